This design comes from an exercise in tuning for a short achievable clock period and few clock cycles per item on the open sky130 flow, not from production work. RTL that was checked went through simulation tests only; none was proved equivalent to the original. Order is by start time. A run may have started before the one above it ended, and the first run may already hold edits. Not every run is shown, and edits may drop behaviour that the tests do not exercise. For runs 2 to 5, 8 to 14, 16 and 17, only the layout was checked, not whether the RTL still works. The flow treats the clock pin as an ideal source, which a real chip does not have.

==> flow/design.v <==
module data_cache #(
   parameter int unsigned LINES = 16,
   parameter int unsigned WORDS = 4
) (
   input  logic        clk,
   input  logic        reset,
   input  logic        MemWrite,
   input  logic        MemRead,
   input  logic [31:0] addr,
   input  logic [31:0] wdata,
   output logic [31:0] rdata,
   output logic        memstall,
   output logic        mem_req,
   output logic        mem_we,
   output logic [31:0] mem_addr,
   output logic [31:0] mem_wdata,
   input  logic [31:0] mem_rdata,
   input  logic        mem_ack
);
   localparam int unsigned IW = $clog2(LINES);
   localparam int unsigned TW = 28 - IW;
   localparam logic [1:0]  LAST_WORD = 2'(WORDS - 1);
   typedef enum logic [1:0] {
      IDLE,
      REFILL,
      WRITE,
      DONE
   } state_t;
   state_t             state_q, state_d;
   logic [1:0]         cnt_q, cnt_d;
   logic [LINES-1:0]   valid_q, valid_d;
   logic [TW-1:0]      tag_mem  [LINES];
   logic [31:0]        data_mem [LINES][WORDS];
   logic [IW-1:0]      idx;
   logic [TW-1:0]      tag;
   logic [1:0]         off;
   logic               hit;
   logic               data_we;
   logic [1:0]         data_word;
   logic [31:0]        data_wval;
   logic               tag_we;
   logic [1:0]         unused_addr_lsbs;
   assign idx = addr[3+IW:4];
   assign tag = addr[31:4+IW];
   assign off = addr[3:2];
   assign hit = valid_q[idx] && (tag_mem[idx] == tag);
   assign unused_addr_lsbs = addr[1:0];
   always_comb begin
      state_d   = state_q;
      cnt_d     = cnt_q;
      valid_d   = valid_q;
      data_we   = 1'b0;
      data_word = '0;
      data_wval = '0;
      tag_we    = 1'b0;
      rdata     = '0;
      memstall  = 1'b0;
      mem_req   = 1'b0;
      mem_we    = 1'b0;
      mem_addr  = '0;
      mem_wdata = '0;
      if (reset) begin
         unique case (state_q)
            IDLE: begin
               if (MemWrite) begin
                  memstall = 1'b1;
                  state_d  = WRITE;
               end else if (MemRead) begin
                  if (hit) begin
                     rdata = data_mem[idx][off];
                  end else begin
                     memstall     = 1'b1;
                     state_d      = REFILL;
                     cnt_d        = '0;
                     valid_d[idx] = 1'b0;
                  end
               end
            end
            REFILL: begin
               memstall = 1'b1;
               mem_req  = 1'b1;
               mem_addr = {addr[31:4], cnt_q, 2'b00};
               if (mem_ack) begin
                  data_we   = 1'b1;
                  data_word = cnt_q;
                  data_wval = mem_rdata;
                  cnt_d     = cnt_q + 2'd1;
                  if (cnt_q == LAST_WORD) begin
                     tag_we       = 1'b1;
                     valid_d[idx] = 1'b1;
                     cnt_d        = '0;
                     state_d      = IDLE;
                  end
               end
            end
            WRITE: begin
               memstall  = 1'b1;
               mem_req   = 1'b1;
               mem_we    = 1'b1;
               mem_addr  = {addr[31:2], 2'b00};
               mem_wdata = wdata;
               if (mem_ack) begin
                  if (hit) begin
                     data_we   = 1'b1;
                     data_word = off;
                     data_wval = wdata;
                  end
                  state_d = DONE;
               end
            end
            DONE: begin
               state_d = IDLE;
            end
            default: begin
               state_d = IDLE;
            end
         endcase
      end
   end
   always_ff @(posedge clk or negedge reset) begin
      if (!reset) begin
         state_q <= IDLE;
         cnt_q   <= '0;
         valid_q <= '0;
      end else begin
         state_q <= state_d;
         cnt_q   <= cnt_d;
         valid_q <= valid_d;
      end
   end
   always_ff @(posedge clk) begin
      if (data_we) begin
         data_mem[idx][data_word] <= data_wval;
      end
      if (tag_we) begin
         tag_mem[idx] <= tag;
      end
   end
endmodule
==> flow/run.sh <==
#!/bin/bash
# synth_recipe.tcl (not shown) runs the flow's synth.tcl, then flattens the netlist and writes it again
# the make line also repeats each setting of config.mk as NAME=value (left out here)
make -C /OpenROAD-flow-scripts/flow DESIGN_CONFIG=/design/flow/config.mk WORK_HOME=/design/flow/orfs CLKGATE_MAP_FILE= SYNTH_SCRIPT=/design/flow/synth_recipe.tcl finish
==> flow/config.mk <==
export PLATFORM = sky130hd
export DESIGN_NAME = data_cache
export DESIGN_NICKNAME = data_cache
export VERILOG_FILES = /design/flow/design.v
export SDC_FILE = /design/flow/constraint.sdc
export NUM_CORES = 4
export LEC_CHECK = 0
export CAP_MARGIN = 20
export CORE_MARGIN = 2
export CORE_UTILIZATION = 40
export SLEW_MARGIN = 20
==> flow/constraint.sdc <==
create_clock -name core_clock -period 6.5 [get_ports {clk}]
set_input_delay 1.3000 -clock core_clock [delete_from_list [all_inputs] [get_ports {clk}]]
set_output_delay 1.3000 -clock core_clock [all_outputs]
set_load 0.01 [all_outputs]
==> metrics.json, run 1 <==
{
  "chipWidth": {"value": 495, "unit": "microns"},
  "area_growth": {"value": 18.0, "unit": "%"},
  "timing.final.ws_setup": {"value": 0.190, "unit": "ns"},
  "muxShareOfSynthArea": {"value": 0.189},
  "slew_worst_pin": {"value": 1.03, "unit": "ns"},
  "largest_family_of_logic_cells_by_synthesized_area": {"value": "multiplexers"},
  "synth_largest_type_area_fraction": {"value": 0.758},
  "reg2reg_depth": {"value": 12},
  "drc_violations": {"value": 0},
  "critPathArrivalTime": {"value": 5.01, "unit": "ns"},
  "slew_violations": {"value": 0},
  "die-area": {"value": 245000, "unit": "sq um"},
  "clock_skew": {"value": 0.0778, "unit": "ns"},
  "detailedPlace.worstSlack": {"value": -0.0461, "unit": "ns"},
  "post-route-period-util": {"value": 0.971},
  "cts_num_sinks": {"value": 2452},
  "path_class": {"value": "in2out"},
  "detail_route.first_pass.iterations": {"value": 5},
  "finalSetupViolCount": {"value": 0},
  "syn-instance-count": {"value": 4108},
  "vias_after_detailed_routing": {"value": 46200},
  "syn-mean-instance-area": {"value": 23.4, "unit": "sq um"},
  "detailed_place_hpwl": {"value": 145000, "unit": "microns"},
  "core-area": {"value": 240000, "unit": "sq um"},
  "asyncSetResetFlopFracSynth": {"value": 0.00816},
  "gp_weighted_congestion": {"value": 0.796},
  "biggest_fanout_along_the_worst_timing_path": {"value": 37},
  "post_route_cells_drive_above_1_share": {"value": 0.326},
  "floorplan.io_pins": {"value": 200},
  "worstSetupEndpointType": {"value": "primary output"},
  "worst_hold_path.num_cells": {"value": 1},
  "cp-start-kind": {"value": "input port"},
  "class_of_the_most_critical_hold_timing_path": {"value": "reg2reg"},
  "cts_made_buffers": {"value": 237},
  "io_buffer_count": {"value": 195},
  "critPathSlowestCell": {"value": "sky130_fd_sc_hd__clkdlybuf4s50_1"},
  "syn-cell-area": {"value": 96300, "unit": "sq um"},
  "post-synth-top-area-cell": {"value": "sky130_fd_sc_hd__edfxtp_1"},
  "cts_tree": {"value": "built"},
  "yosys.area_share.xor_xnor": {"value": 0.00282},
  "crit_start": {"value": "addr[5]"},
  "number_of_enable_flip_flop_cells_after_synthesis": {"value": 2432},
  "ant_nets": {"value": 0},
  "commonest_register_cell_after_synthesis": {"value": "sky130_fd_sc_hd__edfxtp_1"},
  "vert_die_dim": {"value": 495, "unit": "microns"},
  "run_status": {"value": "timing/DRC/antenna clean"},
  "critical_path.top_delay_family": {"value": "buffers and inverters"},
  "global_route_wire_length_before_repair": {"value": 354000, "unit": "microns"},
  "ys.warnings.count": {"value": 1},
  "synthTopCellsByArea": {"value": "sky130_fd_sc_hd__edfxtp_1, sky130_fd_sc_hd__mux4_2, sky130_fd_sc_hd__mux2i_1"},
  "detail_route.iter0.violations": {"value": 4806},
  "yosysUniqueCellTypes": {"value": 72},
  "final_layout_net_count": {"value": 4718},
  "final-hold-violation-count": {"value": 0},
  "clk_transition_reported_paths": {"value": 0.06, "unit": "ns"},
  "cts_max_path_buffers": {"value": 3},
  "synth_most_common_cell": {"value": "sky130_fd_sc_hd__edfxtp_1"},
  "average_wire_per_cell_in_the_routed_design": {"value": 31.2, "unit": "microns"},
  "synth-adder-area-share": {"value": 0.00156},
  "ys_top_cells_by_count": {"value": "sky130_fd_sc_hd__edfxtp_1, sky130_fd_sc_hd__mux4_2, sky130_fd_sc_hd__clkbuf_1, sky130_fd_sc_hd__mux2i_1, sky130_fd_sc_hd__nor2_1"},
  "crit_required": {"value": 5.20, "unit": "ns"},
  "grt.total_usage": {"value": 0.204},
  "fmax": {"value": 158, "unit": "MHz"},
  "synth_simple_gate_area_share": {"value": 0.0199},
  "grt_pass1_vias": {"value": 47200},
  "sequential_fraction_of_the_synthesis_area": {"value": 0.763},
  "cts.htree.levels": {"value": 4},
  "timing.max_cap.violations": {"value": 0},
  "critPathMaxStageDelay": {"value": 0.56, "unit": "ns"},
  "share_of_the_synthesized_area_in_compound_gates_ao_oa_aoi_oai": {"value": 0.0111},
  "placementRows": {"value": 180},
  "placed_cell_area": {"value": 106000, "unit": "sq um"},
  "drt_wl_total": {"value": 250000, "unit": "microns"},
  "fin_area": {"value": 114000, "unit": "sq um"},
  "worstReg2RegStart": {"value": "tag_mem[13][1]$_DFFE_PP_"},
  "postSynthRegisterBits": {"value": 2452},
  "timing.max_slew.rel_slack": {"value": 0.310},
  "initial_utilization": {"value": 0.401},
  "crit_buf_inv": {"value": 5},
  "critical_path_cell_count": {"value": 14},
  "clock_latency": {"value": 0.90, "unit": "ns"},
  "cp_cell_sequence": {"value": "buf_8 -> buf_16 -> buf_4 -> or2_2 -> o221ai_1 -> o22ai_1 -> xnor2_1 -> and3_1 -> o211ai_1 -> nor3_1 -> nand4_1 -> buf_12 -> nor2b_1 -> clkdlybuf4s50_1"},
  "grt_antenna_before_repair": {"value": 8},
  "period_minus_slack": {"value": 6.31, "unit": "ns"},
  "global_route.overflow_total": {"value": 0},
  "grt_max_degree": {"value": 72},
  "cts-root-buf": {"value": "sky130_fd_sc_hd__clkbuf_16"},
  "vias_per_cell": {"value": 5.77}
}
-- registers in the layout (all words and copies together) (netlist names), named ones only --
register / cells
cnt_q: 2
data_mem: 2048
state_q: 2
tag_mem: 384
-- stage by stage --
stage	util	hold WS (ns)	std cells	TNS [ns]
2_1_floorplan	-	0.475	4109	-430.01
3_3_place_gp	0.440	0.486	7550	0
3_5_place_dp	0.440	0.495	7550	-0.309
4_1_cts	0.473	0.504	7997	0
5_1_grt	0.473	0.520	7998	-0.00164
6_report	0.473	0.507	8007	0
-- timing repair --
item | in CTS | in global routing
hold buffers | 0 | 0
pin swaps | 0 | 1
setup endpoints to repair | 29 | 32
resized for setup | 1 | 7
setup buffers | 0 | 1
-- area by class of cell --
cell class / count / area (sq um)
Sequential cell: 2452 / 73500
Tap cell: 3185 / 3990
Clock buffer: 284 / 6160
Clock inverter: 163 / 1860
Antenna cell: 9 / 22.5
Timing Repair Buffer: 486 / 5450
Fill cell: 19500 / 126000
Multi-Input combinational cell: 1408 / 22600
Inverter: 20 / 85.1
-- layer usage --
metal,wire (microns),global-route usage,vias up
li1,-,-,18700
met1,102000,0.283,25400
met2,125000,0.341,1653
met3,16800,0.0310,343
met4,5710,0.0464,4
met5,27,0,-
-- path summary, 6_finish.rpt --
| path | endpoint | slack [ns] |
|---|---|---|
| worst max-delay path | rdata[18] | 0.19 |
| worst min-delay path | flip-flop | 0.51 |
| worst max register to register | data_mem[45][10]$_DFFE_PP_ | 1.81 |
| worst min register to register | flip-flop | 0.51 |
| max in group asynchronous | asynchronous set/reset pin | 5.51 |
| min in group asynchronous | asynchronous set/reset pin | 0.54 |
-- cell families (layout without fill, tap and decap cells) --
group | Yosys count | after routing
AOI/OAI and AO/OA | 137 | 137
and+or+nand+nor | 337 | 337
adders and majority gates | 12 | 12
xor gates and xnor gates | 31 | 31
DFF | 2452 | 2452
muxes | 889 | 889
other | 1 | 11
buffers and inverters | 249 | 953
-- placed cells by master (no fill, tap or decap), types with 11 or more instances in the layout --
cell	instances
sky130_fd_sc_hd__nor2_4	49
sky130_fd_sc_hd__clkbuf_1	42
sky130_fd_sc_hd__mux2i_1	113
sky130_fd_sc_hd__and2_1	34
sky130_fd_sc_hd__dfrtp_1	20
sky130_fd_sc_hd__clkinvlp_4	13
sky130_fd_sc_hd__nor4b_4	16
sky130_fd_sc_hd__nor2b_1	39
sky130_fd_sc_hd__a21oi_1	11
sky130_fd_sc_hd__mux4_2	739
sky130_fd_sc_hd__clkinv_1	44
sky130_fd_sc_hd__nand2_1	52
sky130_fd_sc_hd__buf_4	189
sky130_fd_sc_hd__clkinv_2	52
sky130_fd_sc_hd__buf_12	102
sky130_fd_sc_hd__nor4_2	15
sky130_fd_sc_hd__mux2_2	37
sky130_fd_sc_hd__a22o_1	11
sky130_fd_sc_hd__clkbuf_16	237
sky130_fd_sc_hd__clkdlybuf4s50_1	188
sky130_fd_sc_hd__and3_1	41
sky130_fd_sc_hd__xnor2_1	23
sky130_fd_sc_hd__nor4_4	18
sky130_fd_sc_hd__nor2_1	17
sky130_fd_sc_hd__ha_1	11
sky130_fd_sc_hd__nor2_2	13
sky130_fd_sc_hd__bufinv_16	31
sky130_fd_sc_hd__o22ai_1	27
sky130_fd_sc_hd__edfxtp_1	2432
sky130_fd_sc_hd__inv_1	17
-- worst register-to-register path: stages, from the launching register on --
cell and delay [ns]:
sky130_fd_sc_hd__edfxtp_1 0.36, sky130_fd_sc_hd__mux4_2 0.48, sky130_fd_sc_hd__mux2i_1 0.19, sky130_fd_sc_hd__xnor2_1 0.19, sky130_fd_sc_hd__o221ai_1 0.23, sky130_fd_sc_hd__a2111oi_2 0.29, sky130_fd_sc_hd__o211ai_1 0.30, sky130_fd_sc_hd__buf_4 0.25
sky130_fd_sc_hd__o41ai_2 0.42, sky130_fd_sc_hd__nand3_4 0.15, sky130_fd_sc_hd__buf_12 0.28, sky130_fd_sc_hd__nor4_2 0.70, sky130_fd_sc_hd__buf_4 0.45
Testbench counts, summed over its fixed seeds: cycles 130,302, accesses 20,000.
Power of run 1 is not shown: the default activity estimate is doubtful for this run.
==> run 2: changes to the inputs <==
==> flow/design.v (replaced) <==
module data_cache (
   input  logic        clk,
   input  logic        reset,
   input  logic        MemWrite,
   input  logic        MemRead,
   input  logic [31:0] addr,
   input  logic [31:0] wdata,
   output logic [31:0] rdata,
   output logic        memstall,
   output logic        mem_req,
   output logic        mem_we,
   output logic [31:0] mem_addr,
   output logic [31:0] mem_wdata,
   input  logic [31:0] mem_rdata,
   input  logic        mem_ack
);
   logic        s_idle_q, s_ref_q, s_wr_q, s_ret_q;
   logic        first_q;    
   logic        last_q;     
   logic        sh_q;       
   logic [1:0]  ma_lo_q;
   logic        mem_req_q;
   logic [31:0] rdata_q;
   logic [31:0] wd_q;
   logic [63:0] wsel_q;     
   logic [15:0] valid_q;
   logic [23:0] tag_mem  [16];
   logic [31:0] data_mem [64];
   logic [3:0]  idx;
   logic [1:0]  off;
   logic [23:0] tag;
   logic        hit;
   logic        start_wr;
   logic        wr_go;
   logic [31:0] wr_val;
   logic [1:0]  unused_addr_lsbs;
   assign idx = addr[7:4];
   assign off = addr[3:2];
   assign tag = addr[31:8];
   assign hit = valid_q[idx] && (tag_mem[idx] == tag);
   assign unused_addr_lsbs = addr[1:0];
   assign start_wr  = s_idle_q && MemWrite && reset;
   assign rdata     = rdata_q;
   assign memstall  = !(s_ret_q || ((s_wr_q || (s_ref_q && last_q)) && mem_ack));
   assign mem_req   = mem_req_q || start_wr;
   assign mem_we    = !s_ref_q;
   assign mem_addr  = {addr[31:4], s_ref_q ? ma_lo_q : off, 2'b00};
   assign mem_wdata = wdata;
   always_ff @(posedge clk or negedge reset) begin
      if (!reset) begin
         s_idle_q  <= 1'b1;
         s_ref_q   <= 1'b0;
         s_wr_q    <= 1'b0;
         s_ret_q   <= 1'b0;
         mem_req_q <= 1'b0;
         valid_q   <= '0;
      end else begin
         if (s_idle_q) begin
            if (MemWrite) begin
               s_idle_q  <= 1'b0;
               s_wr_q    <= 1'b1;
               mem_req_q <= 1'b1;
            end else if (MemRead) begin
               s_idle_q <= 1'b0;
               if (hit) begin
                  s_ret_q <= 1'b1;
               end else begin
                  s_ref_q   <= 1'b1;
                  mem_req_q <= 1'b1;
               end
            end
         end
         if (s_ref_q && first_q) valid_q[idx] <= 1'b0;
         if (s_ref_q && mem_ack && last_q) begin
            s_ref_q      <= 1'b0;
            s_idle_q     <= 1'b1;
            mem_req_q    <= 1'b0;
            valid_q[idx] <= 1'b1;
         end
         if (s_wr_q && mem_ack) begin
            s_wr_q    <= 1'b0;
            s_idle_q  <= 1'b1;
            mem_req_q <= 1'b0;
         end
         if (s_ret_q) begin
            s_ret_q  <= 1'b0;
            s_idle_q <= 1'b1;
         end
      end
   end
   assign wr_go  = (s_ref_q && mem_ack) || sh_q;
   assign wr_val = s_ref_q ? mem_rdata : wd_q;
   always_ff @(posedge clk) begin
      sh_q <= 1'b0;
      if (s_idle_q) begin
         rdata_q <= data_mem[{idx, off}];
         wd_q    <= wdata;
         ma_lo_q <= off;
         wsel_q  <= 64'd1 << {idx, off};
         first_q <= 1'b1;
         last_q  <= 1'b0;
         sh_q    <= MemWrite && hit;
      end
      if (s_ref_q && first_q) tag_mem[idx] <= tag;
      if (s_ref_q && mem_ack) begin
         if (first_q) rdata_q <= mem_rdata;
         ma_lo_q <= ma_lo_q + 2'd1;
         for (int l = 0; l < 16; l++) wsel_q[4*l +: 4] <= {wsel_q[4*l +: 3], wsel_q[4*l + 3]};
         first_q <= 1'b0;
         last_q  <= (ma_lo_q + 2'd2 == off);
      end
      for (int k = 0; k < 64; k++) begin
         if (wr_go && wsel_q[k]) data_mem[k] <= wr_val;
      end
   end
endmodule
--- a/flow/config.mk
+++ b/flow/config.mk
@@ -7,5 +7,8 @@
 export LEC_CHECK = 0
+export ABC_CLOCK_PERIOD_IN_PS = 2000
 export CAP_MARGIN = 20
 export CORE_MARGIN = 2
-export CORE_UTILIZATION = 40
+export CORE_UTILIZATION = 55
+export SETUP_SLACK_MARGIN = 4.0
 export SLEW_MARGIN = 20
+export TNS_END_PERCENT = 10
==> run 2 against run 1 <==
Maximum frequency rose by 86%; clock skew fell by 0.036 ns; die area fell by 27%; wire length rose by 62%; core utilization rose by 22 points; flip-flop and latch count rose by 134; global-route usage rose by 24 points; largest cell class unchanged; setup slack improved by 2.9 ns; register-to-register slack improved by 1.5 ns; via count rose by 41%.
==> metrics.json, run 2 <==
{
  "commonest_register_cell_after_synthesis": {"value": "sky130_fd_sc_hd__edfxtp_1"},
  "synth_most_common_cell": {"value": "sky130_fd_sc_hd__edfxtp_1"},
  "final_layout_net_count": {"value": 6427, "change": "+36%"},
  "drt_wl_total": {"value": 405000, "unit": "microns", "change": "+62%"},
  "muxShareOfSynthArea": {"value": 0.0305, "change": "-0.158"},
  "gp_weighted_congestion": {"value": 0.865, "change": "+8.7%"},
  "cts.htree.levels": {"value": 5, "change": "+1"},
  "largest_family_of_logic_cells_by_synthesized_area": {"value": "compound AO/OA/AOI/OAI gates"},
  "number_of_hold_repair_buffers_added_at_the_cts_stage": {"value": 0, "change": "unchanged"},
  "sequential_fraction_of_the_synthesis_area": {"value": 0.800, "change": "+0.0369"},
  "grt_setup_unrepaired": {"value": "true"},
  "detail_route.iter0.violations": {"value": 14800, "change": "+210%"},
  "grt_pass1_vias": {"value": 58700, "change": "+24%"},
  "finalSetupViolCount": {"value": 0, "change": "unchanged"},
  "area_growth": {"value": 25.9, "unit": "%"},
  "ant_nets": {"value": 0, "change": "unchanged"},
  "cp-start-kind": {"value": "input port"},
  "slew_worst_pin": {"value": 1.30, "unit": "ns", "change": "+0.269 ns"},
  "yosysUniqueCellTypes": {"value": 78, "change": "+8.3%"},
  "average_wire_per_cell_in_the_routed_design": {"value": 45.7, "unit": "microns", "change": "+46%"},
  "most-common-layout-cells": {"value": "sky130_fd_sc_hd__edfxtp_1, sky130_fd_sc_hd__a22oi_1, sky130_fd_sc_hd__buf_4"},
  "fmax": {"value": 294, "unit": "MHz", "change": "+86%"},
  "synth_simple_gate_area_share": {"value": 0.0548, "change": "+0.0348"},
  "ys.warnings.count": {"value": 2, "change": "+1"},
  "run_status": {"value": "timing/DRC/antenna clean"},
  "post-synth-top-area-cell": {"value": "sky130_fd_sc_hd__edfxtp_1"},
  "initial_utilization": {"value": 0.554, "change": "+0.153"},
  "grt.total_usage": {"value": 0.443, "change": "+0.240"},
  "core-area": {"value": 174000, "unit": "sq um", "change": "-28%"},
  "grt_max_degree": {"value": 70, "change": "-2.8%"},
  "largestRegisters": {"value": "data_mem (2048), tag_mem (384), wsel_q (64)"},
  "biggest_fanout_along_the_worst_timing_path": {"value": 16, "change": "-57%"},
  "fin_tns_setup": {"value": 0, "unit": "ns", "change": "unchanged"},
  "clock_skew": {"value": 0.0420, "unit": "ns", "change": "-0.0358 ns"},
  "path_class": {"value": "in2out"},
  "placedCellCount": {"value": 7813, "change": "+3.5%"},
  "drc_violations": {"value": 0, "change": "unchanged"},
  "synth-adder-area-share": {"value": 0.000648, "change": "-0.000910"},
  "timing.max_slew.rel_slack": {"value": 0.132, "change": "-0.177"},
  "cts_made_buffers": {"value": 283, "change": "+19%"},
  "crit_required": {"value": 5.20, "unit": "ns", "change": "about the same"},
  "global_route.overflow_total": {"value": 0, "change": "unchanged"},
  "syn-instance-count": {"value": 5398, "change": "+31%"},
  "vias_after_detailed_routing": {"value": 65200, "change": "+41%"},
  "post-route-period-util": {"value": 0.523, "change": "-0.448"},
  "worstSetupEndpointType": {"value": "primary output"},
  "synthTopCellsByArea": {"value": "sky130_fd_sc_hd__edfxtp_1, sky130_fd_sc_hd__a22oi_1, sky130_fd_sc_hd__mux4_2"},
  "global_route_wire_length_before_repair": {"value": 525000, "unit": "microns", "change": "+48%"},
  "floorplan.io_pins": {"value": 200, "change": "unchanged"},
  "share_of_the_synthesized_area_in_compound_gates_ao_oa_aoi_oai": {"value": 0.0919, "change": "+0.0807"},
  "layout_commonest_cell": {"value": "sky130_fd_sc_hd__edfxtp_1"},
  "yosys.area_share.xor_xnor": {"value": 0.00291, "change": "+0.0000863"},
  "final_core_util": {"value": 0.698, "change": "+0.225"},
  "vert_die_dim": {"value": 423, "unit": "microns", "change": "-15%"},
  "period_minus_slack": {"value": 3.40, "unit": "ns", "change": "-2.91 ns"},
  "vias_per_cell": {"value": 7.35, "change": "+28%"},
  "number_of_enable_flip_flop_cells_after_synthesis": {"value": 2531, "change": "+4.1%"},
  "largest_register": {"value": "data_mem"},
  "finalNonFillerCells": {"value": 8868, "change": "+11%"},
  "largest_reg_flops": {"value": 2048, "change": "unchanged"},
  "asyncSetResetFlopFracSynth": {"value": 0.00812, "change": "-0.0000360"},
  "chipWidth": {"value": 423, "unit": "microns", "change": "-15%"},
  "cts_num_sinks": {"value": 2586, "change": "+5.5%"},
  "syn-mean-instance-area": {"value": 17.9, "unit": "sq um", "change": "-24%"},
  "final-hold-violation-count": {"value": 0, "change": "unchanged"},
  "cts_max_path_buffers": {"value": 4, "change": "+1"},
  "detail_route.first_pass.iterations": {"value": 9, "change": "+4"},
  "clock_latency": {"value": 0.95, "unit": "ns", "change": "+0.05 ns"},
  "die-area": {"value": 179000, "unit": "sq um", "change": "-27%"},
  "placementRows": {"value": 153, "change": "-15%"},
  "postSynthRegisterBits": {"value": 2586, "change": "+5.5%"},
  "grt_antenna_before_repair": {"value": 21, "change": "+13"},
  "post_route_cells_drive_above_1_share": {"value": 0.298, "change": "-0.0285"},
  "cts-root-buf": {"value": "sky130_fd_sc_hd__clkbuf_16"},
  "synth_largest_type_area_fraction": {"value": 0.788, "change": "+0.0296"},
  "syn-cell-area": {"value": 96500, "unit": "sq um", "change": "+0.16%"},
  "cts_tree": {"value": "built"},
  "slew_violations": {"value": 0, "change": "unchanged"},
  "timing.max_cap.violations": {"value": 0, "change": "unchanged"},
  "io_buffer_count": {"value": 195, "change": "unchanged"},
  "clk_transition_reported_paths": {"value": 0.06, "unit": "ns", "change": "about the same"},
  "class_of_the_most_critical_hold_timing_path": {"value": "in2async"},
  "critPathArrivalTime": {"value": 2.10, "unit": "ns", "change": "-2.91 ns"},
  "detailed_place_hpwl": {"value": 207000, "unit": "microns", "change": "+43%"},
  "ys_top_cells_by_count": {"value": "sky130_fd_sc_hd__edfxtp_1, sky130_fd_sc_hd__a22oi_1, sky130_fd_sc_hd__nand2_1, sky130_fd_sc_hd__clkbuf_1, sky130_fd_sc_hd__nor2_1"}
}
## run 2: cell count changes after synthesis, sizes merged, moves of 94 or more
cell | before | now
edfxtp | 2432 | 2531
buf | 97 | 191
mux4 | 739 | 86
a22oi | 10 | 875
nand4 | 5 | 116
o21ai | 13 | 109
nand2 | 52 | 304
## run 2: kinds of logic after synthesis
group / count (synthesis)
AOI/OAI and AO/OA: 1191
xor gates and xnor gates: 32
adders and majority gates: 5
buffers and inverters: 377
DFF: 2586
muxes: 180
other: 1
and+or+nand+nor: 1026
## run 2: layout make-up
cell class	count	area, sq um
Antenna cell	27	67.6
Clock buffer	354	7480
Clock inverter	126	991
Fill cell	10900	52500
Inverter	16	95.1
Multi-Input combinational cell	2444	20900
Sequential cell	2586	77300
Tap cell	2325	2910
Timing Repair Buffer	989	11800
Timing Repair inverter	1	8.76
## run 2: worst max-delay path, stage by stage
cell	delay (ns)
sky130_fd_sc_hd__buf_6	0.15
sky130_fd_sc_hd__buf_8	0.17
sky130_fd_sc_hd__mux2_4	0.32
sky130_fd_sc_hd__buf_6	0.13
## run 2: final timing paths
check | start | endpoint | slack (ns) | cells after the start
setup / recovery | addr[3] | mem_addr[3] | 3.10 | 4
hold reg to reg | s_ret_q$_DFF_PN0_ | s_ret_q$_DFF_PN0_ | 0.50 | 1
min in group core_clock | s_ret_q$_DFF_PN0_ | s_ret_q$_DFF_PN0_ | 0.50 | 1
hold / removal | reset | valid_q[1]$_DFF_PN0_ | 0.39 | 2
setup reg to reg | s_ref_q$_DFFE_PN0P_ | data_mem[58][13]$_DFFE_PP_ | 3.33 | 8
max in group asynchronous | reset | valid_q[8]$_DFF_PN0_ | 5.85 | 2
## run 2: routing by layer
layer,GRT usage,vias to the layer above,share of wire
li1,-,24000,-
met2,0.629,6758,0.42
met5,0,-,0.00093
met4,0.236,32,0.069
met1,0.594,32800,0.33
met3,0.173,1534,0.17
## run 2: stage by stage
stage	setup slack (ns)	hold slack, ns	instance area (sq um)
after floorplan	2.40	0.423	97600
after global placement	1.00	0.441	103000
after detailed placement	0.965	0.441	103000
after CTS	3.05	0.360	119000
after global routing	3.07	0.366	121000
final	3.10	0.389	122000
## run 2: timing repair
action | CTS | global route
resized for setup | 1234 | 344
cloned | 41 | 8
setup buffers | 390 | 104
pin swaps | 220 | 166
endpoints found under the setup margin | 3895 | 2168
Power of run 2 is not shown: the default activity estimate is doubtful for this run.
==> run 3: changes to the inputs <==
--- a/flow/design.v
+++ b/flow/design.v
@@ -17,7 +17,7 @@
    logic        s_idle_q, s_ref_q, s_wr_q, s_ret_q;
-   logic        first_q;    
-   logic        last_q;     
+   logic        ackret_q;   
+   logic        mem_req_q;
+   logic        mem_we_q;
+   logic [1:0]  x_q;        
    logic        sh_q;       
-   logic [1:0]  ma_lo_q;
-   logic        mem_req_q;
    logic [31:0] rdata_q;
@@ -27,3 +27,3 @@
    logic [23:0] tag_mem  [16];
-   logic [31:0] data_mem [64];
+   logic [31:0] data_mem [16][4];
    logic [3:0]  idx;
@@ -32,3 +32,5 @@
    logic        hit;
-   logic        start_wr;
+   logic [31:0] line_word [16];
+   logic [31:0] quad_word [4];
+   logic [31:0] rd_word;
    logic        wr_go;
@@ -41,8 +43,12 @@
    assign unused_addr_lsbs = addr[1:0];
-   assign start_wr  = s_idle_q && MemWrite && reset;
+   always_comb begin
+      for (int i = 0; i < 16; i++) line_word[i] = data_mem[i][off];
+      for (int j = 0; j < 4; j++) quad_word[j] = line_word[{j[1:0], idx[1:0]}];
+      rd_word = quad_word[idx[3:2]];
+   end
    assign rdata     = rdata_q;
-   assign memstall  = !(s_ret_q || ((s_wr_q || (s_ref_q && last_q)) && mem_ack));
-   assign mem_req   = mem_req_q || start_wr;
-   assign mem_we    = !s_ref_q;
-   assign mem_addr  = {addr[31:4], s_ref_q ? ma_lo_q : off, 2'b00};
+   assign memstall  = !(s_ret_q || (ackret_q && mem_ack));
+   assign mem_req   = mem_req_q || (s_idle_q && MemWrite && reset);
+   assign mem_we    = mem_we_q;
+   assign mem_addr  = {addr[31:4], off ^ x_q, 2'b00};
    assign mem_wdata = wdata;
@@ -54,3 +60,6 @@
          s_ret_q   <= 1'b0;
+         ackret_q  <= 1'b0;
          mem_req_q <= 1'b0;
+         mem_we_q  <= 1'b1;
+         x_q       <= 2'd0;
          valid_q   <= '0;
@@ -61,2 +70,3 @@
                s_wr_q    <= 1'b1;
+               ackret_q  <= 1'b1;
                mem_req_q <= 1'b1;
@@ -69,2 +79,3 @@
                   mem_req_q <= 1'b1;
+                  mem_we_q  <= 1'b0;
                end
@@ -72,8 +83,13 @@
          end
-         if (s_ref_q && first_q) valid_q[idx] <= 1'b0;
-         if (s_ref_q && mem_ack && last_q) begin
-            s_ref_q      <= 1'b0;
-            s_idle_q     <= 1'b1;
-            mem_req_q    <= 1'b0;
-            valid_q[idx] <= 1'b1;
+         if (s_ref_q && x_q == 2'd0) valid_q[idx] <= 1'b0;
+         if (s_ref_q && mem_ack) begin
+            x_q      <= {x_q[0], ~x_q[1]};
+            ackret_q <= (x_q == 2'd3);
+            if (x_q == 2'd2) begin
+               s_ref_q      <= 1'b0;
+               s_idle_q     <= 1'b1;
+               mem_req_q    <= 1'b0;
+               mem_we_q     <= 1'b1;
+               valid_q[idx] <= 1'b1;
+            end
          end
@@ -82,2 +98,3 @@
             s_idle_q  <= 1'b1;
+            ackret_q  <= 1'b0;
             mem_req_q <= 1'b0;
@@ -95,20 +112,20 @@
       if (s_idle_q) begin
-         rdata_q <= data_mem[{idx, off}];
+         rdata_q <= rd_word;
          wd_q    <= wdata;
-         ma_lo_q <= off;
          wsel_q  <= 64'd1 << {idx, off};
-         first_q <= 1'b1;
-         last_q  <= 1'b0;
          sh_q    <= MemWrite && hit;
       end
-      if (s_ref_q && first_q) tag_mem[idx] <= tag;
+      if (s_ref_q && x_q == 2'd0) tag_mem[idx] <= tag;
       if (s_ref_q && mem_ack) begin
-         if (first_q) rdata_q <= mem_rdata;
-         ma_lo_q <= ma_lo_q + 2'd1;
-         for (int l = 0; l < 16; l++) wsel_q[4*l +: 4] <= {wsel_q[4*l +: 3], wsel_q[4*l + 3]};
-         first_q <= 1'b0;
-         last_q  <= (ma_lo_q + 2'd2 == off);
+         if (x_q == 2'd0) rdata_q <= mem_rdata;
+         for (int l = 0; l < 16; l++) begin
+            for (int w = 0; w < 4; w++) begin
+               wsel_q[4*l + w] <= wsel_q[4*l + (w ^ {1'b0, ~x_q[1] ^ x_q[0]} ^ {x_q[0] ^ x_q[1], 1'b0})];
+            end
+         end
       end
-      for (int k = 0; k < 64; k++) begin
-         if (wr_go && wsel_q[k]) data_mem[k] <= wr_val;
+      for (int i = 0; i < 16; i++) begin
+         for (int w = 0; w < 4; w++) begin
+            if (wr_go && wsel_q[4*i + w]) data_mem[i][w] <= wr_val;
+         end
       end
--- a/flow/config.mk
+++ b/flow/config.mk
@@ -7,3 +7,3 @@
 export LEC_CHECK = 0
-export ABC_CLOCK_PERIOD_IN_PS = 2000
+export ABC_CLOCK_PERIOD_IN_PS = 1500
 export CAP_MARGIN = 20
==> run 3 against run 2 <==
Synthesized cell count down 12%; largest cell class unchanged; synthesized area is 4.6% higher; critical endpoint is now rdata_q[7]$_DFF_P_; critical path depth rose by 8; still clean; wire length fell by 30%.
==> metrics.json, run 3 <==
{
  "run_status": {"value": "timing/DRC/antenna clean"},
  "class_of_the_most_critical_hold_timing_path": {"value": "in2async"},
  "path_class": {"value": "in2reg"},
  "ys_top_cells_by_count": {"value": "sky130_fd_sc_hd__edfxtp_1, sky130_fd_sc_hd__mux4_2, sky130_fd_sc_hd__nand2_1, sky130_fd_sc_hd__clkbuf_1, sky130_fd_sc_hd__mux2i_1"},
  "clk_transition_reported_paths": {"value": 0.06, "unit": "ns", "change": "about the same"},
  "cp-start-kind": {"value": "input port"},
  "gr-max-usage-layer": {"value": "met2"},
  "most-common-layout-cells": {"value": "sky130_fd_sc_hd__edfxtp_1, sky130_fd_sc_hd__mux4_2, sky130_fd_sc_hd__buf_4"},
  "timing.max_slew.rel_slack": {"value": 0.208, "change": "+0.0760"},
  "drc_violations": {"value": 0, "change": "unchanged"},
  "area_growth": {"value": 20.9, "unit": "%"},
  "io_buffer_count": {"value": 195, "change": "unchanged"},
  "detailed_place_hpwl": {"value": 148000, "unit": "microns", "change": "-29%"},
  "fmax": {"value": 295, "unit": "MHz", "change": "+0.31%"},
  "detail_route.first_pass.iterations": {"value": 8, "change": "-1"},
  "worstSetupEndpointType": {"value": "flip-flop"},
  "ys.warnings.count": {"value": 4, "change": "+2"},
  "syn-mean-instance-area": {"value": 21.2, "unit": "sq um", "change": "+18%"},
  "commonest_register_cell_after_synthesis": {"value": "sky130_fd_sc_hd__edfxtp_1"},
  "vert_die_dim": {"value": 432, "unit": "microns", "change": "+2.2%"},
  "asyncSetResetFlopFracSynth": {"value": 0.00967, "change": "+0.00155"},
  "fin_tns_setup": {"value": 0, "unit": "ns", "change": "unchanged"},
  "clock_skew": {"value": 0.0387, "unit": "ns", "change": "-0.00333 ns"},
  "average_wire_per_cell_in_the_routed_design": {"value": 35.4, "unit": "microns", "change": "-22%"},
  "grt_max_degree": {"value": 65, "change": "-7.1%"},
  "largest_reg_flops": {"value": 2048, "change": "unchanged"},
  "grt_use_met1": {"value": 0.452, "change": "-0.142"},
  "global_route_wire_length_before_repair": {"value": 394000, "unit": "microns", "change": "-25%"},
  "timing.max_cap.violations": {"value": 0, "change": "unchanged"},
  "grt.total_usage": {"value": 0.304, "change": "-0.139"},
  "grt_pass1_vias": {"value": 51600, "change": "-12%"},
  "syn-instance-count": {"value": 4764, "change": "-12%"},
  "yosysUniqueCellTypes": {"value": 58, "change": "-26%"},
  "finalSetupViolCount": {"value": 0, "change": "unchanged"},
  "synthTopCellsByArea": {"value": "sky130_fd_sc_hd__edfxtp_1, sky130_fd_sc_hd__mux4_2, sky130_fd_sc_hd__mux2i_1"},
  "period_minus_slack": {"value": 3.39, "unit": "ns", "change": "-0.0103 ns"},
  "finalNonFillerCells": {"value": 8052, "change": "-9.2%"},
  "slew_violations": {"value": 0, "change": "unchanged"},
  "post_route_cells_drive_above_1_share": {"value": 0.350, "change": "+0.0520"},
  "postSynthRegisterBits": {"value": 2586, "change": "unchanged"},
  "vias_per_cell": {"value": 6.59, "change": "-10%"},
  "cts_made_buffers": {"value": 284, "change": "+0.35%"},
  "gr-usage-met3": {"value": 0.0630, "change": "-0.110"},
  "die-area": {"value": 187000, "unit": "sq um", "change": "+4.5%"},
  "largestRegisters": {"value": "data_mem (2048), tag_mem (384), wsel_q (64)"},
  "final_layout_net_count": {"value": 5589, "change": "-13%"},
  "post-route-period-util": {"value": 0.521, "change": "-0.00159"},
  "grt_setup_unrepaired": {"value": "true"},
  "floorplan.io_pins": {"value": 200, "change": "unchanged"},
  "slew_worst_pin": {"value": 1.18, "unit": "ns", "change": "-0.117 ns"},
  "ant_nets": {"value": 0, "change": "unchanged"},
  "synth_largest_type_area_fraction": {"value": 0.753, "change": "-0.0352"},
  "placedCellCount": {"value": 7258, "change": "-7.1%"},
  "number_of_hold_repair_buffers_added_at_the_cts_stage": {"value": 0, "change": "unchanged"},
  "largest_register": {"value": "data_mem"},
  "cts_tree": {"value": "built"},
  "final-hold-violation-count": {"value": 0, "change": "unchanged"},
  "cts-root-buf": {"value": "sky130_fd_sc_hd__clkbuf_16"},
  "clock_latency": {"value": 0.94, "unit": "ns", "change": "about the same"},
  "post-synth-top-area-cell": {"value": "sky130_fd_sc_hd__edfxtp_1"},
  "crit_required": {"value": 7.27, "unit": "ns", "change": "+2.07 ns"},
  "globalRouteMet2Util": {"value": 0.464, "change": "-0.164"},
  "final_core_util": {"value": 0.668, "change": "-0.0305"},
  "chipWidth": {"value": 432, "unit": "microns", "change": "+2.2%"},
  "cts.htree.levels": {"value": 5, "change": "unchanged"},
  "cts_max_path_buffers": {"value": 4, "change": "unchanged"},
  "gp_weighted_congestion": {"value": 0.860, "change": "-0.62%"},
  "vias_after_detailed_routing": {"value": 53000, "change": "-19%"},
  "global_route.overflow_total": {"value": 0, "change": "unchanged"},
  "cts_num_sinks": {"value": 2586, "change": "unchanged"},
  "grt_antenna_before_repair": {"value": 13, "change": "-38%"},
  "biggest_fanout_along_the_worst_timing_path": {"value": 11, "change": "-5"},
  "synth_most_common_cell": {"value": "sky130_fd_sc_hd__edfxtp_1"},
  "placementRows": {"value": 157, "change": "+2.6%"},
  "reg2reg_depth": {"value": 9, "change": "+1"},
  "detail_route.iter0.violations": {"value": 7144, "change": "-52%"},
  "critPathArrivalTime": {"value": 4.15, "unit": "ns", "change": "+2.05 ns"},
  "core-area": {"value": 183000, "unit": "sq um", "change": "+5.0%"},
  "number_of_enable_flip_flop_cells_after_synthesis": {"value": 2528, "change": "-0.12%"},
  "sequential_fraction_of_the_synthesis_area": {"value": 0.765, "change": "-0.0350"},
  "layout_commonest_cell": {"value": "sky130_fd_sc_hd__edfxtp_1"},
  "drt_wl_total": {"value": 285000, "unit": "microns", "change": "-30%"},
  "initial_utilization": {"value": 0.552, "change": "-0.00225"},
  "syn-cell-area": {"value": 101000, "unit": "sq um", "change": "+4.6%"}
}
## run 3: changes by cell type after synthesis, moves of 74 or more
cell	change
sky130_fd_sc_hd__a21oi_1	+112
sky130_fd_sc_hd__a22o_1	+90
sky130_fd_sc_hd__a22oi_1	-840
sky130_fd_sc_hd__and3_1	-131
sky130_fd_sc_hd__mux2i_1	+115
sky130_fd_sc_hd__mux4_2	+515
sky130_fd_sc_hd__nand2_1	-138
sky130_fd_sc_hd__nand4_1	-113
sky130_fd_sc_hd__nor2_1	-74
## run 3: cell families (layout without fill, tap and decap cells)
group,after synthesis,after routing,synth area share
AOI/OAI and AO/OA,582,582,0.0387
xor gates and xnor gates,41,41,0.00356
adders and majority gates,9,9,0.00112
buffers and inverters,362,1243,0.0182
DFF,2586,2586,0.765
muxes,795,795,0.155
other,1,4,0.0000372
and+or+nand+nor,388,407,0.0182
## run 3: path summary, 6_finish.rpt
path	from	end	slack (ns)
max in group asynchronous	reset	s_idle_q$_DFF_PN1_	5.81
max reg2reg	data_mem[23][24]$_DFFE_PP_	rdata_q[24]$_DFF_P_	3.47
min reg2reg	valid_q[14]$_DFF_PN0_	valid_q[14]$_DFF_PN0_	0.50
min	reset	valid_q[11]$_DFF_PN0_	0.44
min in group core_clock	valid_q[14]$_DFF_PN0_	valid_q[14]$_DFF_PN0_	0.50
max	addr[3]	rdata_q[7]$_DFF_P_	3.11
## run 3: worst max-delay path, stage by stage
cell and delay (ns):
sky130_fd_sc_hd__buf_16 0.13, sky130_fd_sc_hd__buf_16 0.16, sky130_fd_sc_hd__buf_12 0.15, sky130_fd_sc_hd__buf_16 0.15, sky130_fd_sc_hd__mux4_2 0.30, sky130_fd_sc_hd__a22o_4 0.30
sky130_fd_sc_hd__a21oi_4 0.18, sky130_fd_sc_hd__o21ai_4 0.10, sky130_fd_sc_hd__a222oi_1 0.99, sky130_fd_sc_hd__a211oi_1 0.12, sky130_fd_sc_hd__a21oi_1 0.17, sky130_fd_sc_hd__a21oi_1 0.08
## run 3: routing by layer
layer,part of all wire,wire [microns]
met2,0.47,133000
met1,0.41,116000
met3,0.096,27500
met4,0.028,8030
met5,0.00022,64
## run 3: through the flow
| stage | setup slack [ns] | area (sq um) | hold slack [ns] |
|---|---|---|---|
| 2_1_floorplan | 2.73 | 101000 | 0.441 |
| 3_3_place_gp | 1.35 | 107000 | 0.470 |
| 3_5_place_dp | 1.35 | 107000 | 0.476 |
| 4_1_cts | 3.25 | 120000 | 0.392 |
| 5_1_grt | 3.12 | 122000 | 0.418 |
| 6_report | 3.11 | 122000 | 0.441 |
## run 3: final cells by class
cell class | instances | area (sq um)
multi-input cells | 1836 | 23900
fillers | 11900 | 60700
repair buffers | 755 | 9450
inverters | 16 | 77.6
flip-flops and latches | 2586 | 77200
diodes | 2 | 5.00
well taps | 2385 | 2980
clock inverters | 119 | 867
clock buffers | 353 | 7490
## run 3: timing repair
item / CTS / global route
resized for setup: 941 / 241
endpoints found under the setup margin: 2665 / 2437
setup buffers: 159 / 81
cloned: 65 / 13
pin swaps: 94 / 78
Power of run 3 is not shown: the default activity estimate is doubtful for this run.
==> run 4: changes to the inputs <==
--- a/flow/config.mk
+++ b/flow/config.mk
@@ -11,4 +11,3 @@
 export CORE_UTILIZATION = 55
-export SETUP_SLACK_MARGIN = 4.0
+export SETUP_SLACK_MARGIN = 3.6
 export SLEW_MARGIN = 20
-export TNS_END_PERCENT = 10
==> run 4 against run 3 <==
Setup slack worse by 0.26 ns; wire length up 0.52%; register-to-register slack worse by 0.24 ns; maximum frequency down 7.1%; critical endpoint is now rdata_q[14]$_DFF_P_; sequential share of layout area about the same; final cell count up 0.79%; global-route usage up 0.43 points; synthesized area unchanged; critical path type unchanged; die area unchanged.
==> metrics.json, run 4 <==
{
  "critPathArrivalTime": {"value": 4.40, "unit": "ns", "change": "+0.25 ns"},
  "cts_made_buffers": {"value": 288, "change": "+1.4%"},
  "synth_most_common_cell": {"value": "sky130_fd_sc_hd__edfxtp_1"},
  "path_class": {"value": "in2reg"},
  "detailedPlace.worstSlack": {"value": 1.17, "unit": "ns", "change": "-0.179 ns"},
  "grt_antenna_before_repair": {"value": 20, "change": "+7"},
  "class_of_the_most_critical_hold_timing_path": {"value": "in2async"},
  "clock_skew": {"value": 0.0368, "unit": "ns", "change": "-0.00189 ns"},
  "ant_nets": {"value": 0, "change": "unchanged"},
  "route.met3.wl": {"value": 26400, "unit": "microns", "change": "-3.9%"},
  "fin_tns_setup": {"value": 0, "unit": "ns", "change": "unchanged"},
  "seq_area": {"value": 77200, "unit": "sq um", "change": "about the same"},
  "drc_violations": {"value": 0, "change": "unchanged"},
  "vias_per_cell": {"value": 6.57, "change": "-0.22%"},
  "grt.total_usage": {"value": 0.309, "change": "+0.00429"},
  "sequential_fraction_of_the_synthesis_area": {"value": 0.765, "change": "unchanged"},
  "finalNonFillerCells": {"value": 8116, "change": "+0.79%"},
  "core-area": {"value": 183000, "unit": "sq um", "change": "unchanged"},
  "syn-mean-instance-area": {"value": 21.2, "unit": "sq um", "change": "unchanged"},
  "critPathMaxStageDelay": {"value": 1.01, "unit": "ns", "change": "+0.02 ns"},
  "met1_length": {"value": 115000, "unit": "microns", "change": "-1.3%"},
  "num-fill-cells": {"value": 12000, "change": "+0.47%"},
  "cts_max_path_buffers": {"value": 4, "change": "unchanged"},
  "slew_worst_pin": {"value": 1.20, "unit": "ns", "change": "+0.0126 ns"},
  "largest_register": {"value": "data_mem"},
  "fmax": {"value": 274, "unit": "MHz", "change": "-7.1%"},
  "multi_input_area": {"value": 24000, "unit": "sq um", "change": "+0.37%"},
  "chipWidth": {"value": 432, "unit": "microns", "change": "unchanged"},
  "layout_commonest_cell": {"value": "sky130_fd_sc_hd__edfxtp_1"},
  "worstSetupEndpointType": {"value": "flip-flop"},
  "cts.htree.levels": {"value": 5, "change": "unchanged"},
  "slew_violations": {"value": 0, "change": "unchanged"},
  "final_layout_net_count": {"value": 5643, "change": "+0.97%"},
  "drt_wl_total": {"value": 287000, "unit": "microns", "change": "+0.52%"},
  "cts-root-buf": {"value": "sky130_fd_sc_hd__clkbuf_16"},
  "most-common-layout-cells": {"value": "sky130_fd_sc_hd__edfxtp_1, sky130_fd_sc_hd__mux4_2, sky130_fd_sc_hd__buf_4"},
  "timing.max_cap.violations": {"value": 0, "change": "unchanged"},
  "run_status": {"value": "timing/DRC/antenna clean"},
  "asyncSetResetFlopFracSynth": {"value": 0.00967, "change": "unchanged"},
  "largestRegisters": {"value": "data_mem (2048), tag_mem (384), wsel_q (64)"},
  "met2_wirelength_from_detailed_routing": {"value": 136000, "unit": "microns", "change": "+2.3%"},
  "largest_reg_flops": {"value": 2048, "change": "unchanged"},
  "gp_weighted_congestion": {"value": 0.799, "change": "-7.0%"},
  "vias_after_detailed_routing": {"value": 53300, "change": "+0.58%"},
  "detail_route.iter0.violations": {"value": 7154, "change": "+0.14%"},
  "initial_utilization": {"value": 0.552, "change": "unchanged"},
  "grt_setup_unrepaired": {"value": "true"},
  "vert_die_dim": {"value": 432, "unit": "microns", "change": "unchanged"},
  "placedCellCount": {"value": 7265, "change": "+0.096%"},
  "cts_tree": {"value": "built"},
  "clk_transition_reported_paths": {"value": 0.06, "unit": "ns", "change": "about the same"},
  "postSynthRegisterBits": {"value": 2586, "change": "unchanged"},
  "post-route-period-util": {"value": 0.561, "change": "+0.0400"},
  "number_of_hold_repair_buffers_added_at_the_cts_stage": {"value": 0, "change": "unchanged"},
  "global_route_wire_length_before_repair": {"value": 399000, "unit": "microns", "change": "+1.3%"},
  "average_wire_per_cell_in_the_routed_design": {"value": 35.3, "unit": "microns", "change": "-0.28%"},
  "period_minus_slack": {"value": 3.65, "unit": "ns", "change": "+0.260 ns"},
  "placementRows": {"value": 157, "change": "unchanged"},
  "post_route_cells_drive_above_1_share": {"value": 0.353, "change": "+0.00378"},
  "number_of_enable_flip_flop_cells_after_synthesis": {"value": 2528, "change": "unchanged"},
  "syn-cell-area": {"value": 101000, "unit": "sq um", "change": "unchanged"},
  "die-area": {"value": 187000, "unit": "sq um", "change": "unchanged"},
  "final-hold-violation-count": {"value": 0, "change": "unchanged"},
  "global_route.overflow_total": {"value": 0, "change": "unchanged"},
  "ys.warnings.count": {"value": 4, "change": "unchanged"},
  "syn-instance-count": {"value": 4764, "change": "unchanged"},
  "area_growth": {"value": 20.9, "unit": "%", "change": "about the same"},
  "synthTopCellsByArea": {"value": "sky130_fd_sc_hd__edfxtp_1, sky130_fd_sc_hd__mux4_2, sky130_fd_sc_hd__mux2i_1"},
  "cp-start-kind": {"value": "input port"},
  "highest_layer": {"value": "met5"},
  "grt_max_degree": {"value": 69, "change": "+6.2%"},
  "ys_top_cells_by_count": {"value": "sky130_fd_sc_hd__edfxtp_1, sky130_fd_sc_hd__mux4_2, sky130_fd_sc_hd__nand2_1, sky130_fd_sc_hd__clkbuf_1, sky130_fd_sc_hd__mux2i_1"},
  "cts_num_sinks": {"value": 2586, "change": "unchanged"},
  "clock_latency": {"value": 0.92, "unit": "ns", "change": "-0.02 ns"},
  "synth_largest_type_area_fraction": {"value": 0.753, "change": "unchanged"},
  "cp_cell_sequence": {"value": "buf_16 -> buf_16 -> buf_4 -> mux4_2 -> a22o_1 -> a21oi_4 -> o21ai_2 -> a222oi_1 -> a211oi_1 -> buf_4 -> a21oi_1 -> a21oi_1"},
  "critPathSlowestCell": {"value": "sky130_fd_sc_hd__a222oi_1"},
  "commonest_register_cell_after_synthesis": {"value": "sky130_fd_sc_hd__edfxtp_1"},
  "timing.final.ws_setup": {"value": 2.85, "unit": "ns", "change": "-0.260 ns"},
  "yosysUniqueCellTypes": {"value": 58, "change": "unchanged"},
  "grt_pass1_vias": {"value": 51800, "change": "+0.33%"},
  "detail_route.first_pass.iterations": {"value": 9, "change": "+1"},
  "crit_required": {"value": 7.26, "unit": "ns", "change": "about the same"},
  "finalSetupViolCount": {"value": 0, "change": "unchanged"},
  "detailed_place_hpwl": {"value": 148000, "unit": "microns", "change": "about the same"},
  "io_buffer_count": {"value": 195, "change": "unchanged"},
  "biggest_fanout_along_the_worst_timing_path": {"value": 11, "change": "unchanged"},
  "floorplan.io_pins": {"value": 200, "change": "unchanged"},
  "timing.max_slew.rel_slack": {"value": 0.202, "change": "-0.00616"},
  "post-synth-top-area-cell": {"value": "sky130_fd_sc_hd__edfxtp_1"}
}
run 4: layer usage:
metal | GRT usage | up-vias
met4 | 0.0965 | 4
met3 | 0.0555 | 433
met2 | 0.480 | 2775
li1 | - | 21500
met1 | 0.451 | 28600
met5 | 0 | -
run 4: area by class of cell:
class / count / share of cell area
Tap cell: 2385 / 0.0245
Clock inverter: 118 / 0.00636
Multi-Input combinational cell: 1842 / 0.197
Antenna cell: 5 / 0.000103
Inverter: 16 / 0.000554
Sequential cell: 2586 / 0.633
Clock buffer: 365 / 0.0631
Timing Repair Buffer: 799 / 0.0758
run 4: final timing paths:
| check | startpoint | to | slack, ns | cells past startpoint |
|---|---|---|---|---|
| max | addr[2] | rdata_q[14]$_DFF_P_ | 2.85 | 12 |
| min | reset | s_wr_q$_DFFE_PN0P_ | 0.46 | 2 |
| max reg2reg | data_mem[27][14]$_DFFE_PP_ | rdata_q[14]$_DFF_P_ | 3.23 | 10 |
| min reg2reg | valid_q[5]$_DFF_PN0_ | valid_q[5]$_DFF_PN0_ | 0.50 | 1 |
| max in group asynchronous | reset | s_idle_q$_DFF_PN1_ | 5.80 | 3 |
| min in group core_clock | valid_q[5]$_DFF_PN0_ | valid_q[5]$_DFF_PN0_ | 0.50 | 1 |
run 4: logic make-up after synthesis:
group,Yosys count,synth area share
adder cells (fa/ha/maj),9,0.00112
multiplexers,795,0.155
XOR/XNOR,41,0.00356
flip-flops,2586,0.765
other,1,0.0000372
AND/OR/NAND/NOR,388,0.0182
AO/OA/AOI/OAI,582,0.0387
buffers and inverters,362,0.0182
run 4: what timing repair did:
item	4_1_cts	5_1_grt
pin swaps	95	96
setup buffers	238	56
gates resized for setup	1060	123
endpoints found under the setup margin	2250	105
gates cloned	65	2
run 4: worst max-delay path, delay by kind of cell:
family / cells / cell delay [ns]
buf+inv: 4 / 0.62
mux: 1 / 0.49
compound gates: 7 / 1.94
run 4: metrics by stage:
step           hold WS [ns]  utilization  cell area, sq um
6_report              0.460        0.668            122000
5_1_grt               0.418        0.668            122000
4_1_cts               0.436        0.662            121000
3_5_place_dp          0.481        0.587            107000
3_3_place_gp          0.471        0.587            107000
2_1_floorplan         0.453            -            102000
Power of run 4 is not shown: the default activity estimate is doubtful for this run.
==> run 5: changes to the inputs <==
--- a/flow/config.mk
+++ b/flow/config.mk
@@ -11,3 +11,3 @@
 export CORE_UTILIZATION = 55
-export SETUP_SLACK_MARGIN = 3.6
+export SETUP_SLACK_MARGIN = 3.45
 export SLEW_MARGIN = 20
==> run 5 against run 4 <==
Synthesized area did not move; critical path type unchanged; global-route usage down 0.83 points; wire length fell by 1.7%; clock-buffer cell count down 18; worst hold slack got worse by 0.030 ns; clock skew up 0.0078 ns; final area down 0.27%; non-clock buffer count is 58 lower; die area did not move; still clean on timing, DRC and antenna; critical path depth is the same; final cell count is 0.91% lower.
==> metrics.json, run 5 <==
{
  "gp_weighted_congestion": {"value": 0.835, "change": "+4.4%"},
  "cts_tree": {"value": "built"},
  "synth_most_common_cell": {"value": "sky130_fd_sc_hd__edfxtp_1"},
  "largestRegisters": {"value": "data_mem (2048), tag_mem (384), wsel_q (64)"},
  "die-area": {"value": 187000, "unit": "sq um", "change": "unchanged"},
  "class_of_the_most_critical_hold_timing_path": {"value": "in2async"},
  "syn-mean-instance-area": {"value": 21.2, "unit": "sq um", "change": "unchanged"},
  "syn-cell-area": {"value": 101000, "unit": "sq um", "change": "unchanged"},
  "cts_made_buffers": {"value": 283, "change": "-1.7%"},
  "io_buffer_count": {"value": 195, "change": "unchanged"},
  "ant_nets": {"value": 0, "change": "unchanged"},
  "cp-start-kind": {"value": "input port"},
  "timing.max_cap.violations": {"value": 0, "change": "unchanged"},
  "detailed_place_hpwl": {"value": 145000, "unit": "microns", "change": "-1.6%"},
  "biggest_fanout_along_the_worst_timing_path": {"value": 7, "change": "-4"},
  "met1_length": {"value": 114000, "unit": "microns", "change": "-0.81%"},
  "slew_violations": {"value": 0, "change": "unchanged"},
  "finalSetupViolCount": {"value": 0, "change": "unchanged"},
  "ys.warnings.count": {"value": 4, "change": "unchanged"},
  "grt_max_degree": {"value": 85, "change": "+23%"},
  "syn-instance-count": {"value": 4764, "change": "unchanged"},
  "most-common-layout-cells": {"value": "sky130_fd_sc_hd__edfxtp_1, sky130_fd_sc_hd__mux4_2, sky130_fd_sc_hd__buf_4"},
  "number_of_hold_repair_buffers_added_at_the_cts_stage": {"value": 0, "change": "unchanged"},
  "final_core_util": {"value": 0.666, "change": "-0.00182"},
  "timing.max_slew.rel_slack": {"value": 0.139, "change": "-0.0628"},
  "final-hold-violation-count": {"value": 0, "change": "unchanged"},
  "core-area": {"value": 183000, "unit": "sq um", "change": "unchanged"},
  "detail_route.iter0.violations": {"value": 7220, "change": "+0.92%"},
  "vias_per_cell": {"value": 6.55, "change": "-0.29%"},
  "largest_register": {"value": "data_mem"},
  "post_route_worst_hold_slack": {"value": 0.430, "unit": "ns", "change": "-0.0303 ns"},
  "grt.total_usage": {"value": 0.300, "change": "-0.00830"},
  "initial_utilization": {"value": 0.552, "change": "unchanged"},
  "highest_layer": {"value": "met5"},
  "critPathMaxStageDelay": {"value": 1.05, "unit": "ns", "change": "+0.04 ns"},
  "floorplan.io_pins": {"value": 200, "change": "unchanged"},
  "drt_wl_total": {"value": 282000, "unit": "microns", "change": "-1.7%"},
  "vert_die_dim": {"value": 432, "unit": "microns", "change": "unchanged"},
  "worstSetupEndpointType": {"value": "flip-flop"},
  "sequential_fraction_of_the_synthesis_area": {"value": 0.765, "change": "unchanged"},
  "post-route-period-util": {"value": 0.565, "change": "+0.00373"},
  "largest_reg_flops": {"value": 2048, "change": "unchanged"},
  "detailedPlace.worstSlack": {"value": 1.20, "unit": "ns", "change": "+0.0303 ns"},
  "global_route.overflow_total": {"value": 0, "change": "unchanged"},
  "commonest_register_cell_after_synthesis": {"value": "sky130_fd_sc_hd__edfxtp_1"},
  "critical_path_cell_count": {"value": 12, "change": "unchanged"},
  "clock_skew": {"value": 0.0446, "unit": "ns", "change": "+0.00776 ns"},
  "slew_worst_pin": {"value": 1.29, "unit": "ns", "change": "+0.0942 ns"},
  "area_growth": {"value": 20.6, "unit": "%"},
  "critical_path.top_delay_family": {"value": "compound AO/OA/AOI/OAI gates"},
  "synth_largest_type_area_fraction": {"value": 0.753, "change": "unchanged"},
  "yosysUniqueCellTypes": {"value": 58, "change": "unchanged"},
  "global_route_wire_length_before_repair": {"value": 389000, "unit": "microns", "change": "-2.5%"},
  "grt_pass1_vias": {"value": 51100, "change": "-1.3%"},
  "fmax": {"value": 272, "unit": "MHz", "change": "-0.66%"},
  "cp_cell_sequence": {"value": "buf_16 -> buf_16 -> buf_16 -> buf_12 -> mux4_2 -> a21oi_4 -> o21ai_1 -> buf_4 -> a222oi_1 -> a211oi_2 -> a21oi_1 -> a21oi_1"},
  "timing.critical_path.mode_cell": {"value": "sky130_fd_sc_hd__buf_16"},
  "postSynthRegisterBits": {"value": 2586, "change": "unchanged"},
  "layout_commonest_cell": {"value": "sky130_fd_sc_hd__edfxtp_1"},
  "cts.htree.levels": {"value": 5, "change": "unchanged"},
  "vias_after_detailed_routing": {"value": 52700, "change": "-1.2%"},
  "asyncSetResetFlopFracSynth": {"value": 0.00967, "change": "unchanged"},
  "grt_setup_unrepaired": {"value": "true"},
  "run_status": {"value": "timing/DRC/antenna clean"},
  "post_route_cells_drive_above_1_share": {"value": 0.351, "change": "-0.00257"},
  "average_wire_per_cell_in_the_routed_design": {"value": 35.0, "unit": "microns", "change": "-0.76%"},
  "path_class": {"value": "in2reg"},
  "timing.final.ws_setup": {"value": 2.83, "unit": "ns", "change": "-0.0242 ns"},
  "grt_antenna_before_repair": {"value": 14, "change": "-30%"},
  "critPathSlowestCell": {"value": "sky130_fd_sc_hd__a222oi_1"},
  "reg2reg_depth": {"value": 4, "change": "-6"},
  "chipWidth": {"value": 432, "unit": "microns", "change": "unchanged"},
  "cts_max_path_buffers": {"value": 4, "change": "unchanged"},
  "ys_top_cells_by_count": {"value": "sky130_fd_sc_hd__edfxtp_1, sky130_fd_sc_hd__mux4_2, sky130_fd_sc_hd__nand2_1, sky130_fd_sc_hd__clkbuf_1, sky130_fd_sc_hd__mux2i_1"},
  "clk_transition_reported_paths": {"value": 0.06, "unit": "ns", "change": "about the same"},
  "period_minus_slack": {"value": 3.67, "unit": "ns", "change": "+0.0242 ns"},
  "post-synth-top-area-cell": {"value": "sky130_fd_sc_hd__edfxtp_1"},
  "clock_latency": {"value": 0.94, "unit": "ns", "change": "+0.02 ns"},
  "synthTopCellsByArea": {"value": "sky130_fd_sc_hd__edfxtp_1, sky130_fd_sc_hd__mux4_2, sky130_fd_sc_hd__mux2i_1"},
  "met2_wirelength_from_detailed_routing": {"value": 132000, "unit": "microns", "change": "-3.0%"},
  "drc_violations": {"value": 0, "change": "unchanged"},
  "number_of_enable_flip_flop_cells_after_synthesis": {"value": 2528, "change": "unchanged"},
  "crit_required": {"value": 7.28, "unit": "ns", "change": "+0.02 ns"},
  "final_layout_net_count": {"value": 5581, "change": "-1.1%"},
  "cts_num_sinks": {"value": 2586, "change": "unchanged"},
  "route.met3.wl": {"value": 26600, "unit": "microns", "change": "+0.84%"},
  "crit_buf_inv": {"value": 5, "change": "+1"},
  "fin_tns_setup": {"value": 0, "unit": "ns", "change": "unchanged"},
  "critPathArrivalTime": {"value": 4.45, "unit": "ns", "change": "+0.05 ns"},
  "detail_route.first_pass.iterations": {"value": 13, "change": "+4"},
  "cts-root-buf": {"value": "sky130_fd_sc_hd__clkbuf_16"},
  "placementRows": {"value": 157, "change": "unchanged"}
}
==> run 5: area by class of cell <==
cell class                 instances  area [sq um]
antenna                            3          7.51
clock buffer                     347          7490
clock inverter                   121          1190
fill                           12000         61100
inverter                          16          67.6
multi-input combinational       1843         24200
sequential                      2586         77200
tap                             2385          2980
timing repair buffer             741          8500
==> run 5: what timing repair did <==
| item | 4_1_cts | 5_1_grt |
|---|---|---|
| gates resized for setup | 839 | 188 |
| hold endpoints to repair | 0 | 0 |
| endpoints found under the setup margin | 1355 | 423 |
| cloned | 64 | 10 |
| pin swaps | 105 | 124 |
| setup buffers | 152 | 109 |
==> run 5: metrics by stage <==
stage	instances	cell area, sq um
after global placement	7230	107000
after global routing	8040	122000
final	8042	122000
after CTS	7916	120000
after floorplan	4765	102000
after detailed placement	7232	107000
==> run 5: kinds of logic (layout without fill, tap and decap cells) <==
kind of cell / count (synthesis) / count (layout) / synth area share
flip-flops: 2586 / 2586 / 0.765
multiplexers: 795 / 795 / 0.155
AO/OA/AOI/OAI: 582 / 582 / 0.0387
AND/OR/NAND/NOR: 388 / 414 / 0.0182
buffers and inverters: 362 / 1225 / 0.0182
XOR/XNOR: 41 / 41 / 0.00356
adder cells (fa/ha/maj): 9 / 9 / 0.00112
other: 1 / 5 / 0.0000372
==> run 5: final timing paths <==
check / slack [ns] / end / from
hold / removal: 0.43 / s_ref_q$_DFF_PN0_ / reset
setup / recovery: 2.83 / rdata_q[21]$_DFF_P_ / addr[2]
min in group core_clock: 0.50 / valid_q[14]$_DFF_PN0_ / valid_q[14]$_DFF_PN0_
setup reg to reg: 3.11 / tag_mem[7][10]$_DFFE_PP_ / s_ref_q$_DFF_PN0_
hold reg to reg: 0.50 / valid_q[14]$_DFF_PN0_ / valid_q[14]$_DFF_PN0_
max in group asynchronous: 5.81 / valid_q[6]$_DFF_PN0_ / reset
==> run 5: routing by layer <==
metal / vias up / track usage
met5: - / 0
met4: 2 / 0.0933
met3: 424 / 0.0544
met2: 2726 / 0.459
met1: 28200 / 0.447
li1: 21400 / -
Power of run 5 is not shown: the default activity estimate is doubtful for this run.
==> run 6: changes to the inputs <==
--- a/flow/design.v
+++ b/flow/design.v
@@ -43,7 +43,12 @@
    assign unused_addr_lsbs = addr[1:0];
-   always_comb begin
-      for (int i = 0; i < 16; i++) line_word[i] = data_mem[i][off];
-      for (int j = 0; j < 4; j++) quad_word[j] = line_word[{j[1:0], idx[1:0]}];
-      rd_word = quad_word[idx[3:2]];
+   for (genvar i = 0; i < 16; i++) begin : g_line
+      dc_mux4 u_mux (.d0(data_mem[i][0]), .d1(data_mem[i][1]), .d2(data_mem[i][2]),
+                     .d3(data_mem[i][3]), .sel(off), .y(line_word[i]));
    end
+   for (genvar j = 0; j < 4; j++) begin : g_quad
+      dc_mux4 u_mux (.d0(line_word[4*j]), .d1(line_word[4*j+1]), .d2(line_word[4*j+2]),
+                     .d3(line_word[4*j+3]), .sel(idx[1:0]), .y(quad_word[j]));
+   end
+   dc_mux4 u_rd_mux (.d0(quad_word[0]), .d1(quad_word[1]), .d2(quad_word[2]),
+                     .d3(quad_word[3]), .sel(idx[3:2]), .y(rd_word));
    assign rdata     = rdata_q;
@@ -133 +138,18 @@
 endmodule
+module dc_mux4 (
+   input  logic [31:0] d0,
+   input  logic [31:0] d1,
+   input  logic [31:0] d2,
+   input  logic [31:0] d3,
+   input  logic [1:0]  sel,
+   output logic [31:0] y
+);
+   always_comb begin
+      unique case (sel)
+         2'd0: y = d0;
+         2'd1: y = d1;
+         2'd2: y = d2;
+         default: y = d3;
+      endcase
+   end
+endmodule
--- a/flow/config.mk
+++ b/flow/config.mk
@@ -11,3 +11,4 @@
 export CORE_UTILIZATION = 55
-export SETUP_SLACK_MARGIN = 3.45
+export SETUP_SLACK_MARGIN = 3.5
 export SLEW_MARGIN = 20
+export SYNTH_HIERARCHICAL = 1
==> run 6 against run 5 <==
Die area increased by 1.1%; via count decreased by 4.9%; synthesized area increased by 1.1%; clock skew decreased by 0.00072 ns; worst hold slack improved by 0.047 ns; global-route usage increased by 0.075 points; critical endpoint is now rdata_q[0]$_DFF_P_; sequential share of layout area increased by 0.76 points; clock-buffer cell count increased by 17; synthesized cell count decreased by 9.9%; largest cell class unchanged; core utilization decreased by 1.6 points; final area decreased by 1.2%; register-to-register slack improved by 0.18 ns; still clean.
==> metrics.json, run 6 <==
{
  "seq_area": {"value": 77200, "unit": "sq um", "change": "about the same"},
  "synth_most_common_cell": {"value": "sky130_fd_sc_hd__edfxtp_1"},
  "largest_register": {"value": "data_mem"},
  "syn-mean-instance-area": {"value": 23.8, "unit": "sq um", "change": "+12%"},
  "run_status": {"value": "timing/DRC/antenna clean"},
  "path_class": {"value": "in2reg"},
  "synth_largest_type_area_fraction": {"value": 0.744, "change": "-0.00804"},
  "global_route.overflow_total": {"value": 0, "change": "unchanged"},
  "grt_pass1_vias": {"value": 49300, "change": "-3.6%"},
  "synthTopCellsByArea": {"value": "sky130_fd_sc_hd__edfxtp_1, sky130_fd_sc_hd__mux4_2, sky130_fd_sc_hd__mux4_1"},
  "worstSetupEndpointType": {"value": "flip-flop"},
  "clock_skew": {"value": 0.0439, "unit": "ns", "change": "-0.000717 ns"},
  "cp-start-kind": {"value": "input port"},
  "timing.max_slew.rel_slack": {"value": 0.277, "change": "+0.138"},
  "grt_setup_unrepaired": {"value": "true"},
  "ys_top_cells_by_count": {"value": "sky130_fd_sc_hd__edfxtp_1, sky130_fd_sc_hd__mux4_2, sky130_fd_sc_hd__mux2i_1, sky130_fd_sc_hd__nand2_1, sky130_fd_sc_hd__o21ai_0"},
  "cts_num_sinks": {"value": 2586, "change": "unchanged"},
  "fin_area": {"value": 120000, "unit": "sq um", "change": "-1.2%"},
  "slew_violations": {"value": 0, "change": "unchanged"},
  "post-route-period-util": {"value": 0.520, "change": "-0.0446"},
  "grt.total_usage": {"value": 0.301, "change": "+0.000745"},
  "most-common-layout-cells": {"value": "sky130_fd_sc_hd__edfxtp_1, sky130_fd_sc_hd__mux4_2, sky130_fd_sc_hd__clkbuf_16"},
  "grt_antenna_before_repair": {"value": 23, "change": "+9"},
  "biggest_fanout_along_the_worst_timing_path": {"value": 5, "change": "-2"},
  "detail_route.iter0.violations": {"value": 6749, "change": "-6.5%"},
  "largest_reg_flops": {"value": 2048, "change": "unchanged"},
  "crit_start": {"value": "addr[2]"},
  "class_of_the_most_critical_hold_timing_path": {"value": "in2async"},
  "detail_route.first_pass.iterations": {"value": 7, "change": "-6"},
  "ant_nets": {"value": 0, "change": "unchanged"},
  "layout_commonest_cell": {"value": "sky130_fd_sc_hd__edfxtp_1"},
  "placementRows": {"value": 158, "change": "+0.64%"},
  "number_of_enable_flip_flop_cells_after_synthesis": {"value": 2528, "change": "unchanged"},
  "regToRegEndpoint": {"value": "s_wr_q$_DFFE_PN0P_"},
  "vias_per_cell": {"value": 6.55, "change": "-0.12%"},
  "chipWidth": {"value": 435, "unit": "microns", "change": "+0.53%"},
  "initial_utilization": {"value": 0.552, "change": "about the same"},
  "yosysUniqueCellTypes": {"value": 71, "change": "+22%"},
  "asyncSetResetFlopFracSynth": {"value": 0.00967, "change": "unchanged"},
  "fin_tns_setup": {"value": 0, "unit": "ns", "change": "unchanged"},
  "clock_latency": {"value": 0.93, "unit": "ns", "change": "about the same"},
  "period_minus_slack": {"value": 3.38, "unit": "ns", "change": "-0.290 ns"},
  "clk_transition_reported_paths": {"value": 0.06, "unit": "ns", "change": "about the same"},
  "reg2reg_depth": {"value": 23, "change": "+19"},
  "average_wire_per_cell_in_the_routed_design": {"value": 36.9, "unit": "microns", "change": "+5.2%"},
  "slew_worst_pin": {"value": 1.08, "unit": "ns", "change": "-0.206 ns"},
  "sequential_fraction_of_the_synthesis_area": {"value": 0.757, "change": "-0.00818"},
  "grt_max_degree": {"value": 122, "change": "+44%"},
  "timing.max_cap.violations": {"value": 0, "change": "unchanged"},
  "global_route_wire_length_before_repair": {"value": 388000, "unit": "microns", "change": "-0.29%"},
  "die-area": {"value": 189000, "unit": "sq um", "change": "+1.1%"},
  "postSynthRegisterBits": {"value": 2586, "change": "unchanged"},
  "ys.warnings.count": {"value": 12, "change": "+8"},
  "critPathArrivalTime": {"value": 4.16, "unit": "ns", "change": "-0.29 ns"},
  "syn-instance-count": {"value": 4292, "change": "-9.9%"},
  "drc_violations": {"value": 0, "change": "unchanged"},
  "placed_cell_area": {"value": 107000, "unit": "sq um", "change": "-0.25%"},
  "cp_cell_sequence": {"value": "buf_16 -> buf_16 -> buf_12 -> buf_12 -> buf_12 -> buf_12 -> buf_16 -> mux4_2 -> mux4_2 -> mux4_2 -> mux2i_1 -> o21ai_1"},
  "crit_required": {"value": 7.28, "unit": "ns", "change": "about the same"},
  "cts.htree.levels": {"value": 5, "change": "unchanged"},
  "finalSetupViolCount": {"value": 0, "change": "unchanged"},
  "cts_max_path_buffers": {"value": 4, "change": "unchanged"},
  "drt_wl_total": {"value": 282000, "unit": "microns", "change": "+0.17%"},
  "core-area": {"value": 185000, "unit": "sq um", "change": "+1.2%"},
  "syn-cell-area": {"value": 102000, "unit": "sq um", "change": "+1.1%"},
  "commonest_register_cell_after_synthesis": {"value": "sky130_fd_sc_hd__edfxtp_1"},
  "number_of_hold_repair_buffers_added_at_the_cts_stage": {"value": 0, "change": "unchanged"},
  "timing.critical_path.mode_cell": {"value": "sky130_fd_sc_hd__buf_12"},
  "worst-r2r-setup-slack": {"value": 3.29, "unit": "ns", "change": "+0.18 ns"},
  "io_buffer_count": {"value": 195, "change": "unchanged"},
  "cts-root-buf": {"value": "sky130_fd_sc_hd__clkbuf_16"},
  "fmax": {"value": 296, "unit": "MHz", "change": "+8.6%"},
  "vias_after_detailed_routing": {"value": 50100, "change": "-4.9%"},
  "post_route_cells_drive_above_1_share": {"value": 0.365, "change": "+0.0145"},
  "critPathMaxStageDelay": {"value": 0.67, "unit": "ns", "change": "-0.38 ns"},
  "floorplan.io_pins": {"value": 200, "change": "unchanged"},
  "worstReg2RegStart": {"value": "s_idle_q$_DFF_PN1_"},
  "vert_die_dim": {"value": 435, "unit": "microns", "change": "+0.53%"},
  "num-fill-cells": {"value": 12200, "change": "+1.9%"},
  "largestRegisters": {"value": "data_mem (2048), tag_mem (384), wsel_q (64)"},
  "detailed_place_hpwl": {"value": 146000, "unit": "microns", "change": "+0.52%"},
  "cts_tree": {"value": "built"},
  "area_growth": {"value": 17.9, "unit": "%"},
  "multi_input_area": {"value": 23000, "unit": "sq um", "change": "-4.9%"},
  "post-synth-top-area-cell": {"value": "sky130_fd_sc_hd__edfxtp_1"},
  "final-hold-violation-count": {"value": 0, "change": "unchanged"},
  "final_layout_net_count": {"value": 5092, "change": "-8.8%"},
  "cts_made_buffers": {"value": 285, "change": "+0.71%"},
  "endpoint": {"value": "rdata_q[0]$_DFF_P_"},
  "critPathSlowestCell": {"value": "sky130_fd_sc_hd__mux4_2"},
  "gp_weighted_congestion": {"value": 0.797, "change": "-4.6%"}
}
## run 6: worst min-delay path by stage
stage	to	slack, ns	cells after the start
3_3_place_gp	s_ret_q$_DFF_PN0_	0.47	1
2_1_floorplan	s_ret_q$_DFF_PN0_	0.43	1
3_5_place_dp	s_ret_q$_DFF_PN0_	0.47	1
5_1_grt	x_q[1]$_DFFE_PN0P_	0.45	2
6_report	valid_q[2]$_DFF_PN0_	0.48	3
4_1_cts	valid_q[2]$_DFF_PN0_	0.42	3
## run 6: cells by family after synthesis
group,count (synthesis),share of synthesized area
fa+ha+maj,8,0.000982
other cells,1,0.0000368
compound gates,202,0.0125
simple gates,232,0.0117
buf+inv,300,0.0269
mux,936,0.188
xor+xnor,27,0.00232
flops,2586,0.757
## run 6: through the flow
| stage | setup slack, ns | hold slack, ns | utilization | cells |
|---|---|---|---|---|
| finish | 3.12 | 0.477 | 0.650 | 7654 |
| floorplan | 2.52 | 0.434 | - | 4293 |
| detailed placement | 1.09 | 0.465 | 0.577 | 6863 |
| global placement | 1.08 | 0.467 | 0.577 | 6863 |
| CTS | 2.88 | 0.424 | 0.646 | 7593 |
| global route | 3.11 | 0.452 | 0.650 | 7644 |
## run 6: area by class of cell
class                           instances  area share
Sequential cell                      2586       0.642
Multi-Input combinational cell       1420       0.191
Timing Repair Buffer                  677      0.0703
Clock buffer                          364      0.0635
Tap cell                             2480      0.0258
Clock inverter                        104     0.00583
Inverter                               13    0.000656
Antenna cell                           10    0.000208
## run 6: critical path, delay by kind of cell
family | cells | cell delay, ns
buffers and inverters | 7 | 0.87
multiplexers | 4 | 1.87
AO/OA/AOI/OAI | 1 | 0.07
## run 6: per-module statistics from Yosys (local to each module, per instance)
module / cells inside / times used / flops+latches / area, sq um
dc_mux4: 39 / 21 / 0 / 815
data_cache: 3473 / 1 / 2586 / 84900
## run 6: layer usage
layer	vias up	track usage	wire length [microns]
li1	19800	-	-
met1	27500	0.440	113000
met2	2423	0.469	135000
met3	402	0.0630	26400
met4	10	0.0812	7670
met5	-	0	78
## run 6: what timing repair did
| item | in CTS | in global routing |
|---|---|---|
| cloned | 72 | 10 |
| resized for setup | 715 | 70 |
| endpoints found under the hold margin | 0 | 0 |
| pin swaps | 18 | 12 |
| setup buffers | 190 | 40 |
| endpoints found under the setup margin | 2277 | 226 |
Testbench counts for the RTL of run 6, summed over its fixed seeds: cycles 119,935, accesses 20,000.
Power of run 6 is not shown: the default activity estimate is doubtful for this run.
==> run 7: changes to the inputs <==
--- a/flow/config.mk
+++ b/flow/config.mk
@@ -10,3 +10,3 @@
 export CORE_MARGIN = 2
-export CORE_UTILIZATION = 55
+export CORE_UTILIZATION = 70
 export SETUP_SLACK_MARGIN = 3.5
==> run 7 against run 6 <==
Synthesized area stayed put; worst hold slack improved by 0.030 ns; setup slack gained 0.026 ns; global-route usage increased by 7.5 points; critical path type unchanged; highest routed layer unchanged.
==> metrics.json, run 7 <==
{
  "critPathSlowestCell": {"value": "sky130_fd_sc_hd__mux4_2"},
  "syn-mean-instance-area": {"value": 23.8, "unit": "sq um", "change": "unchanged"},
  "highest_layer": {"value": "met5"},
  "global_route.overflow_total": {"value": 0, "change": "unchanged"},
  "drt_wl_total": {"value": 279000, "unit": "microns", "change": "-1.1%"},
  "clock_latency": {"value": 0.90, "unit": "ns", "change": "-0.03 ns"},
  "placementRows": {"value": 140, "change": "-11%"},
  "grt_antenna_before_repair": {"value": 12, "change": "-48%"},
  "synthTopCellsByArea": {"value": "sky130_fd_sc_hd__edfxtp_1, sky130_fd_sc_hd__mux4_2, sky130_fd_sc_hd__mux4_1"},
  "cp_cell_sequence": {"value": "buf_16 -> buf_16 -> buf_16 -> buf_12 -> buf_16 -> mux4_2 -> mux4_2 -> mux4_2 -> mux2i_1 -> o21ai_1"},
  "initial_utilization": {"value": 0.702, "change": "+0.151"},
  "placed_cell_area": {"value": 106000, "unit": "sq um", "change": "-0.89%"},
  "route.met3.wl": {"value": 37000, "unit": "microns", "change": "+40%"},
  "grt.total_usage": {"value": 0.376, "change": "+0.0752"},
  "syn-cell-area": {"value": 102000, "unit": "sq um", "change": "unchanged"},
  "final_layout_net_count": {"value": 4983, "change": "-2.1%"},
  "period_minus_slack": {"value": 3.35, "unit": "ns", "change": "-0.0259 ns"},
  "timing.max_slew.rel_slack": {"value": 0.173, "change": "-0.104"},
  "cp-start-kind": {"value": "input port"},
  "critPathMaxStageDelay": {"value": 0.63, "unit": "ns", "change": "-0.04 ns"},
  "global_route_wire_length_before_repair": {"value": 382000, "unit": "microns", "change": "-1.6%"},
  "vias_per_cell": {"value": 7.32, "change": "+12%"},
  "yosys.area_share.xor_xnor": {"value": 0.00232, "change": "unchanged"},
  "finalSetupViolCount": {"value": 0, "change": "unchanged"},
  "largest_reg_flops": {"value": 2048, "change": "unchanged"},
  "ys.warnings.count": {"value": 12, "change": "unchanged"},
  "post-route-period-util": {"value": 0.516, "change": "-0.00398"},
  "asyncSetResetFlopFracSynth": {"value": 0.00967, "change": "unchanged"},
  "largestRegisters": {"value": "data_mem (2048), tag_mem (384), wsel_q (64)"},
  "run_status": {"value": "timing/DRC/antenna clean"},
  "timing.final.ws_setup": {"value": 3.15, "unit": "ns", "change": "+0.0259 ns"},
  "cts_max_path_buffers": {"value": 3, "change": "-1"},
  "cts-root-buf": {"value": "sky130_fd_sc_hd__clkbuf_16"},
  "largest_register": {"value": "data_mem"},
  "critPathArrivalTime": {"value": 4.10, "unit": "ns", "change": "-0.06 ns"},
  "share_of_the_synthesized_area_in_compound_gates_ao_oa_aoi_oai": {"value": 0.0125, "change": "unchanged"},
  "yosysUniqueCellTypes": {"value": 71, "change": "unchanged"},
  "clk_transition_reported_paths": {"value": 0.06, "unit": "ns", "change": "about the same"},
  "vias_after_detailed_routing": {"value": 51200, "change": "+2.3%"},
  "muxShareOfSynthArea": {"value": 0.188, "change": "unchanged"},
  "multi_input_area": {"value": 23200, "unit": "sq um", "change": "+1.1%"},
  "commonest_register_cell_after_synthesis": {"value": "sky130_fd_sc_hd__edfxtp_1"},
  "synth-adder-area-share": {"value": 0.000982, "change": "unchanged"},
  "area_growth": {"value": 15.8, "unit": "%"},
  "detailedPlace.worstSlack": {"value": 1.41, "unit": "ns", "change": "+0.317 ns"},
  "met2_wirelength_from_detailed_routing": {"value": 136000, "unit": "microns", "change": "+0.99%"},
  "fin_tns_setup": {"value": 0, "unit": "ns", "change": "unchanged"},
  "crit_buf_inv": {"value": 5, "change": "-2"},
  "path_class": {"value": "in2reg"},
  "detailed_place_hpwl": {"value": 134000, "unit": "microns", "change": "-8.5%"},
  "final-hold-violation-count": {"value": 0, "change": "unchanged"},
  "gp_weighted_congestion": {"value": 0.805, "change": "+1.1%"},
  "synth_simple_gate_area_share": {"value": 0.0117, "change": "unchanged"},
  "num-fill-cells": {"value": 6533, "change": "-46%"},
  "slew_violations": {"value": 0, "change": "unchanged"},
  "number_of_hold_repair_buffers_added_at_the_cts_stage": {"value": 0, "change": "unchanged"},
  "cts_num_sinks": {"value": 2586, "change": "unchanged"},
  "class_of_the_most_critical_hold_timing_path": {"value": "reg2reg"},
  "biggest_fanout_along_the_worst_timing_path": {"value": 8, "change": "+3"},
  "largest_family_of_logic_cells_by_synthesized_area": {"value": "multiplexers"},
  "sequential_fraction_of_the_synthesis_area": {"value": 0.757, "change": "unchanged"},
  "detail_route.first_pass.iterations": {"value": 6, "change": "-1"},
  "cts_made_buffers": {"value": 240, "change": "-16%"},
  "post-synth-top-area-cell": {"value": "sky130_fd_sc_hd__edfxtp_1"},
  "grt_setup_unrepaired": {"value": "true"},
  "average_wire_per_cell_in_the_routed_design": {"value": 39.8, "unit": "microns", "change": "+8.1%"},
  "clock_skew": {"value": 0.0399, "unit": "ns", "change": "-0.00393 ns"},
  "drc_violations": {"value": 0, "change": "unchanged"},
  "cts_tree": {"value": "built"},
  "floorplan.io_pins": {"value": 200, "change": "unchanged"},
  "number_of_enable_flip_flop_cells_after_synthesis": {"value": 2528, "change": "unchanged"},
  "final_core_util": {"value": 0.813, "change": "+0.163"},
  "seq_area": {"value": 77200, "unit": "sq um", "change": "about the same"},
  "postSynthRegisterBits": {"value": 2586, "change": "unchanged"},
  "timing.critical_path.mode_cell": {"value": "sky130_fd_sc_hd__buf_16"},
  "io_buffer_count": {"value": 195, "change": "unchanged"},
  "most-common-layout-cells": {"value": "sky130_fd_sc_hd__edfxtp_1, sky130_fd_sc_hd__mux4_2, sky130_fd_sc_hd__clkbuf_16"},
  "core-area": {"value": 145000, "unit": "sq um", "change": "-21%"},
  "die-area": {"value": 149000, "unit": "sq um", "change": "-21%"},
  "synth_largest_type_area_fraction": {"value": 0.744, "change": "unchanged"},
  "cts.htree.levels": {"value": 4, "change": "-1"},
  "post_route_cells_drive_above_1_share": {"value": 0.357, "change": "-0.00872"},
  "timing.max_cap.violations": {"value": 0, "change": "unchanged"},
  "fmax": {"value": 298, "unit": "MHz", "change": "+0.77%"},
  "slew_worst_pin": {"value": 1.24, "unit": "ns", "change": "+0.156 ns"},
  "vert_die_dim": {"value": 386, "unit": "microns", "change": "-11%"},
  "ant_nets": {"value": 0, "change": "unchanged"},
  "critical_path.top_delay_family": {"value": "multiplexers"},
  "grt_max_degree": {"value": 97, "change": "-20%"},
  "syn-instance-count": {"value": 4292, "change": "unchanged"},
  "met1_length": {"value": 95400, "unit": "microns", "change": "-16%"},
  "synth_most_common_cell": {"value": "sky130_fd_sc_hd__edfxtp_1"},
  "ys_top_cells_by_count": {"value": "sky130_fd_sc_hd__edfxtp_1, sky130_fd_sc_hd__mux4_2, sky130_fd_sc_hd__mux2i_1, sky130_fd_sc_hd__nand2_1, sky130_fd_sc_hd__o21ai_0"},
  "worstSetupEndpointType": {"value": "flip-flop"},
  "crit_required": {"value": 7.24, "unit": "ns", "change": "-0.04 ns"},
  "layout_commonest_cell": {"value": "sky130_fd_sc_hd__edfxtp_1"},
  "detail_route.iter0.violations": {"value": 7911, "change": "+17%"},
  "fin_area": {"value": 118000, "unit": "sq um", "change": "-1.8%"},
  "grt_pass1_vias": {"value": 50300, "change": "+2.0%"},
  "chipWidth": {"value": 386, "unit": "microns", "change": "-11%"}
}
## run 7: cell count changes in the layout (fill, tap and decap cells not counted), moves of 12 or more
cell,delta
sky130_fd_sc_hd__clkbuf_16,-44
sky130_fd_sc_hd__mux2_2,-26
sky130_fd_sc_hd__buf_12,-16
sky130_fd_sc_hd__buf_4,-28
sky130_fd_sc_hd__mux2_4,+26
sky130_fd_sc_hd__nor2b_4,+13
sky130_fd_sc_hd__buf_6,-25
sky130_fd_sc_hd__clkinv_2,+12
## run 7: Yosys stat by module (local to each module, per instance)
module	copies in the design	cell area, sq um	flops+latches
dc_mux4	21	815	0
data_cache	1	84900	2586
## run 7: kinds of logic after synthesis
family                     count (synthesis)
other                                      1
buffers and inverters                    300
adders and majority gates                  8
muxes                                    936
xor gates and xnor gates                  27
and+or+nand+nor                          232
DFF                                     2586
AOI/OAI and AO/OA                        202
## run 7: through the flow
| stage | std cells | hold slack, ns |
|---|---|---|
| after floorplan | 4293 | 0.434 |
| final | 7003 | 0.507 |
| after CTS | 6910 | 0.496 |
| after detailed placement | 6264 | 0.467 |
| after global routing | 6998 | 0.515 |
| after global placement | 6262 | 0.456 |
## run 7: path summary, 6_finish.rpt
kind / from / to / slack [ns] / cells after the start
max in group asynchronous: reset / mem_we_q$_DFF_PN1_ / 5.69 / 3
min in group asynchronous: reset / valid_q[1]$_DFF_PN0_ / 0.54 / 2
worst max-delay path: addr[2] / rdata_q[27]$_DFF_P_ / 3.15 / 10
worst min-delay path: valid_q[4]$_DFF_PN0_ / valid_q[4]$_DFF_PN0_ / 0.51 / 2
worst max register to register: tag_mem[12][12]$_DFFE_PP_ / mem_we_q$_DFF_PN1_ / 3.28 / 7
worst min register to register: valid_q[4]$_DFF_PN0_ / valid_q[4]$_DFF_PN0_ / 0.51 / 2
## run 7: repair_timing
action                                  in CTS  in global routing
cloned                                      69                 15
pin swaps                                    8                 19
resized for setup                          682                 83
endpoints found under the setup margin    2264                399
setup buffers                              129                 69
## run 7: cell type report
cell class / count / share of cell area
Sequential cell: 2586 / 0.654
Multi-Input combinational cell: 1430 / 0.197
Timing Repair Buffer: 603 / 0.0632
Clock buffer: 317 / 0.0547
Tap cell: 1917 / 0.0203
Clock inverter: 131 / 0.0104
Inverter: 13 / 0.000604
Antenna cell: 6 / 0.000127
## run 7: routing by layer
| metal | up-vias | global-route usage |
|---|---|---|
| met5 | - | 0 |
| met4 | 4 | 0.129 |
| met3 | 576 | 0.0826 |
| met2 | 4036 | 0.592 |
| met1 | 27000 | 0.538 |
| li1 | 19600 | - |
## run 7: worst min-delay path, stage by stage (launching register included)
cell and delay [ns]:
sky130_fd_sc_hd__dfrtp_1 0.35, sky130_fd_sc_hd__o21ai_1 0.06, sky130_fd_sc_hd__o21ai_1 0.06
Power of run 7 is not shown: the default activity estimate is doubtful for this run.
==> run 8: changes to the inputs <==
--- a/flow/design.v
+++ b/flow/design.v
@@ -32,4 +32,6 @@
    logic        hit;
-   logic [31:0] line_word [16];
-   logic [31:0] quad_word [4];
+   logic [15:0] idx_oh;     
+   logic [3:0]  off_oh;     
+   logic [15:0] tag_eq;     
+   logic [15:0][31:0] line_word;
    logic [31:0] rd_word;
@@ -41,14 +43,16 @@
    assign tag = addr[31:8];
-   assign hit = valid_q[idx] && (tag_mem[idx] == tag);
+   always_comb begin
+      for (int i = 0; i < 16; i++) idx_oh[i] = (idx == i[3:0]);
+      for (int w = 0; w < 4; w++) off_oh[w] = (off == w[1:0]);
+   end
+   for (genvar i = 0; i < 16; i++) begin : g_eq
+      dc_eq24 u_eq (.a(tag_mem[i]), .b(tag), .eq(tag_eq[i]));
+   end
+   assign hit = |(idx_oh & valid_q & tag_eq);
    assign unused_addr_lsbs = addr[1:0];
    for (genvar i = 0; i < 16; i++) begin : g_line
-      dc_mux4 u_mux (.d0(data_mem[i][0]), .d1(data_mem[i][1]), .d2(data_mem[i][2]),
-                     .d3(data_mem[i][3]), .sel(off), .y(line_word[i]));
+      dc_sel4 u_sel (.d0(data_mem[i][0]), .d1(data_mem[i][1]), .d2(data_mem[i][2]),
+                     .d3(data_mem[i][3]), .s(off_oh), .y(line_word[i]));
    end
-   for (genvar j = 0; j < 4; j++) begin : g_quad
-      dc_mux4 u_mux (.d0(line_word[4*j]), .d1(line_word[4*j+1]), .d2(line_word[4*j+2]),
-                     .d3(line_word[4*j+3]), .sel(idx[1:0]), .y(quad_word[j]));
-   end
-   dc_mux4 u_rd_mux (.d0(quad_word[0]), .d1(quad_word[1]), .d2(quad_word[2]),
-                     .d3(quad_word[3]), .sel(idx[3:2]), .y(rd_word));
+   dc_sel16 u_rd_sel (.d(line_word), .s(idx_oh), .y(rd_word));
    assign rdata     = rdata_q;
@@ -119,3 +123,3 @@
          wd_q    <= wdata;
-         wsel_q  <= 64'd1 << {idx, off};
+         for (int i = 0; i < 16; i++) wsel_q[4*i +: 4] <= idx_oh[i] ? off_oh : 4'd0;
          sh_q    <= MemWrite && hit;
@@ -138,3 +142,10 @@
 endmodule
-module dc_mux4 (
+module dc_eq24 (
+   input  logic [23:0] a,
+   input  logic [23:0] b,
+   output logic        eq
+);
+   assign eq = (a == b);
+endmodule
+module dc_sel4 (
    input  logic [31:0] d0,
@@ -143,3 +154,10 @@
    input  logic [31:0] d3,
-   input  logic [1:0]  sel,
+   input  logic [3:0]  s,
+   output logic [31:0] y
+);
+   assign y = ({32{s[0]}} & d0) | ({32{s[1]}} & d1) | ({32{s[2]}} & d2) | ({32{s[3]}} & d3);
+endmodule
+module dc_sel16 (
+   input  logic [15:0][31:0] d,
+   input  logic [15:0] s,
    output logic [31:0] y
@@ -147,8 +165,4 @@
    always_comb begin
-      unique case (sel)
-         2'd0: y = d0;
-         2'd1: y = d1;
-         2'd2: y = d2;
-         default: y = d3;
-      endcase
+      y = '0;
+      for (int i = 0; i < 16; i++) y = y | ({32{s[i]}} & d[i]);
    end
==> run 8 against run 7 <==
Still clean; global-route usage shrank 1.6 points; critical path depth down 6; maximum frequency up 6.7%; synthesized area fell by 2.5%; final cell count increased by 18%; worst hold slack got worse by 0.064 ns; via count rose by 12%; sequential share of layout area increased by 2.4 points; final area fell by 3.5%; clock-buffer cell count fell by 17; die area decreased by 2.5%; clock skew shrank 0.014 ns; critical endpoint is now mem_req; highest routed layer unchanged.
==> metrics.json, run 8 <==
{
  "run_status": {"value": "timing/DRC/antenna clean"},
  "cts_tree": {"value": "built"},
  "largestRegisters": {"value": "data_mem (2048), tag_mem (384), wsel_q (64)"},
  "crit_start": {"value": "reset"},
  "global_route_wire_length_before_repair": {"value": 378000, "unit": "microns", "change": "-1.0%"},
  "detail_route.first_pass.iterations": {"value": 6, "change": "unchanged"},
  "clk_transition_reported_paths": {"value": 0.06, "unit": "ns", "change": "about the same"},
  "grt.total_usage": {"value": 0.361, "change": "-0.0158"},
  "num-fill-cells": {"value": 7342, "change": "+12%"},
  "number_of_hold_repair_buffers_added_at_the_cts_stage": {"value": 0, "change": "unchanged"},
  "worstReg2RegStart": {"value": "s_ref_q$_DFF_PN0_"},
  "most-common-layout-cells": {"value": "sky130_fd_sc_hd__edfxtp_1, sky130_fd_sc_hd__a22oi_1, sky130_fd_sc_hd__nand2_1"},
  "vert_die_dim": {"value": 381, "unit": "microns", "change": "-1.3%"},
  "sequential_fraction_of_the_synthesis_area": {"value": 0.777, "change": "+0.0197"},
  "largest_reg_flops": {"value": 2048, "change": "unchanged"},
  "crit_buf_inv": {"value": 3, "change": "-2"},
  "floorplan.io_pins": {"value": 200, "change": "unchanged"},
  "critPathSlowestCell": {"value": "sky130_fd_sc_hd__a31o_4"},
  "slew_worst_pin": {"value": 1.16, "unit": "ns", "change": "-0.0776 ns"},
  "ant_nets": {"value": 0, "change": "unchanged"},
  "clock_skew": {"value": 0.0262, "unit": "ns", "change": "-0.0137 ns"},
  "grt_antenna_before_repair": {"value": 2, "change": "-10"},
  "grt_pass1_vias": {"value": 56100, "change": "+12%"},
  "core-area": {"value": 141000, "unit": "sq um", "change": "-2.7%"},
  "vias_per_cell": {"value": 6.95, "change": "-5.0%"},
  "chipWidth": {"value": 381, "unit": "microns", "change": "-1.3%"},
  "worst-r2r-setup-slack": {"value": 3.62, "unit": "ns", "change": "+0.34 ns"},
  "layout_commonest_cell": {"value": "sky130_fd_sc_hd__edfxtp_1"},
  "biggest_fanout_along_the_worst_timing_path": {"value": 2, "change": "-6"},
  "area_growth": {"value": 14.7, "unit": "%"},
  "detailed_place_hpwl": {"value": 141000, "unit": "microns", "change": "+5.2%"},
  "synth_largest_type_area_fraction": {"value": 0.764, "change": "+0.0194"},
  "asyncSetResetFlopFracSynth": {"value": 0.00967, "change": "unchanged"},
  "synthTopCellsByArea": {"value": "sky130_fd_sc_hd__edfxtp_1, sky130_fd_sc_hd__a22oi_1, sky130_fd_sc_hd__xor2_1"},
  "post-synth-top-area-cell": {"value": "sky130_fd_sc_hd__edfxtp_1"},
  "syn-cell-area": {"value": 99400, "unit": "sq um", "change": "-2.5%"},
  "largest_register": {"value": "data_mem"},
  "grt_max_degree": {"value": 102, "change": "+5.2%"},
  "drt_wl_total": {"value": 265000, "unit": "microns", "change": "-5.2%"},
  "average_wire_per_cell_in_the_routed_design": {"value": 32.0, "unit": "microns", "change": "-20%"},
  "final-hold-violation-count": {"value": 0, "change": "unchanged"},
  "slew_violations": {"value": 0, "change": "unchanged"},
  "number_of_enable_flip_flop_cells_after_synthesis": {"value": 2528, "change": "unchanged"},
  "syn-mean-instance-area": {"value": 17.2, "unit": "sq um", "change": "-28%"},
  "post-route-period-util": {"value": 0.483, "change": "-0.0326"},
  "critPathMaxStageDelay": {"value": 0.21, "unit": "ns", "change": "-0.42 ns"},
  "die-area": {"value": 145000, "unit": "sq um", "change": "-2.5%"},
  "fin_tns_setup": {"value": 0, "unit": "ns", "change": "unchanged"},
  "path_class": {"value": "in2out"},
  "finalSetupViolCount": {"value": 0, "change": "unchanged"},
  "io_buffer_count": {"value": 195, "change": "unchanged"},
  "commonest_register_cell_after_synthesis": {"value": "sky130_fd_sc_hd__edfxtp_1"},
  "synth_most_common_cell": {"value": "sky130_fd_sc_hd__edfxtp_1"},
  "ys.warnings.count": {"value": 10, "change": "-2"},
  "post_route_cells_drive_above_1_share": {"value": 0.160, "change": "-0.197"},
  "cp-start-kind": {"value": "input port"},
  "cp_cell_sequence": {"value": "buf_8 -> buf_12 -> a31o_4 -> buf_6"},
  "period_minus_slack": {"value": 3.14, "unit": "ns", "change": "-0.212 ns"},
  "drc_violations": {"value": 0, "change": "unchanged"},
  "vias_after_detailed_routing": {"value": 57400, "change": "+12%"},
  "cts_made_buffers": {"value": 237, "change": "-1.3%"},
  "cts-root-buf": {"value": "sky130_fd_sc_hd__clkbuf_16"},
  "final_layout_net_count": {"value": 6270, "change": "+26%"},
  "postSynthRegisterBits": {"value": 2586, "change": "unchanged"},
  "global_route.overflow_total": {"value": 0, "change": "unchanged"},
  "grt_setup_unrepaired": {"value": "true"},
  "clock_latency": {"value": 0.86, "unit": "ns", "change": "-0.04 ns"},
  "critical_path_cell_count": {"value": 4, "change": "-6"},
  "endpoint": {"value": "mem_req"},
  "yosysUniqueCellTypes": {"value": 54, "change": "-24%"},
  "fmax": {"value": 318, "unit": "MHz", "change": "+6.7%"},
  "cts.htree.levels": {"value": 4, "change": "unchanged"},
  "timing.max_slew.rel_slack": {"value": 0.224, "change": "+0.0517"},
  "crit_required": {"value": 5.20, "unit": "ns", "change": "-2.04 ns"},
  "placementRows": {"value": 138, "change": "-1.4%"},
  "timing.max_cap.violations": {"value": 0, "change": "unchanged"},
  "detail_route.iter0.violations": {"value": 8262, "change": "+4.4%"},
  "critical_path.top_delay_family": {"value": "buffers and inverters"},
  "regToRegEndpoint": {"value": "tag_mem[6][14]$_DFFE_PP_"},
  "post_route_worst_hold_slack": {"value": 0.444, "unit": "ns", "change": "-0.0636 ns"},
  "reg2reg_depth": {"value": 5, "change": "-2"},
  "cts_num_sinks": {"value": 2586, "change": "unchanged"},
  "gp_weighted_congestion": {"value": 0.845, "change": "+4.9%"},
  "initial_utilization": {"value": 0.704, "change": "+0.00144"},
  "cts_max_path_buffers": {"value": 3, "change": "unchanged"},
  "syn-instance-count": {"value": 5785, "change": "+35%"},
  "worstSetupEndpointType": {"value": "primary output"},
  "critPathArrivalTime": {"value": 1.84, "unit": "ns", "change": "-2.26 ns"},
  "class_of_the_most_critical_hold_timing_path": {"value": "in2async"},
  "ys_top_cells_by_count": {"value": "sky130_fd_sc_hd__edfxtp_1, sky130_fd_sc_hd__a22oi_1, sky130_fd_sc_hd__nand2_1, sky130_fd_sc_hd__xor2_1, sky130_fd_sc_hd__buf_2"}
}
run 8: kinds of logic (layout without fill, tap and decap cells):
family,Yosys count,in the layout,synth area share
AOI/OAI and AO/OA,1427,1427,0.109
xor gates and xnor gates,388,388,0.0342
adders and majority gates,8,8,0.00101
buffers and inverters,377,964,0.0246
DFF,2586,2586,0.777
muxes,129,129,0.0134
other,1,5,0.0000377
and+or+nand+nor,869,872,0.0405
run 8: metal layers:
metal  track usage  wire length, microns  vias up
met4         0.144                 11100        2
met2         0.573                128000     3824
li1              -                     -    24100
met3        0.0658                 29300      534
met1         0.505                 96600    29000
met5             0                    13        -
run 8: what timing repair did:
item / CTS / global route
gates cloned: 20 / 6
endpoints found under the hold margin: 0 / 0
setup buffers: 53 / 1
resized for setup: 692 / 43
pin swaps: 13 / 9
endpoints found under the setup margin: 1963 / 105
run 8: worst min path at each step:
| stage | slack, ns | endpoint | start | cells after the start |
|---|---|---|---|---|
| 6_report | 0.44 | s_ref_q$_DFF_PN0_ | reset | 3 |
| 5_1_grt | 0.44 | s_ref_q$_DFF_PN0_ | reset | 3 |
| 4_1_cts | 0.41 | s_ref_q$_DFF_PN0_ | reset | 3 |
| 3_5_place_dp | 0.48 | valid_q[9]$_DFF_PN0_ | valid_q[9]$_DFF_PN0_ | 1 |
| 3_3_place_gp | 0.47 | s_ret_q$_DFF_PN0_ | s_ret_q$_DFF_PN0_ | 1 |
| 2_1_floorplan | 0.45 | s_ret_q$_DFF_PN0_ | s_ret_q$_DFF_PN0_ | 1 |
run 8: metrics by stage:
step	setup slack, ns	area [sq um]	std cells	util
after floorplan	2.60	99500	5786	-
after global placement	1.38	104000	7728	0.735
after detailed placement	1.28	104000	7731	0.735
after CTS	3.33	114000	8258	0.804
after global routing	3.35	114000	8266	0.807
final	3.36	114000	8269	0.807
run 8: per-module statistics from Yosys (local to each module, per instance):
module      times used  cell area [sq um]
dc_eq24             16                264
data_cache           1              81500
dc_sel16             1               2810
dc_sel4             16                679
run 8: worst min-delay path, stage by stage:
cell	delay (ns)
sky130_fd_sc_hd__buf_8	0.08
sky130_fd_sc_hd__buf_12	0.08
sky130_fd_sc_hd__buf_4	0.20
run 8: final cells by class:
cell class              count  area, sq um  share of cell area
well taps                1890         2360              0.0208
multi-input cells        2826        21300               0.187
flip-flops and latches   2586        77200               0.678
diodes                      3         7.51           0.0000659
clock inverters           154         1310              0.0115
clock buffers             300         6250              0.0549
repair buffers            490         5390              0.0473
inverters                  20          116             0.00102
Power of run 8 is not shown: the default activity estimate is doubtful for this run.
==> run 9: changes to the inputs <==
--- a/flow/design.v
+++ b/flow/design.v
@@ -19,3 +19,2 @@
    logic        mem_req_q;
-   logic        mem_we_q;
    logic [1:0]  x_q;        
@@ -59,4 +58,4 @@
    assign memstall  = !(s_ret_q || (ackret_q && mem_ack));
-   assign mem_req   = mem_req_q || (s_idle_q && MemWrite && reset);
-   assign mem_we    = mem_we_q;
+   assign mem_req   = mem_req_q || (MemWrite && reset);
+   assign mem_we    = MemWrite;
    assign mem_addr  = {addr[31:4], off ^ x_q, 2'b00};
@@ -71,3 +70,2 @@
          mem_req_q <= 1'b0;
-         mem_we_q  <= 1'b1;
          x_q       <= 2'd0;
@@ -88,3 +86,2 @@
                   mem_req_q <= 1'b1;
-                  mem_we_q  <= 1'b0;
                end
@@ -100,3 +97,2 @@
                mem_req_q    <= 1'b0;
-               mem_we_q     <= 1'b1;
                valid_q[idx] <= 1'b1;
==> run 9 against run 8 <==
Final area rose by 0.51%; critical endpoint is now rdata_q[25]$_DFF_P_; synthesized cell count down 0.14%; register-to-register slack hardly changed; die area shrank 0.13%; clock-buffer cell count is 21 higher.
==> metrics.json, run 9 <==
{
  "critPathMaxStageDelay": {"value": 0.44, "unit": "ns", "change": "+0.23 ns"},
  "global_route_wire_length_before_repair": {"value": 399000, "unit": "microns", "change": "+5.6%"},
  "most-common-layout-cells": {"value": "sky130_fd_sc_hd__edfxtp_1, sky130_fd_sc_hd__a22oi_1, sky130_fd_sc_hd__nand2_1"},
  "ys_top_cells_by_count": {"value": "sky130_fd_sc_hd__edfxtp_1, sky130_fd_sc_hd__a22oi_1, sky130_fd_sc_hd__nand2_1, sky130_fd_sc_hd__xor2_1, sky130_fd_sc_hd__buf_2"},
  "largest_reg_flops": {"value": 2048, "change": "unchanged"},
  "asyncSetResetFlopFracSynth": {"value": 0.00928, "change": "-0.000383"},
  "cts_tree": {"value": "built"},
  "post_route_cells_drive_above_1_share": {"value": 0.162, "change": "+0.00194"},
  "worst-r2r-setup-slack": {"value": 3.62, "unit": "ns", "change": "about the same"},
  "slew_violations": {"value": 0, "change": "unchanged"},
  "global_route.overflow_total": {"value": 0, "change": "unchanged"},
  "initial_utilization": {"value": 0.704, "change": "about the same"},
  "vias_after_detailed_routing": {"value": 58600, "change": "+2.0%"},
  "sequential_fraction_of_the_synthesis_area": {"value": 0.778, "change": "about the same"},
  "period_minus_slack": {"value": 3.12, "unit": "ns", "change": "-0.0214 ns"},
  "detail_route.iter0.violations": {"value": 8387, "change": "+1.5%"},
  "final-hold-violation-count": {"value": 0, "change": "unchanged"},
  "largestRegisters": {"value": "data_mem (2048), tag_mem (384), wsel_q (64)"},
  "vert_die_dim": {"value": 381, "unit": "microns", "change": "about the same"},
  "area_growth": {"value": 15.4, "unit": "%"},
  "fmax": {"value": 320, "unit": "MHz", "change": "+0.69%"},
  "endpoint": {"value": "rdata_q[25]$_DFF_P_"},
  "ant_nets": {"value": 0, "change": "unchanged"},
  "floorplan.io_pins": {"value": 200, "change": "unchanged"},
  "post-synth-top-area-cell": {"value": "sky130_fd_sc_hd__edfxtp_1"},
  "layout_commonest_cell": {"value": "sky130_fd_sc_hd__edfxtp_1"},
  "ys.warnings.count": {"value": 10, "change": "unchanged"},
  "average_wire_per_cell_in_the_routed_design": {"value": 33.9, "unit": "microns", "change": "+6.1%"},
  "cts.htree.levels": {"value": 4, "change": "unchanged"},
  "core-area": {"value": 141000, "unit": "sq um", "change": "-0.12%"},
  "drt_wl_total": {"value": 281000, "unit": "microns", "change": "+6.2%"},
  "cts-root-buf": {"value": "sky130_fd_sc_hd__clkbuf_16"},
  "clock_skew": {"value": 0.0342, "unit": "ns", "change": "+0.00800 ns"},
  "number_of_enable_flip_flop_cells_after_synthesis": {"value": 2528, "change": "unchanged"},
  "io_buffer_count": {"value": 195, "change": "unchanged"},
  "synthTopCellsByArea": {"value": "sky130_fd_sc_hd__edfxtp_1, sky130_fd_sc_hd__a22oi_1, sky130_fd_sc_hd__xor2_1"},
  "worstReg2RegStart": {"value": "s_ref_q$_DFF_PN0_"},
  "grt_antenna_before_repair": {"value": 4, "change": "+2"},
  "gp_weighted_congestion": {"value": 0.860, "change": "+1.7%"},
  "finalSetupViolCount": {"value": 0, "change": "unchanged"},
  "number_of_hold_repair_buffers_added_at_the_cts_stage": {"value": 0, "change": "unchanged"},
  "crit_required": {"value": 7.20, "unit": "ns", "change": "+2.00 ns"},
  "synth_most_common_cell": {"value": "sky130_fd_sc_hd__edfxtp_1"},
  "detail_route.first_pass.iterations": {"value": 6, "change": "unchanged"},
  "final_layout_net_count": {"value": 6299, "change": "+0.46%"},
  "cts_num_sinks": {"value": 2585, "change": "-0.039%"},
  "critPathArrivalTime": {"value": 3.82, "unit": "ns", "change": "+1.98 ns"},
  "detailed_place_hpwl": {"value": 144000, "unit": "microns", "change": "+2.7%"},
  "yosysUniqueCellTypes": {"value": 48, "change": "-11%"},
  "critical_path_cell_count": {"value": 12, "change": "+8"},
  "crit_start": {"value": "addr[4]"},
  "grt_pass1_vias": {"value": 57300, "change": "+2.0%"},
  "syn-cell-area": {"value": 99300, "unit": "sq um", "change": "-0.13%"},
  "critPathSlowestCell": {"value": "sky130_fd_sc_hd__nand4_1"},
  "run_status": {"value": "timing/DRC/antenna clean"},
  "vias_per_cell": {"value": 7.07, "change": "+1.8%"},
  "cts_max_path_buffers": {"value": 3, "change": "unchanged"},
  "post-route-period-util": {"value": 0.480, "change": "-0.00330"},
  "biggest_fanout_along_the_worst_timing_path": {"value": 14, "change": "+12"},
  "postSynthRegisterBits": {"value": 2585, "change": "-0.039%"},
  "syn-mean-instance-area": {"value": 17.2, "unit": "sq um", "change": "about the same"},
  "timing.max_slew.rel_slack": {"value": 0.227, "change": "+0.00237"},
  "syn-instance-count": {"value": 5777, "change": "-0.14%"},
  "chipWidth": {"value": 381, "unit": "microns", "change": "about the same"},
  "class_of_the_most_critical_hold_timing_path": {"value": "in2async"},
  "crit_buf_inv": {"value": 5, "change": "+2"},
  "synth_largest_type_area_fraction": {"value": 0.765, "change": "+0.000973"},
  "clk_transition_reported_paths": {"value": 0.06, "unit": "ns", "change": "about the same"},
  "cts_made_buffers": {"value": 240, "change": "+1.3%"},
  "placementRows": {"value": 138, "change": "unchanged"},
  "critical_path.top_delay_family": {"value": "buffers and inverters"},
  "path_class": {"value": "in2reg"},
  "die-area": {"value": 145000, "unit": "sq um", "change": "-0.13%"},
  "slew_worst_pin": {"value": 1.16, "unit": "ns", "change": "-0.00355 ns"},
  "grt_max_degree": {"value": 89, "change": "-13%"},
  "worstSetupEndpointType": {"value": "flip-flop"},
  "commonest_register_cell_after_synthesis": {"value": "sky130_fd_sc_hd__edfxtp_1"},
  "drc_violations": {"value": 0, "change": "unchanged"},
  "timing.max_cap.violations": {"value": 0, "change": "unchanged"},
  "fin_tns_setup": {"value": 0, "unit": "ns", "change": "unchanged"},
  "cp_cell_sequence": {"value": "buf_6 -> inv_1 -> ha_4 -> or3b_4 -> clkinvlp_4 -> buf_12 -> a22o_1 -> a221oi_2 -> buf_4 -> nand4_1 -> mux2i_1 -> o21ai_1"},
  "grt_setup_unrepaired": {"value": "true"},
  "grt.total_usage": {"value": 0.386, "change": "+0.0256"},
  "cp-start-kind": {"value": "input port"},
  "reg2reg_depth": {"value": 5, "change": "unchanged"},
  "largest_register": {"value": "data_mem"},
  "regToRegEndpoint": {"value": "wsel_q[2]$_DFFE_PP_"},
  "clock_latency": {"value": 0.87, "unit": "ns", "change": "about the same"}
}
==> run 9: routing by layer <==
| metal | wire (microns) | global-route usage |
|---|---|---|
| met1 | 96900 | 0.510 |
| met5 | 31 | 0 |
| met2 | 132000 | 0.597 |
| met3 | 32000 | 0.0825 |
| met4 | 20000 | 0.236 |
==> run 9: how the worst min path moves through the flow <==
stage                                  from  slack [ns]  cells after the start                     to
final                                 reset        0.47                      3  valid_q[14]$_DFF_PN0_
after global routing                  reset        0.45                      3  valid_q[12]$_DFF_PN0_
after CTS                             reset        0.43                      3      s_ref_q$_DFF_PN0_
after detailed placement  s_ret_q$_DFF_PN0_        0.48                      1      s_ret_q$_DFF_PN0_
after global placement    s_ret_q$_DFF_PN0_        0.45                      1      s_ret_q$_DFF_PN0_
after floorplan           s_ret_q$_DFF_PN0_        0.43                      1      s_ret_q$_DFF_PN0_
==> run 9: metrics by stage <==
stage	area [sq um]	setup slack (ns)	utilization	hold WS, ns	cells
final	115000	3.38	0.812	0.473	8283
after global routing	115000	3.39	0.812	0.453	8278
after CTS	114000	3.40	0.806	0.430	8252
after detailed placement	104000	0.941	0.735	0.484	7714
after global placement	104000	1.04	0.735	0.449	7708
after floorplan	99400	2.60	-	0.434	5778
==> run 9: layout make-up <==
type,count,area (sq um)
well taps,1890,2360
fillers,7129,26500
inverters,20,138
clock inverters,117,847
repair buffers,526,6130
flip-flops and latches,2585,77200
diodes,7,17.5
multi-input cells,2817,21400
clock buffers,321,6410
==> run 9: kinds of logic (layout without fill, tap and decap cells) <==
group / Yosys count / count (layout) / share of synthesized area
simple gates: 869 / 872 / 0.0404
other cells: 1 / 9 / 0.0000378
flops: 2585 / 2585 / 0.778
mux: 129 / 129 / 0.0134
xor+xnor: 387 / 387 / 0.0342
buf+inv: 379 / 984 / 0.0240
compound gates: 1419 / 1419 / 0.109
fa+ha+maj: 8 / 8 / 0.00101
==> run 9: timing repair <==
| item | 4_1_cts | 5_1_grt |
|---|---|---|
| cloned | 29 | 5 |
| gates resized for setup | 693 | 76 |
| endpoints found under the setup margin | 2104 | 89 |
| pin swaps | 14 | 19 |
| setup buffers | 71 | 19 |
==> run 9: tightest hold or removal path: stages <==
cell                     delay, ns
sky130_fd_sc_hd__buf_8        0.08
sky130_fd_sc_hd__buf_12       0.08
sky130_fd_sc_hd__buf_4        0.22
==> run 9: per-module statistics from Yosys (local to each module, per instance) <==
module,flip-flops and latches,times used
data_cache,2585,1
dc_sel4,0,16
dc_sel16,0,1
dc_eq24,0,16
Power of run 9 is not shown: the default activity estimate is doubtful for this run.
==> run 10: changes to the inputs <==
--- a/flow/design.v
+++ b/flow/design.v
@@ -34,3 +34,4 @@
    logic [15:0] tag_eq;     
-   logic [15:0][31:0] line_word;
+   logic [3:0][15:0][31:0] col;   
+   logic [3:0][31:0]  line_word;
    logic [31:0] rd_word;
@@ -51,7 +52,11 @@
    assign unused_addr_lsbs = addr[1:0];
-   for (genvar i = 0; i < 16; i++) begin : g_line
-      dc_sel4 u_sel (.d0(data_mem[i][0]), .d1(data_mem[i][1]), .d2(data_mem[i][2]),
-                     .d3(data_mem[i][3]), .s(off_oh), .y(line_word[i]));
+   always_comb begin
+      for (int w = 0; w < 4; w++)
+         for (int i = 0; i < 16; i++) col[w][i] = data_mem[i][w];
    end
-   dc_sel16 u_rd_sel (.d(line_word), .s(idx_oh), .y(rd_word));
+   for (genvar w = 0; w < 4; w++) begin : g_word
+      dc_sel16 u_sel (.d(col[w]), .s(idx_oh), .y(line_word[w]));
+   end
+   dc_sel4 u_rd_sel (.d0(line_word[0]), .d1(line_word[1]), .d2(line_word[2]),
+                     .d3(line_word[3]), .s(off_oh), .y(rd_word));
    assign rdata     = rdata_q;
@@ -115,5 +120,5 @@
    always_ff @(posedge clk) begin
+      rdata_q <= rd_word;
       sh_q <= 1'b0;
       if (s_idle_q) begin
-         rdata_q <= rd_word;
          wd_q    <= wdata;
@@ -124,3 +129,2 @@
       if (s_ref_q && mem_ack) begin
-         if (x_q == 2'd0) rdata_q <= mem_rdata;
          for (int l = 0; l < 16; l++) begin
==> run 10 against run 9 <==
Register-to-register slack gained 0.09 ns; synthesized area shrank 2.4%; flip-flop and latch count is the same; maximum frequency shrank 2.8%; via count shrank 4.0%; die area shrank 2.3%; worst hold slack lost 0.021 ns; critical path type unchanged.
==> metrics.json, run 10 <==
{
  "crit_required": {"value": 7.22, "unit": "ns", "change": "+0.02 ns"},
  "number_of_enable_flip_flop_cells_after_synthesis": {"value": 2528, "change": "unchanged"},
  "die-area": {"value": 141000, "unit": "sq um", "change": "-2.3%"},
  "grt_max_degree": {"value": 77, "change": "-13%"},
  "commonest_register_cell_after_synthesis": {"value": "sky130_fd_sc_hd__edfxtp_1"},
  "grt_antenna_before_repair": {"value": 11, "change": "+7"},
  "drc_violations": {"value": 0, "change": "unchanged"},
  "final_core_util": {"value": 0.826, "change": "+0.0145"},
  "crit_buf_inv": {"value": 6, "change": "+1"},
  "cts_max_path_buffers": {"value": 3, "change": "unchanged"},
  "grt_pass1_vias": {"value": 54500, "change": "-4.8%"},
  "asyncSetResetFlopFracSynth": {"value": 0.00928, "change": "unchanged"},
  "global_route.overflow_total": {"value": 0, "change": "unchanged"},
  "synthTopCellsByArea": {"value": "sky130_fd_sc_hd__edfxtp_1, sky130_fd_sc_hd__a22o_1, sky130_fd_sc_hd__a221oi_1"},
  "initial_utilization": {"value": 0.705, "change": "+0.00116"},
  "cts.htree.levels": {"value": 4, "change": "unchanged"},
  "detailed_place_hpwl": {"value": 141000, "unit": "microns", "change": "-2.6%"},
  "clock_latency": {"value": 0.89, "unit": "ns", "change": "+0.02 ns"},
  "yosysUniqueCellTypes": {"value": 49, "change": "+2.1%"},
  "worstSetupEndpointType": {"value": "flip-flop"},
  "critPathMaxStageDelay": {"value": 0.48, "unit": "ns", "change": "+0.04 ns"},
  "drt_wl_total": {"value": 287000, "unit": "microns", "change": "+1.9%"},
  "number_of_hold_repair_buffers_added_at_the_cts_stage": {"value": 0, "change": "unchanged"},
  "cp-start-kind": {"value": "input port"},
  "detail_route.iter0.violations": {"value": 9557, "change": "+14%"},
  "run_status": {"value": "timing/DRC/antenna clean"},
  "vert_die_dim": {"value": 376, "unit": "microns", "change": "-1.2%"},
  "synth_most_common_cell": {"value": "sky130_fd_sc_hd__edfxtp_1"},
  "largest_register": {"value": "data_mem"},
  "ys_top_cells_by_count": {"value": "sky130_fd_sc_hd__edfxtp_1, sky130_fd_sc_hd__a22o_1, sky130_fd_sc_hd__a221oi_1, sky130_fd_sc_hd__xor2_1, sky130_fd_sc_hd__nand4_1"},
  "syn-instance-count": {"value": 5058, "change": "-12%"},
  "cp_cell_sequence": {"value": "buf_8 -> buf_6 -> ha_4 -> nand3b_1 -> clkinvlp_4 -> buf_12 -> buf_12 -> buf_16 -> a22o_1 -> a221oi_2 -> nand4_1 -> a22oi_2 -> nand2_1"},
  "layout_commonest_cell": {"value": "sky130_fd_sc_hd__edfxtp_1"},
  "critPathArrivalTime": {"value": 3.93, "unit": "ns", "change": "+0.11 ns"},
  "finalSetupViolCount": {"value": 0, "change": "unchanged"},
  "slew_worst_pin": {"value": 1.21, "unit": "ns", "change": "+0.0513 ns"},
  "average_wire_per_cell_in_the_routed_design": {"value": 38.0, "unit": "microns", "change": "+12%"},
  "core-area": {"value": 137000, "unit": "sq um", "change": "-2.5%"},
  "synth_largest_type_area_fraction": {"value": 0.783, "change": "+0.0186"},
  "biggest_fanout_along_the_worst_timing_path": {"value": 7, "change": "-7"},
  "seq_area": {"value": 77200, "unit": "sq um", "change": "about the same"},
  "sequential_fraction_of_the_synthesis_area": {"value": 0.796, "change": "+0.0189"},
  "grt_setup_unrepaired": {"value": "true"},
  "placementRows": {"value": 136, "change": "-1.4%"},
  "area_growth": {"value": 17.3, "unit": "%"},
  "period_minus_slack": {"value": 3.21, "unit": "ns", "change": "+0.0889 ns"},
  "ant_nets": {"value": 0, "change": "unchanged"},
  "post-route-period-util": {"value": 0.494, "change": "+0.0137"},
  "timing.max_cap.violations": {"value": 0, "change": "unchanged"},
  "num-fill-cells": {"value": 6431, "change": "-9.8%"},
  "grt.total_usage": {"value": 0.396, "change": "+0.0103"},
  "final-hold-violation-count": {"value": 0, "change": "unchanged"},
  "post-synth-top-area-cell": {"value": "sky130_fd_sc_hd__edfxtp_1"},
  "timing.max_slew.rel_slack": {"value": 0.193, "change": "-0.0342"},
  "multi_input_area": {"value": 19700, "unit": "sq um", "change": "-7.8%"},
  "most-common-layout-cells": {"value": "sky130_fd_sc_hd__edfxtp_1, sky130_fd_sc_hd__a22o_1, sky130_fd_sc_hd__a221oi_1"},
  "largest_reg_flops": {"value": 2048, "change": "unchanged"},
  "vias_per_cell": {"value": 7.46, "change": "+5.5%"},
  "gp_weighted_congestion": {"value": 0.838, "change": "-2.5%"},
  "vias_after_detailed_routing": {"value": 56200, "change": "-4.0%"},
  "clk_transition_reported_paths": {"value": 0.06, "unit": "ns", "change": "about the same"},
  "io_buffer_count": {"value": 195, "change": "unchanged"},
  "final_layout_net_count": {"value": 5653, "change": "-10%"},
  "fmax": {"value": 312, "unit": "MHz", "change": "-2.8%"},
  "syn-mean-instance-area": {"value": 19.2, "unit": "sq um", "change": "+12%"},
  "path_class": {"value": "in2reg"},
  "cts-root-buf": {"value": "sky130_fd_sc_hd__clkbuf_16"},
  "cts_tree": {"value": "built"},
  "syn-cell-area": {"value": 96900, "unit": "sq um", "change": "-2.4%"},
  "critPathSlowestCell": {"value": "sky130_fd_sc_hd__a22oi_2"},
  "post_route_cells_drive_above_1_share": {"value": 0.211, "change": "+0.0495"},
  "postSynthRegisterBits": {"value": 2585, "change": "unchanged"},
  "antennaDiodeCount": {"value": 0, "change": "-7"},
  "cts_num_sinks": {"value": 2585, "change": "unchanged"},
  "global_route_wire_length_before_repair": {"value": 392000, "unit": "microns", "change": "-1.9%"},
  "slew_violations": {"value": 0, "change": "unchanged"},
  "ys.warnings.count": {"value": 10, "change": "unchanged"},
  "timing.critical_path.mode_cell": {"value": "sky130_fd_sc_hd__buf_12"},
  "detail_route.first_pass.iterations": {"value": 5, "change": "-1"},
  "chipWidth": {"value": 376, "unit": "microns", "change": "-1.2%"},
  "worst-r2r-setup-slack": {"value": 3.71, "unit": "ns", "change": "+0.09 ns"},
  "clock_skew": {"value": 0.0547, "unit": "ns", "change": "+0.0205 ns"},
  "critical_path.top_delay_family": {"value": "compound AO/OA/AOI/OAI gates"},
  "fin_tns_setup": {"value": 0, "unit": "ns", "change": "unchanged"},
  "class_of_the_most_critical_hold_timing_path": {"value": "in2async"},
  "floorplan.io_pins": {"value": 200, "change": "unchanged"},
  "largestRegisters": {"value": "data_mem (2048), tag_mem (384), wsel_q (64)"},
  "cts_made_buffers": {"value": 235, "change": "-2.1%"}
}
run 10: path summary, 6_finish.rpt:
path                                       start                    end  depth (start not counted)
max                                      addr[4]    rdata_q[29]$_DFF_P_                         13
min                                        reset      s_ref_q$_DFF_PN0_                          3
max reg2reg                    s_ref_q$_DFF_PN0_   wsel_q[53]$_DFFE_PP_                          5
min reg2reg                valid_q[10]$_DFF_PN0_  valid_q[10]$_DFF_PN0_                          1
max in group asynchronous                  reset     x_q[0]$_DFFE_PN0P_                          3
min in group core_clock    valid_q[10]$_DFF_PN0_  valid_q[10]$_DFF_PN0_                          1
run 10: per-module statistics from Yosys, one instance, submodules excluded:
module	cell area, sq um	copies in the design	flip-flops and latches	cells inside
dc_sel4	679	1	0	108
dc_eq24	264	16	0	32
data_cache	80800	1	2585	3094
dc_sel16	2810	4	0	336
run 10: final cells by class:
type                    count  area share
repair inverters            6    0.000551
inverters                  21     0.00264
well taps                1794      0.0198
clock buffers             284      0.0539
repair buffers            551      0.0610
clock inverters           151     0.00894
multi-input cells        2143       0.174
flip-flops and latches   2585       0.679
run 10: routing by layer:
metal,wire length [microns],GRT usage,up-vias
met5,111,0,-
met4,13200,0.161,16
met3,41500,0.106,727
met2,133000,0.613,4526
met1,98900,0.547,28700
li1,-,-,22300
run 10: cells by family (layout without fill, tap and decap cells):
group,after synthesis,count (layout),synth area share
other,1,2,0.0000387
multiplexers,97,97,0.0104
buffers and inverters,331,1013,0.0226
AND/OR/NAND/NOR,453,453,0.0281
AO/OA/AOI/OAI,1195,1195,0.106
flip-flops,2585,2585,0.796
adder cells (fa/ha/maj),9,9,0.00116
XOR/XNOR,387,387,0.0350
run 10: stage by stage:
stage | cells | hold WS, ns | instance area, sq um | worst slack, ns
finish | 7535 | 0.451 | 114000 | 3.29
global route | 7535 | 0.452 | 114000 | 3.28
CTS | 7485 | 0.404 | 112000 | 3.42
detailed placement | 6929 | 0.490 | 102000 | 0.915
global placement | 6924 | 0.482 | 102000 | 0.984
floorplan | 5059 | 0.446 | 97600 | 2.92
run 10: worst register-to-register path, stage by stage (launching register included):
cell                      delay (ns)
sky130_fd_sc_hd__dfrtp_2        0.39
sky130_fd_sc_hd__buf_4          0.52
sky130_fd_sc_hd__nand2_2        0.35
sky130_fd_sc_hd__buf_4          0.36
sky130_fd_sc_hd__nand2_1        0.68
sky130_fd_sc_hd__o22ai_1        0.18
run 10: what timing repair did:
action / in CTS / in global routing
gates resized for setup: 708 / 122
pin swaps: 64 / 93
setup endpoints to repair: 1947 / 203
gates cloned: 46 / 14
setup buffers: 75 / 35
Power of run 10 is not shown: the default activity estimate is doubtful for this run.
==> run 11: changes to the inputs <==
==> flow/flow/run.sh (new file) <==
#!/bin/bash
# Standard layout, except that the delay cells are kept out of placement, timing repair
# and routing (the resizer otherwise picks them as port and fanout buffers). Synthesis
# is the standard one, unchanged.
set -euo pipefail
bash standard.sh synth > synth.log 2>&1
export DONT_USE_CELLS="sky130_fd_sc_hd__dlygate4sd1_1 sky130_fd_sc_hd__dlygate4sd2_1 sky130_fd_sc_hd__dlygate4sd3_1 sky130_fd_sc_hd__dlymetal6s2s_1 sky130_fd_sc_hd__dlymetal6s4s_1 sky130_fd_sc_hd__dlymetal6s6s_1 sky130_fd_sc_hd__clkdlybuf4s15_1 sky130_fd_sc_hd__clkdlybuf4s15_2 sky130_fd_sc_hd__clkdlybuf4s18_1 sky130_fd_sc_hd__clkdlybuf4s18_2 sky130_fd_sc_hd__clkdlybuf4s25_1 sky130_fd_sc_hd__clkdlybuf4s25_2 sky130_fd_sc_hd__clkdlybuf4s50_1 sky130_fd_sc_hd__clkdlybuf4s50_2"
bash standard.sh finish > layout.log 2>&1
==> flow/standard.sh (new file) <==
#!/bin/bash
# synth_recipe.tcl (not shown) runs the flow's synth.tcl, then flattens the netlist and writes it again
# the make line also repeats each setting of config.mk as NAME=value (left out here)
make -C /OpenROAD-flow-scripts/flow DESIGN_CONFIG=/design/flow/config.mk WORK_HOME=/design/flow/orfs CLKGATE_MAP_FILE= SYNTH_SCRIPT=/design/flow/synth_recipe.tcl "${@:-finish}"
removed: flow/run.sh
==> run 11 against run 10 <==
Synthesized area unchanged; core utilization did not move; final area unchanged; register-to-register slack is essentially flat; worst hold slack did not move; clock skew unchanged; maximum frequency stayed put; sequential share of layout area unchanged; setup slack did not move; clock-buffer cell count unchanged; wire length stayed put; critical endpoint unchanged.
==> metrics.json, run 11 <==
{
  "synthTopCellsByArea": {"value": "sky130_fd_sc_hd__edfxtp_1, sky130_fd_sc_hd__a22o_1, sky130_fd_sc_hd__a221oi_1"},
  "most-common-layout-cells": {"value": "sky130_fd_sc_hd__edfxtp_1, sky130_fd_sc_hd__a22o_1, sky130_fd_sc_hd__a221oi_1"},
  "layout_commonest_cell": {"value": "sky130_fd_sc_hd__edfxtp_1"},
  "drc_violations": {"value": 0, "change": "unchanged"},
  "number_of_enable_flip_flop_cells_after_synthesis": {"value": 2528, "change": "unchanged"},
  "biggest_fanout_along_the_worst_timing_path": {"value": 7, "change": "unchanged"},
  "fin_tns_setup": {"value": 0, "unit": "ns", "change": "unchanged"},
  "clock_latency": {"value": 0.89, "unit": "ns", "change": "about the same"},
  "globalRouteMet2Util": {"value": 0.613, "change": "unchanged"},
  "global_route.overflow_total": {"value": 0, "change": "unchanged"},
  "worstSetupEndpointType": {"value": "flip-flop"},
  "crit_buf_inv": {"value": 6, "change": "unchanged"},
  "gr-max-usage-layer": {"value": "met2"},
  "final_layout_net_count": {"value": 5653, "change": "unchanged"},
  "cts_tree": {"value": "built"},
  "cts-root-buf": {"value": "sky130_fd_sc_hd__clkbuf_16"},
  "cts_num_sinks": {"value": 2585, "change": "unchanged"},
  "critPathMaxStageDelay": {"value": 0.48, "unit": "ns", "change": "about the same"},
  "path_class": {"value": "in2reg"},
  "crit_required": {"value": 7.22, "unit": "ns", "change": "about the same"},
  "core-area": {"value": 137000, "unit": "sq um", "change": "unchanged"},
  "final-hold-violation-count": {"value": 0, "change": "unchanged"},
  "post-route-period-util": {"value": 0.494, "change": "unchanged"},
  "gr-usage-met3": {"value": 0.106, "change": "unchanged"},
  "detail_route.first_pass.iterations": {"value": 5, "change": "unchanged"},
  "ys.warnings.count": {"value": 10, "change": "unchanged"},
  "commonest_register_cell_after_synthesis": {"value": "sky130_fd_sc_hd__edfxtp_1"},
  "vias_after_detailed_routing": {"value": 56200, "change": "unchanged"},
  "syn-mean-instance-area": {"value": 19.2, "unit": "sq um", "change": "unchanged"},
  "critical_path.top_delay_family": {"value": "compound AO/OA/AOI/OAI gates"},
  "cp-start-kind": {"value": "input port"},
  "class_of_the_most_critical_hold_timing_path": {"value": "in2async"},
  "timing.max_cap.violations": {"value": 0, "change": "unchanged"},
  "initial_utilization": {"value": 0.705, "change": "unchanged"},
  "synth_largest_type_area_fraction": {"value": 0.783, "change": "unchanged"},
  "postSynthRegisterBits": {"value": 2585, "change": "unchanged"},
  "cp_cell_sequence": {"value": "buf_8 -> buf_6 -> ha_4 -> nand3b_1 -> clkinvlp_4 -> buf_12 -> buf_12 -> buf_16 -> a22o_1 -> a221oi_2 -> nand4_1 -> a22oi_2 -> nand2_1"},
  "cts_max_path_buffers": {"value": 3, "change": "unchanged"},
  "slew_violations": {"value": 0, "change": "unchanged"},
  "syn-instance-count": {"value": 5058, "change": "unchanged"},
  "gp_weighted_congestion": {"value": 0.838, "change": "unchanged"},
  "critPathSlowestCell": {"value": "sky130_fd_sc_hd__a22oi_2"},
  "chipWidth": {"value": 376, "unit": "microns", "change": "unchanged"},
  "vert_die_dim": {"value": 376, "unit": "microns", "change": "unchanged"},
  "cts_made_buffers": {"value": 235, "change": "unchanged"},
  "detail_route.iter0.violations": {"value": 9557, "change": "unchanged"},
  "ys_top_cells_by_count": {"value": "sky130_fd_sc_hd__edfxtp_1, sky130_fd_sc_hd__a22o_1, sky130_fd_sc_hd__a221oi_1, sky130_fd_sc_hd__xor2_1, sky130_fd_sc_hd__nand4_1"},
  "num-fill-cells": {"value": 6431, "change": "unchanged"},
  "clock_skew": {"value": 0.0547, "unit": "ns", "change": "unchanged"},
  "largest_register": {"value": "data_mem"},
  "io_buffer_count": {"value": 195, "change": "unchanged"},
  "antennaDiodeCount": {"value": 0, "change": "unchanged"},
  "clk_transition_reported_paths": {"value": 0.06, "unit": "ns", "change": "about the same"},
  "average_wire_per_cell_in_the_routed_design": {"value": 38.0, "unit": "microns", "change": "unchanged"},
  "grt.total_usage": {"value": 0.396, "change": "unchanged"},
  "post-synth-top-area-cell": {"value": "sky130_fd_sc_hd__edfxtp_1"},
  "synth_most_common_cell": {"value": "sky130_fd_sc_hd__edfxtp_1"},
  "die-area": {"value": 141000, "unit": "sq um", "change": "unchanged"},
  "grt_setup_unrepaired": {"value": "true"},
  "detailed_place_hpwl": {"value": 141000, "unit": "microns", "change": "unchanged"},
  "critPathArrivalTime": {"value": 3.93, "unit": "ns", "change": "about the same"},
  "area_growth": {"value": 17.3, "unit": "%", "change": "unchanged"},
  "vias_per_cell": {"value": 7.46, "change": "unchanged"},
  "grt_antenna_before_repair": {"value": 11, "change": "unchanged"},
  "largestRegisters": {"value": "data_mem (2048), tag_mem (384), wsel_q (64)"},
  "sequential_fraction_of_the_synthesis_area": {"value": 0.796, "change": "unchanged"},
  "syn-cell-area": {"value": 96900, "unit": "sq um", "change": "unchanged"},
  "cts.htree.levels": {"value": 4, "change": "unchanged"},
  "grt_pass1_vias": {"value": 54500, "change": "unchanged"},
  "grt_use_met1": {"value": 0.547, "change": "unchanged"},
  "fmax": {"value": 312, "unit": "MHz", "change": "unchanged"},
  "slew_worst_pin": {"value": 1.21, "unit": "ns", "change": "unchanged"},
  "floorplan.io_pins": {"value": 200, "change": "unchanged"},
  "timing.max_slew.rel_slack": {"value": 0.193, "change": "unchanged"},
  "largest_reg_flops": {"value": 2048, "change": "unchanged"},
  "period_minus_slack": {"value": 3.21, "unit": "ns", "change": "unchanged"},
  "ant_nets": {"value": 0, "change": "unchanged"},
  "timing.critical_path.mode_cell": {"value": "sky130_fd_sc_hd__buf_12"},
  "placementRows": {"value": 136, "change": "unchanged"},
  "run_status": {"value": "timing/DRC/antenna clean"},
  "post_route_cells_drive_above_1_share": {"value": 0.211, "change": "unchanged"},
  "drt_wl_total": {"value": 287000, "unit": "microns", "change": "unchanged"},
  "asyncSetResetFlopFracSynth": {"value": 0.00928, "change": "unchanged"},
  "yosysUniqueCellTypes": {"value": 49, "change": "unchanged"},
  "grt_max_degree": {"value": 77, "change": "unchanged"},
  "finalSetupViolCount": {"value": 0, "change": "unchanged"},
  "global_route_wire_length_before_repair": {"value": 392000, "unit": "microns", "change": "unchanged"}
}
==> run 11: cell counts after synthesis <==
No cell type changed its count.
==> run 11: worst reg2reg max path: stages, from the launching register on <==
cell	delay (ns)
sky130_fd_sc_hd__dfrtp_2	0.39
sky130_fd_sc_hd__buf_4	0.52
sky130_fd_sc_hd__nand2_2	0.35
sky130_fd_sc_hd__buf_4	0.36
sky130_fd_sc_hd__nand2_1	0.68
sky130_fd_sc_hd__o22ai_1	0.18
==> run 11: cells by family (layout without fill, tap and decap cells) <==
| group | after synthesis | in the layout | synth area share |
|---|---|---|---|
| AO/OA/AOI/OAI | 1195 | 1195 | 0.106 |
| XOR/XNOR | 387 | 387 | 0.0350 |
| adder cells (fa/ha/maj) | 9 | 9 | 0.00116 |
| buffers and inverters | 331 | 1013 | 0.0226 |
| flip-flops | 2585 | 2585 | 0.796 |
| multiplexers | 97 | 97 | 0.0104 |
| other | 1 | 2 | 0.0000387 |
| AND/OR/NAND/NOR | 453 | 453 | 0.0281 |
==> run 11: routing by layer <==
metal	vias to the layer above	wire, microns
li1	22300	-
met1	28700	98900
met2	4526	133000
met3	727	41500
met4	16	13200
met5	-	111
==> run 11: cell type report <==
class	instances	area, sq um	area share
multi-input cells	2143	19700	0.174
repair buffers	551	6930	0.0610
well taps	1794	2240	0.0198
repair inverters	6	62.6	0.000551
flip-flops and latches	2585	77200	0.679
inverters	21	300	0.00264
clock buffers	284	6130	0.0539
clock inverters	151	1020	0.00894
==> run 11: through the flow <==
stage / worst slack (ns) / instance area [sq um] / hold slack [ns] / util / instances
2_1_floorplan: 2.92 / 97600 / 0.446 / - / 5059
3_3_place_gp: 0.984 / 102000 / 0.482 / 0.741 / 6924
3_5_place_dp: 0.915 / 102000 / 0.490 / 0.741 / 6929
4_1_cts: 3.42 / 112000 / 0.404 / 0.817 / 7485
5_1_grt: 3.28 / 114000 / 0.452 / 0.826 / 7535
6_report: 3.29 / 114000 / 0.451 / 0.826 / 7535
==> run 11: final timing paths <==
path	cells after the start	slack, ns	to	startpoint
max	13	3.29	rdata_q[29]$_DFF_P_	addr[4]
min	3	0.45	s_ref_q$_DFF_PN0_	reset
max reg2reg	5	3.71	wsel_q[53]$_DFFE_PP_	s_ref_q$_DFF_PN0_
min reg2reg	1	0.51	valid_q[10]$_DFF_PN0_	valid_q[10]$_DFF_PN0_
max in group asynchronous	3	5.80	x_q[0]$_DFFE_PN0P_	reset
min in group core_clock	1	0.51	valid_q[10]$_DFF_PN0_	valid_q[10]$_DFF_PN0_
==> run 11: Yosys stat by module, one instance, submodules excluded <==
| module | copies in the design | flops+latches | cell area [sq um] |
|---|---|---|---|
| data_cache | 1 | 2585 | 80800 |
| dc_sel16 | 4 | 0 | 2810 |
| dc_sel4 | 1 | 0 | 679 |
| dc_eq24 | 16 | 0 | 264 |
==> run 11: repair_timing <==
action / in CTS / in global routing
cloned: 46 / 14
resized for setup: 708 / 122
endpoints found under the setup margin: 1947 / 203
pin swaps: 64 / 93
hold buffers: 0 / 0
setup buffers: 75 / 35
Power of run 11 is not shown: the default activity estimate is doubtful for this run.
==> run 12: changes to the inputs <==
--- a/flow/design.v
+++ b/flow/design.v
@@ -34,4 +34,3 @@
    logic [15:0] tag_eq;     
-   logic [3:0][15:0][31:0] col;   
-   logic [3:0][31:0]  line_word;
+   logic [15:0][31:0] line_word;
    logic [31:0] rd_word;
@@ -52,11 +51,7 @@
    assign unused_addr_lsbs = addr[1:0];
-   always_comb begin
-      for (int w = 0; w < 4; w++)
-         for (int i = 0; i < 16; i++) col[w][i] = data_mem[i][w];
+   for (genvar i = 0; i < 16; i++) begin : g_line
+      dc_sel4 u_sel (.d0(data_mem[i][0]), .d1(data_mem[i][1]), .d2(data_mem[i][2]),
+                     .d3(data_mem[i][3]), .s(off_oh), .y(line_word[i]));
    end
-   for (genvar w = 0; w < 4; w++) begin : g_word
-      dc_sel16 u_sel (.d(col[w]), .s(idx_oh), .y(line_word[w]));
-   end
-   dc_sel4 u_rd_sel (.d0(line_word[0]), .d1(line_word[1]), .d2(line_word[2]),
-                     .d3(line_word[3]), .s(off_oh), .y(rd_word));
+   dc_sel16 u_rd_sel (.d(line_word), .s(idx_oh), .y(rd_word));
    assign rdata     = rdata_q;
@@ -120,5 +115,5 @@
    always_ff @(posedge clk) begin
-      rdata_q <= rd_word;
       sh_q <= 1'b0;
       if (s_idle_q) begin
+         rdata_q <= rd_word;
          wd_q    <= wdata;
@@ -129,2 +124,3 @@
       if (s_ref_q && mem_ack) begin
+         if (x_q == 2'd0) rdata_q <= mem_rdata;
          for (int l = 0; l < 16; l++) begin
==> flow/flow/run.sh (replaced) <==
#!/bin/bash
# Standard layout, except that the delay cells are kept out of port buffering, placement,
# timing repair and routing (the resizer otherwise picks them as port and fanout
# buffers). Synthesis is the standard one, unchanged.
set -euo pipefail
bash standard.sh synth > synth.log 2>&1
hook=$(pwd)/flow/dont_use_dly.tcl
for step in FLOORPLAN GLOBAL_PLACE RESIZE DETAIL_PLACE CTS GLOBAL_ROUTE DETAIL_ROUTE REPAIR_TIMING_POST_PLACE; do
  export PRE_${step}_TCL=$hook
done
bash standard.sh finish > layout.log 2>&1
==> flow/flow/dont_use_dly.tcl (new file) <==
# Keep the delay cells out of every buffering and sizing step.
set_dont_use [get_lib_cells {*/sky130_fd_sc_hd__dly* */sky130_fd_sc_hd__clkdlybuf*}]
puts "dont_use_dly: [llength [get_lib_cells {*/sky130_fd_sc_hd__dly* */sky130_fd_sc_hd__clkdlybuf*}]] delay cells set dont_use"
==> run 12 against run 11 <==
Critical path depth is 1 lower; final area is 0.48% higher; global-route usage is 1.1 points lower; non-clock buffer count is 61 higher; via count is 5.0% higher; die area is 2.4% higher.
==> metrics.json, run 12 <==
{
  "critPathArrivalTime": {"value": 3.86, "unit": "ns", "change": "-0.07 ns"},
  "cts-root-buf": {"value": "sky130_fd_sc_hd__clkbuf_16"},
  "vias_after_detailed_routing": {"value": 59100, "change": "+5.0%"},
  "global_route.overflow_total": {"value": 0, "change": "unchanged"},
  "cp_cell_sequence": {"value": "buf_16 -> buf_1 -> nor2_4 -> buf_12 -> clkbuf_16 -> a22oi_2 -> nand2_1 -> a22o_2 -> a221oi_4 -> nand4_1 -> mux2i_1 -> o21ai_1"},
  "vias_per_cell": {"value": 7.02, "change": "-5.9%"},
  "asyncSetResetFlopFracSynth": {"value": 0.00928, "change": "unchanged"},
  "gp_weighted_congestion": {"value": 0.850, "change": "+1.4%"},
  "post-route-period-util": {"value": 0.482, "change": "-0.0115"},
  "commonest_register_cell_after_synthesis": {"value": "sky130_fd_sc_hd__edfxtp_1"},
  "finalSetupViolCount": {"value": 0, "change": "unchanged"},
  "critPathSlowestCell": {"value": "sky130_fd_sc_hd__nand4_1"},
  "syn-instance-count": {"value": 5777, "change": "+14%"},
  "critPathMaxStageDelay": {"value": 0.46, "unit": "ns", "change": "-0.02 ns"},
  "ant_nets": {"value": 0, "change": "unchanged"},
  "area_growth": {"value": 15.0, "unit": "%"},
  "fin_tns_setup": {"value": 0, "unit": "ns", "change": "unchanged"},
  "clock_skew": {"value": 0.0349, "unit": "ns", "change": "-0.0198 ns"},
  "detailed_place_hpwl": {"value": 146000, "unit": "microns", "change": "+3.7%"},
  "grt_max_degree": {"value": 111, "change": "+44%"},
  "cts.htree.levels": {"value": 4, "change": "unchanged"},
  "chipWidth": {"value": 381, "unit": "microns", "change": "+1.2%"},
  "timing.max_cap.violations": {"value": 0, "change": "unchanged"},
  "cts_tree": {"value": "built"},
  "average_wire_per_cell_in_the_routed_design": {"value": 33.8, "unit": "microns", "change": "-11%"},
  "clock_latency": {"value": 0.87, "unit": "ns", "change": "-0.02 ns"},
  "path_class": {"value": "in2reg"},
  "yosysUniqueCellTypes": {"value": 48, "change": "-2.0%"},
  "run_status": {"value": "timing/DRC/antenna clean"},
  "final-hold-violation-count": {"value": 0, "change": "unchanged"},
  "num-fill-cells": {"value": 7094, "change": "+10%"},
  "synthTopCellsByArea": {"value": "sky130_fd_sc_hd__edfxtp_1, sky130_fd_sc_hd__a22oi_1, sky130_fd_sc_hd__xor2_1"},
  "clk_transition_reported_paths": {"value": 0.06, "unit": "ns", "change": "about the same"},
  "final_layout_net_count": {"value": 6416, "change": "+13%"},
  "placedCellCount": {"value": 7727, "change": "+12%"},
  "number_of_hold_repair_buffers_added_at_the_cts_stage": {"value": 0, "change": "unchanged"},
  "detail_route.first_pass.iterations": {"value": 6, "change": "+1"},
  "most-common-layout-cells": {"value": "sky130_fd_sc_hd__edfxtp_1, sky130_fd_sc_hd__a22oi_1, sky130_fd_sc_hd__nand2_1"},
  "crit_buf_inv": {"value": 4, "change": "-2"},
  "postSynthRegisterBits": {"value": 2585, "change": "unchanged"},
  "drc_violations": {"value": 0, "change": "unchanged"},
  "critical_path.top_delay_family": {"value": "compound AO/OA/AOI/OAI gates"},
  "grt_antenna_before_repair": {"value": 12, "change": "+1"},
  "timing.max_slew.rel_slack": {"value": 0.207, "change": "+0.0145"},
  "largestRegisters": {"value": "data_mem (2048), tag_mem (384), wsel_q (64)"},
  "io_buffer_count": {"value": 195, "change": "unchanged"},
  "seq_area": {"value": 77200, "unit": "sq um", "change": "about the same"},
  "class_of_the_most_critical_hold_timing_path": {"value": "in2async"},
  "layout_commonest_cell": {"value": "sky130_fd_sc_hd__edfxtp_1"},
  "worstSetupEndpointType": {"value": "flip-flop"},
  "grt.total_usage": {"value": 0.385, "change": "-0.0113"},
  "cts_max_path_buffers": {"value": 3, "change": "unchanged"},
  "placementRows": {"value": 138, "change": "+1.5%"},
  "period_minus_slack": {"value": 3.14, "unit": "ns", "change": "-0.0745 ns"},
  "multi_input_area": {"value": 21900, "unit": "sq um", "change": "+11%"},
  "global_route_wire_length_before_repair": {"value": 397000, "unit": "microns", "change": "+1.4%"},
  "slew_worst_pin": {"value": 1.19, "unit": "ns", "change": "-0.0218 ns"},
  "post_route_cells_drive_above_1_share": {"value": 0.157, "change": "-0.0544"},
  "grt_pass1_vias": {"value": 56400, "change": "+3.5%"},
  "floorplan.io_pins": {"value": 200, "change": "unchanged"},
  "initial_utilization": {"value": 0.704, "change": "-0.00116"},
  "vert_die_dim": {"value": 381, "unit": "microns", "change": "+1.2%"},
  "biggest_fanout_along_the_worst_timing_path": {"value": 55, "change": "+48"},
  "finalNonFillerCells": {"value": 8406, "change": "+12%"},
  "sequential_fraction_of_the_synthesis_area": {"value": 0.778, "change": "-0.0189"},
  "ys.warnings.count": {"value": 10, "change": "unchanged"},
  "core-area": {"value": 141000, "unit": "sq um", "change": "+2.6%"},
  "synth_most_common_cell": {"value": "sky130_fd_sc_hd__edfxtp_1"},
  "ys_top_cells_by_count": {"value": "sky130_fd_sc_hd__edfxtp_1, sky130_fd_sc_hd__a22oi_1, sky130_fd_sc_hd__nand2_1, sky130_fd_sc_hd__xor2_1, sky130_fd_sc_hd__buf_2"},
  "drt_wl_total": {"value": 284000, "unit": "microns", "change": "-0.76%"},
  "crit_required": {"value": 7.22, "unit": "ns", "change": "about the same"},
  "syn-mean-instance-area": {"value": 17.2, "unit": "sq um", "change": "-10%"},
  "cts_made_buffers": {"value": 239, "change": "+1.7%"},
  "largest_register": {"value": "data_mem"},
  "grt_setup_unrepaired": {"value": "true"},
  "number_of_enable_flip_flop_cells_after_synthesis": {"value": 2528, "change": "unchanged"},
  "syn-cell-area": {"value": 99300, "unit": "sq um", "change": "+2.4%"},
  "fmax": {"value": 319, "unit": "MHz", "change": "+2.4%"},
  "slew_violations": {"value": 0, "change": "unchanged"},
  "cp-start-kind": {"value": "input port"},
  "die-area": {"value": 145000, "unit": "sq um", "change": "+2.4%"},
  "detail_route.iter0.violations": {"value": 8660, "change": "-9.4%"},
  "cts_num_sinks": {"value": 2585, "change": "unchanged"},
  "synth_largest_type_area_fraction": {"value": 0.765, "change": "-0.0186"},
  "post-synth-top-area-cell": {"value": "sky130_fd_sc_hd__edfxtp_1"},
  "largest_reg_flops": {"value": 2048, "change": "unchanged"}
}
## run 12: area by class of cell
| class | count | share of cell area |
|---|---|---|
| antenna | 1 | 0.0000219 |
| clock buffer | 302 | 0.0559 |
| clock inverter | 147 | 0.00996 |
| inverter | 20 | 0.00129 |
| multi-input combinational | 2849 | 0.191 |
| sequential | 2585 | 0.676 |
| tap | 1890 | 0.0207 |
| timing repair buffer | 612 | 0.0446 |
## run 12: kinds of logic after synthesis
logic type      after synthesis  synth area share
xor+xnor                    387            0.0342
fa+ha+maj                     8           0.00101
mux                         129            0.0134
other cells                   1         0.0000378
simple gates                869            0.0404
compound gates             1419             0.109
flops                      2585             0.778
buf+inv                     379            0.0240
## run 12: path summary, 6_finish.rpt
check                                             to                   from  slack [ns]  cells past startpoint
setup / recovery                 rdata_q[27]$_DFF_P_                addr[2]        3.36                     12
hold / removal                   mem_req_q$_DFF_PN0_                  reset        0.40                      2
setup reg to reg           data_mem[31][2]$_DFFE_PP_      s_ref_q$_DFF_PN0_        3.39                      5
hold reg to reg                valid_q[15]$_DFF_PN0_  valid_q[15]$_DFF_PN0_        0.51                      1
max in group asynchronous          s_ref_q$_DFF_PN0_                  reset        5.23                      3
min in group core_clock        valid_q[15]$_DFF_PN0_  valid_q[15]$_DFF_PN0_        0.51                      1
## run 12: worst register-to-register path: stages, from the launching register on
cell	delay (ns)
sky130_fd_sc_hd__dfrtp_4	0.72
sky130_fd_sc_hd__a21oi_4	0.15
sky130_fd_sc_hd__buf_6	0.16
sky130_fd_sc_hd__buf_2	0.31
sky130_fd_sc_hd__nor2b_4	0.88
sky130_fd_sc_hd__buf_2	0.53
## run 12: modules after synthesis, one instance, submodules excluded
module / flip-flops and latches / cells inside / cell area (sq um)
dc_eq24: 0 / 32 / 264
dc_sel16: 0 / 336 / 2810
data_cache: 2585 / 3201 / 81300
dc_sel4: 0 / 108 / 679
## run 12: layer usage
| metal | part of all wire | vias to the layer above | global-route usage | wire length, microns |
|---|---|---|---|---|
| met2 | 0.47 | 4264 | 0.588 | 133000 |
| met4 | 0.070 | 10 | 0.236 | 20000 |
| met5 | 0.00024 | - | 0 | 67 |
| li1 | - | 24400 | - | - |
| met1 | 0.34 | 29600 | 0.518 | 97800 |
| met3 | 0.12 | 743 | 0.0795 | 33500 |
## run 12: stage by stage
stage	utilization	area, sq um	worst slack, ns	hold slack, ns
finish	0.809	114000	3.36	0.404
global route	0.809	114000	3.36	0.403
CTS	0.801	113000	3.37	0.185
detailed placement	0.725	102000	1.15	0.461
global placement	0.723	102000	1.29	0.458
floorplan	-	99400	2.60	0.434
## run 12: what timing repair did
item,CTS,global route
gates resized for setup,383,136
endpoints found under the hold margin,0,0
endpoints found under the setup margin,2883,666
cloned,57,11
pin swaps,21,32
setup buffers,113,43
Power of run 12 is not shown: the default activity estimate is doubtful for this run.
==> run 13: changes to the inputs <==
--- a/flow/design.v
+++ b/flow/design.v
@@ -34,3 +34,4 @@
    logic [15:0] tag_eq;     
-   logic [15:0][31:0] line_word;
+   logic [3:0][15:0][31:0] col;   
+   logic [3:0][31:0]  line_word;
    logic [31:0] rd_word;
@@ -51,7 +52,11 @@
    assign unused_addr_lsbs = addr[1:0];
-   for (genvar i = 0; i < 16; i++) begin : g_line
-      dc_sel4 u_sel (.d0(data_mem[i][0]), .d1(data_mem[i][1]), .d2(data_mem[i][2]),
-                     .d3(data_mem[i][3]), .s(off_oh), .y(line_word[i]));
+   always_comb begin
+      for (int w = 0; w < 4; w++)
+         for (int i = 0; i < 16; i++) col[w][i] = data_mem[i][w];
    end
-   dc_sel16 u_rd_sel (.d(line_word), .s(idx_oh), .y(rd_word));
+   for (genvar w = 0; w < 4; w++) begin : g_word
+      dc_sel16 u_sel (.d(col[w]), .s(idx_oh), .y(line_word[w]));
+   end
+   dc_sel4 u_rd_sel (.d0(line_word[0]), .d1(line_word[1]), .d2(line_word[2]),
+                     .d3(line_word[3]), .s(off_oh), .y(rd_word));
    assign rdata     = rdata_q;
@@ -115,5 +120,5 @@
    always_ff @(posedge clk) begin
+      rdata_q <= rd_word;
       sh_q <= 1'b0;
       if (s_idle_q) begin
-         rdata_q <= rd_word;
          wd_q    <= wdata;
@@ -124,3 +129,2 @@
       if (s_ref_q && mem_ack) begin
-         if (x_q == 2'd0) rdata_q <= mem_rdata;
          for (int l = 0; l < 16; l++) begin
==> run 13 against run 12 <==
Still clean; final area fell by 2.6%; non-clock buffer count fell by 104; synthesized cell count fell by 12%; sequential share of layout area rose by 1.8 points; die area fell by 2.3%; critical path depth fell by 9; synthesized area fell by 2.4%; final cell count fell by 10%; clock-buffer cell count rose by 4; core utilization fell by 0.076 points; worst hold slack got worse by 0.21 ns; clock skew fell by 0.0024 ns.
==> metrics.json, run 13 <==
{
  "slew_worst_pin": {"value": 1.22, "unit": "ns", "change": "+0.0349 ns"},
  "class_of_the_most_critical_hold_timing_path": {"value": "in2async"},
  "timing.final.ws_setup": {"value": 3.34, "unit": "ns", "change": "-0.0299 ns"},
  "sequential_fraction_of_the_synthesis_area": {"value": 0.796, "change": "+0.0189"},
  "ys.warnings.count": {"value": 10, "change": "unchanged"},
  "grt_setup_unrepaired": {"value": "true"},
  "syn-mean-instance-area": {"value": 19.2, "unit": "sq um", "change": "+12%"},
  "cts.htree.levels": {"value": 4, "change": "unchanged"},
  "critPathSlowestCell": {"value": "sky130_fd_sc_hd__mux2_2"},
  "timing.max_cap.violations": {"value": 0, "change": "unchanged"},
  "average_wire_per_cell_in_the_routed_design": {"value": 36.9, "unit": "microns", "change": "+9.2%"},
  "timing.max_slew.rel_slack": {"value": 0.180, "change": "-0.0270"},
  "drt_wl_total": {"value": 278000, "unit": "microns", "change": "-2.1%"},
  "clock_skew": {"value": 0.0324, "unit": "ns", "change": "-0.00245 ns"},
  "largestRegisters": {"value": "data_mem (2048), tag_mem (384), wsel_q (64)"},
  "synth_largest_type_area_fraction": {"value": 0.783, "change": "+0.0186"},
  "cts_num_sinks": {"value": 2585, "change": "unchanged"},
  "ant_nets": {"value": 0, "change": "unchanged"},
  "finalSetupViolCount": {"value": 0, "change": "unchanged"},
  "ys_top_cells_by_count": {"value": "sky130_fd_sc_hd__edfxtp_1, sky130_fd_sc_hd__a22o_1, sky130_fd_sc_hd__a221oi_1, sky130_fd_sc_hd__xor2_1, sky130_fd_sc_hd__nand4_1"},
  "post-route-period-util": {"value": 0.487, "change": "+0.00459"},
  "multi_input_area": {"value": 20100, "unit": "sq um", "change": "-8.2%"},
  "path_class": {"value": "reg2reg"},
  "floorplan.io_pins": {"value": 200, "change": "unchanged"},
  "seq_area": {"value": 77200, "unit": "sq um", "change": "about the same"},
  "layout_commonest_cell": {"value": "sky130_fd_sc_hd__edfxtp_1"},
  "clock_latency": {"value": 0.86, "unit": "ns", "change": "about the same"},
  "vias_per_cell": {"value": 7.37, "change": "+5.0%"},
  "timing.critical_path.mode_cell": {"value": "sky130_fd_sc_hd__buf_2"},
  "critical_path.top_delay_family": {"value": "buffers and inverters"},
  "period_minus_slack": {"value": 3.16, "unit": "ns", "change": "+0.0299 ns"},
  "grt_antenna_before_repair": {"value": 14, "change": "+2"},
  "drc_violations": {"value": 0, "change": "unchanged"},
  "gp_weighted_congestion": {"value": 0.859, "change": "+1.1%"},
  "global_route.overflow_total": {"value": 0, "change": "unchanged"},
  "cts_made_buffers": {"value": 235, "change": "-1.7%"},
  "post_route_cells_drive_above_1_share": {"value": 0.188, "change": "+0.0311"},
  "cts-root-buf": {"value": "sky130_fd_sc_hd__clkbuf_16"},
  "largest_register": {"value": "data_mem"},
  "syn-cell-area": {"value": 96900, "unit": "sq um", "change": "-2.4%"},
  "detail_route.first_pass.iterations": {"value": 6, "change": "unchanged"},
  "worstSetupEndpointType": {"value": "flip-flop"},
  "number_of_hold_repair_buffers_added_at_the_cts_stage": {"value": 0, "change": "unchanged"},
  "slew_violations": {"value": 0, "change": "unchanged"},
  "final-hold-violation-count": {"value": 0, "change": "unchanged"},
  "clk_transition_reported_paths": {"value": 0.07, "unit": "ns", "change": "about the same"},
  "fmax": {"value": 316, "unit": "MHz", "change": "-0.94%"},
  "post-synth-top-area-cell": {"value": "sky130_fd_sc_hd__edfxtp_1"},
  "critPathArrivalTime": {"value": 3.75, "unit": "ns", "change": "-0.11 ns"},
  "largest_reg_flops": {"value": 2048, "change": "unchanged"},
  "io_buffer_count": {"value": 195, "change": "unchanged"},
  "yosysUniqueCellTypes": {"value": 49, "change": "+2.1%"},
  "area_growth": {"value": 14.7, "unit": "%"},
  "fin_tns_setup": {"value": 0, "unit": "ns", "change": "unchanged"},
  "core-area": {"value": 137000, "unit": "sq um", "change": "-2.5%"},
  "die-area": {"value": 141000, "unit": "sq um", "change": "-2.3%"},
  "commonest_register_cell_after_synthesis": {"value": "sky130_fd_sc_hd__edfxtp_1"},
  "biggest_fanout_along_the_worst_timing_path": {"value": 35, "change": "-36%"},
  "placedCellCount": {"value": 6917, "change": "-10%"},
  "crit_buf_inv": {"value": 2, "change": "-2"},
  "cp-start-kind": {"value": "flip-flop"},
  "detail_route.iter0.violations": {"value": 8702, "change": "+0.48%"},
  "initial_utilization": {"value": 0.705, "change": "+0.00116"},
  "detailed_place_hpwl": {"value": 140000, "unit": "microns", "change": "-3.8%"},
  "cp_cell_sequence": {"value": "buf_2 -> mux2_2 -> buf_2"},
  "chipWidth": {"value": 376, "unit": "microns", "change": "-1.2%"},
  "cts_max_path_buffers": {"value": 3, "change": "unchanged"},
  "most-common-layout-cells": {"value": "sky130_fd_sc_hd__edfxtp_1, sky130_fd_sc_hd__a22o_1, sky130_fd_sc_hd__a221oi_1"},
  "grt.total_usage": {"value": 0.383, "change": "-0.00179"},
  "vert_die_dim": {"value": 376, "unit": "microns", "change": "-1.2%"},
  "vias_after_detailed_routing": {"value": 55600, "change": "-5.9%"},
  "num-fill-cells": {"value": 6897, "change": "-2.8%"},
  "cts_tree": {"value": "built"},
  "detailedPlace.worstSlack": {"value": 1.09, "unit": "ns", "change": "-0.0592 ns"},
  "asyncSetResetFlopFracSynth": {"value": 0.00928, "change": "unchanged"},
  "crit_required": {"value": 7.08, "unit": "ns", "change": "-0.14 ns"},
  "synth_most_common_cell": {"value": "sky130_fd_sc_hd__edfxtp_1"},
  "critPathMaxStageDelay": {"value": 0.84, "unit": "ns", "change": "+0.38 ns"},
  "grt_pass1_vias": {"value": 52500, "change": "-7.0%"},
  "postSynthRegisterBits": {"value": 2585, "change": "unchanged"},
  "fin_area": {"value": 111000, "unit": "sq um", "change": "-2.6%"},
  "run_status": {"value": "timing/DRC/antenna clean"},
  "global_route_wire_length_before_repair": {"value": 379000, "unit": "microns", "change": "-4.5%"},
  "number_of_enable_flip_flop_cells_after_synthesis": {"value": 2528, "change": "unchanged"},
  "final_layout_net_count": {"value": 5653, "change": "-12%"},
  "finalNonFillerCells": {"value": 7535, "change": "-10%"},
  "grt_max_degree": {"value": 83, "change": "-25%"},
  "synthTopCellsByArea": {"value": "sky130_fd_sc_hd__edfxtp_1, sky130_fd_sc_hd__a22o_1, sky130_fd_sc_hd__a221oi_1"},
  "placed_cell_area": {"value": 100000, "unit": "sq um", "change": "-1.9%"},
  "placementRows": {"value": 136, "change": "-1.4%"},
  "syn-instance-count": {"value": 5058, "change": "-12%"}
}
## run 13: final timing paths
check / start / end / depth (start not counted) / slack [ns]
worst max-delay path: s_ref_q$_DFF_PN0_ / data_mem[12][13]$_DFFE_PP_ / 3 / 3.34
worst min-delay path: reset / s_ret_q$_DFF_PN0_ / 1 / 0.19
worst max register to register: s_ref_q$_DFF_PN0_ / data_mem[12][13]$_DFFE_PP_ / 3 / 3.34
worst min register to register: valid_q[14]$_DFF_PN0_ / valid_q[14]$_DFF_PN0_ / 1 / 0.50
max in group asynchronous: reset / x_q[0]$_DFFE_PN0P_ / 3 / 5.38
min in group core_clock: valid_q[14]$_DFF_PN0_ / valid_q[14]$_DFF_PN0_ / 1 / 0.50
## run 13: kinds of logic (layout without fill, tap and decap cells)
group / after synthesis / count (layout) / share of synthesized area
buffers and inverters: 331 / 963 / 0.0226
AOI/OAI and AO/OA: 1195 / 1195 / 0.106
and+or+nand+nor: 453 / 495 / 0.0281
adders and majority gates: 9 / 9 / 0.00116
DFF: 2585 / 2585 / 0.796
xor gates and xnor gates: 387 / 387 / 0.0350
other: 1 / 10 / 0.0000387
muxes: 97 / 97 / 0.0104
## run 13: final cells by class
| cell class | count | area share |
|---|---|---|
| clock buffers | 306 | 0.0564 |
| repair buffers | 508 | 0.0371 |
| repair inverters | 7 | 0.000642 |
| inverters | 21 | 0.00263 |
| flip-flops and latches | 2585 | 0.694 |
| diodes | 8 | 0.000180 |
| well taps | 1794 | 0.0202 |
| clock inverters | 121 | 0.00814 |
| multi-input cells | 2185 | 0.180 |
## run 13: per-module statistics from Yosys, one instance, submodules excluded
| module | area [sq um] | copies in the design |
|---|---|---|
| dc_sel4 | 679 | 1 |
| dc_eq24 | 264 | 16 |
| data_cache | 80800 | 1 |
| dc_sel16 | 2810 | 4 |
## run 13: what timing repair did
action,CTS,global route
pin swaps,37,72
cloned,53,19
endpoints found under the setup margin,1682,761
setup buffers,69,39
endpoints found under the hold margin,0,0
resized for setup,339,151
## run 13: layer usage
| metal | part of all wire | GRT usage |
|---|---|---|
| met4 | 0.050 | 0.167 |
| met5 | 0.00032 | 0 |
| met1 | 0.35 | 0.539 |
| met3 | 0.14 | 0.0894 |
| met2 | 0.46 | 0.587 |
## run 13: worst reg2reg max path, cell delays in order (launching register included)
cell	delay [ns]
sky130_fd_sc_hd__dfrtp_2	0.78
sky130_fd_sc_hd__buf_2	0.60
sky130_fd_sc_hd__mux2_2	0.86
sky130_fd_sc_hd__buf_2	0.63
## run 13: through the flow
step | utilization | hold WS [ns]
after floorplan | - | 0.446
after global placement | 0.728 | 0.477
after detailed placement | 0.729 | 0.486
after CTS | 0.800 | 0.167
after global routing | 0.808 | 0.171
final | 0.809 | 0.193
Power of run 13 is not shown: the default activity estimate is doubtful for this run.
==> run 14: changes to the inputs <==
--- a/flow/design.v
+++ b/flow/design.v
@@ -22,3 +22,2 @@
    logic [31:0] rdata_q;
-   logic [31:0] wd_q;
    logic [63:0] wsel_q;     
@@ -33,5 +32,2 @@
    logic [3:0]  off_oh;     
-   logic [15:0] tag_eq;     
-   logic [3:0][15:0][31:0] col;   
-   logic [3:0][31:0]  line_word;
    logic [31:0] rd_word;
@@ -43,20 +39,42 @@
    assign tag = addr[31:8];
-   always_comb begin
-      for (int i = 0; i < 16; i++) idx_oh[i] = (idx == i[3:0]);
-      for (int w = 0; w < 4; w++) off_oh[w] = (off == w[1:0]);
-   end
+   dc_dec4 u_idx_dec (.a(idx), .y(idx_oh));
+   dc_dec2 u_off_dec (.a(off), .y(off_oh));
+   logic [15:0] tag_ne;     
+   logic [15:0] line_nsel;  
+   logic [15:0] line_hit;   
+   logic [7:0]  hit_l1;
+   logic [3:0]  hit_l2;
+   logic [1:0]  hit_l3;
    for (genvar i = 0; i < 16; i++) begin : g_eq
-      dc_eq24 u_eq (.a(tag_mem[i]), .b(tag), .eq(tag_eq[i]));
-   end
-   assign hit = |(idx_oh & valid_q & tag_eq);
-   assign unused_addr_lsbs = addr[1:0];
-   always_comb begin
-      for (int w = 0; w < 4; w++)
-         for (int i = 0; i < 16; i++) col[w][i] = data_mem[i][w];
-   end
-   for (genvar w = 0; w < 4; w++) begin : g_word
-      dc_sel16 u_sel (.d(col[w]), .s(idx_oh), .y(line_word[w]));
-   end
-   dc_sel4 u_rd_sel (.d0(line_word[0]), .d1(line_word[1]), .d2(line_word[2]),
-                     .d3(line_word[3]), .s(off_oh), .y(rd_word));
+      dc_ne24 u_ne (.a(tag_mem[i]), .b(tag), .ne(tag_ne[i]));
+      dc_nand2 u_nsel (.a(idx_oh[i]), .b(valid_q[i]), .y(line_nsel[i]));
+      dc_nor2 u_hit (.a(tag_ne[i]), .b(line_nsel[i]), .y(line_hit[i]));
+   end
+   for (genvar k = 0; k < 8; k++) begin : g_hit1
+      dc_nor2 u (.a(line_hit[2*k]), .b(line_hit[2*k+1]), .y(hit_l1[k]));
+   end
+   for (genvar k = 0; k < 4; k++) begin : g_hit2
+      dc_nand2 u (.a(hit_l1[2*k]), .b(hit_l1[2*k+1]), .y(hit_l2[k]));
+   end
+   for (genvar k = 0; k < 2; k++) begin : g_hit3
+      dc_nor2 u (.a(hit_l2[2*k]), .b(hit_l2[2*k+1]), .y(hit_l3[k]));
+   end
+   dc_nand2 u_hit (.a(hit_l3[0]), .b(hit_l3[1]), .y(hit));
+   for (genvar b = 0; b < 32; b++) begin : g_rd
+      logic [15:0] lw;
+      logic [15:0] p0, p1;
+      logic [7:0]  q;
+      logic [1:0]  r;
+      for (genvar i = 0; i < 16; i++) begin : g_line
+         dc_a22oi u_p0 (.a1(off_oh[0]), .a2(data_mem[i][0][b]), .b1(off_oh[1]), .b2(data_mem[i][1][b]), .y(p0[i]));
+         dc_a22oi u_p1 (.a1(off_oh[2]), .a2(data_mem[i][2][b]), .b1(off_oh[3]), .b2(data_mem[i][3][b]), .y(p1[i]));
+         dc_nand2 u_lw (.a(p0[i]), .b(p1[i]), .y(lw[i]));
+      end
+      for (genvar m = 0; m < 8; m++) begin : g_q
+         dc_a22oi u_q (.a1(idx_oh[2*m]), .a2(lw[2*m]), .b1(idx_oh[2*m+1]), .b2(lw[2*m+1]), .y(q[m]));
+      end
+      dc_nand4 u_r0 (.a(q[0]), .b(q[1]), .c(q[2]), .d(q[3]), .y(r[0]));
+      dc_nand4 u_r1 (.a(q[4]), .b(q[5]), .c(q[6]), .d(q[7]), .y(r[1]));
+      dc_or2 u_rd (.a(r[0]), .b(r[1]), .y(rd_word[b]));
+   end
    assign rdata     = rdata_q;
@@ -118,3 +136,3 @@
    assign wr_go  = (s_ref_q && mem_ack) || sh_q;
-   assign wr_val = s_ref_q ? mem_rdata : wd_q;
+   assign wr_val = MemWrite ? wdata : mem_rdata;
    always_ff @(posedge clk) begin
@@ -123,3 +141,2 @@
       if (s_idle_q) begin
-         wd_q    <= wdata;
          for (int i = 0; i < 16; i++) wsel_q[4*i +: 4] <= idx_oh[i] ? off_oh : 4'd0;
@@ -142,28 +159,58 @@
 endmodule
-module dc_eq24 (
+module dc_dec2 (
+   input  logic [1:0] a,
+   output logic [3:0] y
+);
+   assign y = {a[1] & a[0], a[1] & ~a[0], ~a[1] & a[0], ~a[1] & ~a[0]};
+endmodule
+module dc_dec4 (
+   input  logic [3:0]  a,
+   output logic [15:0] y
+);
+   logic [3:0] lo, hi;
+   dc_dec2 u_lo (.a(a[1:0]), .y(lo));
+   dc_dec2 u_hi (.a(a[3:2]), .y(hi));
+   always_comb begin
+      for (int i = 0; i < 16; i++) y[i] = hi[i / 4] & lo[i % 4];
+   end
+endmodule
+module dc_ne24 (
    input  logic [23:0] a,
    input  logic [23:0] b,
-   output logic        eq
-);
-   assign eq = (a == b);
-endmodule
-module dc_sel4 (
-   input  logic [31:0] d0,
-   input  logic [31:0] d1,
-   input  logic [31:0] d2,
-   input  logic [31:0] d3,
-   input  logic [3:0]  s,
-   output logic [31:0] y
-);
-   assign y = ({32{s[0]}} & d0) | ({32{s[1]}} & d1) | ({32{s[2]}} & d2) | ({32{s[3]}} & d3);
-endmodule
-module dc_sel16 (
-   input  logic [15:0][31:0] d,
-   input  logic [15:0] s,
-   output logic [31:0] y
-);
-   always_comb begin
-      y = '0;
-      for (int i = 0; i < 16; i++) y = y | ({32{s[i]}} & d[i]);
-   end
-endmodule
+   output logic        ne
+);
+   logic [23:0] x;
+   logic [7:0]  g;
+   logic [3:0]  h;
+   for (genvar j = 0; j < 24; j++) begin : g_x
+      dc_xnor2 u (.a(a[j]), .b(b[j]), .y(x[j]));
+   end
+   for (genvar k = 0; k < 8; k++) begin : g_g
+      dc_nand3 u (.a(x[3*k]), .b(x[3*k+1]), .c(x[3*k+2]), .y(g[k]));
+   end
+   for (genvar m = 0; m < 4; m++) begin : g_h
+      dc_nor2 u (.a(g[2*m]), .b(g[2*m+1]), .y(h[m]));
+   end
+   dc_nand4 u_ne (.a(h[0]), .b(h[1]), .c(h[2]), .d(h[3]), .y(ne));
+endmodule
+module dc_xnor2 (input logic a, input logic b, output logic y);
+   assign y = ~(a ^ b);
+endmodule
+module dc_nand2 (input logic a, input logic b, output logic y);
+   assign y = ~(a & b);
+endmodule
+module dc_nand3 (input logic a, input logic b, input logic c, output logic y);
+   assign y = ~(a & b & c);
+endmodule
+module dc_nand4 (input logic a, input logic b, input logic c, input logic d, output logic y);
+   assign y = ~(a & b & c & d);
+endmodule
+module dc_nor2 (input logic a, input logic b, output logic y);
+   assign y = ~(a | b);
+endmodule
+module dc_or2 (input logic a, input logic b, output logic y);
+   assign y = a | b;
+endmodule
+module dc_a22oi (input logic a1, input logic a2, input logic b1, input logic b2, output logic y);
+   assign y = ~((a1 & a2) | (b1 & b2));
+endmodule
==> flow/flow/run.sh (replaced) <==
#!/bin/bash
# Standard layout with two changes; synthesis is the standard one, unchanged.
#  - The delay cells are kept out of port buffering, placement, timing repair and
#    routing (the resizer otherwise picks them as port and fanout buffers).
#  - After the standard timing repair of the CTS and global-route steps, more repair
#    passes aim at tighter setup margins (post_cts.tcl, post_grt.tcl).
set -euo pipefail
bash standard.sh synth > synth.log 2>&1
flow=$(pwd)/flow
for step in FLOORPLAN GLOBAL_PLACE RESIZE DETAIL_PLACE DETAIL_ROUTE REPAIR_TIMING_POST_PLACE CTS GLOBAL_ROUTE; do
  export PRE_${step}_TCL=$flow/dont_use_dly.tcl
done
export POST_CTS_TCL=$flow/post_cts.tcl
export POST_GLOBAL_ROUTE_TCL=$flow/post_grt.tcl
bash standard.sh finish > layout.log 2>&1
==> flow/flow/post_cts.tcl (new file) <==
# Extra setup repair after CTS, at stepwise tighter margins.
source [file join [file dirname [info script]] dont_use_dly.tcl]
estimate_parasitics -placement
foreach margin {3.2 3.4 3.55} {
  repair_timing -setup -setup_margin $margin -repair_tns 100 -verbose
}
detailed_placement
check_placement -verbose
estimate_parasitics -placement
report_worst_slack -max
==> flow/flow/post_grt.tcl (new file) <==
# Extra setup repair on global-route parasitics, at stepwise tighter margins.
source [file join [file dirname [info script]] dont_use_dly.tcl]
estimate_parasitics -global_routing
foreach margin {3.2 3.4 3.55} {
  repair_timing -setup -setup_margin $margin -repair_tns 100 -verbose
}
global_route -start_incremental
detailed_placement
global_route -end_incremental
estimate_parasitics -global_routing
report_worst_slack -max
write_guides $::env(RESULTS_DIR)/route.guide
==> run 14 against run 13 <==
Synthesized cell count increased by 11%; core utilization decreased by 0.38 points; still clean; maximum frequency about the same; wire length increased by 0.79%; clock-buffer cell count increased by 2; via count increased by 4.8%; critical path type unchanged.
==> metrics.json, run 14 <==
{
  "grt_max_degree": {"value": 105, "change": "+27%"},
  "period_minus_slack": {"value": 3.16, "unit": "ns", "change": "-0.000570 ns"},
  "asyncSetResetFlopFracSynth": {"value": 0.00940, "change": "+0.000116"},
  "ys.warnings.count": {"value": 10, "change": "unchanged"},
  "final_layout_net_count": {"value": 6409, "change": "+13%"},
  "slew_worst_pin": {"value": 1.22, "unit": "ns", "change": "-0.00807 ns"},
  "core-area": {"value": 146000, "unit": "sq um", "change": "+6.1%"},
  "synth_most_common_cell": {"value": "sky130_fd_sc_hd__edfxtp_1"},
  "post-synth-top-area-cell": {"value": "sky130_fd_sc_hd__edfxtp_1"},
  "layout_commonest_cell": {"value": "sky130_fd_sc_hd__edfxtp_1"},
  "grt.total_usage": {"value": 0.371, "change": "-0.0128"},
  "final-hold-violation-count": {"value": 0, "change": "unchanged"},
  "biggest_fanout_along_the_worst_timing_path": {"value": 55, "change": "+57%"},
  "postSynthRegisterBits": {"value": 2553, "change": "-1.2%"},
  "gp_weighted_congestion": {"value": 0.837, "change": "-2.5%"},
  "largest_register": {"value": "data_mem"},
  "die-area": {"value": 150000, "unit": "sq um", "change": "+6.2%"},
  "synth_largest_type_area_fraction": {"value": 0.728, "change": "-0.0556"},
  "detail_route.first_pass.iterations": {"value": 6, "change": "unchanged"},
  "sequential_fraction_of_the_synthesis_area": {"value": 0.740, "change": "-0.0563"},
  "global_route.overflow_total": {"value": 0, "change": "unchanged"},
  "vias_per_cell": {"value": 6.90, "change": "-6.4%"},
  "area_growth": {"value": 14.0, "unit": "%"},
  "number_of_enable_flip_flop_cells_after_synthesis": {"value": 2496, "change": "-1.3%"},
  "cp-start-kind": {"value": "flip-flop"},
  "slew_violations": {"value": 0, "change": "unchanged"},
  "class_of_the_most_critical_hold_timing_path": {"value": "in2async"},
  "vias_after_detailed_routing": {"value": 58200, "change": "+4.8%"},
  "vert_die_dim": {"value": 388, "unit": "microns", "change": "+3.1%"},
  "crit_required": {"value": 6.99, "unit": "ns", "change": "-0.09 ns"},
  "syn-instance-count": {"value": 5636, "change": "+11%"},
  "synthTopCellsByArea": {"value": "sky130_fd_sc_hd__edfxtp_1, sky130_fd_sc_hd__a22oi_2, sky130_fd_sc_hd__xnor2_1"},
  "run_status": {"value": "timing/DRC/antenna clean"},
  "critPathArrivalTime": {"value": 3.66, "unit": "ns", "change": "-0.09 ns"},
  "worstSetupEndpointType": {"value": "flip-flop"},
  "clock_skew": {"value": 0.0245, "unit": "ns", "change": "-0.00796 ns"},
  "syn-mean-instance-area": {"value": 18.3, "unit": "sq um", "change": "-4.6%"},
  "detailed_place_hpwl": {"value": 151000, "unit": "microns", "change": "+7.4%"},
  "cts_tree": {"value": "built"},
  "clock_latency": {"value": 0.86, "unit": "ns", "change": "about the same"},
  "reg2reg_depth": {"value": 4, "change": "+1"},
  "cts_num_sinks": {"value": 2553, "change": "-1.2%"},
  "global_route_wire_length_before_repair": {"value": 398000, "unit": "microns", "change": "+4.9%"},
  "drc_violations": {"value": 0, "change": "unchanged"},
  "fmax": {"value": 316, "unit": "MHz", "change": "about the same"},
  "drt_wl_total": {"value": 280000, "unit": "microns", "change": "+0.79%"},
  "ant_nets": {"value": 0, "change": "unchanged"},
  "average_wire_per_cell_in_the_routed_design": {"value": 33.3, "unit": "microns", "change": "-10%"},
  "timing.max_cap.violations": {"value": 0, "change": "unchanged"},
  "syn-cell-area": {"value": 103000, "unit": "sq um", "change": "+6.3%"},
  "grt_antenna_before_repair": {"value": 20, "change": "+6"},
  "chipWidth": {"value": 388, "unit": "microns", "change": "+3.1%"},
  "io_buffer_count": {"value": 195, "change": "unchanged"},
  "post_route_worst_hold_slack": {"value": 0.224, "unit": "ns", "change": "+0.0308 ns"},
  "initial_utilization": {"value": 0.706, "change": "+0.000966"},
  "largestRegisters": {"value": "data_mem (2048), tag_mem (384), wsel_q (64)"},
  "post_route_cells_drive_above_1_share": {"value": 0.324, "change": "+0.136"},
  "most-common-layout-cells": {"value": "sky130_fd_sc_hd__edfxtp_1, sky130_fd_sc_hd__a22oi_2, sky130_fd_sc_hd__nand2_1"},
  "grt_pass1_vias": {"value": 57000, "change": "+8.6%"},
  "timing.max_slew.rel_slack": {"value": 0.186, "change": "+0.00541"},
  "ys_top_cells_by_count": {"value": "sky130_fd_sc_hd__edfxtp_1, sky130_fd_sc_hd__a22oi_2, sky130_fd_sc_hd__nand2_1, sky130_fd_sc_hd__xnor2_1, sky130_fd_sc_hd__nand3_1"},
  "clk_transition_reported_paths": {"value": 0.06, "unit": "ns", "change": "about the same"},
  "floorplan.io_pins": {"value": 200, "change": "unchanged"},
  "path_class": {"value": "reg2reg"},
  "post-route-period-util": {"value": 0.487, "change": "about the same"},
  "commonest_register_cell_after_synthesis": {"value": "sky130_fd_sc_hd__edfxtp_1"},
  "placementRows": {"value": 140, "change": "+2.9%"},
  "detail_route.iter0.violations": {"value": 7692, "change": "-12%"},
  "yosysUniqueCellTypes": {"value": 50, "change": "+2.0%"},
  "finalSetupViolCount": {"value": 0, "change": "unchanged"},
  "largest_reg_flops": {"value": 2048, "change": "unchanged"}
}
-- run 14: changes by cell type after synthesis, sizes merged, moves of 121 or more --
cell	previous run	this run
nand2	71	553
xnor2	128	384
a22o	523	11
nand3	6	197
a22oi	64	1280
xor2	259	3
a221oi	512	0
buf	203	82
-- run 14: critical path, stage by stage (launching register included) --
cell and delay [ns]:
sky130_fd_sc_hd__dfrtp_1 0.59, sky130_fd_sc_hd__a21oi_4 0.26, sky130_fd_sc_hd__buf_12 0.30, sky130_fd_sc_hd__nor2b_4 0.92, sky130_fd_sc_hd__buf_2 0.58
-- run 14: per-module statistics from Yosys, one instance, submodules excluded, excerpt --
module / cells / cell area [sq um]
dc_or2: 1 / 6.26
dc_a22oi: 1 / 12.5
data_cache: 3081 / 79700
dc_dec2: 4 / 26.3
dc_nand3: 1 / 5.00
dc_nand2: 1 / 3.75
dc_xnor2: 1 / 8.76
dc_dec4: 16 / 100
dc_nand4: 1 / 6.26
dc_nor2: 1 / 3.75
-- run 14: logic make-up (layout without fill, tap and decap cells) --
family	count (synthesis)	after routing	synth area share
fa+ha+maj	7	7	0.000851
xor+xnor	387	387	0.0329
flops	2553	2553	0.740
other cells	1	14	0.0000364
mux	97	97	0.00982
simple gates	1090	1106	0.0478
compound gates	1381	1381	0.162
buf+inv	120	972	0.00690
-- run 14: final timing paths --
| check | from | endpoint | slack [ns] |
|---|---|---|---|
| min | reset | x_q[1]$_DFFE_PN0P_ | 0.22 |
| max in group asynchronous | reset | valid_q[4]$_DFF_PN0_ | 5.19 |
| max reg2reg | s_ref_q$_DFF_PN0_ | data_mem[4][18]$_DFFE_PP_ | 3.34 |
| min in group core_clock | s_wr_q$_DFFE_PN0P_ | ackret_q$_DFFE_PN0P_ | 0.51 |
| min reg2reg | s_wr_q$_DFFE_PN0P_ | ackret_q$_DFFE_PN0P_ | 0.51 |
| max | s_ref_q$_DFF_PN0_ | data_mem[4][18]$_DFFE_PP_ | 3.34 |
-- run 14: routing by layer --
metal	vias to the layer above	GRT usage	wire (microns)
li1	24200	-	-
met1	30100	0.520	105000
met2	3384	0.588	135000
met3	617	0.0649	28700
met4	8	0.147	12400
met5	-	0	49
-- run 14: through the flow --
| step | utilization | std cells | setup slack, ns | setup TNS (ns) | instance area, sq um |
|---|---|---|---|---|---|
| 3_5_place_dp | 0.737 | 7837 | 2.05 | 0 | 108000 |
| 6_report | 0.805 | 8434 | 3.34 | 0 | 117000 |
| 2_1_floorplan | - | 5637 | -5.40 | -356.70 | 103000 |
| 3_3_place_gp | 0.735 | 7828 | 2.07 | 0 | 107000 |
-- run 14: layout make-up --
| class | instances | area, sq um |
|---|---|---|
| well taps | 1917 | 2400 |
| inverters | 6 | 22.5 |
| multi-input cells | 2980 | 27000 |
| fillers | 7575 | 28500 |
| clock inverters | 135 | 1220 |
| flip-flops and latches | 2553 | 76200 |
| clock buffers | 308 | 6370 |
| repair buffers | 523 | 4200 |
| diodes | 12 | 30.0 |
Power of run 14 is not shown: the default activity estimate is doubtful for this run.
==> run 15: changes to the inputs <==
--- a/flow/design.v
+++ b/flow/design.v
@@ -32,2 +32,5 @@
    logic [3:0]  off_oh;     
+   logic [15:0] tag_eq;     
+   logic [3:0][15:0][31:0] col;   
+   logic [3:0][31:0]  line_word;
    logic [31:0] rd_word;
@@ -41,40 +44,16 @@
    dc_dec2 u_off_dec (.a(off), .y(off_oh));
-   logic [15:0] tag_ne;     
-   logic [15:0] line_nsel;  
-   logic [15:0] line_hit;   
-   logic [7:0]  hit_l1;
-   logic [3:0]  hit_l2;
-   logic [1:0]  hit_l3;
    for (genvar i = 0; i < 16; i++) begin : g_eq
-      dc_ne24 u_ne (.a(tag_mem[i]), .b(tag), .ne(tag_ne[i]));
-      dc_nand2 u_nsel (.a(idx_oh[i]), .b(valid_q[i]), .y(line_nsel[i]));
-      dc_nor2 u_hit (.a(tag_ne[i]), .b(line_nsel[i]), .y(line_hit[i]));
+      dc_eq24 u_eq (.a(tag_mem[i]), .b(tag), .eq(tag_eq[i]));
    end
-   for (genvar k = 0; k < 8; k++) begin : g_hit1
-      dc_nor2 u (.a(line_hit[2*k]), .b(line_hit[2*k+1]), .y(hit_l1[k]));
+   assign hit = |(idx_oh & valid_q & tag_eq);
+   assign unused_addr_lsbs = addr[1:0];
+   always_comb begin
+      for (int w = 0; w < 4; w++)
+         for (int i = 0; i < 16; i++) col[w][i] = data_mem[i][w];
    end
-   for (genvar k = 0; k < 4; k++) begin : g_hit2
-      dc_nand2 u (.a(hit_l1[2*k]), .b(hit_l1[2*k+1]), .y(hit_l2[k]));
+   for (genvar w = 0; w < 4; w++) begin : g_word
+      dc_sel16 u_sel (.d(col[w]), .s(idx_oh), .y(line_word[w]));
    end
-   for (genvar k = 0; k < 2; k++) begin : g_hit3
-      dc_nor2 u (.a(hit_l2[2*k]), .b(hit_l2[2*k+1]), .y(hit_l3[k]));
-   end
-   dc_nand2 u_hit (.a(hit_l3[0]), .b(hit_l3[1]), .y(hit));
-   for (genvar b = 0; b < 32; b++) begin : g_rd
-      logic [15:0] lw;
-      logic [15:0] p0, p1;
-      logic [7:0]  q;
-      logic [1:0]  r;
-      for (genvar i = 0; i < 16; i++) begin : g_line
-         dc_a22oi u_p0 (.a1(off_oh[0]), .a2(data_mem[i][0][b]), .b1(off_oh[1]), .b2(data_mem[i][1][b]), .y(p0[i]));
-         dc_a22oi u_p1 (.a1(off_oh[2]), .a2(data_mem[i][2][b]), .b1(off_oh[3]), .b2(data_mem[i][3][b]), .y(p1[i]));
-         dc_nand2 u_lw (.a(p0[i]), .b(p1[i]), .y(lw[i]));
-      end
-      for (genvar m = 0; m < 8; m++) begin : g_q
-         dc_a22oi u_q (.a1(idx_oh[2*m]), .a2(lw[2*m]), .b1(idx_oh[2*m+1]), .b2(lw[2*m+1]), .y(q[m]));
-      end
-      dc_nand4 u_r0 (.a(q[0]), .b(q[1]), .c(q[2]), .d(q[3]), .y(r[0]));
-      dc_nand4 u_r1 (.a(q[4]), .b(q[5]), .c(q[6]), .d(q[7]), .y(r[1]));
-      dc_or2 u_rd (.a(r[0]), .b(r[1]), .y(rd_word[b]));
-   end
+   dc_sel4 u_rd_sel (.d0(line_word[0]), .d1(line_word[1]), .d2(line_word[2]),
+                     .d3(line_word[3]), .s(off_oh), .y(rd_word));
    assign rdata     = rdata_q;
@@ -159,2 +138,29 @@
 endmodule
+module dc_eq24 (
+   input  logic [23:0] a,
+   input  logic [23:0] b,
+   output logic        eq
+);
+   assign eq = (a == b);
+endmodule
+module dc_sel4 (
+   input  logic [31:0] d0,
+   input  logic [31:0] d1,
+   input  logic [31:0] d2,
+   input  logic [31:0] d3,
+   input  logic [3:0]  s,
+   output logic [31:0] y
+);
+   assign y = ({32{s[0]}} & d0) | ({32{s[1]}} & d1) | ({32{s[2]}} & d2) | ({32{s[3]}} & d3);
+endmodule
+module dc_sel16 (
+   input  logic [15:0][31:0] d,
+   input  logic [15:0] s,
+   output logic [31:0] y
+);
+   always_comb begin
+      y = '0;
+      for (int i = 0; i < 16; i++) y = y | ({32{s[i]}} & d[i]);
+   end
+endmodule
 module dc_dec2 (
@@ -176,41 +182 @@
 endmodule
-module dc_ne24 (
-   input  logic [23:0] a,
-   input  logic [23:0] b,
-   output logic        ne
-);
-   logic [23:0] x;
-   logic [7:0]  g;
-   logic [3:0]  h;
-   for (genvar j = 0; j < 24; j++) begin : g_x
-      dc_xnor2 u (.a(a[j]), .b(b[j]), .y(x[j]));
-   end
-   for (genvar k = 0; k < 8; k++) begin : g_g
-      dc_nand3 u (.a(x[3*k]), .b(x[3*k+1]), .c(x[3*k+2]), .y(g[k]));
-   end
-   for (genvar m = 0; m < 4; m++) begin : g_h
-      dc_nor2 u (.a(g[2*m]), .b(g[2*m+1]), .y(h[m]));
-   end
-   dc_nand4 u_ne (.a(h[0]), .b(h[1]), .c(h[2]), .d(h[3]), .y(ne));
-endmodule
-module dc_xnor2 (input logic a, input logic b, output logic y);
-   assign y = ~(a ^ b);
-endmodule
-module dc_nand2 (input logic a, input logic b, output logic y);
-   assign y = ~(a & b);
-endmodule
-module dc_nand3 (input logic a, input logic b, input logic c, output logic y);
-   assign y = ~(a & b & c);
-endmodule
-module dc_nand4 (input logic a, input logic b, input logic c, input logic d, output logic y);
-   assign y = ~(a & b & c & d);
-endmodule
-module dc_nor2 (input logic a, input logic b, output logic y);
-   assign y = ~(a | b);
-endmodule
-module dc_or2 (input logic a, input logic b, output logic y);
-   assign y = a | b;
-endmodule
-module dc_a22oi (input logic a1, input logic a2, input logic b1, input logic b2, output logic y);
-   assign y = ~((a1 & a2) | (b1 & b2));
-endmodule
==> run 15 against run 14 <==
Still clean; final cell count shrank 11%; maximum frequency up 1.4%; synthesized cell count shrank 9.6%; synthesized area fell by 6.6%; final area decreased by 7.2%; critical endpoint is now rdata_q[28]$_DFF_P_; largest cell class unchanged; highest routed layer unchanged.
==> metrics.json, run 15 <==
{
  "run_status": {"value": "timing/DRC/antenna clean"},
  "core-area": {"value": 136000, "unit": "sq um", "change": "-6.8%"},
  "initial_utilization": {"value": 0.707, "change": "+0.00139"},
  "ant_nets": {"value": 0, "change": "unchanged"},
  "period_minus_slack": {"value": 3.12, "unit": "ns", "change": "-0.0439 ns"},
  "worstReg2RegStart": {"value": "x_q[1]$_DFFE_PN0P_"},
  "syn-instance-count": {"value": 5094, "change": "-9.6%"},
  "gr-max-usage-layer": {"value": "met2"},
  "largest_reg_flops": {"value": 2048, "change": "unchanged"},
  "gp_weighted_congestion": {"value": 0.862, "change": "+3.0%"},
  "largestRegisters": {"value": "data_mem (2048), tag_mem (384), wsel_q (64)"},
  "most-common-layout-cells": {"value": "sky130_fd_sc_hd__edfxtp_1, sky130_fd_sc_hd__a22o_1, sky130_fd_sc_hd__a221oi_1"},
  "critPathSlowestCell": {"value": "sky130_fd_sc_hd__a22oi_2"},
  "grt_antenna_before_repair": {"value": 11, "change": "-45%"},
  "average_wire_per_cell_in_the_routed_design": {"value": 37.1, "unit": "microns", "change": "+12%"},
  "drt_wl_total": {"value": 280000, "unit": "microns", "change": "-0.32%"},
  "multi_input_area": {"value": 19100, "unit": "sq um", "change": "-29%"},
  "vias_per_cell": {"value": 7.35, "change": "+6.4%"},
  "fmax": {"value": 320, "unit": "MHz", "change": "+1.4%"},
  "final_layout_net_count": {"value": 5664, "change": "-12%"},
  "ys_top_cells_by_count": {"value": "sky130_fd_sc_hd__edfxtp_1, sky130_fd_sc_hd__a22o_1, sky130_fd_sc_hd__a221oi_1, sky130_fd_sc_hd__xor2_1, sky130_fd_sc_hd__nand4_1"},
  "finalSetupViolCount": {"value": 0, "change": "unchanged"},
  "timing.max_slew.rel_slack": {"value": 0.152, "change": "-0.0331"},
  "number_of_enable_flip_flop_cells_after_synthesis": {"value": 2496, "change": "unchanged"},
  "gr-usage-met3": {"value": 0.0969, "change": "+0.0320"},
  "timing.max_cap.violations": {"value": 0, "change": "unchanged"},
  "fin_tns_setup": {"value": 0, "unit": "ns", "change": "unchanged"},
  "postSynthRegisterBits": {"value": 2553, "change": "unchanged"},
  "asyncSetResetFlopFracSynth": {"value": 0.00940, "change": "unchanged"},
  "biggest_fanout_along_the_worst_timing_path": {"value": 14, "change": "-75%"},
  "critPathArrivalTime": {"value": 3.85, "unit": "ns", "change": "+0.19 ns"},
  "class_of_the_most_critical_hold_timing_path": {"value": "in2async"},
  "chipWidth": {"value": 375, "unit": "microns", "change": "-3.3%"},
  "clk_transition_reported_paths": {"value": 0.06, "unit": "ns", "change": "about the same"},
  "syn-mean-instance-area": {"value": 18.9, "unit": "sq um", "change": "+3.3%"},
  "floorplan.io_pins": {"value": 200, "change": "unchanged"},
  "synth_largest_type_area_fraction": {"value": 0.780, "change": "+0.0517"},
  "critPathMaxStageDelay": {"value": 0.49, "unit": "ns", "change": "-0.43 ns"},
  "crit_start": {"value": "addr[5]"},
  "placementRows": {"value": 135, "change": "-3.6%"},
  "worstSetupEndpointType": {"value": "flip-flop"},
  "layout_commonest_cell": {"value": "sky130_fd_sc_hd__edfxtp_1"},
  "largest_register": {"value": "data_mem"},
  "seq_area": {"value": 76200, "unit": "sq um", "change": "unchanged"},
  "sequential_fraction_of_the_synthesis_area": {"value": 0.793, "change": "+0.0526"},
  "global_route_wire_length_before_repair": {"value": 381000, "unit": "microns", "change": "-4.2%"},
  "yosysUniqueCellTypes": {"value": 52, "change": "+4.0%"},
  "cts_tree": {"value": "built"},
  "ys.warnings.count": {"value": 11, "change": "+1"},
  "detailed_place_hpwl": {"value": 140000, "unit": "microns", "change": "-7.0%"},
  "die-area": {"value": 140000, "unit": "sq um", "change": "-6.6%"},
  "slew_worst_pin": {"value": 1.27, "unit": "ns", "change": "+0.0494 ns"},
  "grt_pass1_vias": {"value": 52700, "change": "-7.5%"},
  "grt_max_degree": {"value": 99, "change": "-5.7%"},
  "io_buffer_count": {"value": 195, "change": "unchanged"},
  "cp-start-kind": {"value": "input port"},
  "globalRouteMet2Util": {"value": 0.596, "change": "+0.00818"},
  "synthTopCellsByArea": {"value": "sky130_fd_sc_hd__edfxtp_1, sky130_fd_sc_hd__a22o_1, sky130_fd_sc_hd__a221oi_1"},
  "post-synth-top-area-cell": {"value": "sky130_fd_sc_hd__edfxtp_1"},
  "global_route.overflow_total": {"value": 0, "change": "unchanged"},
  "clock_latency": {"value": 0.87, "unit": "ns", "change": "about the same"},
  "detail_route.first_pass.iterations": {"value": 6, "change": "unchanged"},
  "detail_route.iter0.violations": {"value": 8995, "change": "+17%"},
  "post_route_cells_drive_above_1_share": {"value": 0.157, "change": "-0.167"},
  "vert_die_dim": {"value": 375, "unit": "microns", "change": "-3.3%"},
  "commonest_register_cell_after_synthesis": {"value": "sky130_fd_sc_hd__edfxtp_1"},
  "crit_required": {"value": 7.23, "unit": "ns", "change": "+0.24 ns"},
  "grt_use_met1": {"value": 0.537, "change": "+0.0169"},
  "grt.total_usage": {"value": 0.391, "change": "+0.0200"},
  "cts_num_sinks": {"value": 2553, "change": "unchanged"},
  "slew_violations": {"value": 0, "change": "unchanged"},
  "num-fill-cells": {"value": 6927, "change": "-8.6%"},
  "clock_skew": {"value": 0.0320, "unit": "ns", "change": "+0.00751 ns"},
  "vias_after_detailed_routing": {"value": 55400, "change": "-4.9%"},
  "area_growth": {"value": 13.4, "unit": "%"},
  "post-route-period-util": {"value": 0.480, "change": "-0.00675"},
  "drc_violations": {"value": 0, "change": "unchanged"},
  "path_class": {"value": "in2reg"},
  "synth_most_common_cell": {"value": "sky130_fd_sc_hd__edfxtp_1"},
  "final-hold-violation-count": {"value": 0, "change": "unchanged"},
  "syn-cell-area": {"value": 96100, "unit": "sq um", "change": "-6.6%"},
  "cp_cell_sequence": {"value": "buf_12 -> and2b_4 -> buf_8 -> buf_1 -> and2_4 -> a22o_1 -> a221oi_1 -> nand4_1 -> a22oi_2 -> nand2_1"}
}
-- run 15: worst paths after layout --
| kind | to | slack [ns] | depth (start not counted) |
|---|---|---|---|
| max in group asynchronous | valid_q[7]$_DFF_PN0_ | 4.82 | 3 |
| worst max register to register | tag_mem[5][3]$_DFFE_PP_ | 3.50 | 7 |
| worst min-delay path | s_wr_q$_DFFE_PN0P_ | 0.45 | 2 |
| min in group core_clock | valid_q[15]$_DFF_PN0_ | 0.49 | 1 |
| worst max-delay path | rdata_q[28]$_DFF_P_ | 3.38 | 10 |
| worst min register to register | valid_q[15]$_DFF_PN0_ | 0.49 | 1 |
-- run 15: worst max-delay path, delay by kind of cell --
kind	cells	cell delay, ns
buffers and inverters	3	0.43
and+or+nand+nor	4	1.06
AOI/OAI and AO/OA	3	1.04
-- run 15: final cells by class --
type,count,share of cell area
Multi-Input combinational cell,2251,0.175
Antenna cell,2,0.0000459
Clock buffer,298,0.0573
Timing Repair Buffer,507,0.0376
Inverter,9,0.000310
Tap cell,1781,0.0204
Clock inverter,135,0.00969
Sequential cell,2553,0.699
-- run 15: routing by layer --
metal  routed length [microns]  vias up  part of all wire
met2                    129000     4407              0.46
met1                     97000    28000              0.35
met4                     14700        4             0.053
met5                        31        -           0.00011
met3                     39000      644              0.14
li1                          -    22300                 -
-- run 15: kinds of logic after synthesis --
group / share of synthesized area
flip-flops: 0.793
AO/OA/AOI/OAI: 0.106
AND/OR/NAND/NOR: 0.0324
XOR/XNOR: 0.0352
buffers and inverters: 0.0224
multiplexers: 0.0105
adder cells (fa/ha/maj): 0.00104
other: 0.0000390
-- run 15: metrics by stage --
stage | instance area (sq um) | hold WS (ns) | setup WS, ns | std cells | utilization
floorplan | 96300 | 0.426 | 2.80 | 5095 | -
global placement | 98400 | 0.442 | 1.90 | 6915 | 0.724
detailed placement | 98600 | 0.478 | 1.81 | 6921 | 0.725
finish | 109000 | 0.448 | 3.38 | 7536 | 0.802
-- run 15: modules after synthesis (local to each module, per instance) --
| module | cells | cell area (sq um) |
|---|---|---|
| dc_sel4 | 108 | 679 |
| data_cache | 3102 | 79800 |
| dc_dec4 | 16 | 100 |
| dc_sel16 | 336 | 2810 |
| dc_dec2 | 4 | 26.3 |
| dc_eq24 | 32 | 264 |
Testbench counts for the RTL of run 15, summed over its fixed seeds: cycles 119,935, accesses 20,000.
Power of run 15 is not shown: the default activity estimate is doubtful for this run.
==> run 16: changes to the inputs <==
--- a/flow/design.v
+++ b/flow/design.v
@@ -22,3 +22,2 @@
    logic [31:0] rdata_q;
-   logic [63:0] wsel_q;     
    logic [15:0] valid_q;
@@ -32,7 +31,6 @@
    logic [3:0]  off_oh;     
-   logic [15:0] tag_eq;     
-   logic [3:0][15:0][31:0] col;   
-   logic [3:0][31:0]  line_word;
    logic [31:0] rd_word;
    logic        wr_go;
+   logic [1:0]  woff;
+   logic [3:0]  woff_oh;
    logic [31:0] wr_val;
@@ -44,16 +42,40 @@
    dc_dec2 u_off_dec (.a(off), .y(off_oh));
+   logic [15:0] tag_ne;     
+   logic [15:0] line_nsel;  
+   logic [15:0] line_hit;   
+   logic [7:0]  hit_l1;
+   logic [3:0]  hit_l2;
+   logic [1:0]  hit_l3;
    for (genvar i = 0; i < 16; i++) begin : g_eq
-      dc_eq24 u_eq (.a(tag_mem[i]), .b(tag), .eq(tag_eq[i]));
-   end
-   assign hit = |(idx_oh & valid_q & tag_eq);
-   assign unused_addr_lsbs = addr[1:0];
-   always_comb begin
-      for (int w = 0; w < 4; w++)
-         for (int i = 0; i < 16; i++) col[w][i] = data_mem[i][w];
-   end
-   for (genvar w = 0; w < 4; w++) begin : g_word
-      dc_sel16 u_sel (.d(col[w]), .s(idx_oh), .y(line_word[w]));
-   end
-   dc_sel4 u_rd_sel (.d0(line_word[0]), .d1(line_word[1]), .d2(line_word[2]),
-                     .d3(line_word[3]), .s(off_oh), .y(rd_word));
+      dc_ne24 u_ne (.a(tag_mem[i]), .b(tag), .ne(tag_ne[i]));
+      dc_nand2 u_nsel (.a(idx_oh[i]), .b(valid_q[i]), .y(line_nsel[i]));
+      dc_nor2 u_hit (.a(tag_ne[i]), .b(line_nsel[i]), .y(line_hit[i]));
+   end
+   for (genvar k = 0; k < 8; k++) begin : g_hit1
+      dc_nor2 u (.a(line_hit[2*k]), .b(line_hit[2*k+1]), .y(hit_l1[k]));
+   end
+   for (genvar k = 0; k < 4; k++) begin : g_hit2
+      dc_nand2 u (.a(hit_l1[2*k]), .b(hit_l1[2*k+1]), .y(hit_l2[k]));
+   end
+   for (genvar k = 0; k < 2; k++) begin : g_hit3
+      dc_nor2 u (.a(hit_l2[2*k]), .b(hit_l2[2*k+1]), .y(hit_l3[k]));
+   end
+   dc_nand2 u_hit (.a(hit_l3[0]), .b(hit_l3[1]), .y(hit));
+   for (genvar b = 0; b < 32; b++) begin : g_rd
+      logic [15:0] lw;
+      logic [15:0] p0, p1;
+      logic [7:0]  q;
+      logic [1:0]  r;
+      for (genvar i = 0; i < 16; i++) begin : g_line
+         dc_a22oi u_p0 (.a1(off_oh[0]), .a2(data_mem[i][0][b]), .b1(off_oh[1]), .b2(data_mem[i][1][b]), .y(p0[i]));
+         dc_a22oi u_p1 (.a1(off_oh[2]), .a2(data_mem[i][2][b]), .b1(off_oh[3]), .b2(data_mem[i][3][b]), .y(p1[i]));
+         dc_nand2 u_lw (.a(p0[i]), .b(p1[i]), .y(lw[i]));
+      end
+      for (genvar m = 0; m < 8; m++) begin : g_q
+         dc_a22oi u_q (.a1(idx_oh[2*m]), .a2(lw[2*m]), .b1(idx_oh[2*m+1]), .b2(lw[2*m+1]), .y(q[m]));
+      end
+      dc_nand4 u_r0 (.a(q[0]), .b(q[1]), .c(q[2]), .d(q[3]), .y(r[0]));
+      dc_nand4 u_r1 (.a(q[4]), .b(q[5]), .c(q[6]), .d(q[7]), .y(r[1]));
+      dc_or2 u_rd (.a(r[0]), .b(r[1]), .y(rd_word[b]));
+   end
    assign rdata     = rdata_q;
@@ -62,3 +84,3 @@
    assign mem_we    = MemWrite;
-   assign mem_addr  = {addr[31:4], off ^ x_q, 2'b00};
+   assign mem_addr  = {addr[31:4], woff, 2'b00};
    assign mem_wdata = wdata;
@@ -116,2 +138,4 @@
    assign wr_val = MemWrite ? wdata : mem_rdata;
+   assign woff   = off ^ x_q;
+   dc_dec2 u_woff_dec (.a(woff), .y(woff_oh));
    always_ff @(posedge clk) begin
@@ -119,46 +143,9 @@
       sh_q <= 1'b0;
-      if (s_idle_q) begin
-         for (int i = 0; i < 16; i++) wsel_q[4*i +: 4] <= idx_oh[i] ? off_oh : 4'd0;
-         sh_q    <= MemWrite && hit;
-      end
+      if (s_idle_q) sh_q <= MemWrite && hit;
       if (s_ref_q && x_q == 2'd0) tag_mem[idx] <= tag;
-      if (s_ref_q && mem_ack) begin
-         for (int l = 0; l < 16; l++) begin
-            for (int w = 0; w < 4; w++) begin
-               wsel_q[4*l + w] <= wsel_q[4*l + (w ^ {1'b0, ~x_q[1] ^ x_q[0]} ^ {x_q[0] ^ x_q[1], 1'b0})];
-            end
-         end
-      end
       for (int i = 0; i < 16; i++) begin
          for (int w = 0; w < 4; w++) begin
-            if (wr_go && wsel_q[4*i + w]) data_mem[i][w] <= wr_val;
-         end
-      end
-   end
-endmodule
-module dc_eq24 (
-   input  logic [23:0] a,
-   input  logic [23:0] b,
-   output logic        eq
-);
-   assign eq = (a == b);
-endmodule
-module dc_sel4 (
-   input  logic [31:0] d0,
-   input  logic [31:0] d1,
-   input  logic [31:0] d2,
-   input  logic [31:0] d3,
-   input  logic [3:0]  s,
-   output logic [31:0] y
-);
-   assign y = ({32{s[0]}} & d0) | ({32{s[1]}} & d1) | ({32{s[2]}} & d2) | ({32{s[3]}} & d3);
-endmodule
-module dc_sel16 (
-   input  logic [15:0][31:0] d,
-   input  logic [15:0] s,
-   output logic [31:0] y
-);
-   always_comb begin
-      y = '0;
-      for (int i = 0; i < 16; i++) y = y | ({32{s[i]}} & d[i]);
+            if (wr_go && idx_oh[i] && woff_oh[w]) data_mem[i][w] <= wr_val;
+         end
+      end
    end
@@ -182 +169,41 @@
 endmodule
+module dc_ne24 (
+   input  logic [23:0] a,
+   input  logic [23:0] b,
+   output logic        ne
+);
+   logic [23:0] x;
+   logic [7:0]  g;
+   logic [3:0]  h;
+   for (genvar j = 0; j < 24; j++) begin : g_x
+      dc_xnor2 u (.a(a[j]), .b(b[j]), .y(x[j]));
+   end
+   for (genvar k = 0; k < 8; k++) begin : g_g
+      dc_nand3 u (.a(x[3*k]), .b(x[3*k+1]), .c(x[3*k+2]), .y(g[k]));
+   end
+   for (genvar m = 0; m < 4; m++) begin : g_h
+      dc_nor2 u (.a(g[2*m]), .b(g[2*m+1]), .y(h[m]));
+   end
+   dc_nand4 u_ne (.a(h[0]), .b(h[1]), .c(h[2]), .d(h[3]), .y(ne));
+endmodule
+module dc_xnor2 (input logic a, input logic b, output logic y);
+   assign y = ~(a ^ b);
+endmodule
+module dc_nand2 (input logic a, input logic b, output logic y);
+   assign y = ~(a & b);
+endmodule
+module dc_nand3 (input logic a, input logic b, input logic c, output logic y);
+   assign y = ~(a & b & c);
+endmodule
+module dc_nand4 (input logic a, input logic b, input logic c, input logic d, output logic y);
+   assign y = ~(a & b & c & d);
+endmodule
+module dc_nor2 (input logic a, input logic b, output logic y);
+   assign y = ~(a | b);
+endmodule
+module dc_or2 (input logic a, input logic b, output logic y);
+   assign y = a | b;
+endmodule
+module dc_a22oi (input logic a1, input logic a2, input logic b1, input logic b2, output logic y);
+   assign y = ~((a1 & a2) | (b1 & b2));
+endmodule
==> run 16 against run 15 <==
Core utilization shrank 0.075 points; sequential share of layout area shrank 4.4 points; still clean; non-clock buffer count shrank 36; global-route usage shrank 3.2 points.
==> metrics.json, run 16 <==
{
  "crit_required": {"value": 5.20, "unit": "ns", "change": "-2.03 ns"},
  "slew_worst_pin": {"value": 1.18, "unit": "ns", "change": "-0.0892 ns"},
  "number_of_enable_flip_flop_cells_after_synthesis": {"value": 2432, "change": "-2.6%"},
  "slew_violations": {"value": 0, "change": "unchanged"},
  "placedCellCount": {"value": 7513, "change": "+8.6%"},
  "ant_nets": {"value": 0, "change": "unchanged"},
  "cts_num_sinks": {"value": 2489, "change": "-2.5%"},
  "clock_skew": {"value": 0.0261, "unit": "ns", "change": "-0.00584 ns"},
  "synthTopCellsByArea": {"value": "sky130_fd_sc_hd__edfxtp_1, sky130_fd_sc_hd__a22oi_2, sky130_fd_sc_hd__xnor2_1"},
  "layout_commonest_cell": {"value": "sky130_fd_sc_hd__edfxtp_1"},
  "die-area": {"value": 146000, "unit": "sq um", "change": "+3.8%"},
  "final-hold-violation-count": {"value": 0, "change": "unchanged"},
  "grt_pass1_vias": {"value": 54400, "change": "+3.3%"},
  "floorplan.io_pins": {"value": 200, "change": "unchanged"},
  "global_route.overflow_total": {"value": 0, "change": "unchanged"},
  "most-common-layout-cells": {"value": "sky130_fd_sc_hd__edfxtp_1, sky130_fd_sc_hd__a22oi_2, sky130_fd_sc_hd__nand2_1"},
  "core-area": {"value": 142000, "unit": "sq um", "change": "+4.1%"},
  "drc_violations": {"value": 0, "change": "unchanged"},
  "largest_register": {"value": "data_mem"},
  "finalNonFillerCells": {"value": 8089, "change": "+7.3%"},
  "chipWidth": {"value": 382, "unit": "microns", "change": "+1.9%"},
  "finalSetupViolCount": {"value": 0, "change": "unchanged"},
  "clk_transition_reported_paths": {"value": 0.06, "unit": "ns", "change": "about the same"},
  "gp_weighted_congestion": {"value": 0.829, "change": "-3.9%"},
  "largestRegisters": {"value": "data_mem (2048), tag_mem (384), rdata_q (32)"},
  "post_route_worst_hold_slack": {"value": 0.278, "unit": "ns", "change": "-0.170 ns"},
  "detail_route.first_pass.iterations": {"value": 6, "change": "unchanged"},
  "timing.max_cap.violations": {"value": 0, "change": "unchanged"},
  "cts_tree": {"value": "built"},
  "fin_tns_setup": {"value": 0, "unit": "ns", "change": "unchanged"},
  "placed_cell_area": {"value": 104000, "unit": "sq um", "change": "+5.2%"},
  "drt_wl_total": {"value": 267000, "unit": "microns", "change": "-4.4%"},
  "regToRegEndpoint": {"value": "data_mem[7][11]$_DFFE_PP_"},
  "worst-r2r-setup-slack": {"value": 3.56, "unit": "ns", "change": "+0.06 ns"},
  "largest_reg_flops": {"value": 2048, "change": "unchanged"},
  "global_route_wire_length_before_repair": {"value": 374000, "unit": "microns", "change": "-1.8%"},
  "worstReg2RegStart": {"value": "x_q[0]$_DFFE_PN0P_"},
  "initial_utilization": {"value": 0.705, "change": "-0.00219"},
  "period_minus_slack": {"value": 3.16, "unit": "ns", "change": "+0.0397 ns"},
  "sequential_fraction_of_the_synthesis_area": {"value": 0.744, "change": "-0.0483"},
  "synth_largest_type_area_fraction": {"value": 0.732, "change": "-0.0478"},
  "final_layout_net_count": {"value": 6097, "change": "+7.6%"},
  "endpoint": {"value": "mem_req"},
  "ys.warnings.count": {"value": 10, "change": "-1"},
  "clock_latency": {"value": 0.87, "unit": "ns", "change": "about the same"},
  "crit_start": {"value": "MemWrite"},
  "detail_route.iter0.violations": {"value": 7792, "change": "-13%"},
  "asyncSetResetFlopFracSynth": {"value": 0.00964, "change": "+0.000242"},
  "timing.max_slew.rel_slack": {"value": 0.216, "change": "+0.0633"},
  "vert_die_dim": {"value": 382, "unit": "microns", "change": "+1.9%"},
  "detailed_place_hpwl": {"value": 137000, "unit": "microns", "change": "-2.4%"},
  "postSynthRegisterBits": {"value": 2489, "change": "-2.5%"},
  "area_growth": {"value": 13.6, "unit": "%"},
  "yosysUniqueCellTypes": {"value": 51, "change": "-1.9%"},
  "ys_top_cells_by_count": {"value": "sky130_fd_sc_hd__edfxtp_1, sky130_fd_sc_hd__a22oi_2, sky130_fd_sc_hd__nand2_1, sky130_fd_sc_hd__xnor2_1, sky130_fd_sc_hd__nand3_1"},
  "syn-cell-area": {"value": 99800, "unit": "sq um", "change": "+3.8%"},
  "io_buffer_count": {"value": 195, "change": "unchanged"},
  "synth_most_common_cell": {"value": "sky130_fd_sc_hd__edfxtp_1"},
  "biggest_fanout_along_the_worst_timing_path": {"value": 2, "change": "-12"},
  "reg2reg_depth": {"value": 8, "change": "+1"},
  "syn-mean-instance-area": {"value": 18.6, "unit": "sq um", "change": "-1.3%"},
  "critPathArrivalTime": {"value": 1.86, "unit": "ns", "change": "-1.99 ns"},
  "cp-start-kind": {"value": "input port"},
  "path_class": {"value": "in2out"},
  "post_route_cells_drive_above_1_share": {"value": 0.331, "change": "+0.173"},
  "vias_per_cell": {"value": 6.88, "change": "-6.4%"},
  "fmax": {"value": 316, "unit": "MHz", "change": "-1.3%"},
  "grt.total_usage": {"value": 0.359, "change": "-0.0320"},
  "average_wire_per_cell_in_the_routed_design": {"value": 33.0, "unit": "microns", "change": "-11%"},
  "run_status": {"value": "timing/DRC/antenna clean"},
  "grt_max_degree": {"value": 105, "change": "+6.1%"},
  "placementRows": {"value": 138, "change": "+2.2%"},
  "syn-instance-count": {"value": 5359, "change": "+5.2%"},
  "grt_antenna_before_repair": {"value": 13, "change": "+2"},
  "post-synth-top-area-cell": {"value": "sky130_fd_sc_hd__edfxtp_1"},
  "worstSetupEndpointType": {"value": "primary output"},
  "commonest_register_cell_after_synthesis": {"value": "sky130_fd_sc_hd__edfxtp_1"},
  "fin_area": {"value": 113000, "unit": "sq um", "change": "+4.0%"},
  "vias_after_detailed_routing": {"value": 55600, "change": "+0.46%"},
  "class_of_the_most_critical_hold_timing_path": {"value": "in2async"},
  "post-route-period-util": {"value": 0.486, "change": "+0.00610"}
}
-- run 16: changes by cell type after synthesis, sizes merged, moves of 72 or more --
cell    change
a221oi    -512
a22o      -501
a22oi    +1216
and2       +72
buf       -135
clkbuf     -95
nand2     +494
nand4      -99
nor2       +81
o21ai      -78
xnor2     +257
xor2      -254
-- run 16: area by class of cell --
cell class | count | area, sq um
clock buffer | 328 | 6410
tap | 1890 | 2360
clock inverter | 111 | 845
fill | 7259 | 28200
inverter | 8 | 30.0
sequential | 2489 | 74300
timing repair buffer | 471 | 4030
multi-input combinational | 2789 | 25400
antenna | 3 | 7.51
-- run 16: through the flow --
| stage | utilization | worst slack [ns] |
|---|---|---|
| 2_1_floorplan | - | -5.39 |
| 3_3_place_gp | 0.732 | 1.53 |
| 3_5_place_dp | 0.732 | 1.78 |
| 6_report | 0.801 | 3.34 |
-- run 16: how the worst min path moves through the flow --
stage | endpoint | slack (ns) | depth (start not counted)
finish | s_ret_q$_DFF_PN0_ | 0.28 | 1
global placement | s_ret_q$_DFF_PN0_ | 0.44 | 1
floorplan | s_ret_q$_DFF_PN0_ | 0.43 | 1
detailed placement | s_ret_q$_DFF_PN0_ | 0.46 | 1
-- run 16: routing by layer --
layer / wire length [microns] / part of all wire / track usage
met1: 100000 / 0.38 / 0.514
met2: 126000 / 0.47 / 0.558
met3: 32000 / 0.12 / 0.0834
met4: 8260 / 0.031 / 0.108
met5: 20 / 0.000075 / 0
-- run 16: modules after synthesis, one instance, submodules excluded, a selection --
| module | cells | flip-flops and latches | area [sq um] | times used |
|---|---|---|---|---|
| dc_nor2 | 1 | 0 | 3.75 | 90 |
| dc_or2 | 1 | 0 | 6.26 | 32 |
| dc_dec2 | 4 | 0 | 26.3 | 4 |
| data_cache | 2800 | 2489 | 76500 | 1 |
| dc_dec4 | 16 | 0 | 100 | 1 |
| dc_nand4 | 1 | 0 | 6.26 | 80 |
| dc_xnor2 | 1 | 0 | 8.76 | 384 |
| dc_nand2 | 1 | 0 | 3.75 | 533 |
-- run 16: logic make-up (layout without fill, tap and decap cells) --
group,Yosys count,after routing,synth area share
compound gates,1317,1317,0.163
xor+xnor,389,389,0.0343
fa+ha+maj,4,4,0.000501
buf+inv,91,918,0.00608
flops,2489,2489,0.744
mux,34,34,0.00382
other cells,1,5,0.0000376
simple gates,1034,1043,0.0476
-- run 16: worst max-delay path, cell delays in order --
cell	delay, ns
sky130_fd_sc_hd__clkbuf_16	0.14
sky130_fd_sc_hd__buf_12	0.14
sky130_fd_sc_hd__a21o_1	0.15
sky130_fd_sc_hd__clkbuf_2	0.12
Power of run 16 is not shown: the default activity estimate is doubtful for this run.
==> run 17: changes to the inputs <==
--- a/flow/design.v
+++ b/flow/design.v
@@ -137,3 +137,3 @@
    assign wr_go  = (s_ref_q && mem_ack) || sh_q;
-   assign wr_val = MemWrite ? wdata : mem_rdata;
+   assign wr_val = s_wr_q ? wdata : mem_rdata;
    assign woff   = off ^ x_q;
==> run 17 against run 16 <==
Still clean; setup slack improved by 0.036 ns; flip-flop and latch count did not move; final cell count rose by 0.51%; clock skew fell by 0.0017 ns; core utilization rose by 0.28 points; maximum frequency rose by 1.2%; worst hold slack improved by 0.16 ns; synthesized cell count did not move; global-route usage barely moved; non-clock buffer count rose by 42; register-to-register slack improved by 0.02 ns; critical path depth fell by 1; critical path type unchanged; largest cell class unchanged.
==> metrics.json, run 17 <==
{
  "run_status": {"value": "timing/DRC/antenna clean"},
  "fin_tns_setup": {"value": 0, "unit": "ns", "change": "unchanged"},
  "drc_violations": {"value": 0, "change": "unchanged"},
  "global_route_wire_length_before_repair": {"value": 374000, "unit": "microns", "change": "about the same"},
  "slew_worst_pin": {"value": 1.11, "unit": "ns", "change": "-0.0673 ns"},
  "clock_skew": {"value": 0.0245, "unit": "ns", "change": "-0.00166 ns"},
  "sequential_fraction_of_the_synthesis_area": {"value": 0.744, "change": "about the same"},
  "grt_max_degree": {"value": 110, "change": "+4.8%"},
  "syn-cell-area": {"value": 99800, "unit": "sq um", "change": "about the same"},
  "ant_nets": {"value": 0, "change": "unchanged"},
  "seq_area": {"value": 74300, "unit": "sq um", "change": "about the same"},
  "timing.max_slew.rel_slack": {"value": 0.260, "change": "+0.0441"},
  "final-hold-violation-count": {"value": 0, "change": "unchanged"},
  "gp_weighted_congestion": {"value": 0.826, "change": "-0.35%"},
  "cts_tree": {"value": "built"},
  "ys.warnings.count": {"value": 10, "change": "unchanged"},
  "slew_violations": {"value": 0, "change": "unchanged"},
  "average_wire_per_cell_in_the_routed_design": {"value": 32.5, "unit": "microns", "change": "-1.7%"},
  "grt_antenna_before_repair": {"value": 19, "change": "+6"},
  "final_layout_net_count": {"value": 6135, "change": "+0.62%"},
  "syn-instance-count": {"value": 5359, "change": "unchanged"},
  "cts_num_sinks": {"value": 2489, "change": "unchanged"},
  "crit_buf_inv": {"value": 2, "change": "-1"},
  "critical_path.top_delay_family": {"value": "buffers and inverters"},
  "fmax": {"value": 320, "unit": "MHz", "change": "+1.2%"},
  "global_route.overflow_total": {"value": 0, "change": "unchanged"},
  "number_of_enable_flip_flop_cells_after_synthesis": {"value": 2432, "change": "unchanged"},
  "vias_per_cell": {"value": 6.86, "change": "-0.29%"},
  "postSynthRegisterBits": {"value": 2489, "change": "unchanged"},
  "vias_after_detailed_routing": {"value": 55700, "change": "+0.21%"},
  "finalSetupViolCount": {"value": 0, "change": "unchanged"},
  "worstSetupEndpointType": {"value": "primary output"},
  "detailed_place_hpwl": {"value": 140000, "unit": "microns", "change": "+2.5%"},
  "synth_largest_type_area_fraction": {"value": 0.732, "change": "about the same"},
  "commonest_register_cell_after_synthesis": {"value": "sky130_fd_sc_hd__edfxtp_1"},
  "path_class": {"value": "in2out"},
  "grt.total_usage": {"value": 0.358, "change": "about the same"},
  "core-area": {"value": 142000, "unit": "sq um", "change": "unchanged"},
  "initial_utilization": {"value": 0.705, "change": "about the same"},
  "clk_transition_reported_paths": {"value": 0.06, "unit": "ns", "change": "about the same"},
  "io_buffer_count": {"value": 195, "change": "unchanged"},
  "critPathMaxStageDelay": {"value": 0.21, "unit": "ns", "change": "+0.06 ns"},
  "area_growth": {"value": 14.0, "unit": "%"},
  "layout_commonest_cell": {"value": "sky130_fd_sc_hd__edfxtp_1"},
  "post-synth-top-area-cell": {"value": "sky130_fd_sc_hd__edfxtp_1"},
  "floorplan.io_pins": {"value": 200, "change": "unchanged"},
  "timing.max_cap.violations": {"value": 0, "change": "unchanged"},
  "num-fill-cells": {"value": 7267, "change": "+0.11%"},
  "largest_reg_flops": {"value": 2048, "change": "unchanged"},
  "post_route_cells_drive_above_1_share": {"value": 0.334, "change": "+0.00301"},
  "crit_required": {"value": 5.20, "unit": "ns", "change": "about the same"},
  "biggest_fanout_along_the_worst_timing_path": {"value": 6, "change": "+4"},
  "synth_most_common_cell": {"value": "sky130_fd_sc_hd__edfxtp_1"},
  "most-common-layout-cells": {"value": "sky130_fd_sc_hd__edfxtp_1, sky130_fd_sc_hd__a22oi_2, sky130_fd_sc_hd__nand2_1"},
  "grt_pass1_vias": {"value": 54100, "change": "-0.62%"},
  "chipWidth": {"value": 382, "unit": "microns", "change": "about the same"},
  "largestRegisters": {"value": "data_mem (2048), tag_mem (384), rdata_q (32)"},
  "ys_top_cells_by_count": {"value": "sky130_fd_sc_hd__edfxtp_1, sky130_fd_sc_hd__a22oi_2, sky130_fd_sc_hd__nand2_1, sky130_fd_sc_hd__xnor2_1, sky130_fd_sc_hd__nand3_1"},
  "largest_register": {"value": "data_mem"},
  "die-area": {"value": 146000, "unit": "sq um", "change": "about the same"},
  "clock_latency": {"value": 0.85, "unit": "ns", "change": "-0.02 ns"},
  "critPathArrivalTime": {"value": 1.82, "unit": "ns", "change": "-0.04 ns"},
  "period_minus_slack": {"value": 3.12, "unit": "ns", "change": "-0.0362 ns"},
  "drt_wl_total": {"value": 264000, "unit": "microns", "change": "-1.2%"},
  "synthTopCellsByArea": {"value": "sky130_fd_sc_hd__edfxtp_1, sky130_fd_sc_hd__a22oi_2, sky130_fd_sc_hd__xnor2_1"},
  "placementRows": {"value": 138, "change": "unchanged"},
  "post-route-period-util": {"value": 0.481, "change": "-0.00557"},
  "cp_cell_sequence": {"value": "buf_16 -> xor2_4 -> buf_6"},
  "asyncSetResetFlopFracSynth": {"value": 0.00964, "change": "unchanged"},
  "detail_route.iter0.violations": {"value": 7262, "change": "-6.8%"},
  "critPathSlowestCell": {"value": "sky130_fd_sc_hd__xor2_4"},
  "cp-start-kind": {"value": "input port"},
  "detail_route.first_pass.iterations": {"value": 6, "change": "unchanged"},
  "syn-mean-instance-area": {"value": 18.6, "unit": "sq um", "change": "about the same"},
  "vert_die_dim": {"value": 382, "unit": "microns", "change": "about the same"},
  "post_route_worst_hold_slack": {"value": 0.440, "unit": "ns", "change": "+0.161 ns"},
  "yosysUniqueCellTypes": {"value": 51, "change": "unchanged"},
  "class_of_the_most_critical_hold_timing_path": {"value": "in2async"},
  "multi_input_area": {"value": 25400, "unit": "sq um", "change": "-0.13%"}
}
## run 17: path summary, 6_finish.rpt
check / cells past startpoint / endpoint / slack, ns / from
setup / recovery: 3 / mem_addr[2] / 3.38 / addr[2]
hold / removal: 2 / mem_req_q$_DFF_PN0_ / 0.44 / reset
setup reg to reg: 6 / data_mem[11][1]$_DFFE_PP_ / 3.58 / x_q[0]$_DFFE_PN0P_
hold reg to reg: 1 / valid_q[7]$_DFF_PN0_ / 0.51 / valid_q[7]$_DFF_PN0_
max in group asynchronous: 3 / x_q[0]$_DFFE_PN0P_ / 5.20 / reset
min in group core_clock: 1 / valid_q[7]$_DFF_PN0_ / 0.51 / valid_q[7]$_DFF_PN0_
## run 17: modules after synthesis (local to each module, per instance), a selection
module,cells inside,area (sq um)
data_cache,2800,76500
dc_dec4,16,100
dc_dec2,4,26.3
dc_a22oi,1,12.5
dc_nand4,1,6.26
dc_or2,1,6.26
dc_nand3,1,5.00
dc_nand2,1,3.75
## run 17: stage by stage
step                       util  worst slack (ns)  cell area, sq um  instances
after global placement    0.732              1.72            104000       7539
final                     0.804              3.38            114000       8130
after detailed placement  0.732              1.63            104000       7539
after floorplan               -             -5.39             99800       5360
## run 17: cell families (layout without fill, tap and decap cells)
group | count (synthesis) | in the layout | share of synthesized area
compound gates | 1317 | 1317 | 0.163
simple gates | 1034 | 1039 | 0.0476
other cells | 1 | 9 | 0.0000376
mux | 34 | 34 | 0.00382
fa+ha+maj | 4 | 4 | 0.000501
xor+xnor | 389 | 389 | 0.0343
flops | 2489 | 2489 | 0.744
buf+inv | 91 | 959 | 0.00611
## run 17: layer usage
layer / share of wire / vias up / GRT usage
li1: - / 23100 / -
met1: 0.39 / 28800 / 0.529
met2: 0.47 / 3297 / 0.551
met3: 0.11 / 496 / 0.0741
met4: 0.030 / 2 / 0.103
met5: 0.000049 / - / 0
## run 17: area by class of cell
type / instances / share of cell area
sequential: 2489 / 0.653
multi-input combinational: 2785 / 0.223
clock buffer: 317 / 0.0566
timing repair buffer: 513 / 0.0382
tap: 1890 / 0.0208
clock inverter: 121 / 0.00803
inverter: 8 / 0.000264
antenna: 7 / 0.000154
Power of run 17 is not shown: the default activity estimate is doubtful for this run.
==> run 18: changes to the inputs <==
--- a/flow/design.v
+++ b/flow/design.v
@@ -84,3 +84,6 @@
    assign mem_we    = MemWrite;
-   assign mem_addr  = {addr[31:4], woff, 2'b00};
+   logic [1:0] req_off;
+   dc_xor2 u_req_off0 (.a(off[0]), .b(x_q[0]), .y(req_off[0]));
+   dc_xor2 u_req_off1 (.a(off[1]), .b(x_q[1]), .y(req_off[1]));
+   assign mem_addr  = {addr[31:4], req_off, 2'b00};
    assign mem_wdata = wdata;
@@ -191,2 +194,5 @@
 endmodule
+module dc_xor2 (input logic a, input logic b, output logic y);
+   assign y = a ^ b;
+endmodule
 module dc_nand2 (input logic a, input logic b, output logic y);
==> run 18 against run 17 <==
Still clean; worst hold slack worse by 0.014 ns; non-clock buffer count shrank 8; die area barely moved; first-iteration DRC count increased by 7.5%; final cell count decreased by 0.17%; maximum frequency shrank 1.4%; final area hardly changed; global-route usage is 0.17 points higher; clock-buffer cell count is 12 higher; setup slack got worse by 0.044 ns; core utilization about the same; via count about the same; critical endpoint is now s_ref_q$_DFF_PN0_; highest routed layer unchanged.
==> metrics.json, run 18 <==
{
  "run_status": {"value": "timing/DRC/antenna clean"},
  "vias_after_detailed_routing": {"value": 55700, "change": "-0.066%"},
  "detail_route.first_pass.iterations": {"value": 8, "change": "+2"},
  "grt_antenna_before_repair": {"value": 16, "change": "-3"},
  "route.met3.wl": {"value": 29400, "unit": "microns", "change": "-1.3%"},
  "clk_transition_reported_paths": {"value": 0.06, "unit": "ns", "change": "about the same"},
  "met1_length": {"value": 102000, "unit": "microns", "change": "-0.17%"},
  "ys_top_cells_by_count": {"value": "sky130_fd_sc_hd__edfxtp_1, sky130_fd_sc_hd__a22oi_2, sky130_fd_sc_hd__nand2_1, sky130_fd_sc_hd__xnor2_1, sky130_fd_sc_hd__nand3_1"},
  "highest_layer": {"value": "met5"},
  "drc_violations": {"value": 0, "change": "unchanged"},
  "largest_reg_flops": {"value": 2048, "change": "unchanged"},
  "global_route.overflow_total": {"value": 0, "change": "unchanged"},
  "detailed_place_hpwl": {"value": 140000, "unit": "microns", "change": "-0.21%"},
  "global_route_wire_length_before_repair": {"value": 375000, "unit": "microns", "change": "+0.32%"},
  "timing.max_cap.violations": {"value": 0, "change": "unchanged"},
  "initial_utilization": {"value": 0.705, "change": "about the same"},
  "post-route-period-util": {"value": 0.487, "change": "+0.00681"},
  "largestRegisters": {"value": "data_mem (2048), tag_mem (384), rdata_q (32)"},
  "detailedPlace.worstSlack": {"value": 1.71, "unit": "ns", "change": "+0.0800 ns"},
  "synth_simple_gate_area_share": {"value": 0.0476, "change": "about the same"},
  "ant_nets": {"value": 0, "change": "unchanged"},
  "floorplan.io_pins": {"value": 200, "change": "unchanged"},
  "vias_per_cell": {"value": 6.86, "change": "+0.11%"},
  "average_wire_per_cell_in_the_routed_design": {"value": 32.8, "unit": "microns", "change": "+1.1%"},
  "postSynthRegisterBits": {"value": 2489, "change": "unchanged"},
  "timing.critical_path.mode_cell": {"value": "sky130_fd_sc_hd__nor2_1"},
  "largest_family_of_logic_cells_by_synthesized_area": {"value": "compound AO/OA/AOI/OAI gates"},
  "die-area": {"value": 146000, "unit": "sq um", "change": "about the same"},
  "cts_tree": {"value": "built"},
  "grt_max_degree": {"value": 92, "change": "-16%"},
  "io_buffer_count": {"value": 195, "change": "unchanged"},
  "clock_latency": {"value": 0.86, "unit": "ns", "change": "about the same"},
  "syn-mean-instance-area": {"value": 18.6, "unit": "sq um", "change": "about the same"},
  "slew_worst_pin": {"value": 1.20, "unit": "ns", "change": "+0.0867 ns"},
  "grt.total_usage": {"value": 0.360, "change": "+0.00174"},
  "layout_commonest_cell": {"value": "sky130_fd_sc_hd__edfxtp_1"},
  "asyncSetResetFlopFracSynth": {"value": 0.00964, "change": "unchanged"},
  "period_minus_slack": {"value": 3.17, "unit": "ns", "change": "+0.0443 ns"},
  "post-synth-top-area-cell": {"value": "sky130_fd_sc_hd__edfxtp_1"},
  "worstSetupEndpointType": {"value": "flip-flop"},
  "slew_violations": {"value": 0, "change": "unchanged"},
  "commonest_register_cell_after_synthesis": {"value": "sky130_fd_sc_hd__edfxtp_1"},
  "yosys.area_share.xor_xnor": {"value": 0.0345, "change": "+0.000169"},
  "gp_weighted_congestion": {"value": 0.820, "change": "-0.76%"},
  "chipWidth": {"value": 382, "unit": "microns", "change": "about the same"},
  "critical_path.top_delay_family": {"value": "simple AND/OR/NAND/NOR gates"},
  "critPathArrivalTime": {"value": 3.88, "unit": "ns", "change": "+2.06 ns"},
  "final-hold-violation-count": {"value": 0, "change": "unchanged"},
  "met2_wirelength_from_detailed_routing": {"value": 126000, "unit": "microns", "change": "+2.1%"},
  "core-area": {"value": 142000, "unit": "sq um", "change": "unchanged"},
  "timing.final.ws_setup": {"value": 3.33, "unit": "ns", "change": "-0.0443 ns"},
  "synth_most_common_cell": {"value": "sky130_fd_sc_hd__edfxtp_1"},
  "final_core_util": {"value": 0.804, "change": "about the same"},
  "cp-start-kind": {"value": "input port"},
  "share_of_the_synthesized_area_in_compound_gates_ao_oa_aoi_oai": {"value": 0.163, "change": "about the same"},
  "area_growth": {"value": 14.0, "unit": "%", "change": "about the same"},
  "clock_skew": {"value": 0.0244, "unit": "ns", "change": "-0.0000429 ns"},
  "class_of_the_most_critical_hold_timing_path": {"value": "in2async"},
  "fmax": {"value": 316, "unit": "MHz", "change": "-1.4%"},
  "sequential_fraction_of_the_synthesis_area": {"value": 0.744, "change": "about the same"},
  "final_layout_net_count": {"value": 6130, "change": "-0.081%"},
  "drt_wl_total": {"value": 267000, "unit": "microns", "change": "+0.97%"},
  "syn-instance-count": {"value": 5361, "change": "+0.037%"},
  "post_route_cells_drive_above_1_share": {"value": 0.336, "change": "+0.00209"},
  "syn-cell-area": {"value": 99800, "unit": "sq um", "change": "about the same"},
  "crit_required": {"value": 7.21, "unit": "ns", "change": "+2.01 ns"},
  "synth_largest_type_area_fraction": {"value": 0.732, "change": "about the same"},
  "vert_die_dim": {"value": 382, "unit": "microns", "change": "about the same"},
  "critPathSlowestCell": {"value": "sky130_fd_sc_hd__buf_2"},
  "number_of_enable_flip_flop_cells_after_synthesis": {"value": 2432, "change": "unchanged"},
  "muxShareOfSynthArea": {"value": 0.00382, "change": "about the same"},
  "path_class": {"value": "in2reg"},
  "cts_num_sinks": {"value": 2489, "change": "unchanged"},
  "grt_pass1_vias": {"value": 54600, "change": "+0.92%"},
  "crit_buf_inv": {"value": 2, "change": "unchanged"},
  "synthTopCellsByArea": {"value": "sky130_fd_sc_hd__edfxtp_1, sky130_fd_sc_hd__a22oi_2, sky130_fd_sc_hd__xnor2_1"},
  "yosysUniqueCellTypes": {"value": 51, "change": "unchanged"},
  "ys.warnings.count": {"value": 10, "change": "unchanged"},
  "finalSetupViolCount": {"value": 0, "change": "unchanged"},
  "synth-adder-area-share": {"value": 0.000501, "change": "about the same"},
  "placementRows": {"value": 138, "change": "unchanged"},
  "largest_register": {"value": "data_mem"},
  "post_route_worst_hold_slack": {"value": 0.425, "unit": "ns", "change": "-0.0144 ns"},
  "detail_route.iter0.violations": {"value": 7805, "change": "+7.5%"},
  "most-common-layout-cells": {"value": "sky130_fd_sc_hd__edfxtp_1, sky130_fd_sc_hd__a22oi_2, sky130_fd_sc_hd__nand2_1"},
  "biggest_fanout_along_the_worst_timing_path": {"value": 16, "change": "+10"},
  "cp_cell_sequence": {"value": "clkbuf_16 -> buf_2 -> xnor2_1 -> nand3_1 -> nor2_1 -> nand4_1 -> nor2_1 -> nor2_1 -> nand2_1 -> nor2_1 -> nand2_1 -> nor2b_1 -> a31oi_1 -> nor2_1"},
  "critPathMaxStageDelay": {"value": 0.52, "unit": "ns", "change": "+0.31 ns"},
  "timing.max_slew.rel_slack": {"value": 0.203, "change": "-0.0570"}
}
==> run 18: changes by cell type in the layout (fill, tap and decap cells not counted), moves of 7 or more <==
cell                        previous run  this run
sky130_fd_sc_hd__buf_1               205       190
sky130_fd_sc_hd__buf_4                58        81
sky130_fd_sc_hd__buf_6                54        35
sky130_fd_sc_hd__bufbuf_16             7         0
sky130_fd_sc_hd__clkbuf_1             65        76
sky130_fd_sc_hd__clkbuf_8             20        27
sky130_fd_sc_hd__clkinv_1             57        36
==> run 18: per-stage QoR <==
stage,instances,setup TNS [ns],area [sq um]
floorplan,5362,-172.64,99800
finish,8116,0,114000
detailed placement,7527,0,104000
global placement,7526,0,104000
==> run 18: area by class of cell <==
class	instances	area [sq um]
clock buffers	329	6450
diodes	2	5.00
multi-input cells	2789	25400
clock inverters	104	980
fillers	7269	27800
flip-flops and latches	2489	74300
repair buffers	505	4310
well taps	1890	2360
inverters	8	30.0
==> run 18: final timing paths <==
kind / start / to / slack (ns) / cells after the start
max: addr[26] / s_ref_q$_DFF_PN0_ / 3.33 / 14
min: reset / mem_req_q$_DFF_PN0_ / 0.43 / 2
max reg2reg: s_wr_q$_DFFE_PN0P_ / data_mem[26][28]$_DFFE_PP_ / 3.37 / 3
min reg2reg: valid_q[9]$_DFF_PN0_ / valid_q[9]$_DFF_PN0_ / 0.51 / 1
max in group asynchronous: reset / x_q[1]$_DFFE_PN0P_ / 5.24 / 3
min in group core_clock: valid_q[9]$_DFF_PN0_ / valid_q[9]$_DFF_PN0_ / 0.51 / 1
==> run 18: worst reg2reg max path, cell delays in order (launching register included) <==
cell and delay (ns):
sky130_fd_sc_hd__dfrtp_4 0.91, sky130_fd_sc_hd__buf_1 0.50, sky130_fd_sc_hd__mux2_2 0.83, sky130_fd_sc_hd__buf_2 0.61
==> run 18: cell families after synthesis <==
logic type / Yosys count
AO/OA/AOI/OAI: 1317
XOR/XNOR: 391
adder cells (fa/ha/maj): 4
buffers and inverters: 91
flip-flops: 2489
multiplexers: 34
other: 1
AND/OR/NAND/NOR: 1034
==> run 18: Yosys stat by module (local to each module, per instance), a selection <==
| module | cells | copies in the design | flops+latches | cell area (sq um) |
|---|---|---|---|---|
| dc_or2 | 1 | 32 | 0 | 6.26 |
| dc_a22oi | 1 | 1280 | 0 | 12.5 |
| data_cache | 2800 | 1 | 2489 | 76500 |
| dc_nand2 | 1 | 533 | 0 | 3.75 |
| dc_xor2 | 1 | 2 | 0 | 8.76 |
| dc_nand4 | 1 | 80 | 0 | 6.26 |
| dc_nor2 | 1 | 90 | 0 | 3.75 |
==> run 18: per-layer routing <==
metal  global-route usage  up-vias
li1                     -    23100
met1                0.522    28700
met2                0.561     3397
met3               0.0727      506
met4                0.113        2
met5                    0        -
Testbench counts for the RTL of run 18, summed over its fixed seeds: cycles 119,935, accesses 20,000.
Power of run 18 is not shown: the default activity estimate is doubtful for this run.
==> run 19: changes to the inputs <==
--- a/flow/config.mk
+++ b/flow/config.mk
@@ -10,3 +10,3 @@
 export CORE_MARGIN = 2
-export CORE_UTILIZATION = 70
+export CORE_UTILIZATION = 60
 export SETUP_SLACK_MARGIN = 3.5
==> run 19 against run 18 <==
Critical endpoint is now rdata_q[15]$_DFF_P_; clock skew increased by 0.022 ns; register-to-register slack gained 0.17 ns; maximum frequency is 2.7% higher.
==> metrics.json, run 19 <==
{
  "global_route.overflow_total": {"value": 0, "change": "unchanged"},
  "placementRows": {"value": 149, "change": "+8.0%"},
  "final_layout_net_count": {"value": 6183, "change": "+0.86%"},
  "sequential_fraction_of_the_synthesis_area": {"value": 0.744, "change": "unchanged"},
  "crit_start": {"value": "addr[3]"},
  "detail_route.iter0.violations": {"value": 6485, "change": "-17%"},
  "largest_register": {"value": "data_mem"},
  "clk_transition_reported_paths": {"value": 0.06, "unit": "ns", "change": "about the same"},
  "path_class": {"value": "in2reg"},
  "endpoint": {"value": "rdata_q[15]$_DFF_P_"},
  "post-route-period-util": {"value": 0.475, "change": "-0.0126"},
  "fin_tns_setup": {"value": 0, "unit": "ns", "change": "unchanged"},
  "fmax": {"value": 324, "unit": "MHz", "change": "+2.7%"},
  "drc_violations": {"value": 0, "change": "unchanged"},
  "timing.max_slew.rel_slack": {"value": 0.232, "change": "+0.0297"},
  "floorplan.io_pins": {"value": 200, "change": "unchanged"},
  "clock_latency": {"value": 0.92, "unit": "ns", "change": "+0.06 ns"},
  "layout_commonest_cell": {"value": "sky130_fd_sc_hd__edfxtp_1"},
  "yosysUniqueCellTypes": {"value": 51, "change": "unchanged"},
  "synth_largest_type_area_fraction": {"value": 0.732, "change": "unchanged"},
  "timing.max_cap.violations": {"value": 0, "change": "unchanged"},
  "grt_use_met1": {"value": 0.471, "change": "-0.0506"},
  "reg2reg_depth": {"value": 8, "change": "+5"},
  "ys_top_cells_by_count": {"value": "sky130_fd_sc_hd__edfxtp_1, sky130_fd_sc_hd__a22oi_2, sky130_fd_sc_hd__nand2_1, sky130_fd_sc_hd__xnor2_1, sky130_fd_sc_hd__nand3_1"},
  "slew_worst_pin": {"value": 1.15, "unit": "ns", "change": "-0.0445 ns"},
  "area_growth": {"value": 15.0, "unit": "%"},
  "regToRegEndpoint": {"value": "data_mem[47][4]$_DFFE_PP_"},
  "syn-instance-count": {"value": 5361, "change": "unchanged"},
  "detail_route.first_pass.iterations": {"value": 5, "change": "-3"},
  "gr-max-usage-layer": {"value": "met2"},
  "clock_skew": {"value": 0.0464, "unit": "ns", "change": "+0.0219 ns"},
  "chipWidth": {"value": 412, "unit": "microns", "change": "+7.9%"},
  "largest_reg_flops": {"value": 2048, "change": "unchanged"},
  "post_route_worst_hold_slack": {"value": 0.469, "unit": "ns", "change": "+0.0439 ns"},
  "slew_violations": {"value": 0, "change": "unchanged"},
  "syn-mean-instance-area": {"value": 18.6, "unit": "sq um", "change": "unchanged"},
  "largestRegisters": {"value": "data_mem (2048), tag_mem (384), rdata_q (32)"},
  "core-area": {"value": 165000, "unit": "sq um", "change": "+17%"},
  "synth_most_common_cell": {"value": "sky130_fd_sc_hd__edfxtp_1"},
  "vias_per_cell": {"value": 6.51, "change": "-5.2%"},
  "number_of_enable_flip_flop_cells_after_synthesis": {"value": 2432, "change": "unchanged"},
  "critPathArrivalTime": {"value": 3.86, "unit": "ns", "change": "-0.02 ns"},
  "drt_wl_total": {"value": 277000, "unit": "microns", "change": "+3.9%"},
  "num-fill-cells": {"value": 10700, "change": "+48%"},
  "finalSetupViolCount": {"value": 0, "change": "unchanged"},
  "cts_tree": {"value": "built"},
  "grt_pass1_vias": {"value": 53600, "change": "-1.8%"},
  "period_minus_slack": {"value": 3.09, "unit": "ns", "change": "-0.0822 ns"},
  "post_route_cells_drive_above_1_share": {"value": 0.337, "change": "+0.00169"},
  "syn-cell-area": {"value": 99800, "unit": "sq um", "change": "unchanged"},
  "vias_after_detailed_routing": {"value": 55000, "change": "-1.3%"},
  "postSynthRegisterBits": {"value": 2489, "change": "unchanged"},
  "grt.total_usage": {"value": 0.323, "change": "-0.0370"},
  "commonest_register_cell_after_synthesis": {"value": "sky130_fd_sc_hd__edfxtp_1"},
  "gr-usage-met3": {"value": 0.0568, "change": "-0.0159"},
  "cp-start-kind": {"value": "input port"},
  "worstReg2RegStart": {"value": "x_q[0]$_DFFE_PN0P_"},
  "biggest_fanout_along_the_worst_timing_path": {"value": 49, "change": "+33"},
  "worst-r2r-setup-slack": {"value": 3.54, "unit": "ns", "change": "+0.17 ns"},
  "class_of_the_most_critical_hold_timing_path": {"value": "in2async"},
  "timing.final.ws_setup": {"value": 3.41, "unit": "ns", "change": "+0.0822 ns"},
  "asyncSetResetFlopFracSynth": {"value": 0.00964, "change": "unchanged"},
  "detailed_place_hpwl": {"value": 145000, "unit": "microns", "change": "+3.9%"},
  "average_wire_per_cell_in_the_routed_design": {"value": 32.8, "unit": "microns", "change": "-0.21%"},
  "crit_required": {"value": 7.27, "unit": "ns", "change": "+0.06 ns"},
  "post-synth-top-area-cell": {"value": "sky130_fd_sc_hd__edfxtp_1"},
  "synthTopCellsByArea": {"value": "sky130_fd_sc_hd__edfxtp_1, sky130_fd_sc_hd__a22oi_2, sky130_fd_sc_hd__xnor2_1"},
  "io_buffer_count": {"value": 195, "change": "unchanged"},
  "ys.warnings.count": {"value": 10, "change": "unchanged"},
  "gp_weighted_congestion": {"value": 0.817, "change": "-0.29%"},
  "final_core_util": {"value": 0.695, "change": "-0.109"},
  "grt_max_degree": {"value": 127, "change": "+38%"},
  "most-common-layout-cells": {"value": "sky130_fd_sc_hd__edfxtp_1, sky130_fd_sc_hd__a22oi_2, sky130_fd_sc_hd__nand2_1"},
  "globalRouteMet2Util": {"value": 0.512, "change": "-0.0494"},
  "global_route_wire_length_before_repair": {"value": 388000, "unit": "microns", "change": "+3.6%"},
  "cts_num_sinks": {"value": 2489, "change": "unchanged"},
  "detailedPlace.worstSlack": {"value": 1.68, "unit": "ns", "change": "-0.0320 ns"},
  "vert_die_dim": {"value": 412, "unit": "microns", "change": "+7.9%"},
  "run_status": {"value": "timing/DRC/antenna clean"},
  "die-area": {"value": 170000, "unit": "sq um", "change": "+16%"},
  "grt_antenna_before_repair": {"value": 10, "change": "-6"},
  "final-hold-violation-count": {"value": 0, "change": "unchanged"},
  "ant_nets": {"value": 0, "change": "unchanged"},
  "worstSetupEndpointType": {"value": "flip-flop"},
  "initial_utilization": {"value": 0.604, "change": "-0.101"}
}
[run 19: cell families (layout without fill, tap and decap cells)]
family / Yosys count / after routing / synth area share
buf+inv: 91 / 983 / 0.00610
compound gates: 1317 / 1317 / 0.163
xor+xnor: 391 / 391 / 0.0345
fa+ha+maj: 4 / 4 / 0.000501
other cells: 1 / 3 / 0.0000376
flops: 2489 / 2489 / 0.744
mux: 34 / 34 / 0.00382
simple gates: 1034 / 1041 / 0.0476
[run 19: metal layers]
layer	share of wire	wire, microns
met5	0.000097	27
met4	0.022	6150
met3	0.083	23100
met2	0.48	133000
met1	0.41	115000
[run 19: area by class of cell]
class / count / area (sq um) / area share
antenna: 1 / 2.50 / 0.0000218
clock buffer: 367 / 7490 / 0.0653
clock inverter: 93 / 604 / 0.00527
inverter: 8 / 30.0 / 0.000262
multi-input combinational: 2789 / 25400 / 0.221
sequential: 2489 / 74300 / 0.647
tap: 2189 / 2740 / 0.0239
timing repair buffer: 515 / 4240 / 0.0369
[run 19: how the worst min path moves through the flow]
stage	startpoint	slack, ns	end	depth (start not counted)
3_5_place_dp	s_ret_q$_DFF_PN0_	0.46	s_ret_q$_DFF_PN0_	1
3_3_place_gp	s_ret_q$_DFF_PN0_	0.45	s_ret_q$_DFF_PN0_	1
2_1_floorplan	s_ret_q$_DFF_PN0_	0.43	s_ret_q$_DFF_PN0_	1
6_report	reset	0.47	valid_q[5]$_DFF_PN0_	3
[run 19: modules after synthesis (local to each module, per instance), excerpt]
module / cell area [sq um] / flops+latches / cells / copies in the design
dc_dec4: 100 / 0 / 16 / 1
dc_dec2: 26.3 / 0 / 4 / 4
dc_a22oi: 12.5 / 0 / 1 / 1280
dc_nand3: 5.00 / 0 / 1 / 128
dc_nand2: 3.75 / 0 / 1 / 533
dc_nor2: 3.75 / 0 / 1 / 90
[run 19: critical path, stage by stage]
cell	delay, ns
sky130_fd_sc_hd__buf_16	0.09
sky130_fd_sc_hd__buf_6	0.17
sky130_fd_sc_hd__nor2_4	0.10
sky130_fd_sc_hd__buf_12	0.19
sky130_fd_sc_hd__clkbuf_4	0.38
sky130_fd_sc_hd__a22oi_2	0.21
sky130_fd_sc_hd__nand2_1	0.13
sky130_fd_sc_hd__a22oi_2	0.16
sky130_fd_sc_hd__nand4_1	0.55
sky130_fd_sc_hd__or2_1	0.43
[run 19: per-stage QoR]
| step | instances | cell area [sq um] |
|---|---|---|
| 3_3_place_gp | 7864 | 104000 |
| 6_report | 8451 | 115000 |
| 3_5_place_dp | 7866 | 104000 |
| 2_1_floorplan | 5362 | 99800 |
Power of run 19 is not shown: the default activity estimate is doubtful for this run.
==> run 20: changes to the inputs <==
--- a/flow/flow/run.sh
+++ b/flow/flow/run.sh
@@ -5,3 +5,4 @@
 #  - After the standard timing repair of the CTS and global-route steps, more repair
-#    passes aim at tighter setup margins (post_cts.tcl, post_grt.tcl).
+#    passes aim at tighter setup margins (post_cts.tcl, post_grt.tcl), and after the
+#    global-route one the drivers on the worst paths are upsized greedily (sizer.tcl).
 set -euo pipefail
--- a/flow/flow/post_grt.tcl
+++ b/flow/flow/post_grt.tcl
@@ -1,3 +1,5 @@
-# Extra setup repair on global-route parasitics, at stepwise tighter margins.
+# Extra setup repair on global-route parasitics: OpenROAD's repair at stepwise tighter
+# margins, then greedy upsizing of the drivers on the worst paths (sizer.tcl).
 source [file join [file dirname [info script]] dont_use_dly.tcl]
+source [file join [file dirname [info script]] sizer.tcl]
 estimate_parasitics -global_routing
@@ -6,2 +8,5 @@
 }
+estimate_parasitics -global_routing
+report_worst_slack -max
+sizer_run 60 3.6 4
 global_route -start_incremental
==> flow/flow/sizer.tcl (new file) <==
# Greedy upsizing of the cells on the worst setup paths: each driver on the worst paths
# is tried at every larger drive strength of the same cell, and the change is kept only
# if the summed slack shortfall of those paths, below the target slack, shrinks.
proc sizer_variants { master } {
  if { ![regexp {^(sky130_fd_sc_hd__[a-z0-9]+)_([0-9]+)$} $master -> base size] } { return {} }
  set out {}
  foreach lc [get_lib_cells */${base}_*] {
    set n [get_name $lc]
    if { [regexp "^${base}_(\[0-9\]+)\$" $n -> s] && $s > $size && ![get_property $lc dont_use] } {
      lappend out [list $s $n]
    }
  }
  return [lsort -integer -index 0 $out]
}

proc sizer_cost { npaths target } {
  set cost 0.0
  foreach pe [find_timing_paths -path_delay max -group_path_count $npaths -endpoint_path_count 1] {
    set s [get_property $pe slack]
    if { $s < $target } { set cost [expr { $cost + ($target - $s) }] }
  }
  return $cost
}

proc sizer_run { npaths target rounds } {
  set cost [sizer_cost $npaths $target]
  
  for { set r 0 } { $r < $rounds } { incr r } {
    set insts {}
    foreach pe [find_timing_paths -path_delay max -group_path_count $npaths -endpoint_path_count 1] {
      if { [get_property $pe slack] >= $target } { continue }
      foreach pt [get_property $pe points] {
        set pin [get_property $pt pin]
        if { [get_property $pin is_port] } { continue }
        if { [get_property $pin direction] ne "output" } { continue }
        set inst [get_cells -of_objects $pin]
        set name [get_full_name $inst]
        if { [lsearch -exact $insts $name] < 0 } { lappend insts $name }
      }
    }
    set changed 0
    foreach name $insts {
      set inst [get_cells $name]
      set master [get_property $inst ref_name]
      if { [string match "*df*" $master] || [string match "*clkbuf*" $master] && [string match "clkbuf*" $name] } { continue }
      set best_cost $cost
      set best $master
      foreach v [sizer_variants $master] {
        set cand [lindex $v 1]
        replace_cell $name $cand
        estimate_parasitics -global_routing
        set c [sizer_cost $npaths $target]
        if { $c < $best_cost - 1e-4 } { set best_cost $c; set best $cand }
      }
      if { $best ne [get_property [get_cells $name] ref_name] } { replace_cell $name $best }
      if { $best ne $master } {
        estimate_parasitics -global_routing
        set cost $best_cost
        incr changed
      }
    }
    
    if { $changed == 0 } { break }
  }
}
--- a/flow/config.mk
+++ b/flow/config.mk
@@ -10,3 +10,3 @@
 export CORE_MARGIN = 2
-export CORE_UTILIZATION = 60
+export CORE_UTILIZATION = 70
 export SETUP_SLACK_MARGIN = 3.5
==> run 20 against run 19 <==
First-iteration DRC count grew 14%; wire length shrank 3.7%; still clean on timing, DRC and antenna; flip-flop and latch count is the same; final area shrank 0.62%; maximum frequency grew 2.4%.
==> metrics.json, run 20 <==
{
  "global_route.overflow_total": {"value": 0, "change": "unchanged"},
  "placementRows": {"value": 138, "change": "-7.4%"},
  "grt_pass1_vias": {"value": 54600, "change": "+1.8%"},
  "ys_top_cells_by_count": {"value": "sky130_fd_sc_hd__edfxtp_1, sky130_fd_sc_hd__a22oi_2, sky130_fd_sc_hd__nand2_1, sky130_fd_sc_hd__xnor2_1, sky130_fd_sc_hd__nand3_1"},
  "largest_register": {"value": "data_mem"},
  "regToRegEndpoint": {"value": "data_mem[23][19]$_DFFE_PP_"},
  "clk_transition_reported_paths": {"value": 0.06, "unit": "ns", "change": "about the same"},
  "post_route_worst_hold_slack": {"value": 0.418, "unit": "ns", "change": "-0.0509 ns"},
  "endpoint": {"value": "mem_req"},
  "seq_area": {"value": 74300, "unit": "sq um", "change": "unchanged"},
  "path_class": {"value": "in2out"},
  "ys.warnings.count": {"value": 10, "change": "unchanged"},
  "crit_start": {"value": "reset"},
  "vias_per_cell": {"value": 6.88, "change": "+5.7%"},
  "vert_die_dim": {"value": 382, "unit": "microns", "change": "-7.3%"},
  "timing.max_cap.violations": {"value": 0, "change": "unchanged"},
  "chipWidth": {"value": 382, "unit": "microns", "change": "-7.3%"},
  "met1_length": {"value": 101000, "unit": "microns", "change": "-12%"},
  "sequential_fraction_of_the_synthesis_area": {"value": 0.744, "change": "unchanged"},
  "timing.max_slew.rel_slack": {"value": 0.287, "change": "+0.0549"},
  "drt_wl_total": {"value": 267000, "unit": "microns", "change": "-3.7%"},
  "cts_tree": {"value": "built"},
  "vias_after_detailed_routing": {"value": 55800, "change": "+1.5%"},
  "area_growth": {"value": 14.3, "unit": "%"},
  "grt.total_usage": {"value": 0.360, "change": "+0.0370"},
  "postSynthRegisterBits": {"value": 2489, "change": "unchanged"},
  "post-route-period-util": {"value": 0.464, "change": "-0.0111"},
  "syn-instance-count": {"value": 5361, "change": "unchanged"},
  "route.met3.wl": {"value": 30800, "unit": "microns", "change": "+34%"},
  "crit_required": {"value": 5.20, "unit": "ns", "change": "-2.07 ns"},
  "layout_commonest_cell": {"value": "sky130_fd_sc_hd__edfxtp_1"},
  "most-common-layout-cells": {"value": "sky130_fd_sc_hd__edfxtp_1, sky130_fd_sc_hd__a22oi_2, sky130_fd_sc_hd__nand2_1"},
  "drc_violations": {"value": 0, "change": "unchanged"},
  "final_layout_net_count": {"value": 6130, "change": "-0.86%"},
  "met2_wirelength_from_detailed_routing": {"value": 127000, "unit": "microns", "change": "-4.7%"},
  "num-fill-cells": {"value": 7218, "change": "-33%"},
  "syn-cell-area": {"value": 99800, "unit": "sq um", "change": "unchanged"},
  "clock_latency": {"value": 0.85, "unit": "ns", "change": "-0.07 ns"},
  "initial_utilization": {"value": 0.705, "change": "+0.101"},
  "reg2reg_depth": {"value": 8, "change": "unchanged"},
  "worstReg2RegStart": {"value": "x_q[1]$_DFFE_PN0P_"},
  "highest_layer": {"value": "met4"},
  "critPathMaxStageDelay": {"value": 0.19, "unit": "ns", "change": "-0.36 ns"},
  "finalSetupViolCount": {"value": 0, "change": "unchanged"},
  "slew_violations": {"value": 0, "change": "unchanged"},
  "detail_route.iter0.violations": {"value": 7380, "change": "+14%"},
  "critical_path.top_delay_family": {"value": "buffers and inverters"},
  "critical_path_cell_count": {"value": 3, "change": "-7"},
  "number_of_enable_flip_flop_cells_after_synthesis": {"value": 2432, "change": "unchanged"},
  "cts_num_sinks": {"value": 2489, "change": "unchanged"},
  "final-hold-violation-count": {"value": 0, "change": "unchanged"},
  "final_core_util": {"value": 0.806, "change": "+0.111"},
  "syn-mean-instance-area": {"value": 18.6, "unit": "sq um", "change": "unchanged"},
  "ant_nets": {"value": 0, "change": "unchanged"},
  "asyncSetResetFlopFracSynth": {"value": 0.00964, "change": "unchanged"},
  "clock_skew": {"value": 0.0195, "unit": "ns", "change": "-0.0269 ns"},
  "post_route_cells_drive_above_1_share": {"value": 0.339, "change": "+0.00168"},
  "detailed_place_hpwl": {"value": 140000, "unit": "microns", "change": "-3.8%"},
  "biggest_fanout_along_the_worst_timing_path": {"value": 2, "change": "-96%"},
  "period_minus_slack": {"value": 3.01, "unit": "ns", "change": "-0.0718 ns"},
  "worst-r2r-setup-slack": {"value": 3.66, "unit": "ns", "change": "+0.12 ns"},
  "slew_worst_pin": {"value": 1.07, "unit": "ns", "change": "-0.0824 ns"},
  "synthTopCellsByArea": {"value": "sky130_fd_sc_hd__edfxtp_1, sky130_fd_sc_hd__a22oi_2, sky130_fd_sc_hd__xnor2_1"},
  "detail_route.first_pass.iterations": {"value": 7, "change": "+2"},
  "fmax": {"value": 332, "unit": "MHz", "change": "+2.4%"},
  "floorplan.io_pins": {"value": 200, "change": "unchanged"},
  "synth_most_common_cell": {"value": "sky130_fd_sc_hd__edfxtp_1"},
  "worstSetupEndpointType": {"value": "primary output"},
  "post-synth-top-area-cell": {"value": "sky130_fd_sc_hd__edfxtp_1"},
  "gp_weighted_congestion": {"value": 0.820, "change": "+0.29%"},
  "die-area": {"value": 146000, "unit": "sq um", "change": "-14%"},
  "run_status": {"value": "timing/DRC/antenna clean"},
  "yosysUniqueCellTypes": {"value": 51, "change": "unchanged"},
  "synth_largest_type_area_fraction": {"value": 0.732, "change": "unchanged"},
  "cp_cell_sequence": {"value": "buf_12 -> a21o_1 -> buf_6"},
  "multi_input_area": {"value": 25500, "unit": "sq um", "change": "+0.49%"},
  "average_wire_per_cell_in_the_routed_design": {"value": 32.9, "unit": "microns", "change": "+0.29%"},
  "grt_max_degree": {"value": 92, "change": "-28%"},
  "critPathSlowestCell": {"value": "sky130_fd_sc_hd__a21o_1"},
  "cp-start-kind": {"value": "input port"},
  "largestRegisters": {"value": "data_mem (2048), tag_mem (384), rdata_q (32)"},
  "grt_antenna_before_repair": {"value": 16, "change": "+6"},
  "largest_reg_flops": {"value": 2048, "change": "unchanged"},
  "io_buffer_count": {"value": 195, "change": "unchanged"},
  "commonest_register_cell_after_synthesis": {"value": "sky130_fd_sc_hd__edfxtp_1"},
  "critPathArrivalTime": {"value": 1.71, "unit": "ns", "change": "-2.15 ns"},
  "class_of_the_most_critical_hold_timing_path": {"value": "in2async"},
  "core-area": {"value": 142000, "unit": "sq um", "change": "-14%"},
  "global_route_wire_length_before_repair": {"value": 375000, "unit": "microns", "change": "-3.4%"},
  "crit_buf_inv": {"value": 2, "change": "-2"}
}
-- run 20: cell types whose count changed in the layout (fill, tap and decap cells not counted), moves of 5 or more --
cell                        before  now
sky130_fd_sc_hd__clkbuf_2       32   24
sky130_fd_sc_hd__inv_6           1    6
sky130_fd_sc_hd__clkbuf_16     317  278
sky130_fd_sc_hd__and2_4         57   73
sky130_fd_sc_hd__buf_2          67   60
sky130_fd_sc_hd__clkinv_2       29   40
sky130_fd_sc_hd__bufinv_16       8   18
sky130_fd_sc_hd__buf_12         14   22
sky130_fd_sc_hd__buf_6          50   37
sky130_fd_sc_hd__clkinv_1       54   36
sky130_fd_sc_hd__clkbuf_8       22   31
sky130_fd_sc_hd__and2_2         39   22
-- run 20: kinds of logic (layout without fill, tap and decap cells) --
| family | after synthesis | count (layout) | synth area share |
|---|---|---|---|
| fa+ha+maj | 4 | 4 | 0.000501 |
| flops | 2489 | 2489 | 0.744 |
| other cells | 1 | 4 | 0.0000376 |
| mux | 34 | 34 | 0.00382 |
| compound gates | 1317 | 1317 | 0.163 |
| simple gates | 1034 | 1041 | 0.0476 |
| xor+xnor | 391 | 391 | 0.0345 |
| buf+inv | 91 | 946 | 0.00610 |
-- run 20: worst min-delay path by stage --
stage,endpoint,slack (ns),cells past startpoint
2_1_floorplan,s_ret_q$_DFF_PN0_,0.43,1
3_3_place_gp,s_ret_q$_DFF_PN0_,0.45,1
3_5_place_dp,s_ret_q$_DFF_PN0_,0.47,1
6_report,mem_req_q$_DFF_PN0_,0.42,2
-- run 20: modules after synthesis (local to each module, per instance), a selection --
module	flip-flops and latches	cell area (sq um)
dc_a22oi	0	12.5
dc_dec2	0	26.3
dc_nand2	0	3.75
dc_nand3	0	5.00
dc_nor2	0	3.75
dc_xor2	0	8.76
-- run 20: routing by layer --
| metal | GRT usage | up-vias |
|---|---|---|
| met3 | 0.0727 | 496 |
| met1 | 0.522 | 28800 |
| met5 | 0 | - |
| met2 | 0.561 | 3451 |
| met4 | 0.113 | 0 |
| li1 | - | 23100 |
-- run 20: cell type report --
class	instances	area share
inverters	8	0.000263
flip-flops and latches	2489	0.651
diodes	2	0.0000439
clock inverters	104	0.00859
repair buffers	505	0.0389
well taps	1890	0.0207
clock buffers	329	0.0565
multi-input cells	2789	0.223
-- run 20: metrics by stage --
step / area, sq um / std cells / worst slack [ns] / setup TNS (ns)
finish: 114000 / 8116 / 3.49 / 0
detailed placement: 104000 / 7527 / 1.71 / 0
floorplan: 99800 / 5362 / -5.39 / -172.64
global placement: 104000 / 7526 / 1.48 / 0
-- run 20: worst reg2reg max path: stages (launching register included) --
cell,delay (ns)
sky130_fd_sc_hd__dfrtp_2,0.45
sky130_fd_sc_hd__buf_4,0.18
sky130_fd_sc_hd__xor2_2,0.21
sky130_fd_sc_hd__and2_2,0.18
sky130_fd_sc_hd__nor2b_4,0.18
sky130_fd_sc_hd__buf_6,0.17
sky130_fd_sc_hd__buf_1,0.27
sky130_fd_sc_hd__and2_4,0.45
sky130_fd_sc_hd__buf_6,0.38
Power of run 20 is not shown: the default activity estimate is doubtful for this run.
==> run 21: changes to the inputs <==
--- a/flow/flow/post_grt.tcl
+++ b/flow/flow/post_grt.tcl
@@ -10,3 +10,3 @@
 report_worst_slack -max
-sizer_run 60 3.6 4
+sizer_run 100 3.7 8
 global_route -start_incremental
==> run 21 against run 20 <==
Synthesized area unchanged; synthesized cell count is the same; final area up 0.98%; critical endpoint is now memstall; highest routed layer unchanged.
==> metrics.json, run 21 <==
{
  "placementRows": {"value": 138, "change": "unchanged"},
  "cts_num_sinks": {"value": 2489, "change": "unchanged"},
  "post-synth-top-area-cell": {"value": "sky130_fd_sc_hd__edfxtp_1"},
  "post_route_cells_drive_above_1_share": {"value": 0.353, "change": "+0.0140"},
  "commonest_register_cell_after_synthesis": {"value": "sky130_fd_sc_hd__edfxtp_1"},
  "grt_max_degree": {"value": 92, "change": "unchanged"},
  "sequential_fraction_of_the_synthesis_area": {"value": 0.744, "change": "unchanged"},
  "chipWidth": {"value": 382, "unit": "microns", "change": "unchanged"},
  "critical_path.top_delay_family": {"value": "buffers and inverters"},
  "vias_per_cell": {"value": 6.90, "change": "+0.39%"},
  "global_route_wire_length_before_repair": {"value": 375000, "unit": "microns", "change": "unchanged"},
  "average_wire_per_cell_in_the_routed_design": {"value": 33.3, "unit": "microns", "change": "+1.4%"},
  "ant_nets": {"value": 0, "change": "unchanged"},
  "finalSetupViolCount": {"value": 0, "change": "unchanged"},
  "crit_start": {"value": "mem_ack"},
  "final_layout_net_count": {"value": 6130, "change": "unchanged"},
  "cts_tree": {"value": "built"},
  "slew_violations": {"value": 0, "change": "unchanged"},
  "fin_area": {"value": 115000, "unit": "sq um", "change": "+0.98%"},
  "floorplan.io_pins": {"value": 200, "change": "unchanged"},
  "crit_required": {"value": 5.20, "unit": "ns", "change": "about the same"},
  "clock_skew": {"value": 0.0188, "unit": "ns", "change": "-0.000699 ns"},
  "core-area": {"value": 142000, "unit": "sq um", "change": "unchanged"},
  "vias_after_detailed_routing": {"value": 56000, "change": "+0.40%"},
  "cp_cell_sequence": {"value": "buf_12 -> a21oi_4 -> buf_6"},
  "die-area": {"value": 146000, "unit": "sq um", "change": "unchanged"},
  "io_buffer_count": {"value": 195, "change": "unchanged"},
  "worstReg2RegStart": {"value": "s_wr_q$_DFFE_PN0P_"},
  "biggest_fanout_along_the_worst_timing_path": {"value": 2, "change": "unchanged"},
  "largest_reg_flops": {"value": 2048, "change": "unchanged"},
  "drt_wl_total": {"value": 271000, "unit": "microns", "change": "+1.4%"},
  "slew_worst_pin": {"value": 1.10, "unit": "ns", "change": "+0.0321 ns"},
  "initial_utilization": {"value": 0.705, "change": "unchanged"},
  "post-route-period-util": {"value": 0.462, "change": "-0.00137"},
  "cp-start-kind": {"value": "input port"},
  "ys_top_cells_by_count": {"value": "sky130_fd_sc_hd__edfxtp_1, sky130_fd_sc_hd__a22oi_2, sky130_fd_sc_hd__nand2_1, sky130_fd_sc_hd__xnor2_1, sky130_fd_sc_hd__nand3_1"},
  "yosysUniqueCellTypes": {"value": 51, "change": "unchanged"},
  "grt_pass1_vias": {"value": 54600, "change": "unchanged"},
  "number_of_enable_flip_flop_cells_after_synthesis": {"value": 2432, "change": "unchanged"},
  "regToRegEndpoint": {"value": "data_mem[27][4]$_DFFE_PP_"},
  "global_route.overflow_total": {"value": 0, "change": "unchanged"},
  "synth_largest_type_area_fraction": {"value": 0.732, "change": "unchanged"},
  "grt_antenna_before_repair": {"value": 16, "change": "unchanged"},
  "critPathSlowestCell": {"value": "sky130_fd_sc_hd__a21oi_4"},
  "largest_family_of_logic_cells_by_synthesized_area": {"value": "compound AO/OA/AOI/OAI gates"},
  "period_minus_slack": {"value": 3.01, "unit": "ns", "change": "-0.00888 ns"},
  "share_of_the_synthesized_area_in_compound_gates_ao_oa_aoi_oai": {"value": 0.163, "change": "unchanged"},
  "clk_transition_reported_paths": {"value": 0.06, "unit": "ns", "change": "about the same"},
  "worstSetupEndpointType": {"value": "primary output"},
  "synth-adder-area-share": {"value": 0.000501, "change": "unchanged"},
  "timing.max_cap.violations": {"value": 0, "change": "unchanged"},
  "drc_violations": {"value": 0, "change": "unchanged"},
  "synth_simple_gate_area_share": {"value": 0.0476, "change": "unchanged"},
  "syn-mean-instance-area": {"value": 18.6, "unit": "sq um", "change": "unchanged"},
  "reg2reg_depth": {"value": 3, "change": "-5"},
  "critPathArrivalTime": {"value": 1.71, "unit": "ns", "change": "about the same"},
  "crit_buf_inv": {"value": 2, "change": "unchanged"},
  "endpoint": {"value": "memstall"},
  "area_growth": {"value": 15.4, "unit": "%"},
  "run_status": {"value": "timing/DRC/antenna clean"},
  "grt.total_usage": {"value": 0.360, "change": "unchanged"},
  "ys.warnings.count": {"value": 10, "change": "unchanged"},
  "critPathMaxStageDelay": {"value": 0.17, "unit": "ns", "change": "-0.02 ns"},
  "synth_most_common_cell": {"value": "sky130_fd_sc_hd__edfxtp_1"},
  "timing.max_slew.rel_slack": {"value": 0.266, "change": "-0.0214"},
  "detail_route.iter0.violations": {"value": 7941, "change": "+7.6%"},
  "gp_weighted_congestion": {"value": 0.820, "change": "unchanged"},
  "worst-r2r-setup-slack": {"value": 3.69, "unit": "ns", "change": "+0.03 ns"},
  "asyncSetResetFlopFracSynth": {"value": 0.00964, "change": "unchanged"},
  "clock_latency": {"value": 0.86, "unit": "ns", "change": "about the same"},
  "largestRegisters": {"value": "data_mem (2048), tag_mem (384), rdata_q (32)"},
  "most-common-layout-cells": {"value": "sky130_fd_sc_hd__edfxtp_1, sky130_fd_sc_hd__a22oi_2, sky130_fd_sc_hd__nand2_1"},
  "synthTopCellsByArea": {"value": "sky130_fd_sc_hd__edfxtp_1, sky130_fd_sc_hd__a22oi_2, sky130_fd_sc_hd__xnor2_1"},
  "detail_route.first_pass.iterations": {"value": 6, "change": "-1"},
  "placed_cell_area": {"value": 104000, "unit": "sq um", "change": "unchanged"},
  "detailed_place_hpwl": {"value": 140000, "unit": "microns", "change": "unchanged"},
  "largest_register": {"value": "data_mem"},
  "syn-cell-area": {"value": 99800, "unit": "sq um", "change": "unchanged"},
  "critical_path_cell_count": {"value": 3, "change": "unchanged"},
  "fmax": {"value": 333, "unit": "MHz", "change": "+0.30%"},
  "final-hold-violation-count": {"value": 0, "change": "unchanged"},
  "class_of_the_most_critical_hold_timing_path": {"value": "in2async"},
  "vert_die_dim": {"value": 382, "unit": "microns", "change": "unchanged"},
  "path_class": {"value": "in2out"},
  "layout_commonest_cell": {"value": "sky130_fd_sc_hd__edfxtp_1"},
  "syn-instance-count": {"value": 5361, "change": "unchanged"},
  "postSynthRegisterBits": {"value": 2489, "change": "unchanged"},
  "muxShareOfSynthArea": {"value": 0.00382, "change": "unchanged"},
  "yosys.area_share.xor_xnor": {"value": 0.0345, "change": "unchanged"}
}
## run 21: logic make-up after synthesis
logic type               Yosys count
AO/OA/AOI/OAI                   1317
XOR/XNOR                         391
adder cells (fa/ha/maj)            4
buffers and inverters             91
flip-flops                      2489
multiplexers                      34
other                              1
AND/OR/NAND/NOR                 1034
## run 21: area by class of cell
class,count,area (sq um)
flip-flops and latches,2489,74300
fillers,6966,26400
multi-input cells,2789,25700
clock buffers,329,6450
repair buffers,505,5320
well taps,1890,2360
clock inverters,104,980
inverters,8,30.0
diodes,3,7.51
## run 21: per-layer routing
layer | up-vias | wire, microns | share of wire | track usage
li1 | 23100 | - | - | -
met1 | 28900 | 102000 | 0.38 | 0.522
met2 | 3516 | 129000 | 0.48 | 0.561
met3 | 531 | 30700 | 0.11 | 0.0727
met4 | 0 | 8690 | 0.032 | 0.113
met5 | - | 0 | 0 | 0
## run 21: modules after synthesis (local to each module, per instance), excerpt
| module | flops+latches | cells |
|---|---|---|
| data_cache | 2489 | 2800 |
| dc_dec4 | 0 | 16 |
| dc_dec2 | 0 | 4 |
| dc_a22oi | 0 | 1 |
| dc_xnor2 | 0 | 1 |
| dc_nand4 | 0 | 1 |
| dc_nand3 | 0 | 1 |
| dc_nor2 | 0 | 1 |
## run 21: how the worst min path moves through the flow
stage                            from                 to  slack (ns)  depth (start not counted)
floorplan           s_ret_q$_DFF_PN0_  s_ret_q$_DFF_PN0_        0.43                          1
global placement    s_ret_q$_DFF_PN0_  s_ret_q$_DFF_PN0_        0.45                          1
detailed placement  s_ret_q$_DFF_PN0_  s_ret_q$_DFF_PN0_        0.47                          1
finish                          reset  s_ret_q$_DFF_PN0_        0.42                          2
## run 21: through the flow
step           TNS [ns]  cells  utilization  setup slack, ns  hold WS [ns]
2_1_floorplan   -172.64   5362            -            -5.39         0.431
3_3_place_gp          0   7526        0.733             1.48         0.446
3_5_place_dp          0   7527        0.733             1.71         0.470
6_report              0   8117        0.813             3.49         0.420
Power of run 21 is not shown: the default activity estimate is doubtful for this run.
==> run 22: changes to the inputs <==
--- a/flow/design.v
+++ b/flow/design.v
@@ -20,2 +20,4 @@
    logic [1:0]  x_q;        
+   logic        rq_late_q;  
+   logic [1:0]  rq_off_q;   
    logic        sh_q;       
@@ -81,8 +83,16 @@
    assign rdata     = rdata_q;
-   assign memstall  = !(s_ret_q || (ackret_q && mem_ack));
-   assign mem_req   = mem_req_q || (MemWrite && reset);
+   dc_a21oi u_memstall (.a1(ackret_q), .a2(mem_ack), .b1(s_ret_q), .y(memstall));
+   logic       st_n, req_n;
+   dc_nand2 u_st_n (.a(MemWrite), .b(reset), .y(st_n));
+   dc_inv u_req_n (.a(mem_req_q), .y(req_n));
+   dc_nand2 u_req (.a(st_n), .b(req_n), .y(mem_req));
    assign mem_we    = MemWrite;
-   logic [1:0] req_off;
-   dc_xor2 u_req_off0 (.a(off[0]), .b(x_q[0]), .y(req_off[0]));
-   dc_xor2 u_req_off1 (.a(off[1]), .b(x_q[1]), .y(req_off[1]));
+   logic [1:0] req_off, rq_pass_n, rq_or_n;
+   logic       rq_pass;
+   dc_inv u_rq_pass (.a(rq_late_q), .y(rq_pass));
+   for (genvar k = 0; k < 2; k++) begin : g_req_off
+      dc_nand2 u_pass (.a(off[k]), .b(rq_pass), .y(rq_pass_n[k]));
+      dc_inv u_or_n (.a(rq_off_q[k]), .y(rq_or_n[k]));
+      dc_nand2 u_off (.a(rq_pass_n[k]), .b(rq_or_n[k]), .y(req_off[k]));
+   end
    assign mem_addr  = {addr[31:4], req_off, 2'b00};
@@ -98,2 +108,4 @@
          x_q       <= 2'd0;
+         rq_late_q <= 1'b0;
+         rq_off_q  <= 2'd0;
          valid_q   <= '0;
@@ -119,2 +131,4 @@
             x_q      <= {x_q[0], ~x_q[1]};
+            rq_late_q <= (x_q != 2'd2);
+            rq_off_q  <= (x_q != 2'd2) ? off ^ {x_q[0], ~x_q[1]} : 2'd0;
             ackret_q <= (x_q == 2'd3);
@@ -194,2 +208,8 @@
 endmodule
+module dc_a21oi (input logic a1, input logic a2, input logic b1, output logic y);
+   assign y = ~((a1 & a2) | b1);
+endmodule
+module dc_inv (input logic a, output logic y);
+   assign y = ~a;
+endmodule
 module dc_xor2 (input logic a, input logic b, output logic y);
--- a/flow/flow/post_grt.tcl
+++ b/flow/flow/post_grt.tcl
@@ -10,3 +10,3 @@
 report_worst_slack -max
-sizer_run 100 3.7 8
+sizer_run 60 3.6 4
 global_route -start_incremental
==> run 22 against run 21 <==
Wire length is 4.7% lower; via count is 2.4% lower; sequential share of layout area is 0.94 points higher; maximum frequency is 0.48% higher.
==> metrics.json, run 22 <==
{
  "run_status": {"value": "timing/DRC/antenna clean"},
  "drc_violations": {"value": 0, "change": "unchanged"},
  "finalSetupViolCount": {"value": 0, "change": "unchanged"},
  "gp_weighted_congestion": {"value": 0.820, "change": "about the same"},
  "fmax": {"value": 334, "unit": "MHz", "change": "+0.48%"},
  "vert_die_dim": {"value": 382, "unit": "microns", "change": "about the same"},
  "slew_worst_pin": {"value": 1.10, "unit": "ns", "change": "-0.00164 ns"},
  "postSynthRegisterBits": {"value": 2492, "change": "+0.12%"},
  "commonest_register_cell_after_synthesis": {"value": "sky130_fd_sc_hd__edfxtp_1"},
  "ys.warnings.count": {"value": 10, "change": "unchanged"},
  "biggest_fanout_along_the_worst_timing_path": {"value": 26, "change": "+24"},
  "synth_most_common_cell": {"value": "sky130_fd_sc_hd__edfxtp_1"},
  "drt_wl_total": {"value": 258000, "unit": "microns", "change": "-4.7%"},
  "critPathSlowestCell": {"value": "sky130_fd_sc_hd__nand4_1"},
  "global_route_wire_length_before_repair": {"value": 365000, "unit": "microns", "change": "-2.7%"},
  "cp-start-kind": {"value": "input port"},
  "period_minus_slack": {"value": 2.99, "unit": "ns", "change": "-0.0144 ns"},
  "placed_cell_area": {"value": 104000, "unit": "sq um", "change": "-0.13%"},
  "vias_after_detailed_routing": {"value": 54700, "change": "-2.4%"},
  "ys_top_cells_by_count": {"value": "sky130_fd_sc_hd__edfxtp_1, sky130_fd_sc_hd__a22oi_2, sky130_fd_sc_hd__nand2_1, sky130_fd_sc_hd__xnor2_1, sky130_fd_sc_hd__nand3_1"},
  "critPathMaxStageDelay": {"value": 0.56, "unit": "ns", "change": "+0.39 ns"},
  "largest_reg_flops": {"value": 2048, "change": "unchanged"},
  "asyncSetResetFlopFracSynth": {"value": 0.0108, "change": "+0.00119"},
  "largestRegisters": {"value": "data_mem (2048), tag_mem (384), rdata_q (32)"},
  "timing.max_cap.violations": {"value": 0, "change": "unchanged"},
  "timing.max_slew.rel_slack": {"value": 0.267, "change": "+0.00109"},
  "post-route-period-util": {"value": 0.460, "change": "-0.00221"},
  "clock_skew": {"value": 0.0221, "unit": "ns", "change": "+0.00334 ns"},
  "grt.total_usage": {"value": 0.350, "change": "-0.0105"},
  "average_wire_per_cell_in_the_routed_design": {"value": 31.9, "unit": "microns", "change": "-4.4%"},
  "area_growth": {"value": 13.8, "unit": "%"},
  "post_route_worst_hold_slack": {"value": 0.278, "unit": "ns", "change": "-0.142 ns"},
  "class_of_the_most_critical_hold_timing_path": {"value": "in2async"},
  "initial_utilization": {"value": 0.705, "change": "about the same"},
  "detail_route.iter0.violations": {"value": 6551, "change": "-18%"},
  "worst-r2r-setup-slack": {"value": 3.66, "unit": "ns", "change": "-0.03 ns"},
  "detail_route.first_pass.iterations": {"value": 6, "change": "unchanged"},
  "seq_area": {"value": 74400, "unit": "sq um", "change": "about the same"},
  "placementRows": {"value": 138, "change": "unchanged"},
  "clk_transition_reported_paths": {"value": 0.06, "unit": "ns", "change": "about the same"},
  "num-fill-cells": {"value": 7264, "change": "+4.3%"},
  "worstSetupEndpointType": {"value": "flip-flop"},
  "syn-cell-area": {"value": 99800, "unit": "sq um", "change": "about the same"},
  "multi_input_area": {"value": 25400, "unit": "sq um", "change": "-1.3%"},
  "synthTopCellsByArea": {"value": "sky130_fd_sc_hd__edfxtp_1, sky130_fd_sc_hd__a22oi_2, sky130_fd_sc_hd__xnor2_1"},
  "cp_cell_sequence": {"value": "buf_16 -> buf_4 -> nor2b_4 -> buf_12 -> buf_4 -> a22oi_2 -> nand2_1 -> a22oi_2 -> nand4_1 -> or2_1"},
  "die-area": {"value": 146000, "unit": "sq um", "change": "about the same"},
  "grt_max_degree": {"value": 98, "change": "+6.5%"},
  "core-area": {"value": 142000, "unit": "sq um", "change": "unchanged"},
  "grt_pass1_vias": {"value": 53400, "change": "-2.2%"},
  "crit_required": {"value": 7.24, "unit": "ns", "change": "+2.04 ns"},
  "floorplan.io_pins": {"value": 200, "change": "unchanged"},
  "ant_nets": {"value": 0, "change": "unchanged"},
  "synth_largest_type_area_fraction": {"value": 0.732, "change": "about the same"},
  "sequential_fraction_of_the_synthesis_area": {"value": 0.745, "change": "+0.000771"},
  "number_of_enable_flip_flop_cells_after_synthesis": {"value": 2432, "change": "unchanged"},
  "post-synth-top-area-cell": {"value": "sky130_fd_sc_hd__edfxtp_1"},
  "fin_area": {"value": 114000, "unit": "sq um", "change": "-1.3%"},
  "placedCellCount": {"value": 7521, "change": "-0.080%"},
  "syn-mean-instance-area": {"value": 18.6, "unit": "sq um", "change": "about the same"},
  "slew_violations": {"value": 0, "change": "unchanged"},
  "syn-instance-count": {"value": 5364, "change": "+0.056%"},
  "cts_tree": {"value": "built"},
  "clock_latency": {"value": 0.86, "unit": "ns", "change": "about the same"},
  "final-hold-violation-count": {"value": 0, "change": "unchanged"},
  "path_class": {"value": "in2reg"},
  "io_buffer_count": {"value": 195, "change": "unchanged"},
  "most-common-layout-cells": {"value": "sky130_fd_sc_hd__edfxtp_1, sky130_fd_sc_hd__a22oi_2, sky130_fd_sc_hd__nand2_1"},
  "chipWidth": {"value": 382, "unit": "microns", "change": "about the same"},
  "vias_per_cell": {"value": 6.76, "change": "-2.1%"},
  "layout_commonest_cell": {"value": "sky130_fd_sc_hd__edfxtp_1"},
  "largest_register": {"value": "data_mem"},
  "detailed_place_hpwl": {"value": 136000, "unit": "microns", "change": "-2.7%"},
  "final_layout_net_count": {"value": 6095, "change": "-0.57%"},
  "critPathArrivalTime": {"value": 3.73, "unit": "ns", "change": "+2.02 ns"},
  "grt_antenna_before_repair": {"value": 15, "change": "-1"},
  "post_route_cells_drive_above_1_share": {"value": 0.341, "change": "-0.0124"},
  "global_route.overflow_total": {"value": 0, "change": "unchanged"},
  "yosysUniqueCellTypes": {"value": 50, "change": "-2.0%"},
  "cts_num_sinks": {"value": 2492, "change": "+0.12%"},
  "finalNonFillerCells": {"value": 8091, "change": "-0.32%"}
}
-- run 22: changes by cell type after synthesis, moves of 4 or more --
cell,previous run,this run
sky130_fd_sc_hd__o22ai_1,4,0
sky130_fd_sc_hd__nor2_1,99,107
sky130_fd_sc_hd__o2bb2ai_1,0,7
sky130_fd_sc_hd__nand3_1,143,130
sky130_fd_sc_hd__a22o_2,6,0
sky130_fd_sc_hd__nor4_1,9,0
sky130_fd_sc_hd__clkbuf_1,10,5
sky130_fd_sc_hd__o21bai_1,0,7
sky130_fd_sc_hd__and2_1,89,96
sky130_fd_sc_hd__a22o_1,5,0
sky130_fd_sc_hd__nand2_1,544,553
sky130_fd_sc_hd__o21ai_0,8,19
-- run 22: modules after synthesis, one instance, submodules excluded, a selection --
module,flops+latches,cell area (sq um),times used,cells inside
data_cache,2492,76500,1,2794
dc_dec4,0,100,1,16
dc_dec2,0,26.3,4,4
dc_a22oi,0,12.5,1280,1
dc_xnor2,0,8.76,384,1
dc_a21oi,0,8.76,1,1
dc_or2,0,6.26,32,1
dc_nand4,0,6.26,80,1
dc_nand3,0,5.00,128,1
dc_inv,0,3.75,4,1
dc_nand2,0,3.75,539,1
-- run 22: cells by family after synthesis --
| logic type | synth area share |
|---|---|
| AO/OA/AOI/OAI | 0.164 |
| XOR/XNOR | 0.0339 |
| buffers and inverters | 0.00568 |
| adder cells (fa/ha/maj) | 0.000501 |
| flip-flops | 0.745 |
| multiplexers | 0.00404 |
| other | 0.0000376 |
| AND/OR/NAND/NOR | 0.0469 |
-- run 22: final timing paths --
| check | cells after the start | to | from |
|---|---|---|---|
| worst max-delay path | 10 | rdata_q[9]$_DFF_P_ | addr[3] |
| worst min-delay path | 1 | valid_q[12]$_DFF_PN0_ | reset |
| worst max register to register | 5 | data_mem[60][24]$_DFFE_PP_ | x_q[0]$_DFFE_PN0P_ |
| worst min register to register | 2 | rq_off_q[1]$_DFFE_PN0P_ | rq_off_q[1]$_DFFE_PN0P_ |
| max in group asynchronous | 2 | s_wr_q$_DFFE_PN0P_ | reset |
| min in group core_clock | 2 | rq_off_q[1]$_DFFE_PN0P_ | rq_off_q[1]$_DFFE_PN0P_ |
-- run 22: area by class of cell --
cell class / count / share of cell area
timing repair buffer: 455 / 0.0325
antenna: 2 / 0.0000440
tap: 1890 / 0.0208
multi-input combinational: 2798 / 0.223
clock inverter: 145 / 0.0129
clock buffer: 301 / 0.0556
sequential: 2492 / 0.655
inverter: 8 / 0.000264
-- run 22: worst max-delay path, delay by kind of cell --
family,cells,cell delay (ns)
AO/OA/AOI/OAI,2,0.44
AND/OR/NAND/NOR,4,1.21
buffers and inverters,4,0.74
-- run 22: metrics by stage --
stage          utilization  setup WS, ns  setup TNS, ns
2_1_floorplan            -         -5.39        -172.64
3_3_place_gp         0.732          1.77              0
3_5_place_dp         0.732          1.70              0
6_report             0.802          3.51              0
-- run 22: per-layer routing --
metal / vias up / share of wire / global-route usage / wire length, microns
met1: 28300 / 0.39 / 0.503 / 99600
li1: 23000 / - / - / -
met3: 444 / 0.10 / 0.0730 / 26500
met4: 8 / 0.028 / 0.106 / 7190
met5: - / 0.00022 / 0 / 57
met2: 2920 / 0.48 / 0.549 / 124000
Testbench counts for the RTL of run 22, summed over its fixed seeds: cycles 119,935, accesses 20,000.
Power of run 22 is not shown: the default activity estimate is doubtful for this run.
==> run 23: changes to the inputs <==
--- a/flow/flow/post_grt.tcl
+++ b/flow/flow/post_grt.tcl
@@ -10,3 +10,3 @@
 report_worst_slack -max
-sizer_run 60 3.6 4
+sizer_run 100 3.7 8
 global_route -start_incremental
==> run 23 against run 22 <==
Highest routed layer unchanged; largest cell class unchanged; clock-buffer cell count unchanged; critical path type is now in2out; core utilization up 0.72 points; still clean on timing, DRC and antenna; die area did not move; global-route usage stayed put; final cell count is the same.
==> metrics.json, run 23 <==
{
  "detail_route.iter0.violations": {"value": 6784, "change": "+3.6%"},
  "syn-instance-count": {"value": 5364, "change": "unchanged"},
  "area_growth": {"value": 14.8, "unit": "%"},
  "vias_per_cell": {"value": 6.79, "change": "+0.40%"},
  "placedCellCount": {"value": 7521, "change": "unchanged"},
  "vias_after_detailed_routing": {"value": 54900, "change": "+0.40%"},
  "synth_simple_gate_area_share": {"value": 0.0469, "change": "unchanged"},
  "placed_cell_area": {"value": 104000, "unit": "sq um", "change": "unchanged"},
  "commonest_register_cell_after_synthesis": {"value": "sky130_fd_sc_hd__edfxtp_1"},
  "synth-adder-area-share": {"value": 0.000501, "change": "unchanged"},
  "path_class": {"value": "in2out"},
  "reg2reg_depth": {"value": 6, "change": "+1"},
  "placementRows": {"value": 138, "change": "unchanged"},
  "slew_worst_pin": {"value": 1.08, "unit": "ns", "change": "-0.0195 ns"},
  "largestRegisters": {"value": "data_mem (2048), tag_mem (384), rdata_q (32)"},
  "finalSetupViolCount": {"value": 0, "change": "unchanged"},
  "postSynthRegisterBits": {"value": 2492, "change": "unchanged"},
  "class_of_the_most_critical_hold_timing_path": {"value": "in2async"},
  "cp-start-kind": {"value": "input port"},
  "synthTopCellsByArea": {"value": "sky130_fd_sc_hd__edfxtp_1, sky130_fd_sc_hd__a22oi_2, sky130_fd_sc_hd__xnor2_1"},
  "biggest_fanout_along_the_worst_timing_path": {"value": 5, "change": "-81%"},
  "grt.total_usage": {"value": 0.350, "change": "unchanged"},
  "number_of_enable_flip_flop_cells_after_synthesis": {"value": 2432, "change": "unchanged"},
  "detail_route.first_pass.iterations": {"value": 5, "change": "-1"},
  "syn-cell-area": {"value": 99800, "unit": "sq um", "change": "unchanged"},
  "yosys.area_share.xor_xnor": {"value": 0.0339, "change": "unchanged"},
  "crit_start": {"value": "mem_ack"},
  "synth_largest_type_area_fraction": {"value": 0.732, "change": "unchanged"},
  "synth_most_common_cell": {"value": "sky130_fd_sc_hd__edfxtp_1"},
  "drt_wl_total": {"value": 260000, "unit": "microns", "change": "+0.87%"},
  "run_status": {"value": "timing/DRC/antenna clean"},
  "die-area": {"value": 146000, "unit": "sq um", "change": "unchanged"},
  "num-fill-cells": {"value": 7044, "change": "-3.0%"},
  "period_minus_slack": {"value": 2.96, "unit": "ns", "change": "-0.0289 ns"},
  "io_buffer_count": {"value": 195, "change": "unchanged"},
  "chipWidth": {"value": 382, "unit": "microns", "change": "unchanged"},
  "gp_weighted_congestion": {"value": 0.820, "change": "unchanged"},
  "timing.max_slew.rel_slack": {"value": 0.280, "change": "+0.0130"},
  "clock_latency": {"value": 0.86, "unit": "ns", "change": "about the same"},
  "ys.warnings.count": {"value": 10, "change": "unchanged"},
  "worstSetupEndpointType": {"value": "primary output"},
  "sequential_fraction_of_the_synthesis_area": {"value": 0.745, "change": "unchanged"},
  "post-route-period-util": {"value": 0.456, "change": "-0.00445"},
  "post_route_cells_drive_above_1_share": {"value": 0.354, "change": "+0.0131"},
  "core-area": {"value": 142000, "unit": "sq um", "change": "unchanged"},
  "largest_family_of_logic_cells_by_synthesized_area": {"value": "compound AO/OA/AOI/OAI gates"},
  "yosysUniqueCellTypes": {"value": 50, "change": "unchanged"},
  "initial_utilization": {"value": 0.705, "change": "unchanged"},
  "worst-r2r-setup-slack": {"value": 3.70, "unit": "ns", "change": "+0.04 ns"},
  "final_layout_net_count": {"value": 6095, "change": "unchanged"},
  "fin_area": {"value": 115000, "unit": "sq um", "change": "+0.90%"},
  "most-common-layout-cells": {"value": "sky130_fd_sc_hd__edfxtp_1, sky130_fd_sc_hd__a22oi_2, sky130_fd_sc_hd__nand2_1"},
  "asyncSetResetFlopFracSynth": {"value": 0.0108, "change": "unchanged"},
  "crit_required": {"value": 5.20, "unit": "ns", "change": "-2.04 ns"},
  "ys_top_cells_by_count": {"value": "sky130_fd_sc_hd__edfxtp_1, sky130_fd_sc_hd__a22oi_2, sky130_fd_sc_hd__nand2_1, sky130_fd_sc_hd__xnor2_1, sky130_fd_sc_hd__nand3_1"},
  "share_of_the_synthesized_area_in_compound_gates_ao_oa_aoi_oai": {"value": 0.164, "change": "unchanged"},
  "drc_violations": {"value": 0, "change": "unchanged"},
  "largest_reg_flops": {"value": 2048, "change": "unchanged"},
  "vert_die_dim": {"value": 382, "unit": "microns", "change": "unchanged"},
  "ant_nets": {"value": 0, "change": "unchanged"},
  "cts_tree": {"value": "built"},
  "floorplan.io_pins": {"value": 200, "change": "unchanged"},
  "global_route_wire_length_before_repair": {"value": 365000, "unit": "microns", "change": "unchanged"},
  "grt_antenna_before_repair": {"value": 15, "change": "unchanged"},
  "finalNonFillerCells": {"value": 8091, "change": "unchanged"},
  "worstReg2RegStart": {"value": "x_q[1]$_DFFE_PN0P_"},
  "slew_violations": {"value": 0, "change": "unchanged"},
  "critPathArrivalTime": {"value": 1.66, "unit": "ns", "change": "-2.07 ns"},
  "average_wire_per_cell_in_the_routed_design": {"value": 32.1, "unit": "microns", "change": "+0.87%"},
  "muxShareOfSynthArea": {"value": 0.00404, "change": "unchanged"},
  "largest_register": {"value": "data_mem"},
  "syn-mean-instance-area": {"value": 18.6, "unit": "sq um", "change": "unchanged"},
  "clock_skew": {"value": 0.0223, "unit": "ns", "change": "+0.000206 ns"},
  "final-hold-violation-count": {"value": 0, "change": "unchanged"},
  "layout_commonest_cell": {"value": "sky130_fd_sc_hd__edfxtp_1"},
  "clk_transition_reported_paths": {"value": 0.06, "unit": "ns", "change": "about the same"},
  "cts_num_sinks": {"value": 2492, "change": "unchanged"},
  "regToRegEndpoint": {"value": "data_mem[34][17]$_DFFE_PP_"},
  "post-synth-top-area-cell": {"value": "sky130_fd_sc_hd__edfxtp_1"},
  "detailed_place_hpwl": {"value": 136000, "unit": "microns", "change": "unchanged"},
  "timing.max_cap.violations": {"value": 0, "change": "unchanged"},
  "grt_pass1_vias": {"value": 53400, "change": "unchanged"},
  "grt_max_degree": {"value": 98, "change": "unchanged"},
  "fmax": {"value": 338, "unit": "MHz", "change": "+0.98%"},
  "global_route.overflow_total": {"value": 0, "change": "unchanged"}
}
==> run 23: cell count changes in the layout (fill, tap and decap cells not counted), moves of 12 or more <==
cell / previous run / this run
sky130_fd_sc_hd__a22oi_2: 1278 / 1266
sky130_fd_sc_hd__a22oi_4: 2 / 14
sky130_fd_sc_hd__buf_1: 159 / 97
sky130_fd_sc_hd__buf_2: 72 / 57
sky130_fd_sc_hd__buf_6: 47 / 95
sky130_fd_sc_hd__buf_8: 4 / 33
==> run 23: critical path, stage by stage <==
cell                      delay (ns)
sky130_fd_sc_hd__buf_12         0.11
sky130_fd_sc_hd__a21oi_4        0.14
sky130_fd_sc_hd__buf_6          0.12
==> run 23: modules after synthesis, one instance, submodules excluded, excerpt <==
module | cell area (sq um) | cells
data_cache | 76500 | 2794
dc_a21oi | 8.76 | 1
dc_a22oi | 12.5 | 1
dc_dec4 | 100 | 16
dc_inv | 3.75 | 1
dc_nand2 | 3.75 | 1
dc_nand3 | 5.00 | 1
dc_or2 | 6.26 | 1
dc_xnor2 | 8.76 | 1
==> run 23: worst max-delay path by stage <==
stage / end / depth (start not counted) / slack [ns]
after floorplan: rdata_q[0]$_DFF_P_ / 6 / -5.39
after global placement: data_mem[9][18]$_DFFE_PP_ / 7 / 1.77
after detailed placement: data_mem[18][11]$_DFFE_PP_ / 7 / 1.70
final: memstall / 3 / 3.54
==> run 23: cells by family after synthesis <==
| logic type | Yosys count |
|---|---|
| AND/OR/NAND/NOR | 1031 |
| flip-flops | 2492 |
| buffers and inverters | 85 |
| other | 1 |
| AO/OA/AOI/OAI | 1329 |
| adder cells (fa/ha/maj) | 4 |
| XOR/XNOR | 386 |
| multiplexers | 36 |
==> run 23: through the flow <==
step	setup slack (ns)	TNS (ns)	hold WS [ns]	util
2_1_floorplan	-5.39	-172.64	0.443	-
3_3_place_gp	1.77	0	0.464	0.732
3_5_place_dp	1.70	0	0.475	0.732
6_report	3.54	0	0.281	0.810
==> run 23: routing by layer <==
| metal | global-route usage | routed length [microns] | vias up |
|---|---|---|---|
| met2 | 0.549 | 125000 | 3129 |
| met3 | 0.0730 | 27600 | 458 |
| li1 | - | - | 23000 |
| met4 | 0.106 | 7490 | 6 |
| met1 | 0.503 | 99400 | 28300 |
| met5 | 0 | 37 | - |
==> run 23: final cells by class <==
type | instances | area, sq um | area share
flip-flops and latches | 2492 | 74400 | 0.649
clock buffers | 301 | 6310 | 0.0551
diodes | 2 | 5.00 | 0.0000437
repair buffers | 455 | 4500 | 0.0392
clock inverters | 145 | 1470 | 0.0128
well taps | 1890 | 2360 | 0.0206
multi-input cells | 2798 | 25600 | 0.223
inverters | 8 | 32.5 | 0.000284
Power of run 23 is not shown: the default activity estimate is doubtful for this run.

-- what the ideal ports hide --
Ports are ideal in the flow. The routed layouts listed here were re-timed in OpenROAD.
Step 1 assumes that a clkbuf_16 drives the clock port and a buf_2 every other input.
Step 2 also shifts input and output timing later by t, the mid clock arrival at the registers, as if the neighbouring blocks saw the same clock.
Slacks: ideal / step 1 / step 2; pairs: ideal / step 1.
| run | t (ns) | setup slack, ns | hold WS [ns] | worst register clock-pin slew, ns |
|---|---|---|---|---|
| run 1 | 0.952 | 0.190 / 0.150 / 0.150 | 0.507 / 0.507 / 0.507 | 0.07 / 0.07 |
| run 2 | 1.022 | 3.104 / 3.005 / 1.984 | 0.389 / 0.322 / 0.495 | 0.07 / 0.07 |
| run 3 | 1.020 | 3.114 / 2.780 / 1.846 | 0.441 / 0.385 / 0.497 | 0.07 / 0.07 |
| run 4 | 0.983 | 2.854 / 2.621 / 1.638 | 0.460 / 0.419 / 0.495 | 0.06 / 0.06 |
| run 5 | 1.013 | 2.830 / 2.631 / 1.618 | 0.430 / 0.361 / 0.496 | 0.07 / 0.07 |
| run 6 | 0.993 | 3.120 / 2.884 / 1.891 | 0.477 / 0.417 / 0.495 | 0.06 / 0.06 |
| run 7 | 0.964 | 3.146 / 2.844 / 1.880 | 0.507 / 0.507 / 0.507 | 0.07 / 0.07 |
| run 8 | 0.941 | 3.358 / 3.313 / 2.540 | 0.444 / 0.417 / 0.496 | 0.07 / 0.07 |
| run 9 | 0.939 | 3.379 / 3.291 / 2.405 | 0.473 / 0.434 / 0.506 | 0.07 / 0.07 |
| run 10 | 0.944 | 3.291 / 3.331 / 2.387 | 0.451 / 0.414 / 0.509 | 0.10 / 0.10 |
| run 11 | 0.944 | 3.291 / 3.331 / 2.387 | 0.451 / 0.414 / 0.509 | 0.10 / 0.10 |
| run 12 | 0.945 | 3.365 / 3.308 / 2.410 | 0.404 / 0.381 / 0.510 | 0.06 / 0.06 |
| run 13 | 0.933 | 3.335 / 3.321 / 2.492 | 0.193 / 0.168 / 0.496 | 0.07 / 0.07 |
| run 14 | 0.935 | 3.336 / 3.336 / 2.505 | 0.224 / 0.178 / 0.508 | 0.07 / 0.07 |
| run 15 | 0.941 | 3.380 / 3.343 / 2.460 | 0.448 / 0.433 / 0.488 | 0.07 / 0.07 |
| run 16 | 0.944 | 3.340 / 3.227 / 2.523 | 0.278 / 0.245 / 0.486 | 0.07 / 0.07 |
| run 17 | 0.929 | 3.376 / 3.311 / 2.464 | 0.440 / 0.441 / 0.507 | 0.07 / 0.07 |
| run 18 | 0.934 | 3.332 / 3.277 / 2.342 | 0.425 / 0.427 / 0.510 | 0.07 / 0.07 |
| run 19 | 0.983 | 3.414 / 3.345 / 2.432 | 0.469 / 0.483 / 0.500 | 0.06 / 0.06 |
| run 20 | 0.930 | 3.486 / 3.418 / 2.587 | 0.418 / 0.425 / 0.510 | 0.07 / 0.07 |
| run 21 | 0.941 | 3.495 / 3.416 / 2.512 | 0.420 / 0.416 / 0.512 | 0.07 / 0.07 |
| run 22 | 0.943 | 3.509 / 3.432 / 2.559 | 0.278 / 0.330 / 0.489 | 0.07 / 0.07 |
| run 23 | 0.938 | 3.538 / 3.432 / 2.604 | 0.281 / 0.337 / 0.492 | 0.07 / 0.07 |
After both steps every run listed still meets setup and hold. For run 3, which loses most, drivers alone change the setup slack by -0.334 ns; drivers and shift together by -1.268 ns.
